From an optimization exercise on the open Yosys and OpenROAD flow, aimed at small area; shortcuts taken in it are not production practice.
RTL that was checked went through simulation tests only; none was proved equivalent to the original.
Runs are listed by start time; runs that overlapped did not see each other's results, and the first one shown may already differ from the original design.
The series may have gaps, and a smaller design here may also do less where the tests do not look.
No functional check of the RTL was part of runs 7 to 9, 26 and 27.
Power is estimated from default activity; no workload was simulated.

## run.sh

```bash
#!/bin/bash
# synth_recipe.tcl (not shown) runs the flow's synth.tcl, then flattens the netlist and writes it again
# the make line also repeats each setting of config.mk as NAME=value (left out here)
make -C /OpenROAD-flow-scripts/flow DESIGN_CONFIG=/design/flow/config.mk WORK_HOME=/design/flow/orfs CLKGATE_MAP_FILE= SYNTH_SCRIPT=/design/flow/synth_recipe.tcl finish
```

## config.mk

```make
export PLATFORM = sky130hd
export DESIGN_NAME = axis_lane_packer
export DESIGN_NICKNAME = axis_lane_packer
export VERILOG_FILES = /design/flow/design.v
export SDC_FILE = /design/flow/constraint.sdc
export NUM_CORES = 4
export LEC_CHECK = 0
export CAP_MARGIN = 20
export CORE_MARGIN = 2
export CORE_UTILIZATION = 35
export PLACE_DENSITY = 0.55
export SLEW_MARGIN = 20
```

## constraint.sdc

```tcl
create_clock -name core_clock -period 12.0 [get_ports {clk}]
set_input_delay 2.4000 -clock core_clock [delete_from_list [all_inputs] [get_ports {clk}]]
set_output_delay 2.4000 -clock core_clock [all_outputs]
set_load 0.01 [all_outputs]
```

## design.v

```verilog
module axis_lane_packer #(
  parameter int LANE_W      = 8,
  parameter int LANES       = 4,
  parameter int DEPTH_LANES = 32,
  parameter int SEG_W       = 12
) (
  input  logic                    clk,
  input  logic                    arst,
  input  logic [LANES*LANE_W-1:0] s_data,
  input  logic [LANES-1:0]        s_keep,
  input  logic                    s_valid,
  input  logic                    s_last,
  output logic                    s_ready,
  output logic [LANES*LANE_W-1:0] m_data,
  output logic [LANES-1:0]        m_keep,
  output logic                    m_valid,
  output logic                    m_last,
  output logic                    m_seg,
  input  logic                    m_ready,
  input  logic [SEG_W-1:0]        seg_len,
  output logic                    keep_err
);
  localparam int PW = $clog2(DEPTH_LANES);
  localparam int FW = PW + 1;
  logic [LANE_W-1:0]       r_buf [DEPTH_LANES];
  logic [DEPTH_LANES-1:0]  r_end;         
  logic [PW-1:0]           r_wr_ptr, r_rd_ptr;
  logic [FW-1:0]           r_fill;
  logic                    r_in_pkt;      
  logic [SEG_W-1:0]        r_seg_cnt, r_seg_len;
  logic                    r_pkt_first;   
  logic [LANES*LANE_W-1:0] r_m_data;
  logic [LANES-1:0]        r_m_keep;
  logic                    r_m_valid, r_m_last, r_m_seg, r_keep_err;
  logic [FW-1:0] w_wcnt, w_wr_cnt;
  logic          w_keep_bad, w_run, w_s_ready, w_acc;
  always_comb begin
    w_wcnt     = '0;
    w_keep_bad = 1'b0;
    w_run      = 1'b1;
    for (int i = 0; i < LANES; i++) begin
      if (s_keep[i]) begin
        if (w_run) w_wcnt = w_wcnt + FW'(1);
        else       w_keep_bad = 1'b1;
      end else begin
        w_run = 1'b0;
      end
    end
  end
  assign w_s_ready = (FW'(DEPTH_LANES) - r_fill) >= FW'(LANES);
  assign w_acc     = s_valid & w_s_ready;
  assign w_wr_cnt  = w_acc ? w_wcnt : '0;
  logic [SEG_W-1:0]        w_seg_len_eff, w_seg_rem;
  logic [FW-1:0]           w_n, w_avail, w_end_k, w_len, w_rd_cnt;
  logic                    w_found, w_can_load, w_load, w_seg_end;
  logic [LANES*LANE_W-1:0] w_beat_data;
  logic [LANES-1:0]        w_beat_keep;
  assign w_seg_len_eff = r_pkt_first ? seg_len : r_seg_len;
  assign w_seg_rem     = w_seg_len_eff - r_seg_cnt;
  always_comb begin
    w_n = FW'(LANES);
    if (w_seg_len_eff != '0 && w_seg_rem < SEG_W'(LANES)) w_n = FW'(w_seg_rem);
    w_avail = (r_fill < w_n) ? r_fill : w_n;
    w_found = 1'b0;
    w_end_k = '0;
    for (int k = 0; k < LANES; k++) begin
      if (!w_found && FW'(k) < w_avail && r_end[r_rd_ptr + PW'(k)]) begin
        w_found = 1'b1;
        w_end_k = FW'(k);
      end
    end
    w_len      = w_found ? w_end_k + FW'(1) : w_n;
    w_can_load = (r_fill >= w_n) || w_found;
    w_load     = w_can_load && (!r_m_valid || m_ready);
    w_seg_end  = (w_seg_len_eff != '0) && (r_seg_cnt + SEG_W'(w_len) == w_seg_len_eff);
    w_rd_cnt   = w_load ? w_len : '0;
    w_beat_data = '0;
    w_beat_keep = '0;
    for (int k = 0; k < LANES; k++) begin
      if (FW'(k) < w_len) begin
        w_beat_data[k*LANE_W +: LANE_W] = r_buf[r_rd_ptr + PW'(k)];
        w_beat_keep[k] = 1'b1;
      end
    end
  end
  always_ff @(posedge clk) begin
    if (w_acc) begin
      for (int i = 0; i < LANES; i++)
        if (FW'(i) < w_wcnt) r_buf[r_wr_ptr + PW'(i)] <= s_data[i*LANE_W +: LANE_W];
    end
  end
  always_ff @(posedge clk) begin
    if (arst) begin
      r_wr_ptr    <= '0;
      r_rd_ptr    <= '0;
      r_fill      <= '0;
      r_end       <= '0;
      r_in_pkt    <= 1'b0;
      r_seg_cnt   <= '0;
      r_seg_len   <= '0;
      r_pkt_first <= 1'b1;
      r_m_data    <= '0;
      r_m_keep    <= '0;
      r_m_valid   <= 1'b0;
      r_m_last    <= 1'b0;
      r_m_seg     <= 1'b0;
      r_keep_err  <= 1'b0;
    end else begin
      if (w_acc) begin
        for (int i = 0; i < LANES; i++)
          if (FW'(i) < w_wcnt)
            r_end[r_wr_ptr + PW'(i)] <= s_last && (FW'(i) == w_wcnt - FW'(1));
        if (w_wcnt == '0 && s_last && r_in_pkt) r_end[r_wr_ptr - PW'(1)] <= 1'b1;
        r_wr_ptr <= r_wr_ptr + PW'(w_wcnt);
        if (s_last)          r_in_pkt <= 1'b0;
        else if (w_wcnt != '0)   r_in_pkt <= 1'b1;
        if (w_keep_bad)          r_keep_err <= 1'b1;
      end
      r_fill <= r_fill + w_wr_cnt - w_rd_cnt;
      if (!r_m_valid || m_ready) begin
        r_m_valid <= w_can_load;
        if (w_can_load) begin
          r_m_data    <= w_beat_data;
          r_m_keep    <= w_beat_keep;
          r_m_last    <= w_found || w_seg_end;
          r_m_seg     <= w_seg_end && !w_found;
          r_rd_ptr    <= r_rd_ptr + PW'(w_len);
          r_seg_cnt   <= (w_found || w_seg_end) ? '0 : r_seg_cnt + SEG_W'(w_len);
          if (r_pkt_first) r_seg_len <= seg_len;
          r_pkt_first <= w_found;
        end else begin
          r_m_data <= '0;
          r_m_keep <= '0;
          r_m_last <= 1'b0;
          r_m_seg  <= 1'b0;
        end
      end
    end
  end
  assign s_ready = w_s_ready;
  assign m_data  = r_m_data;
  assign m_keep  = r_m_keep;
  assign m_valid = r_m_valid;
  assign m_last  = r_m_last;
  assign m_seg   = r_m_seg;
  assign keep_err    = r_keep_err;
endmodule
```

==> summary.txt, run 1 <==
Global route
  • Wire length of the first global-routing pass: 232 mm
  • Most Crowded Layer GR: met2
  • M3 GR Usage: 14.3%
  • Pin count of the biggest net entering global routing: 131
  • Met1 GRT Util: 40.9%
  • GRT Overall Usage: about 31%
  • Antenna violations before repair: 12
  • Met2 track demand over resource: a little over two fifths
  • Overflow left after global routing: 0
  • Via count of the first global-routing pass: 31115

Worst hold path
  • Hold Crit Depth: 2
  • HP Start: r_m_data[11]
  • Class of the tightest hold or removal check: register to register
  • Hold EP: r_m_data[11]

Power and ir drop
  • Proportion of power drawn by flip-flops and latches: 24.8%
  • Psw: ~2.8 mW
  • Peak supply drop: 0.133 mV
  • Internal cell power: 3.98 mW
  • Power density over the cells: about 170 nW/um^2
  • Part of the total power dissipated in the clock network: 22.8%
  • Share of total power consumed by net switching: 41.7%
  • Pwr Total: 6.82 mW
  • Combinational fraction of design power: between 50% and 60%
  • Leakage power of the design: 13.0 nW

Critical path
  • Endpoint of the worst register-to-register path: r_seg_cnt[6]
  • Reg-to-reg setup timing slack: 2.30 ns
  • Number of cell instances on the worst register-to-register path: 35
  • FF-to-FF Start: r_pkt_first
  • Category of the worst setup path launch point: input pin
  • Worst Path Class, Setup: input pin to register
  • Max incr delay on CP: 0.52 ns
  • Slowest stage cell on the critical path: sky130_fd_sc_hd__or4_1
  • Crit path capture type: register
  • Worst EP arrival: 11.57 ns
  • Endpoint required time on the critical path: 12.48 ns
  • Most used cell, CP: sky130_fd_sc_hd__ha_1
  • Critical-path maximum fanout: 12

Routing
  • Wirelength per Cell: 31.6 um
  • Drt initial violations: 5606
  • Wire length after detailed routing: 163 mm
  • Residual DRC count: 0
  • Via count: 34143
  • 1st-pass router iterations: 7
  • Detailed-route vias per instance: 6.62
  • Final antenna-violating net count: 0

Logic synthesis
  • Post-synthesis average cell area: 8.96 sq um
  • Portion of the post-synthesis area used by sequential elements: 28.4%
  • Synthesized cell area: about 35000 sq um
  • Synth warnings: 1
  • Count of mapped cells out of synthesis: 3953
  • Number of distinct library cell variants in the gate-level netlist after synthesis: 80
  • Most common flop cell mapped by yosys: sky130_fd_sc_hd__edfxtp_1
  • Number of enable flip-flop cells after synthesis: 256
  • Ys async rst share: 0%
  • Number of synthesized register bits: 375

Timing
  • Clock Skews: a little over 0.03 ns
  • Setup repair after global routing missed its margin: no
  • Post-layout minimum cycle time: 11.09 ns
  • Finish-stage setup viols: 0
  • Final period utilization: 92.4%
  • Post-layout worst setup margin: 0.909 ns
  • Count of endpoints failing hold in the final timing report: 0
  • Number of max-slew violations in the final report: 0
  • Transition time of the tightest slew-check pin: 1.23 ns
  • Accumulated negative setup slack: 0 ns
  • Remaining max-slew budget at the tightest pin: 17.6%
  • Achievable Freq: between 0.09 and 0.1 GHz

Die
  • Initial Util: 35.4%
  • Area of the core: roughly 100000 sq um
  • Die outline width: ~320 um
  • I/O pin cnt: 94
  • Number of cell rows: 116
  • Vert. Die Dim: 322 um
  • Die area: slightly above 100000 sq um

Clocking
  • Clock network latency to the later pin of the worst-skew pair: 0.63 ns
  • Buffer levels on the longest clock path: 3
  • Hold Buf Count CTS: 0
  • TritonCTS clock tree: done
  • Root buffer selected by CTS: sky130_fd_sc_hd__clkbuf_16
  • CTS clk-pin slew, worst paths: 0.06 ns
  • # H-tree levels: 2
  • Clock sinks: around 380
  • Cts bufs inserted: ~50
  • Buffer count from post-CTS setup fixing: 0
  • Total of cells resized after clock tree synthesis: 0

Placement
  • Routability Congestion: 1.00
  • Port-buffer cells: between 90 and 100
  • Pre-CTS setup slack: 0.335 ns
  • Dpl hpwl: 111 mm

Cells and area
  • Fraction of final layout cells with drive strength greater than 1: 15.8%
  • Core Util, Final: 39.0%
  • Layout area overhead: 10.2%
  • Final Net Count: ~3900

Job
  • Max-cap violations: 0

Outcome
  • Outcome: complete, no violations
## power by group through the flow
stage	logic [mW]	registers (mW)	clock network, mW
2_1_floorplan	2.56	1.61	0
3_3_place_gp	3.51	1.72	0
3_5_place_dp	3.52	1.72	0
4_1_cts	3.53	1.69	1.56
5_1_grt	3.81	1.71	1.61
6_report	3.58	1.69	1.55
## placed cells by master (no fill, tap or decap), drive strengths merged, types with 57 or more instances in the layout
cell,instances
nand2,659
o21ai,464
mux4,344
a21oi,316
nor2,315
edfxtp,256
nand3,236
mux2i,187
dfxtp,119
clkdlybuf4s50,92
buf,92
clkbuf,59
ha,57
## worst max path at each step
stage	from	to	slack (ns)	depth (start not counted)
global route	seg_len[0]	r_seg_cnt[10]	0.29	36
CTS	seg_len[0]	r_seg_cnt[6]	0.93	35
floorplan	seg_len[3]	r_seg_cnt[0]	2.24	34
finish	seg_len[0]	r_seg_cnt[6]	0.91	35
global placement	seg_len[0]	r_seg_cnt[6]	0.31	35
detailed placement	seg_len[0]	r_seg_cnt[6]	0.33	35
## layer usage
metal | vias up | share of wire (%)
li1 | 14554 | -
met3 | 404 | 17
met2 | 2647 | 41
met5 | - | 0.037
met1 | 16528 | 38
met4 | 10 | 4.3
## critical path: cells and delay by family
family,cells,cell delay (ns)
AO/OA/AOI/OAI,12,2.74
AND/OR/NAND/NOR,12,3.31
adder cells (fa/ha/maj),5,1.49
buffers and inverters,2,0.53
XOR/XNOR,1,0.21
multiplexers,3,0.89
## cell families (layout without fill, tap and decap cells)
| family | after synthesis | in the layout | share of synthesized area, % |
|---|---|---|---|
| buffers and inverters | 434 | 325 | 4.76 |
| xor gates and xnor gates | 72 | 72 | 2.00 |
| and+or+nand+nor | 1402 | 1402 | 17.1 |
| DFF | 375 | 375 | 28.4 |
| muxes | 580 | 580 | 28.8 |
| adders and majority gates | 65 | 65 | 2.47 |
| other | 2 | 14 | 0.0212 |
| AOI/OAI and AO/OA | 1023 | 1023 | 16.5 |
## flip-flops by register name, indices dropped and copies added, names as in the netlist, named ones only
signal,flops
r_buf,256
r_end,32
r_m_data,32
r_seg_cnt,12
r_seg_len,12
r_fill,6
r_rd_ptr,5
r_wr_ptr,5
r_m_keep,4
r_in_pkt,1
r_keep_err,1
r_m_last,1
r_m_seg,1
r_m_valid,1
r_pkt_first,1
## per-stage QoR
stage,hold slack [ns],area [sq um],cells
after global placement,0.445,37300,5058
after global routing,0.491,39000,5151
after detailed placement,0.455,37300,5059
after floorplan,0.476,35400,3960
after CTS,0.467,39000,5148
final,0.457,39000,5154
## cell usage after synthesis, types with 51 or more instances
cell type / count / share of area [%]
sky130_fd_sc_hd__a21oi_1: 315 / 4.5
sky130_fd_sc_hd__nor2_1: 315 / 3.3
sky130_fd_sc_hd__o21ai_0: 462 / 6.5
sky130_fd_sc_hd__ha_1: 57 / 2.0
sky130_fd_sc_hd__dfxtp_1: 119 / 6.7
sky130_fd_sc_hd__clkbuf_1: 327 / 3.5
sky130_fd_sc_hd__nand3_1: 236 / 3.3
sky130_fd_sc_hd__nand2_1: 659 / 7.0
sky130_fd_sc_hd__inv_1: 51 / 0.54
sky130_fd_sc_hd__edfxtp_1: 256 / 22
sky130_fd_sc_hd__mux2i_1: 187 / 5.3
sky130_fd_sc_hd__mux4_2: 341 / 22
## cell type report
type	instances	area, sq um
inverter	52	195
sequential	375	10100
tap	1298	1620
fill	10007	61100
timing repair buffer	184	1620
clock inverter	30	314
clock buffer	59	1330
multi-input combinational	3151	23800
antenna	5	12.5
==> inputs of run 2 (changes only) <==
==> design.v (replaced) <==
module axis_lane_packer #(
  parameter int LANE_W      = 8,
  parameter int LANES       = 4,
  parameter int DEPTH_LANES = 32,
  parameter int SEG_W       = 12
) (
  input  logic                    clk,
  input  logic                    arst,
  input  logic [LANES*LANE_W-1:0] s_data,
  input  logic [LANES-1:0]        s_keep,
  input  logic                    s_valid,
  input  logic                    s_last,
  output logic                    s_ready,
  output logic [LANES*LANE_W-1:0] m_data,
  output logic [LANES-1:0]        m_keep,
  output logic                    m_valid,
  output logic                    m_last,
  output logic                    m_seg,
  input  logic                    m_ready,
  input  logic [SEG_W-1:0]        seg_len,
  output logic                    keep_err
);
  localparam int NB = 4;                  
  localparam int NR = DEPTH_LANES / NB;   
  localparam int RW = $clog2(NR);
  localparam int PW = $clog2(DEPTH_LANES);
  logic [LANE_W-1:0] r_buf [NB][NR];
  logic              r_end [NB][NR];       
  logic [PW:0]       r_wr, r_rd;           
  logic [SEG_W-1:0]  r_seg_len, r_seg_rem;
  logic              r_pkt_first;
  logic [LANE_W-1:0] r_m_data [NB];
  logic [NB-1:1]     r_m_keep;             
  logic              r_m_valid, r_m_last, r_m_seg, r_keep_err;
  logic [PW:0] w_fill;
  assign w_fill  = r_wr - r_rd;
  assign s_ready = w_fill <= (PW+1)'(DEPTH_LANES - LANES);
  logic [NB-1:0] w_run;                   
  logic [2:0]    w_wcnt;
  logic          w_acc, w_keep_bad;
  assign w_run      = {&s_keep, &s_keep[2:0], &s_keep[1:0], s_keep[0]};
  assign w_keep_bad = |(s_keep & ~w_run);
  assign w_wcnt     = 3'(w_run[0]) + 3'(w_run[1]) + 3'(w_run[2]) + 3'(w_run[3]);
  assign w_acc = s_valid & s_ready;
  logic [1:0]    w_wrot;
  logic [RW-1:0] w_wrow;
  logic [PW-1:0] w_prev;                  
  assign w_wrot = r_wr[1:0];
  assign w_wrow = r_wr[PW-1:2];
  assign w_prev = r_wr[PW-1:0] - PW'(1);
  logic [1:0] w_pbank;
  assign w_pbank = w_wrot + w_wcnt[1:0] - 2'd1;
  always_ff @(posedge clk) begin
    for (int b = 0; b < NB; b++) begin
      for (int r = 0; r < NR; r++) begin
        logic [1:0]    li;
        logic [RW-1:0] row;
        li  = 2'(b) - w_wrot;
        row = w_wrow + RW'(b < w_wrot);
        if (w_acc && w_run[li] && row == RW'(r)) begin
          r_buf[b][r] <= s_data[li*LANE_W +: LANE_W];
          r_end[b][r] <= s_last && (w_pbank == 2'(b));
        end
        if (w_acc && s_last && w_wcnt == 3'd0 && w_prev == PW'(r*NB + b))
          r_end[b][r] <= 1'b1;
      end
    end
  end
  logic [1:0]        w_rrot;
  logic [RW-1:0]     w_rrow;
  logic [LANE_W-1:0] w_bank_data [NB];
  logic              w_bank_end  [NB];
  logic [LANE_W-1:0] w_lane_data [NB];
  logic [NB-1:0]     w_lane_end;
  assign w_rrot = r_rd[1:0];
  assign w_rrow = r_rd[PW-1:2];
  always_comb begin
    for (int b = 0; b < NB; b++) begin
      logic [RW-1:0] row;
      row = w_rrow + RW'(b < w_rrot);
      w_bank_data[b] = r_buf[b][row];
      w_bank_end[b]  = r_end[b][row];
    end
    for (int k = 0; k < NB; k++) begin
      w_lane_data[k] = w_bank_data[2'(k) + w_rrot];
      w_lane_end[k]  = w_bank_end[2'(k) + w_rrot];
    end
  end
  logic [SEG_W-1:0] w_seg_len_eff, w_rem;
  logic             w_seg_on;
  assign w_seg_len_eff = r_pkt_first ? seg_len : r_seg_len;
  assign w_rem         = r_pkt_first ? seg_len : r_seg_rem;
  assign w_seg_on      = w_seg_len_eff != '0;
  logic [NB-1:0] w_nt, w_ft, w_kt;        
  logic [NB-1:0] w_endv;
  logic          w_found, w_can_load, w_load, w_seg_end;
  logic [2:0]    w_len;
  assign w_nt[0] = 1'b1;                  
  assign w_nt[1] = !w_seg_on || w_rem > SEG_W'(1);
  assign w_nt[2] = !w_seg_on || w_rem > SEG_W'(2);
  assign w_nt[3] = !w_seg_on || w_rem > SEG_W'(3);
  assign w_ft[0] = w_fill > (PW+1)'(0);
  assign w_ft[1] = w_fill > (PW+1)'(1);
  assign w_ft[2] = w_fill > (PW+1)'(2);
  assign w_ft[3] = w_fill > (PW+1)'(3);
  assign w_endv  = w_lane_end & w_ft & w_nt;
  assign w_found = |w_endv;
  assign w_kt[0] = 1'b1;
  assign w_kt[1] = w_nt[1] && !w_endv[0];
  assign w_kt[2] = w_nt[2] && !(|w_endv[1:0]);
  assign w_kt[3] = w_nt[3] && !(|w_endv[2:0]);
  assign w_len   = 3'(w_kt[0]) + 3'(w_kt[1]) + 3'(w_kt[2]) + 3'(w_kt[3]);
  assign w_can_load = w_found || ((w_nt & ~w_ft) == '0);
  assign w_load     = w_can_load && (!r_m_valid || m_ready);
  assign w_seg_end  = w_seg_on && (w_rem == SEG_W'(w_len));
  always_ff @(posedge clk) begin
    if (!r_m_valid || m_ready) begin
      for (int k = 0; k < NB; k++)
        r_m_data[k] <= w_kt[k] ? w_lane_data[k] : '0;
      r_m_keep <= w_kt[NB-1:1];
      r_m_last <= w_found || w_seg_end;
      r_m_seg  <= w_seg_end && !w_found;
    end
    if (w_load) begin
      if (r_pkt_first) r_seg_len <= seg_len;
      r_seg_rem <= w_seg_end ? w_seg_len_eff : w_rem - SEG_W'(w_len);
    end
  end
  always_ff @(posedge clk) begin
    if (arst) begin
      r_wr        <= '0;
      r_rd        <= '0;
      r_pkt_first <= 1'b1;
      r_m_valid   <= 1'b0;
      r_keep_err  <= 1'b0;
    end else begin
      if (w_acc) begin
        r_wr <= r_wr + (PW+1)'(w_wcnt);
        if (w_keep_bad) r_keep_err <= 1'b1;
      end
      if (!r_m_valid || m_ready) r_m_valid <= w_can_load;
      if (w_load) begin
        r_rd        <= r_rd + (PW+1)'(w_len);
        r_pkt_first <= w_found;
      end
    end
  end
  always_comb
    for (int k = 0; k < NB; k++) m_data[k*LANE_W +: LANE_W] = r_m_data[k];
  assign m_keep   = {r_m_keep, 1'b1};
  assign m_valid  = r_m_valid;
  assign m_last   = r_m_last;
  assign m_seg    = r_m_seg;
  assign keep_err = r_keep_err;
endmodule
==> run 2 against run 1 <==
Compared with the run above:
- non-clock buffer count shrank 66
- combinational power shrank 34%
- cell area shrank 47%
- final cell count shrank 59%
- sequential share of layout area grew 24 points
- clock-buffer cell count shrank 2
- critical path depth shrank 14
- via count shrank 67%
- area after synthesis shrank 50%
- routed wire length shrank 71%
- first-iteration DRC count shrank 84%
==> summary.txt, run 2 <==
Clocking
  • # H-tree levels: 2
  • Root buffer selected by CTS: sky130_fd_sc_hd__clkbuf_16
  • Cts bufs inserted: between 40 and 50
  • Clock network latency to the later pin of the worst-skew pair: 0.58 ns
  • Buffer count from post-CTS setup fixing: 0
  • CTS clk-pin slew, worst paths: 0.06 ns
  • Hold Buf Count CTS: 0
  • TritonCTS clock tree: done
  • Total of cells resized after clock tree synthesis: 0
  • Clock sinks: 364
  • Buffer levels on the longest clock path: 3

Routing
  • Wirelength per Cell: 22.3 um
  • Detailed-route vias per instance: 5.37
  • Wire length after detailed routing: 47.1 mm
  • 1st-pass router iterations: 5
  • Residual DRC count: 0
  • Drt initial violations: 878
  • Via count: 11352
  • Final antenna-violating net count: 0

Logic synthesis
  • Cell type contributing the most total cell area after synthesis: sky130_fd_sc_hd__edfxtp_1
  • Ranking of synthesized cells by area: sky130_fd_sc_hd__edfxtp_1 54%, sky130_fd_sc_hd__mux4_2 7.4%, sky130_fd_sc_hd__mux2i_1 6.7%, sky130_fd_sc_hd__dfxtp_1 5.3%, sky130_fd_sc_hd__ha_1 3.0%
  • Portion of the post-synthesis area used by sequential elements: 59.0%
  • Number of synthesized register bits: 364
  • Dominant cell by count in the synthesized netlist: sky130_fd_sc_hd__edfxtp_1
  • Most common flop cell mapped by yosys: sky130_fd_sc_hd__edfxtp_1
  • Top cell types by occurrence after synthesis: 317 x sky130_fd_sc_hd__edfxtp_1, 119 x sky130_fd_sc_hd__mux2i_1, 112 x sky130_fd_sc_hd__nor2_1, 78 x sky130_fd_sc_hd__nand2_1, 63 x sky130_fd_sc_hd__o21ai_0
  • Synth warnings: 7
  • Count of mapped cells out of synthesis: about 1300
  • Post-synthesis average cell area: 13.5 sq um
  • Top cell type's share of synthesized area: 53.7%
  • Number of enable flip-flop cells after synthesis: 317
  • Synthesized cell area: 17700 sq um
  • Ys async rst share: 0%
  • Number of distinct library cell variants in the gate-level netlist after synthesis: 75

Placement
  • Pre-CTS setup slack: 3.52 ns
  • Routability Congestion: 0.839
  • Instance area at placement: 19600 sq um
  • Port-buffer cells: 92
  • Dpl hpwl: 32.9 mm
  • Number of placed instances, taps included: 2040

Critical path
  • Slowest stage cell on the critical path: sky130_fd_sc_hd__clkdlybuf4s50_1
  • Crit path capture type: register
  • Endpoint required time on the critical path: 12.30 ns
  • Category of the worst setup path launch point: input pin
  • Most used cell, CP: sky130_fd_sc_hd__ha_1
  • Worst EP arrival: 8.19 ns
  • Sequence of cells on the critical path: clkdlybuf4s50_1, nor4b_2, o21ai_1, or3_1, or3_1, a2bb2oi_1, a311oi_4, nand2_1, ha_1, inv_1, ha_1, ha_1, inv_1, ha_1, a21o_1, a21oi_1, nor2b_1, and4b_1, nand2_1, xnor2_1, mux2i_1
  • Critical-path maximum fanout: 10
  • Worst Path Class, Setup: input pin to register
  • Max incr delay on CP: 0.52 ns

Die
  • Vert. Die Dim: 229 um
  • I/O pin cnt: 94
  • Number of cell rows: 82
  • Initial Util: 35.4%
  • Area of the core: 50100 sq um
  • Die outline width: 229 um
  • Die area: 52500 sq um

Cells and area
  • Core Util, Final: 41.6%
  • Leading cell type in the layout, fill and taps excluded: sky130_fd_sc_hd__edfxtp_1
  • Final Net Count: 1510
  • Fraction of final layout cells with drive strength greater than 1: between 10% and 20%
  • Commonest cells after routing, fill and taps aside: 317 x sky130_fd_sc_hd__edfxtp_1, 119 x sky130_fd_sc_hd__mux2i_1, 105 x sky130_fd_sc_hd__nor2_1
  • Max FFs per register: 256
  • Area of all placed cells without fillers: 20800 sq um
  • Final non-filler cell total: approximately 2100
  • Largest registers: r_buf (256), r_end (32), r_m_data (32)
  • Register bank with the most flops: r_buf
  • Layout area overhead: 17.5%
  • Antenna Diode Count: 0

Outcome
  • Outcome: complete, no violations

Timing
  • Post-layout minimum cycle time: a little under 8 ns
  • Worst Hold Margin: approximately 0.48 ns
  • Setup repair after global routing missed its margin: no
  • Final period utilization: 65.7%
  • Transition time of the tightest slew-check pin: 1.17 ns
  • Number of max-slew violations in the final report: 0
  • Achievable Freq: 0.127 GHz
  • Finish-stage setup viols: 0
  • Count of endpoints failing hold in the final timing report: 0
  • Clock Skews: 0.0222 ns
  • Accumulated negative setup slack: 0 ns
  • Remaining max-slew budget at the tightest pin: between 20% and 30%
  • Post-layout worst setup margin: slightly above 4 ns

Global route
  • Overflow left after global routing: 0
  • Wire length of the first global-routing pass: between 70 and 80 mm
  • GRT Overall Usage: roughly 18%
  • Antenna violations before repair: 2
  • Pin count of the biggest net entering global routing: 48
  • Via count of the first global-routing pass: roughly 11000

Worst hold path
  • Class of the tightest hold or removal check: register to register

Power and ir drop
  • Peak supply drop: between 0.1 and 0.15 mV
  • Power density over the cells: around 260 nW/um^2
  • Pwr Total: 5.35 mW
  • Leakage power of the design: 7.17 nW

Job
  • Max-cap violations: 0
==> run 2: changes by cell type in the layout (fill, tap and decap cells not counted), sizes merged, moves of 25 or more <==
cell,before,now
a21oi,316,44
a31oi,34,9
buf,92,26
dfxtp,119,47
edfxtp,256,317
mux2i,187,119
mux4,344,58
nand2,659,78
nand3,236,35
nor2,315,112
o21ai,464,65
o22ai,30,5
==> run 2: cells by family (layout without fill, tap and decap cells) <==
| kind of cell | count (synthesis) | in the layout | synth area share, % |
|---|---|---|---|
| buffers and inverters | 98 | 229 | 2.16 |
| DFF | 364 | 364 | 59.0 |
| adders and majority gates | 46 | 46 | 3.41 |
| xor gates and xnor gates | 39 | 39 | 2.01 |
| other | 1 | 1 | 0.0211 |
| AOI/OAI and AO/OA | 231 | 231 | 8.67 |
| muxes | 214 | 214 | 16.4 |
| and+or+nand+nor | 318 | 318 | 8.34 |
==> run 2: path summary, 6_finish.rpt <==
| path | start | end | slack (ns) | cells past startpoint |
|---|---|---|---|---|
| max | seg_len[7] | r_seg_rem[11] | 4.11 | 21 |
| min | r_end[27] | r_end[27] | 0.48 | 2 |
| max reg2reg | r_rd[1] | r_seg_rem[11] | 4.21 | 23 |
| min reg2reg | r_end[27] | r_end[27] | 0.48 | 2 |
==> run 2: layout make-up <==
type / count / area [sq um]
Multi-Input combinational cell: 849 / 7020
Inverter: 37 / 139
Clock buffer: 57 / 1120
Fill cell: 4719 / 29200
Tap cell: 672 / 841
Sequential cell: 364 / 10500
Timing Repair Buffer: 118 / 1120
Clock inverter: 17 / 143
==> run 2: metal layers <==
metal / GRT usage [%] / share of wire [%]
met5: 0 / 0
met4: 6.31 / 2.9
met2: 26.9 / 44
met3: 3.69 / 6.3
met1: 25.7 / 47
==> run 2: critical path: cells and delay by family <==
| family | cells | cell delay, ns |
|---|---|---|
| and+or+nand+nor | 7 | 2.34 |
| AOI/OAI and AO/OA | 5 | 1.28 |
| adders and majority gates | 4 | 1.23 |
| buffers and inverters | 3 | 0.64 |
| xor gates and xnor gates | 1 | 0.18 |
| muxes | 1 | 0.09 |
==> run 2: power by group <==
group	switching [mW]	total (mW)	internal, mW
Clock	0.505	1.18	0.677
Combinational	1.44	2.36	0.925
Sequential	0.0780	1.81	1.73
Total	2.02	5.35	3.33
==> inputs of run 3 (changes only) <==
--- a/config.mk
+++ b/config.mk
@@ -9,4 +9,6 @@
 export CORE_MARGIN = 2
 export CORE_UTILIZATION = 35
+export CTS_BUF_LIST = sky130_fd_sc_hd__clkbuf_2
+export CTS_CLUSTER_SIZE = 20
 export PLACE_DENSITY = 0.55
 export SLEW_MARGIN = 20
==> run 3 against run 2 <==
Compared with the run above:
- sequential cell count did not move
- sequential power barely moved
- critical path type is now register to register
- first-iteration DRC count fell by 16%
- clock-buffer cell count rose by 84
- largest power group unchanged
- still clean on timing, DRC and antenna
- worst setup slack improved by 0.22 ns
- sequential share of layout area rose by 1.1 points
==> summary.txt, run 3 <==
Cells and area
  • Max FFs per register: 256
  • Final Net Count: about 1600
  • Layout area overhead: 15.0%
  • Largest registers: r_buf (256), r_end (32), r_m_data (32)
  • Commonest cells after routing, fill and taps aside: 317 x sky130_fd_sc_hd__edfxtp_1, 141 x sky130_fd_sc_hd__clkbuf_2, 119 x sky130_fd_sc_hd__mux2i_1
  • Leading cell type in the layout, fill and taps excluded: sky130_fd_sc_hd__edfxtp_1
  • Register bank with the most flops: r_buf
  • Fraction of final layout cells with drive strength greater than 1: 19.8%
  • Area of all placed cells without fillers: 20400 sq um

Worst hold path
  • Class of the tightest hold or removal check: register to register
  • Hold Crit Depth: 2

Clocking
  • TritonCTS clock tree: done
  • Cts bufs inserted: 94
  • Root buffer selected by CTS: sky130_fd_sc_hd__clkbuf_2
  • Buffer count from post-CTS setup fixing: 0
  • CTS clk-pin slew, worst paths: 0.11 ns
  • Hold Buf Count CTS: 0
  • Clock sinks: 364
  • Clock network latency to the later pin of the worst-skew pair: 1.06 ns
  • Total of cells resized after clock tree synthesis: 0
  • # H-tree levels: 3
  • Buffer levels on the longest clock path: 3

Logic synthesis
  • Ys async rst share: 0%
  • Count of mapped cells out of synthesis: 1311
  • Synth warnings: 7
  • Synthesized cell area: 17700 sq um
  • Number of enable flip-flop cells after synthesis: 317
  • Ranking of synthesized cells by area: sky130_fd_sc_hd__edfxtp_1 54%, sky130_fd_sc_hd__mux4_2 7.4%, sky130_fd_sc_hd__mux2i_1 6.7%, sky130_fd_sc_hd__dfxtp_1 5.3%, sky130_fd_sc_hd__ha_1 3.0%
  • Most common flop cell mapped by yosys: sky130_fd_sc_hd__edfxtp_1
  • Cell type contributing the most total cell area after synthesis: sky130_fd_sc_hd__edfxtp_1
  • Dominant cell by count in the synthesized netlist: sky130_fd_sc_hd__edfxtp_1
  • Number of synthesized register bits: 364
  • Top cell types by occurrence after synthesis: 317 x sky130_fd_sc_hd__edfxtp_1, 119 x sky130_fd_sc_hd__mux2i_1, 112 x sky130_fd_sc_hd__nor2_1, 78 x sky130_fd_sc_hd__nand2_1, 63 x sky130_fd_sc_hd__o21ai_0
  • Post-synthesis average cell area: around 14 sq um
  • Top cell type's share of synthesized area: 53.7%
  • Number of distinct library cell variants in the gate-level netlist after synthesis: 75
  • Portion of the post-synthesis area used by sequential elements: 59.0%

Global route
  • GRT Overall Usage: a little under a fifth
  • Met1 GRT Util: 25.3%
  • Overflow left after global routing: 0
  • Pin count of the biggest net entering global routing: 48
  • Most Crowded Layer GR: met2
  • Via count of the first global-routing pass: 11433
  • Antenna violations before repair: 4
  • Met2 track demand over resource: 26.9%
  • Wire length of the first global-routing pass: slightly above 70 mm
  • M3 GR Usage: 5.14%

Die
  • Area of the core: roughly 50000 sq um
  • Number of cell rows: 82
  • I/O pin cnt: 94
  • Die area: ~53000 sq um
  • Vert. Die Dim: 229 um
  • Initial Util: 35.4%
  • Die outline width: approximately 230 um

Power and ir drop
  • Leakage power of the design: 7.19 nW
  • Peak supply drop: approximately 0.094 mV
  • Power density over the cells: 244 nW/um^2
  • Pwr Total: between 4 and 5 mW

Timing
  • Number of max-slew violations in the final report: 0
  • Final period utilization: 63.9%
  • Finish-stage setup viols: 0
  • Transition time of the tightest slew-check pin: 1.26 ns
  • Post-layout minimum cycle time: about 7.7 ns
  • Clock Skews: between 0.1 and 0.15 ns
  • Setup repair after global routing missed its margin: no
  • Accumulated negative setup slack: 0 ns
  • Remaining max-slew budget at the tightest pin: 16.0%
  • Achievable Freq: 0.130 GHz
  • Count of endpoints failing hold in the final timing report: 0

Critical path
  • Endpoint required time on the critical path: 12.78 ns
  • Category of the worst setup path launch point: register
  • Crit path capture type: register
  • Critical-path maximum fanout: 26
  • Number of cell instances on the worst register-to-register path: 23
  • Worst EP arrival: 8.45 ns
  • Worst Path Class, Setup: register to register

Routing
  • Final antenna-violating net count: 0
  • Detailed-route vias per instance: 5.30
  • Residual DRC count: 0
  • Via count: 11692
  • 1st-pass router iterations: 7
  • Wirelength per Cell: ~21 um
  • Wire length after detailed routing: between 40 and 50 mm
  • Drt initial violations: around 740

Job
  • Max-cap violations: 0

Placement
  • Dpl hpwl: 32.9 mm
  • Routability Congestion: 0.839
  • Port-buffer cells: 92
  • Instance area at placement: 19600 sq um

Outcome
  • Outcome: complete, no violations
## run 3: cell counts after synthesis
Identical to the previous run, type by type.
## run 3: cells by family (layout without fill, tap and decap cells)
kind of cell	after synthesis	count (layout)	share of synthesized area [%]
and+or+nand+nor	318	318	8.34
other	1	4	0.0211
xor gates and xnor gates	39	39	2.01
adders and majority gates	46	46	3.41
AOI/OAI and AO/OA	231	231	8.67
DFF	364	364	59.0
buffers and inverters	98	319	2.16
muxes	214	214	16.4
## run 3: worst paths after layout
path / slack [ns] / to / start
setup / recovery: 4.33 / r_seg_rem[11] / r_rd[1]
hold / removal: 0.48 / r_end[24] / r_end[24]
setup reg to reg: 4.33 / r_seg_rem[11] / r_rd[1]
hold reg to reg: 0.48 / r_end[24] / r_end[24]
## run 3: worst max-delay path, stage by stage (launching register included)
cell and delay, ns:
sky130_fd_sc_hd__dfxtp_1 0.36, sky130_fd_sc_hd__clkinv_1 0.74, sky130_fd_sc_hd__nor2_1 0.62, sky130_fd_sc_hd__ha_1 0.27, sky130_fd_sc_hd__ha_1 0.20, sky130_fd_sc_hd__xor2_1 0.55, sky130_fd_sc_hd__mux2i_1 0.17, sky130_fd_sc_hd__o221ai_1 0.51
sky130_fd_sc_hd__o221ai_1 0.20, sky130_fd_sc_hd__a221oi_1 0.69, sky130_fd_sc_hd__o21bai_1 0.51, sky130_fd_sc_hd__ha_1 0.26, sky130_fd_sc_hd__inv_1 0.05, sky130_fd_sc_hd__ha_1 0.17, sky130_fd_sc_hd__ha_1 0.39, sky130_fd_sc_hd__inv_1 0.07
sky130_fd_sc_hd__ha_1 0.28, sky130_fd_sc_hd__a21o_1 0.18, sky130_fd_sc_hd__a21oi_1 0.23, sky130_fd_sc_hd__nor2b_1 0.38, sky130_fd_sc_hd__and4b_1 0.28, sky130_fd_sc_hd__nand2_1 0.07, sky130_fd_sc_hd__xnor2_1 0.18, sky130_fd_sc_hd__mux2i_1 0.09
## run 3: routing by layer
metal | wire length (um) | vias to the layer above
met2 | 20700 | 352
met4 | 1310 | 0
met5 | 0 | -
met3 | 3200 | 79
li1 | - | 5466
met1 | 22200 | 5795
## run 3: area by class of cell
type / instances / area (sq um)
Antenna cell: 3 / 7.51
Clock buffer: 141 / 706
Clock inverter: 23 / 111
Fill cell: 4844 / 29700
Inverter: 37 / 139
Multi-Input combinational cell: 849 / 7020
Sequential cell: 364 / 10500
Tap cell: 672 / 841
Timing Repair Buffer: 118 / 1120
## run 3: report_power, final
group          internal [mW]  switching (mW)
registers               1.73          0.0772
logic                  0.925            1.43
clock network          0.314           0.503
total                   2.97            2.01
## run 3: through the flow
stage	util (%)	hold slack [ns]	worst slack, ns	instances
CTS	40.7	0.478	4.31	2204
global placement	39.1	0.452	3.67	2040
global route	40.8	0.505	3.65	2206
finish	40.8	0.476	4.33	2207
detailed placement	39.1	0.459	3.52	2040
floorplan	-	0.433	4.87	1311
==> inputs of run 4 (changes only) <==
--- a/config.mk
+++ b/config.mk
@@ -9,6 +9,5 @@
 export CORE_MARGIN = 2
 export CORE_UTILIZATION = 35
-export CTS_BUF_LIST = sky130_fd_sc_hd__clkbuf_2
-export CTS_CLUSTER_SIZE = 20
+export CTS_BUF_LIST = sky130_fd_sc_hd__clkbuf_4
 export PLACE_DENSITY = 0.55
 export SLEW_MARGIN = 20
==> run 4 against run 3 <==
Compared with the run above:
- clock power rose by 33%
- clock skew down 0.063 ns
- cell area is 2.0% higher
- global-route usage grew 0.075 points
- critical path depth did not move
- sequential share of layout area down 1.0 points
- clock-buffer cell count up 1
- first-iteration DRC count decreased by 3.5%
- highest routed layer unchanged
==> summary.txt, run 4 <==
Clocking
  • TritonCTS clock tree: done
  • Cts bufs inserted: 96
  • # H-tree levels: 3
  • Clock network latency to the later pin of the worst-skew pair: about 0.8 ns
  • CTS clk-pin slew, worst paths: 0.07 ns
  • Total of cells resized after clock tree synthesis: 0
  • Buffer levels on the longest clock path: 3
  • Clock sinks: between 300 and 400
  • Buffer count from post-CTS setup fixing: 0
  • Root buffer selected by CTS: sky130_fd_sc_hd__clkbuf_4
  • Hold Buf Count CTS: 0

Outcome
  • Outcome: complete, no violations

Global route
  • Wire length of the first global-routing pass: roughly 70 mm
  • GRT Overall Usage: a little under a fifth
  • Via count of the first global-routing pass: ~12000
  • Pin count of the biggest net entering global routing: 48
  • Overflow left after global routing: 0
  • Antenna violations before repair: 4

Cells and area
  • Final Net Count: around 1600
  • Final non-filler cell total: between 2000 and 2500
  • Area of all placed cells without fillers: between 20000 and 25000 sq um
  • Commonest cells after routing, fill and taps aside: 317 x sky130_fd_sc_hd__edfxtp_1, 142 x sky130_fd_sc_hd__clkbuf_4, 119 x sky130_fd_sc_hd__mux2i_1
  • Layout fillers: 4792
  • Fraction of final layout cells with drive strength greater than 1: 20.0%
  • Largest registers: r_buf (256), r_end (32), r_m_data (32)
  • Max FFs per register: 256
  • Register bank with the most flops: r_buf
  • Layout area overhead: 17.4%
  • Leading cell type in the layout, fill and taps excluded: sky130_fd_sc_hd__edfxtp_1

Worst hold path
  • Hold Crit Depth: 2
  • HP Start: r_end[24]
  • Hold EP: r_end[24]
  • Class of the tightest hold or removal check: register to register

Logic synthesis
  • Dominant cell by count in the synthesized netlist: sky130_fd_sc_hd__edfxtp_1
  • Post-synthesis average cell area: 13.5 sq um
  • Ys async rst share: 0%
  • Top cell type's share of synthesized area: a little over half
  • Count of mapped cells out of synthesis: between 1000 and 1500
  • Number of enable flip-flop cells after synthesis: 317
  • Cell type contributing the most total cell area after synthesis: sky130_fd_sc_hd__edfxtp_1
  • Ranking of synthesized cells by area: sky130_fd_sc_hd__edfxtp_1 54%, sky130_fd_sc_hd__mux4_2 7.4%, sky130_fd_sc_hd__mux2i_1 6.7%, sky130_fd_sc_hd__dfxtp_1 5.3%, sky130_fd_sc_hd__ha_1 3.0%
  • Number of distinct library cell variants in the gate-level netlist after synthesis: 75
  • Most common flop cell mapped by yosys: sky130_fd_sc_hd__edfxtp_1
  • Number of synthesized register bits: 364
  • Portion of the post-synthesis area used by sequential elements: 59.0%
  • Synthesized cell area: 17700 sq um
  • Synth warnings: 7
  • Top cell types by occurrence after synthesis: 317 x sky130_fd_sc_hd__edfxtp_1, 119 x sky130_fd_sc_hd__mux2i_1, 112 x sky130_fd_sc_hd__nor2_1, 78 x sky130_fd_sc_hd__nand2_1, 63 x sky130_fd_sc_hd__o21ai_0

Critical path
  • Worst Path Class, Setup: register to register
  • Worst EP arrival: 8.33 ns
  • Category of the worst setup path launch point: register
  • Critical-path maximum fanout: 26
  • Crit path capture type: register
  • Number of cell instances on the worst register-to-register path: 23
  • Reg-to-reg setup timing slack: between 4 and 5 ns
  • FF-to-FF Start: r_rd[1]
  • Endpoint of the worst register-to-register path: r_seg_rem[11]
  • Endpoint required time on the critical path: 12.53 ns

Placement
  • Instance area at placement: roughly 20000 sq um
  • Port-buffer cells: 92
  • Routability Congestion: between 0.8 and 0.9
  • Number of placed instances, taps included: 2040
  • Dpl hpwl: approximately 33 mm

Die
  • Die outline width: around 230 um
  • Area of the core: 50100 sq um
  • Vert. Die Dim: around 230 um
  • I/O pin cnt: 94
  • Die area: about 53000 sq um
  • Initial Util: 35.4%
  • Number of cell rows: slightly above 80

Job
  • Max-cap violations: 0

Routing
  • Drt initial violations: around 710
  • 1st-pass router iterations: 5
  • Final antenna-violating net count: 0
  • Detailed-route vias per instance: 5.34
  • Wire length after detailed routing: 47.6 mm
  • Residual DRC count: 0
  • Via count: 11791
  • Wirelength per Cell: approximately 22 um

Timing
  • Setup repair after global routing missed its margin: no
  • Post-layout minimum cycle time: 7.80 ns
  • Final period utilization: 65.0%
  • Remaining max-slew budget at the tightest pin: a little over a fifth
  • Clock Skews: a little under 0.05 ns
  • Finish-stage setup viols: 0
  • Number of max-slew violations in the final report: 0
  • Transition time of the tightest slew-check pin: 1.18 ns
  • Count of endpoints failing hold in the final timing report: 0
  • Achievable Freq: 0.128 GHz
  • Accumulated negative setup slack: 0 ns

Power and ir drop
  • Peak supply drop: around 0.094 mV
  • Leakage power of the design: about 7.3 nW
  • Power density over the cells: 253 nW/um^2
  • Pwr Total: 5.27 mW
==> run 4: worst max-delay path by stage <==
stage                     startpoint             to  depth (start not counted)
after floorplan           seg_len[8]  r_seg_rem[11]                         21
after global placement    seg_len[8]  r_seg_rem[11]                         21
after detailed placement  seg_len[8]  r_seg_rem[11]                         21
after CTS                    r_rd[1]  r_seg_rem[11]                         23
after global routing         r_rd[1]  r_seg_rem[11]                         23
final                        r_rd[1]  r_seg_rem[11]                         23
==> run 4: final cells by class <==
type	instances	area (sq um)	share of cell area [%]
well taps	672	841	4.04
clock inverters	24	164	0.787
diodes	4	10.0	0.0481
inverters	37	139	0.667
flip-flops and latches	364	10500	50.2
repair buffers	118	1120	5.36
clock buffers	142	1070	5.12
multi-input cells	849	7020	33.7
==> run 4: where the power goes <==
part           leakage, nW  internal [mW]  switching [mW]  total [mW]
Sequential            3.32           1.73          0.0776        1.81
Combinational         3.24          0.928            1.44        2.37
Clock                0.728          0.583           0.507        1.09
Total                 7.29           3.24            2.03        5.27
==> run 4: through the flow <==
| step | setup WS (ns) | util, % | hold slack (ns) |
|---|---|---|---|
| 6_report | 4.20 | 41.6 | 0.470 |
| 5_1_grt | 3.62 | 41.6 | 0.496 |
| 4_1_cts | 4.26 | 41.5 | 0.472 |
| 3_5_place_dp | 3.52 | 39.1 | 0.459 |
| 3_3_place_gp | 3.67 | 39.1 | 0.452 |
| 2_1_floorplan | 4.87 | - | 0.433 |
==> run 4: routing by layer <==
metal	vias to the layer above	GRT usage [%]	share of wire, %
met5	-	0	0
met4	0	6.49	2.6
met3	61	5.39	7.4
met2	400	27.2	44
met1	5851	25.1	46
li1	5479	-	-
==> run 4: critical path: stages (launching register included) <==
cell and delay, ns:
sky130_fd_sc_hd__dfxtp_1 0.35, sky130_fd_sc_hd__clkinv_1 0.75, sky130_fd_sc_hd__nor2_1 0.66, sky130_fd_sc_hd__ha_1 0.27, sky130_fd_sc_hd__ha_1 0.20, sky130_fd_sc_hd__xor2_1 0.57, sky130_fd_sc_hd__mux2i_1 0.16, sky130_fd_sc_hd__o221ai_1 0.51
sky130_fd_sc_hd__o221ai_1 0.20, sky130_fd_sc_hd__a221oi_1 0.69, sky130_fd_sc_hd__o21bai_1 0.52, sky130_fd_sc_hd__ha_1 0.26, sky130_fd_sc_hd__inv_1 0.05, sky130_fd_sc_hd__ha_1 0.17, sky130_fd_sc_hd__ha_1 0.39, sky130_fd_sc_hd__inv_1 0.07
sky130_fd_sc_hd__ha_1 0.29, sky130_fd_sc_hd__a21o_1 0.18, sky130_fd_sc_hd__a21oi_1 0.23, sky130_fd_sc_hd__nor2b_1 0.38, sky130_fd_sc_hd__and4b_1 0.29, sky130_fd_sc_hd__nand2_1 0.07, sky130_fd_sc_hd__xnor2_1 0.18, sky130_fd_sc_hd__mux2i_1 0.09
==> run 4: logic make-up after synthesis <==
group           synth area share [%]
xor+xnor                        2.01
fa+ha+maj                       3.41
buf+inv                         2.16
simple gates                    8.34
mux                             16.4
flops                           59.0
compound gates                  8.67
other cells                   0.0211
==> inputs of run 5 (changes only) <==
--- a/config.mk
+++ b/config.mk
@@ -9,5 +9,7 @@
 export CORE_MARGIN = 2
 export CORE_UTILIZATION = 35
-export CTS_BUF_LIST = sky130_fd_sc_hd__clkbuf_4
+export CTS_BUF_LIST = sky130_fd_sc_hd__clkbuf_8
+export CTS_CLUSTER_DIAMETER = 50
+export CTS_CLUSTER_SIZE = 12
 export PLACE_DENSITY = 0.55
 export SLEW_MARGIN = 20
==> run 5 against run 4 <==
Compared with the run above:
- still clean
- sequential share of layout area grew 0.86 points
- worst setup slack got worse by 0.062 ns
- register-to-register slack is essentially flat
- area after synthesis unchanged
- sequential power about the same
- core utilization shrank 0.70 points
- critical path depth shrank 2
- fmax down 0.79%
- hold slack gained 0.0047 ns
- power shrank 3.7%
- non-clock buffer count unchanged
- sequential cell count unchanged
- largest power group unchanged
==> summary.txt, run 5 <==
Global route
  • Overflow left after global routing: 0
  • Via count of the first global-routing pass: 11000
  • Antenna violations before repair: 2
  • GRT Overall Usage: 17.9%
  • Pin count of the biggest net entering global routing: 48
  • Wire length of the first global-routing pass: 70.4 mm

Critical path
  • Worst Path Class, Setup: input pin to register
  • Endpoint required time on the critical path: ~12 ns
  • Reg-to-reg setup timing slack: 4.21 ns
  • Worst Setup SP: seg_len[7]
  • Critical-path maximum fanout: 10
  • Endpoint of the worst register-to-register path: r_seg_rem[11]
  • FF-to-FF Start: r_rd[1]
  • Number of cell instances on the worst register-to-register path: 23
  • Crit path capture type: register
  • Category of the worst setup path launch point: input pin
  • Worst EP arrival: between 8 and 9 ns

Logic synthesis
  • Count of mapped cells out of synthesis: 1311
  • Most common flop cell mapped by yosys: sky130_fd_sc_hd__edfxtp_1
  • Number of synthesized register bits: around 360
  • Top cell type's share of synthesized area: 53.7%
  • Post-synthesis average cell area: between 10 and 15 sq um
  • Ys async rst share: 0%
  • Top cell types by occurrence after synthesis: 317 x sky130_fd_sc_hd__edfxtp_1, 119 x sky130_fd_sc_hd__mux2i_1, 112 x sky130_fd_sc_hd__nor2_1, 78 x sky130_fd_sc_hd__nand2_1, 63 x sky130_fd_sc_hd__o21ai_0
  • Number of distinct library cell variants in the gate-level netlist after synthesis: between 70 and 80
  • Synth warnings: 7
  • Synthesized cell area: 17700 sq um
  • Ranking of synthesized cells by area: sky130_fd_sc_hd__edfxtp_1 54%, sky130_fd_sc_hd__mux4_2 7.4%, sky130_fd_sc_hd__mux2i_1 6.7%, sky130_fd_sc_hd__dfxtp_1 5.3%, sky130_fd_sc_hd__ha_1 3.0%
  • Cell type contributing the most total cell area after synthesis: sky130_fd_sc_hd__edfxtp_1
  • Portion of the post-synthesis area used by sequential elements: 59.0%
  • Dominant cell by count in the synthesized netlist: sky130_fd_sc_hd__edfxtp_1
  • Number of enable flip-flop cells after synthesis: 317

Cells and area
  • Layout area overhead: 15.4%
  • Commonest cells after routing, fill and taps aside: 317 x sky130_fd_sc_hd__edfxtp_1, 119 x sky130_fd_sc_hd__mux2i_1, 105 x sky130_fd_sc_hd__nor2_1
  • Antenna Diode Count: 0
  • Largest registers: r_buf (256), r_end (32), r_m_data (32)
  • Area of all placed cells without fillers: 20500 sq um
  • Leading cell type in the layout, fill and taps excluded: sky130_fd_sc_hd__edfxtp_1
  • Core Util, Final: between 40% and 50%
  • Max FFs per register: ~260
  • Final Net Count: 1513
  • Fraction of final layout cells with drive strength greater than 1: 15.2%
  • Register bank with the most flops: r_buf

Timing
  • Post-layout minimum cycle time: slightly below 8 ns
  • Accumulated negative setup slack: 0 ns
  • Number of max-slew violations in the final report: 0
  • Achievable Freq: 0.127 GHz
  • Clock Skews: 0.0395 ns
  • Finish-stage setup viols: 0
  • Remaining max-slew budget at the tightest pin: about a quarter
  • Count of endpoints failing hold in the final timing report: 0
  • Transition time of the tightest slew-check pin: around 1.1 ns
  • Final period utilization: 65.5%
  • Setup repair after global routing missed its margin: no

Die
  • I/O pin cnt: 94
  • Initial Util: 35.4%
  • Vert. Die Dim: 229 um
  • Die area: around 53000 sq um
  • Number of cell rows: a little over 80
  • Area of the core: roughly 50000 sq um
  • Die outline width: about 230 um

Power and ir drop
  • Pwr Total: 5.07 mW
  • Share of total power consumed by net switching: between 30% and 40%
  • Power density over the cells: ~250 nW/um^2
  • Psw: around 2 mW
  • Combinational fraction of design power: 46.6%
  • Leakage power of the design: 7.07 nW
  • Proportion of power drawn by flip-flops and latches: 35.6%
  • Peak supply drop: between 0.09 and 0.1 mV
  • Part of the total power dissipated in the clock network: 17.7%
  • Internal cell power: roughly 3.1 mW

Routing
  • Via count: 11403
  • Final antenna-violating net count: 0
  • Detailed-route vias per instance: 5.37
  • Wire length after detailed routing: 47.2 mm
  • 1st-pass router iterations: 5
  • Drt initial violations: 843
  • Wirelength per Cell: 22.2 um
  • Residual DRC count: 0

Clocking
  • Root buffer selected by CTS: sky130_fd_sc_hd__clkbuf_8
  • Buffer levels on the longest clock path: 3
  • Buffer count from post-CTS setup fixing: 0
  • Hold Buf Count CTS: 0
  • Clock network latency to the later pin of the worst-skew pair: 0.65 ns
  • TritonCTS clock tree: done
  • Total of cells resized after clock tree synthesis: 0
  • Cts bufs inserted: 44
  • # H-tree levels: 2
  • Clock sinks: 364
  • CTS clk-pin slew, worst paths: 0.08 ns

Worst hold path
  • HP Start: r_end[27]
  • Class of the tightest hold or removal check: register to register
  • Hold EP: r_end[27]
  • Hold Crit Depth: 2

Placement
  • Dpl hpwl: about 33 mm
  • Instance area at placement: 19600 sq um
  • Port-buffer cells: between 90 and 100
  • Routability Congestion: 0.839

Job
  • Max-cap violations: 0

Outcome
  • Outcome: complete, no violations
==> run 5: cell types whose count changed in the layout (fill, tap and decap cells not counted), moves of 3 or more <==
cell                       previous run  this run
sky130_fd_sc_hd__clkbuf_4           142         0
sky130_fd_sc_hd__clkbuf_8             0        45
sky130_fd_sc_hd__clkinv_1            17         5
sky130_fd_sc_hd__clkinv_4             1         4
sky130_fd_sc_hd__diode_2              4         0
sky130_fd_sc_hd__inv_1               32        47
sky130_fd_sc_hd__inv_6                1         6
==> run 5: worst max-delay path by stage <==
stage	endpoint	slack [ns]	cells after the start
floorplan	r_seg_rem[11]	4.87	21
global placement	r_seg_rem[11]	3.67	21
detailed placement	r_seg_rem[11]	3.52	21
CTS	r_seg_rem[11]	4.17	21
global route	r_seg_rem[11]	3.57	23
finish	r_seg_rem[11]	4.14	21
==> run 5: power by group through the flow <==
| stage | Combinational, mW | Sequential (mW) | Clock (mW) |
|---|---|---|---|
| after global routing | 2.59 | 1.82 | 0.965 |
| after CTS | 2.37 | 1.81 | 0.921 |
| final | 2.37 | 1.81 | 0.899 |
| after global placement | 2.33 | 1.84 | 0 |
| after detailed placement | 2.36 | 1.84 | 0 |
| after floorplan | 1.51 | 1.85 | 0 |
==> run 5: layer usage <==
metal / vias to the layer above / GRT usage [%] / wire [um] / share of wire (%)
li1: 5306 / - / - / -
met1: 5695 / 25.7 / 21900 / 46
met2: 335 / 27.0 / 20800 / 44
met3: 67 / 3.57 / 3120 / 6.6
met4: 0 / 6.05 / 1390 / 2.9
met5: - / 0 / 0 / 0
==> run 5: cell type report <==
| class | count | area, sq um |
|---|---|---|
| clock buffers | 45 | 619 |
| clock inverters | 37 | 269 |
| fillers | 4771 | 29600 |
| inverters | 37 | 139 |
| multi-input cells | 849 | 7020 |
| flip-flops and latches | 364 | 10500 |
| well taps | 672 | 841 |
| repair buffers | 118 | 1120 |
==> run 5: worst max-delay path, cell delays in order <==
cell and delay (ns):
sky130_fd_sc_hd__clkdlybuf4s50_1 0.52, sky130_fd_sc_hd__nor4b_2 0.36, sky130_fd_sc_hd__o21ai_1 0.16, sky130_fd_sc_hd__or3_1 0.46, sky130_fd_sc_hd__or3_1 0.45, sky130_fd_sc_hd__a2bb2oi_1 0.22
sky130_fd_sc_hd__a311oi_4 0.49, sky130_fd_sc_hd__nand2_1 0.36, sky130_fd_sc_hd__ha_1 0.40, sky130_fd_sc_hd__inv_1 0.05, sky130_fd_sc_hd__ha_1 0.17, sky130_fd_sc_hd__ha_1 0.39
sky130_fd_sc_hd__inv_1 0.07, sky130_fd_sc_hd__ha_1 0.28, sky130_fd_sc_hd__a21o_1 0.18, sky130_fd_sc_hd__a21oi_1 0.25, sky130_fd_sc_hd__nor2b_1 0.40, sky130_fd_sc_hd__and4b_1 0.29
sky130_fd_sc_hd__nand2_1 0.07, sky130_fd_sc_hd__xnor2_1 0.18, sky130_fd_sc_hd__mux2i_1 0.09
==> run 5: metrics by stage <==
stage / hold slack [ns] / instances / setup slack, ns
4_1_cts: 0.477 / 2122 / 4.17
6_report: 0.475 / 2122 / 4.14
3_3_place_gp: 0.452 / 2040 / 3.67
5_1_grt: 0.500 / 2122 / 3.57
2_1_floorplan: 0.433 / 1311 / 4.87
3_5_place_dp: 0.459 / 2040 / 3.52
==> run 5: cell families after synthesis <==
family / synth area share [%]
compound gates: 8.67
xor+xnor: 2.01
fa+ha+maj: 3.41
buf+inv: 2.16
flops: 59.0
mux: 16.4
other cells: 0.0211
simple gates: 8.34
==> inputs of run 6 (changes only) <==
--- a/config.mk
+++ b/config.mk
@@ -9,7 +9,7 @@
 export CORE_MARGIN = 2
 export CORE_UTILIZATION = 35
-export CTS_BUF_LIST = sky130_fd_sc_hd__clkbuf_8
-export CTS_CLUSTER_DIAMETER = 50
-export CTS_CLUSTER_SIZE = 12
+export CTS_BUF_LIST = sky130_fd_sc_hd__clkbuf_4
+export CTS_CLUSTER_DIAMETER = 40
+export CTS_CLUSTER_SIZE = 10
 export PLACE_DENSITY = 0.55
 export SLEW_MARGIN = 20
==> run 6 against run 5 <==
Compared with the run above:
- still clean on timing, DRC and antenna
- non-clock buffer count did not move
- clock-buffer cell count rose by 21
- fmax rose by 1.6%
- combinational power barely moved
- critical path depth rose by 2
- die area did not move
- via count rose by 0.73%
- critical path type is now register to register
- largest cell class unchanged
==> summary.txt, run 6 <==
Critical path
  • Number of buffer and inverter stages on the critical path: 3
  • Crit path capture type: register
  • Sequence of cells on the critical path: clkinv_1, nor2_1, ha_1, ha_1, xor2_1, mux2i_1, o221ai_1, o221ai_1, a221oi_1, o21bai_1, ha_1, inv_1, ha_1, ha_1, inv_1, ha_1, a21o_1, a21oi_1, nor2b_1, and4b_1, nand2_1, xnor2_1, mux2i_1
  • Category of the worst setup path launch point: register
  • Number of cell instances on the worst register-to-register path: 23
  • Slowest stage cell on the critical path: sky130_fd_sc_hd__clkinv_1
  • Max incr delay on CP: 0.76 ns
  • Most used cell, CP: sky130_fd_sc_hd__ha_1
  • Family of cells with the greatest summed delay on the critical path: compound AO/OA/AOI/OAI gates
  • Endpoint required time on the critical path: 12.56 ns
  • Worst Path Class, Setup: register to register
  • Worst EP arrival: 8.30 ns
  • Critical-path maximum fanout: 26
  • Count of cell instances traversed by the critical path: 23

Job
  • Max-cap violations: 0

Logic synthesis
  • Synthesized cell area: 17700 sq um
  • Top cell type's share of synthesized area: 53.7%
  • Dominant cell by count in the synthesized netlist: sky130_fd_sc_hd__edfxtp_1
  • Synth warnings: 7
  • Post-synthesis average cell area: 13.5 sq um
  • Ys async rst share: 0%
  • Most common flop cell mapped by yosys: sky130_fd_sc_hd__edfxtp_1
  • Number of synthesized register bits: around 360
  • Top cell types by occurrence after synthesis: 317 x sky130_fd_sc_hd__edfxtp_1, 119 x sky130_fd_sc_hd__mux2i_1, 112 x sky130_fd_sc_hd__nor2_1, 78 x sky130_fd_sc_hd__nand2_1, 63 x sky130_fd_sc_hd__o21ai_0
  • Count of mapped cells out of synthesis: 1311
  • Ranking of synthesized cells by area: sky130_fd_sc_hd__edfxtp_1 54%, sky130_fd_sc_hd__mux4_2 7.4%, sky130_fd_sc_hd__mux2i_1 6.7%, sky130_fd_sc_hd__dfxtp_1 5.3%, sky130_fd_sc_hd__ha_1 3.0%
  • Portion of the post-synthesis area used by sequential elements: 59.0%
  • Number of distinct library cell variants in the gate-level netlist after synthesis: 75
  • Number of enable flip-flop cells after synthesis: 317
  • Cell type contributing the most total cell area after synthesis: sky130_fd_sc_hd__edfxtp_1

Global route
  • Via count of the first global-routing pass: approximately 11000
  • Wire length of the first global-routing pass: about 71 mm
  • Pin count of the biggest net entering global routing: 48
  • Overflow left after global routing: 0
  • Antenna violations before repair: 3
  • GRT Overall Usage: 17.9%

Timing
  • Finish-stage setup viols: 0
  • Remaining max-slew budget at the tightest pin: 22.2%
  • Achievable Freq: between 0.1 and 0.15 GHz
  • Setup repair after global routing missed its margin: no
  • Accumulated negative setup slack: 0 ns
  • Count of endpoints failing hold in the final timing report: 0
  • Number of max-slew violations in the final report: 0
  • Clock Skews: 0.0839 ns
  • Final period utilization: 64.5%
  • Transition time of the tightest slew-check pin: 1.17 ns
  • Worst Hold Margin: between 0.4 and 0.5 ns
  • Post-layout worst setup margin: 4.26 ns
  • Post-layout minimum cycle time: 7.74 ns

Clocking
  • # H-tree levels: 2
  • CTS clk-pin slew, worst paths: approximately 0.090 ns
  • Total of cells resized after clock tree synthesis: 0
  • Clock network latency to the later pin of the worst-skew pair: 0.87 ns
  • Hold Buf Count CTS: 0
  • Buffer count from post-CTS setup fixing: 0
  • Clock sinks: between 300 and 400
  • Buffer levels on the longest clock path: 3
  • TritonCTS clock tree: done
  • Cts bufs inserted: 55
  • Root buffer selected by CTS: sky130_fd_sc_hd__clkbuf_4

Cells and area
  • Final non-filler cell total: approximately 2100
  • Core Util, Final: 40.9%
  • Largest registers: r_buf (256), r_end (32), r_m_data (32)
  • Max FFs per register: 256
  • Final Net Count: 1524
  • Area of all placed cells without fillers: ~20000 sq um
  • Commonest cells after routing, fill and taps aside: 317 x sky130_fd_sc_hd__edfxtp_1, 119 x sky130_fd_sc_hd__mux2i_1, 105 x sky130_fd_sc_hd__nor2_1
  • Layout area overhead: 15.4%
  • Leading cell type in the layout, fill and taps excluded: sky130_fd_sc_hd__edfxtp_1
  • Layout fillers: 4786
  • Register bank with the most flops: r_buf
  • Fraction of final layout cells with drive strength greater than 1: between 10% and 20%

Placement
  • Instance area at placement: between 15000 and 20000 sq um
  • Pre-CTS setup slack: approximately 3.5 ns
  • Number of placed instances, taps included: 2040
  • Port-buffer cells: slightly above 90
  • Dpl hpwl: 32.9 mm
  • Routability Congestion: 0.839

Power and ir drop
  • Leakage power of the design: between 7 and 8 nW
  • Pwr Total: 5.08 mW
  • Peak supply drop: between 0.09 and 0.1 mV
  • Power density over the cells: 248 nW/um^2

Worst hold path
  • Hold Crit Depth: 2
  • Class of the tightest hold or removal check: register to register

Outcome
  • Outcome: complete, no violations

Die
  • Vert. Die Dim: 229 um
  • Number of cell rows: a little over 80
  • Area of the core: 50100 sq um
  • I/O pin cnt: 94
  • Die outline width: about 230 um
  • Initial Util: 35.4%
  • Die area: 52500 sq um

Routing
  • 1st-pass router iterations: 5
  • Wirelength per Cell: 22.0 um
  • Detailed-route vias per instance: 5.36
  • Wire length after detailed routing: 47.2 mm
  • Via count: 11486
  • Residual DRC count: 0
  • Drt initial violations: 852
  • Final antenna-violating net count: 0
-- run 6: logic make-up after synthesis --
| kind of cell | share of synthesized area [%] |
|---|---|
| flip-flops | 59.0 |
| AND/OR/NAND/NOR | 8.34 |
| AO/OA/AOI/OAI | 8.67 |
| multiplexers | 16.4 |
| buffers and inverters | 2.16 |
| adder cells (fa/ha/maj) | 3.41 |
| XOR/XNOR | 2.01 |
| other | 0.0211 |
-- run 6: layer usage --
layer	up-vias	track usage [%]	part of all wire (%)
met5	-	0	0
met4	0	6.15	2.7
met3	69	3.80	6.1
met2	332	27.0	44
met1	5726	25.7	47
li1	5359	-	-
-- run 6: path summary, 6_finish.rpt --
| path | from | end | slack [ns] |
|---|---|---|---|
| setup reg to reg | r_rd[1] | r_seg_rem[11] | 4.26 |
| hold / removal | r_end[20] | r_end[20] | 0.48 |
| hold reg to reg | r_end[20] | r_end[20] | 0.48 |
| setup / recovery | r_rd[1] | r_seg_rem[11] | 4.26 |
-- run 6: power by group --
part           internal (mW)  switching, mW  leakage [nW]
Sequential              1.73         0.0773          3.32
Combinational          0.926           1.44          3.24
Clock                  0.430          0.484         0.476
Total                   3.08           2.00          7.04
-- run 6: layout make-up --
| cell class | instances | area, sq um | area share, % |
|---|---|---|---|
| timing repair buffer | 118 | 1120 | 5.45 |
| clock buffer | 66 | 495 | 2.42 |
| sequential | 364 | 10500 | 51.1 |
| clock inverter | 32 | 384 | 1.88 |
| inverter | 37 | 139 | 0.678 |
| tap | 672 | 841 | 4.11 |
| antenna | 3 | 7.51 | 0.0367 |
| multi-input combinational | 849 | 7020 | 34.3 |
-- run 6: worst register-to-register path, cell delays in order, from the launching register on --
cell and delay, ns:
sky130_fd_sc_hd__dfxtp_1 0.35, sky130_fd_sc_hd__clkinv_1 0.76, sky130_fd_sc_hd__nor2_1 0.67, sky130_fd_sc_hd__ha_1 0.28, sky130_fd_sc_hd__ha_1 0.20, sky130_fd_sc_hd__xor2_1 0.57
sky130_fd_sc_hd__mux2i_1 0.16, sky130_fd_sc_hd__o221ai_1 0.51, sky130_fd_sc_hd__o221ai_1 0.20, sky130_fd_sc_hd__a221oi_1 0.65, sky130_fd_sc_hd__o21bai_1 0.50, sky130_fd_sc_hd__ha_1 0.26
sky130_fd_sc_hd__inv_1 0.05, sky130_fd_sc_hd__ha_1 0.17, sky130_fd_sc_hd__ha_1 0.38, sky130_fd_sc_hd__inv_1 0.07, sky130_fd_sc_hd__ha_1 0.29, sky130_fd_sc_hd__a21o_1 0.18
sky130_fd_sc_hd__a21oi_1 0.24, sky130_fd_sc_hd__nor2b_1 0.38, sky130_fd_sc_hd__and4b_1 0.29, sky130_fd_sc_hd__nand2_1 0.07, sky130_fd_sc_hd__xnor2_1 0.18, sky130_fd_sc_hd__mux2i_1 0.09
==> inputs of run 7 (changes only) <==
--- a/design.v
+++ b/design.v
@@ -1,2 +1,15 @@
+module axis_lane_packer_ao #(
+  parameter int W = 8,
+  parameter int N = 4
+) (
+  input  logic [N*W-1:0] d,
+  input  logic [N-1:0]   s,
+  output logic [W-1:0]   q
+);
+  always_comb begin
+    q = '0;
+    for (int i = 0; i < N; i++) q = q | (d[i*W +: W] & {W{s[i]}});
+  end
+endmodule
 module axis_lane_packer #(
   parameter int LANE_W      = 8,
@@ -25,4 +38,5 @@
   localparam int RW = $clog2(NR);
   localparam int PW = $clog2(DEPTH_LANES);
+  localparam int BW = LANE_W + 1;         
   logic [LANE_W-1:0] r_buf [NB][NR];
   logic              r_end [NB][NR];       
@@ -30,5 +44,5 @@
   logic [SEG_W-1:0]  r_seg_len, r_seg_rem;
   logic              r_pkt_first;
-  logic [LANE_W-1:0] r_m_data [NB];
+  logic [LANES*LANE_W-1:0] r_m_data;
   logic [NB-1:1]     r_m_keep;             
   logic              r_m_valid, r_m_last, r_m_seg, r_keep_err;
@@ -41,50 +55,65 @@
   assign w_run      = {&s_keep, &s_keep[2:0], &s_keep[1:0], s_keep[0]};
   assign w_keep_bad = |(s_keep & ~w_run);
-  assign w_wcnt     = 3'(w_run[0]) + 3'(w_run[1]) + 3'(w_run[2]) + 3'(w_run[3]);
-  assign w_acc = s_valid & s_ready;
+  assign w_wcnt     = {w_run[3], w_run[1] & !w_run[3], (w_run[0] & !w_run[1]) | (w_run[2] & !w_run[3])};
+  assign w_acc      = s_valid & s_ready;
   logic [1:0]    w_wrot;
   logic [RW-1:0] w_wrow;
-  logic [PW-1:0] w_prev;                  
   assign w_wrot = r_wr[1:0];
   assign w_wrow = r_wr[PW-1:2];
-  assign w_prev = r_wr[PW-1:0] - PW'(1);
-  logic [1:0] w_pbank;
-  assign w_pbank = w_wrot + w_wcnt[1:0] - 2'd1;
+  logic [1:0]    w_pbank;
+  logic          w_mark_prev;
+  logic [NR-1:0] w_woh;
+  assign w_pbank     = w_wrot + w_wcnt[1:0] - 2'd1;
+  assign w_mark_prev = w_acc && s_last && w_wcnt == 3'd0;
+  always_comb
+    for (int r = 0; r < NR; r++) w_woh[r] = w_wrow == RW'(r);
+  logic [LANE_W-1:0] w_wdata [NB];
+  for (genvar b = 0; b < NB; b++) begin : g_wr
+    logic [NB-1:0] lsel;
+    always_comb
+      for (int i = 0; i < NB; i++) lsel[i] = 2'(b) - w_wrot == 2'(i);
+    axis_lane_packer_ao #(.W(LANE_W), .N(NB)) u_wmux (.d(s_data), .s(lsel), .q(w_wdata[b]));
+  end
   always_ff @(posedge clk) begin
     for (int b = 0; b < NB; b++) begin
+      logic [1:0]        li;
+      logic              we, xe, mv;
+      logic [NR-1:0]     wsel, psel;
+      li   = 2'(b) - w_wrot;
+      we   = w_acc && w_run[li];
+      xe   = w_mark_prev && w_pbank == 2'(b);
+      mv   = s_last && w_pbank == 2'(b);
+      wsel = (2'(b) < w_wrot) ? {w_woh[NR-2:0], w_woh[NR-1]} : w_woh;
+      psel = (b == NB-1) ? {w_woh[0], w_woh[NR-1:1]} : w_woh;
       for (int r = 0; r < NR; r++) begin
-        logic [1:0]    li;
-        logic [RW-1:0] row;
-        li  = 2'(b) - w_wrot;
-        row = w_wrow + RW'(b < w_wrot);
-        if (w_acc && w_run[li] && row == RW'(r)) begin
-          r_buf[b][r] <= s_data[li*LANE_W +: LANE_W];
-          r_end[b][r] <= s_last && (w_pbank == 2'(b));
-        end
-        if (w_acc && s_last && w_wcnt == 3'd0 && w_prev == PW'(r*NB + b))
-          r_end[b][r] <= 1'b1;
+        if (we && wsel[r]) r_buf[b][r] <= w_wdata[b];
+        if ((we && wsel[r]) || (xe && psel[r])) r_end[b][r] <= mv;
       end
     end
   end
-  logic [1:0]        w_rrot;
-  logic [RW-1:0]     w_rrow;
-  logic [LANE_W-1:0] w_bank_data [NB];
-  logic              w_bank_end  [NB];
-  logic [LANE_W-1:0] w_lane_data [NB];
-  logic [NB-1:0]     w_lane_end;
+  logic [1:0]    w_rrot;
+  logic [RW-1:0] w_rrow;
+  logic [NR-1:0] w_roh;
+  logic [BW-1:0] w_bank [NB];             
+  logic [NB-1:0] w_lane_end;
   assign w_rrot = r_rd[1:0];
   assign w_rrow = r_rd[PW-1:2];
-  always_comb begin
-    for (int b = 0; b < NB; b++) begin
-      logic [RW-1:0] row;
-      row = w_rrow + RW'(b < w_rrot);
-      w_bank_data[b] = r_buf[b][row];
-      w_bank_end[b]  = r_end[b][row];
+  always_comb
+    for (int r = 0; r < NR; r++) w_roh[r] = w_rrow == RW'(r);
+  for (genvar b = 0; b < NB; b++) begin : g_rd
+    logic [NR-1:0]    rsel;
+    logic [NR*BW-1:0] rows;
+    assign rsel = (2'(b) < w_rrot) ? {w_roh[NR-2:0], w_roh[NR-1]} : w_roh;
+    for (genvar r = 0; r < NR; r++) begin : g_row
+      assign rows[r*BW +: BW] = {r_buf[b][r], r_end[b][r]};
     end
-    for (int k = 0; k < NB; k++) begin
-      w_lane_data[k] = w_bank_data[2'(k) + w_rrot];
-      w_lane_end[k]  = w_bank_end[2'(k) + w_rrot];
-    end
+    axis_lane_packer_ao #(.W(BW), .N(NR)) u_rmux (.d(rows), .s(rsel), .q(w_bank[b]));
   end
+  logic [NB-1:0] w_lsel [NB];
+  always_comb
+    for (int k = 0; k < NB; k++)
+      for (int b = 0; b < NB; b++) w_lsel[k][b] = 2'(k) + w_rrot == 2'(b);
+  always_comb
+    for (int k = 0; k < NB; k++) w_lane_end[k] = |(w_lsel[k] & {w_bank[3][0], w_bank[2][0], w_bank[1][0], w_bank[0][0]});
   logic [SEG_W-1:0] w_seg_len_eff, w_rem;
   logic             w_seg_on;
@@ -110,12 +139,20 @@
   assign w_kt[2] = w_nt[2] && !(|w_endv[1:0]);
   assign w_kt[3] = w_nt[3] && !(|w_endv[2:0]);
-  assign w_len   = 3'(w_kt[0]) + 3'(w_kt[1]) + 3'(w_kt[2]) + 3'(w_kt[3]);
+  assign w_len   = {w_kt[3], w_kt[1] & !w_kt[3], !w_kt[1] | (w_kt[2] & !w_kt[3])};
   assign w_can_load = w_found || ((w_nt & ~w_ft) == '0);
   assign w_load     = w_can_load && (!r_m_valid || m_ready);
   assign w_seg_end  = w_seg_on && (w_rem == SEG_W'(w_len));
+  logic [LANES*LANE_W-1:0] w_beat;
+  for (genvar k = 0; k < NB; k++) begin : g_lane
+    logic [NB*LANE_W-1:0] banks;
+    for (genvar b = 0; b < NB; b++) begin : g_b
+      assign banks[b*LANE_W +: LANE_W] = w_bank[b][BW-1:1];
+    end
+    axis_lane_packer_ao #(.W(LANE_W), .N(NB)) u_omux (
+      .d(banks), .s(w_lsel[k] & {NB{w_kt[k]}}), .q(w_beat[k*LANE_W +: LANE_W]));
+  end
   always_ff @(posedge clk) begin
     if (!r_m_valid || m_ready) begin
-      for (int k = 0; k < NB; k++)
-        r_m_data[k] <= w_kt[k] ? w_lane_data[k] : '0;
+      r_m_data <= w_beat;
       r_m_keep <= w_kt[NB-1:1];
       r_m_last <= w_found || w_seg_end;
@@ -146,6 +183,5 @@
     end
   end
-  always_comb
-    for (int k = 0; k < NB; k++) m_data[k*LANE_W +: LANE_W] = r_m_data[k];
+  assign m_data   = r_m_data;
   assign m_keep   = {r_m_keep, 1'b1};
   assign m_valid  = r_m_valid;
==> flow/run.sh (new file) <==
#!/bin/bash
set -euo pipefail
CTS="-sink_clustering_enable -repair_clock_nets -sink_clustering_size 20 -sink_clustering_max_diameter 60 -dont_use_dummy_load -buf_list sky130_fd_sc_hd__clkbuf_8"
bash standard.sh "BUFFER_PORTS_ARGS=-buffer_cell sky130_fd_sc_hd__buf_1" "CTS_ARGS=$CTS" finish > run_make.log 2>&1
==> standard.sh (new file) <==
#!/bin/bash
# synth_recipe.tcl (not shown) runs the flow's synth.tcl, then flattens the netlist and writes it again
# the make line also repeats each setting of config.mk as NAME=value (left out here)
make -C /OpenROAD-flow-scripts/flow DESIGN_CONFIG=/design/flow/config.mk WORK_HOME=/design/flow/orfs CLKGATE_MAP_FILE= SYNTH_SCRIPT=/design/flow/synth_recipe.tcl "${@:-finish}"
--- a/config.mk
+++ b/config.mk
@@ -9,7 +9,5 @@
 export CORE_MARGIN = 2
 export CORE_UTILIZATION = 35
-export CTS_BUF_LIST = sky130_fd_sc_hd__clkbuf_4
-export CTS_CLUSTER_DIAMETER = 40
-export CTS_CLUSTER_SIZE = 10
 export PLACE_DENSITY = 0.55
 export SLEW_MARGIN = 20
+export SYNTH_HIERARCHICAL = 1
removed: run.sh
==> run 7 against run 6 <==
Compared with the run above:
- routed wire length increased by 0.67%
- global-route usage up 0.77 points
- critical path depth down 1
- largest cell class unchanged
- highest routed layer unchanged
==> summary.txt, run 7 <==
Clocking
  • CTS clk-pin slew, worst paths: 0.09 ns
  • Total of cells resized after clock tree synthesis: 0
  • Buffer levels on the longest clock path: 3
  • Buffer count from post-CTS setup fixing: 0
  • Cts bufs inserted: 30
  • Root buffer selected by CTS: sky130_fd_sc_hd__clkbuf_8
  • TritonCTS clock tree: done
  • Clock network latency to the later pin of the worst-skew pair: between 0.6 and 0.7 ns
  • # H-tree levels: 1
  • Hold Buf Count CTS: 0
  • Clock sinks: 364

Cells and area
  • Layout fillers: 4654
  • Largest registers: r_buf (256), r_end (32), r_m_data (32)
  • Register bank with the most flops: r_buf
  • Commonest cells after routing, fill and taps aside: 349 x sky130_fd_sc_hd__edfxtp_1, 275 x sky130_fd_sc_hd__a22oi_1, 125 x sky130_fd_sc_hd__nand2_1
  • Max FFs per register: 256
  • Layout area overhead: 6.80%
  • Final Net Count: about 1500
  • Fraction of final layout cells with drive strength greater than 1: 6.92%
  • Leading cell type in the layout, fill and taps excluded: sky130_fd_sc_hd__edfxtp_1

Routing
  • Wirelength per Cell: 23.4 um
  • Final antenna-violating net count: 0
  • Top routing layer used: met4
  • Via count: 11777
  • 1st-pass router iterations: 5
  • Detail Route met3 WL: 3.41 mm
  • Drt initial violations: between 1000 and 1500
  • Wire length after detailed routing: approximately 47 mm
  • Residual DRC count: 0
  • Detailed-route vias per instance: slightly below 6
  • Detail Route met2 WL: between 20 and 25 mm
  • M1 WL: 21.7 mm

Critical path
  • Number of cell instances on the worst register-to-register path: 22
  • Worst Path Class, Setup: register to register
  • Reg-to-reg setup timing slack: 5.45 ns
  • Endpoint required time on the critical path: 12.37 ns
  • Most used cell, CP: sky130_fd_sc_hd__o21ai_0
  • Capture point of the critical path: r_seg_rem[10]
  • Worst Setup SP: r_rd[1]
  • Max incr delay on CP: 0.95 ns
  • Number of buffer and inverter stages on the critical path: 2
  • Endpoint of the worst register-to-register path: r_seg_rem[10]
  • Category of the worst setup path launch point: register
  • Worst EP arrival: 6.91 ns
  • Slowest stage cell on the critical path: sky130_fd_sc_hd__o21ai_1
  • Critical-path maximum fanout: 21
  • Family of cells with the greatest summed delay on the critical path: compound AO/OA/AOI/OAI gates
  • FF-to-FF Start: r_rd[1]
  • Count of cell instances traversed by the critical path: 22
  • Crit path capture type: register
  • Sequence of cells on the critical path: nand2_1, o21ai_1, a22oi_1, nand4_1, nor2b_1, o21ai_0, o21ai_0, o221a_4, or2_1, or3_1, inv_2, o21ai_1, ha_1, inv_1, fa_1, a21oi_1, o2111ai_1, nor3_1, xnor2_1, nor2_1, a21oi_1, o21ai_0

Timing
  • Post-layout worst setup margin: 5.45 ns
  • Transition time of the tightest slew-check pin: 1.11 ns
  • Clock Skews: 0.0803 ns
  • Finish-stage setup viols: 0
  • Remaining max-slew budget at the tightest pin: 26.1%
  • Post-layout minimum cycle time: 6.55 ns
  • Final period utilization: 54.5%
  • Accumulated negative setup slack: 0 ns
  • Achievable Freq: 0.153 GHz
  • Number of max-slew violations in the final report: 0
  • Setup repair after global routing missed its margin: no
  • Worst Hold Margin: about 0.47 ns
  • Count of endpoints failing hold in the final timing report: 0

Placement
  • Routability Congestion: 0.851
  • Port-buffer cells: 92
  • Pre-CTS setup slack: 4.91 ns
  • Dpl hpwl: about 34 mm

Logic synthesis
  • Ranking of synthesized cells by area: sky130_fd_sc_hd__edfxtp_1 61%, sky130_fd_sc_hd__a22oi_1 12%, sky130_fd_sc_hd__nand2_1 2.8%, sky130_fd_sc_hd__nor2_1 2.3%, sky130_fd_sc_hd__dfxtp_1 1.8%
  • Top cell type's share of synthesized area: 61.4%
  • Post-synthesis average cell area: 12.5 sq um
  • Ys async rst share: 0%
  • Synth warnings: 17
  • Synthesized cell area: 17100 sq um
  • Most common flop cell mapped by yosys: sky130_fd_sc_hd__edfxtp_1
  • Number of synthesized register bits: 364
  • Number of distinct library cell variants in the gate-level netlist after synthesis: 69
  • Top cell types by occurrence after synthesis: 349 x sky130_fd_sc_hd__edfxtp_1, 275 x sky130_fd_sc_hd__a22oi_1, 125 x sky130_fd_sc_hd__nand2_1, 106 x sky130_fd_sc_hd__nor2_1, 52 x sky130_fd_sc_hd__o21ai_0
  • Count of mapped cells out of synthesis: 1362
  • Portion of the post-synthesis area used by sequential elements: 63.2%
  • Number of enable flip-flop cells after synthesis: 349
  • Cell type contributing the most total cell area after synthesis: sky130_fd_sc_hd__edfxtp_1
  • Dominant cell by count in the synthesized netlist: sky130_fd_sc_hd__edfxtp_1

Die
  • Die outline width: 225 um
  • Initial Util: 35.6%
  • I/O pin cnt: 94
  • Area of the core: around 48000 sq um
  • Die area: 50500 sq um
  • Vert. Die Dim: 225 um
  • Number of cell rows: 80

Global route
  • Overflow left after global routing: 0
  • Pin count of the biggest net entering global routing: 48
  • Antenna violations before repair: 1
  • Wire length of the first global-routing pass: about 71 mm
  • Via count of the first global-routing pass: 11451
  • GRT Overall Usage: 18.7%

Outcome
  • Outcome: complete, no violations

Power and ir drop
  • Peak supply drop: around 0.11 mV
  • Pwr Total: between 4 and 5 mW
  • Power density over the cells: 239 nW/um^2
  • Leakage power of the design: 5.87 nW

Worst hold path
  • Class of the tightest hold or removal check: register to register
  • Hold Crit Depth: 2

Job
  • Max-cap violations: 0
==> run 7: worst min path at each step <==
| stage | startpoint | endpoint |
|---|---|---|
| 6_report | r_keep_err | r_keep_err |
| 5_1_grt | r_keep_err | r_keep_err |
| 4_1_cts | r_keep_err | r_keep_err |
| 3_5_place_dp | r_keep_err | r_keep_err |
| 3_3_place_gp | r_keep_err | r_keep_err |
| 2_1_floorplan | r_keep_err | r_keep_err |
==> run 7: cells by family (layout without fill, tap and decap cells) <==
group	count (synthesis)	count (layout)	share of synthesized area (%)
xor+xnor	31	31	1.64
compound gates	403	403	16.7
fa+ha+maj	23	23	1.86
simple gates	374	374	10.3
other cells	1	2	0.0220
mux	28	28	1.76
flops	364	364	63.2
buf+inv	138	193	4.53
==> run 7: where the power goes <==
group	switching [mW]	total, mW	internal (mW)
combinational	1.34	1.90	0.564
sequential	0.0711	1.83	1.76
clock	0.390	0.611	0.222
==> run 7: worst register-to-register path: stages, from the launching register on <==
cell and delay, ns:
sky130_fd_sc_hd__dfxtp_1 0.88, sky130_fd_sc_hd__nand2_1 0.60, sky130_fd_sc_hd__o21ai_1 0.96, sky130_fd_sc_hd__a22oi_1 0.21
sky130_fd_sc_hd__nand4_1 0.25, sky130_fd_sc_hd__nor2b_1 0.19, sky130_fd_sc_hd__o21ai_0 0.09, sky130_fd_sc_hd__o21ai_0 0.14
sky130_fd_sc_hd__o221a_4 0.24, sky130_fd_sc_hd__or2_1 0.14, sky130_fd_sc_hd__or3_1 0.32, sky130_fd_sc_hd__inv_2 0.10
sky130_fd_sc_hd__o21ai_1 0.23, sky130_fd_sc_hd__ha_1 0.21, sky130_fd_sc_hd__inv_1 0.05, sky130_fd_sc_hd__fa_1 0.40
sky130_fd_sc_hd__a21oi_1 0.28, sky130_fd_sc_hd__o2111ai_1 0.28, sky130_fd_sc_hd__nor3_1 0.35, sky130_fd_sc_hd__xnor2_1 0.16
sky130_fd_sc_hd__nor2_1 0.05, sky130_fd_sc_hd__a21oi_1 0.11, sky130_fd_sc_hd__o21ai_0 0.08
==> run 7: stage by stage <==
stage	util [%]	cells	instance area, sq um
4_1_cts	38.0	2032	18200
5_1_grt	38.0	2032	18200
2_1_floorplan	-	1362	17100
6_report	38.0	2033	18200
3_5_place_dp	37.1	2002	17800
3_3_place_gp	37.1	2001	17800
==> run 7: routing by layer <==
layer | GRT usage (%) | vias up
met2 | 30.3 | 455
met1 | 26.8 | 5911
met4 | 3.70 | 0
met5 | 0 | -
li1 | - | 5360
met3 | 2.69 | 51
==> run 7: cell type report <==
cell class	instances	area (sq um)	share of cell area, %
flip-flops and latches	364	10800	59.2
multi-input cells	860	5530	30.4
well taps	615	769	4.22
repair buffers	121	561	3.08
clock buffers	30	413	2.27
inverters	42	158	0.866
diodes	1	2.50	0.0137
==> inputs of run 8 (changes only) <==
--- a/design.v
+++ b/design.v
@@ -159,6 +159,6 @@
       r_m_seg  <= w_seg_end && !w_found;
     end
+    if (r_pkt_first) r_seg_len <= seg_len;
     if (w_load) begin
-      if (r_pkt_first) r_seg_len <= seg_len;
       r_seg_rem <= w_seg_end ? w_seg_len_eff : w_rem - SEG_W'(w_len);
     end
==> flow/run.sh (replaced) <==
#!/bin/bash
set -euo pipefail
CTS="-sink_clustering_enable -repair_clock_nets -sink_clustering_size 16 -sink_clustering_max_diameter 50 -dont_use_dummy_load -buf_list sky130_fd_sc_hd__clkbuf_8"
bash standard.sh "BUFFER_PORTS_ARGS=-buffer_cell sky130_fd_sc_hd__buf_1" "CTS_ARGS=$CTS" finish > run_make.log 2>&1
==> run 8 against run 7 <==
Compared with the run above:
- final cell count is essentially flat
- clock power up 15%
- synthesized cell count down 0.44%
- via count is 0.43% higher
- clock skew increased by 0.010 ns
- still clean
==> summary.txt, run 8 <==
Outcome
  • Outcome: complete, no violations

Critical path
  • Endpoint required time on the critical path: 12.34 ns
  • Category of the worst setup path launch point: register
  • Critical-path maximum fanout: 12
  • Slowest stage cell on the critical path: sky130_fd_sc_hd__nor2_1
  • Worst EP arrival: between 6 and 7 ns
  • Worst Path Class, Setup: register to register
  • Sequence of cells on the critical path: inv_1, nand2_1, nor2_1, nand2_1, o21ai_1, a22oi_1, nand4_1, nor2_1, mux4_2, a21oi_1, or3_1, inv_2, o21ai_1, ha_1, inv_1, fa_1, a21oi_1, o211ai_1, a21oi_1, o21ai_0, nand2b_1, xnor2_1, a21o_1
  • Max incr delay on CP: 0.87 ns
  • Crit path capture type: register
  • Most used cell, CP: sky130_fd_sc_hd__a21oi_1

Job
  • Max-cap violations: 0

Clocking
  • CTS clk-pin slew, worst paths: 0.08 ns
  • # H-tree levels: 2
  • Cts bufs inserted: 40
  • Buffer count from post-CTS setup fixing: 0
  • Clock network latency to the later pin of the worst-skew pair: 0.62 ns
  • Clock sinks: 364
  • Root buffer selected by CTS: sky130_fd_sc_hd__clkbuf_8
  • TritonCTS clock tree: done
  • Hold Buf Count CTS: 0
  • Buffer levels on the longest clock path: 3
  • Total of cells resized after clock tree synthesis: 0

Die
  • Die outline width: around 220 um
  • I/O pin cnt: 94
  • Area of the core: 47800 sq um
  • Initial Util: 35.6%
  • Die area: about 50000 sq um
  • Vert. Die Dim: 225 um
  • Number of cell rows: 80

Logic synthesis
  • Synth warnings: 17
  • Number of distinct library cell variants in the gate-level netlist after synthesis: 66
  • Dominant cell by count in the synthesized netlist: sky130_fd_sc_hd__edfxtp_1
  • Mux contribution to synthesized area: under 10%
  • Ys async rst share: 0%
  • Top cell types by occurrence after synthesis: 337 x sky130_fd_sc_hd__edfxtp_1, 276 x sky130_fd_sc_hd__a22oi_1, 112 x sky130_fd_sc_hd__nand2_1, 100 x sky130_fd_sc_hd__nor2_1, 41 x sky130_fd_sc_hd__nand4_1
  • Cell type contributing the most total cell area after synthesis: sky130_fd_sc_hd__edfxtp_1
  • Most common flop cell mapped by yosys: sky130_fd_sc_hd__edfxtp_1
  • Top cell type's share of synthesized area: 59.4%
  • Number of synthesized register bits: between 300 and 400
  • Compound-gate portion of the synthesized area: 16.6%
  • Post-synthesis average cell area: 12.6 sq um
  • Number of enable flip-flop cells after synthesis: 337
  • Simple-gate portion of the synthesized area: between 10% and 20%
  • Post-synthesis xor/xnor area fraction: 1.49%
  • Synthesized cell area: 17000 sq um
  • Synthesized-area fraction occupied by adder cells: 1.87%
  • Portion of the post-synthesis area used by sequential elements: 62.6%
  • Ranking of synthesized cells by area: sky130_fd_sc_hd__edfxtp_1 59%, sky130_fd_sc_hd__a22oi_1 12%, sky130_fd_sc_hd__dfxtp_1 3.2%, sky130_fd_sc_hd__nand2_1 2.5%, sky130_fd_sc_hd__nor2_1 2.2%
  • Count of mapped cells out of synthesis: 1356
  • Largest family of logic cells by synthesized area: compound AO/OA/AOI/OAI gates

Routing
  • Detailed-route vias per instance: slightly below 6
  • Final antenna-violating net count: 0
  • Wire length after detailed routing: 47.0 mm
  • Drt initial violations: ~1300
  • Residual DRC count: 0
  • Wirelength per Cell: 23.1 um
  • Via count: between 10000 and 15000
  • 1st-pass router iterations: 6

Timing
  • Remaining max-slew budget at the tightest pin: between 20% and 30%
  • Post-layout minimum cycle time: 6.65 ns
  • Clock Skews: 0.0905 ns
  • Final period utilization: between 50% and 60%
  • Count of endpoints failing hold in the final timing report: 0
  • Accumulated negative setup slack: 0 ns
  • Achievable Freq: about 0.15 GHz
  • Transition time of the tightest slew-check pin: between 1 and 1.5 ns
  • Number of max-slew violations in the final report: 0
  • Finish-stage setup viols: 0
  • Setup repair after global routing missed its margin: no

Cells and area
  • Final Net Count: 1498
  • Area of all placed cells without fillers: approximately 18000 sq um
  • Max FFs per register: ~260
  • Layout fillers: 4559
  • Fraction of final layout cells with drive strength greater than 1: 7.82%
  • Area occupied by multi-input gates: 5640 sq um
  • Layout area overhead: 7.61%
  • Largest registers: r_buf (256), r_end (32), r_m_data (32)
  • Leading cell type in the layout, fill and taps excluded: sky130_fd_sc_hd__edfxtp_1
  • Commonest cells after routing, fill and taps aside: 337 x sky130_fd_sc_hd__edfxtp_1, 276 x sky130_fd_sc_hd__a22oi_1, 112 x sky130_fd_sc_hd__nand2_1
  • Core Util, Final: 38.3%
  • Antenna Diode Count: 0
  • Register bank with the most flops: r_buf
  • FF/Latch Area: 10700 sq um
  • Final non-filler cell total: between 2000 and 2500

Global route
  • GRT Overall Usage: 18.6%
  • M3 GR Usage: 3.64%
  • Most Crowded Layer GR: met2
  • Pin count of the biggest net entering global routing: 45
  • Overflow left after global routing: 0
  • Antenna violations before repair: 0
  • Wire length of the first global-routing pass: just over 70 mm
  • Via count of the first global-routing pass: 11300
  • Met1 GRT Util: about a quarter
  • Met2 track demand over resource: between 20% and 30%

Worst hold path
  • Class of the tightest hold or removal check: register to register

Power and ir drop
  • Peak supply drop: 0.0934 mV
  • Leakage power of the design: 5.99 nW
  • Power density over the cells: 233 nW/um^2
  • Pwr Total: around 4.3 mW

Placement
  • Dpl hpwl: 34.1 mm
  • Port-buffer cells: 92
  • Instance area at placement: 17800 sq um
  • Routability Congestion: 0.834
  • Number of placed instances, taps included: 1995
run 8: worst paths after layout:
| check | end | startpoint | slack [ns] | cells past startpoint |
|---|---|---|---|---|
| hold / removal | r_keep_err | r_keep_err | 0.49 | 2 |
| hold reg to reg | r_keep_err | r_keep_err | 0.49 | 2 |
| setup / recovery | r_seg_rem[10] | r_rd[4] | 5.35 | 23 |
| setup reg to reg | r_seg_rem[10] | r_rd[4] | 5.35 | 23 |
run 8: worst max-delay path, delay by kind of cell (launching register included):
kind                     cells  cell delay [ns]
adder cells (fa/ha/maj)      2             0.60
AO/OA/AOI/OAI                9             2.28
flip-flops                   1             0.41
XOR/XNOR                     1             0.16
buffers and inverters        3             0.38
AND/OR/NAND/NOR              7             2.05
multiplexers                 1             0.51
run 8: cell type report:
| cell class | instances | share of cell area (%) |
|---|---|---|
| sequential | 364 | 58.2 |
| multi-input combinational | 857 | 30.8 |
| tap | 615 | 4.20 |
| timing repair buffer | 122 | 3.11 |
| clock buffer | 40 | 3.00 |
| inverter | 37 | 0.758 |
run 8: per-layer routing:
| metal | part of all wire (%) | vias up | routed length, um |
|---|---|---|---|
| li1 | - | 5391 | - |
| met1 | 45 | 5911 | 21000 |
| met2 | 45 | 453 | 21200 |
| met3 | 8.3 | 73 | 3880 |
| met4 | 2.0 | 0 | 918 |
| met5 | 0 | - | 0 |
run 8: cell families after synthesis:
group           count (synthesis)
compound gates                393
other cells                     1
simple gates                  372
mux                            39
flops                         364
xor+xnor                       29
fa+ha+maj                      23
buf+inv                       135
run 8: stage by stage:
step | hold WS (ns) | worst slack, ns
after floorplan | 0.440 | 5.62
after global placement | 0.463 | 5.00
after detailed placement | 0.465 | 4.95
after CTS | 0.487 | 5.46
after global routing | 0.526 | 4.88
final | 0.495 | 5.35
run 8: where the power goes:
part           switching (mW)  leakage, nW  total (mW)  internal [mW]
clock                   0.407        0.288       0.703          0.296
sequential             0.0777         3.35        1.82           1.74
combinational            1.21         2.35        1.75          0.535
==> inputs of run 9 (changes only) <==
==> flow/run.sh (replaced) <==
#!/bin/bash
set -euo pipefail
CTS="-sink_clustering_enable -repair_clock_nets -sink_clustering_size 20 -sink_clustering_max_diameter 40 -dont_use_dummy_load -buf_list sky130_fd_sc_hd__clkbuf_8"
bash standard.sh "BUFFER_PORTS_ARGS=-buffer_cell sky130_fd_sc_hd__buf_1" "CTS_ARGS=$CTS" finish > run_make.log 2>&1
--- a/config.mk
+++ b/config.mk
@@ -8,6 +8,6 @@
 export CAP_MARGIN = 20
 export CORE_MARGIN = 2
-export CORE_UTILIZATION = 35
-export PLACE_DENSITY = 0.55
+export CORE_UTILIZATION = 55
+export PLACE_DENSITY = 0.7
 export SLEW_MARGIN = 20
 export SYNTH_HIERARCHICAL = 1
==> run 9 against run 8 <==
Compared with the run above:
- still clean on timing, DRC and antenna
- register-to-register slack gained 0.19 ns
- cell area shrank 1.4%
- die area shrank 36%
- clock power grew 1%
- fmax grew 1.1%
- final cell count shrank 11%
- sequential share of layout area grew 0.80 points
- synthesized cell count is the same
- critical endpoint unchanged
- highest routed layer unchanged
==> summary.txt, run 9 <==
Timing
  • Worst Hold Margin: 0.478 ns
  • Clock Skews: 0.109 ns
  • Final period utilization: between 50% and 60%
  • Setup repair after global routing missed its margin: no
  • Remaining max-slew budget at the tightest pin: 17.9%
  • Accumulated negative setup slack: 0 ns
  • Post-layout minimum cycle time: 6.57 ns
  • Count of endpoints failing hold in the final timing report: 0
  • Number of max-slew violations in the final report: 0
  • Achievable Freq: 0.152 GHz
  • Transition time of the tightest slew-check pin: between 1 and 1.5 ns
  • Finish-stage setup viols: 0

Routing
  • Residual DRC count: 0
  • 1st-pass router iterations: 8
  • Final antenna-violating net count: 0
  • Via count: 12034
  • Detailed-route vias per instance: between 6 and 7
  • Wirelength per Cell: 24.4 um
  • Drt initial violations: 1684
  • Wire length after detailed routing: around 44 mm

Critical path
  • Critical-path maximum fanout: 6
  • Category of the worst setup path launch point: input pin
  • Worst EP arrival: approximately 6.9 ns
  • Worst Path Class, Setup: input pin to register
  • Endpoint required time on the critical path: 12.30 ns
  • Crit path capture type: register

Logic synthesis
  • Dominant cell by count in the synthesized netlist: sky130_fd_sc_hd__edfxtp_1
  • Count of mapped cells out of synthesis: around 1400
  • Number of distinct library cell variants in the gate-level netlist after synthesis: 66
  • Synth warnings: 17
  • Portion of the post-synthesis area used by sequential elements: 62.6%
  • Top cell type's share of synthesized area: 59.4%
  • Cell type contributing the most total cell area after synthesis: sky130_fd_sc_hd__edfxtp_1
  • Most common flop cell mapped by yosys: sky130_fd_sc_hd__edfxtp_1
  • Top cell types by occurrence after synthesis: 337 x sky130_fd_sc_hd__edfxtp_1, 276 x sky130_fd_sc_hd__a22oi_1, 112 x sky130_fd_sc_hd__nand2_1, 100 x sky130_fd_sc_hd__nor2_1, 41 x sky130_fd_sc_hd__nand4_1
  • Synthesized cell area: 17000 sq um
  • Ranking of synthesized cells by area: sky130_fd_sc_hd__edfxtp_1 59%, sky130_fd_sc_hd__a22oi_1 12%, sky130_fd_sc_hd__dfxtp_1 3.2%, sky130_fd_sc_hd__nand2_1 2.5%, sky130_fd_sc_hd__nor2_1 2.2%
  • Number of enable flip-flop cells after synthesis: around 340
  • Number of synthesized register bits: 364
  • Ys async rst share: 0%
  • Post-synthesis average cell area: 12.6 sq um

Power and ir drop
  • Peak supply drop: around 0.17 mV
  • Power density over the cells: 235 nW/um^2
  • Leakage power of the design: 6.00 nW

Die
  • Initial Util: 55.8%
  • I/O pin cnt: 94
  • Area of the core: 30500 sq um
  • Die outline width: roughly 180 um
  • Vert. Die Dim: between 150 and 200 um
  • Die area: 32400 sq um
  • Number of cell rows: 64

Clocking
  • Clock sinks: 364
  • Root buffer selected by CTS: sky130_fd_sc_hd__clkbuf_8
  • Buffer levels on the longest clock path: 3
  • Total of cells resized after clock tree synthesis: 0
  • Buffer count from post-CTS setup fixing: 0
  • Hold Buf Count CTS: 0
  • Clock network latency to the later pin of the worst-skew pair: approximately 0.60 ns
  • # H-tree levels: 2
  • TritonCTS clock tree: done
  • Cts bufs inserted: 44
  • CTS clk-pin slew, worst paths: about 0.050 ns

Global route
  • Wire length of the first global-routing pass: 66.8 mm
  • GRT Overall Usage: 26.7%
  • Overflow left after global routing: 0
  • Via count of the first global-routing pass: 11247
  • Pin count of the biggest net entering global routing: 48
  • Antenna violations before repair: 0

Cells and area
  • Final non-filler cell total: 1816
  • Final Net Count: 1498
  • Register bank with the most flops: r_buf
  • Max FFs per register: roughly 260
  • Antenna Diode Count: 0
  • Leading cell type in the layout, fill and taps excluded: sky130_fd_sc_hd__edfxtp_1
  • Largest registers: r_buf (256), r_end (32), r_m_data (32)
  • Commonest cells after routing, fill and taps aside: 337 x sky130_fd_sc_hd__edfxtp_1, 276 x sky130_fd_sc_hd__a22oi_1, 112 x sky130_fd_sc_hd__nand2_1
  • Fraction of final layout cells with drive strength greater than 1: 7.75%
  • Layout area overhead: 6.15%

Outcome
  • Outcome: complete, no violations

Placement
  • Port-buffer cells: 92
  • Dpl hpwl: about 32 mm
  • Number of placed instances, taps included: between 1500 and 2000
  • Routability Congestion: approximately 0.9

Worst hold path
  • Class of the tightest hold or removal check: register to register

Job
  • Max-cap violations: 0
-- run 9: cell types whose count changed in the layout (fill, tap and decap cells not counted) --
cell,before,now
sky130_fd_sc_hd__o21ai_0,29,31
sky130_fd_sc_hd__buf_4,30,26
sky130_fd_sc_hd__ha_2,1,0
sky130_fd_sc_hd__nor2b_1,9,10
sky130_fd_sc_hd__a211oi_2,0,1
sky130_fd_sc_hd__o21ai_1,6,4
sky130_fd_sc_hd__ha_1,18,19
sky130_fd_sc_hd__clkbuf_8,40,44
sky130_fd_sc_hd__a211oi_1,7,6
sky130_fd_sc_hd__nor2b_2,1,0
-- run 9: worst max-delay path, cell delays in order --
cell and delay [ns]:
sky130_fd_sc_hd__buf_1 0.12, sky130_fd_sc_hd__or4b_1 0.55, sky130_fd_sc_hd__or4_1 0.53, sky130_fd_sc_hd__a21oi_2 0.30, sky130_fd_sc_hd__nor2b_1 0.10, sky130_fd_sc_hd__and2_1 0.19, sky130_fd_sc_hd__a211o_1 0.35, sky130_fd_sc_hd__o21ai_1 0.20
sky130_fd_sc_hd__ha_1 0.21, sky130_fd_sc_hd__inv_1 0.06, sky130_fd_sc_hd__fa_1 0.39, sky130_fd_sc_hd__a21oi_1 0.26, sky130_fd_sc_hd__o211ai_1 0.17, sky130_fd_sc_hd__a21oi_1 0.30, sky130_fd_sc_hd__o21ai_0 0.20, sky130_fd_sc_hd__nand2b_1 0.20
sky130_fd_sc_hd__xnor2_1 0.16, sky130_fd_sc_hd__a21o_1 0.18
-- run 9: cell type report --
cell class                 count  area [sq um]
inverter                      37           139
timing repair buffer         118           541
multi-input combinational    857          5640
sequential                   364         10700
clock buffer                  44           606
tap                          396           495
fill                        2440         12400
-- run 9: power breakdown --
part	leakage, nW	internal [mW]	switching [mW]	total, mW
clock network	0.316	0.323	0.387	0.710
registers	3.35	1.74	0.0756	1.82
logic	2.33	0.520	1.20	1.72
-- run 9: path summary, 6_finish.rpt --
path	startpoint	endpoint	slack, ns	cells after the start
max	seg_len[5]	r_seg_rem[10]	5.43	18
max reg2reg	r_rd[1]	r_seg_rem[10]	5.54	21
min reg2reg	r_seg_len[7]	r_seg_len[7]	0.48	2
min	r_seg_len[7]	r_seg_len[7]	0.48	2
-- run 9: stage by stage --
step	total power [mW]	setup WS (ns)	instance area, sq um	utilization [%]
after floorplan	3.00	5.62	17000	-
after global placement	3.47	5.03	17500	57.2
after detailed placement	3.52	4.93	17500	57.3
after CTS	4.22	5.47	18100	59.3
after global routing	4.46	5.00	18100	59.3
final	4.24	5.43	18100	59.3
-- run 9: cell families after synthesis --
| group | synth area share (%) |
|---|---|
| adder cells (fa/ha/maj) | 1.87 |
| buffers and inverters | 4.42 |
| AO/OA/AOI/OAI | 16.6 |
| XOR/XNOR | 1.49 |
| AND/OR/NAND/NOR | 10.4 |
| other | 0.0220 |
| multiplexers | 2.59 |
| flip-flops | 62.6 |
-- run 9: metal layers --
metal | wire length [um] | global-route usage, %
met1 | 18500 | 39.4
met2 | 20100 | 42.1
met3 | 4610 | 4.29
met4 | 1010 | 6.28
met5 | 0 | 0
==> inputs of run 10 (changes only) <==
--- a/design.v
+++ b/design.v
@@ -116,9 +116,9 @@
   always_comb
     for (int k = 0; k < NB; k++) w_lane_end[k] = |(w_lsel[k] & {w_bank[3][0], w_bank[2][0], w_bank[1][0], w_bank[0][0]});
-  logic [SEG_W-1:0] w_seg_len_eff, w_rem;
+  logic [SEG_W-1:0] w_rem;
   logic             w_seg_on;
-  assign w_seg_len_eff = r_pkt_first ? seg_len : r_seg_len;
-  assign w_rem         = r_pkt_first ? seg_len : r_seg_rem;
-  assign w_seg_on      = w_seg_len_eff != '0;
+  assign w_rem    = r_pkt_first ? seg_len
+                  : r_seg_rem | (r_seg_len & {SEG_W{r_seg_rem == '0}});
+  assign w_seg_on = r_pkt_first ? |seg_len : |r_seg_len;
   logic [NB-1:0] w_nt, w_ft, w_kt;        
   logic [NB-1:0] w_endv;
@@ -161,5 +161,5 @@
     if (r_pkt_first) r_seg_len <= seg_len;
     if (w_load) begin
-      r_seg_rem <= w_seg_end ? w_seg_len_eff : w_rem - SEG_W'(w_len);
+      r_seg_rem <= w_rem - SEG_W'(w_len);
     end
   end
==> flow/run.sh (replaced) <==
#!/bin/bash
set -euo pipefail
CTS="-sink_clustering_enable -repair_clock_nets -sink_clustering_size 30 -sink_clustering_max_diameter 60 -dont_use_dummy_load -buf_list sky130_fd_sc_hd__clkbuf_16"
bash standard.sh "BUFFER_PORTS_ARGS=-buffer_cell sky130_fd_sc_hd__buf_1" "CTS_ARGS=$CTS" finish > run_make.log 2>&1
--- a/config.mk
+++ b/config.mk
@@ -8,6 +8,6 @@
 export CAP_MARGIN = 20
 export CORE_MARGIN = 2
-export CORE_UTILIZATION = 55
-export PLACE_DENSITY = 0.7
+export CORE_UTILIZATION = 35
+export PLACE_DENSITY = 0.55
 export SLEW_MARGIN = 20
 export SYNTH_HIERARCHICAL = 1
==> run 10 against run 9 <==
Compared with the run above:
- still clean on timing, DRC and antenna
- global-route usage down 8.2 points
- final cell count up 8.4%
- register-to-register slack improved by 0.66 ns
- clock-buffer cell count fell by 15
- routed wire length rose by 6.3%
- worst setup slack improved by 0.51 ns
- sequential share of layout area is 0.053 points lower
- hold slack improved by 0.013 ns
- critical path type is now register to primary output
- largest cell class unchanged
==> summary.txt, run 10 <==
Global route
  • Antenna violations before repair: 0
  • Wire length of the first global-routing pass: about 70 mm
  • Via count of the first global-routing pass: 10795
  • Overflow left after global routing: 0
  • GRT Overall Usage: 18.6%
  • Pin count of the biggest net entering global routing: 43

Power and ir drop
  • Peak supply drop: roughly 0.11 mV
  • Share of total power consumed by net switching: between 30% and 40%
  • Internal cell power: 2.65 mW
  • Leakage power of the design: roughly 6.0 nW
  • Proportion of power drawn by flip-flops and latches: between 40% and 50%
  • Psw: between 1.5 and 2 mW
  • Combinational fraction of design power: 39.2%
  • Power density over the cells: about 240 nW/um^2
  • Part of the total power dissipated in the clock network: 19.3%
  • Pwr Total: 4.33 mW

Critical path
  • Worst EP arrival: between 3 and 4 ns
  • Count of cell instances traversed by the critical path: 7
  • Family of cells with the greatest summed delay on the critical path: buffers and inverters
  • Endpoint required time on the critical path: 9.60 ns
  • Category of the worst setup path launch point: register
  • Slowest stage cell on the critical path: sky130_fd_sc_hd__dfxtp_1
  • Number of buffer and inverter stages on the critical path: 2
  • Max incr delay on CP: 0.75 ns
  • Sequence of cells on the critical path: clkinv_1, ha_1, and2b_1, o2111a_1, or3_1, a21oi_1, buf_1
  • Crit path capture type: primary output
  • Critical-path maximum fanout: 18
  • Number of cell instances on the worst register-to-register path: 18
  • Worst Path Class, Setup: register to primary output

Timing
  • Finish-stage setup viols: 0
  • Accumulated negative setup slack: 0 ns
  • Worst Hold Margin: 0.491 ns
  • Post-layout minimum cycle time: a little over 6 ns
  • Achievable Freq: 0.165 GHz
  • Final period utilization: 50.5%
  • Number of max-slew violations in the final report: 0
  • Setup repair after global routing missed its margin: no
  • Clock Skews: 0.0571 ns
  • Remaining max-slew budget at the tightest pin: 25.0%
  • Transition time of the tightest slew-check pin: between 1 and 1.5 ns
  • Count of endpoints failing hold in the final timing report: 0

Placement
  • Dpl hpwl: 33.3 mm
  • Routability Congestion: around 0.86
  • Port-buffer cells: 92
  • Instance area at placement: roughly 18000 sq um
  • Number of placed instances, taps included: slightly below 2000

Routing
  • Final antenna-violating net count: 0
  • Residual DRC count: 0
  • Wirelength per Cell: 23.9 um
  • 1st-pass router iterations: 5
  • Via count: 11403
  • Drt initial violations: 1266
  • Wire length after detailed routing: 47.0 mm
  • Detailed-route vias per instance: 5.79

Logic synthesis
  • Count of mapped cells out of synthesis: 1302
  • Ranking of synthesized cells by area: sky130_fd_sc_hd__edfxtp_1 62%, sky130_fd_sc_hd__a22oi_1 12%, sky130_fd_sc_hd__nor2_1 2.5%, sky130_fd_sc_hd__nand2_1 2.3%, sky130_fd_sc_hd__buf_6 1.8%
  • Portion of the post-synthesis area used by sequential elements: 63.9%
  • Post-synthesis average cell area: about 13 sq um
  • Top cell types by occurrence after synthesis: 349 x sky130_fd_sc_hd__edfxtp_1, 275 x sky130_fd_sc_hd__a22oi_1, 113 x sky130_fd_sc_hd__nor2_1, 105 x sky130_fd_sc_hd__nand2_1, 44 x sky130_fd_sc_hd__nand4_1
  • Synthesized-area fraction occupied by adder cells: between 1.5 and 2%
  • Top cell type's share of synthesized area: 62.2%
  • Dominant cell by count in the synthesized netlist: sky130_fd_sc_hd__edfxtp_1
  • Compound-gate portion of the synthesized area: roughly 17%
  • Cell type contributing the most total cell area after synthesis: sky130_fd_sc_hd__edfxtp_1
  • Synthesized cell area: between 15000 and 20000 sq um
  • Number of enable flip-flop cells after synthesis: 349
  • Largest family of logic cells by synthesized area: compound AO/OA/AOI/OAI gates
  • Synth warnings: 17
  • Post-synthesis xor/xnor area fraction: 1.25%
  • Mux contribution to synthesized area: 1.13%
  • Ys async rst share: 0%
  • Number of distinct library cell variants in the gate-level netlist after synthesis: between 70 and 80
  • Number of synthesized register bits: 364
  • Most common flop cell mapped by yosys: sky130_fd_sc_hd__edfxtp_1
  • Simple-gate portion of the synthesized area: 10.3%

Cells and area
  • Fraction of final layout cells with drive strength greater than 1: 7.16%
  • Antenna Diode Count: 0
  • Register bank with the most flops: r_buf
  • Area of all placed cells without fillers: 18300 sq um
  • Final non-filler cell total: between 1500 and 2000
  • Leading cell type in the layout, fill and taps excluded: sky130_fd_sc_hd__edfxtp_1
  • FF/Latch Area: 10800 sq um
  • Layout area overhead: 8.53%
  • Largest registers: r_buf (256), r_end (32), r_m_data (32)
  • Area occupied by multi-input gates: 5360 sq um
  • Final Net Count: roughly 1400
  • Max FFs per register: roughly 260
  • Layout fillers: 4521
  • Commonest cells after routing, fill and taps aside: 349 x sky130_fd_sc_hd__edfxtp_1, 275 x sky130_fd_sc_hd__a22oi_1, 111 x sky130_fd_sc_hd__nor2_1

Clocking
  • Hold Buf Count CTS: 0
  • Root buffer selected by CTS: sky130_fd_sc_hd__clkbuf_16
  • Buffer count from post-CTS setup fixing: 0
  • # H-tree levels: 1
  • Clock network latency to the later pin of the worst-skew pair: 0.60 ns
  • Total of cells resized after clock tree synthesis: 0
  • TritonCTS clock tree: done
  • Clock sinks: 364
  • Cts bufs inserted: 29
  • Buffer levels on the longest clock path: 3
  • CTS clk-pin slew, worst paths: 0.07 ns

Die
  • I/O pin cnt: 94
  • Number of cell rows: 80
  • Die area: around 50000 sq um
  • Initial Util: 35.4%
  • Die outline width: 223 um
  • Area of the core: 47600 sq um
  • Vert. Die Dim: 223 um

Worst hold path
  • Class of the tightest hold or removal check: register to register
  • Hold Crit Depth: 2

Outcome
  • Outcome: complete, no violations

Job
  • Max-cap violations: 0
## run 10: changes by cell type after synthesis, sizes merged, moves of 5 or more
cell | before | now
nor3 | 29 | 22
xnor2 | 21 | 13
mux2 | 20 | 13
clkbuf | 34 | 29
mux2i | 17 | 4
o21ai | 35 | 24
a21oi | 24 | 35
o32ai | 6 | 1
nor2 | 100 | 113
nand2 | 112 | 106
edfxtp | 337 | 349
nand3 | 21 | 12
dfxtp | 27 | 15
## run 10: cell families after synthesis
kind of cell / Yosys count
buffers and inverters: 131
muxes: 17
and+or+nand+nor: 356
adders and majority gates: 23
AOI/OAI and AO/OA: 386
xor gates and xnor gates: 24
other: 1
DFF: 364
## run 10: power groups by stage
stage               sequential [mW]  clock [mW]  combinational, mW
finish                         1.80       0.836               1.70
global route                   1.81       0.896               1.87
CTS                            1.80       0.851               1.69
detailed placement             1.82           0               1.69
global placement               1.82           0               1.67
floorplan                      1.81           0               1.14
## run 10: cell type report
type	count	share of cell area, %
sequential	364	58.9
multi-input combinational	807	29.3
tap	615	4.20
clock buffer	29	3.97
timing repair buffer	116	2.86
inverter	38	0.779
## run 10: final timing paths
kind / slack [ns] / endpoint / start
setup / recovery: 5.94 / s_ready / r_rd[1]
hold / removal: 0.49 / r_keep_err / r_keep_err
setup reg to reg: 6.20 / r_seg_rem[10] / r_rd[1]
hold reg to reg: 0.49 / r_keep_err / r_keep_err
## run 10: worst min-delay path: cells and delay by family (launching register included)
family,cells,cell delay [ns]
AO/OA/AOI/OAI,1,0.05
AND/OR/NAND/NOR,1,0.08
flip-flops,1,0.33
## run 10: per-stage QoR
step	util, %	worst slack, ns
after global routing	38.4	5.62
after floorplan	-	6.27
after CTS	38.4	5.90
after detailed placement	36.9	5.60
after global placement	36.9	5.74
final	38.4	5.94
## run 10: layer usage
layer / vias to the layer above / global-route usage (%) / share of wire, %
met3: 53 / 2.45 / 6.1
met1: 5783 / 25.8 / 44
met4: 0 / 4.02 / 1.6
li1: 5176 / - / -
met5: - / 0 / 0
met2: 391 / 31.1 / 49
==> inputs of run 11 (changes only) <==
==> flow/run.sh (replaced) <==
#!/bin/bash
set -euo pipefail
CTS="-sink_clustering_enable -repair_clock_nets -sink_clustering_size 8 -sink_clustering_max_diameter 40 -dont_use_dummy_load -buf_list sky130_fd_sc_hd__clkbuf_4"
bash standard.sh "BUFFER_PORTS_ARGS=-buffer_cell sky130_fd_sc_hd__buf_1" "CTS_ARGS=$CTS" finish > run_make.log 2>&1
==> run 11 against run 10 <==
Compared with the run above:
- sequential power hardly changed
- sequential share of layout area grew 0.85 points
- routed wire length is 1.1% higher
- clock skew up 0.071 ns
- area after synthesis did not move
- register-to-register slack worse by 0.02 ns
- clock power fell by 23%
- die area unchanged
- first-iteration DRC count down 15%
- clock-buffer cell count grew 32
- largest cell class unchanged
==> summary.txt, run 11 <==
Timing
  • Setup repair after global routing missed its margin: no
  • Finish-stage setup viols: 0
  • Transition time of the tightest slew-check pin: 1.13 ns
  • Remaining max-slew budget at the tightest pin: between 20% and 30%
  • Final period utilization: 52.8%
  • Post-layout minimum cycle time: 6.34 ns
  • Clock Skews: 0.128 ns
  • Count of endpoints failing hold in the final timing report: 0
  • Achievable Freq: around 0.16 GHz
  • Number of max-slew violations in the final report: 0
  • Accumulated negative setup slack: 0 ns

Die
  • Number of cell rows: 80
  • Vert. Die Dim: 223 um
  • Area of the core: 47600 sq um
  • Die area: 50000 sq um
  • Die outline width: 223 um
  • I/O pin cnt: between 90 and 100
  • Initial Util: between 30 and 40%

Global route
  • Wire length of the first global-routing pass: 70.7 mm
  • Antenna violations before repair: 2
  • Overflow left after global routing: 0
  • GRT Overall Usage: between 10% and 20%
  • Pin count of the biggest net entering global routing: 43
  • Via count of the first global-routing pass: about 11000

Power and ir drop
  • Leakage power of the design: between 5 and 6 nW
  • Internal cell power: 2.46 mW
  • Combinational fraction of design power: 41.1%
  • Peak supply drop: a little under 0.08 mV
  • Part of the total power dissipated in the clock network: about 16%
  • Power density over the cells: 229 nW/um^2
  • Proportion of power drawn by flip-flops and latches: 43.4%
  • Psw: 1.68 mW
  • Share of total power consumed by net switching: around 40%
  • Pwr Total: about 4.1 mW

Routing
  • Detail Route met3 WL: ~3.1 mm
  • Final antenna-violating net count: 0
  • Wirelength per Cell: 23.7 um
  • Via count: 11612
  • Detailed-route vias per instance: 5.79
  • Drt initial violations: 1077
  • M1 WL: 20.5 mm
  • Wire length after detailed routing: 47.5 mm
  • Residual DRC count: 0
  • Top routing layer used: met4
  • 1st-pass router iterations: 5
  • Detail Route met2 WL: 23.0 mm

Cells and area
  • Max FFs per register: 256
  • Area of all placed cells without fillers: 18000 sq um
  • Commonest cells after routing, fill and taps aside: 349 x sky130_fd_sc_hd__edfxtp_1, 275 x sky130_fd_sc_hd__a22oi_1, 111 x sky130_fd_sc_hd__nor2_1
  • Fraction of final layout cells with drive strength greater than 1: 9.31%
  • Layout area overhead: 6.99%
  • Final Net Count: 1464
  • Largest registers: r_buf (256), r_end (32), r_m_data (32)
  • Leading cell type in the layout, fill and taps excluded: sky130_fd_sc_hd__edfxtp_1
  • Register bank with the most flops: r_buf

Critical path
  • Capture point of the critical path: s_ready
  • Number of cell instances on the worst register-to-register path: 18
  • Reg-to-reg setup timing slack: about 6 ns
  • Category of the worst setup path launch point: register
  • Crit path capture type: primary output
  • Slowest stage cell on the critical path: sky130_fd_sc_hd__dfxtp_1
  • Worst EP arrival: 3.94 ns
  • Max incr delay on CP: 0.76 ns
  • FF-to-FF Start: r_rd[1]
  • Critical-path maximum fanout: 18
  • Endpoint of the worst register-to-register path: r_seg_rem[10]
  • Endpoint required time on the critical path: 9.60 ns
  • Sequence of cells on the critical path: clkinv_1, ha_1, and2b_1, o2111a_1, or3_1, a21oi_1, buf_1
  • Worst Setup SP: r_rd[1]
  • Worst Path Class, Setup: register to primary output

Logic synthesis
  • Count of mapped cells out of synthesis: 1302
  • Post-synthesis average cell area: 13.0 sq um
  • Dominant cell by count in the synthesized netlist: sky130_fd_sc_hd__edfxtp_1
  • Number of distinct library cell variants in the gate-level netlist after synthesis: 75
  • Top cell type's share of synthesized area: about 62%
  • Portion of the post-synthesis area used by sequential elements: between 60% and 70%
  • Ranking of synthesized cells by area: sky130_fd_sc_hd__edfxtp_1 62%, sky130_fd_sc_hd__a22oi_1 12%, sky130_fd_sc_hd__nor2_1 2.5%, sky130_fd_sc_hd__nand2_1 2.3%, sky130_fd_sc_hd__buf_6 1.8%
  • Most common flop cell mapped by yosys: sky130_fd_sc_hd__edfxtp_1
  • Synth warnings: 17
  • Cell type contributing the most total cell area after synthesis: sky130_fd_sc_hd__edfxtp_1
  • Top cell types by occurrence after synthesis: 349 x sky130_fd_sc_hd__edfxtp_1, 275 x sky130_fd_sc_hd__a22oi_1, 113 x sky130_fd_sc_hd__nor2_1, 105 x sky130_fd_sc_hd__nand2_1, 44 x sky130_fd_sc_hd__nand4_1
  • Synthesized cell area: 16900 sq um
  • Number of enable flip-flop cells after synthesis: 349
  • Ys async rst share: 0%
  • Number of synthesized register bits: 364

Clocking
  • Hold Buf Count CTS: 0
  • Buffer count from post-CTS setup fixing: 0
  • Clock network latency to the later pin of the worst-skew pair: 0.83 ns
  • Total of cells resized after clock tree synthesis: 0
  • # H-tree levels: 2
  • Clock sinks: 364
  • Cts bufs inserted: between 60 and 70
  • CTS clk-pin slew, worst paths: 0.09 ns
  • Buffer levels on the longest clock path: 3
  • Root buffer selected by CTS: sky130_fd_sc_hd__clkbuf_4
  • TritonCTS clock tree: done

Placement
  • Port-buffer cells: 92
  • Dpl hpwl: around 33 mm
  • Routability Congestion: 0.857
  • Instance area at placement: approximately 18000 sq um

Worst hold path
  • Class of the tightest hold or removal check: register to register

Job
  • Max-cap violations: 0

Outcome
  • Outcome: complete, no violations
==> run 11: changes by cell type in the layout (fill, tap and decap cells not counted), sizes merged <==
cell / delta
clkbuf: +32
diode: +3
==> run 11: worst max-delay path, delay by kind of cell (launching register included) <==
kind	cells	cell delay, ns
flops	1	0.76
fa+ha+maj	1	0.47
simple gates	2	0.63
compound gates	2	0.48
buf+inv	2	0.77
==> run 11: cell families after synthesis <==
logic type | Yosys count | share of synthesized area (%)
AO/OA/AOI/OAI | 386 | 17.0
flip-flops | 364 | 63.9
AND/OR/NAND/NOR | 356 | 10.3
buffers and inverters | 131 | 4.50
XOR/XNOR | 24 | 1.25
adder cells (fa/ha/maj) | 23 | 1.88
multiplexers | 17 | 1.13
other | 1 | 0.0222
==> run 11: final cells by class <==
| type | count | area [sq um] |
|---|---|---|
| Fill cell | 4581 | 29600 |
| Sequential cell | 364 | 10800 |
| Multi-Input combinational cell | 807 | 5360 |
| Tap cell | 615 | 769 |
| Timing Repair Buffer | 116 | 523 |
| Clock buffer | 61 | 458 |
| Inverter | 38 | 143 |
| Antenna cell | 3 | 7.51 |
==> run 11: power groups by stage <==
stage	clock (mW)	combinational (mW)	sequential (mW)
6_report	0.641	1.70	1.80
5_1_grt	0.710	1.87	1.81
4_1_cts	0.661	1.69	1.80
3_5_place_dp	0	1.69	1.82
3_3_place_gp	0	1.67	1.82
2_1_floorplan	0	1.14	1.81
==> run 11: stage by stage <==
| stage | instances | setup slack, ns | utilization, % | hold WS [ns] |
|---|---|---|---|---|
| floorplan | 1302 | 6.27 | - | 0.500 |
| global placement | 1939 | 5.74 | 36.9 | 0.462 |
| detailed placement | 1939 | 5.60 | 36.9 | 0.475 |
| CTS | 2000 | 5.59 | 37.8 | 0.499 |
| global route | 2004 | 5.29 | 37.9 | 0.508 |
| finish | 2004 | 5.66 | 37.9 | 0.486 |
==> run 11: worst min path at each step <==
stage	startpoint	endpoint	slack (ns)	cells after the start
after CTS	r_pkt_first	r_pkt_first	0.50	1
after floorplan	r_wr[5]	r_wr[5]	0.50	2
after global placement	r_keep_err	r_keep_err	0.46	2
after detailed placement	r_keep_err	r_keep_err	0.48	2
after global routing	r_pkt_first	r_pkt_first	0.51	1
final	r_keep_err	r_keep_err	0.49	2
==> run 11: routing by layer <==
| layer | global-route usage [%] | vias to the layer above |
|---|---|---|
| met4 | 5.16 | 0 |
| met1 | 25.2 | 5839 |
| met3 | 4.04 | 79 |
| met2 | 31.3 | 426 |
| li1 | - | 5268 |
| met5 | 0 | - |
==> inputs of run 12 (changes only) <==
==> flow/run.sh (replaced) <==
#!/bin/bash
set -euo pipefail
CTS="-sink_clustering_enable -repair_clock_nets -sink_clustering_size 8 -sink_clustering_max_diameter 40 -dont_use_dummy_load -buf_list sky130_fd_sc_hd__clkbuf_4"
bash standard.sh "BUFFER_PORTS_ARGS=-buffer_cell sky130_fd_sc_hd__buf_1" "CTS_ARGS=$CTS" RECOVER_POWER=100 finish > run_make.log 2>&1
==> run 12 against run 11 <==
Compared with the run above:
- the layout now fails its checks (capacitance limit, slew limit)
- final cell count stayed put
- clock skew grew 0.0012 ns
- non-clock buffer count stayed put
- critical path depth rose by 4
- global-route usage unchanged
==> summary.txt, run 12 <==
Logic synthesis
  • Largest family of logic cells by synthesized area: compound AO/OA/AOI/OAI gates
  • Portion of the post-synthesis area used by sequential elements: between 60% and 70%
  • Ranking of synthesized cells by area: sky130_fd_sc_hd__edfxtp_1 62%, sky130_fd_sc_hd__a22oi_1 12%, sky130_fd_sc_hd__nor2_1 2.5%, sky130_fd_sc_hd__nand2_1 2.3%, sky130_fd_sc_hd__buf_6 1.8%
  • Compound-gate portion of the synthesized area: about 17%
  • Number of synthesized register bits: 364
  • Mux contribution to synthesized area: 1.13%
  • Count of mapped cells out of synthesis: 1302
  • Synth warnings: 17
  • Post-synthesis xor/xnor area fraction: 1.25%
  • Synthesized cell area: around 17000 sq um
  • Synthesized-area fraction occupied by adder cells: 1.88%
  • Number of enable flip-flop cells after synthesis: 349
  • Post-synthesis average cell area: about 13 sq um
  • Dominant cell by count in the synthesized netlist: sky130_fd_sc_hd__edfxtp_1
  • Simple-gate portion of the synthesized area: 10.3%
  • Cell type contributing the most total cell area after synthesis: sky130_fd_sc_hd__edfxtp_1
  • Top cell type's share of synthesized area: 62.2%
  • Number of distinct library cell variants in the gate-level netlist after synthesis: 75
  • Top cell types by occurrence after synthesis: 349 x sky130_fd_sc_hd__edfxtp_1, 275 x sky130_fd_sc_hd__a22oi_1, 113 x sky130_fd_sc_hd__nor2_1, 105 x sky130_fd_sc_hd__nand2_1, 44 x sky130_fd_sc_hd__nand4_1
  • Ys async rst share: 0%
  • Most common flop cell mapped by yosys: sky130_fd_sc_hd__edfxtp_1

Timing
  • Final period utilization: 55.1%
  • Post-layout minimum cycle time: 6.61 ns
  • Count of endpoints failing hold in the final timing report: 0
  • Setup repair after global routing missed its margin: no
  • Transition time of the tightest slew-check pin: about 2.2 ns
  • Remaining max-slew budget at the tightest pin: -43.6%
  • Accumulated negative setup slack: 0 ns
  • Achievable Freq: 0.151 GHz
  • Number of max-slew violations in the final report: 165
  • Finish-stage setup viols: 0
  • Clock Skews: 0.129 ns
  • Post-layout worst setup margin: around 5.4 ns

Die
  • Area of the core: 47600 sq um
  • Initial Util: 35.4%
  • Number of cell rows: 80
  • Vert. Die Dim: approximately 220 um
  • Die area: ~50000 sq um
  • Die outline width: about 220 um
  • I/O pin cnt: 94

Placement
  • Dpl hpwl: between 30 and 40 mm
  • Port-buffer cells: 92
  • Number of placed instances, taps included: between 1500 and 2000
  • Routability Congestion: 0.857
  • Pre-CTS setup slack: 5.60 ns

Clocking
  • # H-tree levels: 2
  • Clock sinks: 364
  • Hold Buf Count CTS: 0
  • Buffer levels on the longest clock path: 3
  • Root buffer selected by CTS: sky130_fd_sc_hd__clkbuf_4
  • CTS clk-pin slew, worst paths: 0.09 ns
  • Buffer count from post-CTS setup fixing: 0
  • Clock network latency to the later pin of the worst-skew pair: 0.83 ns
  • Cts bufs inserted: 61
  • TritonCTS clock tree: done
  • Total of cells resized after clock tree synthesis: 0

Cells and area
  • Fraction of final layout cells with drive strength greater than 1: 7.79%
  • Core Util, Final: 37.6%
  • Register bank with the most flops: r_buf
  • FF/Latch Area: 10800 sq um
  • Leading cell type in the layout, fill and taps excluded: sky130_fd_sc_hd__edfxtp_1
  • Layout area overhead: 6.30%
  • Commonest cells after routing, fill and taps aside: 349 x sky130_fd_sc_hd__edfxtp_1, 275 x sky130_fd_sc_hd__a22oi_1, 111 x sky130_fd_sc_hd__nor2_1
  • Final Net Count: between 1000 and 1500
  • Layout fillers: 4602
  • Final non-filler cell total: 2004
  • Largest registers: r_buf (256), r_end (32), r_m_data (32)
  • Area occupied by multi-input gates: 5260 sq um
  • Max FFs per register: 256

Routing
  • 1st-pass router iterations: 5
  • Via count: 11529
  • Residual DRC count: 0
  • Wirelength per Cell: 23.7 um
  • Final antenna-violating net count: 0
  • Detailed-route vias per instance: 5.75
  • Drt initial violations: ~1200
  • Wire length after detailed routing: 47.5 mm

Global route
  • Via count of the first global-routing pass: 11119
  • GRT Overall Usage: 18.9%
  • Overflow left after global routing: 0
  • Pin count of the biggest net entering global routing: 43
  • Antenna violations before repair: 2
  • Wire length of the first global-routing pass: 70.7 mm

Power and ir drop
  • Pwr Total: 4.10 mW
  • Peak supply drop: 0.0770 mV
  • Leakage power of the design: slightly below 6 nW
  • Power density over the cells: roughly 230 nW/um^2

Worst hold path
  • Hold EP: r_keep_err
  • HP Start: r_keep_err
  • Class of the tightest hold or removal check: register to register
  • Hold Crit Depth: 2

Critical path
  • Critical-path maximum fanout: 21
  • Endpoint of the worst register-to-register path: r_rd[5]
  • Category of the worst setup path launch point: register
  • Crit path capture type: register
  • Worst EP arrival: 7.23 ns
  • Endpoint required time on the critical path: between 10 and 15 ns
  • Number of cell instances on the worst register-to-register path: 11
  • FF-to-FF Start: r_rd[1]
  • Reg-to-reg setup timing slack: 5.39 ns
  • Worst Path Class, Setup: register to register

Outcome
  • Violated checks: capacitance limit, slew limit
  • Outcome: finished with violations

Job
  • Max-cap violations: 9
## run 12: cell counts after synthesis
Identical to the previous run, type by type.
## run 12: report_power, final
group | internal [mW] | switching (mW)
Sequential | 1.71 | 0.0816
Clock | 0.230 | 0.410
Combinational | 0.498 | 1.17
## run 12: cell families after synthesis
group,Yosys count
compound gates,386
xor+xnor,24
fa+ha+maj,23
buf+inv,131
flops,364
mux,17
other cells,1
simple gates,356
## run 12: per-stage QoR
stage / area [sq um] / hold WS [ns]
final: 17900 / 0.486
after floorplan: 16900 / 0.500
after global placement: 17600 / 0.462
after CTS: 18000 / 0.499
after detailed placement: 17600 / 0.475
after global routing: 17900 / 0.515
## run 12: worst max-delay path: stages, from the launching register on
cell                       delay [ns]
sky130_fd_sc_hd__dfxtp_1         0.75
sky130_fd_sc_hd__clkinv_1        0.58
sky130_fd_sc_hd__o21ai_0         1.51
sky130_fd_sc_hd__a22oi_1         0.27
sky130_fd_sc_hd__nand4_1         0.29
sky130_fd_sc_hd__mux2_1          0.20
sky130_fd_sc_hd__a21oi_1         0.14
sky130_fd_sc_hd__o22ai_1         0.24
sky130_fd_sc_hd__o21ai_0         0.17
sky130_fd_sc_hd__a32oi_1         1.55
sky130_fd_sc_hd__nand4_1         0.27
sky130_fd_sc_hd__mux2_1          0.40
## run 12: layout make-up
cell class	count	area share, %
repair buffers	116	2.83
diodes	3	0.0419
flip-flops and latches	364	60.1
multi-input cells	807	29.3
well taps	615	4.29
inverters	38	0.796
clock buffers	61	2.55
## run 12: per-layer routing
metal | share of wire [%] | vias up | global-route usage (%)
met1 | 43 | 5771 | 25.2
met3 | 6.9 | 80 | 4.04
li1 | - | 5261 | -
met5 | 0 | - | 0
met2 | 48 | 417 | 31.3
met4 | 2.1 | 0 | 5.16
## run 12: worst max-delay path by stage
| stage | from | to | slack [ns] |
|---|---|---|---|
| after global routing | r_rd[1] | r_rd[5] | 4.80 |
| final | r_rd[1] | r_rd[5] | 5.39 |
| after CTS | r_rd[1] | s_ready | 5.59 |
| after global placement | seg_len[4] | r_seg_rem[10] | 5.74 |
| after floorplan | seg_len[4] | r_seg_rem[11] | 6.27 |
| after detailed placement | seg_len[4] | r_seg_rem[10] | 5.60 |
==> inputs of run 13 (changes only) <==
==> flow/run.sh (replaced) <==
#!/bin/bash
set -euo pipefail
CTS="-sink_clustering_enable -repair_clock_nets -sink_clustering_size 8 -sink_clustering_max_diameter 40 -dont_use_dummy_load -buf_list sky130_fd_sc_hd__clkbuf_4"
bash standard.sh "BUFFER_PORTS_ARGS=-buffer_cell sky130_fd_sc_hd__buf_1" "CTS_ARGS=$CTS" finish > run_make.log 2>&1
--- a/config.mk
+++ b/config.mk
@@ -6,8 +6,8 @@
 export NUM_CORES = 4
 export LEC_CHECK = 0
-export CAP_MARGIN = 20
+export CAP_MARGIN = 5
 export CORE_MARGIN = 2
 export CORE_UTILIZATION = 35
 export PLACE_DENSITY = 0.55
-export SLEW_MARGIN = 20
+export SLEW_MARGIN = 5
 export SYNTH_HIERARCHICAL = 1
==> run 13 against run 12 <==
Compared with the run above:
- the run now finishes clean
- largest cell class unchanged
- clock power about the same
- critical path depth is 4 lower
- core utilization rose by 0.22 points
- global-route usage is the same
- highest routed layer unchanged
==> summary.txt, run 13 <==
Logic synthesis
  • Count of mapped cells out of synthesis: around 1300
  • Synth warnings: 17
  • Top cell types by occurrence after synthesis: 349 x sky130_fd_sc_hd__edfxtp_1, 275 x sky130_fd_sc_hd__a22oi_1, 113 x sky130_fd_sc_hd__nor2_1, 105 x sky130_fd_sc_hd__nand2_1, 44 x sky130_fd_sc_hd__nand4_1
  • Most common flop cell mapped by yosys: sky130_fd_sc_hd__edfxtp_1
  • Top cell type's share of synthesized area: 62.2%
  • Ranking of synthesized cells by area: sky130_fd_sc_hd__edfxtp_1 62%, sky130_fd_sc_hd__a22oi_1 12%, sky130_fd_sc_hd__nor2_1 2.5%, sky130_fd_sc_hd__nand2_1 2.3%, sky130_fd_sc_hd__buf_6 1.8%
  • Ys async rst share: 0%
  • Cell type contributing the most total cell area after synthesis: sky130_fd_sc_hd__edfxtp_1
  • Number of enable flip-flop cells after synthesis: about 350
  • Post-synthesis average cell area: 13.0 sq um
  • Dominant cell by count in the synthesized netlist: sky130_fd_sc_hd__edfxtp_1
  • Number of synthesized register bits: around 360
  • Portion of the post-synthesis area used by sequential elements: 63.9%
  • Number of distinct library cell variants in the gate-level netlist after synthesis: 75
  • Synthesized cell area: 16900 sq um

Global route
  • Antenna violations before repair: 2
  • Wire length of the first global-routing pass: a little over 70 mm
  • Overflow left after global routing: 0
  • Via count of the first global-routing pass: 11119
  • Pin count of the biggest net entering global routing: 43
  • GRT Overall Usage: 18.9%

Job
  • Max-cap violations: 0

Routing
  • Wirelength per Cell: about 24 um
  • Final antenna-violating net count: 0
  • Via count: between 10000 and 15000
  • Wire length after detailed routing: 47.4 mm
  • 1st-pass router iterations: 7
  • Drt initial violations: around 1200
  • Residual DRC count: 0
  • Detailed-route vias per instance: 5.76

Critical path
  • Worst Path Class, Setup: register to primary output
  • Crit path capture type: primary output
  • Category of the worst setup path launch point: register
  • Endpoint required time on the critical path: between 9 and 10 ns
  • Critical-path maximum fanout: 18
  • Worst EP arrival: a little under 4 ns

Clocking
  • CTS clk-pin slew, worst paths: 0.09 ns
  • Root buffer selected by CTS: sky130_fd_sc_hd__clkbuf_4
  • TritonCTS clock tree: done
  • # H-tree levels: 2
  • Clock network latency to the later pin of the worst-skew pair: 0.84 ns
  • Cts bufs inserted: around 60
  • Buffer levels on the longest clock path: 3
  • Hold Buf Count CTS: 0
  • Clock sinks: 364
  • Buffer count from post-CTS setup fixing: 0
  • Total of cells resized after clock tree synthesis: 0

Outcome
  • Outcome: complete, no violations

Placement
  • Routability Congestion: 0.857
  • Port-buffer cells: 92
  • Instance area at placement: 17600 sq um
  • Dpl hpwl: 33.3 mm
  • Number of placed instances, taps included: 1939

Power and ir drop
  • Leakage power of the design: 5.89 nW
  • Pwr Total: 4.13 mW
  • Psw: 1.68 mW
  • Internal cell power: 2.45 mW
  • Peak supply drop: 0.0781 mV
  • Share of total power consumed by net switching: 40.6%
  • Combinational fraction of design power: 41.0%
  • Proportion of power drawn by flip-flops and latches: 43.4%
  • Power density over the cells: 229 nW/um^2
  • Part of the total power dissipated in the clock network: 15.5%

Timing
  • Count of endpoints failing hold in the final timing report: 0
  • Post-layout minimum cycle time: 6.33 ns
  • Final period utilization: between 50 and 60%
  • Remaining max-slew budget at the tightest pin: between 10% and 20%
  • Setup repair after global routing missed its margin: no
  • Achievable Freq: ~0.16 GHz
  • Accumulated negative setup slack: 0 ns
  • Clock Skews: 0.128 ns
  • Number of max-slew violations in the final report: 0
  • Finish-stage setup viols: 0
  • Transition time of the tightest slew-check pin: ~1.2 ns

Die
  • Number of cell rows: 80
  • Vert. Die Dim: 223 um
  • I/O pin cnt: 94
  • Die outline width: 223 um
  • Die area: 50000 sq um
  • Initial Util: between 30% and 40%
  • Area of the core: roughly 48000 sq um

Cells and area
  • Leading cell type in the layout, fill and taps excluded: sky130_fd_sc_hd__edfxtp_1
  • Commonest cells after routing, fill and taps aside: 349 x sky130_fd_sc_hd__edfxtp_1, 275 x sky130_fd_sc_hd__a22oi_1, 113 x sky130_fd_sc_hd__nor2_1
  • Largest registers: r_buf (256), r_end (32), r_m_data (32)
  • Area of all placed cells without fillers: 18000 sq um
  • Core Util, Final: 37.8%
  • Layout area overhead: 6.93%
  • Max FFs per register: 256
  • Final Net Count: 1463
  • Register bank with the most flops: r_buf
  • Fraction of final layout cells with drive strength greater than 1: a little under a tenth
  • Final non-filler cell total: between 2000 and 2500

Worst hold path
  • Class of the tightest hold or removal check: register to register
## run 13: cell counts after synthesis
Identical to the previous run, type by type.
## run 13: final cells by class
| class | instances | area, sq um |
|---|---|---|
| Fill cell | 4581 | 29600 |
| Tap cell | 615 | 769 |
| Inverter | 38 | 143 |
| Antenna cell | 3 | 7.51 |
| Sequential cell | 364 | 10800 |
| Multi-Input combinational cell | 807 | 5360 |
| Clock buffer | 61 | 458 |
| Timing Repair Buffer | 115 | 518 |
## run 13: power by group through the flow
stage | sequential (mW) | clock, mW | combinational [mW]
finish | 1.79 | 0.642 | 1.70
global route | 1.81 | 0.710 | 1.87
CTS | 1.80 | 0.661 | 1.69
detailed placement | 1.82 | 0 | 1.69
global placement | 1.82 | 0 | 1.67
floorplan | 1.81 | 0 | 1.14
## run 13: worst paths after layout
path / slack (ns) / depth (start not counted) / start / end
worst max register to register: 6.13 / 22 / r_rd[4] / r_seg_rem[10]
worst min register to register: 0.49 / 2 / r_keep_err / r_keep_err
worst min-delay path: 0.49 / 2 / r_keep_err / r_keep_err
worst max-delay path: 5.67 / 7 / r_rd[1] / s_ready
## run 13: metal layers
metal | share of wire [%] | up-vias | GRT usage [%]
li1 | - | 5268 | -
met1 | 43 | 5737 | 25.2
met2 | 48 | 440 | 31.3
met3 | 6.7 | 86 | 4.04
met4 | 2.2 | 0 | 5.16
met5 | 0 | - | 0
## run 13: cell families after synthesis
family	Yosys count	share of synthesized area, %
other	1	0.0222
muxes	17	1.13
DFF	364	63.9
xor gates and xnor gates	24	1.25
and+or+nand+nor	356	10.3
adders and majority gates	23	1.88
buffers and inverters	131	4.50
AOI/OAI and AO/OA	386	17.0
## run 13: critical path, cell delays in order (launching register included)
cell,delay [ns]
sky130_fd_sc_hd__dfxtp_1,0.75
sky130_fd_sc_hd__clkinv_1,0.57
sky130_fd_sc_hd__ha_1,0.46
sky130_fd_sc_hd__and2b_1,0.16
sky130_fd_sc_hd__o2111a_1,0.24
sky130_fd_sc_hd__or3_1,0.47
sky130_fd_sc_hd__a21oi_1,0.24
sky130_fd_sc_hd__buf_1,0.19
## run 13: through the flow
stage                     hold WS, ns  setup slack, ns
after detailed placement        0.475             5.60
final                           0.486             5.67
after global routing            0.508             5.29
after CTS                       0.499             5.59
after floorplan                 0.500             6.27
after global placement          0.462             5.74
==> inputs of run 14 (changes only) <==
--- a/design.v
+++ b/design.v
@@ -11,4 +11,35 @@
     for (int i = 0; i < N; i++) q = q | (d[i*W +: W] & {W{s[i]}});
   end
+endmodule
+module axis_lane_packer_aoi3 #(
+  parameter int W = 8
+) (
+  input  logic [3*W-1:0] a,
+  input  logic [2:0]     b,
+  output logic [W-1:0]   q
+);
+  assign q = ~((a[0 +: W] & {W{b[0]}}) | (a[W +: W] & {W{b[1]}}) | (a[2*W +: W] & {W{b[2]}}));
+endmodule
+module axis_lane_packer_aoi2 #(
+  parameter int W = 8
+) (
+  input  logic [2*W-1:0] a,
+  input  logic [1:0]     b,
+  output logic [W-1:0]   q
+);
+  assign q = ~((a[0 +: W] & {W{b[0]}}) | (a[W +: W] & {W{b[1]}}));
+endmodule
+module axis_lane_packer_ao8 #(
+  parameter int W = 8
+) (
+  input  logic [8*W-1:0] d,
+  input  logic [7:0]     s,
+  output logic [W-1:0]   q
+);
+  logic [W-1:0] n0, n1, n2;
+  axis_lane_packer_aoi3 #(.W(W)) u0 (.a(d[0 +: 3*W]),   .b(s[2:0]), .q(n0));
+  axis_lane_packer_aoi3 #(.W(W)) u1 (.a(d[3*W +: 3*W]), .b(s[5:3]), .q(n1));
+  axis_lane_packer_aoi2 #(.W(W)) u2 (.a(d[6*W +: 2*W]), .b(s[7:6]), .q(n2));
+  assign q = ~(n0 & n1 & n2);
 endmodule
 module axis_lane_packer #(
@@ -39,4 +70,20 @@
   localparam int PW = $clog2(DEPTH_LANES);
   localparam int BW = LANE_W + 1;         
+  function automatic logic [PW:0] add6(input logic [PW:0] a, input logic [PW:0] b, input logic cin);
+    logic c;
+    c = cin;
+    for (int i = 0; i <= PW; i++) begin
+      add6[i] = a[i] ^ b[i] ^ c;
+      c       = (a[i] & b[i]) | (c & (a[i] ^ b[i]));
+    end
+  endfunction
+  function automatic logic [SEG_W-1:0] add12(input logic [SEG_W-1:0] a, input logic [SEG_W-1:0] b, input logic cin);
+    logic c;
+    c = cin;
+    for (int i = 0; i < SEG_W; i++) begin
+      add12[i] = a[i] ^ b[i] ^ c;
+      c        = (a[i] & b[i]) | (c & (a[i] ^ b[i]));
+    end
+  endfunction
   logic [LANE_W-1:0] r_buf [NB][NR];
   logic              r_end [NB][NR];       
@@ -48,6 +95,6 @@
   logic              r_m_valid, r_m_last, r_m_seg, r_keep_err;
   logic [PW:0] w_fill;
-  assign w_fill  = r_wr - r_rd;
-  assign s_ready = w_fill <= (PW+1)'(DEPTH_LANES - LANES);
+  assign w_fill  = add6(r_wr, ~r_rd, 1'b1);
+  assign s_ready = !(w_fill[5] || (&w_fill[4:2] && |w_fill[1:0]));
   logic [NB-1:0] w_run;                   
   logic [2:0]    w_wcnt;
@@ -108,5 +155,5 @@
       assign rows[r*BW +: BW] = {r_buf[b][r], r_end[b][r]};
     end
-    axis_lane_packer_ao #(.W(BW), .N(NR)) u_rmux (.d(rows), .s(rsel), .q(w_bank[b]));
+    axis_lane_packer_ao8 #(.W(BW)) u_rmux (.d(rows), .s(rsel), .q(w_bank[b]));
   end
   logic [NB-1:0] w_lsel [NB];
@@ -126,11 +173,11 @@
   logic [2:0]    w_len;
   assign w_nt[0] = 1'b1;                  
-  assign w_nt[1] = !w_seg_on || w_rem > SEG_W'(1);
-  assign w_nt[2] = !w_seg_on || w_rem > SEG_W'(2);
-  assign w_nt[3] = !w_seg_on || w_rem > SEG_W'(3);
-  assign w_ft[0] = w_fill > (PW+1)'(0);
-  assign w_ft[1] = w_fill > (PW+1)'(1);
-  assign w_ft[2] = w_fill > (PW+1)'(2);
-  assign w_ft[3] = w_fill > (PW+1)'(3);
+  assign w_nt[1] = !w_seg_on || |w_rem[SEG_W-1:1];
+  assign w_nt[2] = !w_seg_on || |w_rem[SEG_W-1:2] || &w_rem[1:0];
+  assign w_nt[3] = !w_seg_on || |w_rem[SEG_W-1:2];
+  assign w_ft[0] = |w_fill;
+  assign w_ft[1] = |w_fill[PW:1];
+  assign w_ft[2] = |w_fill[PW:2] || &w_fill[1:0];
+  assign w_ft[3] = |w_fill[PW:2];
   assign w_endv  = w_lane_end & w_ft & w_nt;
   assign w_found = |w_endv;
@@ -142,5 +189,5 @@
   assign w_can_load = w_found || ((w_nt & ~w_ft) == '0);
   assign w_load     = w_can_load && (!r_m_valid || m_ready);
-  assign w_seg_end  = w_seg_on && (w_rem == SEG_W'(w_len));
+  assign w_seg_end  = w_seg_on && !(|w_rem[SEG_W-1:3]) && w_rem[2:0] == w_len;
   logic [LANES*LANE_W-1:0] w_beat;
   for (genvar k = 0; k < NB; k++) begin : g_lane
@@ -152,4 +199,6 @@
       .d(banks), .s(w_lsel[k] & {NB{w_kt[k]}}), .q(w_beat[k*LANE_W +: LANE_W]));
   end
+  logic [SEG_W-1:0] w_len12;
+  assign w_len12 = SEG_W'(w_len);
   always_ff @(posedge clk) begin
     if (!r_m_valid || m_ready) begin
@@ -161,5 +210,5 @@
     if (r_pkt_first) r_seg_len <= seg_len;
     if (w_load) begin
-      r_seg_rem <= w_rem - SEG_W'(w_len);
+      r_seg_rem <= add12(w_rem, ~w_len12, 1'b1);
     end
   end
@@ -173,10 +222,10 @@
     end else begin
       if (w_acc) begin
-        r_wr <= r_wr + (PW+1)'(w_wcnt);
+        r_wr <= add6(r_wr, (PW+1)'(w_wcnt), 1'b0);
         if (w_keep_bad) r_keep_err <= 1'b1;
       end
       if (!r_m_valid || m_ready) r_m_valid <= w_can_load;
       if (w_load) begin
-        r_rd        <= r_rd + (PW+1)'(w_len);
+        r_rd        <= add6(r_rd, (PW+1)'(w_len), 1'b0);
         r_pkt_first <= w_found;
       end
==> flow/run.sh (replaced) <==
#!/bin/bash
set -euo pipefail
CTS="-sink_clustering_enable -repair_clock_nets -sink_clustering_size 10 -sink_clustering_max_diameter 35 -dont_use_dummy_load -buf_list sky130_fd_sc_hd__clkbuf_4"
bash standard.sh "BUFFER_PORTS_ARGS=-buffer_cell sky130_fd_sc_hd__buf_1" "CTS_ARGS=$CTS" finish > run_make.log 2>&1
--- a/config.mk
+++ b/config.mk
@@ -6,8 +6,8 @@
 export NUM_CORES = 4
 export LEC_CHECK = 0
-export CAP_MARGIN = 5
+export CAP_MARGIN = 20
 export CORE_MARGIN = 2
 export CORE_UTILIZATION = 35
 export PLACE_DENSITY = 0.55
-export SLEW_MARGIN = 5
+export SLEW_MARGIN = 20
 export SYNTH_HIERARCHICAL = 1
==> run 14 against run 13 <==
Compared with the run above:
- still clean
- clock power increased by 2%
- clock-buffer cell count up 5
- sequential power hardly changed
- clock skew is 0.0028 ns lower
- die area shrank 1.5%
- routed wire length is 2.2% lower
- register-to-register slack got worse by 0.77 ns
- global-route usage shrank 0.094 points
- sequential share of layout area rose by 0.91 points
- critical path depth rose by 19
- largest cell class unchanged
- largest power group unchanged
==> summary.txt, run 14 <==
Outcome
  • Outcome: complete, no violations

Clocking
  • Hold Buf Count CTS: 0
  • Cts bufs inserted: 66
  • Clock sinks: roughly 360
  • Root buffer selected by CTS: sky130_fd_sc_hd__clkbuf_4
  • Clock network latency to the later pin of the worst-skew pair: 0.82 ns
  • TritonCTS clock tree: done
  • Buffer count from post-CTS setup fixing: 0
  • Buffer levels on the longest clock path: 3
  • Total of cells resized after clock tree synthesis: 0
  • CTS clk-pin slew, worst paths: 0.08 ns
  • # H-tree levels: 3

Critical path
  • Endpoint required time on the critical path: 12.53 ns
  • Worst EP arrival: 7.17 ns
  • Worst Path Class, Setup: register to register
  • Category of the worst setup path launch point: register
  • Critical-path maximum fanout: 16
  • Crit path capture type: register

Power and ir drop
  • Psw: between 1.5 and 2 mW
  • Part of the total power dissipated in the clock network: 16.8%
  • Pwr Total: a little under 4 mW
  • Peak supply drop: about 0.07 mV
  • Proportion of power drawn by flip-flops and latches: 44.9%
  • Internal cell power: around 2.4 mW
  • Share of total power consumed by net switching: 39.2%
  • Combinational fraction of design power: between 30% and 40%
  • Power density over the cells: 221 nW/um^2
  • Leakage power of the design: between 5 and 6 nW

Placement
  • Routability Congestion: ~0.85
  • Pre-CTS setup slack: 4.99 ns
  • Instance area at placement: 17300 sq um
  • Port-buffer cells: 92
  • Dpl hpwl: roughly 33 mm

Logic synthesis
  • Synthesized cell area: between 15000 and 20000 sq um
  • Top cell type's share of synthesized area: 63.1%
  • Most common flop cell mapped by yosys: sky130_fd_sc_hd__edfxtp_1
  • Synth warnings: 16
  • Cell type contributing the most total cell area after synthesis: sky130_fd_sc_hd__edfxtp_1
  • Post-synthesis average cell area: 13.7 sq um
  • Number of enable flip-flop cells after synthesis: 349
  • Synthesized-area fraction occupied by adder cells: ~3%
  • Post-synthesis xor/xnor area fraction: 0.610%
  • Mux contribution to synthesized area: less than 1%
  • Ranking of synthesized cells by area: sky130_fd_sc_hd__edfxtp_1 63%, sky130_fd_sc_hd__a22oi_1 5.9%, sky130_fd_sc_hd__a222oi_1 4.3%, sky130_fd_sc_hd__a22oi_2 2.7%, sky130_fd_sc_hd__nand2_1 2.5%
  • Portion of the post-synthesis area used by sequential elements: 64.9%
  • Dominant cell by count in the synthesized netlist: sky130_fd_sc_hd__edfxtp_1
  • Count of mapped cells out of synthesis: ~1200
  • Number of synthesized register bits: between 300 and 400
  • Top cell types by occurrence after synthesis: 349 x sky130_fd_sc_hd__edfxtp_1, 130 x sky130_fd_sc_hd__a22oi_1, 111 x sky130_fd_sc_hd__nand2_1, 90 x sky130_fd_sc_hd__nor2_1, 72 x sky130_fd_sc_hd__a222oi_1
  • Number of distinct library cell variants in the gate-level netlist after synthesis: 61
  • Largest family of logic cells by synthesized area: compound AO/OA/AOI/OAI gates
  • Compound-gate portion of the synthesized area: between 10% and 20%
  • Simple-gate portion of the synthesized area: 8.68%
  • Ys async rst share: 0%

Timing
  • Accumulated negative setup slack: 0 ns
  • Final period utilization: between 50% and 60%
  • Finish-stage setup viols: 0
  • Transition time of the tightest slew-check pin: 1.11 ns
  • Clock Skews: 0.125 ns
  • Setup repair after global routing missed its margin: no
  • Count of endpoints failing hold in the final timing report: 0
  • Post-layout minimum cycle time: 6.64 ns
  • Achievable Freq: around 0.15 GHz
  • Post-layout worst setup margin: 5.36 ns
  • Remaining max-slew budget at the tightest pin: 25.5%
  • Number of max-slew violations in the final report: 0

Die
  • Die outline width: around 220 um
  • Number of cell rows: 79
  • Die area: 49200 sq um
  • Vert. Die Dim: 222 um
  • I/O pin cnt: 94
  • Initial Util: 35.6%
  • Area of the core: 46700 sq um

Job
  • Max-cap violations: 0

Cells and area
  • Leading cell type in the layout, fill and taps excluded: sky130_fd_sc_hd__edfxtp_1
  • Layout area overhead: 6.97%
  • Largest registers: r_buf (256), r_end (32), r_m_data (32)
  • Core Util, Final: 38.1%
  • Max FFs per register: 256
  • Commonest cells after routing, fill and taps aside: 349 x sky130_fd_sc_hd__edfxtp_1, 130 x sky130_fd_sc_hd__a22oi_1, 111 x sky130_fd_sc_hd__nand2_1
  • Fraction of final layout cells with drive strength greater than 1: 11.6%
  • Final Net Count: between 1000 and 1500
  • Area of all placed cells without fillers: approximately 18000 sq um
  • Layout fillers: approximately 4500
  • Register bank with the most flops: r_buf

Routing
  • Wirelength per Cell: approximately 24 um
  • Wire length after detailed routing: 46.3 mm
  • 1st-pass router iterations: 19
  • Drt initial violations: ~1500
  • Residual DRC count: 0
  • Via count: 11085
  • Final antenna-violating net count: 0
  • Detailed-route vias per instance: 5.81

Worst hold path
  • Class of the tightest hold or removal check: register to register

Global route
  • Wire length of the first global-routing pass: 69.6 mm
  • Antenna violations before repair: 1
  • Pin count of the biggest net entering global routing: 40
  • Via count of the first global-routing pass: 10851
  • Overflow left after global routing: 0
  • GRT Overall Usage: between 10% and 20%
## run 14: changes by cell type after synthesis, sizes merged, moves of 9 or more
cell    previous run  this run
nor2             113        90
nand4             45         9
a21o              11         2
nor3              22        13
a22oi            275       166
a21oi             35        25
a222oi             0        72
nand3             12        46
## run 14: per-stage QoR
step	hold slack (ns)	std cells
after floorplan	0.481	1210
after global placement	0.478	1840
after detailed placement	0.475	1840
after CTS	0.487	1906
after global routing	0.538	1907
final	0.477	1907
## run 14: power by group through the flow
stage                     Clock, mW  Combinational [mW]  Sequential, mW
after global placement            0                1.46            1.79
after global routing          0.736                1.65            1.78
after CTS                     0.682                1.49            1.76
final                         0.657                1.50            1.76
after floorplan                   0               0.983            1.79
after detailed placement          0                1.49            1.79
## run 14: worst max-delay path, cell delays in order, from the launching register on
cell and delay [ns]:
sky130_fd_sc_hd__dfxtp_1 0.69, sky130_fd_sc_hd__nand2_1 0.50, sky130_fd_sc_hd__xnor2_1 0.46, sky130_fd_sc_hd__nor2_1 0.28, sky130_fd_sc_hd__a222oi_1 0.37, sky130_fd_sc_hd__nand3_1 0.25
sky130_fd_sc_hd__mux2_2 0.35, sky130_fd_sc_hd__nor2_1 0.18, sky130_fd_sc_hd__a221oi_4 0.07, sky130_fd_sc_hd__nor2_1 0.17, sky130_fd_sc_hd__nand3_1 0.30, sky130_fd_sc_hd__inv_1 0.24
sky130_fd_sc_hd__o21bai_1 0.12, sky130_fd_sc_hd__ha_1 0.24, sky130_fd_sc_hd__fa_1 0.36, sky130_fd_sc_hd__inv_1 0.08, sky130_fd_sc_hd__fa_1 0.17, sky130_fd_sc_hd__inv_1 0.05
sky130_fd_sc_hd__ha_1 0.17, sky130_fd_sc_hd__ha_1 0.18, sky130_fd_sc_hd__ha_1 0.18, sky130_fd_sc_hd__ha_1 0.18, sky130_fd_sc_hd__ha_1 0.18, sky130_fd_sc_hd__ha_1 0.18
sky130_fd_sc_hd__ha_1 0.17, sky130_fd_sc_hd__ha_1 0.18, sky130_fd_sc_hd__xnor2_1 0.12
## run 14: routing by layer
metal,wire length (um),global-route usage [%]
met3,3970,3.76
met5,0,0
met2,22100,30.2
met4,794,6.21
met1,19500,25.5
## run 14: cell families (layout without fill, tap and decap cells)
| logic type | count (synthesis) | in the layout |
|---|---|---|
| muxes | 15 | 15 |
| adders and majority gates | 34 | 34 |
| and+or+nand+nor | 319 | 319 |
| xor gates and xnor gates | 10 | 10 |
| other | 1 | 2 |
| AOI/OAI and AO/OA | 328 | 328 |
| buffers and inverters | 139 | 228 |
| DFF | 364 | 364 |
## run 14: final cells by class
| cell class | count | area (sq um) | area share [%] |
|---|---|---|---|
| repair buffers | 116 | 526 | 2.96 |
| clock buffers | 66 | 495 | 2.79 |
| flip-flops and latches | 364 | 10800 | 60.7 |
| inverters | 46 | 173 | 0.972 |
| well taps | 607 | 759 | 4.28 |
| multi-input cells | 707 | 5020 | 28.3 |
| diodes | 1 | 2.50 | 0.0141 |
## run 14: final timing paths
path	start	end	slack (ns)	depth (start not counted)
worst max-delay path	r_rd[1]	r_seg_rem[11]	5.36	26
worst min-delay path	r_keep_err	r_keep_err	0.48	2
worst max register to register	r_rd[1]	r_seg_rem[11]	5.36	26
worst min register to register	r_keep_err	r_keep_err	0.48	2
==> inputs of run 15 (changes only) <==
==> flow/run.sh (replaced) <==
#!/bin/bash
set -euo pipefail
CTS="-sink_clustering_enable -repair_clock_nets -sink_clustering_size 8 -sink_clustering_max_diameter 40 -dont_use_dummy_load -buf_list sky130_fd_sc_hd__clkbuf_4"
bash standard.sh "BUFFER_PORTS_ARGS=-buffer_cell sky130_fd_sc_hd__buf_1" "CTS_ARGS=$CTS" finish > run_make.log 2>&1
--- a/config.mk
+++ b/config.mk
@@ -9,5 +9,5 @@
 export CORE_MARGIN = 2
 export CORE_UTILIZATION = 35
-export PLACE_DENSITY = 0.55
+export PLACE_DENSITY = 0.65
 export SLEW_MARGIN = 20
 export SYNTH_HIERARCHICAL = 1
==> run 15 against run 14 <==
Compared with the run above:
- clock power down 6.8%
- sequential power about the same
- power down 1.7%
- hold slack better by 0.046 ns
- fmax down 0.26%
- cell area down 0.34%
- critical endpoint unchanged
- largest power group unchanged
==> summary.txt, run 15 <==
Clocking
  • TritonCTS clock tree: done
  • Cts bufs inserted: 58
  • Clock network latency to the later pin of the worst-skew pair: 0.82 ns
  • Hold Buf Count CTS: 0
  • Buffer levels on the longest clock path: 3
  • Root buffer selected by CTS: sky130_fd_sc_hd__clkbuf_4
  • Buffer count from post-CTS setup fixing: 0
  • Total of cells resized after clock tree synthesis: 0
  • Clock sinks: 364
  • # H-tree levels: 2
  • CTS clk-pin slew, worst paths: 0.08 ns

Die
  • I/O pin cnt: between 90 and 100
  • Die area: 49200 sq um
  • Number of cell rows: slightly below 80
  • Area of the core: 46700 sq um
  • Die outline width: 222 um
  • Vert. Die Dim: 222 um
  • Initial Util: a little over a third

Worst hold path
  • Class of the tightest hold or removal check: register to register
  • HP Start: r_keep_err
  • Hold EP: r_keep_err
  • Hold Crit Depth: 2

Cells and area
  • FF/Latch Area: 10800 sq um
  • Area of all placed cells without fillers: between 15000 and 20000 sq um
  • Layout area overhead: 6.61%
  • Area occupied by multi-input gates: 5030 sq um
  • Layout fillers: 4391
  • Fraction of final layout cells with drive strength greater than 1: 11.0%
  • Commonest cells after routing, fill and taps aside: 349 x sky130_fd_sc_hd__edfxtp_1, 130 x sky130_fd_sc_hd__a22oi_1, 111 x sky130_fd_sc_hd__nand2_1
  • Max FFs per register: between 200 and 300
  • Register bank with the most flops: r_buf
  • Leading cell type in the layout, fill and taps excluded: sky130_fd_sc_hd__edfxtp_1
  • Final Net Count: 1378
  • Largest registers: r_buf (256), r_end (32), r_m_data (32)

Critical path
  • Number of cell instances on the worst register-to-register path: 27
  • FF-to-FF Start: r_rd[1]
  • Worst Path Class, Setup: register to register
  • Worst EP arrival: 7.18 ns
  • Crit path capture type: register
  • Endpoint required time on the critical path: 12.52 ns
  • Category of the worst setup path launch point: register
  • Critical-path maximum fanout: 16
  • Endpoint of the worst register-to-register path: r_seg_rem[11]
  • Reg-to-reg setup timing slack: 5.34 ns

Global route
  • M3 GR Usage: 4.02%
  • Via count of the first global-routing pass: roughly 11000
  • Most Crowded Layer GR: met2
  • Met2 track demand over resource: between 20% and 30%
  • Pin count of the biggest net entering global routing: 40
  • Met1 GRT Util: 22.7%
  • GRT Overall Usage: between 10% and 20%
  • Antenna violations before repair: 7
  • Wire length of the first global-routing pass: 66.6 mm
  • Overflow left after global routing: 0

Logic synthesis
  • Portion of the post-synthesis area used by sequential elements: 64.9%
  • Cell type contributing the most total cell area after synthesis: sky130_fd_sc_hd__edfxtp_1
  • Most common flop cell mapped by yosys: sky130_fd_sc_hd__edfxtp_1
  • Post-synthesis average cell area: 13.7 sq um
  • Ys async rst share: 0%
  • Count of mapped cells out of synthesis: 1210
  • Number of distinct library cell variants in the gate-level netlist after synthesis: 61
  • Number of synthesized register bits: roughly 360
  • Dominant cell by count in the synthesized netlist: sky130_fd_sc_hd__edfxtp_1
  • Ranking of synthesized cells by area: sky130_fd_sc_hd__edfxtp_1 63%, sky130_fd_sc_hd__a22oi_1 5.9%, sky130_fd_sc_hd__a222oi_1 4.3%, sky130_fd_sc_hd__a22oi_2 2.7%, sky130_fd_sc_hd__nand2_1 2.5%
  • Number of enable flip-flop cells after synthesis: 349
  • Synthesized cell area: 16600 sq um
  • Synth warnings: 16
  • Top cell type's share of synthesized area: between 60% and 70%
  • Top cell types by occurrence after synthesis: 349 x sky130_fd_sc_hd__edfxtp_1, 130 x sky130_fd_sc_hd__a22oi_1, 111 x sky130_fd_sc_hd__nand2_1, 90 x sky130_fd_sc_hd__nor2_1, 72 x sky130_fd_sc_hd__a222oi_1

Timing
  • Achievable Freq: roughly 0.15 GHz
  • Clock Skews: 0.116 ns
  • Number of max-slew violations in the final report: 0
  • Accumulated negative setup slack: 0 ns
  • Transition time of the tightest slew-check pin: 1.10 ns
  • Setup repair after global routing missed its margin: no
  • Count of endpoints failing hold in the final timing report: 0
  • Remaining max-slew budget at the tightest pin: 26.7%
  • Post-layout minimum cycle time: between 6 and 7 ns
  • Finish-stage setup viols: 0
  • Final period utilization: between 50% and 60%

Placement
  • Dpl hpwl: between 30 and 40 mm
  • Port-buffer cells: 92
  • Instance area at placement: 17300 sq um
  • Routability Congestion: 0.829

Routing
  • Final antenna-violating net count: 0
  • Wirelength per Cell: 23.3 um
  • Detailed-route vias per instance: 5.88
  • Residual DRC count: 0
  • Wire length after detailed routing: 44.4 mm
  • Via count: 11177
  • 1st-pass router iterations: 18
  • Drt initial violations: about 1500

Power and ir drop
  • Power density over the cells: ~220 nW/um^2
  • Pwr Total: 3.85 mW
  • Internal cell power: 2.35 mW
  • Psw: 1.50 mW
  • Peak supply drop: 0.106 mV
  • Leakage power of the design: 5.90 nW
  • Combinational fraction of design power: 38.5%
  • Part of the total power dissipated in the clock network: 15.9%
  • Proportion of power drawn by flip-flops and latches: between 40% and 50%
  • Share of total power consumed by net switching: 39.0%

Outcome
  • Outcome: complete, no violations

Job
  • Max-cap violations: 0
[run 15: area by class of cell]
cell class,instances,share of cell area (%)
antenna,4,0.0565
clock buffer,58,2.46
inverter,46,0.975
multi-input combinational,707,28.4
sequential,364,60.9
tap,607,4.29
timing repair buffer,114,2.88
[run 15: how the worst max path moves through the flow]
stage	start	end	slack, ns	cells past startpoint
after floorplan	seg_len[10]	r_seg_rem[11]	5.69	21
after global placement	seg_len[10]	r_seg_rem[11]	5.21	22
after detailed placement	seg_len[11]	r_seg_rem[11]	5.07	22
after CTS	r_rd[1]	r_seg_rem[11]	5.34	27
after global routing	r_rd[1]	r_seg_rem[11]	4.90	27
final	r_rd[1]	r_seg_rem[11]	5.34	27
[run 15: metrics by stage]
step	utilization [%]	setup WS [ns]	instances	hold slack, ns
finish	37.9	5.34	1900	0.523
global route	37.9	4.90	1900	0.564
CTS	37.9	5.34	1896	0.543
detailed placement	37.0	5.07	1838	0.521
global placement	37.0	5.21	1837	0.509
floorplan	-	5.69	1210	0.481
[run 15: power by group through the flow]
stage | sequential [mW] | combinational, mW | clock, mW
after floorplan | 1.79 | 0.983 | 0
after global placement | 1.78 | 1.42 | 0
after detailed placement | 1.79 | 1.46 | 0
after CTS | 1.76 | 1.46 | 0.631
after global routing | 1.77 | 1.60 | 0.681
final | 1.76 | 1.48 | 0.612
[run 15: cell families after synthesis]
logic type      count (synthesis)  share of synthesized area (%)
flops                         364                           64.9
compound gates                328                           16.9
simple gates                  319                           8.68
buf+inv                       139                           4.87
fa+ha+maj                      34                           3.01
mux                            15                          0.957
xor+xnor                       10                          0.610
other cells                     1                         0.0226
[run 15: per-layer routing]
layer	routed length, um	part of all wire (%)	vias up
met3	3980	9.0	90
li1	-	-	4962
met4	1280	2.9	8
met5	50	0.11	-
met1	17700	40	5533
met2	21300	48	584
[run 15: critical path: stages, from the launching register on]
cell                       delay, ns
sky130_fd_sc_hd__dfxtp_1        0.70
sky130_fd_sc_hd__inv_1          0.39
sky130_fd_sc_hd__fa_1           0.50
sky130_fd_sc_hd__fa_1           0.37
sky130_fd_sc_hd__inv_1          0.07
sky130_fd_sc_hd__fa_1           0.18
sky130_fd_sc_hd__fa_1           0.18
sky130_fd_sc_hd__xnor3_1        0.17
sky130_fd_sc_hd__and4b_1        0.47
sky130_fd_sc_hd__a221oi_4       0.14
sky130_fd_sc_hd__nor2_1         0.16
sky130_fd_sc_hd__nand3_1        0.30
sky130_fd_sc_hd__inv_1          0.25
sky130_fd_sc_hd__o21bai_1       0.12
sky130_fd_sc_hd__ha_1           0.24
sky130_fd_sc_hd__fa_1           0.36
sky130_fd_sc_hd__inv_1          0.08
sky130_fd_sc_hd__fa_1           0.16
sky130_fd_sc_hd__inv_1          0.04
sky130_fd_sc_hd__ha_1           0.17
sky130_fd_sc_hd__ha_1           0.19
sky130_fd_sc_hd__ha_1           0.18
sky130_fd_sc_hd__ha_1           0.18
sky130_fd_sc_hd__ha_1           0.18
sky130_fd_sc_hd__ha_1           0.18
sky130_fd_sc_hd__ha_1           0.18
sky130_fd_sc_hd__ha_1           0.19
sky130_fd_sc_hd__xnor2_1        0.12
==> inputs of run 16 (changes only) <==
==> flow/run.sh (replaced) <==
#!/bin/bash
set -euo pipefail
here=$(pwd)
CTS="-sink_clustering_enable -repair_clock_nets -sink_clustering_size 8 -sink_clustering_max_diameter 40 -dont_use_dummy_load -buf_list sky130_fd_sc_hd__clkbuf_4"
bash standard.sh "BUFFER_PORTS_ARGS=-buffer_cell sky130_fd_sc_hd__buf_1" "CTS_ARGS=$CTS" \
  "PRE_RESIZE_TCL=$here/flow/pre_resize.tcl" finish > run_make.log 2>&1
==> flow/pre_resize.tcl (new file) <==
# Before repair_design: downsize gates on paths with timing slack to spare
# (synthesis maps for speed); repair_design then fixes any slew or load limits.
estimate_parasitics -placement
repair_timing -recover_power 100 -verbose
--- a/config.mk
+++ b/config.mk
@@ -9,5 +9,5 @@
 export CORE_MARGIN = 2
 export CORE_UTILIZATION = 35
-export PLACE_DENSITY = 0.65
+export PLACE_DENSITY = 0.55
 export SLEW_MARGIN = 20
 export SYNTH_HIERARCHICAL = 1
==> run 16 against run 15 <==
Compared with the run above:
- still clean on timing, DRC and antenna
- clock-buffer cell count is the same
- fmax shrank 0.72%
- non-clock buffer count grew 3
- hold slack lost 0.034 ns
- cell area is essentially flat
- clock power grew 1%
- die area is the same
- core utilization is essentially flat
- register-to-register slack lost 0.05 ns
- largest power group unchanged
- highest routed layer is now met4
==> summary.txt, run 16 <==
Outcome
  • Outcome: complete, no violations

Worst hold path
  • HP Start: r_keep_err
  • Hold Crit Depth: 2
  • Hold EP: r_keep_err
  • Class of the tightest hold or removal check: register to register

Logic synthesis
  • Cell type contributing the most total cell area after synthesis: sky130_fd_sc_hd__edfxtp_1
  • Top cell types by occurrence after synthesis: 349 x sky130_fd_sc_hd__edfxtp_1, 130 x sky130_fd_sc_hd__a22oi_1, 111 x sky130_fd_sc_hd__nand2_1, 90 x sky130_fd_sc_hd__nor2_1, 72 x sky130_fd_sc_hd__a222oi_1
  • Compound-gate portion of the synthesized area: 16.9%
  • Synth warnings: 16
  • Portion of the post-synthesis area used by sequential elements: 64.9%
  • Post-synthesis xor/xnor area fraction: less than 1%
  • Count of mapped cells out of synthesis: about 1200
  • Number of distinct library cell variants in the gate-level netlist after synthesis: 61
  • Simple-gate portion of the synthesized area: 8.68%
  • Number of synthesized register bits: 364
  • Number of enable flip-flop cells after synthesis: 349
  • Synthesized cell area: 16600 sq um
  • Dominant cell by count in the synthesized netlist: sky130_fd_sc_hd__edfxtp_1
  • Post-synthesis average cell area: 13.7 sq um
  • Ys async rst share: 0%
  • Largest family of logic cells by synthesized area: compound AO/OA/AOI/OAI gates
  • Most common flop cell mapped by yosys: sky130_fd_sc_hd__edfxtp_1
  • Ranking of synthesized cells by area: sky130_fd_sc_hd__edfxtp_1 63%, sky130_fd_sc_hd__a22oi_1 5.9%, sky130_fd_sc_hd__a222oi_1 4.3%, sky130_fd_sc_hd__a22oi_2 2.7%, sky130_fd_sc_hd__nand2_1 2.5%
  • Synthesized-area fraction occupied by adder cells: 3.01%
  • Top cell type's share of synthesized area: 63.1%
  • Mux contribution to synthesized area: less than 1%

Power and ir drop
  • Internal cell power: around 2.4 mW
  • Proportion of power drawn by flip-flops and latches: between 40 and 50%
  • Part of the total power dissipated in the clock network: 16.0%
  • Psw: between 1.5 and 2 mW
  • Peak supply drop: 0.0786 mV
  • Power density over the cells: 219 nW/um^2
  • Leakage power of the design: 5.90 nW
  • Combinational fraction of design power: 38.7%
  • Pwr Total: 3.88 mW
  • Share of total power consumed by net switching: between 30% and 40%

Clocking
  • TritonCTS clock tree: done
  • CTS clk-pin slew, worst paths: about 0.090 ns
  • Cts bufs inserted: 58
  • # H-tree levels: 2
  • Clock network latency to the later pin of the worst-skew pair: 0.83 ns
  • Total of cells resized after clock tree synthesis: 0
  • Clock sinks: 364
  • Hold Buf Count CTS: 0
  • Buffer levels on the longest clock path: 3
  • Buffer count from post-CTS setup fixing: 0
  • Root buffer selected by CTS: sky130_fd_sc_hd__clkbuf_4

Cells and area
  • Max FFs per register: 256
  • Largest registers: r_buf (256), r_end (32), r_m_data (32)
  • Register bank with the most flops: r_buf
  • Final non-filler cell total: 1900
  • Final Net Count: about 1400
  • Layout fillers: 4456
  • Commonest cells after routing, fill and taps aside: 349 x sky130_fd_sc_hd__edfxtp_1, 130 x sky130_fd_sc_hd__a22oi_1, 111 x sky130_fd_sc_hd__nand2_1
  • Fraction of final layout cells with drive strength greater than 1: between 10% and 20%
  • Leading cell type in the layout, fill and taps excluded: sky130_fd_sc_hd__edfxtp_1
  • Layout area overhead: 6.67%

Routing
  • Drt initial violations: 1523
  • Wirelength per Cell: 24.4 um
  • Via count: roughly 11000
  • Final antenna-violating net count: 0
  • Wire length after detailed routing: 46.3 mm
  • Residual DRC count: 0
  • Detailed-route vias per instance: slightly below 6
  • 1st-pass router iterations: 19

Timing
  • Worst Hold Margin: 0.489 ns
  • Final period utilization: 55.9%
  • Finish-stage setup viols: 0
  • Clock Skews: 0.137 ns
  • Post-layout minimum cycle time: between 6 and 7 ns
  • Post-layout worst setup margin: 5.29 ns
  • Number of max-slew violations in the final report: 0
  • Transition time of the tightest slew-check pin: 1.13 ns
  • Setup repair after global routing missed its margin: no
  • Achievable Freq: roughly 0.15 GHz
  • Remaining max-slew budget at the tightest pin: 24.0%
  • Accumulated negative setup slack: 0 ns
  • Count of endpoints failing hold in the final timing report: 0

Global route
  • Via count of the first global-routing pass: 10941
  • Pin count of the biggest net entering global routing: 37
  • Overflow left after global routing: 0
  • GRT Overall Usage: 18.8%
  • Wire length of the first global-routing pass: 70.1 mm
  • Antenna violations before repair: 1

Die
  • Die area: 49200 sq um
  • Area of the core: ~47000 sq um
  • Initial Util: 35.6%
  • Die outline width: 222 um
  • Number of cell rows: 79
  • Vert. Die Dim: 222 um
  • I/O pin cnt: between 90 and 100

Critical path
  • Endpoint required time on the critical path: approximately 13 ns
  • Crit path capture type: register
  • Worst Path Class, Setup: register to register
  • Reg-to-reg setup timing slack: 5.29 ns
  • Endpoint of the worst register-to-register path: r_seg_rem[11]
  • Critical-path maximum fanout: 16
  • Worst EP arrival: about 7 ns
  • Category of the worst setup path launch point: register
  • Number of cell instances on the worst register-to-register path: 26
  • FF-to-FF Start: r_rd[1]

Placement
  • Routability Congestion: about 0.85
  • Number of placed instances, taps included: around 1800
  • Port-buffer cells: 92
  • Dpl hpwl: 32.6 mm
  • Pre-CTS setup slack: 4.85 ns

Job
  • Max-cap violations: 0
[run 16: cell types whose count changed in the layout (fill, tap and decap cells not counted), sizes merged]
cell / delta
buf: -2
diode: -3
clkbuf: +5
[run 16: power by group through the flow]
| stage | Clock, mW | Combinational (mW) | Sequential (mW) |
|---|---|---|---|
| floorplan | 0 | 0.983 | 1.79 |
| global placement | 0 | 1.46 | 1.79 |
| detailed placement | 0 | 1.49 | 1.79 |
| CTS | 0.641 | 1.49 | 1.76 |
| global route | 0.691 | 1.65 | 1.78 |
| finish | 0.619 | 1.50 | 1.76 |
[run 16: metrics by stage]
step | area (sq um) | util (%)
6_report | 17700 | 38.0
3_5_place_dp | 17300 | 37.0
3_3_place_gp | 17300 | 37.0
2_1_floorplan | 16600 | -
4_1_cts | 17700 | 38.0
5_1_grt | 17700 | 38.0
[run 16: cell type report]
type | instances | area [sq um] | share of cell area (%)
Tap cell | 607 | 759 | 4.29
Antenna cell | 1 | 2.50 | 0.0141
Multi-Input combinational cell | 707 | 5020 | 28.4
Inverter | 46 | 173 | 0.975
Clock buffer | 58 | 435 | 2.46
Timing Repair Buffer | 117 | 536 | 3.02
Sequential cell | 364 | 10800 | 60.9
[run 16: metal layers]
layer | vias to the layer above | global-route usage (%) | wire [um]
met3 | 74 | 3.01 | 3260
met5 | - | 0 | 0
met4 | 0 | 6.12 | 1160
li1 | 4960 | - | -
met1 | 5517 | 25.8 | 20000
met2 | 493 | 30.5 | 21900
[run 16: worst max path at each step]
stage,startpoint,end,slack (ns),depth (start not counted)
after floorplan,seg_len[10],r_seg_rem[11],5.69,21
after global placement,seg_len[11],r_seg_rem[11],5.16,22
after detailed placement,seg_len[10],r_seg_rem[11],4.85,22
after CTS,r_rd[1],r_seg_rem[11],5.30,26
after global routing,r_rd[1],r_seg_rem[11],4.70,26
final,r_rd[1],r_seg_rem[11],5.29,26
[run 16: logic make-up (layout without fill, tap and decap cells)]
logic type	count (synthesis)	count (layout)
buffers and inverters	139	221
adder cells (fa/ha/maj)	34	34
other	1	2
AND/OR/NAND/NOR	319	319
AO/OA/AOI/OAI	328	328
multiplexers	15	15
XOR/XNOR	10	10
flip-flops	364	364
[run 16: worst max-delay path, cell delays in order, from the launching register on]
cell and delay (ns):
sky130_fd_sc_hd__dfxtp_1 0.70, sky130_fd_sc_hd__nand2_1 0.55, sky130_fd_sc_hd__xnor2_1 0.46, sky130_fd_sc_hd__nor2_1 0.29
sky130_fd_sc_hd__a222oi_1 0.37, sky130_fd_sc_hd__nand3_1 0.25, sky130_fd_sc_hd__mux2_2 0.35, sky130_fd_sc_hd__nor2_1 0.19
sky130_fd_sc_hd__a221oi_4 0.07, sky130_fd_sc_hd__nor2_1 0.15, sky130_fd_sc_hd__nand3_1 0.29, sky130_fd_sc_hd__inv_1 0.23
sky130_fd_sc_hd__o21bai_1 0.11, sky130_fd_sc_hd__ha_1 0.25, sky130_fd_sc_hd__fa_1 0.36, sky130_fd_sc_hd__inv_1 0.08
sky130_fd_sc_hd__fa_1 0.16, sky130_fd_sc_hd__inv_1 0.05, sky130_fd_sc_hd__ha_1 0.17, sky130_fd_sc_hd__ha_1 0.18
sky130_fd_sc_hd__ha_1 0.18, sky130_fd_sc_hd__ha_1 0.18, sky130_fd_sc_hd__ha_1 0.18, sky130_fd_sc_hd__ha_1 0.18
sky130_fd_sc_hd__ha_1 0.18, sky130_fd_sc_hd__ha_1 0.18, sky130_fd_sc_hd__xnor2_1 0.12
==> inputs of run 17 (changes only) <==
==> flow/pre_resize.tcl (replaced) <==
# Before repair_design: synthesis maps for speed and leaves many gates at a
# higher drive strength than the design's 12 ns clock needs. Swap each cell
# for the smallest-area cell of the same family (same function and pins,
# another drive strength); repair_design then fixes any slew or load limit
# this breaks, and the later timing repairs still run.
set n 0
set saved 0.0
foreach inst [get_cells *] {
  set cell [get_property $inst ref_name]
  if {![regexp {^(sky130_fd_sc_hd__[a-z0-9]+)_([0-9]+)$} $cell -> base drive]} { continue }
  if {[string match *clkbuf* $base] || [string match *dly* $base]} { continue }
  set best $cell
  set best_area [get_property [get_lib_cells $cell] area]
  foreach lc [get_lib_cells -quiet ${base}_*] {
    set name [get_property $lc name]
    if {![regexp "^${base}_\[0-9\]+\$" $name]} { continue }
    if {[get_property $lc dont_use]} { continue }
    set a [get_property $lc area]
    if {$a < $best_area} { set best $name; set best_area $a }
  }
  if {$best ne $cell} {
    set saved [expr {$saved + [get_property [get_lib_cells $cell] area] - $best_area}]
    replace_cell $inst $best
    incr n
  }
}
puts "pre_resize: downsized $n instances, [format %.1f $saved] um2"
==> run 17 against run 16 <==
Compared with the run above:
- the flow now stops in placement repair (3_4_place_resized)
- synthesized cell count stayed put
- area after synthesis is the same
==> summary.txt, run 17 <==
Outcome
  • Outcome: did not finish
  • Stage reached: placement repair (3_4_place_resized)
  • Run Error: [ERROR STA-2200] get_property object is null.

Logic synthesis
  • Dominant cell by count in the synthesized netlist: sky130_fd_sc_hd__edfxtp_1
  • Ys async rst share: 0%
  • Count of mapped cells out of synthesis: 1210
  • Portion of the post-synthesis area used by sequential elements: approximately two thirds
  • Most common flop cell mapped by yosys: sky130_fd_sc_hd__edfxtp_1
  • Synthesized cell area: 16600 sq um
  • Cell type contributing the most total cell area after synthesis: sky130_fd_sc_hd__edfxtp_1
  • Number of enable flip-flop cells after synthesis: 349
  • Top cell types by occurrence after synthesis: 349 x sky130_fd_sc_hd__edfxtp_1, 130 x sky130_fd_sc_hd__a22oi_1, 111 x sky130_fd_sc_hd__nand2_1, 90 x sky130_fd_sc_hd__nor2_1, 72 x sky130_fd_sc_hd__a222oi_1
  • Number of distinct library cell variants in the gate-level netlist after synthesis: 61
  • Ranking of synthesized cells by area: sky130_fd_sc_hd__edfxtp_1 63%, sky130_fd_sc_hd__a22oi_1 5.9%, sky130_fd_sc_hd__a222oi_1 4.3%, sky130_fd_sc_hd__a22oi_2 2.7%, sky130_fd_sc_hd__nand2_1 2.5%
  • Number of synthesized register bits: 364
  • Synth warnings: 16
  • Post-synthesis average cell area: 13.7 sq um
  • Top cell type's share of synthesized area: 63.1%

Placement
  • Routability Congestion: 0.850
  • Port-buffer cells: 92

Die
  • Initial Util: 35.6%
  • Vert. Die Dim: around 220 um
  • Die outline width: 222 um
  • I/O pin cnt: 94
  • Number of cell rows: a little under 80
run 17: worst min path at each step:
stage | slack [ns] | end | startpoint
2_1_floorplan | 0.48 | r_wr[5] | r_wr[5]
3_3_place_gp | 0.48 | r_keep_err | r_keep_err
run 17: cell families after synthesis:
group | count (synthesis) | synth area share, %
other | 1 | 0.0226
multiplexers | 15 | 0.957
AND/OR/NAND/NOR | 319 | 8.68
buffers and inverters | 139 | 4.87
AO/OA/AOI/OAI | 328 | 16.9
flip-flops | 364 | 64.9
XOR/XNOR | 10 | 0.610
adder cells (fa/ha/maj) | 34 | 3.01
run 17: per-stage QoR:
step | instances | hold WS [ns] | setup slack (ns) | instance area [sq um]
after floorplan | 1210 | 0.481 | 5.69 | 16600
after global placement | 1840 | 0.478 | 5.16 | 17300
run 17: power by group through the flow:
stage,sequential (mW),clock [mW],combinational (mW)
after floorplan,1.79,0,0.983
after global placement,1.79,0,1.46
==> inputs of run 18 (changes only) <==
==> flow/run.sh (replaced) <==
#!/bin/bash
set -euo pipefail
CTS="-sink_clustering_enable -repair_clock_nets -sink_clustering_size 5 -sink_clustering_max_diameter 25 -dont_use_dummy_load -buf_list sky130_fd_sc_hd__clkbuf_2"
bash standard.sh "BUFFER_PORTS_ARGS=-buffer_cell sky130_fd_sc_hd__buf_1" "CTS_ARGS=$CTS" finish > run_make.log 2>&1
--- a/config.mk
+++ b/config.mk
@@ -9,5 +9,5 @@
 export CORE_MARGIN = 2
 export CORE_UTILIZATION = 35
-export PLACE_DENSITY = 0.55
+export PLACE_DENSITY = 0.65
 export SLEW_MARGIN = 20
 export SYNTH_HIERARCHICAL = 1
removed: flow/pre_resize.tcl
==> run 18 against run 17 <==
Compared with the run above:
- the run now finishes clean
- area after synthesis is the same
- synthesized cell count unchanged
==> summary.txt, run 18 <==
Critical path
  • Worst Path Class, Setup: register to register
  • Critical-path maximum fanout: 16
  • Worst EP arrival: about 7.4 ns
  • Slowest stage cell on the critical path: sky130_fd_sc_hd__dfxtp_1
  • Most used cell, CP: sky130_fd_sc_hd__ha_1
  • Reg-to-reg setup timing slack: ~5.3 ns
  • Max incr delay on CP: 0.71 ns
  • FF-to-FF Start: r_rd[1]
  • Endpoint of the worst register-to-register path: r_seg_rem[11]
  • Crit path capture type: register
  • Category of the worst setup path launch point: register
  • Number of cell instances on the worst register-to-register path: 27
  • Endpoint required time on the critical path: roughly 13 ns

Timing
  • Transition time of the tightest slew-check pin: 1.12 ns
  • Finish-stage setup viols: 0
  • Final period utilization: 55.8%
  • Achievable Freq: 0.149 GHz
  • Number of max-slew violations in the final report: 0
  • Remaining max-slew budget at the tightest pin: 24.6%
  • Post-layout minimum cycle time: 6.69 ns
  • Setup repair after global routing missed its margin: no
  • Count of endpoints failing hold in the final timing report: 0
  • Accumulated negative setup slack: 0 ns
  • Clock Skews: 0.195 ns

Global route
  • Pin count of the biggest net entering global routing: 40
  • GRT Overall Usage: 17.9%
  • Wire length of the first global-routing pass: 67.0 mm
  • Overflow left after global routing: 0
  • Antenna violations before repair: 7
  • Via count of the first global-routing pass: 11248

Logic synthesis
  • Ranking of synthesized cells by area: sky130_fd_sc_hd__edfxtp_1 63%, sky130_fd_sc_hd__a22oi_1 5.9%, sky130_fd_sc_hd__a222oi_1 4.3%, sky130_fd_sc_hd__a22oi_2 2.7%, sky130_fd_sc_hd__nand2_1 2.5%
  • Cell type contributing the most total cell area after synthesis: sky130_fd_sc_hd__edfxtp_1
  • Post-synthesis average cell area: 13.7 sq um
  • Number of enable flip-flop cells after synthesis: 349
  • Top cell types by occurrence after synthesis: 349 x sky130_fd_sc_hd__edfxtp_1, 130 x sky130_fd_sc_hd__a22oi_1, 111 x sky130_fd_sc_hd__nand2_1, 90 x sky130_fd_sc_hd__nor2_1, 72 x sky130_fd_sc_hd__a222oi_1
  • Ys async rst share: 0%
  • Portion of the post-synthesis area used by sequential elements: 64.9%
  • Number of synthesized register bits: 364
  • Synthesized cell area: roughly 17000 sq um
  • Synth warnings: 16
  • Top cell type's share of synthesized area: a little over three fifths
  • Dominant cell by count in the synthesized netlist: sky130_fd_sc_hd__edfxtp_1
  • Count of mapped cells out of synthesis: 1210
  • Number of distinct library cell variants in the gate-level netlist after synthesis: 61
  • Most common flop cell mapped by yosys: sky130_fd_sc_hd__edfxtp_1

Worst hold path
  • Class of the tightest hold or removal check: register to register
  • HP Start: r_keep_err
  • Hold Crit Depth: 2
  • Hold EP: r_keep_err

Die
  • I/O pin cnt: 94
  • Die area: 49200 sq um
  • Vert. Die Dim: 222 um
  • Initial Util: 35.6%
  • Die outline width: 222 um
  • Area of the core: 46700 sq um
  • Number of cell rows: 79

Clocking
  • Clock network latency to the later pin of the worst-skew pair: 1.10 ns
  • # H-tree levels: 3
  • Buffer levels on the longest clock path: 3
  • Buffer count from post-CTS setup fixing: 0
  • Clock sinks: 364
  • Root buffer selected by CTS: sky130_fd_sc_hd__clkbuf_2
  • Cts bufs inserted: 95
  • Hold Buf Count CTS: 0
  • CTS clk-pin slew, worst paths: 0.07 ns
  • Total of cells resized after clock tree synthesis: 0
  • TritonCTS clock tree: done

Routing
  • Drt initial violations: 1406
  • Wire length after detailed routing: 44.6 mm
  • Wirelength per Cell: 23.0 um
  • Via count: between 10000 and 15000
  • 1st-pass router iterations: 18
  • Final antenna-violating net count: 0
  • Detailed-route vias per instance: 5.86
  • Residual DRC count: 0

Power and ir drop
  • Combinational fraction of design power: 38.3%
  • Internal cell power: around 2.3 mW
  • Psw: about 1.5 mW
  • Leakage power of the design: approximately 6.0 nW
  • Part of the total power dissipated in the clock network: 16.3%
  • Share of total power consumed by net switching: 39.7%
  • Power density over the cells: 218 nW/um^2
  • Proportion of power drawn by flip-flops and latches: between 40% and 50%
  • Peak supply drop: ~0.10 mV

Cells and area
  • Area of all placed cells without fillers: 17700 sq um
  • Max FFs per register: 256
  • Register bank with the most flops: r_buf
  • Final Net Count: 1415
  • Commonest cells after routing, fill and taps aside: 349 x sky130_fd_sc_hd__edfxtp_1, 130 x sky130_fd_sc_hd__a22oi_1, 111 x sky130_fd_sc_hd__nand2_1
  • Leading cell type in the layout, fill and taps excluded: sky130_fd_sc_hd__edfxtp_1
  • Final non-filler cell total: 1938
  • Fraction of final layout cells with drive strength greater than 1: 13.5%
  • Largest registers: r_buf (256), r_end (32), r_m_data (32)
  • Layout area overhead: 6.87%

Outcome
  • Outcome: complete, no violations

Placement
  • Number of placed instances, taps included: 1838
  • Routability Congestion: about 0.83
  • Port-buffer cells: 92
  • Instance area at placement: between 15000 and 20000 sq um
  • Dpl hpwl: 31.4 mm

Job
  • Max-cap violations: 0
## run 18: cell counts after synthesis
No cell type changed its count.
## run 18: cells by family after synthesis
| logic type | share of synthesized area [%] |
|---|---|
| xor+xnor | 0.610 |
| flops | 64.9 |
| other cells | 0.0226 |
| fa+ha+maj | 3.01 |
| buf+inv | 4.87 |
| compound gates | 16.9 |
| simple gates | 8.68 |
| mux | 0.957 |
## run 18: worst max path at each step
stage / slack, ns / startpoint / end
after floorplan: 5.69 / seg_len[10] / r_seg_rem[11]
after global placement: 5.21 / seg_len[10] / r_seg_rem[11]
after detailed placement: 5.07 / seg_len[11] / r_seg_rem[11]
after CTS: 5.33 / r_rd[1] / r_seg_rem[11]
after global routing: 4.92 / r_rd[1] / r_seg_rem[11]
final: 5.31 / r_rd[1] / r_seg_rem[11]
## run 18: cell type report
class	instances	area, sq um
clock buffer	95	475
timing repair buffer	114	510
inverter	46	173
multi-input combinational	707	5030
fill	4396	28900
antenna	5	12.5
tap	607	759
sequential	364	10800
## run 18: routing by layer
layer  track usage [%]  part of all wire [%]  vias to the layer above  routed length, um
met5                 0                  0.12                        -                 52
met4              6.97                   2.8                        8               1260
met3              4.78                   9.2                       97               4110
met2              30.0                    48                      614              21600
met1              22.1                    40                     5601              17600
li1                  -                     -                     5037                  -
## run 18: through the flow
stage	hold WS (ns)	power, mW	utilization (%)	setup WS [ns]
floorplan	0.481	2.77	-	5.69
global placement	0.509	3.20	37.0	5.21
detailed placement	0.521	3.24	37.0	5.07
CTS	0.546	3.87	38.0	5.33
global route	0.568	4.09	38.0	4.92
finish	0.518	3.87	38.0	5.31
## run 18: critical path: cells and delay by family, from the launching register on
family	cells	cell delay, ns
adders and majority gates	15	3.45
and+or+nand+nor	3	0.93
buffers and inverters	5	0.85
DFF	1	0.71
xor gates and xnor gates	2	0.29
AOI/OAI and AO/OA	2	0.26
## run 18: power groups by stage
stage / Sequential (mW) / Clock, mW / Combinational (mW)
floorplan: 1.79 / 0 / 0.983
global placement: 1.78 / 0 / 1.42
detailed placement: 1.79 / 0 / 1.46
CTS: 1.76 / 0.651 / 1.46
global route: 1.77 / 0.711 / 1.60
finish: 1.76 / 0.633 / 1.48
==> inputs of run 19 (changes only) <==
==> flow/run.sh (replaced) <==
#!/bin/bash
set -euo pipefail
here=$(pwd)
CTS="-sink_clustering_enable -repair_clock_nets -sink_clustering_size 8 -sink_clustering_max_diameter 40 -dont_use_dummy_load -buf_list sky130_fd_sc_hd__clkbuf_4"
bash standard.sh "BUFFER_PORTS_ARGS=-buffer_cell sky130_fd_sc_hd__buf_1" "CTS_ARGS=$CTS" \
  "PRE_RESIZE_TCL=$here/flow/pre_resize.tcl" finish > run_make.log 2>&1
==> flow/pre_resize.tcl (new file) <==
# Before repair_design: synthesis maps for speed and leaves many gates at a
# higher drive strength than the design's 12 ns clock needs. Swap each cell
# for the smallest-area cell of the same family (same function and pins,
# another drive strength); repair_design then fixes any slew or load limit
# this breaks, and the later timing repairs still run.
set n 0
set saved 0.0
foreach inst [get_cells *] {
  set cell [get_property $inst ref_name]
  if {![regexp {^(sky130_fd_sc_hd__[a-z0-9]+)_([0-9]+)$} $cell -> base drive]} { continue }
  if {[string match *clkbuf* $base] || [string match *dly* $base]} { continue }
  set cur [get_lib_cells -quiet $cell]
  if {$cur eq ""} { continue }
  set best $cell
  set best_area [get_property $cur area]
  foreach lc [get_lib_cells -quiet ${base}_*] {
    set name [get_property $lc name]
    if {![regexp "^${base}_\[0-9\]+\$" $name]} { continue }
    if {[get_property $lc dont_use]} { continue }
    set a [get_property $lc area]
    if {$a < $best_area} { set best $name; set best_area $a }
  }
  if {$best ne $cell} {
    set saved [expr {$saved + [get_property $cur area] - $best_area}]
    replace_cell $inst $best
    incr n
  }
}
puts "pre_resize: downsized $n instances, [format %.1f $saved] um2"
--- a/config.mk
+++ b/config.mk
@@ -9,5 +9,5 @@
 export CORE_MARGIN = 2
 export CORE_UTILIZATION = 35
-export PLACE_DENSITY = 0.65
+export PLACE_DENSITY = 0.55
 export SLEW_MARGIN = 20
 export SYNTH_HIERARCHICAL = 1
==> run 19 against run 18 <==
Compared with the run above:
- sequential power is essentially flat
- fmax decreased by 1.0%
- final cell count is 1.9% lower
- sequential cell count stayed put
- combinational power about the same
- global-route usage up 0.75 points
- cell area down 1.9%
- synthesized cell count stayed put
- highest routed layer is now met4
==> summary.txt, run 19 <==
Clocking
  • Total of cells resized after clock tree synthesis: 0
  • CTS clk-pin slew, worst paths: 0.09 ns
  • Cts bufs inserted: just under 60
  • Buffer levels on the longest clock path: 3
  • Clock network latency to the later pin of the worst-skew pair: 0.83 ns
  • # H-tree levels: 2
  • Root buffer selected by CTS: sky130_fd_sc_hd__clkbuf_4
  • Buffer count from post-CTS setup fixing: 0
  • Clock sinks: 364
  • TritonCTS clock tree: done
  • Hold Buf Count CTS: 0

Logic synthesis
  • Synth warnings: 16
  • Ranking of synthesized cells by area: sky130_fd_sc_hd__edfxtp_1 63%, sky130_fd_sc_hd__a22oi_1 5.9%, sky130_fd_sc_hd__a222oi_1 4.3%, sky130_fd_sc_hd__a22oi_2 2.7%, sky130_fd_sc_hd__nand2_1 2.5%
  • Most common flop cell mapped by yosys: sky130_fd_sc_hd__edfxtp_1
  • Post-synthesis average cell area: 13.7 sq um
  • Portion of the post-synthesis area used by sequential elements: 64.9%
  • Count of mapped cells out of synthesis: 1210
  • Number of enable flip-flop cells after synthesis: 349
  • Top cell types by occurrence after synthesis: 349 x sky130_fd_sc_hd__edfxtp_1, 130 x sky130_fd_sc_hd__a22oi_1, 111 x sky130_fd_sc_hd__nand2_1, 90 x sky130_fd_sc_hd__nor2_1, 72 x sky130_fd_sc_hd__a222oi_1
  • Number of synthesized register bits: approximately 360
  • Dominant cell by count in the synthesized netlist: sky130_fd_sc_hd__edfxtp_1
  • Number of distinct library cell variants in the gate-level netlist after synthesis: 61
  • Ys async rst share: 0%
  • Top cell type's share of synthesized area: between 60 and 70%
  • Cell type contributing the most total cell area after synthesis: sky130_fd_sc_hd__edfxtp_1
  • Synthesized cell area: roughly 17000 sq um

Critical path
  • Worst Path Class, Setup: register to register
  • Critical-path maximum fanout: 17
  • Number of cell instances on the worst register-to-register path: 26
  • Crit path capture type: register
  • Endpoint required time on the critical path: 12.51 ns
  • Category of the worst setup path launch point: register
  • Worst EP arrival: 7.27 ns

Timing
  • Clock Skews: around 0.14 ns
  • Transition time of the tightest slew-check pin: 1.15 ns
  • Remaining max-slew budget at the tightest pin: 22.6%
  • Achievable Freq: 0.148 GHz
  • Setup repair after global routing missed its margin: no
  • Accumulated negative setup slack: 0 ns
  • Number of max-slew violations in the final report: 0
  • Final period utilization: 56.3%
  • Post-layout minimum cycle time: about 6.8 ns
  • Count of endpoints failing hold in the final timing report: 0
  • Finish-stage setup viols: 0

Cells and area
  • Fraction of final layout cells with drive strength greater than 1: roughly 6.3%
  • Register bank with the most flops: r_buf
  • Final Net Count: 1382
  • Leading cell type in the layout, fill and taps excluded: sky130_fd_sc_hd__edfxtp_1
  • Layout fillers: 4493
  • Largest registers: r_buf (256), r_end (32), r_m_data (32)
  • Commonest cells after routing, fill and taps aside: 349 x sky130_fd_sc_hd__edfxtp_1, 166 x sky130_fd_sc_hd__a22oi_1, 111 x sky130_fd_sc_hd__nand2_1
  • Layout area overhead: 4.82%
  • Max FFs per register: 256

Power and ir drop
  • Pwr Total: 3.84 mW
  • Power density over the cells: ~220 nW/um^2
  • Leakage power of the design: 5.81 nW
  • Peak supply drop: 0.0693 mV

Routing
  • Final antenna-violating net count: 0
  • 1st-pass router iterations: 19
  • Wire length after detailed routing: 46.4 mm
  • Wirelength per Cell: 24.4 um
  • Detailed-route vias per instance: 5.79
  • Drt initial violations: 1576
  • Via count: between 10000 and 15000
  • Residual DRC count: 0

Outcome
  • Outcome: complete, no violations

Die
  • Die outline width: 222 um
  • I/O pin cnt: 94
  • Vert. Die Dim: roughly 220 um
  • Area of the core: 46700 sq um
  • Initial Util: 35.6%
  • Number of cell rows: 79
  • Die area: 49200 sq um

Global route
  • Wire length of the first global-routing pass: slightly below 70 mm
  • Antenna violations before repair: 1
  • Pin count of the biggest net entering global routing: 37
  • Overflow left after global routing: 0
  • GRT Overall Usage: 18.7%
  • Via count of the first global-routing pass: 10724

Job
  • Max-cap violations: 0

Worst hold path
  • Hold Crit Depth: 2
  • Class of the tightest hold or removal check: register to register

Placement
  • Routability Congestion: around 0.85
  • Port-buffer cells: 92
  • Dpl hpwl: 32.5 mm
run 19: path summary, 6_finish.rpt:
kind	start	to	slack [ns]
worst min-delay path	r_keep_err	r_keep_err	0.49
worst max-delay path	r_rd[1]	r_seg_rem[11]	5.24
worst max register to register	r_rd[1]	r_seg_rem[11]	5.24
worst min register to register	r_keep_err	r_keep_err	0.49
run 19: layout make-up:
cell class / instances / area, sq um / share of cell area (%)
diodes: 1 / 2.50 / 0.0144
clock buffers: 59 / 443 / 2.55
inverters: 46 / 173 / 0.992
multi-input cells: 707 / 4780 / 27.5
flip-flops and latches: 364 / 10800 / 61.9
well taps: 607 / 759 / 4.36
repair buffers: 117 / 463 / 2.66
run 19: cell families after synthesis:
kind of cell | after synthesis | synth area share (%)
mux | 15 | 0.957
xor+xnor | 10 | 0.610
simple gates | 319 | 8.68
compound gates | 328 | 16.9
fa+ha+maj | 34 | 3.01
buf+inv | 139 | 4.87
flops | 364 | 64.9
other cells | 1 | 0.0226
run 19: critical path, cell delays in order (launching register included):
cell and delay (ns):
sky130_fd_sc_hd__dfxtp_1 0.49, sky130_fd_sc_hd__nor2_1 0.17, sky130_fd_sc_hd__buf_1 0.69, sky130_fd_sc_hd__o21ai_0 0.59, sky130_fd_sc_hd__a222oi_1 0.53, sky130_fd_sc_hd__nand3_1 0.22
sky130_fd_sc_hd__nor2b_1 0.20, sky130_fd_sc_hd__a211oi_1 0.24, sky130_fd_sc_hd__a221oi_1 0.11, sky130_fd_sc_hd__nor2_1 0.16, sky130_fd_sc_hd__nand3_1 0.29, sky130_fd_sc_hd__inv_1 0.23
sky130_fd_sc_hd__o21bai_1 0.12, sky130_fd_sc_hd__ha_1 0.24, sky130_fd_sc_hd__fa_1 0.36, sky130_fd_sc_hd__inv_1 0.08, sky130_fd_sc_hd__fa_1 0.17, sky130_fd_sc_hd__inv_1 0.05
sky130_fd_sc_hd__ha_1 0.17, sky130_fd_sc_hd__ha_1 0.18, sky130_fd_sc_hd__ha_1 0.18, sky130_fd_sc_hd__ha_1 0.18, sky130_fd_sc_hd__ha_1 0.17, sky130_fd_sc_hd__ha_1 0.18
sky130_fd_sc_hd__ha_1 0.17, sky130_fd_sc_hd__ha_1 0.18, sky130_fd_sc_hd__xnor2_1 0.12
run 19: report_power, final:
part           total [mW]  internal, mW  switching [mW]
registers            1.76          1.69          0.0670
clock network       0.629         0.223           0.407
logic                1.45         0.409            1.04
total                3.84          2.32            1.52
run 19: per-stage QoR:
stage / util (%) / area [sq um] / worst slack, ns / hold slack [ns] / cells
2_1_floorplan: - / 16600 / 5.69 / 0.481 / 1210
3_3_place_gp: 37.0 / 17300 / 5.16 / 0.478 / 1840
3_5_place_dp: 36.3 / 17000 / 5.04 / 0.482 / 1841
4_1_cts: 37.3 / 17400 / 5.26 / 0.500 / 1900
5_1_grt: 37.3 / 17400 / 4.67 / 0.546 / 1901
6_report: 37.3 / 17400 / 5.24 / 0.486 / 1901
run 19: layer usage:
metal	track usage, %	part of all wire (%)	routed length (um)
met1	24.9	43	19800
met2	30.4	48	22100
met3	3.71	7.4	3450
met4	6.30	2.1	970
met5	0	0	0
==> inputs of run 20 (changes only) <==
--- a/config.mk
+++ b/config.mk
@@ -9,5 +9,5 @@
 export CORE_MARGIN = 2
 export CORE_UTILIZATION = 35
-export PLACE_DENSITY = 0.55
+export PLACE_DENSITY = 0.65
 export SLEW_MARGIN = 20
 export SYNTH_HIERARCHICAL = 1
==> run 20 against run 19 <==
Compared with the run above:
- still clean on timing, DRC and antenna
- sequential share of layout area fell by 0.054 points
- routed wire length is 4.2% lower
- hold slack better by 0.032 ns
- via count is 1.1% higher
- die area unchanged
- clock-buffer cell count fell by 2
- clock skew decreased by 0.034 ns
- area after synthesis stayed put
- synthesized cell count unchanged
- core utilization about the same
- register-to-register slack got worse by 0.12 ns
- non-clock buffer count is 1 higher
- critical endpoint unchanged
==> summary.txt, run 20 <==
Routing
  • Wire length after detailed routing: ~44 mm
  • Via count: about 11000
  • Final antenna-violating net count: 0
  • Detailed-route vias per instance: 5.85
  • Drt initial violations: ~1500
  • Residual DRC count: 0
  • 1st-pass router iterations: 19
  • Wirelength per Cell: 23.3 um

Critical path
  • Number of buffer and inverter stages on the critical path: 2
  • Endpoint required time on the critical path: 12.47 ns
  • Slowest stage cell on the critical path: sky130_fd_sc_hd__nor2_1
  • Worst Path Class, Setup: register to register
  • Max incr delay on CP: approximately 0.90 ns
  • Most used cell, CP: sky130_fd_sc_hd__ha_1
  • Category of the worst setup path launch point: register
  • Crit path capture type: register
  • Critical-path maximum fanout: 12
  • Family of cells with the greatest summed delay on the critical path: adder cells
  • Worst EP arrival: 7.35 ns

Cells and area
  • Layout fillers: 4417
  • Fraction of final layout cells with drive strength greater than 1: 6.50%
  • Largest registers: r_buf (256), r_end (32), r_m_data (32)
  • Register bank with the most flops: r_buf
  • Max FFs per register: 256
  • Commonest cells after routing, fill and taps aside: 349 x sky130_fd_sc_hd__edfxtp_1, 166 x sky130_fd_sc_hd__a22oi_1, 111 x sky130_fd_sc_hd__nand2_1
  • Final Net Count: 1381
  • Core Util, Final: 37.3%
  • Leading cell type in the layout, fill and taps excluded: sky130_fd_sc_hd__edfxtp_1
  • Layout area overhead: 4.91%

Logic synthesis
  • Number of synthesized register bits: 364
  • Top cell types by occurrence after synthesis: 349 x sky130_fd_sc_hd__edfxtp_1, 130 x sky130_fd_sc_hd__a22oi_1, 111 x sky130_fd_sc_hd__nand2_1, 90 x sky130_fd_sc_hd__nor2_1, 72 x sky130_fd_sc_hd__a222oi_1
  • Ys async rst share: 0%
  • Dominant cell by count in the synthesized netlist: sky130_fd_sc_hd__edfxtp_1
  • Count of mapped cells out of synthesis: approximately 1200
  • Top cell type's share of synthesized area: 63.1%
  • Number of distinct library cell variants in the gate-level netlist after synthesis: 61
  • Ranking of synthesized cells by area: sky130_fd_sc_hd__edfxtp_1 63%, sky130_fd_sc_hd__a22oi_1 5.9%, sky130_fd_sc_hd__a222oi_1 4.3%, sky130_fd_sc_hd__a22oi_2 2.7%, sky130_fd_sc_hd__nand2_1 2.5%
  • Cell type contributing the most total cell area after synthesis: sky130_fd_sc_hd__edfxtp_1
  • Most common flop cell mapped by yosys: sky130_fd_sc_hd__edfxtp_1
  • Post-synthesis average cell area: 13.7 sq um
  • Synth warnings: 16
  • Number of enable flip-flop cells after synthesis: 349
  • Portion of the post-synthesis area used by sequential elements: about two thirds
  • Synthesized cell area: 16600 sq um

Timing
  • Worst Hold Margin: 0.518 ns
  • Transition time of the tightest slew-check pin: ~1.1 ns
  • Clock Skews: 0.110 ns
  • Remaining max-slew budget at the tightest pin: 24.5%
  • Finish-stage setup viols: 0
  • Setup repair after global routing missed its margin: no
  • Number of max-slew violations in the final report: 0
  • Achievable Freq: 0.145 GHz
  • Post-layout minimum cycle time: 6.88 ns
  • Count of endpoints failing hold in the final timing report: 0
  • Accumulated negative setup slack: 0 ns
  • Final period utilization: 57.3%

Global route
  • Wire length of the first global-routing pass: 66.4 mm
  • Overflow left after global routing: 0
  • Antenna violations before repair: 7
  • GRT Overall Usage: 17.7%
  • Pin count of the biggest net entering global routing: 37
  • Via count of the first global-routing pass: approximately 11000

Clocking
  • # H-tree levels: 2
  • CTS clk-pin slew, worst paths: 0.09 ns
  • Root buffer selected by CTS: sky130_fd_sc_hd__clkbuf_4
  • Buffer levels on the longest clock path: 3
  • Clock sinks: 364
  • Clock network latency to the later pin of the worst-skew pair: 0.80 ns
  • TritonCTS clock tree: done
  • Buffer count from post-CTS setup fixing: 0
  • Hold Buf Count CTS: 0
  • Cts bufs inserted: 57
  • Total of cells resized after clock tree synthesis: 0

Power and ir drop
  • Peak supply drop: 0.0814 mV
  • Leakage power of the design: 5.83 nW
  • Power density over the cells: 218 nW/um^2

Die
  • Vert. Die Dim: ~220 um
  • Initial Util: a little over a third
  • Die area: between 40000 and 50000 sq um
  • Die outline width: 222 um
  • Number of cell rows: 79
  • I/O pin cnt: 94
  • Area of the core: 46700 sq um

Worst hold path
  • Class of the tightest hold or removal check: register to register

Placement
  • Routability Congestion: slightly above 0.8
  • Port-buffer cells: 92
  • Dpl hpwl: 31.3 mm

Job
  • Max-cap violations: 0

Outcome
  • Outcome: complete, no violations
[run 20: cell counts after synthesis]
No cell type changed its count.
[run 20: logic make-up (layout without fill, tap and decap cells)]
kind of cell	Yosys count	in the layout	share of synthesized area (%)
xor gates and xnor gates	10	10	0.610
muxes	15	15	0.957
buffers and inverters	139	221	4.87
AOI/OAI and AO/OA	328	328	16.9
and+or+nand+nor	319	319	8.68
adders and majority gates	34	34	3.01
DFF	364	364	64.9
other	1	5	0.0226
[run 20: layout make-up]
cell class | count | area [sq um] | share of cell area (%)
Sequential cell | 364 | 10800 | 61.9
Multi-Input combinational cell | 707 | 4780 | 27.4
Timing Repair Buffer | 118 | 489 | 2.81
Antenna cell | 4 | 10.0 | 0.0575
Clock buffer | 57 | 428 | 2.46
Tap cell | 607 | 759 | 4.36
Inverter | 46 | 173 | 0.991
[run 20: where the power goes]
group          internal, mW  total [mW]  switching, mW
registers              1.69        1.75         0.0635
logic                 0.414        1.44           1.03
clock network         0.216       0.611          0.395
[run 20: final timing paths]
check                                 from       endpoint  slack, ns  cells past startpoint
worst min register to register  r_keep_err     r_keep_err       0.52                      2
worst min-delay path            r_keep_err     r_keep_err       0.52                      2
worst max register to register     r_rd[3]  r_seg_rem[11]       5.12                     26
worst max-delay path               r_rd[3]  r_seg_rem[11]       5.12                     26
[run 20: per-stage QoR]
step	setup slack, ns	std cells	instance area, sq um	power (mW)
2_1_floorplan	5.69	1210	16600	2.77
3_3_place_gp	5.21	1837	17200	3.20
3_5_place_dp	5.07	1841	17000	3.21
4_1_cts	5.25	1898	17400	3.81
5_1_grt	4.67	1903	17400	4.02
6_report	5.12	1903	17400	3.80
[run 20: worst register-to-register path, stage by stage, from the launching register on]
cell	delay, ns
sky130_fd_sc_hd__dfxtp_1	0.63
sky130_fd_sc_hd__nand2b_1	0.24
sky130_fd_sc_hd__nor2_1	0.90
sky130_fd_sc_hd__nand2_1	0.13
sky130_fd_sc_hd__o21ai_1	0.59
sky130_fd_sc_hd__a222oi_1	0.17
sky130_fd_sc_hd__nand3_1	0.30
sky130_fd_sc_hd__mux2_2	0.23
sky130_fd_sc_hd__nor2_1	0.04
sky130_fd_sc_hd__a221oi_1	0.42
sky130_fd_sc_hd__nor2_1	0.07
sky130_fd_sc_hd__o21ai_1	0.27
sky130_fd_sc_hd__o21bai_1	0.18
sky130_fd_sc_hd__ha_1	0.24
sky130_fd_sc_hd__fa_1	0.36
sky130_fd_sc_hd__inv_1	0.07
sky130_fd_sc_hd__fa_1	0.16
sky130_fd_sc_hd__inv_1	0.05
sky130_fd_sc_hd__ha_1	0.17
sky130_fd_sc_hd__ha_1	0.18
sky130_fd_sc_hd__ha_1	0.18
sky130_fd_sc_hd__ha_1	0.18
sky130_fd_sc_hd__ha_1	0.18
sky130_fd_sc_hd__ha_1	0.18
sky130_fd_sc_hd__ha_1	0.18
sky130_fd_sc_hd__ha_1	0.19
sky130_fd_sc_hd__xnor2_1	0.12
[run 20: routing by layer]
metal	track usage (%)	wire length, um
met4	6.21	1200
met2	29.4	21300
met1	23.0	17900
met5	0	46
met3	3.82	3940
==> inputs of run 21 (changes only) <==
==> flow/run.sh (replaced) <==
#!/bin/bash
set -euo pipefail
here=$(pwd)
CTS="-sink_clustering_enable -repair_clock_nets -sink_clustering_size 10 -sink_clustering_max_diameter 30 -dont_use_dummy_load -buf_list sky130_fd_sc_hd__clkbuf_4"
bash standard.sh "BUFFER_PORTS_ARGS=-buffer_cell sky130_fd_sc_hd__buf_1" "CTS_ARGS=$CTS" \
  "PRE_RESIZE_TCL=$here/flow/pre_resize.tcl" finish > run_make.log 2>&1
==> run 21 against run 20 <==
Compared with the run above:
- global-route usage is 0.10 points higher
- register-to-register slack worse by 0.02 ns
- worst setup slack worse by 0.019 ns
- clock-buffer cell count is 11 higher
- fmax is 0.27% lower
- largest power group unchanged
==> summary.txt, run 21 <==
Power and ir drop
  • Share of total power consumed by net switching: roughly two fifths
  • Internal cell power: ~2.4 mW
  • Peak supply drop: between 0.07 and 0.08 mV
  • Leakage power of the design: 5.88 nW
  • Proportion of power drawn by flip-flops and latches: 45.6%
  • Psw: 1.49 mW
  • Combinational fraction of design power: 37.3%
  • Pwr Total: 3.85 mW
  • Part of the total power dissipated in the clock network: 17.1%
  • Power density over the cells: 220 nW/um^2

Clocking
  • Clock network latency to the later pin of the worst-skew pair: between 0.8 and 0.9 ns
  • Clock sinks: 364
  • Total of cells resized after clock tree synthesis: 0
  • TritonCTS clock tree: done
  • Buffer levels on the longest clock path: 3
  • Buffer count from post-CTS setup fixing: 0
  • CTS clk-pin slew, worst paths: 0.07 ns
  • Cts bufs inserted: 68
  • Hold Buf Count CTS: 0
  • # H-tree levels: 3
  • Root buffer selected by CTS: sky130_fd_sc_hd__clkbuf_4

Cells and area
  • FF/Latch Area: between 10000 and 15000 sq um
  • Layout fillers: approximately 4400
  • Layout area overhead: 5.37%
  • Commonest cells after routing, fill and taps aside: 349 x sky130_fd_sc_hd__edfxtp_1, 166 x sky130_fd_sc_hd__a22oi_1, 111 x sky130_fd_sc_hd__nand2_1
  • Leading cell type in the layout, fill and taps excluded: sky130_fd_sc_hd__edfxtp_1
  • Final Net Count: between 1000 and 1500
  • Largest registers: r_buf (256), r_end (32), r_m_data (32)
  • Register bank with the most flops: r_buf
  • Fraction of final layout cells with drive strength greater than 1: ~7.3%
  • Max FFs per register: 256
  • Area occupied by multi-input gates: 4780 sq um
  • Final non-filler cell total: 1912

Die
  • Die area: 49200 sq um
  • Die outline width: roughly 220 um
  • Number of cell rows: 79
  • Area of the core: ~47000 sq um
  • Initial Util: approximately 36%
  • Vert. Die Dim: 222 um
  • I/O pin cnt: 94

Routing
  • 1st-pass router iterations: 19
  • Via count: between 10000 and 15000
  • Residual DRC count: 0
  • Drt initial violations: 1593
  • Detailed-route vias per instance: 5.84
  • Final antenna-violating net count: 0
  • Wirelength per Cell: 23.3 um
  • Wire length after detailed routing: 44.5 mm

Logic synthesis
  • Cell type contributing the most total cell area after synthesis: sky130_fd_sc_hd__edfxtp_1
  • Number of synthesized register bits: 364
  • Portion of the post-synthesis area used by sequential elements: 64.9%
  • Ys async rst share: 0%
  • Ranking of synthesized cells by area: sky130_fd_sc_hd__edfxtp_1 63%, sky130_fd_sc_hd__a22oi_1 5.9%, sky130_fd_sc_hd__a222oi_1 4.3%, sky130_fd_sc_hd__a22oi_2 2.7%, sky130_fd_sc_hd__nand2_1 2.5%
  • Count of mapped cells out of synthesis: 1210
  • Top cell type's share of synthesized area: approximately 63%
  • Top cell types by occurrence after synthesis: 349 x sky130_fd_sc_hd__edfxtp_1, 130 x sky130_fd_sc_hd__a22oi_1, 111 x sky130_fd_sc_hd__nand2_1, 90 x sky130_fd_sc_hd__nor2_1, 72 x sky130_fd_sc_hd__a222oi_1
  • Number of distinct library cell variants in the gate-level netlist after synthesis: 61
  • Post-synthesis average cell area: 13.7 sq um
  • Synth warnings: 16
  • Dominant cell by count in the synthesized netlist: sky130_fd_sc_hd__edfxtp_1
  • Number of enable flip-flop cells after synthesis: 349
  • Most common flop cell mapped by yosys: sky130_fd_sc_hd__edfxtp_1
  • Synthesized cell area: 16600 sq um

Timing
  • Final period utilization: 57.5%
  • Number of max-slew violations in the final report: 0
  • Count of endpoints failing hold in the final timing report: 0
  • Accumulated negative setup slack: 0 ns
  • Finish-stage setup viols: 0
  • Setup repair after global routing missed its margin: no
  • Clock Skews: 0.124 ns
  • Remaining max-slew budget at the tightest pin: between 20% and 30%
  • Transition time of the tightest slew-check pin: 1.12 ns
  • Post-layout minimum cycle time: 6.90 ns
  • Achievable Freq: 0.145 GHz
  • Post-layout worst setup margin: 5.10 ns

Critical path
  • Critical-path maximum fanout: 12
  • Slowest stage cell on the critical path: sky130_fd_sc_hd__nor2_1
  • Family of cells with the greatest summed delay on the critical path: adder cells
  • Max incr delay on CP: 0.86 ns
  • Worst EP arrival: around 7.4 ns
  • Crit path capture type: register
  • Most used cell, CP: sky130_fd_sc_hd__ha_1
  • Worst Path Class, Setup: register to register
  • Category of the worst setup path launch point: register
  • Number of buffer and inverter stages on the critical path: 2
  • Endpoint required time on the critical path: 12.45 ns

Outcome
  • Outcome: complete, no violations

Placement
  • Port-buffer cells: 92
  • Number of placed instances, taps included: between 1500 and 2000
  • Routability Congestion: roughly 0.83
  • Dpl hpwl: approximately 31 mm
  • Pre-CTS setup slack: a little over 5 ns

Global route
  • GRT Overall Usage: between 10% and 20%
  • Via count of the first global-routing pass: 10917
  • Antenna violations before repair: 6
  • Wire length of the first global-routing pass: 66.4 mm
  • Overflow left after global routing: 0
  • Pin count of the biggest net entering global routing: 37

Job
  • Max-cap violations: 0

Worst hold path
  • Class of the tightest hold or removal check: register to register
==> run 21: cell counts after synthesis <==
No cell type changed its count.
==> run 21: worst reg2reg max path: stages, from the launching register on <==
cell                       delay (ns)
sky130_fd_sc_hd__dfxtp_1         0.60
sky130_fd_sc_hd__nand2b_1        0.22
sky130_fd_sc_hd__nor2_1          0.86
sky130_fd_sc_hd__nand2_1         0.14
sky130_fd_sc_hd__o21ai_1         0.63
sky130_fd_sc_hd__a222oi_1        0.17
sky130_fd_sc_hd__nand3_1         0.32
sky130_fd_sc_hd__mux2_2          0.24
sky130_fd_sc_hd__nor2_1          0.04
sky130_fd_sc_hd__a221oi_1        0.43
sky130_fd_sc_hd__nor2_1          0.07
sky130_fd_sc_hd__o21ai_1         0.28
sky130_fd_sc_hd__o21bai_1        0.18
sky130_fd_sc_hd__ha_1            0.24
sky130_fd_sc_hd__fa_1            0.36
sky130_fd_sc_hd__inv_1           0.07
sky130_fd_sc_hd__fa_1            0.16
sky130_fd_sc_hd__inv_1           0.05
sky130_fd_sc_hd__ha_1            0.17
sky130_fd_sc_hd__ha_1            0.18
sky130_fd_sc_hd__ha_1            0.18
sky130_fd_sc_hd__ha_1            0.18
sky130_fd_sc_hd__ha_1            0.18
sky130_fd_sc_hd__ha_1            0.18
sky130_fd_sc_hd__ha_1            0.18
sky130_fd_sc_hd__ha_1            0.19
sky130_fd_sc_hd__xnor2_1         0.12
==> run 21: cells by family (layout without fill, tap and decap cells) <==
kind of cell | count (synthesis) | count (layout) | synth area share, %
adder cells (fa/ha/maj) | 34 | 34 | 3.01
AND/OR/NAND/NOR | 319 | 319 | 8.68
AO/OA/AOI/OAI | 328 | 328 | 16.9
multiplexers | 15 | 15 | 0.957
buffers and inverters | 139 | 232 | 4.87
other | 1 | 3 | 0.0226
XOR/XNOR | 10 | 10 | 0.610
flip-flops | 364 | 364 | 64.9
==> run 21: layer usage <==
metal	global-route usage (%)	part of all wire, %	vias to the layer above
met5	0	0.11	-
met4	6.12	2.3	8
met3	4.52	9.6	91
met2	29.6	49	606
met1	22.8	39	5479
li1	-	-	4984
==> run 21: power by group through the flow <==
stage	Clock (mW)	Combinational (mW)	Sequential, mW
3_3_place_gp	0	1.42	1.78
3_5_place_dp	0	1.42	1.78
2_1_floorplan	0	0.983	1.79
6_report	0.658	1.44	1.76
5_1_grt	0.732	1.57	1.77
4_1_cts	0.675	1.42	1.76
==> run 21: final timing paths <==
| path | cells past startpoint | slack [ns] | endpoint | from |
|---|---|---|---|---|
| max | 26 | 5.10 | r_seg_rem[11] | r_rd[3] |
| min | 2 | 0.53 | r_keep_err | r_keep_err |
| max reg2reg | 26 | 5.10 | r_seg_rem[11] | r_rd[3] |
| min reg2reg | 2 | 0.53 | r_keep_err | r_keep_err |
==> run 21: area by class of cell <==
class	instances	share of cell area, %
repair buffers	118	2.80
multi-input cells	707	27.3
diodes	2	0.0286
inverters	46	0.987
flip-flops and latches	364	61.6
clock buffers	68	2.92
well taps	607	4.34
==> run 21: per-stage QoR <==
stage	cell area [sq um]	hold WS (ns)	utilization, %
floorplan	16600	0.481	-
global placement	17200	0.509	37.0
detailed placement	17000	0.514	36.4
CTS	17500	0.542	37.5
global route	17500	0.565	37.5
finish	17500	0.526	37.5
==> inputs of run 22 (changes only) <==
--- a/design.v
+++ b/design.v
@@ -200,5 +200,5 @@
   end
   logic [SEG_W-1:0] w_len12;
-  assign w_len12 = SEG_W'(w_len);
+  assign w_len12 = SEG_W'(w_load ? w_len : 3'd0);
   always_ff @(posedge clk) begin
     if (!r_m_valid || m_ready) begin
@@ -209,7 +209,5 @@
     end
     if (r_pkt_first) r_seg_len <= seg_len;
-    if (w_load) begin
-      r_seg_rem <= add12(w_rem, ~w_len12, 1'b1);
-    end
+    r_seg_rem <= add12(w_rem, ~w_len12, 1'b1);
   end
   always_ff @(posedge clk) begin
==> flow/run.sh (replaced) <==
#!/bin/bash
set -euo pipefail
here=$(pwd)
CTS="-sink_clustering_enable -repair_clock_nets -sink_clustering_size 8 -sink_clustering_max_diameter 40 -dont_use_dummy_load -buf_list sky130_fd_sc_hd__clkbuf_4"
bash standard.sh "BUFFER_PORTS_ARGS=-buffer_cell sky130_fd_sc_hd__buf_1" "CTS_ARGS=$CTS" \
  "PRE_RESIZE_TCL=$here/flow/pre_resize.tcl" finish > run_make.log 2>&1
--- a/config.mk
+++ b/config.mk
@@ -9,5 +9,5 @@
 export CORE_MARGIN = 2
 export CORE_UTILIZATION = 35
-export PLACE_DENSITY = 0.65
+export PLACE_DENSITY = 0.55
 export SLEW_MARGIN = 20
 export SYNTH_HIERARCHICAL = 1
==> run 22 against run 21 <==
Compared with the run above:
- die area decreased by 0.63%
- clock power fell by 3.5%
- sequential cell count did not move
- largest power group unchanged
- synthesized cell count rose by 1.4%
- hold slack improved by 0.012 ns
- still clean on timing, DRC and antenna
- first-iteration DRC count down 0.38%
==> summary.txt, run 22 <==
Cells and area
  • Area occupied by multi-input gates: 4870 sq um
  • Largest registers: r_buf (256), r_end (32), r_m_data (32)
  • Leading cell type in the layout, fill and taps excluded: sky130_fd_sc_hd__edfxtp_1
  • Fraction of final layout cells with drive strength greater than 1: 6.23%
  • FF/Latch Area: 10700 sq um
  • Commonest cells after routing, fill and taps aside: 337 x sky130_fd_sc_hd__edfxtp_1, 166 x sky130_fd_sc_hd__a22oi_1, 131 x sky130_fd_sc_hd__nand2_1
  • Register bank with the most flops: r_buf
  • Max FFs per register: 256
  • Layout area overhead: 5.40%
  • Final Net Count: around 1400
  • Layout fillers: roughly 4500

Timing
  • Final period utilization: 65.0%
  • Accumulated negative setup slack: 0 ns
  • Post-layout minimum cycle time: 7.80 ns
  • Finish-stage setup viols: 0
  • Clock Skews: 0.102 ns
  • Transition time of the tightest slew-check pin: roughly 1.2 ns
  • Count of endpoints failing hold in the final timing report: 0
  • Remaining max-slew budget at the tightest pin: 17.6%
  • Achievable Freq: 0.128 GHz
  • Worst Hold Margin: 0.537 ns
  • Number of max-slew violations in the final report: 0
  • Setup repair after global routing missed its margin: no

Clocking
  • Buffer count from post-CTS setup fixing: 0
  • Clock sinks: about 360
  • Cts bufs inserted: 60
  • Hold Buf Count CTS: 0
  • CTS clk-pin slew, worst paths: roughly 0.09 ns
  • Clock network latency to the later pin of the worst-skew pair: 0.83 ns
  • # H-tree levels: 2
  • TritonCTS clock tree: done
  • Root buffer selected by CTS: sky130_fd_sc_hd__clkbuf_4
  • Buffer levels on the longest clock path: 3
  • Total of cells resized after clock tree synthesis: 0

Die
  • Vert. Die Dim: 221 um
  • Die area: 48900 sq um
  • Initial Util: around 35%
  • Number of cell rows: 79
  • Die outline width: between 200 and 250 um
  • I/O pin cnt: 94
  • Area of the core: 46600 sq um

Logic synthesis
  • Post-synthesis xor/xnor area fraction: 0.463%
  • Largest family of logic cells by synthesized area: compound AO/OA/AOI/OAI gates
  • Synthesized cell area: about 16000 sq um
  • Number of distinct library cell variants in the gate-level netlist after synthesis: 63
  • Synthesized-area fraction occupied by adder cells: 2.88%
  • Cell type contributing the most total cell area after synthesis: sky130_fd_sc_hd__edfxtp_1
  • Count of mapped cells out of synthesis: 1227
  • Portion of the post-synthesis area used by sequential elements: 64.6%
  • Most common flop cell mapped by yosys: sky130_fd_sc_hd__edfxtp_1
  • Ranking of synthesized cells by area: sky130_fd_sc_hd__edfxtp_1 61%, sky130_fd_sc_hd__a22oi_1 5.9%, sky130_fd_sc_hd__a222oi_1 4.4%, sky130_fd_sc_hd__dfxtp_1 3.3%, sky130_fd_sc_hd__nand2_1 3.0%
  • Ys async rst share: 0%
  • Synth warnings: 16
  • Top cell types by occurrence after synthesis: 337 x sky130_fd_sc_hd__edfxtp_1, 131 x sky130_fd_sc_hd__nand2_1, 130 x sky130_fd_sc_hd__a22oi_1, 83 x sky130_fd_sc_hd__nor2_1, 72 x sky130_fd_sc_hd__a222oi_1
  • Mux contribution to synthesized area: 1.11%
  • Number of enable flip-flop cells after synthesis: 337
  • Top cell type's share of synthesized area: about 61%
  • Post-synthesis average cell area: 13.4 sq um
  • Dominant cell by count in the synthesized netlist: sky130_fd_sc_hd__edfxtp_1
  • Compound-gate portion of the synthesized area: 17.0%
  • Simple-gate portion of the synthesized area: 9.33%
  • Number of synthesized register bits: 364

Power and ir drop
  • Power density over the cells: 231 nW/um^2
  • Leakage power of the design: 5.80 nW
  • Peak supply drop: approximately 0.093 mV

Routing
  • Wire length after detailed routing: 45.7 mm
  • Residual DRC count: 0
  • Drt initial violations: 1587
  • Final antenna-violating net count: 0
  • Wirelength per Cell: 23.7 um
  • Via count: 11206
  • Detailed-route vias per instance: 5.82
  • 1st-pass router iterations: 8

Global route
  • Antenna violations before repair: 3
  • Pin count of the biggest net entering global routing: 40
  • Via count of the first global-routing pass: 10595
  • GRT Overall Usage: 18.3%
  • Overflow left after global routing: 0
  • Wire length of the first global-routing pass: just under 70 mm

Critical path
  • Critical-path maximum fanout: 32
  • Crit path capture type: register
  • Max incr delay on CP: 0.83 ns
  • Number of buffer and inverter stages on the critical path: 4
  • Worst Path Class, Setup: register to register
  • Worst EP arrival: 8.52 ns
  • Family of cells with the greatest summed delay on the critical path: adder cells
  • Slowest stage cell on the critical path: sky130_fd_sc_hd__buf_1
  • Most used cell, CP: sky130_fd_sc_hd__ha_1
  • Category of the worst setup path launch point: register
  • Endpoint required time on the critical path: 12.71 ns

Placement
  • Port-buffer cells: 92
  • Dpl hpwl: 32.6 mm
  • Routability Congestion: 0.845

Outcome
  • Outcome: complete, no violations

Worst hold path
  • Class of the tightest hold or removal check: register to register

Job
  • Max-cap violations: 0
## run 22: worst paths after layout
path,start,cells after the start,to,slack [ns]
max,r_rd[1],28,r_seg_rem[11],4.20
min,r_wr[5],2,r_wr[5],0.54
max reg2reg,r_rd[1],28,r_seg_rem[11],4.20
min reg2reg,r_wr[5],2,r_wr[5],0.54
## run 22: worst reg2reg max path, delay by kind of cell (launching register included)
family	cells	cell delay (ns)
flip-flops	1	0.29
XOR/XNOR	1	0.15
AO/OA/AOI/OAI	4	1.79
buffers and inverters	4	1.24
multiplexers	1	0.55
AND/OR/NAND/NOR	7	1.58
adder cells (fa/ha/maj)	11	2.13
## run 22: routing by layer
| layer | vias to the layer above | wire, um | global-route usage (%) | part of all wire (%) |
|---|---|---|---|---|
| met4 | 0 | 814 | 4.03 | 1.8 |
| li1 | 5014 | - | - | - |
| met2 | 585 | 20200 | 27.8 | 44 |
| met3 | 61 | 4390 | 4.25 | 9.6 |
| met1 | 5546 | 20300 | 26.6 | 44 |
| met5 | - | 0 | 0 | 0 |
## run 22: final cells by class
type | instances | area share [%]
timing repair buffer | 116 | 2.66
clock buffer | 60 | 2.59
tap | 607 | 4.37
multi-input combinational | 728 | 28.0
sequential | 364 | 61.3
inverter | 48 | 1.04
antenna | 3 | 0.0432
## run 22: power by group
part           internal, mW  switching [mW]
combinational         0.453            1.16
clock                 0.226           0.409
sequential             1.70          0.0617
total                  2.38            1.63
## run 22: through the flow
step | area (sq um) | instances | util [%] | power (mW) | worst slack, ns
after floorplan | 16500 | 1227 | - | 2.86 | 5.72
after global placement | 17200 | 1861 | 36.9 | 3.38 | 5.13
after detailed placement | 16900 | 1863 | 36.3 | 3.38 | 4.40
after CTS | 17400 | 1923 | 37.3 | 4.01 | 4.36
after global routing | 17400 | 1926 | 37.3 | 4.25 | 3.80
final | 17400 | 1926 | 37.3 | 4.01 | 4.20
## run 22: cell families after synthesis
kind of cell	count (synthesis)
other	1
AO/OA/AOI/OAI	338
flip-flops	364
adder cells (fa/ha/maj)	32
XOR/XNOR	7
multiplexers	14
buffers and inverters	135
AND/OR/NAND/NOR	336
==> inputs of run 23 (changes only) <==
==> flow/run.sh (replaced) <==
#!/bin/bash
set -euo pipefail
here=$(pwd)
CTS="-sink_clustering_enable -repair_clock_nets -sink_clustering_size 8 -sink_clustering_max_diameter 60 -dont_use_dummy_load -buf_list sky130_fd_sc_hd__clkbuf_4"
bash standard.sh "BUFFER_PORTS_ARGS=-buffer_cell sky130_fd_sc_hd__buf_1" "CTS_ARGS=$CTS" \
  "PRE_RESIZE_TCL=$here/flow/pre_resize.tcl" finish > run_make.log 2>&1
==> run 23 against run 22 <==
Compared with the run above:
- non-clock buffer count unchanged
- sequential power about the same
- largest power group unchanged
- synthesized cell count unchanged
==> summary.txt, run 23 <==
Outcome
  • Outcome: complete, no violations

Timing
  • Clock Skews: 0.113 ns
  • Setup repair after global routing missed its margin: no
  • Number of max-slew violations in the final report: 0
  • Finish-stage setup viols: 0
  • Remaining max-slew budget at the tightest pin: 13.6%
  • Transition time of the tightest slew-check pin: 1.29 ns
  • Worst Hold Margin: 0.537 ns
  • Final period utilization: 65.2%
  • Achievable Freq: 0.128 GHz
  • Post-layout minimum cycle time: 7.82 ns
  • Count of endpoints failing hold in the final timing report: 0
  • Accumulated negative setup slack: 0 ns

Placement
  • Dpl hpwl: 32.6 mm
  • Port-buffer cells: 92
  • Routability Congestion: 0.845

Logic synthesis
  • Top cell types by occurrence after synthesis: 337 x sky130_fd_sc_hd__edfxtp_1, 131 x sky130_fd_sc_hd__nand2_1, 130 x sky130_fd_sc_hd__a22oi_1, 83 x sky130_fd_sc_hd__nor2_1, 72 x sky130_fd_sc_hd__a222oi_1
  • Ranking of synthesized cells by area: sky130_fd_sc_hd__edfxtp_1 61%, sky130_fd_sc_hd__a22oi_1 5.9%, sky130_fd_sc_hd__a222oi_1 4.4%, sky130_fd_sc_hd__dfxtp_1 3.3%, sky130_fd_sc_hd__nand2_1 3.0%
  • Count of mapped cells out of synthesis: 1227
  • Number of distinct library cell variants in the gate-level netlist after synthesis: 63
  • Ys async rst share: 0%
  • Number of enable flip-flop cells after synthesis: 337
  • Post-synthesis average cell area: 13.4 sq um
  • Most common flop cell mapped by yosys: sky130_fd_sc_hd__edfxtp_1
  • Dominant cell by count in the synthesized netlist: sky130_fd_sc_hd__edfxtp_1
  • Portion of the post-synthesis area used by sequential elements: 64.6%
  • Synth warnings: 16
  • Number of synthesized register bits: 364
  • Top cell type's share of synthesized area: 61.3%
  • Cell type contributing the most total cell area after synthesis: sky130_fd_sc_hd__edfxtp_1
  • Synthesized cell area: 16500 sq um

Cells and area
  • Max FFs per register: 256
  • Layout fillers: 4503
  • Fraction of final layout cells with drive strength greater than 1: 5.73%
  • Final Net Count: 1396
  • Layout area overhead: 5.11%
  • Register bank with the most flops: r_buf
  • Commonest cells after routing, fill and taps aside: 337 x sky130_fd_sc_hd__edfxtp_1, 166 x sky130_fd_sc_hd__a22oi_1, 131 x sky130_fd_sc_hd__nand2_1
  • Largest registers: r_buf (256), r_end (32), r_m_data (32)
  • Leading cell type in the layout, fill and taps excluded: sky130_fd_sc_hd__edfxtp_1

Die
  • Vert. Die Dim: about 220 um
  • Die outline width: roughly 220 um
  • I/O pin cnt: 94
  • Initial Util: 35.4%
  • Number of cell rows: 79
  • Area of the core: 46600 sq um
  • Die area: 48900 sq um

Critical path
  • Slowest stage cell on the critical path: sky130_fd_sc_hd__buf_1
  • Number of buffer and inverter stages on the critical path: 4
  • Worst Path Class, Setup: register to register
  • Category of the worst setup path launch point: register
  • Family of cells with the greatest summed delay on the critical path: adder cells
  • Max incr delay on CP: 0.84 ns
  • Critical-path maximum fanout: 32
  • Worst EP arrival: roughly 8.6 ns
  • Crit path capture type: register
  • Most used cell, CP: sky130_fd_sc_hd__ha_1
  • Endpoint required time on the critical path: 12.73 ns

Clocking
  • TritonCTS clock tree: done
  • Clock network latency to the later pin of the worst-skew pair: 0.83 ns
  • Cts bufs inserted: 53
  • Root buffer selected by CTS: sky130_fd_sc_hd__clkbuf_4
  • # H-tree levels: 2
  • CTS clk-pin slew, worst paths: approximately 0.090 ns
  • Total of cells resized after clock tree synthesis: 0
  • Clock sinks: 364
  • Buffer levels on the longest clock path: 3
  • Buffer count from post-CTS setup fixing: 0
  • Hold Buf Count CTS: 0

Job
  • Max-cap violations: 0

Power and ir drop
  • Peak supply drop: between 0.08 and 0.09 mV
  • Power density over the cells: 230 nW/um^2
  • Leakage power of the design: 5.77 nW
  • Pwr Total: 3.99 mW

Global route
  • Wire length of the first global-routing pass: 67.5 mm
  • Overflow left after global routing: 0
  • GRT Overall Usage: 18.3%
  • Pin count of the biggest net entering global routing: 40
  • Via count of the first global-routing pass: 10633
  • Antenna violations before repair: 2

Routing
  • Detailed-route vias per instance: roughly 5.9
  • Wire length after detailed routing: 45.8 mm
  • Residual DRC count: 0
  • Drt initial violations: roughly 1600
  • Final antenna-violating net count: 0
  • 1st-pass router iterations: 7
  • Via count: 11283
  • Wirelength per Cell: 23.9 um

Worst hold path
  • Class of the tightest hold or removal check: register to register
## run 23: cell counts after synthesis
Identical to the previous run, type by type.
## run 23: per-layer routing
layer,vias to the layer above,GRT usage [%],share of wire (%)
met4,0,4.42,2.1
li1,4999,-,-
met1,5596,26.7,45
met2,602,27.8,44
met3,86,3.90,9.1
met5,-,0,0
## run 23: worst min-delay path, cell delays in order (launching register included)
cell and delay [ns]:
sky130_fd_sc_hd__dfxtp_1 0.37, sky130_fd_sc_hd__xor2_1 0.07, sky130_fd_sc_hd__nor2_1 0.07
## run 23: final cells by class
| class | instances | area, sq um | share of cell area [%] |
|---|---|---|---|
| sequential | 364 | 10700 | 61.5 |
| timing repair buffer | 116 | 463 | 2.67 |
| tap | 607 | 759 | 4.38 |
| clock buffer | 53 | 398 | 2.29 |
| inverter | 48 | 180 | 1.04 |
| antenna | 5 | 12.5 | 0.0722 |
| multi-input combinational | 728 | 4870 | 28.1 |
## run 23: cells by family after synthesis
logic type / share of synthesized area (%)
and+or+nand+nor: 9.33
buffers and inverters: 4.55
muxes: 1.11
adders and majority gates: 2.88
xor gates and xnor gates: 0.463
DFF: 64.6
AOI/OAI and AO/OA: 17.0
other: 0.0227
## run 23: worst paths after layout
check,depth (start not counted),slack (ns),endpoint,start
setup / recovery,28,4.18,r_seg_rem[11],r_rd[1]
setup reg to reg,28,4.18,r_seg_rem[11],r_rd[1]
hold / removal,2,0.54,r_wr[5],r_wr[5]
hold reg to reg,2,0.54,r_wr[5],r_wr[5]
## run 23: per-stage QoR
stage,area (sq um),utilization (%),std cells,setup slack [ns]
floorplan,16500,-,1227,5.72
global placement,17200,36.9,1861,5.13
detailed placement,16900,36.3,1863,4.40
CTS,17300,37.2,1916,4.36
global route,17300,37.2,1921,3.79
finish,17300,37.2,1921,4.18
## run 23: power by group
group	switching (mW)	internal [mW]
combinational	1.16	0.452
clock	0.407	0.201
sequential	0.0625	1.70
==> inputs of run 24 (changes only) <==
==> flow/run.sh (replaced) <==
#!/bin/bash
set -euo pipefail
here=$(pwd)
CTS="-sink_clustering_enable -repair_clock_nets -sink_clustering_size 8 -sink_clustering_max_diameter 100 -dont_use_dummy_load -buf_list sky130_fd_sc_hd__clkbuf_4"
bash standard.sh "BUFFER_PORTS_ARGS=-buffer_cell sky130_fd_sc_hd__buf_1" "CTS_ARGS=$CTS" \
  "PRE_RESIZE_TCL=$here/flow/pre_resize.tcl" finish > run_make.log 2>&1
==> run 24 against run 23 <==
Compared with the run above:
- die area did not move
- non-clock buffer count unchanged
- hold slack worse by 0.0011 ns
- routed wire length up 0.13%
- via count down 0.63%
- power shrank 0.24%
- sequential cell count unchanged
- still clean
- cell area shrank 0.12%
==> summary.txt, run 24 <==
Logic synthesis
  • Synth warnings: 16
  • Ranking of synthesized cells by area: sky130_fd_sc_hd__edfxtp_1 61%, sky130_fd_sc_hd__a22oi_1 5.9%, sky130_fd_sc_hd__a222oi_1 4.4%, sky130_fd_sc_hd__dfxtp_1 3.3%, sky130_fd_sc_hd__nand2_1 3.0%
  • Cell type contributing the most total cell area after synthesis: sky130_fd_sc_hd__edfxtp_1
  • Dominant cell by count in the synthesized netlist: sky130_fd_sc_hd__edfxtp_1
  • Most common flop cell mapped by yosys: sky130_fd_sc_hd__edfxtp_1
  • Top cell type's share of synthesized area: between 60% and 70%
  • Count of mapped cells out of synthesis: 1227
  • Portion of the post-synthesis area used by sequential elements: 64.6%
  • Top cell types by occurrence after synthesis: 337 x sky130_fd_sc_hd__edfxtp_1, 131 x sky130_fd_sc_hd__nand2_1, 130 x sky130_fd_sc_hd__a22oi_1, 83 x sky130_fd_sc_hd__nor2_1, 72 x sky130_fd_sc_hd__a222oi_1
  • Synthesized cell area: 16500 sq um
  • Number of distinct library cell variants in the gate-level netlist after synthesis: 63
  • Number of synthesized register bits: 364
  • Post-synthesis average cell area: between 10 and 15 sq um
  • Ys async rst share: 0%
  • Number of enable flip-flop cells after synthesis: 337

Timing
  • Setup repair after global routing missed its margin: no
  • Remaining max-slew budget at the tightest pin: 17.5%
  • Number of max-slew violations in the final report: 0
  • Count of endpoints failing hold in the final timing report: 0
  • Accumulated negative setup slack: 0 ns
  • Final period utilization: ~65%
  • Finish-stage setup viols: 0
  • Transition time of the tightest slew-check pin: 1.23 ns
  • Achievable Freq: 0.129 GHz
  • Post-layout minimum cycle time: between 7 and 8 ns
  • Clock Skews: 0.0834 ns

Clocking
  • Clock network latency to the later pin of the worst-skew pair: 0.81 ns
  • Hold Buf Count CTS: 0
  • # H-tree levels: 2
  • CTS clk-pin slew, worst paths: 0.11 ns
  • Root buffer selected by CTS: sky130_fd_sc_hd__clkbuf_4
  • TritonCTS clock tree: done
  • Cts bufs inserted: 51
  • Clock sinks: roughly 360
  • Buffer levels on the longest clock path: 3
  • Total of cells resized after clock tree synthesis: 0
  • Buffer count from post-CTS setup fixing: 0

Critical path
  • Most used cell, CP: sky130_fd_sc_hd__ha_1
  • Worst Setup SP: r_rd[1]
  • Worst Path Class, Setup: register to register
  • Endpoint of the worst register-to-register path: r_seg_rem[11]
  • Slowest stage cell on the critical path: sky130_fd_sc_hd__buf_1
  • Crit path capture type: register
  • FF-to-FF Start: r_rd[1]
  • Worst EP arrival: 8.44 ns
  • Capture point of the critical path: r_seg_rem[11]
  • Endpoint required time on the critical path: 12.69 ns
  • Max incr delay on CP: 0.81 ns
  • Number of cell instances on the worst register-to-register path: 28
  • Critical-path maximum fanout: 32
  • Reg-to-reg setup timing slack: about 4.2 ns
  • Category of the worst setup path launch point: register

Global route
  • Overflow left after global routing: 0
  • GRT Overall Usage: 18.3%
  • Pin count of the biggest net entering global routing: 40
  • Antenna violations before repair: 3
  • Wire length of the first global-routing pass: 67.4 mm
  • Via count of the first global-routing pass: roughly 11000

Routing
  • Wirelength per Cell: 23.9 um
  • Detailed-route vias per instance: 5.85
  • Final antenna-violating net count: 0
  • Residual DRC count: 0
  • 1st-pass router iterations: 7
  • Via count: 11212
  • Wire length after detailed routing: between 40 and 50 mm
  • Drt initial violations: 1485

Placement
  • Number of placed instances, taps included: 1863
  • Routability Congestion: 0.845
  • Port-buffer cells: 92
  • Dpl hpwl: around 33 mm

Die
  • Area of the core: between 40000 and 50000 sq um
  • Number of cell rows: 79
  • Initial Util: 35.4%
  • Die area: 48900 sq um
  • I/O pin cnt: 94
  • Vert. Die Dim: 221 um
  • Die outline width: around 220 um

Cells and area
  • Final non-filler cell total: 1917
  • Fraction of final layout cells with drive strength greater than 1: 5.59%
  • Largest registers: r_buf (256), r_end (32), r_m_data (32)
  • Layout fillers: between 4000 and 5000
  • Max FFs per register: 256
  • Register bank with the most flops: r_buf
  • Leading cell type in the layout, fill and taps excluded: sky130_fd_sc_hd__edfxtp_1
  • Commonest cells after routing, fill and taps aside: 337 x sky130_fd_sc_hd__edfxtp_1, 166 x sky130_fd_sc_hd__a22oi_1, 131 x sky130_fd_sc_hd__nand2_1
  • Final Net Count: 1394
  • Layout area overhead: 4.99%

Power and ir drop
  • Power density over the cells: 230 nW/um^2
  • Peak supply drop: 0.0888 mV
  • Leakage power of the design: just under 6 nW
  • Pwr Total: 3.98 mW

Job
  • Max-cap violations: 0

Outcome
  • Outcome: complete, no violations

Worst hold path
  • Class of the tightest hold or removal check: register to register
## run 24: cell count changes in the layout (fill, tap and decap cells not counted), sizes merged
cell | previous run | this run
clkbuf | 53 | 51
diode | 5 | 3
## run 24: layout make-up
cell class | count | area [sq um] | share of cell area [%]
repair buffers | 116 | 463 | 2.67
flip-flops and latches | 364 | 10700 | 61.5
multi-input cells | 728 | 4870 | 28.1
diodes | 3 | 7.51 | 0.0433
well taps | 607 | 759 | 4.38
inverters | 48 | 180 | 1.04
clock buffers | 51 | 383 | 2.21
## run 24: where the power goes
part / leakage [nW] / switching, mW / internal, mW
clock: 0.235 / 0.406 / 0.194
combinational: 2.18 / 1.16 / 0.452
sequential: 3.35 / 0.0611 / 1.70
## run 24: cells by family (layout without fill, tap and decap cells)
kind of cell    Yosys count  in the layout  share of synthesized area (%)
compound gates          338            338                           17.0
fa+ha+maj                32             32                           2.88
xor+xnor                  7              7                          0.463
mux                      14             14                           1.11
simple gates            336            336                           9.33
flops                   364            364                           64.6
other cells               1              4                         0.0227
buf+inv                 135            215                           4.55
## run 24: worst min-delay path by stage
| stage | from | end | slack (ns) | cells after the start |
|---|---|---|---|---|
| after global routing | r_wr[5] | r_wr[5] | 0.57 | 2 |
| after floorplan | r_wr[5] | r_wr[5] | 0.48 | 2 |
| after CTS | r_wr[5] | r_wr[5] | 0.55 | 2 |
| after global placement | r_wr[5] | r_wr[5] | 0.52 | 2 |
| after detailed placement | r_wr[5] | r_wr[5] | 0.52 | 2 |
| final | r_wr[5] | r_wr[5] | 0.54 | 2 |
## run 24: through the flow
step | hold slack, ns | util (%) | area [sq um] | setup WS (ns)
detailed placement | 0.524 | 36.3 | 16900 | 4.40
global placement | 0.517 | 36.9 | 17200 | 5.13
CTS | 0.546 | 37.2 | 17300 | 4.32
global route | 0.574 | 37.2 | 17300 | 3.76
floorplan | 0.481 | - | 16500 | 5.72
finish | 0.536 | 37.2 | 17300 | 4.24
## run 24: worst max-delay path, delay by kind of cell (launching register included)
family	cells	cell delay, ns
muxes	1	0.55
AOI/OAI and AO/OA	4	1.72
adders and majority gates	11	2.13
DFF	1	0.31
and+or+nand+nor	7	1.54
buffers and inverters	4	1.22
xor gates and xnor gates	1	0.15
## run 24: per-layer routing
metal  up-vias  global-route usage (%)  routed length (um)
met5         -                       0                   0
met4         0                    4.74                 939
met3        74                    4.00                4130
met2       579                    27.7               20200
met1      5561                    26.7               20600
li1       4998                       -                   -
==> inputs of run 25 (changes only) <==
==> flow/run.sh (replaced) <==
#!/bin/bash
set -euo pipefail
here=$(pwd)
CTS="-sink_clustering_enable -repair_clock_nets -sink_clustering_size 9 -sink_clustering_max_diameter 60 -dont_use_dummy_load -buf_list sky130_fd_sc_hd__clkbuf_4"
bash standard.sh "BUFFER_PORTS_ARGS=-buffer_cell sky130_fd_sc_hd__buf_1" "CTS_ARGS=$CTS" \
  "PRE_RESIZE_TCL=$here/flow/pre_resize.tcl" finish > run_make.log 2>&1
==> run 25 against run 24 <==
Compared with the run above:
- core utilization is 0.075 points lower
- critical path type unchanged
- still clean on timing, DRC and antenna
- cell area is 0.20% lower
- die area did not move
- clock skew rose by 0.0052 ns
- combinational power barely moved
- critical endpoint unchanged
==> summary.txt, run 25 <==
Outcome
  • Outcome: complete, no violations

Routing
  • Wirelength per Cell: about 24 um
  • Via count: 11223
  • 1st-pass router iterations: 7
  • Drt initial violations: around 1500
  • Residual DRC count: 0
  • Detailed-route vias per instance: between 5 and 6
  • Final antenna-violating net count: 0
  • Wire length after detailed routing: around 46 mm

Clocking
  • Clock sinks: 364
  • Cts bufs inserted: 47
  • Clock network latency to the later pin of the worst-skew pair: 0.80 ns
  • Buffer count from post-CTS setup fixing: 0
  • Buffer levels on the longest clock path: 3
  • Hold Buf Count CTS: 0
  • # H-tree levels: 2
  • Total of cells resized after clock tree synthesis: 0
  • CTS clk-pin slew, worst paths: roughly 0.10 ns
  • Root buffer selected by CTS: sky130_fd_sc_hd__clkbuf_4
  • TritonCTS clock tree: done

Global route
  • Wire length of the first global-routing pass: around 67 mm
  • Overflow left after global routing: 0
  • Antenna violations before repair: 1
  • Via count of the first global-routing pass: 10610
  • Pin count of the biggest net entering global routing: 40
  • GRT Overall Usage: 18.3%

Cells and area
  • Max FFs per register: 256
  • Fraction of final layout cells with drive strength greater than 1: 5.30%
  • Register bank with the most flops: r_buf
  • Largest registers: r_buf (256), r_end (32), r_m_data (32)
  • Final Net Count: 1390
  • Leading cell type in the layout, fill and taps excluded: sky130_fd_sc_hd__edfxtp_1
  • Final non-filler cell total: 1911
  • Core Util, Final: a little under two fifths
  • Layout fillers: 4508
  • Layout area overhead: 4.78%
  • Commonest cells after routing, fill and taps aside: 337 x sky130_fd_sc_hd__edfxtp_1, 166 x sky130_fd_sc_hd__a22oi_1, 131 x sky130_fd_sc_hd__nand2_1

Critical path
  • Most used cell, CP: sky130_fd_sc_hd__ha_1
  • Critical-path maximum fanout: 32
  • Category of the worst setup path launch point: register
  • Worst EP arrival: 8.48 ns
  • Max incr delay on CP: between 0.8 and 0.9 ns
  • Crit path capture type: register
  • Worst Path Class, Setup: register to register
  • Endpoint required time on the critical path: 12.64 ns
  • Slowest stage cell on the critical path: sky130_fd_sc_hd__buf_1

Timing
  • Final period utilization: ~65%
  • Worst Hold Margin: between 0.5 and 0.6 ns
  • Post-layout worst setup margin: 4.16 ns
  • Setup repair after global routing missed its margin: no
  • Clock Skews: slightly below 0.09 ns
  • Achievable Freq: between 0.1 and 0.15 GHz
  • Transition time of the tightest slew-check pin: 1.24 ns
  • Remaining max-slew budget at the tightest pin: ~17%
  • Accumulated negative setup slack: 0 ns
  • Count of endpoints failing hold in the final timing report: 0
  • Post-layout minimum cycle time: between 7 and 8 ns
  • Number of max-slew violations in the final report: 0
  • Finish-stage setup viols: 0

Power and ir drop
  • Leakage power of the design: 5.74 nW
  • Peak supply drop: 0.0887 mV
  • Power density over the cells: 229 nW/um^2

Logic synthesis
  • Number of enable flip-flop cells after synthesis: 337
  • Post-synthesis average cell area: 13.4 sq um
  • Count of mapped cells out of synthesis: 1227
  • Top cell type's share of synthesized area: 61.3%
  • Portion of the post-synthesis area used by sequential elements: 64.6%
  • Top cell types by occurrence after synthesis: 337 x sky130_fd_sc_hd__edfxtp_1, 131 x sky130_fd_sc_hd__nand2_1, 130 x sky130_fd_sc_hd__a22oi_1, 83 x sky130_fd_sc_hd__nor2_1, 72 x sky130_fd_sc_hd__a222oi_1
  • Ranking of synthesized cells by area: sky130_fd_sc_hd__edfxtp_1 61%, sky130_fd_sc_hd__a22oi_1 5.9%, sky130_fd_sc_hd__a222oi_1 4.4%, sky130_fd_sc_hd__dfxtp_1 3.3%, sky130_fd_sc_hd__nand2_1 3.0%
  • Most common flop cell mapped by yosys: sky130_fd_sc_hd__edfxtp_1
  • Dominant cell by count in the synthesized netlist: sky130_fd_sc_hd__edfxtp_1
  • Cell type contributing the most total cell area after synthesis: sky130_fd_sc_hd__edfxtp_1
  • Number of distinct library cell variants in the gate-level netlist after synthesis: 63
  • Synth warnings: 16
  • Number of synthesized register bits: between 300 and 400
  • Synthesized cell area: 16500 sq um
  • Ys async rst share: 0%

Die
  • Initial Util: 35.4%
  • Number of cell rows: 79
  • Vert. Die Dim: 221 um
  • Die area: roughly 49000 sq um
  • Area of the core: roughly 47000 sq um
  • I/O pin cnt: 94
  • Die outline width: roughly 220 um

Placement
  • Port-buffer cells: 92
  • Number of placed instances, taps included: 1863
  • Pre-CTS setup slack: around 4.4 ns
  • Dpl hpwl: ~33 mm
  • Routability Congestion: 0.845

Worst hold path
  • Class of the tightest hold or removal check: register to register

Job
  • Max-cap violations: 0
## run 25: cell counts after synthesis
No cell type changed its count.
## run 25: cell families (layout without fill, tap and decap cells)
family,Yosys count,in the layout,synth area share [%]
buf+inv,135,211,4.55
compound gates,338,338,17.0
xor+xnor,7,7,0.463
fa+ha+maj,32,32,2.88
flops,364,364,64.6
mux,14,14,1.11
simple gates,336,336,9.33
other cells,1,2,0.0227
## run 25: final timing paths
path,startpoint,to,slack [ns],cells after the start
max,r_rd[1],r_seg_rem[11],4.16,28
max reg2reg,r_rd[1],r_seg_rem[11],4.16,28
min,r_wr[5],r_wr[5],0.55,2
min reg2reg,r_wr[5],r_wr[5],0.55,2
## run 25: where the power goes
group | total [mW] | internal, mW | leakage (nW) | switching, mW
clock network | 0.576 | 0.180 | 0.216 | 0.397
registers | 1.77 | 1.70 | 3.35 | 0.0617
logic | 1.61 | 0.452 | 2.18 | 1.16
total | 3.95 | 2.34 | 5.74 | 1.62
## run 25: final cells by class
| type | count | area, sq um | share of cell area, % |
|---|---|---|---|
| timing repair buffer | 116 | 463 | 2.68 |
| sequential | 364 | 10700 | 61.7 |
| antenna | 1 | 2.50 | 0.0145 |
| tap | 607 | 759 | 4.39 |
| inverter | 48 | 180 | 1.04 |
| multi-input combinational | 728 | 4870 | 28.2 |
| clock buffer | 47 | 353 | 2.04 |
## run 25: routing by layer
layer / global-route usage (%) / vias up / share of wire (%)
li1: - / 4989 / -
met4: 4.85 / 0 / 2.0
met5: 0 / - / 0
met1: 26.8 / 5577 / 44
met3: 3.36 / 72 / 9.3
met2: 27.7 / 585 / 44
## run 25: through the flow
stage               area [sq um]  power (mW)
finish                     17300        3.95
global route               17300        4.19
CTS                        17300        3.95
detailed placement         16900        3.38
global placement           17200        3.38
floorplan                  16500        2.86
## run 25: critical path, delay by kind of cell (launching register included)
| kind | cells | cell delay (ns) |
|---|---|---|
| xor gates and xnor gates | 1 | 0.15 |
| muxes | 1 | 0.54 |
| AOI/OAI and AO/OA | 4 | 1.78 |
| adders and majority gates | 11 | 2.12 |
| and+or+nand+nor | 7 | 1.53 |
| buffers and inverters | 4 | 1.26 |
| DFF | 1 | 0.30 |
==> inputs of run 26 (changes only) <==
--- a/design.v
+++ b/design.v
@@ -92,5 +92,5 @@
   logic              r_pkt_first;
   logic [LANES*LANE_W-1:0] r_m_data;
-  logic [NB-1:1]     r_m_keep;             
+  logic [1:0]        r_m_n;                
   logic              r_m_valid, r_m_last, r_m_seg, r_keep_err;
   logic [PW:0] w_fill;
@@ -204,5 +204,5 @@
     if (!r_m_valid || m_ready) begin
       r_m_data <= w_beat;
-      r_m_keep <= w_kt[NB-1:1];
+      r_m_n    <= {w_kt[2], (w_kt[1] & !w_kt[2]) | w_kt[3]};
       r_m_last <= w_found || w_seg_end;
       r_m_seg  <= w_seg_end && !w_found;
@@ -231,5 +231,5 @@
   end
   assign m_data   = r_m_data;
-  assign m_keep   = {r_m_keep, 1'b1};
+  assign m_keep   = {&r_m_n, r_m_n[1], |r_m_n, 1'b1};
   assign m_valid  = r_m_valid;
   assign m_last   = r_m_last;
==> run 26 against run 25 <==
Compared with the run above:
- non-clock buffer count increased by 7
- via count decreased by 2.6%
- largest cell class unchanged
- critical path type unchanged
- combinational power about the same
==> summary.txt, run 26 <==
Cells and area
  • Final Net Count: roughly 1400
  • Largest registers: r_buf (256), r_end (32), r_m_data (32)
  • Max FFs per register: ~260
  • Commonest cells after routing, fill and taps aside: 336 x sky130_fd_sc_hd__edfxtp_1, 166 x sky130_fd_sc_hd__a22oi_1, 131 x sky130_fd_sc_hd__nand2_1
  • Layout area overhead: 5.02%
  • Register bank with the most flops: r_buf
  • Leading cell type in the layout, fill and taps excluded: sky130_fd_sc_hd__edfxtp_1
  • Fraction of final layout cells with drive strength greater than 1: 5.59%

Critical path
  • Reg-to-reg setup timing slack: between 4 and 5 ns
  • Worst EP arrival: roughly 8.2 ns
  • Category of the worst setup path launch point: register
  • Worst Path Class, Setup: register to register
  • Crit path capture type: register
  • Critical-path maximum fanout: 27
  • Endpoint required time on the critical path: 12.63 ns

Logic synthesis
  • Simple-gate portion of the synthesized area: under 10%
  • Ys async rst share: 0%
  • Ranking of synthesized cells by area: sky130_fd_sc_hd__edfxtp_1 61%, sky130_fd_sc_hd__a22oi_1 5.9%, sky130_fd_sc_hd__a222oi_1 4.4%, sky130_fd_sc_hd__dfxtp_1 3.3%, sky130_fd_sc_hd__nand2_1 3.0%
  • Portion of the post-synthesis area used by sequential elements: 64.5%
  • Top cell types by occurrence after synthesis: 336 x sky130_fd_sc_hd__edfxtp_1, 131 x sky130_fd_sc_hd__nand2_1, 130 x sky130_fd_sc_hd__a22oi_1, 76 x sky130_fd_sc_hd__nor2_1, 72 x sky130_fd_sc_hd__a222oi_1
  • Dominant cell by count in the synthesized netlist: sky130_fd_sc_hd__edfxtp_1
  • Cell type contributing the most total cell area after synthesis: sky130_fd_sc_hd__edfxtp_1
  • Number of enable flip-flop cells after synthesis: 336
  • Count of mapped cells out of synthesis: approximately 1200
  • Top cell type's share of synthesized area: 61.2%
  • Number of distinct library cell variants in the gate-level netlist after synthesis: 65
  • Compound-gate portion of the synthesized area: 17.2%
  • Synthesized cell area: 16500 sq um
  • Mux contribution to synthesized area: ~1.0%
  • Post-synthesis xor/xnor area fraction: less than 1%
  • Number of synthesized register bits: 363
  • Most common flop cell mapped by yosys: sky130_fd_sc_hd__edfxtp_1
  • Synthesized-area fraction occupied by adder cells: 2.88%
  • Largest family of logic cells by synthesized area: compound AO/OA/AOI/OAI gates
  • Post-synthesis average cell area: about 13 sq um
  • Synth warnings: 16

Power and ir drop
  • Leakage power of the design: 5.88 nW
  • Peak supply drop: 0.107 mV
  • Power density over the cells: 230 nW/um^2

Timing
  • Number of max-slew violations in the final report: 0
  • Worst Hold Margin: approximately 0.5 ns
  • Achievable Freq: 0.132 GHz
  • Clock Skews: between 0.08 and 0.09 ns
  • Transition time of the tightest slew-check pin: 1.14 ns
  • Finish-stage setup viols: 0
  • Count of endpoints failing hold in the final timing report: 0
  • Remaining max-slew budget at the tightest pin: 23.5%
  • Post-layout minimum cycle time: 7.56 ns
  • Accumulated negative setup slack: 0 ns
  • Setup repair after global routing missed its margin: no
  • Final period utilization: 63.0%

Global route
  • Antenna violations before repair: 1
  • Overflow left after global routing: 0
  • Wire length of the first global-routing pass: 66.6 mm
  • GRT Overall Usage: 18.0%
  • Pin count of the biggest net entering global routing: 39
  • Via count of the first global-routing pass: about 11000

Job
  • Max-cap violations: 0

Clocking
  • CTS clk-pin slew, worst paths: 0.10 ns
  • # H-tree levels: 2
  • Total of cells resized after clock tree synthesis: 0
  • Buffer levels on the longest clock path: 3
  • Root buffer selected by CTS: sky130_fd_sc_hd__clkbuf_4
  • Clock network latency to the later pin of the worst-skew pair: 0.78 ns
  • Buffer count from post-CTS setup fixing: 0
  • Hold Buf Count CTS: 0
  • Clock sinks: 363
  • TritonCTS clock tree: done
  • Cts bufs inserted: 49

Die
  • Area of the core: 46600 sq um
  • Number of cell rows: 79
  • Die area: 48900 sq um
  • Initial Util: a little over a third
  • I/O pin cnt: 94
  • Die outline width: 221 um
  • Vert. Die Dim: between 200 and 250 um

Routing
  • 1st-pass router iterations: 8
  • Drt initial violations: 1305
  • Wire length after detailed routing: 44.8 mm
  • Detail Route met2 WL: 20.4 mm
  • Detail Route met3 WL: 3.41 mm
  • Via count: 10931
  • Residual DRC count: 0
  • Top routing layer used: met4
  • Detailed-route vias per instance: between 5 and 6
  • Final antenna-violating net count: 0
  • Wirelength per Cell: 23.4 um
  • M1 WL: around 20 mm

Outcome
  • Outcome: complete, no violations

Placement
  • Dpl hpwl: 31.6 mm
  • Routability Congestion: 0.828
  • Port-buffer cells: around 90

Worst hold path
  • Class of the tightest hold or removal check: register to register
## run 26: changes by cell type in the layout (fill, tap and decap cells not counted), sizes merged, moves of 4 or more
cell | before | now
o22ai | 13 | 7
nor2b | 15 | 11
o21bai | 5 | 0
a21o | 2 | 12
buf | 116 | 123
nor2 | 83 | 76
## run 26: final cells by class
cell class / instances / area (sq um)
Sequential cell: 363 / 10600
Inverter: 49 / 184
Timing Repair Buffer: 123 / 534
Tap cell: 607 / 759
Antenna cell: 2 / 5.00
Clock buffer: 49 / 368
Fill cell: 4470 / 29200
Multi-Input combinational cell: 723 / 4830
## run 26: routing by layer
layer  up-vias  global-route usage (%)
met4         0                    6.13
met1      5385                    24.9
met2       490                    28.2
li1       4980                       -
met5         -                       0
met3        76                    3.53
## run 26: worst max-delay path, stage by stage, from the launching register on
cell and delay, ns:
sky130_fd_sc_hd__dfxtp_1 0.34, sky130_fd_sc_hd__buf_2 0.30, sky130_fd_sc_hd__nor2_1 0.15, sky130_fd_sc_hd__buf_1 0.77
sky130_fd_sc_hd__o21ai_0 0.66, sky130_fd_sc_hd__a222oi_1 0.54, sky130_fd_sc_hd__nand3_1 0.20, sky130_fd_sc_hd__mux2_2 0.32
sky130_fd_sc_hd__o221ai_1 0.42, sky130_fd_sc_hd__o21ai_0 0.16, sky130_fd_sc_hd__a21boi_0 0.25, sky130_fd_sc_hd__a21boi_0 0.37
sky130_fd_sc_hd__a21oi_1 0.33, sky130_fd_sc_hd__nor2b_1 0.24, sky130_fd_sc_hd__ha_1 0.21, sky130_fd_sc_hd__fa_1 0.35
sky130_fd_sc_hd__inv_1 0.08, sky130_fd_sc_hd__fa_1 0.16, sky130_fd_sc_hd__inv_1 0.04, sky130_fd_sc_hd__ha_1 0.17
sky130_fd_sc_hd__ha_1 0.18, sky130_fd_sc_hd__ha_1 0.18, sky130_fd_sc_hd__ha_1 0.18, sky130_fd_sc_hd__ha_1 0.18
sky130_fd_sc_hd__ha_1 0.18, sky130_fd_sc_hd__ha_1 0.18, sky130_fd_sc_hd__ha_1 0.18, sky130_fd_sc_hd__xor2_1 0.16
## run 26: worst paths after layout
path,startpoint,endpoint,cells past startpoint
setup / recovery,r_rd[1],r_seg_rem[11],27
hold / removal,r_keep_err,r_keep_err,2
setup reg to reg,r_rd[1],r_seg_rem[11],27
hold reg to reg,r_keep_err,r_keep_err,2
## run 26: cells by family after synthesis
| logic type | Yosys count |
|---|---|
| other cells | 1 |
| simple gates | 330 |
| compound gates | 337 |
| fa+ha+maj | 32 |
| mux | 16 |
| flops | 363 |
| buf+inv | 138 |
| xor+xnor | 7 |
## run 26: report_power, final
group	switching (mW)	total (mW)	internal, mW
clock	0.392	0.578	0.187
sequential	0.0717	1.79	1.71
combinational	1.16	1.61	0.451
## run 26: per-stage QoR
step | util (%) | setup WS, ns | total power [mW] | instances | cell area [sq um]
3_3_place_gp | 36.9 | 4.92 | 3.44 | 1860 | 17200
4_1_cts | 37.2 | 4.45 | 4.00 | 1914 | 17300
6_report | 37.2 | 4.44 | 3.98 | 1916 | 17300
5_1_grt | 37.2 | 3.88 | 4.23 | 1916 | 17300
3_5_place_dp | 36.4 | 4.50 | 3.42 | 1865 | 16900
2_1_floorplan | - | 5.34 | 2.91 | 1224 | 16500
==> inputs of run 27 (changes only) <==
--- a/design.v
+++ b/design.v
@@ -211,16 +211,14 @@
     r_seg_rem <= add12(w_rem, ~w_len12, 1'b1);
   end
+  always_ff @(posedge clk)
+    if (w_acc && !arst) r_wr <= add6(r_wr, (PW+1)'(w_wcnt), 1'b0);
   always_ff @(posedge clk) begin
     if (arst) begin
-      r_wr        <= '0;
-      r_rd        <= '0;
+      r_rd        <= r_wr;
       r_pkt_first <= 1'b1;
       r_m_valid   <= 1'b0;
       r_keep_err  <= 1'b0;
     end else begin
-      if (w_acc) begin
-        r_wr <= add6(r_wr, (PW+1)'(w_wcnt), 1'b0);
-        if (w_keep_bad) r_keep_err <= 1'b1;
-      end
+      if (w_acc && w_keep_bad) r_keep_err <= 1'b1;
       if (!r_m_valid || m_ready) r_m_valid <= w_can_load;
       if (w_load) begin
==> flow/run.sh (replaced) <==
#!/bin/bash
set -euo pipefail
here=$(pwd)
CTS="-sink_clustering_enable -repair_clock_nets -sink_clustering_size 8 -sink_clustering_max_diameter 60 -dont_use_dummy_load -buf_list sky130_fd_sc_hd__clkbuf_4"
bash standard.sh "BUFFER_PORTS_ARGS=-buffer_cell sky130_fd_sc_hd__buf_1" "CTS_ARGS=$CTS" \
  "PRE_RESIZE_TCL=$here/flow/pre_resize.tcl" finish > run_make.log 2>&1
==> run 27 against run 26 <==
Compared with the run above:
- clock skew is 0.020 ns higher
- via count is 0.59% lower
- sequential power hardly changed
- power is 19% higher
- non-clock buffer count is 6 lower
- clock-buffer cell count is 3 higher
- hold slack worse by 0.023 ns
- area after synthesis hardly changed
- routed wire length is 2.1% higher
- final cell count is 1.8% lower
- global-route usage is 0.39 points higher
- core utilization hardly changed
==> summary.txt, run 27 <==
Logic synthesis
  • Cell type contributing the most total cell area after synthesis: sky130_fd_sc_hd__edfxtp_1
  • Number of enable flip-flop cells after synthesis: around 350
  • Ys async rst share: 0%
  • Most common flop cell mapped by yosys: sky130_fd_sc_hd__edfxtp_1
  • Largest family of logic cells by synthesized area: compound AO/OA/AOI/OAI gates
  • Dominant cell by count in the synthesized netlist: sky130_fd_sc_hd__edfxtp_1
  • Top cell types by occurrence after synthesis: 348 x sky130_fd_sc_hd__edfxtp_1, 128 x sky130_fd_sc_hd__a22oi_1, 107 x sky130_fd_sc_hd__nand2_1, 88 x sky130_fd_sc_hd__nor2_1, 72 x sky130_fd_sc_hd__a222oi_1
  • Portion of the post-synthesis area used by sequential elements: between 60% and 70%
  • Mux contribution to synthesized area: around 1.5%
  • Top cell type's share of synthesized area: a little under two thirds
  • Synthesized cell area: 16500 sq um
  • Ranking of synthesized cells by area: sky130_fd_sc_hd__edfxtp_1 63%, sky130_fd_sc_hd__a22oi_1 5.8%, sky130_fd_sc_hd__a222oi_1 4.4%, sky130_fd_sc_hd__a22oi_2 2.7%, sky130_fd_sc_hd__nand2_1 2.4%
  • Simple-gate portion of the synthesized area: between 8 and 9%
  • Post-synthesis xor/xnor area fraction: 0.729%
  • Post-synthesis average cell area: 13.9 sq um
  • Number of distinct library cell variants in the gate-level netlist after synthesis: 61
  • Count of mapped cells out of synthesis: 1187
  • Number of synthesized register bits: 363
  • Synthesized-area fraction occupied by adder cells: 2.88%
  • Synth warnings: 16
  • Compound-gate portion of the synthesized area: 16.5%

Routing
  • Final antenna-violating net count: 0
  • Drt initial violations: approximately 1500
  • 1st-pass router iterations: 10
  • Wire length after detailed routing: 45.7 mm
  • Residual DRC count: 0
  • Wirelength per Cell: 24.3 um
  • Via count: between 10000 and 15000
  • Detailed-route vias per instance: 5.78

Timing
  • Remaining max-slew budget at the tightest pin: 28.3%
  • Transition time of the tightest slew-check pin: 1.07 ns
  • Post-layout minimum cycle time: 7.17 ns
  • Accumulated negative setup slack: 0 ns
  • Finish-stage setup viols: 0
  • Number of max-slew violations in the final report: 0
  • Count of endpoints failing hold in the final timing report: 0
  • Achievable Freq: 0.140 GHz
  • Setup repair after global routing missed its margin: no
  • Final period utilization: 59.7%
  • Clock Skews: 0.110 ns

Power and ir drop
  • Leakage power of the design: 5.73 nW
  • Part of the total power dissipated in the clock network: 12.6%
  • Combinational fraction of design power: ~49%
  • Peak supply drop: 0.106 mV
  • Proportion of power drawn by flip-flops and latches: 38.6%
  • Share of total power consumed by net switching: between 40% and 50%
  • Psw: 2.12 mW
  • Internal cell power: 2.60 mW
  • Pwr Total: 4.72 mW
  • Power density over the cells: 272 nW/um^2

Global route
  • Wire length of the first global-routing pass: 67.6 mm
  • Pin count of the biggest net entering global routing: 40
  • Antenna violations before repair: 4
  • GRT Overall Usage: 18.3%
  • Via count of the first global-routing pass: approximately 10000
  • Overflow left after global routing: 0

Die
  • Initial Util: 35.4%
  • Number of cell rows: just under 80
  • Vert. Die Dim: roughly 220 um
  • I/O pin cnt: 94
  • Area of the core: 46600 sq um
  • Die outline width: about 220 um
  • Die area: 48800 sq um

Clocking
  • Root buffer selected by CTS: sky130_fd_sc_hd__clkbuf_4
  • Clock sinks: 363
  • Total of cells resized after clock tree synthesis: 0
  • Buffer levels on the longest clock path: 3
  • TritonCTS clock tree: done
  • # H-tree levels: 2
  • Hold Buf Count CTS: 0
  • Clock network latency to the later pin of the worst-skew pair: slightly above 0.8 ns
  • Buffer count from post-CTS setup fixing: 0
  • CTS clk-pin slew, worst paths: about 0.090 ns
  • Cts bufs inserted: 52

Worst hold path
  • Class of the tightest hold or removal check: register to register

Cells and area
  • Max FFs per register: 256
  • FF/Latch Area: 10800 sq um
  • Area occupied by multi-input gates: 4770 sq um
  • Layout area overhead: 5.11%
  • Layout fillers: roughly 4400
  • Commonest cells after routing, fill and taps aside: 348 x sky130_fd_sc_hd__edfxtp_1, 164 x sky130_fd_sc_hd__a22oi_1, 107 x sky130_fd_sc_hd__nand2_1, 107 x sky130_fd_sc_hd__buf_1, 88 x sky130_fd_sc_hd__nor2_1
  • Largest registers: r_buf (256), r_end (32), r_m_data (32)
  • Register bank with the most flops: r_buf
  • Final Net Count: 1359
  • Final non-filler cell total: between 1500 and 2000
  • Fraction of final layout cells with drive strength greater than 1: ~6.8%
  • Leading cell type in the layout, fill and taps excluded: sky130_fd_sc_hd__edfxtp_1

Critical path
  • Crit path capture type: register
  • Number of buffer and inverter stages on the critical path: 3
  • Worst Path Class, Setup: register to register
  • Category of the worst setup path launch point: register
  • Slowest stage cell on the critical path: sky130_fd_sc_hd__buf_1
  • Family of cells with the greatest summed delay on the critical path: adder cells
  • Endpoint required time on the critical path: 12.63 ns
  • Max incr delay on CP: 0.68 ns
  • Worst EP arrival: just under 8 ns
  • Most used cell, CP: sky130_fd_sc_hd__ha_1
  • Critical-path maximum fanout: 17

Outcome
  • Outcome: complete, no violations

Placement
  • Port-buffer cells: between 90 and 100
  • Dpl hpwl: 32.2 mm
  • Routability Congestion: 0.828
  • Number of placed instances, taps included: 1827

Job
  • Max-cap violations: 0
[run 27: cell count changes in the layout (fill, tap and decap cells not counted), sizes merged, moves of 6 or more]
cell / change
o21bai: +6
nor3: +6
buf: -6
edfxtp: +12
nand2: -24
o21ai: -14
nor2: +12
nand2b: -8
dfxtp: -12
a21o: -12
mux2i: -6
xnor2: +6
[run 27: kinds of logic after synthesis]
kind of cell,Yosys count
XOR/XNOR,12
buffers and inverters,129
AND/OR/NAND/NOR,312
AO/OA/AOI/OAI,320
flip-flops,363
other,1
multiplexers,18
adder cells (fa/ha/maj),32
[run 27: per-layer routing]
layer | part of all wire [%] | up-vias | GRT usage [%]
li1 | - | 4896 | -
met1 | 42 | 5417 | 24.8
met2 | 47 | 476 | 29.5
met3 | 8.0 | 77 | 4.08
met4 | 2.4 | 0 | 5.67
met5 | 0 | - | 0
[run 27: final timing paths]
path	start	endpoint	cells after the start	slack (ns)
setup / recovery	r_rd[0]	r_seg_rem[11]	25	4.83
hold / removal	r_keep_err	r_keep_err	2	0.48
setup reg to reg	r_rd[0]	r_seg_rem[11]	25	4.83
hold reg to reg	r_keep_err	r_keep_err	2	0.48
[run 27: cell type report]
class,count,share of cell area [%]
Sequential cell,363,62.1
Multi-Input combinational cell,695,27.5
Clock buffer,52,2.25
Antenna cell,2,0.0289
Tap cell,607,4.38
Timing Repair Buffer,117,2.78
Inverter,45,0.975
[run 27: power by group through the flow]
| stage | combinational, mW | sequential (mW) | clock [mW] |
|---|---|---|---|
| finish | 2.30 | 1.82 | 0.593 |
| global route | 2.52 | 1.84 | 0.667 |
| CTS | 2.29 | 1.82 | 0.616 |
| detailed placement | 2.28 | 1.85 | 0 |
| global placement | 2.34 | 1.85 | 0 |
| floorplan | 1.60 | 1.82 | 0 |
[run 27: through the flow]
step | area [sq um] | worst slack, ns | hold WS [ns] | util (%)
finish | 17300 | 4.83 | 0.478 | 37.2
global route | 17300 | 4.17 | 0.540 | 37.2
CTS | 17300 | 4.59 | 0.486 | 37.2
detailed placement | 16900 | 4.64 | 0.467 | 36.3
global placement | 17200 | 5.05 | 0.457 | 36.9
floorplan | 16500 | 5.63 | 0.505 | -
[run 27: worst register-to-register path, delay by kind of cell, from the launching register on]
| family | cells | cell delay, ns |
|---|---|---|
| AND/OR/NAND/NOR | 5 | 1.25 |
| multiplexers | 1 | 0.54 |
| flip-flops | 1 | 0.60 |
| adder cells (fa/ha/maj) | 11 | 2.18 |
| XOR/XNOR | 1 | 0.12 |
| AO/OA/AOI/OAI | 4 | 1.57 |
| buffers and inverters | 3 | 0.79 |
==> inputs of run 28 (changes only) <==
--- a/design.v
+++ b/design.v
@@ -42,4 +42,25 @@
   axis_lane_packer_aoi2 #(.W(W)) u2 (.a(d[6*W +: 2*W]), .b(s[7:6]), .q(n2));
   assign q = ~(n0 & n1 & n2);
+endmodule
+module axis_lane_packer_ao4 #(
+  parameter int W = 8
+) (
+  input  logic [4*W-1:0] d,
+  input  logic [3:0]     s,
+  output logic [W-1:0]   q
+);
+  logic [W-1:0] n0, n1;
+  axis_lane_packer_aoi3  #(.W(W)) u0 (.a(d[0 +: 3*W]), .b(s[2:0]), .q(n0));
+  axis_lane_packer_nand2 #(.W(W)) u1 (.a(d[3*W +: W]), .b({W{s[3]}}), .q(n1));
+  axis_lane_packer_nand2 #(.W(W)) u2 (.a(n0), .b(n1), .q(q));
+endmodule
+module axis_lane_packer_nand2 #(
+  parameter int W = 8
+) (
+  input  logic [W-1:0] a,
+  input  logic [W-1:0] b,
+  output logic [W-1:0] q
+);
+  assign q = ~(a & b);
 endmodule
 module axis_lane_packer #(
@@ -120,5 +141,5 @@
     always_comb
       for (int i = 0; i < NB; i++) lsel[i] = 2'(b) - w_wrot == 2'(i);
-    axis_lane_packer_ao #(.W(LANE_W), .N(NB)) u_wmux (.d(s_data), .s(lsel), .q(w_wdata[b]));
+    axis_lane_packer_ao4 #(.W(LANE_W)) u_wmux (.d(s_data), .s(lsel), .q(w_wdata[b]));
   end
   always_ff @(posedge clk) begin
@@ -196,5 +217,5 @@
       assign banks[b*LANE_W +: LANE_W] = w_bank[b][BW-1:1];
     end
-    axis_lane_packer_ao #(.W(LANE_W), .N(NB)) u_omux (
+    axis_lane_packer_ao4 #(.W(LANE_W)) u_omux (
       .d(banks), .s(w_lsel[k] & {NB{w_kt[k]}}), .q(w_beat[k*LANE_W +: LANE_W]));
   end
==> flow/run.sh (replaced) <==
#!/bin/bash
set -euo pipefail
here=$(pwd)
CTS="-sink_clustering_enable -repair_clock_nets -sink_clustering_size 9 -sink_clustering_max_diameter 60 -dont_use_dummy_load -buf_list sky130_fd_sc_hd__clkbuf_4"
bash standard.sh "BUFFER_PORTS_ARGS=-buffer_cell sky130_fd_sc_hd__buf_1" "CTS_ARGS=$CTS" \
  "PRE_RESIZE_TCL=$here/flow/pre_resize.tcl" finish > run_make.log 2>&1
==> run 28 against run 27 <==
Compared with the run above:
- fmax down 6.8%
- power down 0.59%
- routed wire length down 1.6%
- cell area down 0.65%
- sequential power about the same
- non-clock buffer count down 10
- core utilization down 0.16 points
- via count up 2.4%
- sequential cell count unchanged
- hold slack better by 0.11 ns
- largest power group unchanged
==> summary.txt, run 28 <==
Clocking
  • Buffer count from post-CTS setup fixing: 0
  • Clock network latency to the later pin of the worst-skew pair: 0.80 ns
  • Buffer levels on the longest clock path: 3
  • Total of cells resized after clock tree synthesis: 0
  • Cts bufs inserted: 47
  • Hold Buf Count CTS: 0
  • Root buffer selected by CTS: sky130_fd_sc_hd__clkbuf_4
  • # H-tree levels: 2
  • Clock sinks: 363
  • CTS clk-pin slew, worst paths: 0.10 ns
  • TritonCTS clock tree: done

Timing
  • Achievable Freq: 0.130 GHz
  • Finish-stage setup viols: 0
  • Final period utilization: 64.1%
  • Clock Skews: about 0.08 ns
  • Remaining max-slew budget at the tightest pin: 19.8%
  • Number of max-slew violations in the final report: 0
  • Accumulated negative setup slack: 0 ns
  • Worst Hold Margin: roughly 0.58 ns
  • Count of endpoints failing hold in the final timing report: 0
  • Post-layout minimum cycle time: 7.69 ns
  • Transition time of the tightest slew-check pin: 1.19 ns
  • Setup repair after global routing missed its margin: no

Cells and area
  • Layout area overhead: 4.77%
  • Layout fillers: 4444
  • Max FFs per register: 256
  • Core Util, Final: a little under two fifths
  • Fraction of final layout cells with drive strength greater than 1: 5.81%
  • Final Net Count: 1361
  • FF/Latch Area: 10800 sq um
  • Area of all placed cells without fillers: 17200 sq um
  • Commonest cells after routing, fill and taps aside: 348 x sky130_fd_sc_hd__edfxtp_1, 172 x sky130_fd_sc_hd__nand2_1, 136 x sky130_fd_sc_hd__a222oi_1
  • Largest registers: r_buf (256), r_end (32), r_m_data (32)
  • Area occupied by multi-input gates: 4720 sq um
  • Register bank with the most flops: r_buf
  • Final non-filler cell total: roughly 1900
  • Leading cell type in the layout, fill and taps excluded: sky130_fd_sc_hd__edfxtp_1

Critical path
  • Sequence of cells on the critical path: nor2_1, o21ai_0, a222oi_1, nand3_1, mux4_2, o21a_1, o21ai_0, o211ai_1, o21ai_0, nor2b_1, ha_1, fa_1, inv_1, fa_1, inv_1, ha_1, ha_1, ha_1, ha_1, ha_1, ha_1, ha_1, ha_1, xor2_1
  • Endpoint required time on the critical path: 12.64 ns
  • Category of the worst setup path launch point: register
  • Slowest stage cell on the critical path: sky130_fd_sc_hd__nor2_1
  • Number of buffer and inverter stages on the critical path: 2
  • Most used cell, CP: sky130_fd_sc_hd__ha_1
  • Family of cells with the greatest summed delay on the critical path: compound AO/OA/AOI/OAI gates
  • Crit path capture type: register
  • Max incr delay on CP: approximately 0.88 ns
  • Worst EP arrival: 8.32 ns
  • Worst Path Class, Setup: register to register
  • Critical-path maximum fanout: 17

Routing
  • Detail Route met2 WL: 19.7 mm
  • 1st-pass router iterations: 11
  • Residual DRC count: 0
  • Final antenna-violating net count: 0
  • M1 WL: 19.7 mm
  • Top routing layer used: met4
  • Wirelength per Cell: 23.9 um
  • Via count: between 10000 and 15000
  • Detail Route met3 WL: 4.69 mm
  • Wire length after detailed routing: 45.0 mm
  • Detailed-route vias per instance: roughly 5.9
  • Drt initial violations: ~1500

Job
  • Max-cap violations: 0

Power and ir drop
  • Power density over the cells: roughly 270 nW/um^2
  • Peak supply drop: 0.126 mV
  • Proportion of power drawn by flip-flops and latches: 39.2%
  • Part of the total power dissipated in the clock network: 12.2%
  • Share of total power consumed by net switching: 45.3%
  • Combinational fraction of design power: 48.7%
  • Psw: 2.12 mW
  • Internal cell power: roughly 2.6 mW
  • Leakage power of the design: ~5.8 nW

Placement
  • Instance area at placement: 16800 sq um
  • Port-buffer cells: slightly above 90
  • Routability Congestion: 0.876
  • Number of placed instances, taps included: roughly 1800
  • Dpl hpwl: 32.0 mm

Logic synthesis
  • Count of mapped cells out of synthesis: 1190
  • Cell type contributing the most total cell area after synthesis: sky130_fd_sc_hd__edfxtp_1
  • Post-synthesis average cell area: ~14 sq um
  • Number of distinct library cell variants in the gate-level netlist after synthesis: 71
  • Most common flop cell mapped by yosys: sky130_fd_sc_hd__edfxtp_1
  • Number of synthesized register bits: 363
  • Dominant cell by count in the synthesized netlist: sky130_fd_sc_hd__edfxtp_1
  • Number of enable flip-flop cells after synthesis: between 300 and 400
  • Ranking of synthesized cells by area: sky130_fd_sc_hd__edfxtp_1 64%, sky130_fd_sc_hd__a222oi_1 8.3%, sky130_fd_sc_hd__nand2_1 3.9%, sky130_fd_sc_hd__a22oi_2 2.7%, sky130_fd_sc_hd__nor2_1 2.0%
  • Synthesized cell area: 16400 sq um
  • Synth warnings: 15
  • Ys async rst share: 0%
  • Portion of the post-synthesis area used by sequential elements: 65.4%
  • Top cell type's share of synthesized area: ~64%
  • Top cell types by occurrence after synthesis: 348 x sky130_fd_sc_hd__edfxtp_1, 171 x sky130_fd_sc_hd__nand2_1, 136 x sky130_fd_sc_hd__a222oi_1, 89 x sky130_fd_sc_hd__nor2_1, 49 x sky130_fd_sc_hd__inv_1

Global route
  • Antenna violations before repair: 2
  • Pin count of the biggest net entering global routing: 40
  • Via count of the first global-routing pass: 10452
  • GRT Overall Usage: 18.5%
  • Wire length of the first global-routing pass: 65.8 mm
  • Overflow left after global routing: 0

Die
  • I/O pin cnt: 94
  • Die outline width: 221 um
  • Die area: between 40000 and 50000 sq um
  • Initial Util: 35.4%
  • Vert. Die Dim: 221 um
  • Number of cell rows: 79
  • Area of the core: 46500 sq um

Outcome
  • Outcome: complete, no violations

Worst hold path
  • Class of the tightest hold or removal check: register to register
==> run 28: final timing paths <==
path	end	cells past startpoint	slack, ns	startpoint
setup / recovery	r_seg_rem[11]	24	4.31	r_rd[0]
hold / removal	r_keep_err	2	0.58	r_keep_err
setup reg to reg	r_seg_rem[11]	24	4.31	r_rd[0]
hold reg to reg	r_keep_err	2	0.58	r_keep_err
==> run 28: through the flow <==
step	worst slack [ns]	total power [mW]
2_1_floorplan	5.46	3.44
3_3_place_gp	5.00	4.19
3_5_place_dp	4.51	4.11
4_1_cts	4.48	4.68
5_1_grt	3.92	5.00
6_report	4.31	4.69
==> run 28: worst register-to-register path, delay by kind of cell (launching register included) <==
kind	cells	cell delay (ns)
fa+ha+maj	11	2.12
mux	1	0.60
simple gates	3	1.29
xor+xnor	1	0.15
buf+inv	2	0.11
flops	1	0.65
compound gates	6	2.65
==> run 28: final cells by class <==
cell class / instances / area share (%)
diodes: 5 / 0.0727
flip-flops and latches: 363 / 62.5
clock buffers: 47 / 2.05
repair buffers: 107 / 2.46
inverters: 52 / 1.13
multi-input cells: 705 / 27.4
well taps: 607 / 4.41
==> run 28: cells by family after synthesis <==
group,synth area share (%)
AOI/OAI and AO/OA,15.1
and+or+nand+nor,10.1
other,0.0228
xor gates and xnor gates,0.685
muxes,1.55
DFF,65.4
adders and majority gates,2.89
buffers and inverters,4.20
==> run 28: power groups by stage <==
stage	sequential [mW]	combinational (mW)	clock, mW
2_1_floorplan	1.83	1.62	0
3_3_place_gp	1.86	2.33	0
3_5_place_dp	1.86	2.24	0
4_1_cts	1.84	2.25	0.594
5_1_grt	1.85	2.50	0.644
6_report	1.84	2.28	0.570
==> run 28: per-layer routing <==
| layer | up-vias | global-route usage, % |
|---|---|---|
| met5 | - | 0 |
| met4 | 0 | 5.04 |
| met3 | 63 | 4.00 |
| met2 | 641 | 27.8 |
| met1 | 5504 | 26.9 |
| li1 | 4920 | - |
==> inputs of run 29 (changes only) <==
==> flow/run.sh (replaced) <==
#!/bin/bash
set -euo pipefail
here=$(pwd)
CTS="-sink_clustering_enable -repair_clock_nets -sink_clustering_size 8 -sink_clustering_max_diameter 60 -dont_use_dummy_load -buf_list sky130_fd_sc_hd__clkbuf_4"
bash standard.sh "BUFFER_PORTS_ARGS=-buffer_cell sky130_fd_sc_hd__buf_1" "CTS_ARGS=$CTS" \
  "PRE_RESIZE_TCL=$here/flow/pre_resize.tcl" finish > run_make.log 2>&1
==> run 29 against run 28 <==
Compared with the run above:
- core utilization up 0.075 points
- non-clock buffer count did not move
- synthesized cell count unchanged
- via count grew 0.21%
- critical path depth stayed put
- sequential cell count unchanged
- routed wire length about the same
- area after synthesis did not move
- critical path type unchanged
- highest routed layer unchanged
==> summary.txt, run 29 <==
Routing
  • Wirelength per Cell: 23.9 um
  • Detailed-route vias per instance: approximately 5.9
  • Wire length after detailed routing: 45.0 mm
  • Final antenna-violating net count: 0
  • Via count: 11151
  • Residual DRC count: 0
  • 1st-pass router iterations: 11
  • Drt initial violations: between 1500 and 2000

Job
  • Max-cap violations: 0

Global route
  • Via count of the first global-routing pass: between 10000 and 15000
  • GRT Overall Usage: between 10% and 20%
  • Overflow left after global routing: 0
  • Antenna violations before repair: 1
  • Wire length of the first global-routing pass: ~66 mm
  • Pin count of the biggest net entering global routing: 40

Logic synthesis
  • Simple-gate portion of the synthesized area: approximately a tenth
  • Number of enable flip-flop cells after synthesis: 348
  • Cell type contributing the most total cell area after synthesis: sky130_fd_sc_hd__edfxtp_1
  • Mux contribution to synthesized area: under 10%
  • Post-synthesis xor/xnor area fraction: less than 1%
  • Ys async rst share: 0%
  • Compound-gate portion of the synthesized area: around 15%
  • Ranking of synthesized cells by area: sky130_fd_sc_hd__edfxtp_1 64%, sky130_fd_sc_hd__a222oi_1 8.3%, sky130_fd_sc_hd__nand2_1 3.9%, sky130_fd_sc_hd__a22oi_2 2.7%, sky130_fd_sc_hd__nor2_1 2.0%
  • Post-synthesis average cell area: roughly 14 sq um
  • Synthesized-area fraction occupied by adder cells: 2.89%
  • Dominant cell by count in the synthesized netlist: sky130_fd_sc_hd__edfxtp_1
  • Top cell types by occurrence after synthesis: 348 x sky130_fd_sc_hd__edfxtp_1, 171 x sky130_fd_sc_hd__nand2_1, 136 x sky130_fd_sc_hd__a222oi_1, 89 x sky130_fd_sc_hd__nor2_1, 49 x sky130_fd_sc_hd__inv_1
  • Largest family of logic cells by synthesized area: compound AO/OA/AOI/OAI gates
  • Synthesized cell area: 16400 sq um
  • Most common flop cell mapped by yosys: sky130_fd_sc_hd__edfxtp_1
  • Synth warnings: 15
  • Count of mapped cells out of synthesis: 1190
  • Number of distinct library cell variants in the gate-level netlist after synthesis: 71
  • Portion of the post-synthesis area used by sequential elements: 65.4%
  • Top cell type's share of synthesized area: around 64%
  • Number of synthesized register bits: between 300 and 400

Cells and area
  • Commonest cells after routing, fill and taps aside: 348 x sky130_fd_sc_hd__edfxtp_1, 172 x sky130_fd_sc_hd__nand2_1, 136 x sky130_fd_sc_hd__a222oi_1
  • Final Net Count: 1367
  • Max FFs per register: 256
  • Fraction of final layout cells with drive strength greater than 1: under 10%
  • Layout fillers: 4444
  • Layout area overhead: 4.98%
  • Largest registers: r_buf (256), r_end (32), r_m_data (32)
  • Leading cell type in the layout, fill and taps excluded: sky130_fd_sc_hd__edfxtp_1
  • Register bank with the most flops: r_buf
  • Area occupied by multi-input gates: roughly 4700 sq um
  • FF/Latch Area: ~11000 sq um

Timing
  • Final period utilization: 64.0%
  • Finish-stage setup viols: 0
  • Worst Hold Margin: 0.587 ns
  • Achievable Freq: 0.130 GHz
  • Count of endpoints failing hold in the final timing report: 0
  • Clock Skews: approximately 0.1 ns
  • Number of max-slew violations in the final report: 0
  • Post-layout minimum cycle time: 7.68 ns
  • Transition time of the tightest slew-check pin: 1.28 ns
  • Accumulated negative setup slack: 0 ns
  • Remaining max-slew budget at the tightest pin: approximately 14%
  • Setup repair after global routing missed its margin: no

Critical path
  • Endpoint required time on the critical path: between 10 and 15 ns
  • Crit path capture type: register
  • Worst Setup SP: r_rd[0]
  • Critical-path maximum fanout: 17
  • Worst Path Class, Setup: register to register
  • Endpoint of the worst register-to-register path: r_seg_rem[11]
  • Worst EP arrival: 8.30 ns
  • Category of the worst setup path launch point: register
  • Reg-to-reg setup timing slack: 4.32 ns
  • FF-to-FF Start: r_rd[0]
  • Number of cell instances on the worst register-to-register path: 24

Die
  • Vert. Die Dim: 221 um
  • Area of the core: 46500 sq um
  • Die outline width: 221 um
  • Die area: 48700 sq um
  • Initial Util: 35.4%
  • I/O pin cnt: 94
  • Number of cell rows: 79

Clocking
  • Clock sinks: 363
  • Hold Buf Count CTS: 0
  • Root buffer selected by CTS: sky130_fd_sc_hd__clkbuf_4
  • # H-tree levels: 2
  • Total of cells resized after clock tree synthesis: 0
  • Clock network latency to the later pin of the worst-skew pair: 0.80 ns
  • Buffer levels on the longest clock path: 3
  • CTS clk-pin slew, worst paths: 0.09 ns
  • TritonCTS clock tree: done
  • Cts bufs inserted: between 50 and 60
  • Buffer count from post-CTS setup fixing: 0

Worst hold path
  • HP Start: r_keep_err
  • Hold Crit Depth: 2
  • Hold EP: r_keep_err
  • Class of the tightest hold or removal check: register to register

Placement
  • Routability Congestion: 0.876
  • Port-buffer cells: 92
  • Dpl hpwl: 32.0 mm

Outcome
  • Outcome: complete, no violations

Power and ir drop
  • Power density over the cells: around 270 nW/um^2
  • Leakage power of the design: 5.82 nW
  • Peak supply drop: 0.124 mV
[run 29: how the worst max path moves through the flow]
stage / endpoint / slack (ns) / depth (start not counted)
final: r_seg_rem[11] / 4.32 / 24
after global routing: r_seg_rem[11] / 3.90 / 24
after CTS: r_seg_rem[11] / 4.48 / 24
after detailed placement: r_seg_rem[11] / 4.51 / 24
after global placement: r_seg_rem[11] / 5.00 / 22
after floorplan: r_seg_rem[11] / 5.46 / 21
[run 29: through the flow]
step	util (%)	instances	setup WS (ns)	power (mW)	area (sq um)
floorplan	-	1190	5.46	3.44	16400
global placement	36.9	1833	5.00	4.19	17100
detailed placement	36.2	1834	4.51	4.11	16800
CTS	37.1	1887	4.48	4.71	17200
global route	37.1	1888	3.90	5.03	17200
finish	37.1	1888	4.32	4.72	17200
[run 29: kinds of logic after synthesis]
kind of cell	count (synthesis)
buf+inv	122
compound gates	266
simple gates	375
flops	363
other cells	1
xor+xnor	11
fa+ha+maj	32
mux	20
[run 29: layout make-up]
cell class	instances	area share, %
Antenna cell	1	0.0145
Inverter	52	1.13
Tap cell	607	4.40
Multi-Input combinational cell	705	27.4
Sequential cell	363	62.3
Clock buffer	53	2.31
Timing Repair Buffer	107	2.45
[run 29: critical path: stages, from the launching register on]
cell	delay, ns
sky130_fd_sc_hd__edfxtp_1	0.65
sky130_fd_sc_hd__nor2_1	0.86
sky130_fd_sc_hd__o21ai_0	0.70
sky130_fd_sc_hd__a222oi_1	0.44
sky130_fd_sc_hd__nand3_1	0.32
sky130_fd_sc_hd__mux4_2	0.59
sky130_fd_sc_hd__o21a_1	0.18
sky130_fd_sc_hd__o21ai_0	0.50
sky130_fd_sc_hd__o211ai_1	0.49
sky130_fd_sc_hd__o21ai_0	0.33
sky130_fd_sc_hd__nor2b_1	0.09
sky130_fd_sc_hd__ha_1	0.20
sky130_fd_sc_hd__fa_1	0.35
sky130_fd_sc_hd__inv_1	0.07
sky130_fd_sc_hd__fa_1	0.15
sky130_fd_sc_hd__inv_1	0.04
sky130_fd_sc_hd__ha_1	0.17
sky130_fd_sc_hd__ha_1	0.18
sky130_fd_sc_hd__ha_1	0.17
sky130_fd_sc_hd__ha_1	0.18
sky130_fd_sc_hd__ha_1	0.18
sky130_fd_sc_hd__ha_1	0.18
sky130_fd_sc_hd__ha_1	0.18
sky130_fd_sc_hd__ha_1	0.18
sky130_fd_sc_hd__xor2_1	0.15
[run 29: power by group]
part / switching, mW / internal, mW
clock network: 0.395 / 0.201
registers: 0.113 / 1.72
logic: 1.62 / 0.662
total: 2.13 / 2.59
[run 29: routing by layer]
metal	track usage [%]	part of all wire, %	vias up
li1	-	-	4938
met1	26.6	43	5486
met2	27.6	44	661
met3	4.54	11	66
met4	5.76	2.3	0
met5	0	0	-
==> inputs of run 30 (changes only) <==
--- a/design.v
+++ b/design.v
@@ -232,14 +232,16 @@
     r_seg_rem <= add12(w_rem, ~w_len12, 1'b1);
   end
-  always_ff @(posedge clk)
-    if (w_acc && !arst) r_wr <= add6(r_wr, (PW+1)'(w_wcnt), 1'b0);
   always_ff @(posedge clk) begin
     if (arst) begin
-      r_rd        <= r_wr;
+      r_wr        <= '0;
+      r_rd        <= '0;
       r_pkt_first <= 1'b1;
       r_m_valid   <= 1'b0;
       r_keep_err  <= 1'b0;
     end else begin
-      if (w_acc && w_keep_bad) r_keep_err <= 1'b1;
+      if (w_acc) begin
+        r_wr <= add6(r_wr, (PW+1)'(w_wcnt), 1'b0);
+        if (w_keep_bad) r_keep_err <= 1'b1;
+      end
       if (!r_m_valid || m_ready) r_m_valid <= w_can_load;
       if (w_load) begin
==> run 30 against run 29 <==
Compared with the run above:
- synthesized cell count rose by 2.7%
- worst setup slack improved by 0.69 ns
- die area fell by 0.15%
- via count fell by 0.68%
- sequential share of layout area fell by 0.99 points
- power fell by 14%
- routed wire length fell by 0.15%
- hold slack got worse by 0.10 ns
- global-route usage fell by 0.069 points
- critical path type unchanged
- critical endpoint unchanged
- largest power group is now registers
==> summary.txt, run 30 <==
Cells and area
  • Layout area overhead: 5.64%
  • Leading cell type in the layout, fill and taps excluded: sky130_fd_sc_hd__edfxtp_1
  • Area of all placed cells without fillers: 17300 sq um
  • Register bank with the most flops: r_buf
  • Final non-filler cell total: 1932
  • Max FFs per register: about 260
  • Fraction of final layout cells with drive strength greater than 1: 6.34%
  • Largest registers: r_buf (256), r_end (32), r_m_data (32)
  • Final Net Count: 1411
  • Commonest cells after routing, fill and taps aside: 336 x sky130_fd_sc_hd__edfxtp_1, 191 x sky130_fd_sc_hd__nand2_1, 136 x sky130_fd_sc_hd__a222oi_1

Timing
  • Number of max-slew violations in the final report: 0
  • Worst Hold Margin: 0.483 ns
  • Remaining max-slew budget at the tightest pin: 16.1%
  • Final period utilization: 58.2%
  • Achievable Freq: 0.143 GHz
  • Transition time of the tightest slew-check pin: 1.24 ns
  • Accumulated negative setup slack: 0 ns
  • Post-layout minimum cycle time: 6.99 ns
  • Clock Skews: 0.119 ns
  • Count of endpoints failing hold in the final timing report: 0
  • Finish-stage setup viols: 0
  • Setup repair after global routing missed its margin: no

Logic synthesis
  • Ranking of synthesized cells by area: sky130_fd_sc_hd__edfxtp_1 62%, sky130_fd_sc_hd__a222oi_1 8.3%, sky130_fd_sc_hd__nand2_1 4.4%, sky130_fd_sc_hd__dfxtp_1 3.3%, sky130_fd_sc_hd__a22oi_2 2.7%
  • Synthesized cell area: roughly 16000 sq um
  • Number of enable flip-flop cells after synthesis: 336
  • Cell type contributing the most total cell area after synthesis: sky130_fd_sc_hd__edfxtp_1
  • Dominant cell by count in the synthesized netlist: sky130_fd_sc_hd__edfxtp_1
  • Ys async rst share: 0%
  • Synth warnings: 15
  • Top cell types by occurrence after synthesis: 336 x sky130_fd_sc_hd__edfxtp_1, 191 x sky130_fd_sc_hd__nand2_1, 136 x sky130_fd_sc_hd__a222oi_1, 78 x sky130_fd_sc_hd__nor2_1, 49 x sky130_fd_sc_hd__inv_1
  • Most common flop cell mapped by yosys: sky130_fd_sc_hd__edfxtp_1
  • Number of distinct library cell variants in the gate-level netlist after synthesis: 63
  • Number of synthesized register bits: 363
  • Count of mapped cells out of synthesis: 1222
  • Portion of the post-synthesis area used by sequential elements: 64.8%
  • Post-synthesis average cell area: 13.4 sq um
  • Top cell type's share of synthesized area: between 60% and 70%

Clocking
  • Hold Buf Count CTS: 0
  • Buffer count from post-CTS setup fixing: 0
  • Buffer levels on the longest clock path: 3
  • CTS clk-pin slew, worst paths: 0.09 ns
  • Total of cells resized after clock tree synthesis: 0
  • Root buffer selected by CTS: sky130_fd_sc_hd__clkbuf_4
  • # H-tree levels: 2
  • Clock network latency to the later pin of the worst-skew pair: 0.81 ns
  • Clock sinks: 363
  • Cts bufs inserted: between 50 and 60
  • TritonCTS clock tree: done

Global route
  • Pin count of the biggest net entering global routing: 40
  • Most Crowded Layer GR: met2
  • Overflow left after global routing: 0
  • Wire length of the first global-routing pass: 66.3 mm
  • Met1 GRT Util: approximately a quarter
  • M3 GR Usage: under 10%
  • Via count of the first global-routing pass: 10544
  • Antenna violations before repair: 3
  • GRT Overall Usage: 18.4%
  • Met2 track demand over resource: 29.4%

Routing
  • Wire length after detailed routing: 45.0 mm
  • Detailed-route vias per instance: 5.73
  • Via count: 11075
  • Final antenna-violating net count: 0
  • 1st-pass router iterations: 11
  • Drt initial violations: between 1500 and 2000
  • Residual DRC count: 0
  • Wirelength per Cell: 23.3 um

Power and ir drop
  • Pwr Total: 4.05 mW
  • Power density over the cells: between 200 and 250 nW/um^2
  • Leakage power of the design: around 5.9 nW
  • Peak supply drop: between 0.1 and 0.15 mV

Placement
  • Port-buffer cells: 92
  • Dpl hpwl: 32.3 mm
  • Instance area at placement: 16900 sq um
  • Number of placed instances, taps included: 1876
  • Routability Congestion: 0.889

Critical path
  • Endpoint required time on the critical path: 12.65 ns
  • Critical-path maximum fanout: 29
  • Crit path capture type: register
  • Number of cell instances on the worst register-to-register path: 24
  • Category of the worst setup path launch point: register
  • Worst Path Class, Setup: register to register
  • Worst EP arrival: 7.63 ns

Die
  • Die area: ~50000 sq um
  • I/O pin cnt: 94
  • Vert. Die Dim: 220 um
  • Number of cell rows: 79
  • Initial Util: 35.4%
  • Area of the core: 46400 sq um
  • Die outline width: 220 um

Worst hold path
  • Hold Crit Depth: 2
  • Class of the tightest hold or removal check: register to register

Outcome
  • Outcome: complete, no violations

Job
  • Max-cap violations: 0
-- run 30: cell count changes in the layout (fill, tap and decap cells not counted), sizes merged, moves of 6 or more --
| cell | before | now |
|---|---|---|
| o22ai | 12 | 6 |
| buf | 107 | 122 |
| nand2 | 172 | 191 |
| edfxtp | 348 | 336 |
| nor2 | 91 | 81 |
| a31oi | 8 | 2 |
| nand2b | 5 | 18 |
| a21o | 4 | 11 |
| o21ai | 27 | 35 |
| dfxtp | 15 | 27 |
-- run 30: power by group --
part           leakage, nW  internal [mW]  switching (mW)
sequential            3.34           1.72          0.0777
combinational         2.32          0.470            1.18
clock                0.248          0.205           0.402
total                 5.91           2.39            1.66
-- run 30: kinds of logic (layout without fill, tap and decap cells) --
logic type / Yosys count / after routing / share of synthesized area [%]
flops: 363 / 363 / 64.8
simple gates: 409 / 409 / 11.6
other cells: 1 / 2 / 0.0229
mux: 17 / 17 / 1.19
xor+xnor: 7 / 7 / 0.465
fa+ha+maj: 32 / 32 / 2.90
buf+inv: 125 / 227 / 4.20
compound gates: 268 / 268 / 14.9
-- run 30: path summary, 6_finish.rpt --
| check | startpoint | to | slack [ns] |
|---|---|---|---|
| max | r_rd[1] | r_seg_rem[11] | 5.01 |
| min | r_keep_err | r_keep_err | 0.48 |
| max reg2reg | r_rd[1] | r_seg_rem[11] | 5.01 |
| min reg2reg | r_keep_err | r_keep_err | 0.48 |
-- run 30: final cells by class --
| class | instances | area [sq um] |
|---|---|---|
| Antenna cell | 1 | 2.50 |
| Clock buffer | 54 | 405 |
| Fill cell | 4441 | 29000 |
| Inverter | 51 | 191 |
| Multi-Input combinational cell | 734 | 4850 |
| Sequential cell | 363 | 10600 |
| Tap cell | 607 | 759 |
| Timing Repair Buffer | 122 | 492 |
-- run 30: worst max-delay path, cell delays in order (launching register included) --
cell and delay [ns]:
sky130_fd_sc_hd__dfxtp_1 0.98, sky130_fd_sc_hd__nand2_1 0.66, sky130_fd_sc_hd__nand2_1 0.17, sky130_fd_sc_hd__o21ai_0 0.44
sky130_fd_sc_hd__a222oi_1 0.47, sky130_fd_sc_hd__nand3_1 0.27, sky130_fd_sc_hd__mux2_2 0.35, sky130_fd_sc_hd__o221a_2 0.29
sky130_fd_sc_hd__or2_0 0.25, sky130_fd_sc_hd__or3_1 0.46, sky130_fd_sc_hd__inv_1 0.18, sky130_fd_sc_hd__nor4_1 0.11
sky130_fd_sc_hd__fa_1 0.41, sky130_fd_sc_hd__inv_1 0.07, sky130_fd_sc_hd__fa_1 0.16, sky130_fd_sc_hd__inv_1 0.04
sky130_fd_sc_hd__ha_1 0.17, sky130_fd_sc_hd__ha_1 0.18, sky130_fd_sc_hd__ha_1 0.18, sky130_fd_sc_hd__ha_1 0.18
sky130_fd_sc_hd__ha_1 0.18, sky130_fd_sc_hd__ha_1 0.18, sky130_fd_sc_hd__ha_1 0.18, sky130_fd_sc_hd__ha_1 0.18
sky130_fd_sc_hd__xor2_1 0.16
-- run 30: per-layer routing --
metal,wire (um),share of wire (%),up-vias
met2,20500,46,511
met1,19700,44,5453
met3,3930,8.7,70
li1,-,-,5041
met4,821,1.8,0
met5,0,0,-
-- run 30: stage by stage --
stage | setup WS, ns | utilization (%)
after floorplan | 5.80 | -
after global placement | 5.26 | 37.1
after detailed placement | 5.07 | 36.5
after CTS | 5.08 | 37.3
after global routing | 4.58 | 37.4
final | 5.01 | 37.4
==> inputs of run 31 (changes only) <==
==> flow/run.sh (replaced) <==
#!/bin/bash
set -euo pipefail
here=$(pwd)
CTS="-sink_clustering_enable -repair_clock_nets -sink_clustering_size 9 -sink_clustering_max_diameter 60 -dont_use_dummy_load -buf_list sky130_fd_sc_hd__clkbuf_4"
bash standard.sh "BUFFER_PORTS_ARGS=-buffer_cell sky130_fd_sc_hd__buf_1" "CTS_ARGS=$CTS" \
  "PRE_RESIZE_TCL=$here/flow/pre_resize.tcl" finish > run_make.log 2>&1
==> run 31 against run 30 <==
Compared with the run above:
- still clean
- clock skew up 0.0029 ns
- cell area down 0.22%
- die area unchanged
- combinational power about the same
- register-to-register slack better by 0.05 ns
- critical path type unchanged
- critical endpoint unchanged
- largest cell class unchanged
==> summary.txt, run 31 <==
Global route
  • GRT Overall Usage: 18.4%
  • Wire length of the first global-routing pass: ~66 mm
  • Most Crowded Layer GR: met2
  • Antenna violations before repair: 2
  • Met1 GRT Util: 26.1%
  • M3 GR Usage: 2.72%
  • Pin count of the biggest net entering global routing: 40
  • Met2 track demand over resource: 29.5%
  • Overflow left after global routing: 0
  • Via count of the first global-routing pass: roughly 11000

Critical path
  • Worst Path Class, Setup: register to register
  • Category of the worst setup path launch point: register
  • Crit path capture type: register
  • Critical-path maximum fanout: 29
  • Endpoint required time on the critical path: 12.65 ns
  • Worst EP arrival: about 7.6 ns

Power and ir drop
  • Psw: 1.66 mW
  • Leakage power of the design: about 5.9 nW
  • Power density over the cells: 233 nW/um^2
  • Combinational fraction of design power: roughly 41%
  • Share of total power consumed by net switching: 41.1%
  • Part of the total power dissipated in the clock network: 14.5%
  • Internal cell power: 2.37 mW
  • Peak supply drop: 0.104 mV
  • Proportion of power drawn by flip-flops and latches: 44.5%
  • Pwr Total: 4.03 mW

Worst hold path
  • Class of the tightest hold or removal check: register to register

Cells and area
  • Commonest cells after routing, fill and taps aside: 336 x sky130_fd_sc_hd__edfxtp_1, 191 x sky130_fd_sc_hd__nand2_1, 136 x sky130_fd_sc_hd__a222oi_1
  • Largest registers: r_buf (256), r_end (32), r_m_data (32)
  • FF/Latch Area: ~11000 sq um
  • Final Net Count: roughly 1400
  • Layout fillers: 4439
  • Area occupied by multi-input gates: 4850 sq um
  • Layout area overhead: 5.42%
  • Fraction of final layout cells with drive strength greater than 1: 5.99%
  • Register bank with the most flops: r_buf
  • Max FFs per register: 256
  • Leading cell type in the layout, fill and taps excluded: sky130_fd_sc_hd__edfxtp_1

Clocking
  • CTS clk-pin slew, worst paths: about 0.10 ns
  • TritonCTS clock tree: done
  • Root buffer selected by CTS: sky130_fd_sc_hd__clkbuf_4
  • Cts bufs inserted: 49
  • Buffer count from post-CTS setup fixing: 0
  • Total of cells resized after clock tree synthesis: 0
  • Buffer levels on the longest clock path: 3
  • Hold Buf Count CTS: 0
  • Clock network latency to the later pin of the worst-skew pair: approximately 0.80 ns
  • Clock sinks: ~360
  • # H-tree levels: 2

Outcome
  • Outcome: complete, no violations

Timing
  • Count of endpoints failing hold in the final timing report: 0
  • Accumulated negative setup slack: 0 ns
  • Finish-stage setup viols: 0
  • Number of max-slew violations in the final report: 0
  • Setup repair after global routing missed its margin: no
  • Transition time of the tightest slew-check pin: 1.21 ns
  • Post-layout worst setup margin: between 5 and 6 ns
  • Clock Skews: 0.122 ns
  • Final period utilization: 57.8%
  • Post-layout minimum cycle time: 6.93 ns
  • Achievable Freq: 0.144 GHz
  • Remaining max-slew budget at the tightest pin: a little under a fifth

Routing
  • Wirelength per Cell: 23.4 um
  • Detailed-route vias per instance: around 5.8
  • Via count: 11084
  • Residual DRC count: 0
  • Wire length after detailed routing: 45.0 mm
  • Final antenna-violating net count: 0
  • Drt initial violations: 1567
  • 1st-pass router iterations: 10

Logic synthesis
  • Most common flop cell mapped by yosys: sky130_fd_sc_hd__edfxtp_1
  • Post-synthesis average cell area: roughly 13 sq um
  • Portion of the post-synthesis area used by sequential elements: 64.8%
  • Top cell types by occurrence after synthesis: 336 x sky130_fd_sc_hd__edfxtp_1, 191 x sky130_fd_sc_hd__nand2_1, 136 x sky130_fd_sc_hd__a222oi_1, 78 x sky130_fd_sc_hd__nor2_1, 49 x sky130_fd_sc_hd__inv_1
  • Ys async rst share: 0%
  • Dominant cell by count in the synthesized netlist: sky130_fd_sc_hd__edfxtp_1
  • Ranking of synthesized cells by area: sky130_fd_sc_hd__edfxtp_1 62%, sky130_fd_sc_hd__a222oi_1 8.3%, sky130_fd_sc_hd__nand2_1 4.4%, sky130_fd_sc_hd__dfxtp_1 3.3%, sky130_fd_sc_hd__a22oi_2 2.7%
  • Number of distinct library cell variants in the gate-level netlist after synthesis: 63
  • Number of enable flip-flop cells after synthesis: 336
  • Top cell type's share of synthesized area: 61.5%
  • Number of synthesized register bits: 363
  • Count of mapped cells out of synthesis: 1222
  • Cell type contributing the most total cell area after synthesis: sky130_fd_sc_hd__edfxtp_1
  • Synth warnings: 15
  • Synthesized cell area: ~16000 sq um

Placement
  • Routability Congestion: slightly below 0.9
  • Pre-CTS setup slack: 5.07 ns
  • Port-buffer cells: 92
  • Dpl hpwl: 32.3 mm

Die
  • I/O pin cnt: 94
  • Die outline width: about 220 um
  • Die area: 48600 sq um
  • Vert. Die Dim: 220 um
  • Area of the core: 46400 sq um
  • Initial Util: 35.4%
  • Number of cell rows: 79

Job
  • Max-cap violations: 0
run 31: cell types whose count changed in the layout (fill, tap and decap cells not counted), sizes merged:
| cell | delta |
|---|---|
| clkbuf | -5 |
run 31: per-stage QoR:
step / cells / instance area (sq um) / util (%) / hold slack [ns]
3_3_place_gp: 1873 / 17200 / 37.1 / 0.457
4_1_cts: 1925 / 17300 / 37.3 / 0.487
5_1_grt: 1927 / 17300 / 37.3 / 0.535
2_1_floorplan: 1222 / 16400 / - / 0.481
6_report: 1927 / 17300 / 37.3 / 0.483
3_5_place_dp: 1876 / 16900 / 36.5 / 0.473
run 31: worst paths after layout:
check	from	end	slack (ns)	cells after the start
hold / removal	r_keep_err	r_keep_err	0.48	2
setup reg to reg	r_rd[1]	r_seg_rem[11]	5.07	25
setup / recovery	r_rd[1]	r_seg_rem[11]	5.07	25
hold reg to reg	r_keep_err	r_keep_err	0.48	2
run 31: worst max-delay path: stages (launching register included):
cell                       delay [ns]
sky130_fd_sc_hd__dfxtp_1         0.63
sky130_fd_sc_hd__nor2_1          0.20
sky130_fd_sc_hd__buf_1           0.84
sky130_fd_sc_hd__o21ai_0         0.34
sky130_fd_sc_hd__buf_1           0.33
sky130_fd_sc_hd__a222oi_1        0.34
sky130_fd_sc_hd__nand3_1         0.30
sky130_fd_sc_hd__mux2_2          0.37
sky130_fd_sc_hd__o221a_2         0.29
sky130_fd_sc_hd__or2_0           0.25
sky130_fd_sc_hd__or3_1           0.46
sky130_fd_sc_hd__inv_1           0.18
sky130_fd_sc_hd__nor4_1          0.11
sky130_fd_sc_hd__fa_1            0.41
sky130_fd_sc_hd__inv_1           0.07
sky130_fd_sc_hd__fa_1            0.16
sky130_fd_sc_hd__inv_1           0.04
sky130_fd_sc_hd__ha_1            0.17
sky130_fd_sc_hd__ha_1            0.18
sky130_fd_sc_hd__ha_1            0.18
sky130_fd_sc_hd__ha_1            0.18
sky130_fd_sc_hd__ha_1            0.18
sky130_fd_sc_hd__ha_1            0.18
sky130_fd_sc_hd__ha_1            0.18
sky130_fd_sc_hd__ha_1            0.18
sky130_fd_sc_hd__xor2_1          0.16
run 31: power by group through the flow:
stage / Clock [mW] / Combinational (mW) / Sequential (mW)
after CTS: 0.602 / 1.63 / 1.80
after global placement: 0 / 1.65 / 1.82
after global routing: 0.653 / 1.81 / 1.81
final: 0.585 / 1.65 / 1.79
after floorplan: 0 / 1.10 / 1.82
after detailed placement: 0 / 1.63 / 1.83
run 31: kinds of logic after synthesis:
| kind of cell | synth area share (%) |
|---|---|
| simple gates | 11.6 |
| fa+ha+maj | 2.90 |
| compound gates | 14.9 |
| xor+xnor | 0.465 |
| mux | 1.19 |
| flops | 64.8 |
| other cells | 0.0229 |
| buf+inv | 4.20 |
run 31: area by class of cell:
cell class              instances  area share (%)
clock buffers                  49            2.13
repair buffers                122            2.84
well taps                     607            4.39
flip-flops and latches        363            61.5
inverters                      51            1.11
multi-input cells             734            28.0
diodes                          1          0.0145
run 31: metal layers:
layer	vias to the layer above	routed length (um)
li1	5036	-
met1	5482	20200
met2	517	20700
met3	49	3360
met4	0	755
met5	-	0

-- afterwards: timing with drivers on the ports --
Ports are ideal in the flow. The routed layouts listed here were re-timed in OpenROAD. Step 1 (the two cells are an assumption about what drives the block):
set clk [get_ports {clk}]
set_driving_cell -lib_cell sky130_fd_sc_hd__clkbuf_16 $clk
set_driving_cell -lib_cell sky130_fd_sc_hd__buf_2 [delete_from_list [all_inputs] $clk]
Step 2 also shifts input and output timing later by t, the mid clock arrival at the registers, as if the neighbouring blocks saw the same clock. Slacks: ideal ports / drivers / drivers and shift; pairs: ideal ports / drivers.
run	t, ns	slack for setup (ns)	clock arrival spread, ns
run 1	0.685	0.909 / 0.947 / 0.262	0.033 / 0.033
run 2	0.623	4.113 / 4.142 / 3.519	0.024 / 0.023
run 3	1.059	4.329 / 4.329 / 3.551	0.111 / 0.111
run 4	0.843	4.200 / 4.200 / 3.500	0.049 / 0.049
run 5	0.685	4.138 / 4.160 / 3.475	0.042 / 0.042
run 6	0.875	4.261 / 4.261 / 3.504	0.084 / 0.084
run 7	0.672	5.454 / 5.454 / 4.921	0.081 / 0.081
run 8	0.633	5.354 / 5.354 / 4.885	0.091 / 0.091
run 9	0.593	5.428 / 5.453 / 4.861	0.110 / 0.109
run 10	0.627	5.942 / 5.883 / 5.591	0.057 / 0.057
run 11	0.821	5.659 / 5.607 / 5.639	0.128 / 0.128
run 12	0.818	5.387 / 5.387 / 5.387	0.129 / 0.129
run 13	0.822	5.672 / 5.623 / 5.642	0.128 / 0.128
run 14	0.803	5.357 / 5.357 / 5.011	0.124 / 0.125
run 15	0.812	5.340 / 5.340 / 5.085	0.115 / 0.115
run 16	0.820	5.292 / 5.292 / 4.829	0.137 / 0.137
run 18	1.050	5.309 / 5.309 / 5.003	0.197 / 0.197
run 19	0.803	5.239 / 5.239 / 5.054	0.145 / 0.145
run 20	0.796	5.119 / 5.119 / 5.021	0.110 / 0.110
run 21	0.809	5.101 / 5.101 / 4.998	0.128 / 0.128
run 22	0.825	4.196 / 4.196 / 4.196	0.103 / 0.103
run 23	0.827	4.178 / 4.178 / 4.178	0.113 / 0.113
run 24	0.818	4.244 / 4.244 / 4.244	0.084 / 0.083
run 25	0.800	4.163 / 4.163 / 4.163	0.089 / 0.089
run 26	0.776	4.437 / 4.437 / 4.437	0.109 / 0.109
run 27	0.812	4.833 / 4.833 / 4.656	0.121 / 0.121
run 28	0.816	4.311 / 4.311 / 4.311	0.080 / 0.081
run 29	0.798	4.324 / 4.324 / 4.324	0.103 / 0.103
run 30	0.798	5.012 / 5.012 / 5.012	0.119 / 0.119
run 31	0.792	5.066 / 5.066 / 5.066	0.122 / 0.122
For run 3, which loses most, drivers alone change the setup slack by 0.000 ns; drivers and shift together by -0.778 ns.
